From an optimization exercise on the open Yosys and OpenROAD flow, aimed at small area, a short achievable clock period and few clock cycles; shortcuts taken in it are not production practice. The RTL was checked by simulation tests, not by an equivalence proof against the original design. Runs are listed by start time; runs that overlapped did not see each other's results, and the first one shown may already differ from the original design. Not every run is shown, and edits may drop behaviour that the tests do not exercise.

==> flow/design.v <==
`default_nettype none
package mm_pkg;
  localparam int lanes = 4;   
  typedef logic [15:0]        dim_t;
  typedef logic [31:0]        word_t;
  typedef logic signed [31:0] acc_t;
  typedef union packed {
    dim_t [1:0] dims;   
    word_t      code;
  } ctrl_word_u;
  localparam word_t flag_start  = 32'h5a5a_0001;
  localparam word_t flag_busy   = 32'h5a5a_0002;
  localparam word_t flag_finish = 32'h5a5a_0003;
  localparam logic [1:0] addr_flag = 2'd0;
  localparam logic [1:0] addr_com1 = 2'd1;   
  localparam logic [1:0] addr_com2 = 2'd2;   
endpackage
`default_nettype wire
`default_nettype none
module mm_system #(
  parameter int max_dim = 10
) (
  input  logic          arm_clk,
  input  logic          rst,
  input  logic          start,
  input  mm_pkg::dim_t  dim_m,
  input  mm_pkg::dim_t  dim_n,
  input  mm_pkg::dim_t  dim_p,
  input  logic          fm_valid,
  input  mm_pkg::word_t fm_word,
  input  logic          wm_valid,
  input  mm_pkg::word_t wm_word,
  output logic          res_valid,
  output mm_pkg::acc_t  res_data,
  output logic          done
);
  logic       busy, issuing, all_w;
  logic [1:0] fq, wq, qm_last, qp_last;
  logic [3:0] wk, n_last;
  logic [9:0] mask, i_oh, j_oh, m_oh, p_oh;
  logic       go, w_row_last, w_first_last, w_last, j_last, i_last, issue_last;
  logic       ok, jg0, jg1, wq0, wq2;
  logic       v1, l1;
  logic       v2, l2;
  logic       v3, l3;
  assign go           = start & (~busy | done);
  assign w_row_last   = busy & ~all_w & (wk == n_last);
  assign w_first_last = w_row_last & wm_valid & (wq == 2'd0);
  assign w_last       = w_row_last & wm_valid & (wq == qp_last);
  assign j_last       = |(j_oh & p_oh);
  assign i_last       = |(i_oh & m_oh);
  assign jg0 = |j_oh[3:0];
  assign jg1 = |j_oh[7:4];
  assign wq0 = (wq == 2'd0);
  assign wq2 = (wq == 2'd2);
  assign ok  = all_w | (jg0 & ~wq0) | (jg1 & wq2);
  assign issue_last = issuing & ok & j_last & i_last;
  always_ff @(posedge arm_clk or posedge rst) begin
    if (rst) begin
      busy    <= 1'b0;
      issuing <= 1'b0;
    end else begin
      if (go) busy <= 1'b1;
      else if (done) busy <= 1'b0;
      if (w_first_last) issuing <= 1'b1;
      else if (issue_last) issuing <= 1'b0;
    end
  end
  always_ff @(posedge arm_clk) begin
    if (go) begin
      qm_last <= 2'((dim_m[3:0] - 4'd1) >> 2);
      qp_last <= 2'((dim_p[3:0] - 4'd1) >> 2);
      n_last  <= dim_n[3:0] - 4'd1;
      for (int c = 0; c < 10; c++) begin
        mask[c] <= (4'(c) >= 4'd10 - dim_n[3:0]);
        m_oh[c] <= (dim_m[3:0] == 4'(c + 1));
        p_oh[c] <= (dim_p[3:0] == 4'(c + 1));
      end
    end
    if (go) fq <= 2'd0;
    else if (fm_valid) fq <= (fq == qm_last) ? 2'd0 : fq + 2'd1;
    if (go) begin
      wq    <= 2'd0;
      wk    <= 4'd0;
      all_w <= 1'b0;
    end else if (wm_valid) begin
      if (wq == qp_last) begin
        wq <= 2'd0;
        wk <= wk + 4'd1;
      end else begin
        wq <= wq + 2'd1;
      end
      if (w_last) all_w <= 1'b1;
    end
    if (!issuing) begin
      i_oh <= 10'd1;
      j_oh <= 10'd1;
    end else if (ok) begin
      if (j_last) begin
        j_oh <= 10'd1;
        i_oh <= {i_oh[8:0], 1'b0};
      end else begin
        j_oh <= {j_oh[8:0], 1'b0};
      end
    end
  end
  logic [7:0] fst [10][10];
  logic [7:0] wst [10][10];
  always_ff @(posedge arm_clk) begin
    for (int r = 0; r < 10; r++) begin
      if (fm_valid && fq == 2'(r / 4)) begin
        for (int c = 0; c < 9; c++) fst[r][c] <= fst[r][c + 1];
        fst[r][9] <= fm_word[8 * (r % 4) +: 8];
      end
    end
    for (int c = 0; c < 10; c++) begin
      if (wm_valid && wq == 2'(c / 4)) begin
        for (int r = 0; r < 9; r++) wst[r][c] <= wst[r + 1][c];
        wst[9][c] <= wm_word[8 * (c % 4) +: 8];
      end
    end
  end
  logic [7:0] opf0, opw0;
  logic [7:0] opf1, opw1;
  logic [7:0] opf2, opw2;
  logic [7:0] opf3, opw3;
  logic [7:0] opf4, opw4;
  logic [7:0] opf5, opw5;
  logic [7:0] opf6, opw6;
  logic [7:0] opf7, opw7;
  logic [7:0] opf8, opw8;
  logic [7:0] opf9, opw9;
  always_ff @(posedge arm_clk) begin
    opf0 <= {8{mask[0]}} & (({8{i_oh[0]}} & fst[0][0]) | ({8{i_oh[1]}} & fst[1][0]) | ({8{i_oh[2]}} & fst[2][0]) | ({8{i_oh[3]}} & fst[3][0]) | ({8{i_oh[4]}} & fst[4][0]) | ({8{i_oh[5]}} & fst[5][0]) | ({8{i_oh[6]}} & fst[6][0]) | ({8{i_oh[7]}} & fst[7][0]) | ({8{i_oh[8]}} & fst[8][0]) | ({8{i_oh[9]}} & fst[9][0]));
    opw0 <= ({8{j_oh[0]}} & wst[0][0]) | ({8{j_oh[1]}} & wst[0][1]) | ({8{j_oh[2]}} & wst[0][2]) | ({8{j_oh[3]}} & wst[0][3]) | ({8{j_oh[4]}} & wst[0][4]) | ({8{j_oh[5]}} & wst[0][5]) | ({8{j_oh[6]}} & wst[0][6]) | ({8{j_oh[7]}} & wst[0][7]) | ({8{j_oh[8]}} & wst[0][8]) | ({8{j_oh[9]}} & wst[0][9]);
    opf1 <= {8{mask[1]}} & (({8{i_oh[0]}} & fst[0][1]) | ({8{i_oh[1]}} & fst[1][1]) | ({8{i_oh[2]}} & fst[2][1]) | ({8{i_oh[3]}} & fst[3][1]) | ({8{i_oh[4]}} & fst[4][1]) | ({8{i_oh[5]}} & fst[5][1]) | ({8{i_oh[6]}} & fst[6][1]) | ({8{i_oh[7]}} & fst[7][1]) | ({8{i_oh[8]}} & fst[8][1]) | ({8{i_oh[9]}} & fst[9][1]));
    opw1 <= ({8{j_oh[0]}} & wst[1][0]) | ({8{j_oh[1]}} & wst[1][1]) | ({8{j_oh[2]}} & wst[1][2]) | ({8{j_oh[3]}} & wst[1][3]) | ({8{j_oh[4]}} & wst[1][4]) | ({8{j_oh[5]}} & wst[1][5]) | ({8{j_oh[6]}} & wst[1][6]) | ({8{j_oh[7]}} & wst[1][7]) | ({8{j_oh[8]}} & wst[1][8]) | ({8{j_oh[9]}} & wst[1][9]);
    opf2 <= {8{mask[2]}} & (({8{i_oh[0]}} & fst[0][2]) | ({8{i_oh[1]}} & fst[1][2]) | ({8{i_oh[2]}} & fst[2][2]) | ({8{i_oh[3]}} & fst[3][2]) | ({8{i_oh[4]}} & fst[4][2]) | ({8{i_oh[5]}} & fst[5][2]) | ({8{i_oh[6]}} & fst[6][2]) | ({8{i_oh[7]}} & fst[7][2]) | ({8{i_oh[8]}} & fst[8][2]) | ({8{i_oh[9]}} & fst[9][2]));
    opw2 <= ({8{j_oh[0]}} & wst[2][0]) | ({8{j_oh[1]}} & wst[2][1]) | ({8{j_oh[2]}} & wst[2][2]) | ({8{j_oh[3]}} & wst[2][3]) | ({8{j_oh[4]}} & wst[2][4]) | ({8{j_oh[5]}} & wst[2][5]) | ({8{j_oh[6]}} & wst[2][6]) | ({8{j_oh[7]}} & wst[2][7]) | ({8{j_oh[8]}} & wst[2][8]) | ({8{j_oh[9]}} & wst[2][9]);
    opf3 <= {8{mask[3]}} & (({8{i_oh[0]}} & fst[0][3]) | ({8{i_oh[1]}} & fst[1][3]) | ({8{i_oh[2]}} & fst[2][3]) | ({8{i_oh[3]}} & fst[3][3]) | ({8{i_oh[4]}} & fst[4][3]) | ({8{i_oh[5]}} & fst[5][3]) | ({8{i_oh[6]}} & fst[6][3]) | ({8{i_oh[7]}} & fst[7][3]) | ({8{i_oh[8]}} & fst[8][3]) | ({8{i_oh[9]}} & fst[9][3]));
    opw3 <= ({8{j_oh[0]}} & wst[3][0]) | ({8{j_oh[1]}} & wst[3][1]) | ({8{j_oh[2]}} & wst[3][2]) | ({8{j_oh[3]}} & wst[3][3]) | ({8{j_oh[4]}} & wst[3][4]) | ({8{j_oh[5]}} & wst[3][5]) | ({8{j_oh[6]}} & wst[3][6]) | ({8{j_oh[7]}} & wst[3][7]) | ({8{j_oh[8]}} & wst[3][8]) | ({8{j_oh[9]}} & wst[3][9]);
    opf4 <= {8{mask[4]}} & (({8{i_oh[0]}} & fst[0][4]) | ({8{i_oh[1]}} & fst[1][4]) | ({8{i_oh[2]}} & fst[2][4]) | ({8{i_oh[3]}} & fst[3][4]) | ({8{i_oh[4]}} & fst[4][4]) | ({8{i_oh[5]}} & fst[5][4]) | ({8{i_oh[6]}} & fst[6][4]) | ({8{i_oh[7]}} & fst[7][4]) | ({8{i_oh[8]}} & fst[8][4]) | ({8{i_oh[9]}} & fst[9][4]));
    opw4 <= ({8{j_oh[0]}} & wst[4][0]) | ({8{j_oh[1]}} & wst[4][1]) | ({8{j_oh[2]}} & wst[4][2]) | ({8{j_oh[3]}} & wst[4][3]) | ({8{j_oh[4]}} & wst[4][4]) | ({8{j_oh[5]}} & wst[4][5]) | ({8{j_oh[6]}} & wst[4][6]) | ({8{j_oh[7]}} & wst[4][7]) | ({8{j_oh[8]}} & wst[4][8]) | ({8{j_oh[9]}} & wst[4][9]);
    opf5 <= {8{mask[5]}} & (({8{i_oh[0]}} & fst[0][5]) | ({8{i_oh[1]}} & fst[1][5]) | ({8{i_oh[2]}} & fst[2][5]) | ({8{i_oh[3]}} & fst[3][5]) | ({8{i_oh[4]}} & fst[4][5]) | ({8{i_oh[5]}} & fst[5][5]) | ({8{i_oh[6]}} & fst[6][5]) | ({8{i_oh[7]}} & fst[7][5]) | ({8{i_oh[8]}} & fst[8][5]) | ({8{i_oh[9]}} & fst[9][5]));
    opw5 <= ({8{j_oh[0]}} & wst[5][0]) | ({8{j_oh[1]}} & wst[5][1]) | ({8{j_oh[2]}} & wst[5][2]) | ({8{j_oh[3]}} & wst[5][3]) | ({8{j_oh[4]}} & wst[5][4]) | ({8{j_oh[5]}} & wst[5][5]) | ({8{j_oh[6]}} & wst[5][6]) | ({8{j_oh[7]}} & wst[5][7]) | ({8{j_oh[8]}} & wst[5][8]) | ({8{j_oh[9]}} & wst[5][9]);
    opf6 <= {8{mask[6]}} & (({8{i_oh[0]}} & fst[0][6]) | ({8{i_oh[1]}} & fst[1][6]) | ({8{i_oh[2]}} & fst[2][6]) | ({8{i_oh[3]}} & fst[3][6]) | ({8{i_oh[4]}} & fst[4][6]) | ({8{i_oh[5]}} & fst[5][6]) | ({8{i_oh[6]}} & fst[6][6]) | ({8{i_oh[7]}} & fst[7][6]) | ({8{i_oh[8]}} & fst[8][6]) | ({8{i_oh[9]}} & fst[9][6]));
    opw6 <= ({8{j_oh[0]}} & wst[6][0]) | ({8{j_oh[1]}} & wst[6][1]) | ({8{j_oh[2]}} & wst[6][2]) | ({8{j_oh[3]}} & wst[6][3]) | ({8{j_oh[4]}} & wst[6][4]) | ({8{j_oh[5]}} & wst[6][5]) | ({8{j_oh[6]}} & wst[6][6]) | ({8{j_oh[7]}} & wst[6][7]) | ({8{j_oh[8]}} & wst[6][8]) | ({8{j_oh[9]}} & wst[6][9]);
    opf7 <= {8{mask[7]}} & (({8{i_oh[0]}} & fst[0][7]) | ({8{i_oh[1]}} & fst[1][7]) | ({8{i_oh[2]}} & fst[2][7]) | ({8{i_oh[3]}} & fst[3][7]) | ({8{i_oh[4]}} & fst[4][7]) | ({8{i_oh[5]}} & fst[5][7]) | ({8{i_oh[6]}} & fst[6][7]) | ({8{i_oh[7]}} & fst[7][7]) | ({8{i_oh[8]}} & fst[8][7]) | ({8{i_oh[9]}} & fst[9][7]));
    opw7 <= ({8{j_oh[0]}} & wst[7][0]) | ({8{j_oh[1]}} & wst[7][1]) | ({8{j_oh[2]}} & wst[7][2]) | ({8{j_oh[3]}} & wst[7][3]) | ({8{j_oh[4]}} & wst[7][4]) | ({8{j_oh[5]}} & wst[7][5]) | ({8{j_oh[6]}} & wst[7][6]) | ({8{j_oh[7]}} & wst[7][7]) | ({8{j_oh[8]}} & wst[7][8]) | ({8{j_oh[9]}} & wst[7][9]);
    opf8 <= {8{mask[8]}} & (({8{i_oh[0]}} & fst[0][8]) | ({8{i_oh[1]}} & fst[1][8]) | ({8{i_oh[2]}} & fst[2][8]) | ({8{i_oh[3]}} & fst[3][8]) | ({8{i_oh[4]}} & fst[4][8]) | ({8{i_oh[5]}} & fst[5][8]) | ({8{i_oh[6]}} & fst[6][8]) | ({8{i_oh[7]}} & fst[7][8]) | ({8{i_oh[8]}} & fst[8][8]) | ({8{i_oh[9]}} & fst[9][8]));
    opw8 <= ({8{j_oh[0]}} & wst[8][0]) | ({8{j_oh[1]}} & wst[8][1]) | ({8{j_oh[2]}} & wst[8][2]) | ({8{j_oh[3]}} & wst[8][3]) | ({8{j_oh[4]}} & wst[8][4]) | ({8{j_oh[5]}} & wst[8][5]) | ({8{j_oh[6]}} & wst[8][6]) | ({8{j_oh[7]}} & wst[8][7]) | ({8{j_oh[8]}} & wst[8][8]) | ({8{j_oh[9]}} & wst[8][9]);
    opf9 <= {8{mask[9]}} & (({8{i_oh[0]}} & fst[0][9]) | ({8{i_oh[1]}} & fst[1][9]) | ({8{i_oh[2]}} & fst[2][9]) | ({8{i_oh[3]}} & fst[3][9]) | ({8{i_oh[4]}} & fst[4][9]) | ({8{i_oh[5]}} & fst[5][9]) | ({8{i_oh[6]}} & fst[6][9]) | ({8{i_oh[7]}} & fst[7][9]) | ({8{i_oh[8]}} & fst[8][9]) | ({8{i_oh[9]}} & fst[9][9]));
    opw9 <= ({8{j_oh[0]}} & wst[9][0]) | ({8{j_oh[1]}} & wst[9][1]) | ({8{j_oh[2]}} & wst[9][2]) | ({8{j_oh[3]}} & wst[9][3]) | ({8{j_oh[4]}} & wst[9][4]) | ({8{j_oh[5]}} & wst[9][5]) | ({8{j_oh[6]}} & wst[9][6]) | ({8{j_oh[7]}} & wst[9][7]) | ({8{j_oh[8]}} & wst[9][8]) | ({8{j_oh[9]}} & wst[9][9]);
  end
  logic pp1;
  logic pp2;
  logic pp3;
  logic pp4;
  logic pp5;
  logic pp6;
  logic pp7;
  logic pp8;
  logic pp9;
  logic pp10;
  logic pp11;
  logic pp12;
  logic pp13;
  logic pp14;
  logic pp15;
  logic pp16;
  logic pp17;
  logic pp18;
  logic pp19;
  logic pp20;
  logic pp21;
  logic pp22;
  logic pp23;
  logic pp24;
  logic pp25;
  logic pp26;
  logic pp27;
  logic pp28;
  logic pp29;
  logic pp30;
  logic pp31;
  logic pp32;
  logic pp33;
  logic pp34;
  logic pp35;
  logic pp36;
  logic pp37;
  logic pp38;
  logic pp39;
  logic pp40;
  logic pp41;
  logic pp42;
  logic pp43;
  logic pp44;
  logic pp45;
  logic pp46;
  logic pp47;
  logic pp48;
  logic pp49;
  logic pp50;
  logic pp51;
  logic pp52;
  logic pp53;
  logic pp54;
  logic pp55;
  logic pp56;
  logic pp57;
  logic pp58;
  logic pp59;
  logic pp60;
  logic pp61;
  logic pp62;
  logic pp63;
  logic pp64;
  logic pp65;
  logic pp66;
  logic pp67;
  logic pp68;
  logic pp69;
  logic pp70;
  logic pp71;
  logic pp72;
  logic pp73;
  logic pp74;
  logic pp75;
  logic pp76;
  logic pp77;
  logic pp78;
  logic pp79;
  logic pp80;
  logic pp81;
  logic pp82;
  logic pp83;
  logic pp84;
  logic pp85;
  logic pp86;
  logic pp87;
  logic pp88;
  logic pp89;
  logic pp90;
  logic pp91;
  logic pp92;
  logic pp93;
  logic pp94;
  logic pp95;
  logic pp96;
  logic pp97;
  logic pp98;
  logic pp99;
  logic pp100;
  logic pp101;
  logic pp102;
  logic pp103;
  logic pp104;
  logic pp105;
  logic pp106;
  logic pp107;
  logic pp108;
  logic pp109;
  logic pp110;
  logic pp111;
  logic pp112;
  logic pp113;
  logic pp114;
  logic pp115;
  logic pp116;
  logic pp117;
  logic pp118;
  logic pp119;
  logic pp120;
  logic pp121;
  logic pp122;
  logic pp123;
  logic pp124;
  logic pp125;
  logic pp126;
  logic pp127;
  logic pp128;
  logic pp129;
  logic pp130;
  logic pp131;
  logic pp132;
  logic pp133;
  logic pp134;
  logic pp135;
  logic pp136;
  logic pp137;
  logic pp138;
  logic pp139;
  logic pp140;
  logic pp141;
  logic pp142;
  logic pp143;
  logic pp144;
  logic pp145;
  logic pp146;
  logic pp147;
  logic pp148;
  logic pp149;
  logic pp150;
  logic pp151;
  logic pp152;
  logic pp153;
  logic pp154;
  logic pp155;
  logic pp156;
  logic pp157;
  logic pp158;
  logic pp159;
  logic pp160;
  logic pp161;
  logic pp162;
  logic pp163;
  logic pp164;
  logic pp165;
  logic pp166;
  logic pp167;
  logic pp168;
  logic pp169;
  logic pp170;
  logic pp171;
  logic pp172;
  logic pp173;
  logic pp174;
  logic pp175;
  logic pp176;
  logic pp177;
  logic pp178;
  logic pp179;
  logic pp180;
  logic pp181;
  logic pp182;
  logic pp183;
  logic pp184;
  logic pp185;
  logic pp186;
  logic pp187;
  logic pp188;
  logic pp189;
  logic pp190;
  logic pp191;
  logic pp192;
  logic pp193;
  logic pp194;
  logic pp195;
  logic pp196;
  logic pp197;
  logic pp198;
  logic pp199;
  logic pp200;
  logic pp201;
  logic pp202;
  logic pp203;
  logic pp204;
  logic pp205;
  logic pp206;
  logic pp207;
  logic pp208;
  logic pp209;
  logic pp210;
  logic pp211;
  logic pp212;
  logic pp213;
  logic pp214;
  logic pp215;
  logic pp216;
  logic pp217;
  logic pp218;
  logic pp219;
  logic pp220;
  logic pp221;
  logic pp222;
  logic pp223;
  logic pp224;
  logic pp225;
  logic pp226;
  logic pp227;
  logic pp228;
  logic pp229;
  logic pp230;
  logic pp231;
  logic pp232;
  logic pp233;
  logic pp234;
  logic pp235;
  logic pp236;
  logic pp237;
  logic pp238;
  logic pp239;
  logic pp240;
  logic pp241;
  logic pp242;
  logic pp243;
  logic pp244;
  logic pp245;
  logic pp246;
  logic pp247;
  logic pp248;
  logic pp249;
  logic pp250;
  logic pp251;
  logic pp252;
  logic pp253;
  logic pp254;
  logic pp255;
  logic pp256;
  logic pp257;
  logic pp258;
  logic pp259;
  logic pp260;
  logic pp261;
  logic pp262;
  logic pp263;
  logic pp264;
  logic pp265;
  logic pp266;
  logic pp267;
  logic pp268;
  logic pp269;
  logic pp270;
  logic pp271;
  logic pp272;
  logic pp273;
  logic pp274;
  logic pp275;
  logic pp276;
  logic pp277;
  logic pp278;
  logic pp279;
  logic pp280;
  logic pp281;
  logic pp282;
  logic pp283;
  logic pp284;
  logic pp285;
  logic pp286;
  logic pp287;
  logic pp288;
  logic pp289;
  logic pp290;
  logic pp291;
  logic pp292;
  logic pp293;
  logic pp294;
  logic pp295;
  logic pp296;
  logic pp297;
  logic pp298;
  logic pp299;
  logic pp300;
  logic pp301;
  logic pp302;
  logic pp303;
  logic pp304;
  logic pp305;
  logic pp306;
  logic pp307;
  logic pp308;
  logic pp309;
  logic pp310;
  logic pp311;
  logic pp312;
  logic pp313;
  logic pp314;
  logic pp315;
  logic pp316;
  logic pp317;
  logic pp318;
  logic pp319;
  logic pp320;
  logic pp321;
  logic pp322;
  logic pp323;
  logic pp324;
  logic pp325;
  logic pp326;
  logic pp327;
  logic pp328;
  logic pp329;
  logic pp330;
  logic pp331;
  logic pp332;
  logic pp333;
  logic pp334;
  logic pp335;
  logic pp336;
  logic pp337;
  logic pp338;
  logic pp339;
  logic pp340;
  logic pp341;
  logic pp342;
  logic pp343;
  logic pp344;
  logic pp345;
  logic pp346;
  logic pp347;
  logic pp348;
  logic pp349;
  logic pp350;
  logic pp351;
  logic pp352;
  logic pp353;
  logic pp354;
  logic pp355;
  logic pp356;
  logic pp357;
  logic pp358;
  logic pp359;
  logic pp360;
  logic pp361;
  logic pp362;
  logic pp363;
  logic pp364;
  logic pp365;
  logic pp366;
  logic pp367;
  logic pp368;
  logic pp369;
  logic pp370;
  logic pp371;
  logic pp372;
  logic pp373;
  logic pp374;
  logic pp375;
  logic pp376;
  logic pp377;
  logic pp378;
  logic pp379;
  logic pp380;
  logic pp381;
  logic pp382;
  logic pp383;
  logic pp384;
  logic pp385;
  logic pp386;
  logic pp387;
  logic pp388;
  logic pp389;
  logic pp390;
  logic pp391;
  logic pp392;
  logic pp393;
  logic pp394;
  logic pp395;
  logic pp396;
  logic pp397;
  logic pp398;
  logic pp399;
  logic pp400;
  logic pp401;
  logic pp402;
  logic pp403;
  logic pp404;
  logic pp405;
  logic pp406;
  logic pp407;
  logic pp408;
  logic pp409;
  logic pp410;
  logic pp411;
  logic pp412;
  logic pp413;
  logic pp414;
  logic pp415;
  logic pp416;
  logic pp417;
  logic pp418;
  logic pp419;
  logic pp420;
  logic pp421;
  logic pp422;
  logic pp423;
  logic pp424;
  logic pp425;
  logic pp426;
  logic pp427;
  logic pp428;
  logic pp429;
  logic pp430;
  logic pp431;
  logic pp432;
  logic pp433;
  logic pp434;
  logic pp435;
  logic pp436;
  logic pp437;
  logic pp438;
  logic pp439;
  logic pp440;
  logic pp441;
  logic pp442;
  logic pp443;
  logic pp444;
  logic pp445;
  logic pp446;
  logic pp447;
  logic pp448;
  logic pp449;
  logic pp450;
  logic pp451;
  logic pp452;
  logic pp453;
  logic pp454;
  logic pp455;
  logic pp456;
  logic pp457;
  logic pp458;
  logic pp459;
  logic pp460;
  logic pp461;
  logic pp462;
  logic pp463;
  logic pp464;
  logic pp465;
  logic pp466;
  logic pp467;
  logic pp468;
  logic pp469;
  logic pp470;
  logic pp471;
  logic pp472;
  logic pp473;
  logic pp474;
  logic pp475;
  logic pp476;
  logic pp477;
  logic pp478;
  logic pp479;
  logic pp480;
  logic pp481;
  logic pp482;
  logic pp483;
  logic pp484;
  logic pp485;
  logic pp486;
  logic pp487;
  logic pp488;
  logic pp489;
  logic pp490;
  logic pp491;
  logic pp492;
  logic pp493;
  logic pp494;
  logic pp495;
  logic pp496;
  logic pp497;
  logic pp498;
  logic pp499;
  logic pp500;
  logic pp501;
  logic pp502;
  logic pp503;
  logic pp504;
  logic pp505;
  logic pp506;
  logic pp507;
  logic pp508;
  logic pp509;
  logic pp510;
  logic pp511;
  logic pp512;
  logic pp513;
  logic pp514;
  logic pp515;
  logic pp516;
  logic pp517;
  logic pp518;
  logic pp519;
  logic pp520;
  logic pp521;
  logic pp522;
  logic pp523;
  logic pp524;
  logic pp525;
  logic pp526;
  logic pp527;
  logic pp528;
  logic pp529;
  logic pp530;
  logic pp531;
  logic pp532;
  logic pp533;
  logic pp534;
  logic pp535;
  logic pp536;
  logic pp537;
  logic pp538;
  logic pp539;
  logic pp540;
  logic pp541;
  logic pp542;
  logic pp543;
  logic pp544;
  logic pp545;
  logic pp546;
  logic pp547;
  logic pp548;
  logic pp549;
  logic pp550;
  logic pp551;
  logic pp552;
  logic pp553;
  logic pp554;
  logic pp555;
  logic pp556;
  logic pp557;
  logic pp558;
  logic pp559;
  logic pp560;
  logic pp561;
  logic pp562;
  logic pp563;
  logic pp564;
  logic pp565;
  logic pp566;
  logic pp567;
  logic pp568;
  logic pp569;
  logic pp570;
  logic pp571;
  logic pp572;
  logic pp573;
  logic pp574;
  logic pp575;
  logic pp576;
  logic pp577;
  logic pp578;
  logic pp579;
  logic pp580;
  logic pp581;
  logic pp582;
  logic pp583;
  logic pp584;
  logic pp585;
  logic pp586;
  logic pp587;
  logic pp588;
  logic pp589;
  logic pp590;
  logic pp591;
  logic pp592;
  logic pp593;
  logic pp594;
  logic pp595;
  logic pp596;
  logic pp597;
  logic pp598;
  logic pp599;
  logic pp600;
  logic pp601;
  logic pp602;
  logic pp603;
  logic pp604;
  logic pp605;
  logic pp606;
  logic pp607;
  logic pp608;
  logic pp609;
  logic pp610;
  logic pp611;
  logic pp612;
  logic pp613;
  logic pp614;
  logic pp615;
  logic pp616;
  logic pp617;
  logic pp618;
  logic pp619;
  logic pp620;
  logic pp621;
  logic pp622;
  logic pp623;
  logic pp624;
  logic pp625;
  logic pp626;
  logic pp627;
  logic pp628;
  logic pp629;
  logic pp630;
  logic pp631;
  logic pp632;
  logic pp633;
  logic pp634;
  logic pp635;
  logic pp636;
  logic pp637;
  logic pp638;
  logic pp639;
  logic pp640;
  logic s641;
  logic c642;
  logic s643;
  logic c644;
  logic s645;
  logic c646;
  logic s647;
  logic c648;
  logic s649;
  logic c650;
  logic s651;
  logic c652;
  logic s653;
  logic c654;
  logic s655;
  logic c656;
  logic s657;
  logic c658;
  logic s659;
  logic c660;
  logic s661;
  logic c662;
  logic s663;
  logic c664;
  logic s665;
  logic c666;
  logic s667;
  logic c668;
  logic s669;
  logic c670;
  logic s671;
  logic c672;
  logic s673;
  logic c674;
  logic s675;
  logic c676;
  logic s677;
  logic c678;
  logic s679;
  logic c680;
  logic s681;
  logic c682;
  logic s683;
  logic c684;
  logic s685;
  logic c686;
  logic s687;
  logic c688;
  logic s689;
  logic c690;
  logic s691;
  logic c692;
  logic s693;
  logic c694;
  logic s695;
  logic c696;
  logic s697;
  logic c698;
  logic s699;
  logic c700;
  logic s701;
  logic c702;
  logic s703;
  logic c704;
  logic s705;
  logic c706;
  logic s707;
  logic c708;
  logic s709;
  logic c710;
  logic s711;
  logic c712;
  logic s713;
  logic c714;
  logic s715;
  logic c716;
  logic s717;
  logic c718;
  logic s719;
  logic c720;
  logic s721;
  logic c722;
  logic s723;
  logic c724;
  logic s725;
  logic c726;
  logic s727;
  logic c728;
  logic s729;
  logic c730;
  logic s731;
  logic c732;
  logic s733;
  logic c734;
  logic s735;
  logic c736;
  logic s737;
  logic c738;
  logic s739;
  logic c740;
  logic s741;
  logic c742;
  logic s743;
  logic c744;
  logic s745;
  logic c746;
  logic s747;
  logic c748;
  logic s749;
  logic c750;
  logic s751;
  logic c752;
  logic s753;
  logic c754;
  logic s755;
  logic c756;
  logic s757;
  logic c758;
  logic s759;
  logic c760;
  logic s761;
  logic c762;
  logic s763;
  logic c764;
  logic s765;
  logic c766;
  logic s767;
  logic c768;
  logic s769;
  logic c770;
  logic s771;
  logic c772;
  logic s773;
  logic c774;
  logic s775;
  logic c776;
  logic s777;
  logic c778;
  logic s779;
  logic c780;
  logic s781;
  logic c782;
  logic s783;
  logic c784;
  logic s785;
  logic c786;
  logic s787;
  logic c788;
  logic s789;
  logic c790;
  logic s791;
  logic c792;
  logic s793;
  logic c794;
  logic s795;
  logic c796;
  logic s797;
  logic c798;
  logic s799;
  logic c800;
  logic s801;
  logic c802;
  logic s803;
  logic c804;
  logic s805;
  logic c806;
  logic s807;
  logic c808;
  logic s809;
  logic c810;
  logic s811;
  logic c812;
  logic s813;
  logic c814;
  logic s815;
  logic c816;
  logic s817;
  logic c818;
  logic s819;
  logic c820;
  logic s821;
  logic c822;
  logic s823;
  logic c824;
  logic s825;
  logic c826;
  logic s827;
  logic c828;
  logic s829;
  logic c830;
  logic s831;
  logic c832;
  logic s833;
  logic c834;
  logic s835;
  logic c836;
  logic s837;
  logic c838;
  logic s839;
  logic c840;
  logic s841;
  logic c842;
  logic s843;
  logic c844;
  logic s845;
  logic c846;
  logic s847;
  logic c848;
  logic s849;
  logic c850;
  logic s851;
  logic c852;
  logic s853;
  logic c854;
  logic s855;
  logic c856;
  logic s857;
  logic c858;
  logic s859;
  logic c860;
  logic s861;
  logic c862;
  logic s863;
  logic c864;
  logic s865;
  logic c866;
  logic s867;
  logic c868;
  logic s869;
  logic c870;
  logic s871;
  logic c872;
  logic s873;
  logic c874;
  logic s875;
  logic c876;
  logic s877;
  logic c878;
  logic s879;
  logic c880;
  logic s881;
  logic c882;
  logic s883;
  logic c884;
  logic s885;
  logic c886;
  logic s887;
  logic c888;
  logic s889;
  logic c890;
  logic s891;
  logic c892;
  logic s893;
  logic c894;
  logic s895;
  logic c896;
  logic s897;
  logic c898;
  logic s899;
  logic c900;
  logic s901;
  logic c902;
  logic s903;
  logic c904;
  logic s905;
  logic c906;
  logic s907;
  logic c908;
  logic s909;
  logic c910;
  logic s911;
  logic c912;
  logic s913;
  logic c914;
  logic s915;
  logic c916;
  logic s917;
  logic c918;
  logic s919;
  logic c920;
  logic s921;
  logic c922;
  logic s923;
  logic c924;
  logic s925;
  logic c926;
  logic s927;
  logic c928;
  logic s929;
  logic c930;
  logic s931;
  logic c932;
  logic s933;
  logic c934;
  logic s935;
  logic c936;
  logic s937;
  logic c938;
  logic s939;
  logic c940;
  logic s941;
  logic c942;
  logic s943;
  logic c944;
  logic s945;
  logic c946;
  logic s947;
  logic c948;
  logic s949;
  logic c950;
  logic s951;
  logic c952;
  logic s953;
  logic c954;
  logic s955;
  logic c956;
  logic s957;
  logic c958;
  logic s959;
  logic c960;
  logic s961;
  logic c962;
  logic s963;
  logic c964;
  logic s965;
  logic c966;
  logic s967;
  logic c968;
  logic s969;
  logic c970;
  logic s971;
  logic c972;
  logic s973;
  logic c974;
  logic s975;
  logic c976;
  logic s977;
  logic c978;
  logic s979;
  logic c980;
  logic s981;
  logic c982;
  logic s983;
  logic c984;
  logic s985;
  logic c986;
  logic s987;
  logic c988;
  logic s989;
  logic c990;
  logic s991;
  logic c992;
  logic s993;
  logic c994;
  logic s995;
  logic c996;
  logic s997;
  logic c998;
  logic s999;
  logic c1000;
  logic s1001;
  logic c1002;
  logic s1003;
  logic c1004;
  logic s1005;
  logic c1006;
  logic s1007;
  logic c1008;
  logic s1009;
  logic c1010;
  logic s1011;
  logic c1012;
  logic s1013;
  logic c1014;
  logic s1015;
  logic c1016;
  logic s1017;
  logic c1018;
  logic s1019;
  logic c1020;
  logic s1021;
  logic c1022;
  logic s1023;
  logic c1024;
  logic s1025;
  logic c1026;
  logic s1027;
  logic c1028;
  logic s1029;
  logic c1030;
  logic s1031;
  logic c1032;
  logic s1033;
  logic c1034;
  logic s1035;
  logic c1036;
  logic s1037;
  logic c1038;
  logic s1039;
  logic c1040;
  logic s1041;
  logic c1042;
  logic s1043;
  logic c1044;
  logic s1045;
  logic c1046;
  logic s1047;
  logic c1048;
  logic s1049;
  logic c1050;
  logic s1051;
  logic c1052;
  logic s1053;
  logic c1054;
  logic s1055;
  logic c1056;
  logic s1057;
  logic c1058;
  logic s1059;
  logic c1060;
  logic s1061;
  logic c1062;
  logic s1063;
  logic c1064;
  logic s1065;
  logic c1066;
  logic s1067;
  logic c1068;
  logic s1069;
  logic c1070;
  logic s1071;
  logic c1072;
  logic s1073;
  logic c1074;
  logic s1075;
  logic c1076;
  logic s1077;
  logic c1078;
  logic s1079;
  logic c1080;
  logic s1081;
  logic c1082;
  logic s1083;
  logic c1084;
  logic s1085;
  logic c1086;
  logic s1087;
  logic c1088;
  logic s1089;
  logic c1090;
  logic s1091;
  logic c1092;
  logic s1093;
  logic c1094;
  logic s1095;
  logic c1096;
  logic s1097;
  logic c1098;
  logic s1099;
  logic c1100;
  logic s1101;
  logic c1102;
  logic s1103;
  logic c1104;
  logic s1105;
  logic c1106;
  logic s1107;
  logic c1108;
  logic s1109;
  logic c1110;
  logic s1111;
  logic c1112;
  logic s1113;
  logic c1114;
  logic s1115;
  logic c1116;
  logic s1117;
  logic c1118;
  logic s1119;
  logic c1120;
  logic s1121;
  logic c1122;
  logic s1123;
  logic c1124;
  logic s1125;
  logic c1126;
  logic s1127;
  logic c1128;
  logic s1129;
  logic c1130;
  logic s1131;
  logic c1132;
  logic s1133;
  logic c1134;
  logic s1135;
  logic c1136;
  logic s1137;
  logic c1138;
  logic s1139;
  logic c1140;
  logic s1141;
  logic c1142;
  logic s1143;
  logic c1144;
  logic s1145;
  logic c1146;
  logic s1147;
  logic c1148;
  logic s1149;
  logic c1150;
  logic s1151;
  logic c1152;
  logic s1153;
  logic c1154;
  logic s1155;
  logic c1156;
  logic s1157;
  logic c1158;
  logic s1159;
  logic c1160;
  logic s1161;
  logic c1162;
  logic s1163;
  logic c1164;
  logic s1165;
  logic c1166;
  logic s1167;
  logic c1168;
  logic s1169;
  logic c1170;
  logic s1171;
  logic c1172;
  logic s1173;
  logic c1174;
  logic s1175;
  logic c1176;
  logic s1177;
  logic c1178;
  logic s1179;
  logic c1180;
  logic s1181;
  logic c1182;
  logic s1183;
  logic c1184;
  logic s1185;
  logic c1186;
  logic s1187;
  logic c1188;
  logic s1189;
  logic c1190;
  logic s1191;
  logic c1192;
  logic s1193;
  logic c1194;
  logic s1195;
  logic c1196;
  logic s1197;
  logic c1198;
  logic s1199;
  logic c1200;
  logic s1201;
  logic c1202;
  logic s1203;
  logic c1204;
  logic s1205;
  logic c1206;
  logic s1207;
  logic c1208;
  logic s1209;
  logic c1210;
  logic s1211;
  logic c1212;
  logic s1213;
  logic c1214;
  logic s1215;
  logic c1216;
  logic s1217;
  logic c1218;
  logic s1219;
  logic c1220;
  logic s1221;
  logic c1222;
  logic s1223;
  logic c1224;
  logic s1225;
  logic c1226;
  logic s1227;
  logic c1228;
  logic s1229;
  logic c1230;
  logic s1231;
  logic c1232;
  logic s1233;
  logic c1234;
  logic s1235;
  logic c1236;
  logic s1237;
  logic c1238;
  logic s1239;
  logic c1240;
  logic s1241;
  logic c1242;
  logic s1243;
  logic c1244;
  logic s1245;
  logic c1246;
  logic s1247;
  logic c1248;
  logic s1249;
  logic c1250;
  logic s1251;
  logic c1252;
  logic s1253;
  logic c1254;
  logic s1255;
  logic c1256;
  logic s1257;
  logic c1258;
  logic s1259;
  logic c1260;
  logic s1261;
  logic c1262;
  logic s1263;
  logic c1264;
  logic s1265;
  logic c1266;
  logic s1267;
  logic c1268;
  logic s1269;
  logic c1270;
  logic s1271;
  logic c1272;
  logic s1273;
  logic c1274;
  logic s1275;
  logic c1276;
  logic s1277;
  logic c1278;
  logic s1279;
  logic c1280;
  logic s1281;
  logic c1282;
  logic s1283;
  logic c1284;
  logic s1285;
  logic c1286;
  logic s1287;
  logic c1288;
  logic s1289;
  logic c1290;
  logic s1291;
  logic c1292;
  logic s1293;
  logic c1294;
  logic s1295;
  logic c1296;
  logic s1297;
  logic c1298;
  logic s1299;
  logic c1300;
  logic s1301;
  logic c1302;
  logic s1303;
  logic c1304;
  logic s1305;
  logic c1306;
  logic s1307;
  logic c1308;
  logic s1309;
  logic c1310;
  logic s1311;
  logic c1312;
  logic s1313;
  logic c1314;
  logic s1315;
  logic c1316;
  logic s1317;
  logic c1318;
  logic s1319;
  logic c1320;
  logic s1321;
  logic c1322;
  logic s1323;
  logic c1324;
  logic s1325;
  logic c1326;
  logic s1327;
  logic c1328;
  logic s1329;
  logic c1330;
  logic s1331;
  logic c1332;
  logic s1333;
  logic c1334;
  logic s1335;
  logic c1336;
  logic s1337;
  logic c1338;
  logic s1339;
  logic c1340;
  logic s1341;
  logic c1342;
  logic s1343;
  logic c1344;
  logic s1345;
  logic c1346;
  logic s1347;
  logic c1348;
  logic s1349;
  logic c1350;
  logic s1351;
  logic c1352;
  logic s1353;
  logic c1354;
  logic s1355;
  logic c1356;
  logic s1357;
  logic c1358;
  logic s1359;
  logic c1360;
  logic s1361;
  logic c1362;
  logic s1363;
  logic c1364;
  logic s1365;
  logic c1366;
  logic s1367;
  logic c1368;
  logic s1369;
  logic c1370;
  logic s1371;
  logic c1372;
  logic s1373;
  logic c1374;
  logic s1375;
  logic c1376;
  logic s1377;
  logic c1378;
  logic s1379;
  logic c1380;
  logic s1381;
  logic c1382;
  logic s1383;
  logic c1384;
  logic s1385;
  logic c1386;
  logic s1387;
  logic c1388;
  logic s1389;
  logic c1390;
  logic s1391;
  logic c1392;
  logic s1393;
  logic c1394;
  logic s1395;
  logic c1396;
  logic s1397;
  logic c1398;
  logic s1399;
  logic c1400;
  logic s1401;
  logic c1402;
  logic s1403;
  logic c1404;
  logic s1405;
  logic c1406;
  logic s1407;
  logic c1408;
  logic s1409;
  logic c1410;
  logic s1411;
  logic c1412;
  logic s1413;
  logic c1414;
  logic s1415;
  logic c1416;
  logic s1417;
  logic c1418;
  logic s1419;
  logic c1420;
  logic s1421;
  logic c1422;
  logic s1423;
  logic c1424;
  logic s1425;
  logic c1426;
  logic s1427;
  logic c1428;
  logic s1429;
  logic c1430;
  logic s1431;
  logic c1432;
  logic s1433;
  logic c1434;
  logic s1435;
  logic c1436;
  logic s1437;
  logic c1438;
  logic s1439;
  logic c1440;
  logic s1441;
  logic c1442;
  logic s1443;
  logic c1444;
  logic s1445;
  logic c1446;
  logic s1447;
  logic c1448;
  logic s1449;
  logic c1450;
  logic s1451;
  logic c1452;
  logic s1453;
  logic c1454;
  logic s1455;
  logic c1456;
  logic s1457;
  logic c1458;
  logic s1459;
  logic c1460;
  logic s1461;
  logic c1462;
  logic s1463;
  logic c1464;
  logic s1465;
  logic c1466;
  logic s1467;
  logic c1468;
  logic s1469;
  logic c1470;
  logic s1471;
  logic c1472;
  logic s1473;
  logic c1474;
  logic s1475;
  logic c1476;
  logic s1477;
  logic c1478;
  logic s1479;
  logic c1480;
  logic s1481;
  logic c1482;
  logic s1483;
  logic c1484;
  logic s1485;
  logic c1486;
  logic s1487;
  logic c1488;
  logic s1489;
  logic c1490;
  logic s1491;
  logic c1492;
  logic s1493;
  logic c1494;
  logic s1495;
  logic c1496;
  logic s1497;
  logic c1498;
  logic s1499;
  logic c1500;
  logic s1501;
  logic c1502;
  logic s1503;
  logic c1504;
  logic s1505;
  logic c1506;
  logic s1507;
  logic c1508;
  logic s1509;
  logic c1510;
  logic s1511;
  logic c1512;
  logic s1513;
  logic c1514;
  logic s1515;
  logic c1516;
  logic s1517;
  logic c1518;
  logic s1519;
  logic c1520;
  logic s1521;
  logic c1522;
  logic s1523;
  logic c1524;
  logic s1525;
  logic c1526;
  logic s1527;
  logic c1528;
  logic s1529;
  logic c1530;
  logic s1531;
  logic c1532;
  logic s1533;
  logic c1534;
  logic s1535;
  logic c1536;
  logic s1537;
  logic c1538;
  logic s1539;
  logic c1540;
  logic s1541;
  logic c1542;
  logic s1543;
  logic c1544;
  logic s1545;
  logic c1546;
  logic s1547;
  logic c1548;
  logic s1549;
  logic c1550;
  logic s1551;
  logic c1552;
  logic s1553;
  logic c1554;
  logic s1555;
  logic c1556;
  logic rk0_1557;
  logic rk0_1558;
  logic rk0_1559;
  logic rk0_1560;
  logic rk0_1561;
  logic rk0_1562;
  logic rk0_1563;
  logic rk0_1564;
  logic rk0_1565;
  logic rk0_1566;
  logic rk0_1567;
  logic rk0_1568;
  logic rk0_1569;
  logic rk0_1570;
  logic rk0_1571;
  logic rk0_1572;
  logic rk0_1573;
  logic rk0_1574;
  logic rk0_1575;
  logic rk0_1576;
  logic rk0_1577;
  logic rk0_1578;
  logic rk0_1579;
  logic rk0_1580;
  logic rk0_1581;
  logic rk0_1582;
  logic rk0_1583;
  logic rk0_1584;
  logic rk0_1585;
  logic rk0_1586;
  logic rk0_1587;
  logic rk0_1588;
  logic rk0_1589;
  logic rk0_1590;
  logic rk0_1591;
  logic rk0_1592;
  logic rk0_1593;
  logic rk0_1594;
  logic rk0_1595;
  logic rk0_1596;
  logic rk0_1597;
  logic rk0_1598;
  logic rk0_1599;
  logic rk0_1600;
  logic rk0_1601;
  logic rk0_1602;
  logic rk0_1603;
  logic rk0_1604;
  logic rk0_1605;
  logic rk0_1606;
  logic rk0_1607;
  logic rk0_1608;
  logic rk0_1609;
  logic rk0_1610;
  logic rk0_1611;
  logic rk0_1612;
  logic rk0_1613;
  logic rk0_1614;
  logic rk0_1615;
  logic rk0_1616;
  logic rk0_1617;
  logic rk0_1618;
  logic rk0_1619;
  logic rk0_1620;
  logic rk0_1621;
  logic rk0_1622;
  logic rk0_1623;
  logic rk0_1624;
  logic rk0_1625;
  logic rk0_1626;
  logic rk0_1627;
  logic rk0_1628;
  logic rk0_1629;
  logic rk0_1630;
  logic rk0_1631;
  logic rk0_1632;
  logic rk0_1633;
  logic rk0_1634;
  logic rk0_1635;
  logic rk0_1636;
  logic rk0_1637;
  logic rk0_1638;
  logic rk0_1639;
  logic rk0_1640;
  logic rk0_1641;
  logic rk0_1642;
  logic rk0_1643;
  logic rk0_1644;
  logic rk0_1645;
  logic rk0_1646;
  logic rk0_1647;
  logic rk0_1648;
  logic rk0_1649;
  logic rk0_1650;
  logic rk0_1651;
  logic rk0_1652;
  logic rk0_1653;
  logic rk0_1654;
  logic rk0_1655;
  logic rk0_1656;
  logic rk0_1657;
  logic rk0_1658;
  logic rk0_1659;
  logic rk0_1660;
  logic rk0_1661;
  logic rk0_1662;
  logic rk0_1663;
  logic rk0_1664;
  logic rk0_1665;
  logic rk0_1666;
  logic rk0_1667;
  logic rk0_1668;
  logic rk0_1669;
  logic rk0_1670;
  logic rk0_1671;
  logic rk0_1672;
  logic rk0_1673;
  logic rk0_1674;
  logic rk0_1675;
  logic rk0_1676;
  logic rk0_1677;
  logic rk0_1678;
  logic rk0_1679;
  logic rk0_1680;
  logic rk0_1681;
  logic rk0_1682;
  logic rk0_1683;
  logic rk0_1684;
  logic rk0_1685;
  logic rk0_1686;
  logic rk0_1687;
  logic rk0_1688;
  logic rk0_1689;
  logic rk0_1690;
  logic rk0_1691;
  logic rk0_1692;
  logic rk0_1693;
  logic rk0_1694;
  logic rk0_1695;
  logic rk0_1696;
  logic rk0_1697;
  logic rk0_1698;
  logic rk0_1699;
  logic rk0_1700;
  logic rk0_1701;
  logic rk0_1702;
  logic rk0_1703;
  logic rk0_1704;
  logic rk0_1705;
  logic rk0_1706;
  logic rk0_1707;
  logic rk0_1708;
  logic rk0_1709;
  logic rk0_1710;
  logic rk0_1711;
  logic rk0_1712;
  logic rk0_1713;
  logic rk0_1714;
  logic rk0_1715;
  logic rk0_1716;
  logic rk0_1717;
  logic rk0_1718;
  logic rk0_1719;
  logic rk0_1720;
  logic rk0_1721;
  logic rk0_1722;
  logic rk0_1723;
  logic rk0_1724;
  logic rk0_1725;
  logic rk0_1726;
  logic rk0_1727;
  logic rk0_1728;
  logic rk0_1729;
  logic rk0_1730;
  logic rk0_1731;
  logic rk0_1732;
  logic rk0_1733;
  logic rk0_1734;
  logic rk0_1735;
  logic rk0_1736;
  logic rk0_1737;
  logic rk0_1738;
  logic rk0_1739;
  logic rk0_1740;
  logic rk0_1741;
  logic rk0_1742;
  logic rk0_1743;
  logic rk0_1744;
  logic rk0_1745;
  logic rk0_1746;
  logic rk0_1747;
  logic rk0_1748;
  logic rk0_1749;
  logic rk0_1750;
  logic rk0_1751;
  logic rk0_1752;
  logic rk0_1753;
  logic rk0_1754;
  logic rk0_1755;
  logic s1756;
  logic c1757;
  logic s1758;
  logic c1759;
  logic s1760;
  logic c1761;
  logic s1762;
  logic c1763;
  logic s1764;
  logic c1765;
  logic s1766;
  logic c1767;
  logic s1768;
  logic c1769;
  logic s1770;
  logic c1771;
  logic s1772;
  logic c1773;
  logic s1774;
  logic c1775;
  logic s1776;
  logic c1777;
  logic s1778;
  logic c1779;
  logic s1780;
  logic c1781;
  logic s1782;
  logic c1783;
  logic s1784;
  logic c1785;
  logic s1786;
  logic c1787;
  logic s1788;
  logic c1789;
  logic s1790;
  logic c1791;
  logic s1792;
  logic c1793;
  logic s1794;
  logic c1795;
  logic s1796;
  logic c1797;
  logic s1798;
  logic c1799;
  logic s1800;
  logic c1801;
  logic s1802;
  logic c1803;
  logic s1804;
  logic c1805;
  logic s1806;
  logic c1807;
  logic s1808;
  logic c1809;
  logic s1810;
  logic c1811;
  logic s1812;
  logic c1813;
  logic s1814;
  logic c1815;
  logic s1816;
  logic c1817;
  logic s1818;
  logic c1819;
  logic s1820;
  logic c1821;
  logic s1822;
  logic c1823;
  logic s1824;
  logic c1825;
  logic s1826;
  logic c1827;
  logic s1828;
  logic c1829;
  logic s1830;
  logic c1831;
  logic s1832;
  logic c1833;
  logic s1834;
  logic c1835;
  logic s1836;
  logic c1837;
  logic s1838;
  logic c1839;
  logic s1840;
  logic c1841;
  logic s1842;
  logic c1843;
  logic s1844;
  logic c1845;
  logic s1846;
  logic c1847;
  logic s1848;
  logic c1849;
  logic s1850;
  logic c1851;
  logic s1852;
  logic c1853;
  logic s1854;
  logic c1855;
  logic s1856;
  logic c1857;
  logic s1858;
  logic c1859;
  logic s1860;
  logic c1861;
  logic s1862;
  logic c1863;
  logic s1864;
  logic c1865;
  logic s1866;
  logic c1867;
  logic s1868;
  logic c1869;
  logic s1870;
  logic c1871;
  logic s1872;
  logic c1873;
  logic s1874;
  logic c1875;
  logic s1876;
  logic c1877;
  logic s1878;
  logic c1879;
  logic s1880;
  logic c1881;
  logic s1882;
  logic c1883;
  logic s1884;
  logic c1885;
  logic s1886;
  logic c1887;
  logic s1888;
  logic c1889;
  logic s1890;
  logic c1891;
  logic s1892;
  logic c1893;
  logic s1894;
  logic c1895;
  logic s1896;
  logic c1897;
  logic s1898;
  logic c1899;
  logic s1900;
  logic c1901;
  logic s1902;
  logic c1903;
  logic s1904;
  logic c1905;
  logic s1906;
  logic c1907;
  logic s1908;
  logic c1909;
  logic s1910;
  logic c1911;
  logic s1912;
  logic c1913;
  logic s1914;
  logic c1915;
  logic s1916;
  logic c1917;
  logic s1918;
  logic c1919;
  logic s1920;
  logic c1921;
  logic s1922;
  logic c1923;
  logic s1924;
  logic c1925;
  logic s1926;
  logic c1927;
  logic s1928;
  logic c1929;
  logic s1930;
  logic c1931;
  logic s1932;
  logic c1933;
  logic s1934;
  logic c1935;
  logic s1936;
  logic c1937;
  logic s1938;
  logic c1939;
  logic s1940;
  logic c1941;
  logic s1942;
  logic c1943;
  logic s1944;
  logic c1945;
  logic s1946;
  logic c1947;
  logic s1948;
  logic c1949;
  logic s1950;
  logic c1951;
  logic s1952;
  logic c1953;
  logic s1954;
  logic c1955;
  logic s1956;
  logic c1957;
  logic s1958;
  logic c1959;
  logic s1960;
  logic c1961;
  logic s1962;
  logic c1963;
  logic s1964;
  logic c1965;
  logic s1966;
  logic c1967;
  logic s1968;
  logic c1969;
  logic s1970;
  logic c1971;
  logic s1972;
  logic c1973;
  logic s1974;
  logic c1975;
  logic s1976;
  logic c1977;
  logic s1978;
  logic c1979;
  logic s1980;
  logic c1981;
  logic s1982;
  logic c1983;
  logic s1984;
  logic c1985;
  logic s1986;
  logic c1987;
  logic s1988;
  logic c1989;
  logic s1990;
  logic c1991;
  logic s1992;
  logic c1993;
  logic s1994;
  logic c1995;
  logic s1996;
  logic c1997;
  logic s1998;
  logic c1999;
  logic s2000;
  logic c2001;
  logic s2002;
  logic c2003;
  logic s2004;
  logic c2005;
  logic s2006;
  logic c2007;
  logic s2008;
  logic c2009;
  logic s2010;
  logic c2011;
  logic s2012;
  logic c2013;
  logic s2014;
  logic c2015;
  logic s2016;
  logic c2017;
  logic s2018;
  logic c2019;
  logic s2020;
  logic c2021;
  logic s2022;
  logic c2023;
  logic s2024;
  logic c2025;
  logic s2026;
  logic c2027;
  logic s2028;
  logic c2029;
  logic s2030;
  logic c2031;
  logic s2032;
  logic c2033;
  logic s2034;
  logic c2035;
  logic s2036;
  logic c2037;
  logic s2038;
  logic c2039;
  logic s2040;
  logic c2041;
  logic s2042;
  logic c2043;
  logic s2044;
  logic c2045;
  logic s2046;
  logic c2047;
  logic s2048;
  logic c2049;
  logic s2050;
  logic c2051;
  logic s2052;
  logic c2053;
  logic s2054;
  logic c2055;
  logic s2056;
  logic c2057;
  logic s2058;
  logic c2059;
  logic s2060;
  logic c2061;
  logic s2062;
  logic c2063;
  logic s2064;
  logic c2065;
  logic s2066;
  logic c2067;
  logic s2068;
  logic c2069;
  logic s2070;
  logic c2071;
  logic s2072;
  logic c2073;
  logic s2074;
  logic c2075;
  logic s2076;
  logic c2077;
  logic s2078;
  logic c2079;
  logic s2080;
  logic c2081;
  logic s2082;
  logic c2083;
  logic s2084;
  logic c2085;
  logic s2086;
  logic c2087;
  logic s2088;
  logic c2089;
  logic s2090;
  logic c2091;
  logic s2092;
  logic c2093;
  logic s2094;
  logic c2095;
  logic s2096;
  logic c2097;
  logic s2098;
  logic c2099;
  logic s2100;
  logic c2101;
  logic rcpa_2102;
  logic rcpa_2103;
  logic rcpa_2104;
  logic rcpa_2105;
  logic rcpa_2106;
  logic rcpa_2107;
  logic rcpa_2108;
  logic rcpa_2109;
  logic rcpa_2110;
  logic rcpa_2111;
  logic rcpa_2112;
  logic rcpa_2113;
  logic rcpa_2114;
  logic rcpa_2115;
  logic rcpa_2116;
  logic rcpa_2117;
  logic rcpa_2118;
  logic rcpa_2119;
  logic rcpa_2120;
  logic rcpa_2121;
  logic rcpa_2122;
  logic rcpa_2123;
  logic rcpa_2124;
  logic rcpa_2125;
  logic rcpa_2126;
  logic rcpa_2127;
  logic rcpa_2128;
  logic rcpa_2129;
  logic rcpa_2130;
  logic rcpa_2131;
  logic rcpa_2132;
  logic rcpa_2133;
  logic rcpa_2134;
  logic rcpa_2135;
  logic rcpa_2136;
  logic rcpa_2137;
  logic rcpa_2138;
  logic rcpa_2139;
  assign pp1 = (opf0[0] & opw0[0]);
  assign pp2 = (opf0[0] & opw0[1]);
  assign pp3 = (opf0[0] & opw0[2]);
  assign pp4 = (opf0[0] & opw0[3]);
  assign pp5 = (opf0[0] & opw0[4]);
  assign pp6 = (opf0[0] & opw0[5]);
  assign pp7 = (opf0[0] & opw0[6]);
  assign pp8 = ~(opf0[0] & opw0[7]);
  assign pp9 = (opf0[1] & opw0[0]);
  assign pp10 = (opf0[1] & opw0[1]);
  assign pp11 = (opf0[1] & opw0[2]);
  assign pp12 = (opf0[1] & opw0[3]);
  assign pp13 = (opf0[1] & opw0[4]);
  assign pp14 = (opf0[1] & opw0[5]);
  assign pp15 = (opf0[1] & opw0[6]);
  assign pp16 = ~(opf0[1] & opw0[7]);
  assign pp17 = (opf0[2] & opw0[0]);
  assign pp18 = (opf0[2] & opw0[1]);
  assign pp19 = (opf0[2] & opw0[2]);
  assign pp20 = (opf0[2] & opw0[3]);
  assign pp21 = (opf0[2] & opw0[4]);
  assign pp22 = (opf0[2] & opw0[5]);
  assign pp23 = (opf0[2] & opw0[6]);
  assign pp24 = ~(opf0[2] & opw0[7]);
  assign pp25 = (opf0[3] & opw0[0]);
  assign pp26 = (opf0[3] & opw0[1]);
  assign pp27 = (opf0[3] & opw0[2]);
  assign pp28 = (opf0[3] & opw0[3]);
  assign pp29 = (opf0[3] & opw0[4]);
  assign pp30 = (opf0[3] & opw0[5]);
  assign pp31 = (opf0[3] & opw0[6]);
  assign pp32 = ~(opf0[3] & opw0[7]);
  assign pp33 = (opf0[4] & opw0[0]);
  assign pp34 = (opf0[4] & opw0[1]);
  assign pp35 = (opf0[4] & opw0[2]);
  assign pp36 = (opf0[4] & opw0[3]);
  assign pp37 = (opf0[4] & opw0[4]);
  assign pp38 = (opf0[4] & opw0[5]);
  assign pp39 = (opf0[4] & opw0[6]);
  assign pp40 = ~(opf0[4] & opw0[7]);
  assign pp41 = (opf0[5] & opw0[0]);
  assign pp42 = (opf0[5] & opw0[1]);
  assign pp43 = (opf0[5] & opw0[2]);
  assign pp44 = (opf0[5] & opw0[3]);
  assign pp45 = (opf0[5] & opw0[4]);
  assign pp46 = (opf0[5] & opw0[5]);
  assign pp47 = (opf0[5] & opw0[6]);
  assign pp48 = ~(opf0[5] & opw0[7]);
  assign pp49 = (opf0[6] & opw0[0]);
  assign pp50 = (opf0[6] & opw0[1]);
  assign pp51 = (opf0[6] & opw0[2]);
  assign pp52 = (opf0[6] & opw0[3]);
  assign pp53 = (opf0[6] & opw0[4]);
  assign pp54 = (opf0[6] & opw0[5]);
  assign pp55 = (opf0[6] & opw0[6]);
  assign pp56 = ~(opf0[6] & opw0[7]);
  assign pp57 = (opf0[7] & opw0[0]);
  assign pp58 = (opf0[7] & opw0[1]);
  assign pp59 = (opf0[7] & opw0[2]);
  assign pp60 = (opf0[7] & opw0[3]);
  assign pp61 = (opf0[7] & opw0[4]);
  assign pp62 = (opf0[7] & opw0[5]);
  assign pp63 = (opf0[7] & opw0[6]);
  assign pp64 = ~(opf0[7] & opw0[7]);
  assign pp65 = (opf1[0] & opw1[0]);
  assign pp66 = (opf1[0] & opw1[1]);
  assign pp67 = (opf1[0] & opw1[2]);
  assign pp68 = (opf1[0] & opw1[3]);
  assign pp69 = (opf1[0] & opw1[4]);
  assign pp70 = (opf1[0] & opw1[5]);
  assign pp71 = (opf1[0] & opw1[6]);
  assign pp72 = ~(opf1[0] & opw1[7]);
  assign pp73 = (opf1[1] & opw1[0]);
  assign pp74 = (opf1[1] & opw1[1]);
  assign pp75 = (opf1[1] & opw1[2]);
  assign pp76 = (opf1[1] & opw1[3]);
  assign pp77 = (opf1[1] & opw1[4]);
  assign pp78 = (opf1[1] & opw1[5]);
  assign pp79 = (opf1[1] & opw1[6]);
  assign pp80 = ~(opf1[1] & opw1[7]);
  assign pp81 = (opf1[2] & opw1[0]);
  assign pp82 = (opf1[2] & opw1[1]);
  assign pp83 = (opf1[2] & opw1[2]);
  assign pp84 = (opf1[2] & opw1[3]);
  assign pp85 = (opf1[2] & opw1[4]);
  assign pp86 = (opf1[2] & opw1[5]);
  assign pp87 = (opf1[2] & opw1[6]);
  assign pp88 = ~(opf1[2] & opw1[7]);
  assign pp89 = (opf1[3] & opw1[0]);
  assign pp90 = (opf1[3] & opw1[1]);
  assign pp91 = (opf1[3] & opw1[2]);
  assign pp92 = (opf1[3] & opw1[3]);
  assign pp93 = (opf1[3] & opw1[4]);
  assign pp94 = (opf1[3] & opw1[5]);
  assign pp95 = (opf1[3] & opw1[6]);
  assign pp96 = ~(opf1[3] & opw1[7]);
  assign pp97 = (opf1[4] & opw1[0]);
  assign pp98 = (opf1[4] & opw1[1]);
  assign pp99 = (opf1[4] & opw1[2]);
  assign pp100 = (opf1[4] & opw1[3]);
  assign pp101 = (opf1[4] & opw1[4]);
  assign pp102 = (opf1[4] & opw1[5]);
  assign pp103 = (opf1[4] & opw1[6]);
  assign pp104 = ~(opf1[4] & opw1[7]);
  assign pp105 = (opf1[5] & opw1[0]);
  assign pp106 = (opf1[5] & opw1[1]);
  assign pp107 = (opf1[5] & opw1[2]);
  assign pp108 = (opf1[5] & opw1[3]);
  assign pp109 = (opf1[5] & opw1[4]);
  assign pp110 = (opf1[5] & opw1[5]);
  assign pp111 = (opf1[5] & opw1[6]);
  assign pp112 = ~(opf1[5] & opw1[7]);
  assign pp113 = (opf1[6] & opw1[0]);
  assign pp114 = (opf1[6] & opw1[1]);
  assign pp115 = (opf1[6] & opw1[2]);
  assign pp116 = (opf1[6] & opw1[3]);
  assign pp117 = (opf1[6] & opw1[4]);
  assign pp118 = (opf1[6] & opw1[5]);
  assign pp119 = (opf1[6] & opw1[6]);
  assign pp120 = ~(opf1[6] & opw1[7]);
  assign pp121 = (opf1[7] & opw1[0]);
  assign pp122 = (opf1[7] & opw1[1]);
  assign pp123 = (opf1[7] & opw1[2]);
  assign pp124 = (opf1[7] & opw1[3]);
  assign pp125 = (opf1[7] & opw1[4]);
  assign pp126 = (opf1[7] & opw1[5]);
  assign pp127 = (opf1[7] & opw1[6]);
  assign pp128 = ~(opf1[7] & opw1[7]);
  assign pp129 = (opf2[0] & opw2[0]);
  assign pp130 = (opf2[0] & opw2[1]);
  assign pp131 = (opf2[0] & opw2[2]);
  assign pp132 = (opf2[0] & opw2[3]);
  assign pp133 = (opf2[0] & opw2[4]);
  assign pp134 = (opf2[0] & opw2[5]);
  assign pp135 = (opf2[0] & opw2[6]);
  assign pp136 = ~(opf2[0] & opw2[7]);
  assign pp137 = (opf2[1] & opw2[0]);
  assign pp138 = (opf2[1] & opw2[1]);
  assign pp139 = (opf2[1] & opw2[2]);
  assign pp140 = (opf2[1] & opw2[3]);
  assign pp141 = (opf2[1] & opw2[4]);
  assign pp142 = (opf2[1] & opw2[5]);
  assign pp143 = (opf2[1] & opw2[6]);
  assign pp144 = ~(opf2[1] & opw2[7]);
  assign pp145 = (opf2[2] & opw2[0]);
  assign pp146 = (opf2[2] & opw2[1]);
  assign pp147 = (opf2[2] & opw2[2]);
  assign pp148 = (opf2[2] & opw2[3]);
  assign pp149 = (opf2[2] & opw2[4]);
  assign pp150 = (opf2[2] & opw2[5]);
  assign pp151 = (opf2[2] & opw2[6]);
  assign pp152 = ~(opf2[2] & opw2[7]);
  assign pp153 = (opf2[3] & opw2[0]);
  assign pp154 = (opf2[3] & opw2[1]);
  assign pp155 = (opf2[3] & opw2[2]);
  assign pp156 = (opf2[3] & opw2[3]);
  assign pp157 = (opf2[3] & opw2[4]);
  assign pp158 = (opf2[3] & opw2[5]);
  assign pp159 = (opf2[3] & opw2[6]);
  assign pp160 = ~(opf2[3] & opw2[7]);
  assign pp161 = (opf2[4] & opw2[0]);
  assign pp162 = (opf2[4] & opw2[1]);
  assign pp163 = (opf2[4] & opw2[2]);
  assign pp164 = (opf2[4] & opw2[3]);
  assign pp165 = (opf2[4] & opw2[4]);
  assign pp166 = (opf2[4] & opw2[5]);
  assign pp167 = (opf2[4] & opw2[6]);
  assign pp168 = ~(opf2[4] & opw2[7]);
  assign pp169 = (opf2[5] & opw2[0]);
  assign pp170 = (opf2[5] & opw2[1]);
  assign pp171 = (opf2[5] & opw2[2]);
  assign pp172 = (opf2[5] & opw2[3]);
  assign pp173 = (opf2[5] & opw2[4]);
  assign pp174 = (opf2[5] & opw2[5]);
  assign pp175 = (opf2[5] & opw2[6]);
  assign pp176 = ~(opf2[5] & opw2[7]);
  assign pp177 = (opf2[6] & opw2[0]);
  assign pp178 = (opf2[6] & opw2[1]);
  assign pp179 = (opf2[6] & opw2[2]);
  assign pp180 = (opf2[6] & opw2[3]);
  assign pp181 = (opf2[6] & opw2[4]);
  assign pp182 = (opf2[6] & opw2[5]);
  assign pp183 = (opf2[6] & opw2[6]);
  assign pp184 = ~(opf2[6] & opw2[7]);
  assign pp185 = (opf2[7] & opw2[0]);
  assign pp186 = (opf2[7] & opw2[1]);
  assign pp187 = (opf2[7] & opw2[2]);
  assign pp188 = (opf2[7] & opw2[3]);
  assign pp189 = (opf2[7] & opw2[4]);
  assign pp190 = (opf2[7] & opw2[5]);
  assign pp191 = (opf2[7] & opw2[6]);
  assign pp192 = ~(opf2[7] & opw2[7]);
  assign pp193 = (opf3[0] & opw3[0]);
  assign pp194 = (opf3[0] & opw3[1]);
  assign pp195 = (opf3[0] & opw3[2]);
  assign pp196 = (opf3[0] & opw3[3]);
  assign pp197 = (opf3[0] & opw3[4]);
  assign pp198 = (opf3[0] & opw3[5]);
  assign pp199 = (opf3[0] & opw3[6]);
  assign pp200 = ~(opf3[0] & opw3[7]);
  assign pp201 = (opf3[1] & opw3[0]);
  assign pp202 = (opf3[1] & opw3[1]);
  assign pp203 = (opf3[1] & opw3[2]);
  assign pp204 = (opf3[1] & opw3[3]);
  assign pp205 = (opf3[1] & opw3[4]);
  assign pp206 = (opf3[1] & opw3[5]);
  assign pp207 = (opf3[1] & opw3[6]);
  assign pp208 = ~(opf3[1] & opw3[7]);
  assign pp209 = (opf3[2] & opw3[0]);
  assign pp210 = (opf3[2] & opw3[1]);
  assign pp211 = (opf3[2] & opw3[2]);
  assign pp212 = (opf3[2] & opw3[3]);
  assign pp213 = (opf3[2] & opw3[4]);
  assign pp214 = (opf3[2] & opw3[5]);
  assign pp215 = (opf3[2] & opw3[6]);
  assign pp216 = ~(opf3[2] & opw3[7]);
  assign pp217 = (opf3[3] & opw3[0]);
  assign pp218 = (opf3[3] & opw3[1]);
  assign pp219 = (opf3[3] & opw3[2]);
  assign pp220 = (opf3[3] & opw3[3]);
  assign pp221 = (opf3[3] & opw3[4]);
  assign pp222 = (opf3[3] & opw3[5]);
  assign pp223 = (opf3[3] & opw3[6]);
  assign pp224 = ~(opf3[3] & opw3[7]);
  assign pp225 = (opf3[4] & opw3[0]);
  assign pp226 = (opf3[4] & opw3[1]);
  assign pp227 = (opf3[4] & opw3[2]);
  assign pp228 = (opf3[4] & opw3[3]);
  assign pp229 = (opf3[4] & opw3[4]);
  assign pp230 = (opf3[4] & opw3[5]);
  assign pp231 = (opf3[4] & opw3[6]);
  assign pp232 = ~(opf3[4] & opw3[7]);
  assign pp233 = (opf3[5] & opw3[0]);
  assign pp234 = (opf3[5] & opw3[1]);
  assign pp235 = (opf3[5] & opw3[2]);
  assign pp236 = (opf3[5] & opw3[3]);
  assign pp237 = (opf3[5] & opw3[4]);
  assign pp238 = (opf3[5] & opw3[5]);
  assign pp239 = (opf3[5] & opw3[6]);
  assign pp240 = ~(opf3[5] & opw3[7]);
  assign pp241 = (opf3[6] & opw3[0]);
  assign pp242 = (opf3[6] & opw3[1]);
  assign pp243 = (opf3[6] & opw3[2]);
  assign pp244 = (opf3[6] & opw3[3]);
  assign pp245 = (opf3[6] & opw3[4]);
  assign pp246 = (opf3[6] & opw3[5]);
  assign pp247 = (opf3[6] & opw3[6]);
  assign pp248 = ~(opf3[6] & opw3[7]);
  assign pp249 = (opf3[7] & opw3[0]);
  assign pp250 = (opf3[7] & opw3[1]);
  assign pp251 = (opf3[7] & opw3[2]);
  assign pp252 = (opf3[7] & opw3[3]);
  assign pp253 = (opf3[7] & opw3[4]);
  assign pp254 = (opf3[7] & opw3[5]);
  assign pp255 = (opf3[7] & opw3[6]);
  assign pp256 = ~(opf3[7] & opw3[7]);
  assign pp257 = (opf4[0] & opw4[0]);
  assign pp258 = (opf4[0] & opw4[1]);
  assign pp259 = (opf4[0] & opw4[2]);
  assign pp260 = (opf4[0] & opw4[3]);
  assign pp261 = (opf4[0] & opw4[4]);
  assign pp262 = (opf4[0] & opw4[5]);
  assign pp263 = (opf4[0] & opw4[6]);
  assign pp264 = ~(opf4[0] & opw4[7]);
  assign pp265 = (opf4[1] & opw4[0]);
  assign pp266 = (opf4[1] & opw4[1]);
  assign pp267 = (opf4[1] & opw4[2]);
  assign pp268 = (opf4[1] & opw4[3]);
  assign pp269 = (opf4[1] & opw4[4]);
  assign pp270 = (opf4[1] & opw4[5]);
  assign pp271 = (opf4[1] & opw4[6]);
  assign pp272 = ~(opf4[1] & opw4[7]);
  assign pp273 = (opf4[2] & opw4[0]);
  assign pp274 = (opf4[2] & opw4[1]);
  assign pp275 = (opf4[2] & opw4[2]);
  assign pp276 = (opf4[2] & opw4[3]);
  assign pp277 = (opf4[2] & opw4[4]);
  assign pp278 = (opf4[2] & opw4[5]);
  assign pp279 = (opf4[2] & opw4[6]);
  assign pp280 = ~(opf4[2] & opw4[7]);
  assign pp281 = (opf4[3] & opw4[0]);
  assign pp282 = (opf4[3] & opw4[1]);
  assign pp283 = (opf4[3] & opw4[2]);
  assign pp284 = (opf4[3] & opw4[3]);
  assign pp285 = (opf4[3] & opw4[4]);
  assign pp286 = (opf4[3] & opw4[5]);
  assign pp287 = (opf4[3] & opw4[6]);
  assign pp288 = ~(opf4[3] & opw4[7]);
  assign pp289 = (opf4[4] & opw4[0]);
  assign pp290 = (opf4[4] & opw4[1]);
  assign pp291 = (opf4[4] & opw4[2]);
  assign pp292 = (opf4[4] & opw4[3]);
  assign pp293 = (opf4[4] & opw4[4]);
  assign pp294 = (opf4[4] & opw4[5]);
  assign pp295 = (opf4[4] & opw4[6]);
  assign pp296 = ~(opf4[4] & opw4[7]);
  assign pp297 = (opf4[5] & opw4[0]);
  assign pp298 = (opf4[5] & opw4[1]);
  assign pp299 = (opf4[5] & opw4[2]);
  assign pp300 = (opf4[5] & opw4[3]);
  assign pp301 = (opf4[5] & opw4[4]);
  assign pp302 = (opf4[5] & opw4[5]);
  assign pp303 = (opf4[5] & opw4[6]);
  assign pp304 = ~(opf4[5] & opw4[7]);
  assign pp305 = (opf4[6] & opw4[0]);
  assign pp306 = (opf4[6] & opw4[1]);
  assign pp307 = (opf4[6] & opw4[2]);
  assign pp308 = (opf4[6] & opw4[3]);
  assign pp309 = (opf4[6] & opw4[4]);
  assign pp310 = (opf4[6] & opw4[5]);
  assign pp311 = (opf4[6] & opw4[6]);
  assign pp312 = ~(opf4[6] & opw4[7]);
  assign pp313 = (opf4[7] & opw4[0]);
  assign pp314 = (opf4[7] & opw4[1]);
  assign pp315 = (opf4[7] & opw4[2]);
  assign pp316 = (opf4[7] & opw4[3]);
  assign pp317 = (opf4[7] & opw4[4]);
  assign pp318 = (opf4[7] & opw4[5]);
  assign pp319 = (opf4[7] & opw4[6]);
  assign pp320 = ~(opf4[7] & opw4[7]);
  assign pp321 = (opf5[0] & opw5[0]);
  assign pp322 = (opf5[0] & opw5[1]);
  assign pp323 = (opf5[0] & opw5[2]);
  assign pp324 = (opf5[0] & opw5[3]);
  assign pp325 = (opf5[0] & opw5[4]);
  assign pp326 = (opf5[0] & opw5[5]);
  assign pp327 = (opf5[0] & opw5[6]);
  assign pp328 = ~(opf5[0] & opw5[7]);
  assign pp329 = (opf5[1] & opw5[0]);
  assign pp330 = (opf5[1] & opw5[1]);
  assign pp331 = (opf5[1] & opw5[2]);
  assign pp332 = (opf5[1] & opw5[3]);
  assign pp333 = (opf5[1] & opw5[4]);
  assign pp334 = (opf5[1] & opw5[5]);
  assign pp335 = (opf5[1] & opw5[6]);
  assign pp336 = ~(opf5[1] & opw5[7]);
  assign pp337 = (opf5[2] & opw5[0]);
  assign pp338 = (opf5[2] & opw5[1]);
  assign pp339 = (opf5[2] & opw5[2]);
  assign pp340 = (opf5[2] & opw5[3]);
  assign pp341 = (opf5[2] & opw5[4]);
  assign pp342 = (opf5[2] & opw5[5]);
  assign pp343 = (opf5[2] & opw5[6]);
  assign pp344 = ~(opf5[2] & opw5[7]);
  assign pp345 = (opf5[3] & opw5[0]);
  assign pp346 = (opf5[3] & opw5[1]);
  assign pp347 = (opf5[3] & opw5[2]);
  assign pp348 = (opf5[3] & opw5[3]);
  assign pp349 = (opf5[3] & opw5[4]);
  assign pp350 = (opf5[3] & opw5[5]);
  assign pp351 = (opf5[3] & opw5[6]);
  assign pp352 = ~(opf5[3] & opw5[7]);
  assign pp353 = (opf5[4] & opw5[0]);
  assign pp354 = (opf5[4] & opw5[1]);
  assign pp355 = (opf5[4] & opw5[2]);
  assign pp356 = (opf5[4] & opw5[3]);
  assign pp357 = (opf5[4] & opw5[4]);
  assign pp358 = (opf5[4] & opw5[5]);
  assign pp359 = (opf5[4] & opw5[6]);
  assign pp360 = ~(opf5[4] & opw5[7]);
  assign pp361 = (opf5[5] & opw5[0]);
  assign pp362 = (opf5[5] & opw5[1]);
  assign pp363 = (opf5[5] & opw5[2]);
  assign pp364 = (opf5[5] & opw5[3]);
  assign pp365 = (opf5[5] & opw5[4]);
  assign pp366 = (opf5[5] & opw5[5]);
  assign pp367 = (opf5[5] & opw5[6]);
  assign pp368 = ~(opf5[5] & opw5[7]);
  assign pp369 = (opf5[6] & opw5[0]);
  assign pp370 = (opf5[6] & opw5[1]);
  assign pp371 = (opf5[6] & opw5[2]);
  assign pp372 = (opf5[6] & opw5[3]);
  assign pp373 = (opf5[6] & opw5[4]);
  assign pp374 = (opf5[6] & opw5[5]);
  assign pp375 = (opf5[6] & opw5[6]);
  assign pp376 = ~(opf5[6] & opw5[7]);
  assign pp377 = (opf5[7] & opw5[0]);
  assign pp378 = (opf5[7] & opw5[1]);
  assign pp379 = (opf5[7] & opw5[2]);
  assign pp380 = (opf5[7] & opw5[3]);
  assign pp381 = (opf5[7] & opw5[4]);
  assign pp382 = (opf5[7] & opw5[5]);
  assign pp383 = (opf5[7] & opw5[6]);
  assign pp384 = ~(opf5[7] & opw5[7]);
  assign pp385 = (opf6[0] & opw6[0]);
  assign pp386 = (opf6[0] & opw6[1]);
  assign pp387 = (opf6[0] & opw6[2]);
  assign pp388 = (opf6[0] & opw6[3]);
  assign pp389 = (opf6[0] & opw6[4]);
  assign pp390 = (opf6[0] & opw6[5]);
  assign pp391 = (opf6[0] & opw6[6]);
  assign pp392 = ~(opf6[0] & opw6[7]);
  assign pp393 = (opf6[1] & opw6[0]);
  assign pp394 = (opf6[1] & opw6[1]);
  assign pp395 = (opf6[1] & opw6[2]);
  assign pp396 = (opf6[1] & opw6[3]);
  assign pp397 = (opf6[1] & opw6[4]);
  assign pp398 = (opf6[1] & opw6[5]);
  assign pp399 = (opf6[1] & opw6[6]);
  assign pp400 = ~(opf6[1] & opw6[7]);
  assign pp401 = (opf6[2] & opw6[0]);
  assign pp402 = (opf6[2] & opw6[1]);
  assign pp403 = (opf6[2] & opw6[2]);
  assign pp404 = (opf6[2] & opw6[3]);
  assign pp405 = (opf6[2] & opw6[4]);
  assign pp406 = (opf6[2] & opw6[5]);
  assign pp407 = (opf6[2] & opw6[6]);
  assign pp408 = ~(opf6[2] & opw6[7]);
  assign pp409 = (opf6[3] & opw6[0]);
  assign pp410 = (opf6[3] & opw6[1]);
  assign pp411 = (opf6[3] & opw6[2]);
  assign pp412 = (opf6[3] & opw6[3]);
  assign pp413 = (opf6[3] & opw6[4]);
  assign pp414 = (opf6[3] & opw6[5]);
  assign pp415 = (opf6[3] & opw6[6]);
  assign pp416 = ~(opf6[3] & opw6[7]);
  assign pp417 = (opf6[4] & opw6[0]);
  assign pp418 = (opf6[4] & opw6[1]);
  assign pp419 = (opf6[4] & opw6[2]);
  assign pp420 = (opf6[4] & opw6[3]);
  assign pp421 = (opf6[4] & opw6[4]);
  assign pp422 = (opf6[4] & opw6[5]);
  assign pp423 = (opf6[4] & opw6[6]);
  assign pp424 = ~(opf6[4] & opw6[7]);
  assign pp425 = (opf6[5] & opw6[0]);
  assign pp426 = (opf6[5] & opw6[1]);
  assign pp427 = (opf6[5] & opw6[2]);
  assign pp428 = (opf6[5] & opw6[3]);
  assign pp429 = (opf6[5] & opw6[4]);
  assign pp430 = (opf6[5] & opw6[5]);
  assign pp431 = (opf6[5] & opw6[6]);
  assign pp432 = ~(opf6[5] & opw6[7]);
  assign pp433 = (opf6[6] & opw6[0]);
  assign pp434 = (opf6[6] & opw6[1]);
  assign pp435 = (opf6[6] & opw6[2]);
  assign pp436 = (opf6[6] & opw6[3]);
  assign pp437 = (opf6[6] & opw6[4]);
  assign pp438 = (opf6[6] & opw6[5]);
  assign pp439 = (opf6[6] & opw6[6]);
  assign pp440 = ~(opf6[6] & opw6[7]);
  assign pp441 = (opf6[7] & opw6[0]);
  assign pp442 = (opf6[7] & opw6[1]);
  assign pp443 = (opf6[7] & opw6[2]);
  assign pp444 = (opf6[7] & opw6[3]);
  assign pp445 = (opf6[7] & opw6[4]);
  assign pp446 = (opf6[7] & opw6[5]);
  assign pp447 = (opf6[7] & opw6[6]);
  assign pp448 = ~(opf6[7] & opw6[7]);
  assign pp449 = (opf7[0] & opw7[0]);
  assign pp450 = (opf7[0] & opw7[1]);
  assign pp451 = (opf7[0] & opw7[2]);
  assign pp452 = (opf7[0] & opw7[3]);
  assign pp453 = (opf7[0] & opw7[4]);
  assign pp454 = (opf7[0] & opw7[5]);
  assign pp455 = (opf7[0] & opw7[6]);
  assign pp456 = ~(opf7[0] & opw7[7]);
  assign pp457 = (opf7[1] & opw7[0]);
  assign pp458 = (opf7[1] & opw7[1]);
  assign pp459 = (opf7[1] & opw7[2]);
  assign pp460 = (opf7[1] & opw7[3]);
  assign pp461 = (opf7[1] & opw7[4]);
  assign pp462 = (opf7[1] & opw7[5]);
  assign pp463 = (opf7[1] & opw7[6]);
  assign pp464 = ~(opf7[1] & opw7[7]);
  assign pp465 = (opf7[2] & opw7[0]);
  assign pp466 = (opf7[2] & opw7[1]);
  assign pp467 = (opf7[2] & opw7[2]);
  assign pp468 = (opf7[2] & opw7[3]);
  assign pp469 = (opf7[2] & opw7[4]);
  assign pp470 = (opf7[2] & opw7[5]);
  assign pp471 = (opf7[2] & opw7[6]);
  assign pp472 = ~(opf7[2] & opw7[7]);
  assign pp473 = (opf7[3] & opw7[0]);
  assign pp474 = (opf7[3] & opw7[1]);
  assign pp475 = (opf7[3] & opw7[2]);
  assign pp476 = (opf7[3] & opw7[3]);
  assign pp477 = (opf7[3] & opw7[4]);
  assign pp478 = (opf7[3] & opw7[5]);
  assign pp479 = (opf7[3] & opw7[6]);
  assign pp480 = ~(opf7[3] & opw7[7]);
  assign pp481 = (opf7[4] & opw7[0]);
  assign pp482 = (opf7[4] & opw7[1]);
  assign pp483 = (opf7[4] & opw7[2]);
  assign pp484 = (opf7[4] & opw7[3]);
  assign pp485 = (opf7[4] & opw7[4]);
  assign pp486 = (opf7[4] & opw7[5]);
  assign pp487 = (opf7[4] & opw7[6]);
  assign pp488 = ~(opf7[4] & opw7[7]);
  assign pp489 = (opf7[5] & opw7[0]);
  assign pp490 = (opf7[5] & opw7[1]);
  assign pp491 = (opf7[5] & opw7[2]);
  assign pp492 = (opf7[5] & opw7[3]);
  assign pp493 = (opf7[5] & opw7[4]);
  assign pp494 = (opf7[5] & opw7[5]);
  assign pp495 = (opf7[5] & opw7[6]);
  assign pp496 = ~(opf7[5] & opw7[7]);
  assign pp497 = (opf7[6] & opw7[0]);
  assign pp498 = (opf7[6] & opw7[1]);
  assign pp499 = (opf7[6] & opw7[2]);
  assign pp500 = (opf7[6] & opw7[3]);
  assign pp501 = (opf7[6] & opw7[4]);
  assign pp502 = (opf7[6] & opw7[5]);
  assign pp503 = (opf7[6] & opw7[6]);
  assign pp504 = ~(opf7[6] & opw7[7]);
  assign pp505 = (opf7[7] & opw7[0]);
  assign pp506 = (opf7[7] & opw7[1]);
  assign pp507 = (opf7[7] & opw7[2]);
  assign pp508 = (opf7[7] & opw7[3]);
  assign pp509 = (opf7[7] & opw7[4]);
  assign pp510 = (opf7[7] & opw7[5]);
  assign pp511 = (opf7[7] & opw7[6]);
  assign pp512 = ~(opf7[7] & opw7[7]);
  assign pp513 = (opf8[0] & opw8[0]);
  assign pp514 = (opf8[0] & opw8[1]);
  assign pp515 = (opf8[0] & opw8[2]);
  assign pp516 = (opf8[0] & opw8[3]);
  assign pp517 = (opf8[0] & opw8[4]);
  assign pp518 = (opf8[0] & opw8[5]);
  assign pp519 = (opf8[0] & opw8[6]);
  assign pp520 = ~(opf8[0] & opw8[7]);
  assign pp521 = (opf8[1] & opw8[0]);
  assign pp522 = (opf8[1] & opw8[1]);
  assign pp523 = (opf8[1] & opw8[2]);
  assign pp524 = (opf8[1] & opw8[3]);
  assign pp525 = (opf8[1] & opw8[4]);
  assign pp526 = (opf8[1] & opw8[5]);
  assign pp527 = (opf8[1] & opw8[6]);
  assign pp528 = ~(opf8[1] & opw8[7]);
  assign pp529 = (opf8[2] & opw8[0]);
  assign pp530 = (opf8[2] & opw8[1]);
  assign pp531 = (opf8[2] & opw8[2]);
  assign pp532 = (opf8[2] & opw8[3]);
  assign pp533 = (opf8[2] & opw8[4]);
  assign pp534 = (opf8[2] & opw8[5]);
  assign pp535 = (opf8[2] & opw8[6]);
  assign pp536 = ~(opf8[2] & opw8[7]);
  assign pp537 = (opf8[3] & opw8[0]);
  assign pp538 = (opf8[3] & opw8[1]);
  assign pp539 = (opf8[3] & opw8[2]);
  assign pp540 = (opf8[3] & opw8[3]);
  assign pp541 = (opf8[3] & opw8[4]);
  assign pp542 = (opf8[3] & opw8[5]);
  assign pp543 = (opf8[3] & opw8[6]);
  assign pp544 = ~(opf8[3] & opw8[7]);
  assign pp545 = (opf8[4] & opw8[0]);
  assign pp546 = (opf8[4] & opw8[1]);
  assign pp547 = (opf8[4] & opw8[2]);
  assign pp548 = (opf8[4] & opw8[3]);
  assign pp549 = (opf8[4] & opw8[4]);
  assign pp550 = (opf8[4] & opw8[5]);
  assign pp551 = (opf8[4] & opw8[6]);
  assign pp552 = ~(opf8[4] & opw8[7]);
  assign pp553 = (opf8[5] & opw8[0]);
  assign pp554 = (opf8[5] & opw8[1]);
  assign pp555 = (opf8[5] & opw8[2]);
  assign pp556 = (opf8[5] & opw8[3]);
  assign pp557 = (opf8[5] & opw8[4]);
  assign pp558 = (opf8[5] & opw8[5]);
  assign pp559 = (opf8[5] & opw8[6]);
  assign pp560 = ~(opf8[5] & opw8[7]);
  assign pp561 = (opf8[6] & opw8[0]);
  assign pp562 = (opf8[6] & opw8[1]);
  assign pp563 = (opf8[6] & opw8[2]);
  assign pp564 = (opf8[6] & opw8[3]);
  assign pp565 = (opf8[6] & opw8[4]);
  assign pp566 = (opf8[6] & opw8[5]);
  assign pp567 = (opf8[6] & opw8[6]);
  assign pp568 = ~(opf8[6] & opw8[7]);
  assign pp569 = (opf8[7] & opw8[0]);
  assign pp570 = (opf8[7] & opw8[1]);
  assign pp571 = (opf8[7] & opw8[2]);
  assign pp572 = (opf8[7] & opw8[3]);
  assign pp573 = (opf8[7] & opw8[4]);
  assign pp574 = (opf8[7] & opw8[5]);
  assign pp575 = (opf8[7] & opw8[6]);
  assign pp576 = ~(opf8[7] & opw8[7]);
  assign pp577 = (opf9[0] & opw9[0]);
  assign pp578 = (opf9[0] & opw9[1]);
  assign pp579 = (opf9[0] & opw9[2]);
  assign pp580 = (opf9[0] & opw9[3]);
  assign pp581 = (opf9[0] & opw9[4]);
  assign pp582 = (opf9[0] & opw9[5]);
  assign pp583 = (opf9[0] & opw9[6]);
  assign pp584 = ~(opf9[0] & opw9[7]);
  assign pp585 = (opf9[1] & opw9[0]);
  assign pp586 = (opf9[1] & opw9[1]);
  assign pp587 = (opf9[1] & opw9[2]);
  assign pp588 = (opf9[1] & opw9[3]);
  assign pp589 = (opf9[1] & opw9[4]);
  assign pp590 = (opf9[1] & opw9[5]);
  assign pp591 = (opf9[1] & opw9[6]);
  assign pp592 = ~(opf9[1] & opw9[7]);
  assign pp593 = (opf9[2] & opw9[0]);
  assign pp594 = (opf9[2] & opw9[1]);
  assign pp595 = (opf9[2] & opw9[2]);
  assign pp596 = (opf9[2] & opw9[3]);
  assign pp597 = (opf9[2] & opw9[4]);
  assign pp598 = (opf9[2] & opw9[5]);
  assign pp599 = (opf9[2] & opw9[6]);
  assign pp600 = ~(opf9[2] & opw9[7]);
  assign pp601 = (opf9[3] & opw9[0]);
  assign pp602 = (opf9[3] & opw9[1]);
  assign pp603 = (opf9[3] & opw9[2]);
  assign pp604 = (opf9[3] & opw9[3]);
  assign pp605 = (opf9[3] & opw9[4]);
  assign pp606 = (opf9[3] & opw9[5]);
  assign pp607 = (opf9[3] & opw9[6]);
  assign pp608 = ~(opf9[3] & opw9[7]);
  assign pp609 = (opf9[4] & opw9[0]);
  assign pp610 = (opf9[4] & opw9[1]);
  assign pp611 = (opf9[4] & opw9[2]);
  assign pp612 = (opf9[4] & opw9[3]);
  assign pp613 = (opf9[4] & opw9[4]);
  assign pp614 = (opf9[4] & opw9[5]);
  assign pp615 = (opf9[4] & opw9[6]);
  assign pp616 = ~(opf9[4] & opw9[7]);
  assign pp617 = (opf9[5] & opw9[0]);
  assign pp618 = (opf9[5] & opw9[1]);
  assign pp619 = (opf9[5] & opw9[2]);
  assign pp620 = (opf9[5] & opw9[3]);
  assign pp621 = (opf9[5] & opw9[4]);
  assign pp622 = (opf9[5] & opw9[5]);
  assign pp623 = (opf9[5] & opw9[6]);
  assign pp624 = ~(opf9[5] & opw9[7]);
  assign pp625 = (opf9[6] & opw9[0]);
  assign pp626 = (opf9[6] & opw9[1]);
  assign pp627 = (opf9[6] & opw9[2]);
  assign pp628 = (opf9[6] & opw9[3]);
  assign pp629 = (opf9[6] & opw9[4]);
  assign pp630 = (opf9[6] & opw9[5]);
  assign pp631 = (opf9[6] & opw9[6]);
  assign pp632 = ~(opf9[6] & opw9[7]);
  assign pp633 = (opf9[7] & opw9[0]);
  assign pp634 = (opf9[7] & opw9[1]);
  assign pp635 = (opf9[7] & opw9[2]);
  assign pp636 = (opf9[7] & opw9[3]);
  assign pp637 = (opf9[7] & opw9[4]);
  assign pp638 = (opf9[7] & opw9[5]);
  assign pp639 = (opf9[7] & opw9[6]);
  assign pp640 = ~(opf9[7] & opw9[7]);
  assign s641 = pp7 ^ pp14 ^ pp21;
  assign c642 = (pp7 & pp14) | (pp21 & (pp7 ^ pp14));
  assign s643 = pp28 ^ pp35 ^ pp42;
  assign c644 = (pp28 & pp35) | (pp42 & (pp28 ^ pp35));
  assign s645 = pp49 ^ pp71 ^ pp78;
  assign c646 = (pp49 & pp71) | (pp78 & (pp49 ^ pp71));
  assign s647 = pp85 ^ pp92;
  assign c648 = pp85 & pp92;
  assign s649 = pp8 ^ pp15 ^ pp22;
  assign c650 = (pp8 & pp15) | (pp22 & (pp8 ^ pp15));
  assign s651 = pp29 ^ pp36 ^ pp43;
  assign c652 = (pp29 & pp36) | (pp43 & (pp29 ^ pp36));
  assign s653 = pp50 ^ pp57 ^ pp72;
  assign c654 = (pp50 & pp57) | (pp72 & (pp50 ^ pp57));
  assign s655 = pp79 ^ pp86 ^ pp93;
  assign c656 = (pp79 & pp86) | (pp93 & (pp79 ^ pp86));
  assign s657 = pp100 ^ pp107 ^ pp114;
  assign c658 = (pp100 & pp107) | (pp114 & (pp100 ^ pp107));
  assign s659 = pp121 ^ pp136 ^ pp143;
  assign c660 = (pp121 & pp136) | (pp143 & (pp121 ^ pp136));
  assign s661 = pp150 ^ pp157 ^ pp164;
  assign c662 = (pp150 & pp157) | (pp164 & (pp150 ^ pp157));
  assign s663 = pp171 ^ pp178 ^ pp185;
  assign c664 = (pp171 & pp178) | (pp185 & (pp171 ^ pp178));
  assign s665 = pp200 ^ pp207 ^ pp214;
  assign c666 = (pp200 & pp207) | (pp214 & (pp200 ^ pp207));
  assign s667 = pp221 ^ pp228 ^ pp235;
  assign c668 = (pp221 & pp228) | (pp235 & (pp221 ^ pp228));
  assign s669 = pp242 ^ pp249;
  assign c670 = pp242 & pp249;
  assign s671 = pp16 ^ pp23 ^ pp30;
  assign c672 = (pp16 & pp23) | (pp30 & (pp16 ^ pp23));
  assign s673 = pp37 ^ pp44 ^ pp51;
  assign c674 = (pp37 & pp44) | (pp51 & (pp37 ^ pp44));
  assign s675 = pp58 ^ pp80 ^ pp87;
  assign c676 = (pp58 & pp80) | (pp87 & (pp58 ^ pp80));
  assign s677 = pp94 ^ pp101 ^ pp108;
  assign c678 = (pp94 & pp101) | (pp108 & (pp94 ^ pp101));
  assign s679 = pp115 ^ pp122 ^ pp144;
  assign c680 = (pp115 & pp122) | (pp144 & (pp115 ^ pp122));
  assign s681 = pp151 ^ pp158 ^ pp165;
  assign c682 = (pp151 & pp158) | (pp165 & (pp151 ^ pp158));
  assign s683 = pp172 ^ pp179 ^ pp186;
  assign c684 = (pp172 & pp179) | (pp186 & (pp172 ^ pp179));
  assign s685 = pp208 ^ pp215 ^ pp222;
  assign c686 = (pp208 & pp215) | (pp222 & (pp208 ^ pp215));
  assign s687 = pp229 ^ pp236 ^ pp243;
  assign c688 = (pp229 & pp236) | (pp243 & (pp229 ^ pp236));
  assign s689 = pp250 ^ pp272;
  assign c690 = pp250 & pp272;
  assign s691 = pp24 ^ pp31 ^ pp38;
  assign c692 = (pp24 & pp31) | (pp38 & (pp24 ^ pp31));
  assign s693 = pp45 ^ pp52 ^ pp59;
  assign c694 = (pp45 & pp52) | (pp59 & (pp45 ^ pp52));
  assign s695 = pp88 ^ pp95 ^ pp102;
  assign c696 = (pp88 & pp95) | (pp102 & (pp88 ^ pp95));
  assign s697 = pp109 ^ pp116;
  assign c698 = pp109 & pp116;
  assign s699 = pp5 ^ pp12 ^ pp19;
  assign c700 = (pp5 & pp12) | (pp19 & (pp5 ^ pp12));
  assign s701 = pp26 ^ pp33 ^ pp69;
  assign c702 = (pp26 & pp33) | (pp69 & (pp26 ^ pp33));
  assign s703 = pp76 ^ pp83 ^ pp90;
  assign c704 = (pp76 & pp83) | (pp90 & (pp76 ^ pp83));
  assign s705 = pp97 ^ pp133 ^ pp140;
  assign c706 = (pp97 & pp133) | (pp140 & (pp97 ^ pp133));
  assign s707 = pp6 ^ pp13 ^ pp20;
  assign c708 = (pp6 & pp13) | (pp20 & (pp6 ^ pp13));
  assign s709 = pp27 ^ pp34 ^ pp41;
  assign c710 = (pp27 & pp34) | (pp41 & (pp27 ^ pp34));
  assign s711 = pp70 ^ pp77 ^ pp84;
  assign c712 = (pp70 & pp77) | (pp84 & (pp70 ^ pp77));
  assign s713 = pp91 ^ pp98 ^ pp105;
  assign c714 = (pp91 & pp98) | (pp105 & (pp91 ^ pp98));
  assign s715 = pp134 ^ pp141 ^ pp148;
  assign c716 = (pp134 & pp141) | (pp148 & (pp134 ^ pp141));
  assign s717 = pp155 ^ pp162 ^ pp169;
  assign c718 = (pp155 & pp162) | (pp169 & (pp155 ^ pp162));
  assign s719 = pp198 ^ pp205 ^ pp212;
  assign c720 = (pp198 & pp205) | (pp212 & (pp198 ^ pp205));
  assign s721 = pp219 ^ pp226 ^ pp233;
  assign c722 = (pp219 & pp226) | (pp233 & (pp219 ^ pp226));
  assign s723 = pp262 ^ pp269 ^ pp276;
  assign c724 = (pp262 & pp269) | (pp276 & (pp262 ^ pp269));
  assign s725 = pp283 ^ pp290 ^ pp297;
  assign c726 = (pp283 & pp290) | (pp297 & (pp283 ^ pp290));
  assign s727 = pp326 ^ pp333 ^ pp340;
  assign c728 = (pp326 & pp333) | (pp340 & (pp326 ^ pp333));
  assign s729 = pp99 ^ pp106 ^ pp113;
  assign c730 = (pp99 & pp106) | (pp113 & (pp99 ^ pp106));
  assign s731 = pp135 ^ pp142 ^ pp149;
  assign c732 = (pp135 & pp142) | (pp149 & (pp135 ^ pp142));
  assign s733 = pp156 ^ pp163 ^ pp170;
  assign c734 = (pp156 & pp163) | (pp170 & (pp156 ^ pp163));
  assign s735 = pp177 ^ pp199 ^ pp206;
  assign c736 = (pp177 & pp199) | (pp206 & (pp177 ^ pp199));
  assign s737 = pp213 ^ pp220 ^ pp227;
  assign c738 = (pp213 & pp220) | (pp227 & (pp213 ^ pp220));
  assign s739 = pp234 ^ pp241 ^ pp263;
  assign c740 = (pp234 & pp241) | (pp263 & (pp234 ^ pp241));
  assign s741 = pp270 ^ pp277 ^ pp284;
  assign c742 = (pp270 & pp277) | (pp284 & (pp270 ^ pp277));
  assign s743 = pp291 ^ pp298 ^ pp305;
  assign c744 = (pp291 & pp298) | (pp305 & (pp291 ^ pp298));
  assign s745 = pp327 ^ pp334 ^ pp341;
  assign c746 = (pp327 & pp334) | (pp341 & (pp327 ^ pp334));
  assign s747 = pp348 ^ pp355 ^ pp362;
  assign c748 = (pp348 & pp355) | (pp362 & (pp348 ^ pp355));
  assign s749 = pp369 ^ pp391 ^ pp398;
  assign c750 = (pp369 & pp391) | (pp398 & (pp369 ^ pp391));
  assign s751 = pp405 ^ pp412 ^ pp419;
  assign c752 = (pp405 & pp412) | (pp419 & (pp405 ^ pp412));
  assign s753 = pp426 ^ pp433 ^ pp455;
  assign c754 = (pp426 & pp433) | (pp455 & (pp426 ^ pp433));
  assign s755 = pp462 ^ pp469 ^ pp476;
  assign c756 = (pp462 & pp469) | (pp476 & (pp462 ^ pp469));
  assign s757 = pp483 ^ pp490 ^ pp497;
  assign c758 = (pp483 & pp490) | (pp497 & (pp483 ^ pp490));
  assign s759 = pp519 ^ pp526 ^ pp533;
  assign c760 = (pp519 & pp526) | (pp533 & (pp519 ^ pp526));
  assign s761 = pp264 ^ pp271 ^ pp278;
  assign c762 = (pp264 & pp271) | (pp278 & (pp264 ^ pp271));
  assign s763 = pp285 ^ pp292 ^ pp299;
  assign c764 = (pp285 & pp292) | (pp299 & (pp285 ^ pp292));
  assign s765 = pp306 ^ pp313 ^ pp328;
  assign c766 = (pp306 & pp313) | (pp328 & (pp306 ^ pp313));
  assign s767 = pp335 ^ pp342 ^ pp349;
  assign c768 = (pp335 & pp342) | (pp349 & (pp335 ^ pp342));
  assign s769 = pp356 ^ pp363 ^ pp370;
  assign c770 = (pp356 & pp363) | (pp370 & (pp356 ^ pp363));
  assign s771 = pp377 ^ pp392 ^ pp399;
  assign c772 = (pp377 & pp392) | (pp399 & (pp377 ^ pp392));
  assign s773 = pp406 ^ pp413 ^ pp420;
  assign c774 = (pp406 & pp413) | (pp420 & (pp406 ^ pp413));
  assign s775 = pp427 ^ pp434 ^ pp441;
  assign c776 = (pp427 & pp434) | (pp441 & (pp427 ^ pp434));
  assign s777 = pp456 ^ pp463 ^ pp470;
  assign c778 = (pp456 & pp463) | (pp470 & (pp456 ^ pp463));
  assign s779 = pp477 ^ pp484 ^ pp491;
  assign c780 = (pp477 & pp484) | (pp491 & (pp477 ^ pp484));
  assign s781 = pp498 ^ pp505 ^ pp520;
  assign c782 = (pp498 & pp505) | (pp520 & (pp498 ^ pp505));
  assign s783 = pp527 ^ pp534 ^ pp541;
  assign c784 = (pp527 & pp534) | (pp541 & (pp527 ^ pp534));
  assign s785 = pp548 ^ pp555 ^ pp562;
  assign c786 = (pp548 & pp555) | (pp562 & (pp548 ^ pp555));
  assign s787 = pp569 ^ pp584 ^ pp591;
  assign c788 = (pp569 & pp584) | (pp591 & (pp569 ^ pp584));
  assign s789 = pp598 ^ pp605 ^ pp612;
  assign c790 = (pp598 & pp605) | (pp612 & (pp598 ^ pp605));
  assign s791 = pp619 ^ pp626 ^ pp633;
  assign c792 = (pp619 & pp626) | (pp633 & (pp619 ^ pp626));
  assign s793 = s649 ^ s651 ^ s653;
  assign c794 = (s649 & s651) | (s653 & (s649 ^ s651));
  assign s795 = s655 ^ s657 ^ s659;
  assign c796 = (s655 & s657) | (s659 & (s655 ^ s657));
  assign s797 = s661 ^ s663;
  assign c798 = s661 & s663;
  assign s799 = pp279 ^ pp286 ^ pp293;
  assign c800 = (pp279 & pp286) | (pp293 & (pp279 ^ pp286));
  assign s801 = pp300 ^ pp307 ^ pp314;
  assign c802 = (pp300 & pp307) | (pp314 & (pp300 ^ pp307));
  assign s803 = pp336 ^ pp343 ^ pp350;
  assign c804 = (pp336 & pp343) | (pp350 & (pp336 ^ pp343));
  assign s805 = pp357 ^ pp364 ^ pp371;
  assign c806 = (pp357 & pp364) | (pp371 & (pp357 ^ pp364));
  assign s807 = pp378 ^ pp400 ^ pp407;
  assign c808 = (pp378 & pp400) | (pp407 & (pp378 ^ pp400));
  assign s809 = pp414 ^ pp421 ^ pp428;
  assign c810 = (pp414 & pp421) | (pp428 & (pp414 ^ pp421));
  assign s811 = pp435 ^ pp442 ^ pp464;
  assign c812 = (pp435 & pp442) | (pp464 & (pp435 ^ pp442));
  assign s813 = pp471 ^ pp478 ^ pp485;
  assign c814 = (pp471 & pp478) | (pp485 & (pp471 ^ pp478));
  assign s815 = pp492 ^ pp499 ^ pp506;
  assign c816 = (pp492 & pp499) | (pp506 & (pp492 ^ pp499));
  assign s817 = pp528 ^ pp535 ^ pp542;
  assign c818 = (pp528 & pp535) | (pp542 & (pp528 ^ pp535));
  assign s819 = pp549 ^ pp556 ^ pp563;
  assign c820 = (pp549 & pp556) | (pp563 & (pp549 ^ pp556));
  assign s821 = pp570 ^ pp592 ^ pp599;
  assign c822 = (pp570 & pp592) | (pp599 & (pp570 ^ pp592));
  assign s823 = pp606 ^ pp613 ^ pp620;
  assign c824 = (pp606 & pp613) | (pp620 & (pp606 ^ pp613));
  assign s825 = pp627 ^ pp634 ^ 1'b1;
  assign c826 = (pp627 & pp634) | (1'b1 & (pp627 ^ pp634));
  assign s827 = s671 ^ s673 ^ s675;
  assign c828 = (s671 & s673) | (s675 & (s671 ^ s673));
  assign s829 = s677 ^ s679 ^ s681;
  assign c830 = (s677 & s679) | (s681 & (s677 ^ s679));
  assign s831 = s683 ^ s685 ^ s687;
  assign c832 = (s683 & s685) | (s687 & (s683 ^ s685));
  assign s833 = s689 ^ c650 ^ c652;
  assign c834 = (s689 & c650) | (c652 & (s689 ^ c650));
  assign s835 = c654 ^ c656 ^ c658;
  assign c836 = (c654 & c656) | (c658 & (c654 ^ c656));
  assign s837 = c660 ^ c662 ^ c664;
  assign c838 = (c660 & c662) | (c664 & (c660 ^ c662));
  assign s839 = pp123 ^ pp152 ^ pp159;
  assign c840 = (pp123 & pp152) | (pp159 & (pp123 ^ pp152));
  assign s841 = pp166 ^ pp173 ^ pp180;
  assign c842 = (pp166 & pp173) | (pp180 & (pp166 ^ pp173));
  assign s843 = pp187 ^ pp216 ^ pp223;
  assign c844 = (pp187 & pp216) | (pp223 & (pp187 ^ pp216));
  assign s845 = pp230 ^ pp237 ^ pp244;
  assign c846 = (pp230 & pp237) | (pp244 & (pp230 ^ pp237));
  assign s847 = pp251 ^ pp280 ^ pp287;
  assign c848 = (pp251 & pp280) | (pp287 & (pp251 ^ pp280));
  assign s849 = pp294 ^ pp301 ^ pp308;
  assign c850 = (pp294 & pp301) | (pp308 & (pp294 ^ pp301));
  assign s851 = pp315 ^ pp344 ^ pp351;
  assign c852 = (pp315 & pp344) | (pp351 & (pp315 ^ pp344));
  assign s853 = pp358 ^ pp365 ^ pp372;
  assign c854 = (pp358 & pp365) | (pp372 & (pp358 ^ pp365));
  assign s855 = pp379 ^ pp408 ^ pp415;
  assign c856 = (pp379 & pp408) | (pp415 & (pp379 ^ pp408));
  assign s857 = pp422 ^ pp429 ^ pp436;
  assign c858 = (pp422 & pp429) | (pp436 & (pp422 ^ pp429));
  assign s859 = pp443 ^ pp472 ^ pp479;
  assign c860 = (pp443 & pp472) | (pp479 & (pp443 ^ pp472));
  assign s861 = pp486 ^ pp493 ^ pp500;
  assign c862 = (pp486 & pp493) | (pp500 & (pp486 ^ pp493));
  assign s863 = pp507 ^ pp536 ^ pp543;
  assign c864 = (pp507 & pp536) | (pp543 & (pp507 ^ pp536));
  assign s865 = pp550 ^ pp557 ^ pp564;
  assign c866 = (pp550 & pp557) | (pp564 & (pp550 ^ pp557));
  assign s867 = pp571 ^ pp600 ^ pp607;
  assign c868 = (pp571 & pp600) | (pp607 & (pp571 ^ pp600));
  assign s869 = pp614 ^ pp621 ^ pp628;
  assign c870 = (pp614 & pp621) | (pp628 & (pp614 ^ pp621));
  assign s871 = pp635 ^ s691 ^ s693;
  assign c872 = (pp635 & s691) | (s693 & (pp635 ^ s691));
  assign s873 = s695 ^ s697 ^ c672;
  assign c874 = (s695 & s697) | (c672 & (s695 ^ s697));
  assign s875 = c674 ^ c676 ^ c678;
  assign c876 = (c674 & c676) | (c678 & (c674 ^ c676));
  assign s877 = c680 ^ c682 ^ c684;
  assign c878 = (c680 & c682) | (c684 & (c680 ^ c682));
  assign s879 = c686 ^ c688;
  assign c880 = c686 & c688;
  assign s881 = pp32 ^ pp39 ^ pp46;
  assign c882 = (pp32 & pp39) | (pp46 & (pp32 ^ pp39));
  assign s883 = pp53 ^ pp60 ^ pp96;
  assign c884 = (pp53 & pp60) | (pp96 & (pp53 ^ pp60));
  assign s885 = pp103 ^ pp110 ^ pp117;
  assign c886 = (pp103 & pp110) | (pp117 & (pp103 ^ pp110));
  assign s887 = pp124 ^ pp160 ^ pp167;
  assign c888 = (pp124 & pp160) | (pp167 & (pp124 ^ pp160));
  assign s889 = pp174 ^ pp181 ^ pp188;
  assign c890 = (pp174 & pp181) | (pp188 & (pp174 ^ pp181));
  assign s891 = pp224 ^ pp231 ^ pp238;
  assign c892 = (pp224 & pp231) | (pp238 & (pp224 ^ pp231));
  assign s893 = pp245 ^ pp252 ^ pp288;
  assign c894 = (pp245 & pp252) | (pp288 & (pp245 ^ pp252));
  assign s895 = pp295 ^ pp302 ^ pp309;
  assign c896 = (pp295 & pp302) | (pp309 & (pp295 ^ pp302));
  assign s897 = pp316 ^ pp352 ^ pp359;
  assign c898 = (pp316 & pp352) | (pp359 & (pp316 ^ pp352));
  assign s899 = pp366 ^ pp373 ^ pp380;
  assign c900 = (pp366 & pp373) | (pp380 & (pp366 ^ pp373));
  assign s901 = pp416 ^ pp423 ^ pp430;
  assign c902 = (pp416 & pp423) | (pp430 & (pp416 ^ pp423));
  assign s903 = pp437 ^ pp444 ^ pp480;
  assign c904 = (pp437 & pp444) | (pp480 & (pp437 ^ pp444));
  assign s905 = pp487 ^ pp494 ^ pp501;
  assign c906 = (pp487 & pp494) | (pp501 & (pp487 ^ pp494));
  assign s907 = pp508 ^ pp544 ^ pp551;
  assign c908 = (pp508 & pp544) | (pp551 & (pp508 ^ pp544));
  assign s909 = pp558 ^ pp565 ^ pp572;
  assign c910 = (pp558 & pp565) | (pp572 & (pp558 ^ pp565));
  assign s911 = pp608 ^ pp615 ^ pp622;
  assign c912 = (pp608 & pp615) | (pp622 & (pp608 ^ pp615));
  assign s913 = pp629 ^ pp636 ^ 1'b1;
  assign c914 = (pp629 & pp636) | (1'b1 & (pp629 ^ pp636));
  assign s915 = pp40 ^ pp47 ^ pp54;
  assign c916 = (pp40 & pp47) | (pp54 & (pp40 ^ pp47));
  assign s917 = pp61 ^ pp104 ^ pp111;
  assign c918 = (pp61 & pp104) | (pp111 & (pp61 ^ pp104));
  assign s919 = pp118 ^ pp125 ^ pp168;
  assign c920 = (pp118 & pp125) | (pp168 & (pp118 ^ pp125));
  assign s921 = pp175 ^ pp182 ^ pp189;
  assign c922 = (pp175 & pp182) | (pp189 & (pp175 ^ pp182));
  assign s923 = pp232 ^ pp239 ^ pp246;
  assign c924 = (pp232 & pp239) | (pp246 & (pp232 ^ pp239));
  assign s925 = pp253 ^ pp296 ^ pp303;
  assign c926 = (pp253 & pp296) | (pp303 & (pp253 ^ pp296));
  assign s927 = pp310 ^ pp317 ^ pp360;
  assign c928 = (pp310 & pp317) | (pp360 & (pp310 ^ pp317));
  assign s929 = pp367 ^ pp374;
  assign c930 = pp367 & pp374;
  assign s931 = pp3 ^ pp10 ^ pp17;
  assign c932 = (pp3 & pp10) | (pp17 & (pp3 ^ pp10));
  assign s933 = pp4 ^ pp11 ^ pp18;
  assign c934 = (pp4 & pp11) | (pp18 & (pp4 ^ pp11));
  assign s935 = pp25 ^ pp68 ^ pp75;
  assign c936 = (pp25 & pp68) | (pp75 & (pp25 ^ pp68));
  assign s937 = pp82 ^ pp89 ^ pp132;
  assign c938 = (pp82 & pp89) | (pp132 & (pp82 ^ pp89));
  assign s939 = pp139 ^ pp146 ^ pp153;
  assign c940 = (pp139 & pp146) | (pp153 & (pp139 ^ pp146));
  assign s941 = pp196 ^ pp203 ^ pp210;
  assign c942 = (pp196 & pp203) | (pp210 & (pp196 ^ pp203));
  assign s943 = pp217 ^ pp260 ^ pp267;
  assign c944 = (pp217 & pp260) | (pp267 & (pp217 ^ pp260));
  assign s945 = pp274 ^ pp281;
  assign c946 = pp274 & pp281;
  assign s947 = pp147 ^ pp154 ^ pp161;
  assign c948 = (pp147 & pp154) | (pp161 & (pp147 ^ pp154));
  assign s949 = pp197 ^ pp204 ^ pp211;
  assign c950 = (pp197 & pp204) | (pp211 & (pp197 ^ pp204));
  assign s951 = pp218 ^ pp225 ^ pp261;
  assign c952 = (pp218 & pp225) | (pp261 & (pp218 ^ pp225));
  assign s953 = pp268 ^ pp275 ^ pp282;
  assign c954 = (pp268 & pp275) | (pp282 & (pp268 ^ pp275));
  assign s955 = pp289 ^ pp325 ^ pp332;
  assign c956 = (pp289 & pp325) | (pp332 & (pp289 ^ pp325));
  assign s957 = pp339 ^ pp346 ^ pp353;
  assign c958 = (pp339 & pp346) | (pp353 & (pp339 ^ pp346));
  assign s959 = pp389 ^ pp396 ^ pp403;
  assign c960 = (pp389 & pp396) | (pp403 & (pp389 ^ pp396));
  assign s961 = pp410 ^ pp417 ^ pp453;
  assign c962 = (pp410 & pp417) | (pp453 & (pp410 ^ pp417));
  assign s963 = pp460 ^ pp467 ^ pp474;
  assign c964 = (pp460 & pp467) | (pp474 & (pp460 ^ pp467));
  assign s965 = pp481 ^ pp517 ^ pp524;
  assign c966 = (pp481 & pp517) | (pp524 & (pp481 ^ pp517));
  assign s967 = pp531 ^ pp538;
  assign c968 = pp531 & pp538;
  assign s969 = pp347 ^ pp354 ^ pp361;
  assign c970 = (pp347 & pp354) | (pp361 & (pp347 ^ pp354));
  assign s971 = pp390 ^ pp397 ^ pp404;
  assign c972 = (pp390 & pp397) | (pp404 & (pp390 ^ pp397));
  assign s973 = pp411 ^ pp418 ^ pp425;
  assign c974 = (pp411 & pp418) | (pp425 & (pp411 ^ pp418));
  assign s975 = pp454 ^ pp461 ^ pp468;
  assign c976 = (pp454 & pp461) | (pp468 & (pp454 ^ pp461));
  assign s977 = pp475 ^ pp482 ^ pp489;
  assign c978 = (pp475 & pp482) | (pp489 & (pp475 ^ pp482));
  assign s979 = pp518 ^ pp525 ^ pp532;
  assign c980 = (pp518 & pp525) | (pp532 & (pp518 ^ pp525));
  assign s981 = pp539 ^ pp546 ^ pp553;
  assign c982 = (pp539 & pp546) | (pp553 & (pp539 ^ pp546));
  assign s983 = pp582 ^ pp589 ^ pp596;
  assign c984 = (pp582 & pp589) | (pp596 & (pp582 ^ pp589));
  assign s985 = pp603 ^ pp610 ^ pp617;
  assign c986 = (pp603 & pp610) | (pp617 & (pp603 ^ pp610));
  assign s987 = s707 ^ s709 ^ s711;
  assign c988 = (s707 & s709) | (s711 & (s707 ^ s709));
  assign s989 = s713 ^ s715 ^ s717;
  assign c990 = (s713 & s715) | (s717 & (s713 ^ s715));
  assign s991 = s719 ^ s721 ^ s723;
  assign c992 = (s719 & s721) | (s723 & (s719 ^ s721));
  assign s993 = s725 ^ s727;
  assign c994 = s725 & s727;
  assign s995 = pp540 ^ pp547 ^ pp554;
  assign c996 = (pp540 & pp547) | (pp554 & (pp540 ^ pp547));
  assign s997 = pp561 ^ pp583 ^ pp590;
  assign c998 = (pp561 & pp583) | (pp590 & (pp561 ^ pp583));
  assign s999 = pp597 ^ pp604 ^ pp611;
  assign c1000 = (pp597 & pp604) | (pp611 & (pp597 ^ pp604));
  assign s1001 = pp618 ^ pp625 ^ s641;
  assign c1002 = (pp618 & pp625) | (s641 & (pp618 ^ pp625));
  assign s1003 = s643 ^ s645 ^ s647;
  assign c1004 = (s643 & s645) | (s647 & (s643 ^ s645));
  assign s1005 = s729 ^ s731 ^ s733;
  assign c1006 = (s729 & s731) | (s733 & (s729 ^ s731));
  assign s1007 = s735 ^ s737 ^ s739;
  assign c1008 = (s735 & s737) | (s739 & (s735 ^ s737));
  assign s1009 = s741 ^ s743 ^ s745;
  assign c1010 = (s741 & s743) | (s745 & (s741 ^ s743));
  assign s1011 = s747 ^ s749 ^ s751;
  assign c1012 = (s747 & s749) | (s751 & (s747 ^ s749));
  assign s1013 = s753 ^ s755 ^ s757;
  assign c1014 = (s753 & s755) | (s757 & (s753 ^ s755));
  assign s1015 = s759 ^ c708 ^ c710;
  assign c1016 = (s759 & c708) | (c710 & (s759 ^ c708));
  assign s1017 = c712 ^ c714 ^ c716;
  assign c1018 = (c712 & c714) | (c716 & (c712 ^ c714));
  assign s1019 = c718 ^ c720 ^ c722;
  assign c1020 = (c718 & c720) | (c722 & (c718 ^ c720));
  assign s1021 = c724 ^ c726;
  assign c1022 = c724 & c726;
  assign s1023 = s665 ^ s667 ^ s669;
  assign c1024 = (s665 & s667) | (s669 & (s665 ^ s667));
  assign s1025 = c642 ^ c644 ^ c646;
  assign c1026 = (c642 & c644) | (c646 & (c642 ^ c644));
  assign s1027 = c648 ^ s761 ^ s763;
  assign c1028 = (c648 & s761) | (s763 & (c648 ^ s761));
  assign s1029 = s765 ^ s767 ^ s769;
  assign c1030 = (s765 & s767) | (s769 & (s765 ^ s767));
  assign s1031 = s771 ^ s773 ^ s775;
  assign c1032 = (s771 & s773) | (s775 & (s771 ^ s773));
  assign s1033 = s777 ^ s779 ^ s781;
  assign c1034 = (s777 & s779) | (s781 & (s777 ^ s779));
  assign s1035 = s783 ^ s785 ^ s787;
  assign c1036 = (s783 & s785) | (s787 & (s783 ^ s785));
  assign s1037 = s789 ^ s791 ^ s793;
  assign c1038 = (s789 & s791) | (s793 & (s789 ^ s791));
  assign s1039 = s795 ^ s797 ^ c730;
  assign c1040 = (s795 & s797) | (c730 & (s795 ^ s797));
  assign s1041 = c732 ^ c734 ^ c736;
  assign c1042 = (c732 & c734) | (c736 & (c732 ^ c734));
  assign s1043 = c738 ^ c740 ^ c742;
  assign c1044 = (c738 & c740) | (c742 & (c738 ^ c740));
  assign s1045 = c744 ^ c746 ^ c748;
  assign c1046 = (c744 & c746) | (c748 & (c744 ^ c746));
  assign s1047 = c750 ^ c752 ^ c754;
  assign c1048 = (c750 & c752) | (c754 & (c750 ^ c752));
  assign s1049 = c756 ^ c758 ^ c760;
  assign c1050 = (c756 & c758) | (c760 & (c756 ^ c758));
  assign s1051 = c666 ^ c668 ^ c670;
  assign c1052 = (c666 & c668) | (c670 & (c666 ^ c668));
  assign s1053 = s799 ^ s801 ^ s803;
  assign c1054 = (s799 & s801) | (s803 & (s799 ^ s801));
  assign s1055 = s805 ^ s807 ^ s809;
  assign c1056 = (s805 & s807) | (s809 & (s805 ^ s807));
  assign s1057 = s811 ^ s813 ^ s815;
  assign c1058 = (s811 & s813) | (s815 & (s811 ^ s813));
  assign s1059 = s817 ^ s819 ^ s821;
  assign c1060 = (s817 & s819) | (s821 & (s817 ^ s819));
  assign s1061 = s823 ^ s825 ^ s827;
  assign c1062 = (s823 & s825) | (s827 & (s823 ^ s825));
  assign s1063 = s829 ^ s831 ^ s833;
  assign c1064 = (s829 & s831) | (s833 & (s829 ^ s831));
  assign s1065 = s835 ^ s837 ^ c762;
  assign c1066 = (s835 & s837) | (c762 & (s835 ^ s837));
  assign s1067 = c764 ^ c766 ^ c768;
  assign c1068 = (c764 & c766) | (c768 & (c764 ^ c766));
  assign s1069 = c770 ^ c772 ^ c774;
  assign c1070 = (c770 & c772) | (c774 & (c770 ^ c772));
  assign s1071 = c776 ^ c778 ^ c780;
  assign c1072 = (c776 & c778) | (c780 & (c776 ^ c778));
  assign s1073 = c782 ^ c784 ^ c786;
  assign c1074 = (c782 & c784) | (c786 & (c782 ^ c784));
  assign s1075 = c788 ^ c790 ^ c792;
  assign c1076 = (c788 & c790) | (c792 & (c788 ^ c790));
  assign s1077 = c794 ^ c796 ^ c798;
  assign c1078 = (c794 & c796) | (c798 & (c794 ^ c796));
  assign s1079 = c690 ^ s839 ^ s841;
  assign c1080 = (c690 & s839) | (s841 & (c690 ^ s839));
  assign s1081 = s843 ^ s845 ^ s847;
  assign c1082 = (s843 & s845) | (s847 & (s843 ^ s845));
  assign s1083 = s849 ^ s851 ^ s853;
  assign c1084 = (s849 & s851) | (s853 & (s849 ^ s851));
  assign s1085 = s855 ^ s857 ^ s859;
  assign c1086 = (s855 & s857) | (s859 & (s855 ^ s857));
  assign s1087 = s861 ^ s863 ^ s865;
  assign c1088 = (s861 & s863) | (s865 & (s861 ^ s863));
  assign s1089 = s867 ^ s869 ^ s871;
  assign c1090 = (s867 & s869) | (s871 & (s867 ^ s869));
  assign s1091 = s873 ^ s875 ^ s877;
  assign c1092 = (s873 & s875) | (s877 & (s873 ^ s875));
  assign s1093 = s879 ^ c800 ^ c802;
  assign c1094 = (s879 & c800) | (c802 & (s879 ^ c800));
  assign s1095 = c804 ^ c806 ^ c808;
  assign c1096 = (c804 & c806) | (c808 & (c804 ^ c806));
  assign s1097 = c810 ^ c812 ^ c814;
  assign c1098 = (c810 & c812) | (c814 & (c810 ^ c812));
  assign s1099 = c816 ^ c818 ^ c820;
  assign c1100 = (c816 & c818) | (c820 & (c816 ^ c818));
  assign s1101 = c822 ^ c824 ^ c826;
  assign c1102 = (c822 & c824) | (c826 & (c822 ^ c824));
  assign s1103 = c828 ^ c830 ^ c832;
  assign c1104 = (c828 & c830) | (c832 & (c828 ^ c830));
  assign s1105 = c834 ^ c836 ^ c838;
  assign c1106 = (c834 & c836) | (c838 & (c834 ^ c836));
  assign s1107 = c692 ^ c694 ^ c696;
  assign c1108 = (c692 & c694) | (c696 & (c692 ^ c694));
  assign s1109 = c698 ^ s881 ^ s883;
  assign c1110 = (c698 & s881) | (s883 & (c698 ^ s881));
  assign s1111 = s885 ^ s887 ^ s889;
  assign c1112 = (s885 & s887) | (s889 & (s885 ^ s887));
  assign s1113 = s891 ^ s893 ^ s895;
  assign c1114 = (s891 & s893) | (s895 & (s891 ^ s893));
  assign s1115 = s897 ^ s899 ^ s901;
  assign c1116 = (s897 & s899) | (s901 & (s897 ^ s899));
  assign s1117 = s903 ^ s905 ^ s907;
  assign c1118 = (s903 & s905) | (s907 & (s903 ^ s905));
  assign s1119 = s909 ^ s911 ^ s913;
  assign c1120 = (s909 & s911) | (s913 & (s909 ^ s911));
  assign s1121 = c840 ^ c842 ^ c844;
  assign c1122 = (c840 & c842) | (c844 & (c840 ^ c842));
  assign s1123 = c846 ^ c848 ^ c850;
  assign c1124 = (c846 & c848) | (c850 & (c846 ^ c848));
  assign s1125 = c852 ^ c854 ^ c856;
  assign c1126 = (c852 & c854) | (c856 & (c852 ^ c854));
  assign s1127 = c858 ^ c860 ^ c862;
  assign c1128 = (c858 & c860) | (c862 & (c858 ^ c860));
  assign s1129 = c864 ^ c866 ^ c868;
  assign c1130 = (c864 & c866) | (c868 & (c864 ^ c866));
  assign s1131 = c870 ^ c872 ^ c874;
  assign c1132 = (c870 & c872) | (c874 & (c870 ^ c872));
  assign s1133 = c876 ^ c878 ^ c880;
  assign c1134 = (c876 & c878) | (c880 & (c876 ^ c878));
  assign s1135 = pp381 ^ pp424 ^ pp431;
  assign c1136 = (pp381 & pp424) | (pp431 & (pp381 ^ pp424));
  assign s1137 = pp438 ^ pp445 ^ pp488;
  assign c1138 = (pp438 & pp445) | (pp488 & (pp438 ^ pp445));
  assign s1139 = pp495 ^ pp502 ^ pp509;
  assign c1140 = (pp495 & pp502) | (pp509 & (pp495 ^ pp502));
  assign s1141 = pp552 ^ pp559 ^ pp566;
  assign c1142 = (pp552 & pp559) | (pp566 & (pp552 ^ pp559));
  assign s1143 = pp573 ^ pp616 ^ pp623;
  assign c1144 = (pp573 & pp616) | (pp623 & (pp573 ^ pp616));
  assign s1145 = pp630 ^ pp637 ^ s915;
  assign c1146 = (pp630 & pp637) | (s915 & (pp630 ^ pp637));
  assign s1147 = s917 ^ s919 ^ s921;
  assign c1148 = (s917 & s919) | (s921 & (s917 ^ s919));
  assign s1149 = s923 ^ s925 ^ s927;
  assign c1150 = (s923 & s925) | (s927 & (s923 ^ s925));
  assign s1151 = s929 ^ c882 ^ c884;
  assign c1152 = (s929 & c882) | (c884 & (s929 ^ c882));
  assign s1153 = c886 ^ c888 ^ c890;
  assign c1154 = (c886 & c888) | (c890 & (c886 ^ c888));
  assign s1155 = c892 ^ c894 ^ c896;
  assign c1156 = (c892 & c894) | (c896 & (c892 ^ c894));
  assign s1157 = c898 ^ c900 ^ c902;
  assign c1158 = (c898 & c900) | (c902 & (c898 ^ c900));
  assign s1159 = c904 ^ c906 ^ c908;
  assign c1160 = (c904 & c906) | (c908 & (c904 ^ c906));
  assign s1161 = c910 ^ c912 ^ c914;
  assign c1162 = (c910 & c912) | (c914 & (c910 ^ c912));
  assign s1163 = pp48 ^ pp55 ^ pp62;
  assign c1164 = (pp48 & pp55) | (pp62 & (pp48 ^ pp55));
  assign s1165 = pp112 ^ pp119 ^ pp126;
  assign c1166 = (pp112 & pp119) | (pp126 & (pp112 ^ pp119));
  assign s1167 = pp176 ^ pp183 ^ pp190;
  assign c1168 = (pp176 & pp183) | (pp190 & (pp176 ^ pp183));
  assign s1169 = pp240 ^ pp247 ^ pp254;
  assign c1170 = (pp240 & pp247) | (pp254 & (pp240 ^ pp247));
  assign s1171 = pp304 ^ pp311 ^ pp318;
  assign c1172 = (pp304 & pp311) | (pp318 & (pp304 ^ pp311));
  assign s1173 = pp368 ^ pp375 ^ pp382;
  assign c1174 = (pp368 & pp375) | (pp382 & (pp368 ^ pp375));
  assign s1175 = pp432 ^ pp439 ^ pp446;
  assign c1176 = (pp432 & pp439) | (pp446 & (pp432 ^ pp439));
  assign s1177 = pp496 ^ pp503 ^ pp510;
  assign c1178 = (pp496 & pp503) | (pp510 & (pp496 ^ pp503));
  assign s1179 = pp560 ^ pp567 ^ pp574;
  assign c1180 = (pp560 & pp567) | (pp574 & (pp560 ^ pp567));
  assign s1181 = pp624 ^ pp631 ^ pp638;
  assign c1182 = (pp624 & pp631) | (pp638 & (pp624 ^ pp631));
  assign s1183 = c916 ^ c918 ^ c920;
  assign c1184 = (c916 & c918) | (c920 & (c916 ^ c918));
  assign s1185 = c922 ^ c924 ^ c926;
  assign c1186 = (c922 & c924) | (c926 & (c922 ^ c924));
  assign s1187 = pp56 ^ pp63 ^ pp120;
  assign c1188 = (pp56 & pp63) | (pp120 & (pp56 ^ pp63));
  assign s1189 = pp127 ^ pp184 ^ pp191;
  assign c1190 = (pp127 & pp184) | (pp191 & (pp127 ^ pp184));
  assign s1191 = pp2 ^ pp9;
  assign c1192 = pp2 & pp9;
  assign s1193 = pp67 ^ pp74 ^ pp81;
  assign c1194 = (pp67 & pp74) | (pp81 & (pp67 ^ pp74));
  assign s1195 = pp131 ^ pp138 ^ pp145;
  assign c1196 = (pp131 & pp138) | (pp145 & (pp131 ^ pp138));
  assign s1197 = pp195 ^ pp202 ^ pp209;
  assign c1198 = (pp195 & pp202) | (pp209 & (pp195 ^ pp202));
  assign s1199 = pp259 ^ pp266 ^ pp273;
  assign c1200 = (pp259 & pp266) | (pp273 & (pp259 ^ pp266));
  assign s1201 = pp323 ^ pp330 ^ pp337;
  assign c1202 = (pp323 & pp330) | (pp337 & (pp323 ^ pp330));
  assign s1203 = pp324 ^ pp331 ^ pp338;
  assign c1204 = (pp324 & pp331) | (pp338 & (pp324 ^ pp331));
  assign s1205 = pp345 ^ pp388 ^ pp395;
  assign c1206 = (pp345 & pp388) | (pp395 & (pp345 ^ pp388));
  assign s1207 = pp402 ^ pp409 ^ pp452;
  assign c1208 = (pp402 & pp409) | (pp452 & (pp402 ^ pp409));
  assign s1209 = pp459 ^ pp466 ^ pp473;
  assign c1210 = (pp459 & pp466) | (pp473 & (pp459 ^ pp466));
  assign s1211 = pp516 ^ pp523 ^ pp530;
  assign c1212 = (pp516 & pp523) | (pp530 & (pp516 ^ pp523));
  assign s1213 = pp537 ^ pp580 ^ pp587;
  assign c1214 = (pp537 & pp580) | (pp587 & (pp537 ^ pp580));
  assign s1215 = pp594 ^ pp601 ^ s933;
  assign c1216 = (pp594 & pp601) | (s933 & (pp594 ^ pp601));
  assign s1217 = pp545 ^ pp581 ^ pp588;
  assign c1218 = (pp545 & pp581) | (pp588 & (pp545 ^ pp581));
  assign s1219 = pp595 ^ pp602 ^ pp609;
  assign c1220 = (pp595 & pp602) | (pp609 & (pp595 ^ pp602));
  assign s1221 = s699 ^ s701 ^ s703;
  assign c1222 = (s699 & s701) | (s703 & (s699 ^ s701));
  assign s1223 = s705 ^ s947 ^ s949;
  assign c1224 = (s705 & s947) | (s949 & (s705 ^ s947));
  assign s1225 = s951 ^ s953 ^ s955;
  assign c1226 = (s951 & s953) | (s955 & (s951 ^ s953));
  assign s1227 = s957 ^ s959 ^ s961;
  assign c1228 = (s957 & s959) | (s961 & (s957 ^ s959));
  assign s1229 = s963 ^ s965 ^ s967;
  assign c1230 = (s963 & s965) | (s967 & (s963 ^ s965));
  assign s1231 = c934 ^ c936 ^ c938;
  assign c1232 = (c934 & c936) | (c938 & (c934 ^ c936));
  assign s1233 = c700 ^ c702 ^ c704;
  assign c1234 = (c700 & c702) | (c704 & (c700 ^ c702));
  assign s1235 = c706 ^ s969 ^ s971;
  assign c1236 = (c706 & s969) | (s971 & (c706 ^ s969));
  assign s1237 = s973 ^ s975 ^ s977;
  assign c1238 = (s973 & s975) | (s977 & (s973 ^ s975));
  assign s1239 = s979 ^ s981 ^ s983;
  assign c1240 = (s979 & s981) | (s983 & (s979 ^ s981));
  assign s1241 = s985 ^ s987 ^ s989;
  assign c1242 = (s985 & s987) | (s989 & (s985 ^ s987));
  assign s1243 = s991 ^ s993 ^ c948;
  assign c1244 = (s991 & s993) | (c948 & (s991 ^ s993));
  assign s1245 = c950 ^ c952 ^ c954;
  assign c1246 = (c950 & c952) | (c954 & (c950 ^ c952));
  assign s1247 = c956 ^ c958 ^ c960;
  assign c1248 = (c956 & c958) | (c960 & (c956 ^ c958));
  assign s1249 = c962 ^ c964;
  assign c1250 = c962 & c964;
  assign s1251 = c728 ^ s995 ^ s997;
  assign c1252 = (c728 & s995) | (s997 & (c728 ^ s995));
  assign s1253 = s999 ^ s1001 ^ s1003;
  assign c1254 = (s999 & s1001) | (s1003 & (s999 ^ s1001));
  assign s1255 = s1005 ^ s1007 ^ s1009;
  assign c1256 = (s1005 & s1007) | (s1009 & (s1005 ^ s1007));
  assign s1257 = s1011 ^ s1013 ^ s1015;
  assign c1258 = (s1011 & s1013) | (s1015 & (s1011 ^ s1013));
  assign s1259 = s1017 ^ s1019 ^ s1021;
  assign c1260 = (s1017 & s1019) | (s1021 & (s1017 ^ s1019));
  assign s1261 = c970 ^ c972 ^ c974;
  assign c1262 = (c970 & c972) | (c974 & (c970 ^ c972));
  assign s1263 = c976 ^ c978 ^ c980;
  assign c1264 = (c976 & c978) | (c980 & (c976 ^ c978));
  assign s1265 = c982 ^ c984 ^ c986;
  assign c1266 = (c982 & c984) | (c986 & (c982 ^ c984));
  assign s1267 = c988 ^ c990 ^ c992;
  assign c1268 = (c988 & c990) | (c992 & (c988 ^ c990));
  assign s1269 = s1023 ^ s1025 ^ s1027;
  assign c1270 = (s1023 & s1025) | (s1027 & (s1023 ^ s1025));
  assign s1271 = s1029 ^ s1031 ^ s1033;
  assign c1272 = (s1029 & s1031) | (s1033 & (s1029 ^ s1031));
  assign s1273 = s1035 ^ s1037 ^ s1039;
  assign c1274 = (s1035 & s1037) | (s1039 & (s1035 ^ s1037));
  assign s1275 = s1041 ^ s1043 ^ s1045;
  assign c1276 = (s1041 & s1043) | (s1045 & (s1041 ^ s1043));
  assign s1277 = s1047 ^ s1049 ^ c996;
  assign c1278 = (s1047 & s1049) | (c996 & (s1047 ^ s1049));
  assign s1279 = c998 ^ c1000 ^ c1002;
  assign c1280 = (c998 & c1000) | (c1002 & (c998 ^ c1000));
  assign s1281 = c1004 ^ c1006 ^ c1008;
  assign c1282 = (c1004 & c1006) | (c1008 & (c1004 ^ c1006));
  assign s1283 = c1010 ^ c1012 ^ c1014;
  assign c1284 = (c1010 & c1012) | (c1014 & (c1010 ^ c1012));
  assign s1285 = c1016 ^ c1018 ^ c1020;
  assign c1286 = (c1016 & c1018) | (c1020 & (c1016 ^ c1018));
  assign s1287 = s1051 ^ s1053 ^ s1055;
  assign c1288 = (s1051 & s1053) | (s1055 & (s1051 ^ s1053));
  assign s1289 = s1057 ^ s1059 ^ s1061;
  assign c1290 = (s1057 & s1059) | (s1061 & (s1057 ^ s1059));
  assign s1291 = s1063 ^ s1065 ^ s1067;
  assign c1292 = (s1063 & s1065) | (s1067 & (s1063 ^ s1065));
  assign s1293 = s1069 ^ s1071 ^ s1073;
  assign c1294 = (s1069 & s1071) | (s1073 & (s1069 ^ s1071));
  assign s1295 = s1075 ^ s1077 ^ c1024;
  assign c1296 = (s1075 & s1077) | (c1024 & (s1075 ^ s1077));
  assign s1297 = c1026 ^ c1028 ^ c1030;
  assign c1298 = (c1026 & c1028) | (c1030 & (c1026 ^ c1028));
  assign s1299 = c1032 ^ c1034 ^ c1036;
  assign c1300 = (c1032 & c1034) | (c1036 & (c1032 ^ c1034));
  assign s1301 = c1038 ^ c1040 ^ c1042;
  assign c1302 = (c1038 & c1040) | (c1042 & (c1038 ^ c1040));
  assign s1303 = c1044 ^ c1046 ^ c1048;
  assign c1304 = (c1044 & c1046) | (c1048 & (c1044 ^ c1046));
  assign s1305 = s1079 ^ s1081 ^ s1083;
  assign c1306 = (s1079 & s1081) | (s1083 & (s1079 ^ s1081));
  assign s1307 = s1085 ^ s1087 ^ s1089;
  assign c1308 = (s1085 & s1087) | (s1089 & (s1085 ^ s1087));
  assign s1309 = s1091 ^ s1093 ^ s1095;
  assign c1310 = (s1091 & s1093) | (s1095 & (s1091 ^ s1093));
  assign s1311 = s1097 ^ s1099 ^ s1101;
  assign c1312 = (s1097 & s1099) | (s1101 & (s1097 ^ s1099));
  assign s1313 = s1103 ^ s1105 ^ c1052;
  assign c1314 = (s1103 & s1105) | (c1052 & (s1103 ^ s1105));
  assign s1315 = c1054 ^ c1056 ^ c1058;
  assign c1316 = (c1054 & c1056) | (c1058 & (c1054 ^ c1056));
  assign s1317 = c1060 ^ c1062 ^ c1064;
  assign c1318 = (c1060 & c1062) | (c1064 & (c1060 ^ c1062));
  assign s1319 = c1066 ^ c1068 ^ c1070;
  assign c1320 = (c1066 & c1068) | (c1070 & (c1066 ^ c1068));
  assign s1321 = c1072 ^ c1074 ^ c1076;
  assign c1322 = (c1072 & c1074) | (c1076 & (c1072 ^ c1074));
  assign s1323 = s1107 ^ s1109 ^ s1111;
  assign c1324 = (s1107 & s1109) | (s1111 & (s1107 ^ s1109));
  assign s1325 = s1113 ^ s1115 ^ s1117;
  assign c1326 = (s1113 & s1115) | (s1117 & (s1113 ^ s1115));
  assign s1327 = s1119 ^ s1121 ^ s1123;
  assign c1328 = (s1119 & s1121) | (s1123 & (s1119 ^ s1121));
  assign s1329 = s1125 ^ s1127 ^ s1129;
  assign c1330 = (s1125 & s1127) | (s1129 & (s1125 ^ s1127));
  assign s1331 = s1131 ^ s1133 ^ c1080;
  assign c1332 = (s1131 & s1133) | (c1080 & (s1131 ^ s1133));
  assign s1333 = c1082 ^ c1084 ^ c1086;
  assign c1334 = (c1082 & c1084) | (c1086 & (c1082 ^ c1084));
  assign s1335 = c1088 ^ c1090 ^ c1092;
  assign c1336 = (c1088 & c1090) | (c1092 & (c1088 ^ c1090));
  assign s1337 = c1094 ^ c1096 ^ c1098;
  assign c1338 = (c1094 & c1096) | (c1098 & (c1094 ^ c1096));
  assign s1339 = c1100 ^ c1102 ^ c1104;
  assign c1340 = (c1100 & c1102) | (c1104 & (c1100 ^ c1102));
  assign s1341 = s1135 ^ s1137 ^ s1139;
  assign c1342 = (s1135 & s1137) | (s1139 & (s1135 ^ s1137));
  assign s1343 = s1141 ^ s1143 ^ s1145;
  assign c1344 = (s1141 & s1143) | (s1145 & (s1141 ^ s1143));
  assign s1345 = s1147 ^ s1149 ^ s1151;
  assign c1346 = (s1147 & s1149) | (s1151 & (s1147 ^ s1149));
  assign s1347 = s1153 ^ s1155 ^ s1157;
  assign c1348 = (s1153 & s1155) | (s1157 & (s1153 ^ s1155));
  assign s1349 = s1159 ^ s1161 ^ c1108;
  assign c1350 = (s1159 & s1161) | (c1108 & (s1159 ^ s1161));
  assign s1351 = c1110 ^ c1112 ^ c1114;
  assign c1352 = (c1110 & c1112) | (c1114 & (c1110 ^ c1112));
  assign s1353 = c1116 ^ c1118 ^ c1120;
  assign c1354 = (c1116 & c1118) | (c1120 & (c1116 ^ c1118));
  assign s1355 = c1122 ^ c1124 ^ c1126;
  assign c1356 = (c1122 & c1124) | (c1126 & (c1122 ^ c1124));
  assign s1357 = c1128 ^ c1130 ^ c1132;
  assign c1358 = (c1128 & c1130) | (c1132 & (c1128 ^ c1130));
  assign s1359 = c928 ^ c930 ^ s1163;
  assign c1360 = (c928 & c930) | (s1163 & (c928 ^ c930));
  assign s1361 = s1165 ^ s1167 ^ s1169;
  assign c1362 = (s1165 & s1167) | (s1169 & (s1165 ^ s1167));
  assign s1363 = s1171 ^ s1173 ^ s1175;
  assign c1364 = (s1171 & s1173) | (s1175 & (s1171 ^ s1173));
  assign s1365 = s1177 ^ s1179 ^ s1181;
  assign c1366 = (s1177 & s1179) | (s1181 & (s1177 ^ s1179));
  assign s1367 = s1183 ^ s1185 ^ c1136;
  assign c1368 = (s1183 & s1185) | (c1136 & (s1183 ^ s1185));
  assign s1369 = c1138 ^ c1140 ^ c1142;
  assign c1370 = (c1138 & c1140) | (c1142 & (c1138 ^ c1140));
  assign s1371 = c1144 ^ c1146 ^ c1148;
  assign c1372 = (c1144 & c1146) | (c1148 & (c1144 ^ c1146));
  assign s1373 = c1150 ^ c1152 ^ c1154;
  assign c1374 = (c1150 & c1152) | (c1154 & (c1150 ^ c1152));
  assign s1375 = c1156 ^ c1158 ^ c1160;
  assign c1376 = (c1156 & c1158) | (c1160 & (c1156 ^ c1158));
  assign s1377 = pp248 ^ pp255 ^ pp312;
  assign c1378 = (pp248 & pp255) | (pp312 & (pp248 ^ pp255));
  assign s1379 = pp319 ^ pp376 ^ pp383;
  assign c1380 = (pp319 & pp376) | (pp383 & (pp319 ^ pp376));
  assign s1381 = pp440 ^ pp447 ^ pp504;
  assign c1382 = (pp440 & pp447) | (pp504 & (pp440 ^ pp447));
  assign s1383 = pp511 ^ pp568 ^ pp575;
  assign c1384 = (pp511 & pp568) | (pp575 & (pp511 ^ pp568));
  assign s1385 = pp632 ^ pp639 ^ s1187;
  assign c1386 = (pp632 & pp639) | (s1187 & (pp632 ^ pp639));
  assign s1387 = s1189 ^ c1164 ^ c1166;
  assign c1388 = (s1189 & c1164) | (c1166 & (s1189 ^ c1164));
  assign s1389 = c1168 ^ c1170 ^ c1172;
  assign c1390 = (c1168 & c1170) | (c1172 & (c1168 ^ c1170));
  assign s1391 = c1174 ^ c1176 ^ c1178;
  assign c1392 = (c1174 & c1176) | (c1178 & (c1174 ^ c1176));
  assign s1393 = c1180 ^ c1182 ^ c1184;
  assign c1394 = (c1180 & c1182) | (c1184 & (c1180 ^ c1182));
  assign s1395 = pp64 ^ pp128 ^ pp192;
  assign c1396 = (pp64 & pp128) | (pp192 & (pp64 ^ pp128));
  assign s1397 = pp66 ^ pp73 ^ pp130;
  assign c1398 = (pp66 & pp73) | (pp130 & (pp66 ^ pp73));
  assign s1399 = pp137 ^ pp194 ^ pp201;
  assign c1400 = (pp137 & pp194) | (pp201 & (pp137 ^ pp194));
  assign s1401 = pp258 ^ pp265 ^ pp322;
  assign c1402 = (pp258 & pp265) | (pp322 & (pp258 ^ pp265));
  assign s1403 = pp387 ^ pp394 ^ pp401;
  assign c1404 = (pp387 & pp394) | (pp401 & (pp387 ^ pp394));
  assign s1405 = pp451 ^ pp458 ^ pp465;
  assign c1406 = (pp451 & pp458) | (pp465 & (pp451 ^ pp458));
  assign s1407 = pp515 ^ pp522 ^ pp529;
  assign c1408 = (pp515 & pp522) | (pp529 & (pp515 ^ pp522));
  assign s1409 = pp579 ^ pp586 ^ pp593;
  assign c1410 = (pp579 & pp586) | (pp593 & (pp579 ^ pp586));
  assign s1411 = s931 ^ s1193;
  assign c1412 = s931 & s1193;
  assign s1413 = s935 ^ s937 ^ s939;
  assign c1414 = (s935 & s937) | (s939 & (s935 ^ s937));
  assign s1415 = s941 ^ s943 ^ s945;
  assign c1416 = (s941 & s943) | (s945 & (s941 ^ s943));
  assign s1417 = c932 ^ s1203 ^ s1205;
  assign c1418 = (c932 & s1203) | (s1205 & (c932 ^ s1203));
  assign s1419 = s1207 ^ s1209 ^ s1211;
  assign c1420 = (s1207 & s1209) | (s1211 & (s1207 ^ s1209));
  assign s1421 = s1213 ^ s1215 ^ c1194;
  assign c1422 = (s1213 & s1215) | (c1194 & (s1213 ^ s1215));
  assign s1423 = c1196 ^ c1198;
  assign c1424 = c1196 & c1198;
  assign s1425 = c940 ^ c942 ^ c944;
  assign c1426 = (c940 & c942) | (c944 & (c940 ^ c942));
  assign s1427 = c946 ^ s1217 ^ s1219;
  assign c1428 = (c946 & s1217) | (s1219 & (c946 ^ s1217));
  assign s1429 = s1221 ^ s1223 ^ s1225;
  assign c1430 = (s1221 & s1223) | (s1225 & (s1221 ^ s1223));
  assign s1431 = s1227 ^ s1229 ^ s1231;
  assign c1432 = (s1227 & s1229) | (s1231 & (s1227 ^ s1229));
  assign s1433 = c1204 ^ c1206 ^ c1208;
  assign c1434 = (c1204 & c1206) | (c1208 & (c1204 ^ c1206));
  assign s1435 = c1210 ^ c1212 ^ c1214;
  assign c1436 = (c1210 & c1212) | (c1214 & (c1210 ^ c1212));
  assign s1437 = c966 ^ c968 ^ s1233;
  assign c1438 = (c966 & c968) | (s1233 & (c966 ^ c968));
  assign s1439 = s1235 ^ s1237 ^ s1239;
  assign c1440 = (s1235 & s1237) | (s1239 & (s1235 ^ s1237));
  assign s1441 = s1241 ^ s1243 ^ s1245;
  assign c1442 = (s1241 & s1243) | (s1245 & (s1241 ^ s1243));
  assign s1443 = s1247 ^ s1249 ^ c1218;
  assign c1444 = (s1247 & s1249) | (c1218 & (s1247 ^ s1249));
  assign s1445 = c1220 ^ c1222 ^ c1224;
  assign c1446 = (c1220 & c1222) | (c1224 & (c1220 ^ c1222));
  assign s1447 = c1226 ^ c1228 ^ c1230;
  assign c1448 = (c1226 & c1228) | (c1230 & (c1226 ^ c1228));
  assign s1449 = c994 ^ s1251 ^ s1253;
  assign c1450 = (c994 & s1251) | (s1253 & (c994 ^ s1251));
  assign s1451 = s1255 ^ s1257 ^ s1259;
  assign c1452 = (s1255 & s1257) | (s1259 & (s1255 ^ s1257));
  assign s1453 = s1261 ^ s1263 ^ s1265;
  assign c1454 = (s1261 & s1263) | (s1265 & (s1261 ^ s1263));
  assign s1455 = s1267 ^ c1234 ^ c1236;
  assign c1456 = (s1267 & c1234) | (c1236 & (s1267 ^ c1234));
  assign s1457 = c1238 ^ c1240 ^ c1242;
  assign c1458 = (c1238 & c1240) | (c1242 & (c1238 ^ c1240));
  assign s1459 = c1244 ^ c1246 ^ c1248;
  assign c1460 = (c1244 & c1246) | (c1248 & (c1244 ^ c1246));
  assign s1461 = c1022 ^ s1269 ^ s1271;
  assign c1462 = (c1022 & s1269) | (s1271 & (c1022 ^ s1269));
  assign s1463 = s1273 ^ s1275 ^ s1277;
  assign c1464 = (s1273 & s1275) | (s1277 & (s1273 ^ s1275));
  assign s1465 = s1279 ^ s1281 ^ s1283;
  assign c1466 = (s1279 & s1281) | (s1283 & (s1279 ^ s1281));
  assign s1467 = s1285 ^ c1252 ^ c1254;
  assign c1468 = (s1285 & c1252) | (c1254 & (s1285 ^ c1252));
  assign s1469 = c1256 ^ c1258 ^ c1260;
  assign c1470 = (c1256 & c1258) | (c1260 & (c1256 ^ c1258));
  assign s1471 = c1262 ^ c1264 ^ c1266;
  assign c1472 = (c1262 & c1264) | (c1266 & (c1262 ^ c1264));
  assign s1473 = c1050 ^ s1287 ^ s1289;
  assign c1474 = (c1050 & s1287) | (s1289 & (c1050 ^ s1287));
  assign s1475 = s1291 ^ s1293 ^ s1295;
  assign c1476 = (s1291 & s1293) | (s1295 & (s1291 ^ s1293));
  assign s1477 = s1297 ^ s1299 ^ s1301;
  assign c1478 = (s1297 & s1299) | (s1301 & (s1297 ^ s1299));
  assign s1479 = s1303 ^ c1270 ^ c1272;
  assign c1480 = (s1303 & c1270) | (c1272 & (s1303 ^ c1270));
  assign s1481 = c1274 ^ c1276 ^ c1278;
  assign c1482 = (c1274 & c1276) | (c1278 & (c1274 ^ c1276));
  assign s1483 = c1280 ^ c1282 ^ c1284;
  assign c1484 = (c1280 & c1282) | (c1284 & (c1280 ^ c1282));
  assign s1485 = c1078 ^ s1305 ^ s1307;
  assign c1486 = (c1078 & s1305) | (s1307 & (c1078 ^ s1305));
  assign s1487 = s1309 ^ s1311 ^ s1313;
  assign c1488 = (s1309 & s1311) | (s1313 & (s1309 ^ s1311));
  assign s1489 = s1315 ^ s1317 ^ s1319;
  assign c1490 = (s1315 & s1317) | (s1319 & (s1315 ^ s1317));
  assign s1491 = s1321 ^ c1288 ^ c1290;
  assign c1492 = (s1321 & c1288) | (c1290 & (s1321 ^ c1288));
  assign s1493 = c1292 ^ c1294 ^ c1296;
  assign c1494 = (c1292 & c1294) | (c1296 & (c1292 ^ c1294));
  assign s1495 = c1298 ^ c1300 ^ c1302;
  assign c1496 = (c1298 & c1300) | (c1302 & (c1298 ^ c1300));
  assign s1497 = c1106 ^ s1323 ^ s1325;
  assign c1498 = (c1106 & s1323) | (s1325 & (c1106 ^ s1323));
  assign s1499 = s1327 ^ s1329 ^ s1331;
  assign c1500 = (s1327 & s1329) | (s1331 & (s1327 ^ s1329));
  assign s1501 = s1333 ^ s1335 ^ s1337;
  assign c1502 = (s1333 & s1335) | (s1337 & (s1333 ^ s1335));
  assign s1503 = s1339 ^ c1306 ^ c1308;
  assign c1504 = (s1339 & c1306) | (c1308 & (s1339 ^ c1306));
  assign s1505 = c1310 ^ c1312 ^ c1314;
  assign c1506 = (c1310 & c1312) | (c1314 & (c1310 ^ c1312));
  assign s1507 = c1316 ^ c1318 ^ c1320;
  assign c1508 = (c1316 & c1318) | (c1320 & (c1316 ^ c1318));
  assign s1509 = c1134 ^ s1341 ^ s1343;
  assign c1510 = (c1134 & s1341) | (s1343 & (c1134 ^ s1341));
  assign s1511 = s1345 ^ s1347 ^ s1349;
  assign c1512 = (s1345 & s1347) | (s1349 & (s1345 ^ s1347));
  assign s1513 = s1351 ^ s1353 ^ s1355;
  assign c1514 = (s1351 & s1353) | (s1355 & (s1351 ^ s1353));
  assign s1515 = s1357 ^ c1324 ^ c1326;
  assign c1516 = (s1357 & c1324) | (c1326 & (s1357 ^ c1324));
  assign s1517 = c1328 ^ c1330 ^ c1332;
  assign c1518 = (c1328 & c1330) | (c1332 & (c1328 ^ c1330));
  assign s1519 = c1334 ^ c1336 ^ c1338;
  assign c1520 = (c1334 & c1336) | (c1338 & (c1334 ^ c1336));
  assign s1521 = c1162 ^ s1359 ^ s1361;
  assign c1522 = (c1162 & s1359) | (s1361 & (c1162 ^ s1359));
  assign s1523 = s1363 ^ s1365 ^ s1367;
  assign c1524 = (s1363 & s1365) | (s1367 & (s1363 ^ s1365));
  assign s1525 = s1369 ^ s1371 ^ s1373;
  assign c1526 = (s1369 & s1371) | (s1373 & (s1369 ^ s1371));
  assign s1527 = s1375 ^ c1342 ^ c1344;
  assign c1528 = (s1375 & c1342) | (c1344 & (s1375 ^ c1342));
  assign s1529 = c1346 ^ c1348 ^ c1350;
  assign c1530 = (c1346 & c1348) | (c1350 & (c1346 ^ c1348));
  assign s1531 = c1352 ^ c1354 ^ c1356;
  assign c1532 = (c1352 & c1354) | (c1356 & (c1352 ^ c1354));
  assign s1533 = c1186 ^ s1377 ^ s1379;
  assign c1534 = (c1186 & s1377) | (s1379 & (c1186 ^ s1377));
  assign s1535 = s1381 ^ s1383 ^ s1385;
  assign c1536 = (s1381 & s1383) | (s1385 & (s1381 ^ s1383));
  assign s1537 = s1387 ^ s1389 ^ s1391;
  assign c1538 = (s1387 & s1389) | (s1391 & (s1387 ^ s1389));
  assign s1539 = s1393 ^ c1360 ^ c1362;
  assign c1540 = (s1393 & c1360) | (c1362 & (s1393 ^ c1360));
  assign s1541 = c1364 ^ c1366 ^ c1368;
  assign c1542 = (c1364 & c1366) | (c1368 & (c1364 ^ c1366));
  assign s1543 = c1370 ^ c1372 ^ c1374;
  assign c1544 = (c1370 & c1372) | (c1374 & (c1370 ^ c1372));
  assign s1545 = pp256 ^ pp320 ^ pp384;
  assign c1546 = (pp256 & pp320) | (pp384 & (pp256 ^ pp320));
  assign s1547 = pp448 ^ pp512 ^ pp576;
  assign c1548 = (pp448 & pp512) | (pp576 & (pp448 ^ pp512));
  assign s1549 = pp640 ^ c1188 ^ c1190;
  assign c1550 = (pp640 & c1188) | (c1190 & (pp640 ^ c1188));
  assign s1551 = s1395 ^ c1378 ^ c1380;
  assign c1552 = (s1395 & c1378) | (c1380 & (s1395 ^ c1378));
  assign s1553 = c1382 ^ c1384 ^ c1386;
  assign c1554 = (c1382 & c1384) | (c1386 & (c1382 ^ c1384));
  assign s1555 = c1388 ^ c1390 ^ c1392;
  assign c1556 = (c1388 & c1390) | (c1392 & (c1388 ^ c1390));
  assign s1756 = rk0_1557 ^ rk0_1558;
  assign c1757 = rk0_1557 & rk0_1558;
  assign s1758 = rk0_1567 ^ rk0_1568 ^ rk0_1569;
  assign c1759 = (rk0_1567 & rk0_1568) | (rk0_1569 & (rk0_1567 ^ rk0_1568));
  assign s1760 = rk0_1570 ^ rk0_1571 ^ rk0_1572;
  assign c1761 = (rk0_1570 & rk0_1571) | (rk0_1572 & (rk0_1570 ^ rk0_1571));
  assign s1762 = rk0_1573 ^ rk0_1574;
  assign c1763 = rk0_1573 & rk0_1574;
  assign s1764 = rk0_1580 ^ rk0_1581 ^ rk0_1582;
  assign c1765 = (rk0_1580 & rk0_1581) | (rk0_1582 & (rk0_1580 ^ rk0_1581));
  assign s1766 = rk0_1583 ^ rk0_1584 ^ rk0_1585;
  assign c1767 = (rk0_1583 & rk0_1584) | (rk0_1585 & (rk0_1583 ^ rk0_1584));
  assign s1768 = rk0_1586 ^ rk0_1587 ^ rk0_1588;
  assign c1769 = (rk0_1586 & rk0_1587) | (rk0_1588 & (rk0_1586 ^ rk0_1587));
  assign s1770 = rk0_1589 ^ rk0_1590;
  assign c1771 = rk0_1589 & rk0_1590;
  assign s1772 = rk0_1593 ^ rk0_1594 ^ rk0_1595;
  assign c1773 = (rk0_1593 & rk0_1594) | (rk0_1595 & (rk0_1593 ^ rk0_1594));
  assign s1774 = rk0_1596 ^ rk0_1597 ^ rk0_1598;
  assign c1775 = (rk0_1596 & rk0_1597) | (rk0_1598 & (rk0_1596 ^ rk0_1597));
  assign s1776 = rk0_1599 ^ rk0_1600 ^ rk0_1601;
  assign c1777 = (rk0_1599 & rk0_1600) | (rk0_1601 & (rk0_1599 ^ rk0_1600));
  assign s1778 = rk0_1602 ^ rk0_1603 ^ rk0_1604;
  assign c1779 = (rk0_1602 & rk0_1603) | (rk0_1604 & (rk0_1602 ^ rk0_1603));
  assign s1780 = rk0_1606 ^ rk0_1607 ^ rk0_1608;
  assign c1781 = (rk0_1606 & rk0_1607) | (rk0_1608 & (rk0_1606 ^ rk0_1607));
  assign s1782 = rk0_1609 ^ rk0_1610 ^ rk0_1611;
  assign c1783 = (rk0_1609 & rk0_1610) | (rk0_1611 & (rk0_1609 ^ rk0_1610));
  assign s1784 = rk0_1612 ^ rk0_1613 ^ rk0_1614;
  assign c1785 = (rk0_1612 & rk0_1613) | (rk0_1614 & (rk0_1612 ^ rk0_1613));
  assign s1786 = rk0_1615 ^ rk0_1616 ^ rk0_1617;
  assign c1787 = (rk0_1615 & rk0_1616) | (rk0_1617 & (rk0_1615 ^ rk0_1616));
  assign s1788 = rk0_1619 ^ rk0_1620 ^ rk0_1621;
  assign c1789 = (rk0_1619 & rk0_1620) | (rk0_1621 & (rk0_1619 ^ rk0_1620));
  assign s1790 = rk0_1622 ^ rk0_1623 ^ rk0_1624;
  assign c1791 = (rk0_1622 & rk0_1623) | (rk0_1624 & (rk0_1622 ^ rk0_1623));
  assign s1792 = rk0_1625 ^ rk0_1626 ^ rk0_1627;
  assign c1793 = (rk0_1625 & rk0_1626) | (rk0_1627 & (rk0_1625 ^ rk0_1626));
  assign s1794 = rk0_1628 ^ rk0_1629 ^ rk0_1630;
  assign c1795 = (rk0_1628 & rk0_1629) | (rk0_1630 & (rk0_1628 ^ rk0_1629));
  assign s1796 = rk0_1632 ^ rk0_1633 ^ rk0_1634;
  assign c1797 = (rk0_1632 & rk0_1633) | (rk0_1634 & (rk0_1632 ^ rk0_1633));
  assign s1798 = rk0_1635 ^ rk0_1636 ^ rk0_1637;
  assign c1799 = (rk0_1635 & rk0_1636) | (rk0_1637 & (rk0_1635 ^ rk0_1636));
  assign s1800 = rk0_1638 ^ rk0_1639 ^ rk0_1640;
  assign c1801 = (rk0_1638 & rk0_1639) | (rk0_1640 & (rk0_1638 ^ rk0_1639));
  assign s1802 = rk0_1641 ^ rk0_1642 ^ rk0_1643;
  assign c1803 = (rk0_1641 & rk0_1642) | (rk0_1643 & (rk0_1641 ^ rk0_1642));
  assign s1804 = rk0_1645 ^ rk0_1646 ^ rk0_1647;
  assign c1805 = (rk0_1645 & rk0_1646) | (rk0_1647 & (rk0_1645 ^ rk0_1646));
  assign s1806 = rk0_1648 ^ rk0_1649 ^ rk0_1650;
  assign c1807 = (rk0_1648 & rk0_1649) | (rk0_1650 & (rk0_1648 ^ rk0_1649));
  assign s1808 = rk0_1651 ^ rk0_1652 ^ rk0_1653;
  assign c1809 = (rk0_1651 & rk0_1652) | (rk0_1653 & (rk0_1651 ^ rk0_1652));
  assign s1810 = rk0_1654 ^ rk0_1655 ^ rk0_1656;
  assign c1811 = (rk0_1654 & rk0_1655) | (rk0_1656 & (rk0_1654 ^ rk0_1655));
  assign s1812 = rk0_1658 ^ rk0_1659 ^ rk0_1660;
  assign c1813 = (rk0_1658 & rk0_1659) | (rk0_1660 & (rk0_1658 ^ rk0_1659));
  assign s1814 = rk0_1661 ^ rk0_1662 ^ rk0_1663;
  assign c1815 = (rk0_1661 & rk0_1662) | (rk0_1663 & (rk0_1661 ^ rk0_1662));
  assign s1816 = rk0_1664 ^ rk0_1665 ^ rk0_1666;
  assign c1817 = (rk0_1664 & rk0_1665) | (rk0_1666 & (rk0_1664 ^ rk0_1665));
  assign s1818 = rk0_1667 ^ rk0_1668 ^ rk0_1669;
  assign c1819 = (rk0_1667 & rk0_1668) | (rk0_1669 & (rk0_1667 ^ rk0_1668));
  assign s1820 = rk0_1671 ^ rk0_1672 ^ rk0_1673;
  assign c1821 = (rk0_1671 & rk0_1672) | (rk0_1673 & (rk0_1671 ^ rk0_1672));
  assign s1822 = rk0_1674 ^ rk0_1675 ^ rk0_1676;
  assign c1823 = (rk0_1674 & rk0_1675) | (rk0_1676 & (rk0_1674 ^ rk0_1675));
  assign s1824 = rk0_1677 ^ rk0_1678 ^ rk0_1679;
  assign c1825 = (rk0_1677 & rk0_1678) | (rk0_1679 & (rk0_1677 ^ rk0_1678));
  assign s1826 = rk0_1680 ^ rk0_1681 ^ rk0_1682;
  assign c1827 = (rk0_1680 & rk0_1681) | (rk0_1682 & (rk0_1680 ^ rk0_1681));
  assign s1828 = rk0_1684 ^ rk0_1685 ^ rk0_1686;
  assign c1829 = (rk0_1684 & rk0_1685) | (rk0_1686 & (rk0_1684 ^ rk0_1685));
  assign s1830 = rk0_1687 ^ rk0_1688 ^ rk0_1689;
  assign c1831 = (rk0_1687 & rk0_1688) | (rk0_1689 & (rk0_1687 ^ rk0_1688));
  assign s1832 = rk0_1690 ^ rk0_1691 ^ rk0_1692;
  assign c1833 = (rk0_1690 & rk0_1691) | (rk0_1692 & (rk0_1690 ^ rk0_1691));
  assign s1834 = rk0_1693 ^ rk0_1694 ^ rk0_1695;
  assign c1835 = (rk0_1693 & rk0_1694) | (rk0_1695 & (rk0_1693 ^ rk0_1694));
  assign s1836 = rk0_1697 ^ rk0_1698 ^ rk0_1699;
  assign c1837 = (rk0_1697 & rk0_1698) | (rk0_1699 & (rk0_1697 ^ rk0_1698));
  assign s1838 = rk0_1700 ^ rk0_1701 ^ rk0_1702;
  assign c1839 = (rk0_1700 & rk0_1701) | (rk0_1702 & (rk0_1700 ^ rk0_1701));
  assign s1840 = rk0_1703 ^ rk0_1704 ^ rk0_1705;
  assign c1841 = (rk0_1703 & rk0_1704) | (rk0_1705 & (rk0_1703 ^ rk0_1704));
  assign s1842 = rk0_1706 ^ rk0_1707 ^ rk0_1708;
  assign c1843 = (rk0_1706 & rk0_1707) | (rk0_1708 & (rk0_1706 ^ rk0_1707));
  assign s1844 = rk0_1710 ^ rk0_1711 ^ rk0_1712;
  assign c1845 = (rk0_1710 & rk0_1711) | (rk0_1712 & (rk0_1710 ^ rk0_1711));
  assign s1846 = rk0_1713 ^ rk0_1714 ^ rk0_1715;
  assign c1847 = (rk0_1713 & rk0_1714) | (rk0_1715 & (rk0_1713 ^ rk0_1714));
  assign s1848 = rk0_1716 ^ rk0_1717 ^ rk0_1718;
  assign c1849 = (rk0_1716 & rk0_1717) | (rk0_1718 & (rk0_1716 ^ rk0_1717));
  assign s1850 = rk0_1719 ^ rk0_1720 ^ rk0_1721;
  assign c1851 = (rk0_1719 & rk0_1720) | (rk0_1721 & (rk0_1719 ^ rk0_1720));
  assign s1852 = rk0_1723 ^ rk0_1724 ^ rk0_1725;
  assign c1853 = (rk0_1723 & rk0_1724) | (rk0_1725 & (rk0_1723 ^ rk0_1724));
  assign s1854 = rk0_1726 ^ rk0_1727 ^ rk0_1728;
  assign c1855 = (rk0_1726 & rk0_1727) | (rk0_1728 & (rk0_1726 ^ rk0_1727));
  assign s1856 = rk0_1729 ^ rk0_1730 ^ rk0_1731;
  assign c1857 = (rk0_1729 & rk0_1730) | (rk0_1731 & (rk0_1729 ^ rk0_1730));
  assign s1858 = rk0_1732 ^ rk0_1733 ^ rk0_1734;
  assign c1859 = (rk0_1732 & rk0_1733) | (rk0_1734 & (rk0_1732 ^ rk0_1733));
  assign s1860 = rk0_1736 ^ rk0_1737 ^ rk0_1738;
  assign c1861 = (rk0_1736 & rk0_1737) | (rk0_1738 & (rk0_1736 ^ rk0_1737));
  assign s1862 = rk0_1739 ^ rk0_1740 ^ rk0_1741;
  assign c1863 = (rk0_1739 & rk0_1740) | (rk0_1741 & (rk0_1739 ^ rk0_1740));
  assign s1864 = rk0_1742 ^ rk0_1743 ^ rk0_1744;
  assign c1865 = (rk0_1742 & rk0_1743) | (rk0_1744 & (rk0_1742 ^ rk0_1743));
  assign s1866 = rk0_1745 ^ rk0_1746 ^ rk0_1747;
  assign c1867 = (rk0_1745 & rk0_1746) | (rk0_1747 & (rk0_1745 ^ rk0_1746));
  assign s1868 = rk0_1749 ^ rk0_1750 ^ rk0_1751;
  assign c1869 = (rk0_1749 & rk0_1750) | (rk0_1751 & (rk0_1749 ^ rk0_1750));
  assign s1870 = rk0_1559 ^ rk0_1560 ^ rk0_1561;
  assign c1871 = (rk0_1559 & rk0_1560) | (rk0_1561 & (rk0_1559 ^ rk0_1560));
  assign s1872 = rk0_1562 ^ rk0_1563;
  assign c1873 = rk0_1562 & rk0_1563;
  assign s1874 = rk0_1575 ^ rk0_1576 ^ rk0_1577;
  assign c1875 = (rk0_1575 & rk0_1576) | (rk0_1577 & (rk0_1575 ^ rk0_1576));
  assign s1876 = rk0_1578 ^ rk0_1579 ^ s1758;
  assign c1877 = (rk0_1578 & rk0_1579) | (s1758 & (rk0_1578 ^ rk0_1579));
  assign s1878 = s1760 ^ s1762;
  assign c1879 = s1760 & s1762;
  assign s1880 = rk0_1591 ^ rk0_1592 ^ s1764;
  assign c1881 = (rk0_1591 & rk0_1592) | (s1764 & (rk0_1591 ^ rk0_1592));
  assign s1882 = s1766 ^ s1768 ^ s1770;
  assign c1883 = (s1766 & s1768) | (s1770 & (s1766 ^ s1768));
  assign s1884 = c1759 ^ c1761 ^ c1763;
  assign c1885 = (c1759 & c1761) | (c1763 & (c1759 ^ c1761));
  assign s1886 = rk0_1605 ^ s1772 ^ s1774;
  assign c1887 = (rk0_1605 & s1772) | (s1774 & (rk0_1605 ^ s1772));
  assign s1888 = s1776 ^ s1778 ^ c1765;
  assign c1889 = (s1776 & s1778) | (c1765 & (s1776 ^ s1778));
  assign s1890 = c1767 ^ c1769 ^ c1771;
  assign c1891 = (c1767 & c1769) | (c1771 & (c1767 ^ c1769));
  assign s1892 = rk0_1618 ^ s1780 ^ s1782;
  assign c1893 = (rk0_1618 & s1780) | (s1782 & (rk0_1618 ^ s1780));
  assign s1894 = s1784 ^ s1786 ^ c1773;
  assign c1895 = (s1784 & s1786) | (c1773 & (s1784 ^ s1786));
  assign s1896 = c1775 ^ c1777 ^ c1779;
  assign c1897 = (c1775 & c1777) | (c1779 & (c1775 ^ c1777));
  assign s1898 = rk0_1631 ^ s1788 ^ s1790;
  assign c1899 = (rk0_1631 & s1788) | (s1790 & (rk0_1631 ^ s1788));
  assign s1900 = s1792 ^ s1794 ^ c1781;
  assign c1901 = (s1792 & s1794) | (c1781 & (s1792 ^ s1794));
  assign s1902 = c1783 ^ c1785 ^ c1787;
  assign c1903 = (c1783 & c1785) | (c1787 & (c1783 ^ c1785));
  assign s1904 = rk0_1644 ^ s1796 ^ s1798;
  assign c1905 = (rk0_1644 & s1796) | (s1798 & (rk0_1644 ^ s1796));
  assign s1906 = s1800 ^ s1802 ^ c1789;
  assign c1907 = (s1800 & s1802) | (c1789 & (s1800 ^ s1802));
  assign s1908 = c1791 ^ c1793 ^ c1795;
  assign c1909 = (c1791 & c1793) | (c1795 & (c1791 ^ c1793));
  assign s1910 = rk0_1657 ^ s1804 ^ s1806;
  assign c1911 = (rk0_1657 & s1804) | (s1806 & (rk0_1657 ^ s1804));
  assign s1912 = s1808 ^ s1810 ^ c1797;
  assign c1913 = (s1808 & s1810) | (c1797 & (s1808 ^ s1810));
  assign s1914 = c1799 ^ c1801 ^ c1803;
  assign c1915 = (c1799 & c1801) | (c1803 & (c1799 ^ c1801));
  assign s1916 = rk0_1670 ^ s1812 ^ s1814;
  assign c1917 = (rk0_1670 & s1812) | (s1814 & (rk0_1670 ^ s1812));
  assign s1918 = s1816 ^ s1818 ^ c1805;
  assign c1919 = (s1816 & s1818) | (c1805 & (s1816 ^ s1818));
  assign s1920 = c1807 ^ c1809 ^ c1811;
  assign c1921 = (c1807 & c1809) | (c1811 & (c1807 ^ c1809));
  assign s1922 = rk0_1683 ^ s1820 ^ s1822;
  assign c1923 = (rk0_1683 & s1820) | (s1822 & (rk0_1683 ^ s1820));
  assign s1924 = s1824 ^ s1826 ^ c1813;
  assign c1925 = (s1824 & s1826) | (c1813 & (s1824 ^ s1826));
  assign s1926 = c1815 ^ c1817 ^ c1819;
  assign c1927 = (c1815 & c1817) | (c1819 & (c1815 ^ c1817));
  assign s1928 = rk0_1696 ^ s1828 ^ s1830;
  assign c1929 = (rk0_1696 & s1828) | (s1830 & (rk0_1696 ^ s1828));
  assign s1930 = s1832 ^ s1834 ^ c1821;
  assign c1931 = (s1832 & s1834) | (c1821 & (s1832 ^ s1834));
  assign s1932 = c1823 ^ c1825 ^ c1827;
  assign c1933 = (c1823 & c1825) | (c1827 & (c1823 ^ c1825));
  assign s1934 = rk0_1709 ^ s1836 ^ s1838;
  assign c1935 = (rk0_1709 & s1836) | (s1838 & (rk0_1709 ^ s1836));
  assign s1936 = s1840 ^ s1842 ^ c1829;
  assign c1937 = (s1840 & s1842) | (c1829 & (s1840 ^ s1842));
  assign s1938 = c1831 ^ c1833 ^ c1835;
  assign c1939 = (c1831 & c1833) | (c1835 & (c1831 ^ c1833));
  assign s1940 = rk0_1722 ^ s1844 ^ s1846;
  assign c1941 = (rk0_1722 & s1844) | (s1846 & (rk0_1722 ^ s1844));
  assign s1942 = s1848 ^ s1850 ^ c1837;
  assign c1943 = (s1848 & s1850) | (c1837 & (s1848 ^ s1850));
  assign s1944 = c1839 ^ c1841 ^ c1843;
  assign c1945 = (c1839 & c1841) | (c1843 & (c1839 ^ c1841));
  assign s1946 = rk0_1735 ^ s1852 ^ s1854;
  assign c1947 = (rk0_1735 & s1852) | (s1854 & (rk0_1735 ^ s1852));
  assign s1948 = s1856 ^ s1858 ^ c1845;
  assign c1949 = (s1856 & s1858) | (c1845 & (s1856 ^ s1858));
  assign s1950 = c1847 ^ c1849 ^ c1851;
  assign c1951 = (c1847 & c1849) | (c1851 & (c1847 ^ c1849));
  assign s1952 = rk0_1748 ^ s1860 ^ s1862;
  assign c1953 = (rk0_1748 & s1860) | (s1862 & (rk0_1748 ^ s1860));
  assign s1954 = s1864 ^ s1866 ^ c1853;
  assign c1955 = (s1864 & s1866) | (c1853 & (s1864 ^ s1866));
  assign s1956 = c1855 ^ c1857 ^ c1859;
  assign c1957 = (c1855 & c1857) | (c1859 & (c1855 ^ c1857));
  assign s1958 = rk0_1752 ^ rk0_1753 ^ rk0_1754;
  assign c1959 = (rk0_1752 & rk0_1753) | (rk0_1754 & (rk0_1752 ^ rk0_1753));
  assign s1960 = rk0_1755 ^ s1868 ^ c1861;
  assign c1961 = (rk0_1755 & s1868) | (c1861 & (rk0_1755 ^ s1868));
  assign s1962 = c1863 ^ c1865 ^ c1867;
  assign c1963 = (c1863 & c1865) | (c1867 & (c1863 ^ c1865));
  assign s1964 = rk0_1564 ^ rk0_1565 ^ rk0_1566;
  assign c1965 = (rk0_1564 & rk0_1565) | (rk0_1566 & (rk0_1564 ^ rk0_1565));
  assign s1966 = c1757 ^ s1874 ^ s1876;
  assign c1967 = (c1757 & s1874) | (s1876 & (c1757 ^ s1874));
  assign s1968 = s1878 ^ c1871;
  assign c1969 = s1878 & c1871;
  assign s1970 = s1880 ^ s1882 ^ s1884;
  assign c1971 = (s1880 & s1882) | (s1884 & (s1880 ^ s1882));
  assign s1972 = c1875 ^ c1877 ^ c1879;
  assign c1973 = (c1875 & c1877) | (c1879 & (c1875 ^ c1877));
  assign s1974 = s1886 ^ s1888 ^ s1890;
  assign c1975 = (s1886 & s1888) | (s1890 & (s1886 ^ s1888));
  assign s1976 = c1881 ^ c1883 ^ c1885;
  assign c1977 = (c1881 & c1883) | (c1885 & (c1881 ^ c1883));
  assign s1978 = s1892 ^ s1894 ^ s1896;
  assign c1979 = (s1892 & s1894) | (s1896 & (s1892 ^ s1894));
  assign s1980 = c1887 ^ c1889 ^ c1891;
  assign c1981 = (c1887 & c1889) | (c1891 & (c1887 ^ c1889));
  assign s1982 = s1898 ^ s1900 ^ s1902;
  assign c1983 = (s1898 & s1900) | (s1902 & (s1898 ^ s1900));
  assign s1984 = c1893 ^ c1895 ^ c1897;
  assign c1985 = (c1893 & c1895) | (c1897 & (c1893 ^ c1895));
  assign s1986 = s1904 ^ s1906 ^ s1908;
  assign c1987 = (s1904 & s1906) | (s1908 & (s1904 ^ s1906));
  assign s1988 = c1899 ^ c1901 ^ c1903;
  assign c1989 = (c1899 & c1901) | (c1903 & (c1899 ^ c1901));
  assign s1990 = s1910 ^ s1912 ^ s1914;
  assign c1991 = (s1910 & s1912) | (s1914 & (s1910 ^ s1912));
  assign s1992 = c1905 ^ c1907 ^ c1909;
  assign c1993 = (c1905 & c1907) | (c1909 & (c1905 ^ c1907));
  assign s1994 = s1916 ^ s1918 ^ s1920;
  assign c1995 = (s1916 & s1918) | (s1920 & (s1916 ^ s1918));
  assign s1996 = c1911 ^ c1913 ^ c1915;
  assign c1997 = (c1911 & c1913) | (c1915 & (c1911 ^ c1913));
  assign s1998 = s1922 ^ s1924 ^ s1926;
  assign c1999 = (s1922 & s1924) | (s1926 & (s1922 ^ s1924));
  assign s2000 = c1917 ^ c1919 ^ c1921;
  assign c2001 = (c1917 & c1919) | (c1921 & (c1917 ^ c1919));
  assign s2002 = s1928 ^ s1930 ^ s1932;
  assign c2003 = (s1928 & s1930) | (s1932 & (s1928 ^ s1930));
  assign s2004 = c1923 ^ c1925 ^ c1927;
  assign c2005 = (c1923 & c1925) | (c1927 & (c1923 ^ c1925));
  assign s2006 = s1934 ^ s1936 ^ s1938;
  assign c2007 = (s1934 & s1936) | (s1938 & (s1934 ^ s1936));
  assign s2008 = c1929 ^ c1931 ^ c1933;
  assign c2009 = (c1929 & c1931) | (c1933 & (c1929 ^ c1931));
  assign s2010 = s1940 ^ s1942 ^ s1944;
  assign c2011 = (s1940 & s1942) | (s1944 & (s1940 ^ s1942));
  assign s2012 = c1935 ^ c1937 ^ c1939;
  assign c2013 = (c1935 & c1937) | (c1939 & (c1935 ^ c1937));
  assign s2014 = s1946 ^ s1948 ^ s1950;
  assign c2015 = (s1946 & s1948) | (s1950 & (s1946 ^ s1948));
  assign s2016 = c1941 ^ c1943 ^ c1945;
  assign c2017 = (c1941 & c1943) | (c1945 & (c1941 ^ c1943));
  assign s2018 = s1952 ^ s1954 ^ s1956;
  assign c2019 = (s1952 & s1954) | (s1956 & (s1952 ^ s1954));
  assign s2020 = c1947 ^ c1949 ^ c1951;
  assign c2021 = (c1947 & c1949) | (c1951 & (c1947 ^ c1949));
  assign s2022 = s1958 ^ s1960 ^ s1962;
  assign c2023 = (s1958 & s1960) | (s1962 & (s1958 ^ s1960));
  assign s2024 = c1953 ^ c1955 ^ c1957;
  assign c2025 = (c1953 & c1955) | (c1957 & (c1953 ^ c1955));
  assign s2026 = 1'b1 ^ c1869 ^ c1959;
  assign c2027 = (1'b1 & c1869) | (c1959 & (1'b1 ^ c1869));
  assign s2028 = c1961 ^ c1963;
  assign c2029 = c1961 & c1963;
  assign s2030 = s1756 ^ s1870;
  assign c2031 = s1756 & s1870;
  assign s2032 = c1873 ^ s1966 ^ s1968;
  assign c2033 = (c1873 & s1966) | (s1968 & (c1873 ^ s1966));
  assign s2034 = s1970 ^ s1972 ^ c1967;
  assign c2035 = (s1970 & s1972) | (c1967 & (s1970 ^ s1972));
  assign s2036 = s1974 ^ s1976 ^ c1971;
  assign c2037 = (s1974 & s1976) | (c1971 & (s1974 ^ s1976));
  assign s2038 = s1978 ^ s1980 ^ c1975;
  assign c2039 = (s1978 & s1980) | (c1975 & (s1978 ^ s1980));
  assign s2040 = s1982 ^ s1984 ^ c1979;
  assign c2041 = (s1982 & s1984) | (c1979 & (s1982 ^ s1984));
  assign s2042 = s1986 ^ s1988 ^ c1983;
  assign c2043 = (s1986 & s1988) | (c1983 & (s1986 ^ s1988));
  assign s2044 = s1990 ^ s1992 ^ c1987;
  assign c2045 = (s1990 & s1992) | (c1987 & (s1990 ^ s1992));
  assign s2046 = s1994 ^ s1996 ^ c1991;
  assign c2047 = (s1994 & s1996) | (c1991 & (s1994 ^ s1996));
  assign s2048 = s1998 ^ s2000 ^ c1995;
  assign c2049 = (s1998 & s2000) | (c1995 & (s1998 ^ s2000));
  assign s2050 = s2002 ^ s2004 ^ c1999;
  assign c2051 = (s2002 & s2004) | (c1999 & (s2002 ^ s2004));
  assign s2052 = s2006 ^ s2008 ^ c2003;
  assign c2053 = (s2006 & s2008) | (c2003 & (s2006 ^ s2008));
  assign s2054 = s2010 ^ s2012 ^ c2007;
  assign c2055 = (s2010 & s2012) | (c2007 & (s2010 ^ s2012));
  assign s2056 = s2014 ^ s2016 ^ c2011;
  assign c2057 = (s2014 & s2016) | (c2011 & (s2014 ^ s2016));
  assign s2058 = s2018 ^ s2020 ^ c2015;
  assign c2059 = (s2018 & s2020) | (c2015 & (s2018 ^ s2020));
  assign s2060 = s2022 ^ s2024 ^ c2019;
  assign c2061 = (s2022 & s2024) | (c2019 & (s2022 ^ s2024));
  assign s2062 = s2026 ^ s2028 ^ c2023;
  assign c2063 = (s2026 & s2028) | (c2023 & (s2026 ^ s2028));
  assign s2064 = 1'b1 ^ c2027;
  assign c2065 = 1'b1 & c2027;
  assign s2066 = s1872 ^ s1964;
  assign c2067 = s1872 & s1964;
  assign s2068 = c1965 ^ s2032 ^ c2031;
  assign c2069 = (c1965 & s2032) | (c2031 & (c1965 ^ s2032));
  assign s2070 = c1969 ^ s2034 ^ c2033;
  assign c2071 = (c1969 & s2034) | (c2033 & (c1969 ^ s2034));
  assign s2072 = c1973 ^ s2036 ^ c2035;
  assign c2073 = (c1973 & s2036) | (c2035 & (c1973 ^ s2036));
  assign s2074 = c1977 ^ s2038 ^ c2037;
  assign c2075 = (c1977 & s2038) | (c2037 & (c1977 ^ s2038));
  assign s2076 = c1981 ^ s2040 ^ c2039;
  assign c2077 = (c1981 & s2040) | (c2039 & (c1981 ^ s2040));
  assign s2078 = c1985 ^ s2042 ^ c2041;
  assign c2079 = (c1985 & s2042) | (c2041 & (c1985 ^ s2042));
  assign s2080 = c1989 ^ s2044 ^ c2043;
  assign c2081 = (c1989 & s2044) | (c2043 & (c1989 ^ s2044));
  assign s2082 = c1993 ^ s2046 ^ c2045;
  assign c2083 = (c1993 & s2046) | (c2045 & (c1993 ^ s2046));
  assign s2084 = c1997 ^ s2048 ^ c2047;
  assign c2085 = (c1997 & s2048) | (c2047 & (c1997 ^ s2048));
  assign s2086 = c2001 ^ s2050 ^ c2049;
  assign c2087 = (c2001 & s2050) | (c2049 & (c2001 ^ s2050));
  assign s2088 = c2005 ^ s2052 ^ c2051;
  assign c2089 = (c2005 & s2052) | (c2051 & (c2005 ^ s2052));
  assign s2090 = c2009 ^ s2054 ^ c2053;
  assign c2091 = (c2009 & s2054) | (c2053 & (c2009 ^ s2054));
  assign s2092 = c2013 ^ s2056 ^ c2055;
  assign c2093 = (c2013 & s2056) | (c2055 & (c2013 ^ s2056));
  assign s2094 = c2017 ^ s2058 ^ c2057;
  assign c2095 = (c2017 & s2058) | (c2057 & (c2017 ^ s2058));
  assign s2096 = c2021 ^ s2060 ^ c2059;
  assign c2097 = (c2021 & s2060) | (c2059 & (c2021 ^ s2060));
  assign s2098 = c2025 ^ s2062 ^ c2061;
  assign c2099 = (c2025 & s2062) | (c2061 & (c2025 ^ s2062));
  assign s2100 = c2029 ^ s2064 ^ c2063;
  assign c2101 = (c2029 & s2064) | (c2063 & (c2029 ^ s2064));
  always_ff @(posedge arm_clk) begin
    rk0_1557 <= pp1;
    rk0_1558 <= pp65;
    rk0_1559 <= pp129;
    rk0_1560 <= pp193;
    rk0_1561 <= pp257;
    rk0_1562 <= pp321;
    rk0_1563 <= pp385;
    rk0_1564 <= pp449;
    rk0_1565 <= pp513;
    rk0_1566 <= pp577;
    rk0_1567 <= pp329;
    rk0_1568 <= pp386;
    rk0_1569 <= pp393;
    rk0_1570 <= pp450;
    rk0_1571 <= pp457;
    rk0_1572 <= pp514;
    rk0_1573 <= pp521;
    rk0_1574 <= pp578;
    rk0_1575 <= pp585;
    rk0_1576 <= s1191;
    rk0_1577 <= s1397;
    rk0_1578 <= s1399;
    rk0_1579 <= s1401;
    rk0_1580 <= s1195;
    rk0_1581 <= s1197;
    rk0_1582 <= s1199;
    rk0_1583 <= s1201;
    rk0_1584 <= c1192;
    rk0_1585 <= s1403;
    rk0_1586 <= s1405;
    rk0_1587 <= s1407;
    rk0_1588 <= s1409;
    rk0_1589 <= s1411;
    rk0_1590 <= c1398;
    rk0_1591 <= c1400;
    rk0_1592 <= c1402;
    rk0_1593 <= c1200;
    rk0_1594 <= c1202;
    rk0_1595 <= s1413;
    rk0_1596 <= s1415;
    rk0_1597 <= s1417;
    rk0_1598 <= s1419;
    rk0_1599 <= s1421;
    rk0_1600 <= s1423;
    rk0_1601 <= c1404;
    rk0_1602 <= c1406;
    rk0_1603 <= c1408;
    rk0_1604 <= c1410;
    rk0_1605 <= c1412;
    rk0_1606 <= c1216;
    rk0_1607 <= s1425;
    rk0_1608 <= s1427;
    rk0_1609 <= s1429;
    rk0_1610 <= s1431;
    rk0_1611 <= s1433;
    rk0_1612 <= s1435;
    rk0_1613 <= c1414;
    rk0_1614 <= c1416;
    rk0_1615 <= c1418;
    rk0_1616 <= c1420;
    rk0_1617 <= c1422;
    rk0_1618 <= c1424;
    rk0_1619 <= c1232;
    rk0_1620 <= s1437;
    rk0_1621 <= s1439;
    rk0_1622 <= s1441;
    rk0_1623 <= s1443;
    rk0_1624 <= s1445;
    rk0_1625 <= s1447;
    rk0_1626 <= c1426;
    rk0_1627 <= c1428;
    rk0_1628 <= c1430;
    rk0_1629 <= c1432;
    rk0_1630 <= c1434;
    rk0_1631 <= c1436;
    rk0_1632 <= c1250;
    rk0_1633 <= s1449;
    rk0_1634 <= s1451;
    rk0_1635 <= s1453;
    rk0_1636 <= s1455;
    rk0_1637 <= s1457;
    rk0_1638 <= s1459;
    rk0_1639 <= c1438;
    rk0_1640 <= c1440;
    rk0_1641 <= c1442;
    rk0_1642 <= c1444;
    rk0_1643 <= c1446;
    rk0_1644 <= c1448;
    rk0_1645 <= c1268;
    rk0_1646 <= s1461;
    rk0_1647 <= s1463;
    rk0_1648 <= s1465;
    rk0_1649 <= s1467;
    rk0_1650 <= s1469;
    rk0_1651 <= s1471;
    rk0_1652 <= c1450;
    rk0_1653 <= c1452;
    rk0_1654 <= c1454;
    rk0_1655 <= c1456;
    rk0_1656 <= c1458;
    rk0_1657 <= c1460;
    rk0_1658 <= c1286;
    rk0_1659 <= s1473;
    rk0_1660 <= s1475;
    rk0_1661 <= s1477;
    rk0_1662 <= s1479;
    rk0_1663 <= s1481;
    rk0_1664 <= s1483;
    rk0_1665 <= c1462;
    rk0_1666 <= c1464;
    rk0_1667 <= c1466;
    rk0_1668 <= c1468;
    rk0_1669 <= c1470;
    rk0_1670 <= c1472;
    rk0_1671 <= c1304;
    rk0_1672 <= s1485;
    rk0_1673 <= s1487;
    rk0_1674 <= s1489;
    rk0_1675 <= s1491;
    rk0_1676 <= s1493;
    rk0_1677 <= s1495;
    rk0_1678 <= c1474;
    rk0_1679 <= c1476;
    rk0_1680 <= c1478;
    rk0_1681 <= c1480;
    rk0_1682 <= c1482;
    rk0_1683 <= c1484;
    rk0_1684 <= c1322;
    rk0_1685 <= s1497;
    rk0_1686 <= s1499;
    rk0_1687 <= s1501;
    rk0_1688 <= s1503;
    rk0_1689 <= s1505;
    rk0_1690 <= s1507;
    rk0_1691 <= c1486;
    rk0_1692 <= c1488;
    rk0_1693 <= c1490;
    rk0_1694 <= c1492;
    rk0_1695 <= c1494;
    rk0_1696 <= c1496;
    rk0_1697 <= c1340;
    rk0_1698 <= s1509;
    rk0_1699 <= s1511;
    rk0_1700 <= s1513;
    rk0_1701 <= s1515;
    rk0_1702 <= s1517;
    rk0_1703 <= s1519;
    rk0_1704 <= c1498;
    rk0_1705 <= c1500;
    rk0_1706 <= c1502;
    rk0_1707 <= c1504;
    rk0_1708 <= c1506;
    rk0_1709 <= c1508;
    rk0_1710 <= c1358;
    rk0_1711 <= s1521;
    rk0_1712 <= s1523;
    rk0_1713 <= s1525;
    rk0_1714 <= s1527;
    rk0_1715 <= s1529;
    rk0_1716 <= s1531;
    rk0_1717 <= c1510;
    rk0_1718 <= c1512;
    rk0_1719 <= c1514;
    rk0_1720 <= c1516;
    rk0_1721 <= c1518;
    rk0_1722 <= c1520;
    rk0_1723 <= c1376;
    rk0_1724 <= s1533;
    rk0_1725 <= s1535;
    rk0_1726 <= s1537;
    rk0_1727 <= s1539;
    rk0_1728 <= s1541;
    rk0_1729 <= s1543;
    rk0_1730 <= c1522;
    rk0_1731 <= c1524;
    rk0_1732 <= c1526;
    rk0_1733 <= c1528;
    rk0_1734 <= c1530;
    rk0_1735 <= c1532;
    rk0_1736 <= c1394;
    rk0_1737 <= s1545;
    rk0_1738 <= s1547;
    rk0_1739 <= s1549;
    rk0_1740 <= s1551;
    rk0_1741 <= s1553;
    rk0_1742 <= s1555;
    rk0_1743 <= c1534;
    rk0_1744 <= c1536;
    rk0_1745 <= c1538;
    rk0_1746 <= c1540;
    rk0_1747 <= c1542;
    rk0_1748 <= c1544;
    rk0_1749 <= c1396;
    rk0_1750 <= c1546;
    rk0_1751 <= c1548;
    rk0_1752 <= c1550;
    rk0_1753 <= c1552;
    rk0_1754 <= c1554;
    rk0_1755 <= c1556;
    rcpa_2102 <= s2030;
    rcpa_2103 <= s2066;
    rcpa_2104 <= s2068;
    rcpa_2105 <= c2067;
    rcpa_2106 <= s2070;
    rcpa_2107 <= c2069;
    rcpa_2108 <= s2072;
    rcpa_2109 <= c2071;
    rcpa_2110 <= s2074;
    rcpa_2111 <= c2073;
    rcpa_2112 <= s2076;
    rcpa_2113 <= c2075;
    rcpa_2114 <= s2078;
    rcpa_2115 <= c2077;
    rcpa_2116 <= s2080;
    rcpa_2117 <= c2079;
    rcpa_2118 <= s2082;
    rcpa_2119 <= c2081;
    rcpa_2120 <= s2084;
    rcpa_2121 <= c2083;
    rcpa_2122 <= s2086;
    rcpa_2123 <= c2085;
    rcpa_2124 <= s2088;
    rcpa_2125 <= c2087;
    rcpa_2126 <= s2090;
    rcpa_2127 <= c2089;
    rcpa_2128 <= s2092;
    rcpa_2129 <= c2091;
    rcpa_2130 <= s2094;
    rcpa_2131 <= c2093;
    rcpa_2132 <= s2096;
    rcpa_2133 <= c2095;
    rcpa_2134 <= s2098;
    rcpa_2135 <= c2097;
    rcpa_2136 <= s2100;
    rcpa_2137 <= c2099;
    rcpa_2138 <= c2065;
    rcpa_2139 <= c2101;
  end
  logic [19:0] row_a, row_b, sum;
  assign row_a = {1'b1, rcpa_2138, rcpa_2136, rcpa_2134, rcpa_2132, rcpa_2130, rcpa_2128, rcpa_2126, rcpa_2124, rcpa_2122, rcpa_2120, rcpa_2118, rcpa_2116, rcpa_2114, rcpa_2112, rcpa_2110, rcpa_2108, rcpa_2106, rcpa_2104, rcpa_2102};
  assign row_b = {1'b0, rcpa_2139, rcpa_2137, rcpa_2135, rcpa_2133, rcpa_2131, rcpa_2129, rcpa_2127, rcpa_2125, rcpa_2123, rcpa_2121, rcpa_2119, rcpa_2117, rcpa_2115, rcpa_2113, rcpa_2111, rcpa_2109, rcpa_2107, rcpa_2105, rcpa_2103};
  assign sum   = row_a + row_b;
  logic [19:0] res_q;
  always_ff @(posedge arm_clk) res_q <= sum;
  assign res_data = mm_pkg::acc_t'($signed(res_q));
  always_ff @(posedge arm_clk or posedge rst) begin
    if (rst) begin
      v1 <= 1'b0;
      l1 <= 1'b0;
      v2 <= 1'b0;
      l2 <= 1'b0;
      v3 <= 1'b0;
      l3 <= 1'b0;
      res_valid <= 1'b0;
      done      <= 1'b0;
    end else begin
      v1 <= issuing & ok;
      l1 <= issue_last;
      v2 <= v1;
      l2 <= l1;
      v3 <= v2;
      l3 <= l2;
      res_valid <= v3;
      done      <= l3;
    end
  end
endmodule
`default_nettype wire
==> flow/run.sh <==
#!/bin/bash
# synth_recipe.tcl (not shown) runs the flow's synth.tcl, then flattens the netlist and writes it again
# the make line also repeats each setting of config.mk as NAME=value (left out here)
make -C /OpenROAD-flow-scripts/flow DESIGN_CONFIG=/design/flow/config.mk WORK_HOME=/design/flow/orfs CLKGATE_MAP_FILE= SYNTH_SCRIPT=/design/flow/synth_recipe.tcl finish
==> flow/config.mk <==
export PLATFORM = sky130hd
export DESIGN_NAME = mm_system
export DESIGN_NICKNAME = mm_system
export VERILOG_FILES = /design/flow/design.v
export SDC_FILE = /design/flow/constraint.sdc
export NUM_CORES = 4
export LEC_CHECK = 0
export CAP_MARGIN = 20
export CORE_MARGIN = 2
export CORE_UTILIZATION = 40
export SLEW_MARGIN = 20
==> flow/constraint.sdc <==
create_clock -name core_clock -period 10.0 [get_ports {arm_clk}]
set_input_delay 2.0000 -clock core_clock [delete_from_list [all_inputs] [get_ports {arm_clk}]]
set_output_delay 2.0000 -clock core_clock [all_outputs]
set_load 0.01 [all_outputs]
==> results.py, run 1 <==
metrics = {
    "die": {
        "fp.dieArea_um2": 221000,
        "start_util_pct": 40.3,
        "num_rows": 170,
        "core-area_um2": 215000,
        "die_x_um": 470,
        "die_h_um": 470,
        "io_pins": 151,
    },
    "drt": {
        "routed-via-count": 46074,
        "vias_per_cell": 5.35,
        "routed_wl_um": 215000,
        "wl_per_cell_um": 25.0,
        "drc_errors": 0,
        "detail-route-antenna-nets": 0,
        "drt_pass1_iterations": 6,
        "drt_iter0_drc": 4655,
    },
    "logic_synthesis": {
        "synth_area_leader_cell": "edfxtp_1",
        "synth_seq_cells": 2094,
        "yosysTopAreaCellShare_pct": 56.7,
        "synthArstFlopShare_pct": 0.478,
        "synthMostInstantiatedCell": "edfxtp_1",
        "synth_cell_type_count": 51,
        "yosysSeqAreaShare_pct": 67.3,
        "yosys_warnings": 3,
        "synth_cells": 5440,
        "synthesis.nets": 6218,
        "synth_edf_count": 1638,
        "yosys-top-cells-count": "edfxtp_1, fa_1, inv_1",
        "ys_top_cells_by_area": "edfxtp_1, fa_1, dfxtp_1",
        "synth_area_um2": 86800,
        "synth.avg_cell_area_um2": 15.9,
        "synth_ff_type": "edfxtp_1",
    },
    "sta": {
        "period_needed_ns": 4.48,
        "final_max_slew_viol_count": 0,
        "worst_pin_slew_ns": 1.08,
        "setup-tns-final_ns": 0,
        "clock.fmax_mhz": 223,
        "relSlewSlack_pct": 27.7,
        "setup_viol": 0,
        "rsz0062_at_grt": "false",
        "fin_crit_sh_pct": 44.8,
        "finalHoldViolCount": 0,
        "hold_ws_ns": 0.350,
        "fin_skew_ns": 0.0483,
    },
    "clock_network": {
        "clk_pin_slew_ns": 0.06,
        "cts_tree": "built",
        "cts-root-buf": "clkbuf_16",
        "post_cts_resized": 0,
        "post-cts-setup-buffers": 0,
        "cts_buffers": 202,
        "cts_sinks": 2094,
        "htree_levels": 4,
        "clk-insertion-delay-late_ns": 0.85,
        "holdBufCountCts": 0,
        "clockBufferDepth": 3,
    },
    "critical_path": {
        "timing.rr.start": "opw0[4]",
        "cp.required_ns": 10.46,
        "end_kind": "flop",
        "worstPathArrival_ns": 4.94,
        "rr_worst_depth": 9,
        "start_kind": "primary input",
        "path_class": "primary input to flop",
        "rrSetupSlack_ns": 6.05,
        "r2r-end": "rk0_1659",
        "crit_fanout": 164,
    },
    "global_route": {
        "grt-ovfl-total": 0,
        "antenna_found_initial": 28,
        "grt_pass1_vias": 47076,
        "grt_util_all_layers_pct": 19.3,
        "grt_max_degree": 173,
        "grt_pass1_wl_um": 317000,
    },
    "hold_path": {
        "hold_path.class": "flop to flop",
        "worstHoldPathCells": 0,
        "hold_start": "v3",
        "min_to": "res_valid",
    },
    "placement": {
        "place_hpwl_um": 150000,
        "port_buffers": 114,
        "dpl-instance-area_um2": 91100,
        "gp_congestion": 0.935,
    },
    "finish": {
        "areaGrowthSynthToFinish_pct": 12.7,
        "final_net_count": 6360,
        "finalInstanceArea_um2": 97700,
        "final_util_pct": 45.5,
        "fillerInstances": 18580,
        "drive_gt1_share_pct": 6.42,
    },
    "run_status": {
        "status": "complete, no violations",
    },
    "flow_run": {
        "cap_viol_max_count": 0,
    },
}
-- cells by family after synthesis --
kind of cell             count (synthesis)  share of synthesized area, %
AND/OR/NAND/NOR                        870                          5.10
AO/OA/AOI/OAI                          971                          8.90
flip-flops                            2094                          67.3
XOR/XNOR                                30                         0.303
adder cells (fa/ha/maj)                661                          14.8
buffers and inverters                  802                          3.53
multiplexers                            12                         0.140
-- worst max path at each step --
stage,to,cells past startpoint,startpoint
after global routing,fst[30][4],4,fm_valid
after global placement,fst[0][4],4,fm_valid
after CTS,fst[4][4],4,fm_valid
after floorplan,wst[0][0],1,wm_valid
final,fst[5][1],4,fm_valid
after detailed placement,fst[10][4],4,fm_valid
-- metal layers --
| layer | GRT usage (%) | share of wire (%) |
|---|---|---|
| met1 | 29.4 | 47 |
| met2 | 28.5 | 44 |
| met3 | 3.42 | 7.0 |
| met4 | 5.32 | 2.5 |
| met5 | 0 | 0.038 |
-- critical path: stages --
cell	delay (ns)
clkdlybuf4s50_1	0.58
and2_4	0.78
buf_12	0.53
buf_12	0.63
-- metrics by stage --
step | setup WS [ns] | instances
floorplan | 0.0510 | 5440
global placement | 4.81 | 8216
detailed placement | 4.75 | 8216
CTS | 5.65 | 8598
global route | 5.41 | 8599
finish | 5.52 | 8605
-- placed cells by master, fill, tap and decap left out, types with 5 or more instances in the layout --
master	count
nand2b_1	16
and2_1	296
a21o_1	6
clkinv_1	18
clkinvlp_4	5
a22o_1	242
nand4_1	89
nor2_1	28
clkinv_2	28
dfxtp_4	20
clkdlybuf4s50_1	114
fa_1	604
nor3_1	23
a31oi_1	81
inv_1	587
dfrtp_1	10
edfxtp_1	1638
o21ai_0	21
mux2i_1	11
diode_2	7
dfxtp_1	426
clkinv_16	6
a221oi_1	243
a21oi_1	22
bufinv_16	11
buf_12	6
nor2b_1	23
ha_1	57
clkbuf_8	30
buf_4	33
xnor2_1	14
clkbuf_1	66
nand2_1	373
clkbuf_16	203
inv_6	5
a22oi_1	335
xor2_1	16
and2_4	6
-- cell type report --
| type | instances | area, um^2 | share of cell area [%] |
|---|---|---|---|
| Antenna cell | 7 | 17.5 | 0.0179 |
| Clock buffer | 301 | 5750 | 5.88 |
| Timing Repair Buffer | 153 | 1510 | 1.54 |
| Multi-Input combinational cell | 2544 | 25400 | 25.9 |
| Clock inverter | 81 | 913 | 0.934 |
| Inverter | 587 | 2200 | 2.25 |
| Tap cell | 2838 | 3550 | 3.63 |
| Sequential cell | 2094 | 58400 | 59.8 |
-- sequential cells by signal, summed over array words and instances (netlist names), 10 cells and up --
| name | count |
|---|---|
| fst | 800 |
| wst | 800 |
| res_q | 20 |
| i_oh | 10 |
| j_oh | 10 |
| m_oh | 10 |
| mask | 10 |
| p_oh | 10 |
Testbench counts, summed over its fixed seeds: cycles 6,206.
Power of run 1 is not shown: the default activity estimate is doubtful for this run.
==> run 2: changes to the inputs <==
==> flow/flow/run.sh (new file) <==
#!/bin/bash
set -euo pipefail
bash standard.sh SETUP_SLACK_MARGIN=6.5 finish > standard.log 2>&1
==> flow/standard.sh (new file) <==
#!/bin/bash
# synth_recipe.tcl (not shown) runs the flow's synth.tcl, then flattens the netlist and writes it again
# the make line also repeats each setting of config.mk as NAME=value (left out here)
make -C /OpenROAD-flow-scripts/flow DESIGN_CONFIG=/design/flow/config.mk WORK_HOME=/design/flow/orfs CLKGATE_MAP_FILE= SYNTH_SCRIPT=/design/flow/synth_recipe.tcl "${@:-finish}"
removed: flow/run.sh
==> results.py, run 2 <==
metrics = {
    "run_status": {
        "status": "complete, no violations",
    },
    "die": {
        "die_h_um": 470,
        "die_x_um": 470,
        "start_util_pct": 40.3,
        "core-area_um2": 215000,
        "fp.dieArea_um2": 221000,
        "num_rows": 170,
        "io_pins": 151,
    },
    "critical_path": {
        "crit_start": "opw0[7]",
        "critPathMostFrequentCell": "fa_1",
        "worst-path-stages": 8,
        "timing.rr.start": "opw0[7]",
        "start_kind": "flop",
        "rrSetupSlack_ns": 6.49,
        "slowest_stage": "fa_2",
        "worstPathArrival_ns": 4.23,
        "r2r-end": "rk0_1672",
        "cp_num_buf_inv": 2,
        "cp.required_ns": 10.72,
        "crit_fanout": 6,
        "crit_end": "rk0_1672",
        "path_class": "flop to flop",
        "rr_worst_depth": 8,
        "slowest_delay_ns": 0.60,
        "end_kind": "flop",
        "crit_chain": "buf_4, and2_1, fa_1, fa_2, fa_1, inv_1, fa_2, fa_1",
        "path_delay_family": "adder cells",
    },
    "sta": {
        "finalHoldViolCount": 0,
        "final_max_slew_viol_count": 0,
        "fin_skew_ns": 0.0446,
        "relSlewSlack_pct": 27.3,
        "clock.fmax_mhz": 285,
        "setup_viol": 0,
        "period_needed_ns": 3.51,
        "fin_crit_sh_pct": 35.1,
        "rsz0062_at_grt": "true",
        "worst_pin_slew_ns": 1.09,
        "setup-tns-final_ns": 0,
    },
    "drt": {
        "detail-route-antenna-nets": 0,
        "vias_per_cell": 5.37,
        "drt_iter0_drc": 4757,
        "drt_pass1_iterations": 6,
        "routed_wl_um": 214000,
        "routed-via-count": 46281,
        "wl_per_cell_um": 24.8,
        "drc_errors": 0,
    },
    "logic_synthesis": {
        "yosysSeqAreaShare_pct": 67.3,
        "synth_area_um2": 86800,
        "yosysTopAreaCellShare_pct": 56.7,
        "ys_top_cells_by_area": "edfxtp_1, fa_1, dfxtp_1",
        "yosys_warnings": 3,
        "synthMostInstantiatedCell": "edfxtp_1",
        "synth_ff_type": "edfxtp_1",
        "synth_cell_type_count": 51,
        "synth_cells": 5440,
        "synthArstFlopShare_pct": 0.478,
        "synth.avg_cell_area_um2": 15.9,
        "synthesis.nets": 6218,
        "synth_seq_cells": 2094,
        "synth_area_leader_cell": "edfxtp_1",
        "yosys-top-cells-count": "edfxtp_1, fa_1, inv_1",
        "synth_edf_count": 1638,
    },
    "clock_network": {
        "clk_pin_slew_ns": 0.06,
        "cts_buffers": 198,
        "holdBufCountCts": 0,
        "htree_levels": 4,
        "cts-root-buf": "clkbuf_16",
        "cts_sinks": 2094,
        "cts_tree": "built",
        "clk-insertion-delay-late_ns": 0.85,
        "clockBufferDepth": 3,
    },
    "hold_path": {
        "worstHoldPathCells": 0,
        "hold_path.class": "flop to flop",
    },
    "global_route": {
        "grt_max_degree": 172,
        "grt_pass1_wl_um": 315000,
        "grt-ovfl-total": 0,
        "grt_pass1_vias": 47458,
        "antenna_found_initial": 26,
        "grt_util_all_layers_pct": 19.2,
    },
    "placement": {
        "port_buffers": 114,
        "place_hpwl_um": 147000,
        "place_inst": 8214,
        "dpl-instance-area_um2": 91000,
        "gp_congestion": 0.937,
    },
    "finish": {
        "finalNonFillerCells": 8618,
        "finalInstanceArea_um2": 98000,
        "drive_gt1_share_pct": 8.64,
        "largest_registers": "fst: 800 flops, wst: 800 flops, res_q: 20 flops",
        "layout_commonest_cell": "edfxtp_1",
        "final_cell_mix": "edfxtp_1, fa_1, inv_1",
        "final_net_count": 6381,
        "areaGrowthSynthToFinish_pct": 13.0,
        "fillerInstances": 18443,
    },
    "flow_run": {
        "cap_viol_max_count": 0,
    },
}
-- run 2: cell counts after synthesis --
Identical to the previous run, type by type.
-- run 2: area by class of cell --
type / count / area [um^2] / area share, %
Timing Repair Buffer: 172 / 1690 / 1.73
Inverter: 587 / 2200 / 2.25
Sequential cell: 2094 / 58600 / 59.7
Multi-Input combinational cell: 2550 / 25400 / 25.9
Tap cell: 2838 / 3550 / 3.62
Clock inverter: 97 / 1040 / 1.06
Clock buffer: 276 / 5560 / 5.67
Antenna cell: 4 / 10.0 / 0.0102
-- run 2: per-layer routing --
metal / up-vias / global-route usage (%) / wire length [um]
met5: - / 0 / 13
met4: 2 / 5.38 / 5500
met3: 348 / 3.77 / 15800
met2: 1840 / 28.8 / 95000
met1: 23899 / 28.4 / 97600
li1: 20192 / - / -
-- run 2: repair_timing --
| item | CTS | global route |
|---|---|---|
| setup buffers | 6 | 12 |
| gates resized for setup | 213 | 36 |
| cloned | 8 | 1 |
| setup endpoints to repair | 908 | 311 |
| pin swaps | 10 | 6 |
-- run 2: cells by family (layout without fill, tap and decap cells) --
family          count (synthesis)  count (layout)  synth area share, %
fa+ha+maj                     661             661                 14.8
flops                        2094            2094                 67.3
simple gates                  870             876                 5.10
compound gates                971             971                 8.90
mux                            12              12                0.140
buf+inv                       802            1132                 3.53
other cells                     0               4                    0
xor+xnor                       30              30                0.303
-- run 2: worst min-delay path by stage --
stage | from | endpoint
finish | l2 | l3
global route | l3 | done
CTS | l2 | l3
detailed placement | l3 | done
global placement | v3 | res_valid
floorplan | l3 | done
-- run 2: through the flow --
stage / utilization (%) / worst slack [ns] / hold slack (ns)
2_1_floorplan: - / 5.33 / 0.331
6_report: 45.6 / 6.49 / 0.337
4_1_cts: 45.5 / 6.40 / 0.342
5_1_grt: 45.6 / 6.44 / 0.357
3_3_place_gp: 42.3 / 4.82 / 0.340
3_5_place_dp: 42.3 / 4.66 / 0.336
-- run 2: worst reg2reg max path, cell delays in order (launching register included) --
cell and delay (ns):
dfxtp_4 0.36, buf_4 0.16, and2_1 0.18, fa_1 0.55, fa_2 0.51, fa_1 0.55, inv_1 0.05, fa_2 0.60
fa_1 0.42
Power of run 2 is not shown: the default activity estimate is doubtful for this run.
==> run 3: too many edits to list; what changed since run 2 <==
flow/design.v: 4464 -> 4227 lines; modules unchanged: 0
  mm_system: edited, 4444 -> 4207 lines, shown in part
==> module mm_system, changes in run 3, first 46 of 3704 lines <==
@@ -17,25 +17,28 @@
 );
   logic       busy, issuing, all_w;
   logic [1:0] fq, wq, qm_last, qp_last;
-  logic [3:0] wk, n_last;
-  logic [9:0] mask, i_oh, j_oh, m_oh, p_oh;
+  logic [9:0] mask, i_oh, j_oh, m_oh, p_oh, fcol, wrow;
   logic       go, w_row_last, w_first_last, w_last, j_last, i_last, issue_last;
-  logic       ok, jg0, jg1, wq0, wq2;
+  logic       act, ok, byp, jg0, jg1, jg2, wq0, wq1, wq2;
   logic       v1, l1;
   logic       v2, l2;
   logic       v3, l3;
   assign go           = start & (~busy | done);
-  assign w_row_last   = busy & ~all_w & (wk == n_last);
+  assign w_row_last   = busy & ~all_w & wrow[9];
   assign w_first_last = w_row_last & wm_valid & (wq == 2'd0);
   assign w_last       = w_row_last & wm_valid & (wq == qp_last);
   assign j_last       = |(j_oh & p_oh);
   assign i_last       = |(i_oh & m_oh);
   assign jg0 = |j_oh[3:0];
   assign jg1 = |j_oh[7:4];
+  assign jg2 = |j_oh[9:8];
   assign wq0 = (wq == 2'd0);
+  assign wq1 = (wq == 2'd1);
   assign wq2 = (wq == 2'd2);
-  assign ok  = all_w | (jg0 & ~wq0) | (jg1 & wq2);
-  assign issue_last = issuing & ok & j_last & i_last;
+  assign byp = w_row_last & wm_valid & ((jg0 & wq0) | (jg1 & wq1) | (jg2 & wq2));
+  assign ok  = all_w | byp | (jg0 & ~wq0) | (jg1 & wq2);
+  assign act = issuing | w_first_last;
+  assign issue_last = act & ok & j_last & i_last;
   always_ff @(posedge arm_clk or posedge rst) begin
     if (rst) begin
       busy    <= 1'b0;
@@ -43,37 +46,44 @@
     end else begin
       if (go) busy <= 1'b1;
       else if (done) busy <= 1'b0;
-      if (w_first_last) issuing <= 1'b1;
-      else if (issue_last) issuing <= 1'b0;
+      if (issue_last) issuing <= 1'b0;
+      else if (w_first_last) issuing <= 1'b1;
     end
   end
   always_ff @(posedge arm_clk) begin
==> flow/flow/run.sh (replaced) <==
#!/bin/bash
set -euo pipefail
bash standard.sh SETUP_SLACK_MARGIN=6.5 CTS_CLUSTER_SIZE=25 CTS_CLUSTER_DIAMETER=80 finish > standard.log 2>&1
==> results.py, run 3 <==
metrics = {
    "run_status": {
        "status": "complete, no violations",
    },
    "sta": {
        "clock.fmax_mhz": 276,
        "relSlewSlack_pct": 26.6,
        "fin_skew_ns": 0.0650,
        "setup_viol": 0,
        "fin_ws_ns": 6.38,
        "setup-tns-final_ns": 0,
        "finalHoldViolCount": 0,
        "final_max_slew_viol_count": 0,
        "period_needed_ns": 3.62,
        "worst_pin_slew_ns": 1.10,
        "fin_crit_sh_pct": 36.2,
        "rsz0062_at_grt": "true",
    },
    "logic_synthesis": {
        "yosysTopAreaCellShare_pct": 57.5,
        "ys_top_cells_by_area": "edfxtp_1, fa_1, dfxtp_1",
        "yosys_warnings": 5,
        "synthesis.nets": 6245,
        "synthArstFlopShare_pct": 0.498,
        "synth_edf_count": 1634,
        "synthMostInstantiatedCell": "edfxtp_1",
        "synth_seq_cells": 2009,
        "synth_area_leader_cell": "edfxtp_1",
        "yosys-top-cells-count": "edfxtp_1, fa_1, nand2_1",
        "synth_ff_type": "edfxtp_1",
        "yosysSeqAreaShare_pct": 66.4,
        "synth_cells": 5481,
        "synth_area_um2": 85300,
        "synth_cell_type_count": 60,
        "synth.avg_cell_area_um2": 15.6,
    },
    "global_route": {
        "grt_max_degree": 67,
        "grt_util_all_layers_pct": 22.4,
        "grt_pass1_wl_um": 353000,
        "grt_pass1_vias": 49262,
        "antenna_found_initial": 30,
        "grt-ovfl-total": 0,
    },
    "finish": {
        "largest_registers": "fst: 800 flops, wst: 800 flops, res_q: 20 flops",
        "final_net_count": 6362,
        "fillerInstances": 18657,
        "layout_commonest_cell": "edfxtp_1",
        "drive_gt1_share_pct": 12.3,
        "final_cell_mix": "edfxtp_1, fa_1, nand2_1",
        "areaGrowthSynthToFinish_pct": 11.2,
    },
    "die": {
        "num_rows": 169,
        "core-area_um2": 212000,
        "io_pins": 151,
        "die_x_um": 466,
        "die_h_um": 466,
        "start_util_pct": 40.2,
        "fp.dieArea_um2": 217000,
    },
    "clock_network": {
        "cts_sinks": 2009,
        "cts_buffers": 100,
        "clk-insertion-delay-late_ns": 0.80,
        "clk_pin_slew_ns": 0.10,
        "htree_levels": 3,
        "cts_tree": "built",
        "cts-root-buf": "clkbuf_16",
        "clockBufferDepth": 3,
    },
    "placement": {
        "place_hpwl_um": 156000,
        "gp_congestion": 0.941,
        "place_ws_ns": 5.10,
        "port_buffers": 114,
    },
    "critical_path": {
        "rrSetupSlack_ns": 6.38,
        "crit_chain": "nand2_4, fa_1, inv_1, fa_1, inv_1, fa_2, inv_2, fa_1, inv_2, fa_1, inv_1",
        "start_kind": "flop",
        "crit_fanout": 5,
        "cp.required_ns": 10.66,
        "slowest_stage": "fa_1",
        "critPathMostFrequentCell": "fa_1",
        "slowest_delay_ns": 0.59,
        "path_class": "flop to flop",
        "end_kind": "flop",
        "worstPathArrival_ns": 4.28,
    },
    "drt": {
        "detail-route-antenna-nets": 0,
        "routed_wl_um": 246000,
        "drt_iter0_drc": 5663,
        "drc_errors": 0,
        "vias_per_cell": 5.73,
        "drt_pass1_iterations": 8,
        "wl_per_cell_um": 28.9,
        "routed-via-count": 48780,
    },
    "hold_path": {
        "hold_path.class": "flop to flop",
    },
    "flow_run": {
        "cap_viol_max_count": 0,
    },
}
## run 3: cell count changes after synthesis, moves of 26 or more
cell,previous run,this run
and2_1,303,174
inv_1,587,517
clkbuf_1,181,216
and3_1,4,66
dfxtp_1,446,365
buf_1,20,52
a21oi_1,22,48
nand2_1,373,535
## run 3: logic make-up after synthesis
logic type	count (synthesis)	share of synthesized area, %
muxes	29	0.342
AOI/OAI and AO/OA	1013	9.35
and+or+nand+nor	955	5.28
DFF	2009	66.4
adders and majority gates	647	14.8
xor gates and xnor gates	25	0.257
buffers and inverters	803	3.60
## run 3: worst max-delay path, delay by kind of cell, from the launching register on
family | cells | cell delay (ns)
simple gates | 1 | 0.07
buf+inv | 5 | 0.26
fa+ha+maj | 5 | 2.70
flops | 1 | 0.45
## run 3: metrics by stage
stage	hold WS, ns	std cells	util, %	instance area [um^2]
global placement	0.317	8214	42.3	89600
detailed placement	0.314	8214	42.3	89600
global route	0.318	8507	44.7	94900
finish	0.303	8515	44.7	94900
floorplan	0.310	5481	-	85400
CTS	0.303	8471	44.4	94200
## run 3: final timing paths
| kind | startpoint | to | cells after the start |
|---|---|---|---|
| hold / removal | rk0_1725 | rcpa_1984 | 0 |
| max in group asynchronous | rst | issuing | 2 |
| setup reg to reg | opf3[5] | rk0_1748 | 11 |
| min in group asynchronous | rst | l1 | 2 |
| setup / recovery | opf3[5] | rk0_1748 | 11 |
| hold reg to reg | rk0_1725 | rcpa_1984 | 0 |
## run 3: metal layers
metal  vias to the layer above  GRT usage, %  part of all wire (%)
li1                      20270             -                     -
met1                     25800          30.7                    40
met2                      2276          36.0                    47
met3                       428          3.12                   7.8
met4                         6          9.70                   4.7
met5                         -             0                 0.017
## run 3: layout make-up
cell class,count,area [um^2],share of cell area [%]
inverters,518,1950,2.05
well taps,2821,3530,3.72
clock buffers,159,2790,2.94
flip-flops and latches,2009,57300,60.4
clock inverters,28,549,0.579
multi-input cells,2669,26000,27.4
diodes,11,27.5,0.0290
repair buffers,300,2750,2.89
## run 3: what timing repair did
action	in CTS	in global routing
cloned	0	0
pin swaps	62	107
gates resized for setup	390	140
endpoints found under the setup margin	164	44
hold endpoints to repair	0	0
hold buffers	0	0
setup buffers	70	33
Testbench counts for the RTL of run 3, summed over its fixed seeds: cycles 6,110.
Power of run 3 is not shown: the default activity estimate is doubtful for this run.
==> run 4: too many edits to list; what changed since run 3 <==
flow/design.v: 4227 -> 3633 lines; modules unchanged: 0
  mm_system: edited, 4207 -> 3603 lines, shown in part
  mm_fa: new, 10 lines
==> module mm_system as of run 4, first 50 of 3603 lines <==
module mm_system #(
  parameter int max_dim = 10
) (
  input  logic          arm_clk,
  input  logic          rst,
  input  logic          start,
  input  mm_pkg::dim_t  dim_m,
  input  mm_pkg::dim_t  dim_n,
  input  mm_pkg::dim_t  dim_p,
  input  logic          fm_valid,
  input  mm_pkg::word_t fm_word,
  input  logic          wm_valid,
  input  mm_pkg::word_t wm_word,
  output logic          res_valid,
  output mm_pkg::acc_t  res_data,
  output logic          done
);
  logic       busy, issuing, all_w;
  logic [1:0] fq, wq, qm_last, qp_last;
  logic [9:0] mask, i_oh, j_oh, m_oh, p_oh, fcol, wrow;
  logic       go, w_row_last, w_first_last, w_last, j_last, i_last, issue_last;
  logic       act, ok, byp, jg0, jg1, jg2, wq0, wq1, wq2;
  logic       v1, l1;
  logic       v2, l2;
  logic       v3, l3;
  assign go           = start & (~busy | done);
  assign w_row_last   = busy & ~all_w & wrow[9];
  assign w_first_last = w_row_last & wm_valid & (wq == 2'd0);
  assign w_last       = w_row_last & wm_valid & (wq == qp_last);
  assign j_last       = |(j_oh & p_oh);
  assign i_last       = |(i_oh & m_oh);
  assign jg0 = |j_oh[3:0];
  assign jg1 = |j_oh[7:4];
  assign jg2 = |j_oh[9:8];
  assign wq0 = (wq == 2'd0);
  assign wq1 = (wq == 2'd1);
  assign wq2 = (wq == 2'd2);
  assign byp = w_row_last & wm_valid & ((jg0 & wq0) | (jg1 & wq1) | (jg2 & wq2));
  assign ok  = all_w | byp | (jg0 & ~wq0) | (jg1 & wq2);
  assign act = issuing | w_first_last;
  assign issue_last = act & ok & j_last & i_last;
  always_ff @(posedge arm_clk or posedge rst) begin
    if (rst) begin
      busy    <= 1'b0;
      issuing <= 1'b0;
    end else begin
      if (go) busy <= 1'b1;
      else if (done) busy <= 1'b0;
      if (issue_last) issuing <= 1'b0;
      else if (w_first_last) issuing <= 1'b1;
==> module mm_fa as of run 4 <==
module mm_fa (
  input  logic a,
  input  logic b,
  input  logic c,
  output logic s,
  output logic co
);
  assign s  = a ^ b ^ c;
  assign co = (a & b) | (c & (a ^ b));
endmodule
--- a/flow/config.mk
+++ b/flow/config.mk
@@ -9,3 +9,5 @@
 export CORE_MARGIN = 2
 export CORE_UTILIZATION = 40
 export SLEW_MARGIN = 20
+export SYNTH_HIERARCHICAL = 1
+export SYNTH_MINIMUM_KEEP_SIZE = 0
==> results.py, run 4 <==
metrics = {
    "finish": {
        "final_util_pct": 43.9,
        "largest_registers": "fst: 800 flops, wst: 800 flops, res_q: 20 flops",
        "areaGrowthSynthToFinish_pct": 8.76,
        "drive_gt1_share_pct": 8.94,
        "finalNonFillerCells": 7939,
        "finalInstanceArea_um2": 91100,
        "final_cell_mix": "edfxtp_1, nand2_1, fa_1",
        "layout_commonest_cell": "edfxtp_1",
        "final_net_count": 5836,
    },
    "sta": {
        "period_needed_ns": 3.49,
        "clock.fmax_mhz": 287,
        "rsz0062_at_grt": "true",
        "final_max_slew_viol_count": 0,
        "relSlewSlack_pct": 24.3,
        "fin_skew_ns": 0.0342,
        "setup_viol": 0,
        "fin_crit_sh_pct": 34.9,
        "worst_pin_slew_ns": 1.14,
        "setup-tns-final_ns": 0,
        "finalHoldViolCount": 0,
    },
    "global_route": {
        "grt_util_all_layers_pct": 21.9,
        "antenna_found_initial": 19,
        "grt-ovfl-total": 0,
        "grt_pass1_wl_um": 336000,
        "grt_max_degree": 63,
        "grt_pass1_vias": 46148,
    },
    "clock_network": {
        "cts_buffers": 99,
        "htree_levels": 3,
        "clockBufferDepth": 3,
        "holdBufCountCts": 0,
        "clk_pin_slew_ns": 0.10,
        "clk-insertion-delay-late_ns": 0.77,
        "cts_sinks": 2009,
        "cts_tree": "built",
        "cts-root-buf": "clkbuf_16",
    },
    "drt": {
        "routed_wl_um": 237000,
        "wl_per_cell_um": 29.8,
        "drt_iter0_drc": 5491,
        "vias_per_cell": 5.88,
        "routed-via-count": 46671,
        "drt_pass1_iterations": 7,
        "detail-route-antenna-nets": 0,
        "drc_errors": 0,
    },
    "logic_synthesis": {
        "ys_top_cells_by_area": "edfxtp_1, fa_1, dfxtp_1",
        "synthesis.nets": 5910,
        "synth_ff_type": "edfxtp_1",
        "synth.avg_cell_area_um2": 16.3,
        "synthMostInstantiatedCell": "edfxtp_1",
        "synth_cell_type_count": 57,
        "synth_area_leader_cell": "edfxtp_1",
        "synth_cells": 5146,
        "yosysTopAreaCellShare_pct": 58.6,
        "yosysSeqAreaShare_pct": 67.6,
        "yosys-top-cells-count": "edfxtp_1, nand2_1, fa_1",
        "synth_seq_cells": 2009,
        "synth_edf_count": 1634,
        "yosys_warnings": 11,
        "synth_area_um2": 83800,
        "synthArstFlopShare_pct": 0.498,
    },
    "placement": {
        "dpl-instance-area_um2": 87600,
        "gp_congestion": 0.920,
        "place_inst": 7755,
        "port_buffers": 114,
        "place_hpwl_um": 150000,
    },
    "die": {
        "core-area_um2": 208000,
        "die_x_um": 462,
        "die_h_um": 462,
        "io_pins": 151,
        "start_util_pct": 40.3,
        "fp.dieArea_um2": 213000,
        "num_rows": 167,
    },
    "flow_run": {
        "cap_viol_max_count": 0,
    },
    "critical_path": {
        "worstPathArrival_ns": 4.12,
        "cp.required_ns": 10.64,
        "path_class": "flop to flop",
        "end_kind": "flop",
        "crit_fanout": 8,
        "start_kind": "flop",
    },
    "hold_path": {
        "hold_path.class": "flop to flop",
    },
    "run_status": {
        "status": "complete, no violations",
    },
}
run 4: changes by cell type after synthesis, sizes merged, moves of 8 or more:
cell and delta:
a21oi +9, and2 -94, buf -12, clkbuf +97, inv -421, nand2 +106
nand3 -10, nand3b +9, nor2 +8
run 4: final timing paths:
kind / from / endpoint / slack (ns) / depth (start not counted)
worst max-delay path: opf4[1] / rk0_1757 / 6.51 / 6
worst min-delay path: rk0_1722 / rcpa_1981 / 0.32 / 0
worst max register to register: opf4[1] / rk0_1757 / 6.51 / 6
worst min register to register: rk0_1722 / rcpa_1981 / 0.32 / 0
max in group asynchronous: rst / v2 / 8.17 / 2
min in group asynchronous: rst / res_valid / 1.51 / 2
run 4: logic make-up (layout without fill, tap and decap cells):
kind of cell	Yosys count	count (layout)	synth area share (%)
buffers and inverters	466	464	2.16
AND/OR/NAND/NOR	968	968	5.16
XOR/XNOR	24	24	0.251
multiplexers	22	22	0.264
adder cells (fa/ha/maj)	647	647	15.1
AO/OA/AOI/OAI	1010	1010	9.49
other	0	7	0
flip-flops	2009	2009	67.6
run 4: critical path: stages (launching register included):
cell and delay, ns:
dfxtp_2 0.56, and2_1 0.21, fa_1 0.43, fa_1 0.54, fa_1 0.55, fa_1 0.60
fa_1 0.44
run 4: metrics by stage:
stage | setup WS [ns] | hold slack (ns)
after floorplan | 6.65 | 0.310
after global placement | 5.17 | 0.314
after detailed placement | 5.11 | 0.313
after CTS | 6.42 | 0.322
after global routing | 6.45 | 0.319
final | 6.51 | 0.320
run 4: final cells by class:
class | instances | area (um^2)
Fill cell | 18201 | 117000
Clock inverter | 26 | 367
Clock buffer | 147 | 2810
Antenna cell | 7 | 17.5
Sequential cell | 2009 | 57000
Timing Repair Buffer | 195 | 1700
Inverter | 96 | 360
Multi-Input combinational cell | 2671 | 25400
Tap cell | 2788 | 3490
run 4: modules after synthesis (local to each module, per instance):
| module | cells inside | times used |
|---|---|---|
| mm_fa | 1 | 604 |
| mm_system | 4542 | 1 |
run 4: metal layers:
metal / up-vias / wire (um) / global-route usage, %
met2: 2460 / 109000 / 34.0
met4: 6 / 8610 / 7.29
met3: 368 / 20600 / 3.34
met5: - / 40 / 0
met1: 24682 / 98100 / 31.6
li1: 19155 / - / -
run 4: timing repair:
item                                    4_1_cts  5_1_grt
endpoints found under the setup margin      952       71
resized for setup                           213       68
cloned                                        0        0
setup buffers                                 3        1
Testbench counts for the RTL of run 4, summed over its fixed seeds: cycles 6,110.
Power of run 4 is not shown: the default activity estimate is doubtful for this run.
==> run 5: changes to the inputs <==
--- a/flow/design.v
+++ b/flow/design.v
@@ -41,7 +41,6 @@
   logic       act, ok, byp, jg0, jg1, jg2, wq0, wq1, wq2;
   logic       v1, l1;
   logic       v2, l2;
-  logic       v3, l3;
   assign go           = start & (~busy | done);
   assign w_row_last   = busy & ~all_w & wrow[9];
   assign w_first_last = w_row_last & wm_valid & (wq == 2'd0);
@@ -139,27 +138,27 @@
   logic [7:0] opf7, opw7;
   logic [7:0] opf8, opw8;
   logic [7:0] opf9, opw9;
-  always_ff @(posedge arm_clk) begin
-    opf0 <= {8{mask[0]}} & (({8{i_oh[0]}} & fst[0][0]) | ({8{i_oh[1]}} & fst[1][0]) | ({8{i_oh[2]}} & fst[2][0]) | ({8{i_oh[3]}} & fst[3][0]) | ({8{i_oh[4]}} & fst[4][0]) | ({8{i_oh[5]}} & fst[5][0]) | ({8{i_oh[6]}} & fst[6][0]) | ({8{i_oh[7]}} & fst[7][0]) | ({8{i_oh[8]}} & fst[8][0]) | ({8{i_oh[9]}} & fst[9][0]));
-    opw0 <= ({8{j_oh[0]}} & wst[0][0]) | ({8{j_oh[1]}} & wst[0][1]) | ({8{j_oh[2]}} & wst[0][2]) | ({8{j_oh[3]}} & wst[0][3]) | ({8{j_oh[4]}} & wst[0][4]) | ({8{j_oh[5]}} & wst[0][5]) | ({8{j_oh[6]}} & wst[0][6]) | ({8{j_oh[7]}} & wst[0][7]) | ({8{j_oh[8]}} & wst[0][8]) | ({8{j_oh[9]}} & wst[0][9]);
-    opf1 <= {8{mask[1]}} & (({8{i_oh[0]}} & fst[0][1]) | ({8{i_oh[1]}} & fst[1][1]) | ({8{i_oh[2]}} & fst[2][1]) | ({8{i_oh[3]}} & fst[3][1]) | ({8{i_oh[4]}} & fst[4][1]) | ({8{i_oh[5]}} & fst[5][1]) | ({8{i_oh[6]}} & fst[6][1]) | ({8{i_oh[7]}} & fst[7][1]) | ({8{i_oh[8]}} & fst[8][1]) | ({8{i_oh[9]}} & fst[9][1]));
-    opw1 <= ({8{j_oh[0]}} & wst[1][0]) | ({8{j_oh[1]}} & wst[1][1]) | ({8{j_oh[2]}} & wst[1][2]) | ({8{j_oh[3]}} & wst[1][3]) | ({8{j_oh[4]}} & wst[1][4]) | ({8{j_oh[5]}} & wst[1][5]) | ({8{j_oh[6]}} & wst[1][6]) | ({8{j_oh[7]}} & wst[1][7]) | ({8{j_oh[8]}} & wst[1][8]) | ({8{j_oh[9]}} & wst[1][9]);
-    opf2 <= {8{mask[2]}} & (({8{i_oh[0]}} & fst[0][2]) | ({8{i_oh[1]}} & fst[1][2]) | ({8{i_oh[2]}} & fst[2][2]) | ({8{i_oh[3]}} & fst[3][2]) | ({8{i_oh[4]}} & fst[4][2]) | ({8{i_oh[5]}} & fst[5][2]) | ({8{i_oh[6]}} & fst[6][2]) | ({8{i_oh[7]}} & fst[7][2]) | ({8{i_oh[8]}} & fst[8][2]) | ({8{i_oh[9]}} & fst[9][2]));
-    opw2 <= ({8{j_oh[0]}} & wst[2][0]) | ({8{j_oh[1]}} & wst[2][1]) | ({8{j_oh[2]}} & wst[2][2]) | ({8{j_oh[3]}} & wst[2][3]) | ({8{j_oh[4]}} & wst[2][4]) | ({8{j_oh[5]}} & wst[2][5]) | ({8{j_oh[6]}} & wst[2][6]) | ({8{j_oh[7]}} & wst[2][7]) | ({8{j_oh[8]}} & wst[2][8]) | ({8{j_oh[9]}} & wst[2][9]);
-    opf3 <= {8{mask[3]}} & (({8{i_oh[0]}} & fst[0][3]) | ({8{i_oh[1]}} & fst[1][3]) | ({8{i_oh[2]}} & fst[2][3]) | ({8{i_oh[3]}} & fst[3][3]) | ({8{i_oh[4]}} & fst[4][3]) | ({8{i_oh[5]}} & fst[5][3]) | ({8{i_oh[6]}} & fst[6][3]) | ({8{i_oh[7]}} & fst[7][3]) | ({8{i_oh[8]}} & fst[8][3]) | ({8{i_oh[9]}} & fst[9][3]));
-    opw3 <= ({8{j_oh[0]}} & wst[3][0]) | ({8{j_oh[1]}} & wst[3][1]) | ({8{j_oh[2]}} & wst[3][2]) | ({8{j_oh[3]}} & wst[3][3]) | ({8{j_oh[4]}} & wst[3][4]) | ({8{j_oh[5]}} & wst[3][5]) | ({8{j_oh[6]}} & wst[3][6]) | ({8{j_oh[7]}} & wst[3][7]) | ({8{j_oh[8]}} & wst[3][8]) | ({8{j_oh[9]}} & wst[3][9]);
-    opf4 <= {8{mask[4]}} & (({8{i_oh[0]}} & fst[0][4]) | ({8{i_oh[1]}} & fst[1][4]) | ({8{i_oh[2]}} & fst[2][4]) | ({8{i_oh[3]}} & fst[3][4]) | ({8{i_oh[4]}} & fst[4][4]) | ({8{i_oh[5]}} & fst[5][4]) | ({8{i_oh[6]}} & fst[6][4]) | ({8{i_oh[7]}} & fst[7][4]) | ({8{i_oh[8]}} & fst[8][4]) | ({8{i_oh[9]}} & fst[9][4]));
-    opw4 <= ({8{j_oh[0]}} & wst[4][0]) | ({8{j_oh[1]}} & wst[4][1]) | ({8{j_oh[2]}} & wst[4][2]) | ({8{j_oh[3]}} & wst[4][3]) | ({8{j_oh[4]}} & wst[4][4]) | ({8{j_oh[5]}} & wst[4][5]) | ({8{j_oh[6]}} & wst[4][6]) | ({8{j_oh[7]}} & wst[4][7]) | ({8{j_oh[8]}} & wst[4][8]) | ({8{j_oh[9]}} & wst[4][9]);
-    opf5 <= {8{mask[5]}} & (({8{i_oh[0]}} & fst[0][5]) | ({8{i_oh[1]}} & fst[1][5]) | ({8{i_oh[2]}} & fst[2][5]) | ({8{i_oh[3]}} & fst[3][5]) | ({8{i_oh[4]}} & fst[4][5]) | ({8{i_oh[5]}} & fst[5][5]) | ({8{i_oh[6]}} & fst[6][5]) | ({8{i_oh[7]}} & fst[7][5]) | ({8{i_oh[8]}} & fst[8][5]) | ({8{i_oh[9]}} & fst[9][5]));
-    opw5 <= ({8{j_oh[0]}} & wst[5][0]) | ({8{j_oh[1]}} & wst[5][1]) | ({8{j_oh[2]}} & wst[5][2]) | ({8{j_oh[3]}} & wst[5][3]) | ({8{j_oh[4]}} & wst[5][4]) | ({8{j_oh[5]}} & wst[5][5]) | ({8{j_oh[6]}} & wst[5][6]) | ({8{j_oh[7]}} & wst[5][7]) | ({8{j_oh[8]}} & wst[5][8]) | ({8{j_oh[9]}} & wst[5][9]);
-    opf6 <= {8{mask[6]}} & (({8{i_oh[0]}} & fst[0][6]) | ({8{i_oh[1]}} & fst[1][6]) | ({8{i_oh[2]}} & fst[2][6]) | ({8{i_oh[3]}} & fst[3][6]) | ({8{i_oh[4]}} & fst[4][6]) | ({8{i_oh[5]}} & fst[5][6]) | ({8{i_oh[6]}} & fst[6][6]) | ({8{i_oh[7]}} & fst[7][6]) | ({8{i_oh[8]}} & fst[8][6]) | ({8{i_oh[9]}} & fst[9][6]));
-    opw6 <= ({8{j_oh[0]}} & wst[6][0]) | ({8{j_oh[1]}} & wst[6][1]) | ({8{j_oh[2]}} & wst[6][2]) | ({8{j_oh[3]}} & wst[6][3]) | ({8{j_oh[4]}} & wst[6][4]) | ({8{j_oh[5]}} & wst[6][5]) | ({8{j_oh[6]}} & wst[6][6]) | ({8{j_oh[7]}} & wst[6][7]) | ({8{j_oh[8]}} & wst[6][8]) | ({8{j_oh[9]}} & wst[6][9]);
-    opf7 <= {8{mask[7]}} & (({8{i_oh[0]}} & fst[0][7]) | ({8{i_oh[1]}} & fst[1][7]) | ({8{i_oh[2]}} & fst[2][7]) | ({8{i_oh[3]}} & fst[3][7]) | ({8{i_oh[4]}} & fst[4][7]) | ({8{i_oh[5]}} & fst[5][7]) | ({8{i_oh[6]}} & fst[6][7]) | ({8{i_oh[7]}} & fst[7][7]) | ({8{i_oh[8]}} & fst[8][7]) | ({8{i_oh[9]}} & fst[9][7]));
-    opw7 <= ({8{j_oh[0]}} & wst[7][0]) | ({8{j_oh[1]}} & wst[7][1]) | ({8{j_oh[2]}} & wst[7][2]) | ({8{j_oh[3]}} & wst[7][3]) | ({8{j_oh[4]}} & wst[7][4]) | ({8{j_oh[5]}} & wst[7][5]) | ({8{j_oh[6]}} & wst[7][6]) | ({8{j_oh[7]}} & wst[7][7]) | ({8{j_oh[8]}} & wst[7][8]) | ({8{j_oh[9]}} & wst[7][9]);
-    opf8 <= {8{mask[8]}} & (({8{i_oh[0]}} & fst[0][8]) | ({8{i_oh[1]}} & fst[1][8]) | ({8{i_oh[2]}} & fst[2][8]) | ({8{i_oh[3]}} & fst[3][8]) | ({8{i_oh[4]}} & fst[4][8]) | ({8{i_oh[5]}} & fst[5][8]) | ({8{i_oh[6]}} & fst[6][8]) | ({8{i_oh[7]}} & fst[7][8]) | ({8{i_oh[8]}} & fst[8][8]) | ({8{i_oh[9]}} & fst[9][8]));
-    opw8 <= ({8{j_oh[0]}} & wst[8][0]) | ({8{j_oh[1]}} & wst[8][1]) | ({8{j_oh[2]}} & wst[8][2]) | ({8{j_oh[3]}} & wst[8][3]) | ({8{j_oh[4]}} & wst[8][4]) | ({8{j_oh[5]}} & wst[8][5]) | ({8{j_oh[6]}} & wst[8][6]) | ({8{j_oh[7]}} & wst[8][7]) | ({8{j_oh[8]}} & wst[8][8]) | ({8{j_oh[9]}} & wst[8][9]);
-    opf9 <= {8{mask[9]}} & (({8{i_oh[0]}} & fst[0][9]) | ({8{i_oh[1]}} & fst[1][9]) | ({8{i_oh[2]}} & fst[2][9]) | ({8{i_oh[3]}} & fst[3][9]) | ({8{i_oh[4]}} & fst[4][9]) | ({8{i_oh[5]}} & fst[5][9]) | ({8{i_oh[6]}} & fst[6][9]) | ({8{i_oh[7]}} & fst[7][9]) | ({8{i_oh[8]}} & fst[8][9]) | ({8{i_oh[9]}} & fst[9][9]));
-    opw9 <= byp ? wbyp : (({8{j_oh[0]}} & wst[9][0]) | ({8{j_oh[1]}} & wst[9][1]) | ({8{j_oh[2]}} & wst[9][2]) | ({8{j_oh[3]}} & wst[9][3]) | ({8{j_oh[4]}} & wst[9][4]) | ({8{j_oh[5]}} & wst[9][5]) | ({8{j_oh[6]}} & wst[9][6]) | ({8{j_oh[7]}} & wst[9][7]) | ({8{j_oh[8]}} & wst[9][8]) | ({8{j_oh[9]}} & wst[9][9]));
+  always_comb begin
+    opf0 = {8{mask[0]}} & (({8{i_oh[0]}} & fst[0][0]) | ({8{i_oh[1]}} & fst[1][0]) | ({8{i_oh[2]}} & fst[2][0]) | ({8{i_oh[3]}} & fst[3][0]) | ({8{i_oh[4]}} & fst[4][0]) | ({8{i_oh[5]}} & fst[5][0]) | ({8{i_oh[6]}} & fst[6][0]) | ({8{i_oh[7]}} & fst[7][0]) | ({8{i_oh[8]}} & fst[8][0]) | ({8{i_oh[9]}} & fst[9][0]));
+    opw0 = ({8{j_oh[0]}} & wst[0][0]) | ({8{j_oh[1]}} & wst[0][1]) | ({8{j_oh[2]}} & wst[0][2]) | ({8{j_oh[3]}} & wst[0][3]) | ({8{j_oh[4]}} & wst[0][4]) | ({8{j_oh[5]}} & wst[0][5]) | ({8{j_oh[6]}} & wst[0][6]) | ({8{j_oh[7]}} & wst[0][7]) | ({8{j_oh[8]}} & wst[0][8]) | ({8{j_oh[9]}} & wst[0][9]);
+    opf1 = {8{mask[1]}} & (({8{i_oh[0]}} & fst[0][1]) | ({8{i_oh[1]}} & fst[1][1]) | ({8{i_oh[2]}} & fst[2][1]) | ({8{i_oh[3]}} & fst[3][1]) | ({8{i_oh[4]}} & fst[4][1]) | ({8{i_oh[5]}} & fst[5][1]) | ({8{i_oh[6]}} & fst[6][1]) | ({8{i_oh[7]}} & fst[7][1]) | ({8{i_oh[8]}} & fst[8][1]) | ({8{i_oh[9]}} & fst[9][1]));
+    opw1 = ({8{j_oh[0]}} & wst[1][0]) | ({8{j_oh[1]}} & wst[1][1]) | ({8{j_oh[2]}} & wst[1][2]) | ({8{j_oh[3]}} & wst[1][3]) | ({8{j_oh[4]}} & wst[1][4]) | ({8{j_oh[5]}} & wst[1][5]) | ({8{j_oh[6]}} & wst[1][6]) | ({8{j_oh[7]}} & wst[1][7]) | ({8{j_oh[8]}} & wst[1][8]) | ({8{j_oh[9]}} & wst[1][9]);
+    opf2 = {8{mask[2]}} & (({8{i_oh[0]}} & fst[0][2]) | ({8{i_oh[1]}} & fst[1][2]) | ({8{i_oh[2]}} & fst[2][2]) | ({8{i_oh[3]}} & fst[3][2]) | ({8{i_oh[4]}} & fst[4][2]) | ({8{i_oh[5]}} & fst[5][2]) | ({8{i_oh[6]}} & fst[6][2]) | ({8{i_oh[7]}} & fst[7][2]) | ({8{i_oh[8]}} & fst[8][2]) | ({8{i_oh[9]}} & fst[9][2]));
+    opw2 = ({8{j_oh[0]}} & wst[2][0]) | ({8{j_oh[1]}} & wst[2][1]) | ({8{j_oh[2]}} & wst[2][2]) | ({8{j_oh[3]}} & wst[2][3]) | ({8{j_oh[4]}} & wst[2][4]) | ({8{j_oh[5]}} & wst[2][5]) | ({8{j_oh[6]}} & wst[2][6]) | ({8{j_oh[7]}} & wst[2][7]) | ({8{j_oh[8]}} & wst[2][8]) | ({8{j_oh[9]}} & wst[2][9]);
+    opf3 = {8{mask[3]}} & (({8{i_oh[0]}} & fst[0][3]) | ({8{i_oh[1]}} & fst[1][3]) | ({8{i_oh[2]}} & fst[2][3]) | ({8{i_oh[3]}} & fst[3][3]) | ({8{i_oh[4]}} & fst[4][3]) | ({8{i_oh[5]}} & fst[5][3]) | ({8{i_oh[6]}} & fst[6][3]) | ({8{i_oh[7]}} & fst[7][3]) | ({8{i_oh[8]}} & fst[8][3]) | ({8{i_oh[9]}} & fst[9][3]));
+    opw3 = ({8{j_oh[0]}} & wst[3][0]) | ({8{j_oh[1]}} & wst[3][1]) | ({8{j_oh[2]}} & wst[3][2]) | ({8{j_oh[3]}} & wst[3][3]) | ({8{j_oh[4]}} & wst[3][4]) | ({8{j_oh[5]}} & wst[3][5]) | ({8{j_oh[6]}} & wst[3][6]) | ({8{j_oh[7]}} & wst[3][7]) | ({8{j_oh[8]}} & wst[3][8]) | ({8{j_oh[9]}} & wst[3][9]);
+    opf4 = {8{mask[4]}} & (({8{i_oh[0]}} & fst[0][4]) | ({8{i_oh[1]}} & fst[1][4]) | ({8{i_oh[2]}} & fst[2][4]) | ({8{i_oh[3]}} & fst[3][4]) | ({8{i_oh[4]}} & fst[4][4]) | ({8{i_oh[5]}} & fst[5][4]) | ({8{i_oh[6]}} & fst[6][4]) | ({8{i_oh[7]}} & fst[7][4]) | ({8{i_oh[8]}} & fst[8][4]) | ({8{i_oh[9]}} & fst[9][4]));
+    opw4 = ({8{j_oh[0]}} & wst[4][0]) | ({8{j_oh[1]}} & wst[4][1]) | ({8{j_oh[2]}} & wst[4][2]) | ({8{j_oh[3]}} & wst[4][3]) | ({8{j_oh[4]}} & wst[4][4]) | ({8{j_oh[5]}} & wst[4][5]) | ({8{j_oh[6]}} & wst[4][6]) | ({8{j_oh[7]}} & wst[4][7]) | ({8{j_oh[8]}} & wst[4][8]) | ({8{j_oh[9]}} & wst[4][9]);
+    opf5 = {8{mask[5]}} & (({8{i_oh[0]}} & fst[0][5]) | ({8{i_oh[1]}} & fst[1][5]) | ({8{i_oh[2]}} & fst[2][5]) | ({8{i_oh[3]}} & fst[3][5]) | ({8{i_oh[4]}} & fst[4][5]) | ({8{i_oh[5]}} & fst[5][5]) | ({8{i_oh[6]}} & fst[6][5]) | ({8{i_oh[7]}} & fst[7][5]) | ({8{i_oh[8]}} & fst[8][5]) | ({8{i_oh[9]}} & fst[9][5]));
+    opw5 = ({8{j_oh[0]}} & wst[5][0]) | ({8{j_oh[1]}} & wst[5][1]) | ({8{j_oh[2]}} & wst[5][2]) | ({8{j_oh[3]}} & wst[5][3]) | ({8{j_oh[4]}} & wst[5][4]) | ({8{j_oh[5]}} & wst[5][5]) | ({8{j_oh[6]}} & wst[5][6]) | ({8{j_oh[7]}} & wst[5][7]) | ({8{j_oh[8]}} & wst[5][8]) | ({8{j_oh[9]}} & wst[5][9]);
+    opf6 = {8{mask[6]}} & (({8{i_oh[0]}} & fst[0][6]) | ({8{i_oh[1]}} & fst[1][6]) | ({8{i_oh[2]}} & fst[2][6]) | ({8{i_oh[3]}} & fst[3][6]) | ({8{i_oh[4]}} & fst[4][6]) | ({8{i_oh[5]}} & fst[5][6]) | ({8{i_oh[6]}} & fst[6][6]) | ({8{i_oh[7]}} & fst[7][6]) | ({8{i_oh[8]}} & fst[8][6]) | ({8{i_oh[9]}} & fst[9][6]));
+    opw6 = ({8{j_oh[0]}} & wst[6][0]) | ({8{j_oh[1]}} & wst[6][1]) | ({8{j_oh[2]}} & wst[6][2]) | ({8{j_oh[3]}} & wst[6][3]) | ({8{j_oh[4]}} & wst[6][4]) | ({8{j_oh[5]}} & wst[6][5]) | ({8{j_oh[6]}} & wst[6][6]) | ({8{j_oh[7]}} & wst[6][7]) | ({8{j_oh[8]}} & wst[6][8]) | ({8{j_oh[9]}} & wst[6][9]);
+    opf7 = {8{mask[7]}} & (({8{i_oh[0]}} & fst[0][7]) | ({8{i_oh[1]}} & fst[1][7]) | ({8{i_oh[2]}} & fst[2][7]) | ({8{i_oh[3]}} & fst[3][7]) | ({8{i_oh[4]}} & fst[4][7]) | ({8{i_oh[5]}} & fst[5][7]) | ({8{i_oh[6]}} & fst[6][7]) | ({8{i_oh[7]}} & fst[7][7]) | ({8{i_oh[8]}} & fst[8][7]) | ({8{i_oh[9]}} & fst[9][7]));
+    opw7 = ({8{j_oh[0]}} & wst[7][0]) | ({8{j_oh[1]}} & wst[7][1]) | ({8{j_oh[2]}} & wst[7][2]) | ({8{j_oh[3]}} & wst[7][3]) | ({8{j_oh[4]}} & wst[7][4]) | ({8{j_oh[5]}} & wst[7][5]) | ({8{j_oh[6]}} & wst[7][6]) | ({8{j_oh[7]}} & wst[7][7]) | ({8{j_oh[8]}} & wst[7][8]) | ({8{j_oh[9]}} & wst[7][9]);
+    opf8 = {8{mask[8]}} & (({8{i_oh[0]}} & fst[0][8]) | ({8{i_oh[1]}} & fst[1][8]) | ({8{i_oh[2]}} & fst[2][8]) | ({8{i_oh[3]}} & fst[3][8]) | ({8{i_oh[4]}} & fst[4][8]) | ({8{i_oh[5]}} & fst[5][8]) | ({8{i_oh[6]}} & fst[6][8]) | ({8{i_oh[7]}} & fst[7][8]) | ({8{i_oh[8]}} & fst[8][8]) | ({8{i_oh[9]}} & fst[9][8]));
+    opw8 = ({8{j_oh[0]}} & wst[8][0]) | ({8{j_oh[1]}} & wst[8][1]) | ({8{j_oh[2]}} & wst[8][2]) | ({8{j_oh[3]}} & wst[8][3]) | ({8{j_oh[4]}} & wst[8][4]) | ({8{j_oh[5]}} & wst[8][5]) | ({8{j_oh[6]}} & wst[8][6]) | ({8{j_oh[7]}} & wst[8][7]) | ({8{j_oh[8]}} & wst[8][8]) | ({8{j_oh[9]}} & wst[8][9]);
+    opf9 = {8{mask[9]}} & (({8{i_oh[0]}} & fst[0][9]) | ({8{i_oh[1]}} & fst[1][9]) | ({8{i_oh[2]}} & fst[2][9]) | ({8{i_oh[3]}} & fst[3][9]) | ({8{i_oh[4]}} & fst[4][9]) | ({8{i_oh[5]}} & fst[5][9]) | ({8{i_oh[6]}} & fst[6][9]) | ({8{i_oh[7]}} & fst[7][9]) | ({8{i_oh[8]}} & fst[8][9]) | ({8{i_oh[9]}} & fst[9][9]));
+    opw9 = byp ? wbyp : (({8{j_oh[0]}} & wst[9][0]) | ({8{j_oh[1]}} & wst[9][1]) | ({8{j_oh[2]}} & wst[9][2]) | ({8{j_oh[3]}} & wst[9][3]) | ({8{j_oh[4]}} & wst[9][4]) | ({8{j_oh[5]}} & wst[9][5]) | ({8{j_oh[6]}} & wst[9][6]) | ({8{j_oh[7]}} & wst[9][7]) | ({8{j_oh[8]}} & wst[9][8]) | ({8{j_oh[9]}} & wst[9][9]));
   end
   logic pp1;
   logic pp2;
@@ -1683,307 +1682,307 @@
   logic c1520;
   logic s1521;
   logic c1522;
-  logic s1523;
-  logic c1524;
-  logic s1525;
-  logic c1526;
-  logic s1527;
-  logic c1528;
-  logic s1529;
-  logic c1530;
-  logic s1531;
-  logic c1532;
-  logic s1533;
-  logic c1534;
-  logic s1535;
-  logic c1536;
-  logic s1537;
-  logic c1538;
-  logic s1539;
-  logic c1540;
-  logic s1541;
-  logic c1542;
-  logic s1543;
-  logic c1544;
-  logic s1545;
-  logic c1546;
-  logic s1547;
-  logic c1548;
-  logic s1549;
-  logic c1550;
-  logic s1551;
-  logic c1552;
-  logic s1553;
-  logic c1554;
-  logic s1555;
-  logic c1556;
-  logic s1557;
-  logic c1558;
-  logic s1559;
-  logic c1560;
-  logic s1561;
-  logic c1562;
-  logic s1563;
-  logic c1564;
-  logic s1565;
-  logic c1566;
-  logic s1567;
-  logic c1568;
-  logic s1569;
-  logic c1570;
-  logic s1571;
-  logic c1572;
-  logic s1573;
-  logic c1574;
-  logic s1575;
-  logic c1576;
-  logic s1577;
-  logic c1578;
-  logic s1579;
-  logic c1580;
-  logic s1581;
-  logic c1582;
-  logic s1583;
-  logic c1584;
-  logic s1585;
-  logic c1586;
-  logic s1587;
-  logic c1588;
-  logic s1589;
-  logic c1590;
-  logic s1591;
-  logic c1592;
-  logic s1593;
-  logic c1594;
-  logic s1595;
-  logic c1596;
-  logic s1597;
-  logic c1598;
-  logic s1599;
-  logic c1600;
-  logic s1601;
-  logic c1602;
-  logic s1603;
-  logic c1604;
-  logic s1605;
-  logic c1606;
-  logic s1607;
-  logic c1608;
-  logic s1609;
-  logic c1610;
-  logic s1611;
-  logic c1612;
-  logic s1613;
-  logic c1614;
-  logic s1615;
-  logic c1616;
-  logic s1617;
-  logic c1618;
-  logic s1619;
-  logic c1620;
-  logic s1621;
-  logic c1622;
-  logic s1623;
-  logic c1624;
-  logic s1625;
-  logic c1626;
-  logic s1627;
-  logic c1628;
-  logic s1629;
-  logic c1630;
-  logic s1631;
-  logic c1632;
-  logic s1633;
-  logic c1634;
-  logic s1635;
-  logic c1636;
-  logic s1637;
-  logic c1638;
-  logic s1639;
-  logic c1640;
-  logic s1641;
-  logic c1642;
-  logic s1643;
-  logic c1644;
-  logic s1645;
-  logic c1646;
-  logic s1647;
-  logic c1648;
-  logic s1649;
-  logic c1650;
-  logic s1651;
-  logic c1652;
-  logic s1653;
-  logic c1654;
-  logic s1655;
-  logic c1656;
-  logic s1657;
-  logic c1658;
-  logic s1659;
-  logic c1660;
-  logic s1661;
-  logic c1662;
-  logic s1663;
-  logic c1664;
-  logic s1665;
-  logic c1666;
-  logic s1667;
-  logic c1668;
-  logic s1669;
-  logic c1670;
-  logic s1671;
-  logic c1672;
-  logic s1673;
-  logic c1674;
-  logic s1675;
-  logic c1676;
-  logic s1677;
-  logic c1678;
-  logic s1679;
-  logic c1680;
-  logic s1681;
-  logic c1682;
-  logic s1683;
-  logic c1684;
-  logic s1685;
-  logic c1686;
-  logic s1687;
-  logic c1688;
-  logic s1689;
-  logic c1690;
-  logic s1691;
-  logic c1692;
-  logic s1693;
-  logic c1694;
-  logic s1695;
-  logic c1696;
-  logic s1697;
-  logic c1698;
-  logic s1699;
-  logic c1700;
-  logic s1701;
-  logic c1702;
-  logic s1703;
-  logic c1704;
-  logic s1705;
-  logic c1706;
-  logic s1707;
-  logic c1708;
-  logic s1709;
-  logic c1710;
-  logic s1711;
-  logic c1712;
-  logic s1713;
-  logic c1714;
-  logic s1715;
-  logic c1716;
-  logic s1717;
-  logic c1718;
-  logic s1719;
-  logic c1720;
+  logic rk0_1523;
+  logic rk0_1524;
+  logic rk0_1525;
+  logic rk0_1526;
+  logic rk0_1527;
+  logic rk0_1528;
+  logic rk0_1529;
+  logic rk0_1530;
+  logic rk0_1531;
+  logic rk0_1532;
+  logic rk0_1533;
+  logic rk0_1534;
+  logic rk0_1535;
+  logic rk0_1536;
+  logic rk0_1537;
+  logic rk0_1538;
+  logic rk0_1539;
+  logic rk0_1540;
+  logic rk0_1541;
+  logic rk0_1542;
+  logic rk0_1543;
+  logic rk0_1544;
+  logic rk0_1545;
+  logic rk0_1546;
+  logic rk0_1547;
+  logic rk0_1548;
+  logic rk0_1549;
+  logic rk0_1550;
+  logic rk0_1551;
+  logic rk0_1552;
+  logic rk0_1553;
+  logic rk0_1554;
+  logic rk0_1555;
+  logic rk0_1556;
+  logic rk0_1557;
+  logic rk0_1558;
+  logic rk0_1559;
+  logic rk0_1560;
+  logic rk0_1561;
+  logic rk0_1562;
+  logic rk0_1563;
+  logic rk0_1564;
+  logic rk0_1565;
+  logic rk0_1566;
+  logic rk0_1567;
+  logic rk0_1568;
+  logic rk0_1569;
+  logic rk0_1570;
+  logic rk0_1571;
+  logic rk0_1572;
+  logic rk0_1573;
+  logic rk0_1574;
+  logic rk0_1575;
+  logic rk0_1576;
+  logic rk0_1577;
+  logic rk0_1578;
+  logic rk0_1579;
+  logic rk0_1580;
+  logic rk0_1581;
+  logic rk0_1582;
+  logic rk0_1583;
+  logic rk0_1584;
+  logic rk0_1585;
+  logic rk0_1586;
+  logic rk0_1587;
+  logic rk0_1588;
+  logic rk0_1589;
+  logic rk0_1590;
+  logic rk0_1591;
+  logic rk0_1592;
+  logic rk0_1593;
+  logic rk0_1594;
+  logic rk0_1595;
+  logic rk0_1596;
+  logic rk0_1597;
+  logic rk0_1598;
+  logic rk0_1599;
+  logic rk0_1600;
+  logic rk0_1601;
+  logic rk0_1602;
+  logic rk0_1603;
+  logic rk0_1604;
+  logic rk0_1605;
+  logic rk0_1606;
+  logic rk0_1607;
+  logic rk0_1608;
+  logic rk0_1609;
+  logic rk0_1610;
+  logic rk0_1611;
+  logic rk0_1612;
+  logic rk0_1613;
+  logic rk0_1614;
+  logic rk0_1615;
+  logic rk0_1616;
+  logic rk0_1617;
+  logic rk0_1618;
+  logic rk0_1619;
+  logic rk0_1620;
+  logic rk0_1621;
+  logic rk0_1622;
+  logic rk0_1623;
+  logic rk0_1624;
+  logic rk0_1625;
+  logic rk0_1626;
+  logic rk0_1627;
+  logic rk0_1628;
+  logic rk0_1629;
+  logic rk0_1630;
+  logic rk0_1631;
+  logic rk0_1632;
+  logic rk0_1633;
+  logic rk0_1634;
+  logic rk0_1635;
+  logic rk0_1636;
+  logic rk0_1637;
+  logic rk0_1638;
+  logic rk0_1639;
+  logic rk0_1640;
+  logic rk0_1641;
+  logic rk0_1642;
+  logic rk0_1643;
+  logic rk0_1644;
+  logic rk0_1645;
+  logic rk0_1646;
+  logic rk0_1647;
+  logic rk0_1648;
+  logic rk0_1649;
+  logic rk0_1650;
+  logic rk0_1651;
+  logic rk0_1652;
+  logic rk0_1653;
+  logic rk0_1654;
+  logic rk0_1655;
+  logic rk0_1656;
+  logic rk0_1657;
+  logic rk0_1658;
+  logic rk0_1659;
+  logic rk0_1660;
+  logic rk0_1661;
+  logic rk0_1662;
+  logic rk0_1663;
+  logic rk0_1664;
+  logic rk0_1665;
+  logic rk0_1666;
+  logic rk0_1667;
+  logic rk0_1668;
+  logic rk0_1669;
+  logic rk0_1670;
+  logic rk0_1671;
+  logic rk0_1672;
+  logic rk0_1673;
+  logic rk0_1674;
+  logic rk0_1675;
+  logic rk0_1676;
+  logic rk0_1677;
+  logic rk0_1678;
+  logic rk0_1679;
+  logic rk0_1680;
+  logic rk0_1681;
+  logic rk0_1682;
+  logic rk0_1683;
+  logic rk0_1684;
+  logic rk0_1685;
+  logic rk0_1686;
+  logic rk0_1687;
+  logic rk0_1688;
+  logic rk0_1689;
+  logic rk0_1690;
+  logic rk0_1691;
+  logic rk0_1692;
+  logic rk0_1693;
+  logic rk0_1694;
+  logic rk0_1695;
+  logic rk0_1696;
+  logic rk0_1697;
+  logic rk0_1698;
+  logic rk0_1699;
+  logic rk0_1700;
+  logic rk0_1701;
+  logic rk0_1702;
+  logic rk0_1703;
+  logic rk0_1704;
+  logic rk0_1705;
+  logic rk0_1706;
+  logic rk0_1707;
+  logic rk0_1708;
+  logic rk0_1709;
+  logic rk0_1710;
+  logic rk0_1711;
+  logic rk0_1712;
+  logic rk0_1713;
+  logic rk0_1714;
+  logic rk0_1715;
+  logic rk0_1716;
+  logic rk0_1717;
+  logic rk0_1718;
+  logic rk0_1719;
+  logic rk0_1720;
   logic rk0_1721;
   logic rk0_1722;
   logic rk0_1723;
-  logic rk0_1724;
-  logic rk0_1725;
-  logic rk0_1726;
-  logic rk0_1727;
-  logic rk0_1728;
-  logic rk0_1729;
-  logic rk0_1730;
-  logic rk0_1731;
-  logic rk0_1732;
-  logic rk0_1733;
-  logic rk0_1734;
-  logic rk0_1735;
-  logic rk0_1736;
-  logic rk0_1737;
-  logic rk0_1738;
-  logic rk0_1739;
-  logic rk0_1740;
-  logic rk0_1741;
-  logic rk0_1742;
-  logic rk0_1743;
-  logic rk0_1744;
-  logic rk0_1745;
-  logic rk0_1746;
-  logic rk0_1747;
-  logic rk0_1748;
-  logic rk0_1749;
-  logic rk0_1750;
-  logic rk0_1751;
-  logic rk0_1752;
-  logic rk0_1753;
-  logic rk0_1754;
-  logic rk0_1755;
-  logic rk0_1756;
-  logic rk0_1757;
-  logic rk0_1758;
-  logic rk0_1759;
-  logic rk0_1760;
-  logic rk0_1761;
-  logic rk0_1762;
-  logic rk0_1763;
-  logic rk0_1764;
-  logic rk0_1765;
-  logic rk0_1766;
-  logic rk0_1767;
-  logic rk0_1768;
-  logic rk0_1769;
-  logic rk0_1770;
-  logic rk0_1771;
-  logic rk0_1772;
-  logic rk0_1773;
-  logic rk0_1774;
-  logic rk0_1775;
-  logic rk0_1776;
-  logic rk0_1777;
-  logic rk0_1778;
-  logic rk0_1779;
-  logic rk0_1780;
-  logic rk0_1781;
-  logic rk0_1782;
-  logic rk0_1783;
-  logic rk0_1784;
-  logic rk0_1785;
-  logic rk0_1786;
-  logic rk0_1787;
-  logic rk0_1788;
-  logic rk0_1789;
-  logic rk0_1790;
-  logic rk0_1791;
-  logic rk0_1792;
-  logic rk0_1793;
-  logic rk0_1794;
-  logic rk0_1795;
-  logic rk0_1796;
-  logic rk0_1797;
-  logic rk0_1798;
-  logic rk0_1799;
-  logic rk0_1800;
-  logic rk0_1801;
-  logic rk0_1802;
-  logic rk0_1803;
-  logic rk0_1804;
-  logic rk0_1805;
-  logic rk0_1806;
-  logic rk0_1807;
-  logic rk0_1808;
-  logic rk0_1809;
-  logic rk0_1810;
-  logic rk0_1811;
-  logic rk0_1812;
-  logic rk0_1813;
-  logic rk0_1814;
-  logic rk0_1815;
-  logic rk0_1816;
-  logic rk0_1817;
-  logic rk0_1818;
-  logic rk0_1819;
-  logic rk0_1820;
-  logic rk0_1821;
-  logic rk0_1822;
-  logic rk0_1823;
+  logic s1724;
+  logic c1725;
+  logic s1726;
+  logic c1727;
+  logic s1728;
+  logic c1729;
+  logic s1730;
+  logic c1731;
+  logic s1732;
+  logic c1733;
+  logic s1734;
+  logic c1735;
+  logic s1736;
+  logic c1737;
+  logic s1738;
+  logic c1739;
+  logic s1740;
+  logic c1741;
+  logic s1742;
+  logic c1743;
+  logic s1744;
+  logic c1745;
+  logic s1746;
+  logic c1747;
+  logic s1748;
+  logic c1749;
+  logic s1750;
+  logic c1751;
+  logic s1752;
+  logic c1753;
+  logic s1754;
+  logic c1755;
+  logic s1756;
+  logic c1757;
+  logic s1758;
+  logic c1759;
+  logic s1760;
+  logic c1761;
+  logic s1762;
+  logic c1763;
+  logic s1764;
+  logic c1765;
+  logic s1766;
+  logic c1767;
+  logic s1768;
+  logic c1769;
+  logic s1770;
+  logic c1771;
+  logic s1772;
+  logic c1773;
+  logic s1774;
+  logic c1775;
+  logic s1776;
+  logic c1777;
+  logic s1778;
+  logic c1779;
+  logic s1780;
+  logic c1781;
+  logic s1782;
+  logic c1783;
+  logic s1784;
+  logic c1785;
+  logic s1786;
+  logic c1787;
+  logic s1788;
+  logic c1789;
+  logic s1790;
+  logic c1791;
+  logic s1792;
+  logic c1793;
+  logic s1794;
+  logic c1795;
+  logic s1796;
+  logic c1797;
+  logic s1798;
+  logic c1799;
+  logic s1800;
+  logic c1801;
+  logic s1802;
+  logic c1803;
+  logic s1804;
+  logic c1805;
+  logic s1806;
+  logic c1807;
+  logic s1808;
+  logic c1809;
+  logic s1810;
+  logic c1811;
+  logic s1812;
+  logic c1813;
+  logic s1814;
+  logic c1815;
+  logic s1816;
+  logic c1817;
+  logic s1818;
+  logic c1819;
+  logic s1820;
+  logic c1821;
+  logic s1822;
+  logic c1823;
   logic s1824;
   logic c1825;
   logic s1826;
@@ -2140,43 +2139,178 @@
   logic c1977;
   logic s1978;
   logic c1979;
-  logic rcpa_1980;
-  logic rcpa_1981;
-  logic rcpa_1982;
-  logic rcpa_1983;
-  logic rcpa_1984;
-  logic rcpa_1985;
-  logic rcpa_1986;
-  logic rcpa_1987;
-  logic rcpa_1988;
-  logic rcpa_1989;
-  logic rcpa_1990;
-  logic rcpa_1991;
-  logic rcpa_1992;
-  logic rcpa_1993;
-  logic rcpa_1994;
-  logic rcpa_1995;
-  logic rcpa_1996;
-  logic rcpa_1997;
-  logic rcpa_1998;
-  logic rcpa_1999;
-  logic rcpa_2000;
-  logic rcpa_2001;
-  logic rcpa_2002;
-  logic rcpa_2003;
-  logic rcpa_2004;
-  logic rcpa_2005;
-  logic rcpa_2006;
-  logic rcpa_2007;
-  logic rcpa_2008;
-  logic rcpa_2009;
-  logic rcpa_2010;
-  logic rcpa_2011;
-  logic rcpa_2012;
-  logic rcpa_2013;
-  logic rcpa_2014;
-  logic rcpa_2015;
-  logic rcpa_2016;
+  logic s1980;
+  logic c1981;
+  logic s1982;
+  logic c1983;
+  logic s1984;
+  logic c1985;
+  logic s1986;
+  logic c1987;
+  logic s1988;
+  logic c1989;
+  logic s1990;
+  logic c1991;
+  logic s1992;
+  logic c1993;
+  logic s1994;
+  logic c1995;
+  logic s1996;
+  logic c1997;
+  logic s1998;
+  logic c1999;
+  logic s2000;
+  logic c2001;
+  logic s2002;
+  logic c2003;
+  logic s2004;
+  logic c2005;
+  logic s2006;
+  logic c2007;
+  logic s2008;
+  logic c2009;
+  logic s2010;
+  logic c2011;
+  logic s2012;
+  logic c2013;
+  logic s2014;
+  logic c2015;
+  logic s2016;
+  logic c2017;
+  logic s2018;
+  logic c2019;
+  logic s2020;
+  logic c2021;
+  logic rd0_2022;
+  logic rd0_2023;
+  logic rd0_2024;
+  logic rd0_2025;
+  logic rd0_2026;
+  logic rd0_2027;
+  logic rd0_2028;
+  logic rd0_2029;
+  logic rd0_2030;
+  logic rd0_2031;
+  logic rd0_2032;
+  logic rd0_2033;
+  logic rd0_2034;
+  logic rd0_2035;
+  logic rd0_2036;
+  logic rd0_2037;
+  logic rd0_2038;
+  logic rd0_2039;
+  logic rd0_2040;
+  logic rd0_2041;
+  logic rd0_2042;
+  logic rd0_2043;
+  logic rd0_2044;
+  logic rd0_2045;
+  logic rd0_2046;
+  logic rd0_2047;
+  logic rd0_2048;
+  logic rd0_2049;
+  logic rd0_2050;
+  logic rd0_2051;
+  logic rd0_2052;
+  logic rd0_2053;
+  logic rd0_2054;
+  logic rd0_2055;
+  logic rd0_2056;
+  logic rd0_2057;
+  logic rd0_2058;
+  logic rd0_2059;
+  logic rd0_2060;
+  logic rd0_2061;
+  logic rd0_2062;
+  logic rd0_2063;
+  logic rd0_2064;
+  logic rd0_2065;
+  logic rd0_2066;
+  logic rd0_2067;
+  logic rd0_2068;
+  logic rd0_2069;
+  logic rd0_2070;
+  logic rd0_2071;
+  logic rd0_2072;
+  logic rd0_2073;
+  logic rd0_2074;
+  logic rd0_2075;
+  logic rd0_2076;
+  logic rd0_2077;
+  logic rd0_2078;
+  logic rd0_2079;
+  logic rd0_2080;
+  logic rd0_2081;
+  logic rd0_2082;
+  logic rd0_2083;
+  logic rd0_2084;
+  logic rd0_2085;
+  logic rd0_2086;
+  logic rd0_2087;
+  logic s2088;
+  logic c2089;
+  logic s2090;
+  logic c2091;
+  logic s2092;
+  logic c2093;
+  logic s2094;
+  logic c2095;
+  logic s2096;
+  logic c2097;
+  logic s2098;
+  logic c2099;
+  logic s2100;
+  logic c2101;
+  logic s2102;
+  logic c2103;
+  logic s2104;
+  logic c2105;
+  logic s2106;
+  logic c2107;
+  logic s2108;
+  logic c2109;
+  logic s2110;
+  logic c2111;
+  logic s2112;
+  logic c2113;
+  logic s2114;
+  logic c2115;
+  logic s2116;
+  logic c2117;
+  logic s2118;
+  logic c2119;
+  logic s2120;
+  logic c2121;
+  logic s2122;
+  logic c2123;
+  logic s2124;
+  logic c2125;
+  logic s2126;
+  logic c2127;
+  logic s2128;
+  logic c2129;
+  logic s2130;
+  logic c2131;
+  logic s2132;
+  logic c2133;
+  logic s2134;
+  logic c2135;
+  logic s2136;
+  logic c2137;
+  logic s2138;
+  logic c2139;
+  logic s2140;
+  logic c2141;
+  logic s2142;
+  logic c2143;
+  logic s2144;
+  logic c2145;
+  logic s2146;
+  logic c2147;
+  logic s2148;
+  logic c2149;
+  logic s2150;
+  logic c2151;
   assign pp1 = ~(opf0[0] & opw0[0]);
   assign pp2 = ~(opf0[0] & opw0[1]);
   assign pp3 = ~(opf0[0] & opw0[2]);
@@ -3260,340 +3394,476 @@
   mm_fa u_s1517 (.a(s1335), .b(c1320), .c(c1322), .s(s1517), .co(c1518));
   mm_fa u_s1519 (.a(c1324), .b(c1326), .c(c1328), .s(s1519), .co(c1520));
   mm_fa u_s1521 (.a(s1337), .b(c1332), .c(c1334), .s(s1521), .co(c1522));
-  mm_fa u_s1523 (.a(s1343), .b(s1345), .c(s1347), .s(s1523), .co(c1524));
-  mm_fa u_s1525 (.a(c1076), .b(s1349), .c(s1351), .s(s1525), .co(c1526));
-  mm_fa u_s1527 (.a(s1353), .b(s1355), .c(c1344), .s(s1527), .co(c1528));
-  mm_fa u_s1529 (.a(c1092), .b(s1357), .c(s1359), .s(s1529), .co(c1530));
-  mm_fa u_s1531 (.a(s1361), .b(s1363), .c(s1365), .s(s1531), .co(c1532));
-  mm_fa u_s1533 (.a(s1367), .b(c1350), .c(c1352), .s(s1533), .co(c1534));
-  mm_fa u_s1535 (.a(c1112), .b(s1369), .c(s1371), .s(s1535), .co(c1536));
-  mm_fa u_s1537 (.a(s1373), .b(s1375), .c(s1377), .s(s1537), .co(c1538));
-  mm_fa u_s1539 (.a(s1379), .b(s1381), .c(c1358), .s(s1539), .co(c1540));
-  mm_fa u_s1541 (.a(c1360), .b(c1362), .c(c1364), .s(s1541), .co(c1542));
-  mm_fa u_s1543 (.a(c1136), .b(s1383), .c(s1385), .s(s1543), .co(c1544));
-  mm_fa u_s1545 (.a(s1387), .b(s1389), .c(s1391), .s(s1545), .co(c1546));
-  mm_fa u_s1547 (.a(s1393), .b(s1395), .c(s1397), .s(s1547), .co(c1548));
-  mm_fa u_s1549 (.a(s1399), .b(c1370), .c(c1372), .s(s1549), .co(c1550));
-  mm_fa u_s1551 (.a(c1374), .b(c1376), .c(c1378), .s(s1551), .co(c1552));
-  mm_fa u_s1553 (.a(c1164), .b(s1401), .c(s1403), .s(s1553), .co(c1554));
-  mm_fa u_s1555 (.a(s1405), .b(s1407), .c(s1409), .s(s1555), .co(c1556));
-  mm_fa u_s1557 (.a(s1411), .b(s1413), .c(s1415), .s(s1557), .co(c1558));
-  mm_fa u_s1559 (.a(s1417), .b(s1419), .c(c1384), .s(s1559), .co(c1560));
-  mm_fa u_s1561 (.a(c1386), .b(c1388), .c(c1390), .s(s1561), .co(c1562));
-  mm_fa u_s1563 (.a(c1392), .b(c1394), .c(c1396), .s(s1563), .co(c1564));
-  mm_fa u_s1565 (.a(c1198), .b(s1421), .c(s1423), .s(s1565), .co(c1566));
-  mm_fa u_s1567 (.a(s1425), .b(s1427), .c(s1429), .s(s1567), .co(c1568));
-  mm_fa u_s1569 (.a(s1431), .b(s1433), .c(s1435), .s(s1569), .co(c1570));
-  mm_fa u_s1571 (.a(s1437), .b(s1439), .c(s1441), .s(s1571), .co(c1572));
-  mm_fa u_s1573 (.a(c1402), .b(c1404), .c(c1406), .s(s1573), .co(c1574));
-  mm_fa u_s1575 (.a(c1408), .b(c1410), .c(c1412), .s(s1575), .co(c1576));
-  mm_fa u_s1577 (.a(c1414), .b(c1416), .c(c1418), .s(s1577), .co(c1578));
-  mm_fa u_s1579 (.a(c1230), .b(c1232), .c(s1443), .s(s1579), .co(c1580));
-  mm_fa u_s1581 (.a(s1445), .b(s1447), .c(s1449), .s(s1581), .co(c1582));
-  mm_fa u_s1583 (.a(s1451), .b(s1453), .c(s1455), .s(s1583), .co(c1584));
-  mm_fa u_s1585 (.a(s1457), .b(s1459), .c(s1461), .s(s1585), .co(c1586));
-  mm_fa u_s1587 (.a(c1422), .b(c1424), .c(c1426), .s(s1587), .co(c1588));
-  mm_fa u_s1589 (.a(c1428), .b(c1430), .c(c1432), .s(s1589), .co(c1590));
-  mm_fa u_s1591 (.a(c1434), .b(c1436), .c(c1438), .s(s1591), .co(c1592));
-  mm_fa u_s1593 (.a(s1463), .b(s1465), .c(s1467), .s(s1593), .co(c1594));
-  mm_fa u_s1595 (.a(s1469), .b(s1471), .c(s1473), .s(s1595), .co(c1596));
-  mm_fa u_s1597 (.a(s1475), .b(s1477), .c(s1479), .s(s1597), .co(c1598));
-  mm_fa u_s1599 (.a(c1444), .b(c1446), .c(c1448), .s(s1599), .co(c1600));
-  mm_fa u_s1601 (.a(c1450), .b(c1452), .c(c1454), .s(s1601), .co(c1602));
-  mm_fa u_s1603 (.a(c1456), .b(c1458), .c(c1460), .s(s1603), .co(c1604));
-  mm_fa u_s1605 (.a(c1282), .b(c1284), .c(s1481), .s(s1605), .co(c1606));
-  mm_fa u_s1607 (.a(s1483), .b(s1485), .c(s1487), .s(s1607), .co(c1608));
-  mm_fa u_s1609 (.a(s1489), .b(s1491), .c(s1493), .s(s1609), .co(c1610));
-  mm_fa u_s1611 (.a(c1464), .b(c1466), .c(c1468), .s(s1611), .co(c1612));
-  mm_fa u_s1613 (.a(c1470), .b(c1472), .c(c1474), .s(s1613), .co(c1614));
-  mm_fa u_s1615 (.a(c1476), .b(c1478), .c(c1480), .s(s1615), .co(c1616));
-  mm_fa u_s1617 (.a(c1304), .b(s1495), .c(s1497), .s(s1617), .co(c1618));
-  mm_fa u_s1619 (.a(s1499), .b(s1501), .c(s1503), .s(s1619), .co(c1620));
-  mm_fa u_s1621 (.a(s1505), .b(c1482), .c(c1484), .s(s1621), .co(c1622));
-  mm_fa u_s1623 (.a(c1486), .b(c1488), .c(c1490), .s(s1623), .co(c1624));
-  mm_fa u_s1625 (.a(c1318), .b(s1507), .c(s1509), .s(s1625), .co(c1626));
-  mm_fa u_s1627 (.a(s1511), .b(s1513), .c(c1496), .s(s1627), .co(c1628));
-  mm_fa u_s1629 (.a(c1498), .b(c1500), .c(c1502), .s(s1629), .co(c1630));
-  mm_fa u_s1631 (.a(c1330), .b(s1515), .c(s1517), .s(s1631), .co(c1632));
-  mm_fa u_s1633 (.a(s1519), .b(c1508), .c(c1510), .s(s1633), .co(c1634));
-  mm_fa u_s1635 (.a(c1336), .b(s1521), .c(c1516), .s(s1635), .co(c1636));
-  assign s1637 = 1'b1 ^ ~c1338 ^ ~c1522;
-  assign c1638 = (1'b1 & ~c1338) | (~c1522 & (1'b1 ^ ~c1338));
-  mm_fa u_s1639 (.a(c1340), .b(c1342), .c(s1523), .s(s1639), .co(c1640));
-  mm_fa u_s1641 (.a(c1346), .b(c1348), .c(s1525), .s(s1641), .co(c1642));
-  mm_fa u_s1643 (.a(c1354), .b(c1356), .c(s1529), .s(s1643), .co(c1644));
-  mm_fa u_s1645 (.a(s1531), .b(s1533), .c(c1526), .s(s1645), .co(c1646));
-  mm_fa u_s1647 (.a(c1366), .b(c1368), .c(s1535), .s(s1647), .co(c1648));
-  mm_fa u_s1649 (.a(s1537), .b(s1539), .c(s1541), .s(s1649), .co(c1650));
-  mm_fa u_s1651 (.a(c1530), .b(c1532), .c(c1534), .s(s1651), .co(c1652));
-  mm_fa u_s1653 (.a(c1380), .b(c1382), .c(s1543), .s(s1653), .co(c1654));
-  mm_fa u_s1655 (.a(s1545), .b(s1547), .c(s1549), .s(s1655), .co(c1656));
-  mm_fa u_s1657 (.a(s1551), .b(c1536), .c(c1538), .s(s1657), .co(c1658));
-  mm_fa u_s1659 (.a(c1398), .b(c1400), .c(s1553), .s(s1659), .co(c1660));
-  mm_fa u_s1661 (.a(s1555), .b(s1557), .c(s1559), .s(s1661), .co(c1662));
-  mm_fa u_s1663 (.a(s1561), .b(s1563), .c(c1544), .s(s1663), .co(c1664));
-  mm_fa u_s1665 (.a(c1546), .b(c1548), .c(c1550), .s(s1665), .co(c1666));
-  mm_fa u_s1667 (.a(c1420), .b(s1565), .c(s1567), .s(s1667), .co(c1668));
-  mm_fa u_s1669 (.a(s1569), .b(s1571), .c(s1573), .s(s1669), .co(c1670));
-  mm_fa u_s1671 (.a(s1575), .b(s1577), .c(c1554), .s(s1671), .co(c1672));
-  mm_fa u_s1673 (.a(c1556), .b(c1558), .c(c1560), .s(s1673), .co(c1674));
-  mm_fa u_s1675 (.a(c1440), .b(c1442), .c(s1579), .s(s1675), .co(c1676));
-  mm_fa u_s1677 (.a(s1581), .b(s1583), .c(s1585), .s(s1677), .co(c1678));
-  mm_fa u_s1679 (.a(s1587), .b(s1589), .c(s1591), .s(s1679), .co(c1680));
-  mm_fa u_s1681 (.a(c1566), .b(c1568), .c(c1570), .s(s1681), .co(c1682));
-  mm_fa u_s1683 (.a(c1572), .b(c1574), .c(c1576), .s(s1683), .co(c1684));
-  mm_fa u_s1685 (.a(c1462), .b(s1593), .c(s1595), .s(s1685), .co(c1686));
-  mm_fa u_s1687 (.a(s1597), .b(s1599), .c(s1601), .s(s1687), .co(c1688));
-  mm_fa u_s1689 (.a(s1603), .b(c1580), .c(c1582), .s(s1689), .co(c1690));
-  mm_fa u_s1691 (.a(c1584), .b(c1586), .c(c1588), .s(s1691), .co(c1692));
-  mm_fa u_s1693 (.a(s1605), .b(s1607), .c(s1609), .s(s1693), .co(c1694));
-  mm_fa u_s1695 (.a(s1611), .b(s1613), .c(s1615), .s(s1695), .co(c1696));
-  mm_fa u_s1697 (.a(c1594), .b(c1596), .c(c1598), .s(s1697), .co(c1698));
-  mm_fa u_s1699 (.a(c1600), .b(c1602), .c(c1604), .s(s1699), .co(c1700));
-  mm_fa u_s1701 (.a(c1492), .b(c1494), .c(s1617), .s(s1701), .co(c1702));
-  mm_fa u_s1703 (.a(s1619), .b(s1621), .c(s1623), .s(s1703), .co(c1704));
-  mm_fa u_s1705 (.a(c1606), .b(c1608), .c(c1610), .s(s1705), .co(c1706));
-  mm_fa u_s1707 (.a(c1612), .b(c1614), .c(c1616), .s(s1707), .co(c1708));
-  mm_fa u_s1709 (.a(c1504), .b(c1506), .c(s1625), .s(s1709), .co(c1710));
-  mm_fa u_s1711 (.a(s1627), .b(s1629), .c(c1618), .s(s1711), .co(c1712));
-  mm_fa u_s1713 (.a(c1620), .b(c1622), .c(c1624), .s(s1713), .co(c1714));
-  mm_fa u_s1715 (.a(c1512), .b(c1514), .c(s1631), .s(s1715), .co(c1716));
-  mm_fa u_s1717 (.a(s1633), .b(c1626), .c(c1628), .s(s1717), .co(c1718));
-  mm_fa u_s1719 (.a(c1518), .b(c1520), .c(s1635), .s(s1719), .co(c1720));
-  assign s1824 = ~rk0_1755 ^ ~rk0_1756;
-  assign c1825 = ~rk0_1755 & ~rk0_1756;
-  mm_fa u_s1826 (.a(rk0_1765), .b(rk0_1766), .c(rk0_1767), .s(s1826), .co(c1827));
-  mm_fa u_s1828 (.a(rk0_1775), .b(rk0_1776), .c(rk0_1777), .s(s1828), .co(c1829));
-  assign s1830 = ~rk0_1778 ^ ~rk0_1779;
-  assign c1831 = ~rk0_1778 & ~rk0_1779;
-  assign s1832 = ~rk0_1786 ^ ~rk0_1787;
-  assign c1833 = ~rk0_1786 & ~rk0_1787;
-  mm_fa u_s1834 (.a(rk0_1739), .b(rk0_1740), .c(rk0_1741), .s(s1834), .co(c1835));
-  mm_fa u_s1836 (.a(rk0_1747), .b(rk0_1748), .c(rk0_1749), .s(s1836), .co(c1837));
-  assign s1838 = ~rk0_1750 ^ ~rk0_1751;
-  assign c1839 = ~rk0_1750 & ~rk0_1751;
-  mm_fa u_s1840 (.a(rk0_1757), .b(rk0_1758), .c(rk0_1759), .s(s1840), .co(c1841));
-  mm_fa u_s1842 (.a(rk0_1760), .b(rk0_1761), .c(rk0_1762), .s(s1842), .co(c1843));
-  assign s1844 = ~rk0_1763 ^ ~rk0_1764;
-  assign c1845 = ~rk0_1763 & ~rk0_1764;
-  mm_fa u_s1846 (.a(rk0_1768), .b(rk0_1769), .c(rk0_1770), .s(s1846), .co(c1847));
-  mm_fa u_s1848 (.a(rk0_1771), .b(rk0_1772), .c(rk0_1773), .s(s1848), .co(c1849));
-  mm_fa u_s1850 (.a(rk0_1774), .b(s1826), .c(~c1825), .s(s1850), .co(c1851));
-  mm_fa u_s1852 (.a(rk0_1780), .b(rk0_1781), .c(rk0_1782), .s(s1852), .co(c1853));
-  mm_fa u_s1854 (.a(rk0_1783), .b(rk0_1784), .c(rk0_1785), .s(s1854), .co(c1855));
-  mm_fa u_s1856 (.a(s1828), .b(~s1830), .c(c1827), .s(s1856), .co(c1857));
-  mm_fa u_s1858 (.a(rk0_1788), .b(rk0_1789), .c(rk0_1790), .s(s1858), .co(c1859));
-  mm_fa u_s1860 (.a(rk0_1791), .b(rk0_1792), .c(rk0_1793), .s(s1860), .co(c1861));
-  mm_fa u_s1862 (.a(s1832), .b(~c1829), .c(c1831), .s(s1862), .co(c1863));
-  mm_fa u_s1864 (.a(rk0_1794), .b(rk0_1795), .c(rk0_1796), .s(s1864), .co(c1865));
-  mm_fa u_s1866 (.a(rk0_1797), .b(rk0_1798), .c(rk0_1799), .s(s1866), .co(c1867));
-  mm_fa u_s1868 (.a(rk0_1800), .b(rk0_1801), .c(~c1833), .s(s1868), .co(c1869));
-  mm_fa u_s1870 (.a(rk0_1802), .b(rk0_1803), .c(rk0_1804), .s(s1870), .co(c1871));
-  mm_fa u_s1872 (.a(rk0_1805), .b(rk0_1806), .c(rk0_1807), .s(s1872), .co(c1873));
-  mm_fa u_s1874 (.a(rk0_1809), .b(rk0_1810), .c(rk0_1811), .s(s1874), .co(c1875));
-  assign s1876 = ~rk0_1734 ^ ~rk0_1735;
-  assign c1877 = ~rk0_1734 & ~rk0_1735;
-  mm_fa u_s1878 (.a(rk0_1742), .b(rk0_1743), .c(rk0_1744), .s(s1878), .co(c1879));
-  assign s1880 = ~rk0_1745 ^ ~rk0_1746;
-  assign c1881 = ~rk0_1745 & ~rk0_1746;
-  mm_fa u_s1882 (.a(rk0_1752), .b(rk0_1753), .c(rk0_1754), .s(s1882), .co(c1883));
-  mm_fa u_s1884 (.a(s1836), .b(~s1838), .c(c1835), .s(s1884), .co(c1885));
-  mm_fa u_s1886 (.a(~s1824), .b(s1840), .c(s1842), .s(s1886), .co(c1887));
-  mm_fa u_s1888 (.a(s1844), .b(~c1837), .c(c1839), .s(s1888), .co(c1889));
-  mm_fa u_s1890 (.a(s1846), .b(s1848), .c(s1850), .s(s1890), .co(c1891));
-  mm_fa u_s1892 (.a(c1841), .b(c1843), .c(~c1845), .s(s1892), .co(c1893));
-  mm_fa u_s1894 (.a(s1852), .b(s1854), .c(s1856), .s(s1894), .co(c1895));
-  mm_fa u_s1896 (.a(c1847), .b(c1849), .c(c1851), .s(s1896), .co(c1897));
-  mm_fa u_s1898 (.a(s1858), .b(s1860), .c(~s1862), .s(s1898), .co(c1899));
-  mm_fa u_s1900 (.a(c1853), .b(c1855), .c(c1857), .s(s1900), .co(c1901));
-  mm_fa u_s1902 (.a(s1864), .b(s1866), .c(s1868), .s(s1902), .co(c1903));
-  mm_fa u_s1904 (.a(c1859), .b(c1861), .c(~c1863), .s(s1904), .co(c1905));
-  mm_fa u_s1906 (.a(rk0_1808), .b(s1870), .c(s1872), .s(s1906), .co(c1907));
-  mm_fa u_s1908 (.a(c1865), .b(c1867), .c(c1869), .s(s1908), .co(c1909));
-  mm_fa u_s1910 (.a(rk0_1812), .b(rk0_1813), .c(rk0_1814), .s(s1910), .co(c1911));
-  mm_fa u_s1912 (.a(s1874), .b(c1871), .c(c1873), .s(s1912), .co(c1913));
-  mm_fa u_s1914 (.a(rk0_1815), .b(rk0_1816), .c(rk0_1817), .s(s1914), .co(c1915));
-  mm_fa u_s1916 (.a(rk0_1818), .b(rk0_1819), .c(c1875), .s(s1916), .co(c1917));
-  assign s1918 = rk0_1820 ^ ~rk0_1821;
-  assign c1919 = rk0_1820 & ~rk0_1821;
-  assign s1920 = ~rk0_1726 ^ ~rk0_1727;
-  assign c1921 = ~rk0_1726 & ~rk0_1727;
-  mm_fa u_s1922 (.a(rk0_1730), .b(rk0_1731), .c(rk0_1732), .s(s1922), .co(c1923));
-  mm_fa u_s1924 (.a(rk0_1736), .b(rk0_1737), .c(rk0_1738), .s(s1924), .co(c1925));
-  mm_fa u_s1926 (.a(s1834), .b(s1878), .c(~s1880), .s(s1926), .co(c1927));
-  mm_fa u_s1928 (.a(s1882), .b(s1884), .c(c1879), .s(s1928), .co(c1929));
-  mm_fa u_s1930 (.a(s1886), .b(~s1888), .c(c1883), .s(s1930), .co(c1931));
-  mm_fa u_s1932 (.a(s1890), .b(s1892), .c(c1887), .s(s1932), .co(c1933));
-  mm_fa u_s1934 (.a(s1894), .b(s1896), .c(c1891), .s(s1934), .co(c1935));
-  mm_fa u_s1936 (.a(s1898), .b(s1900), .c(c1895), .s(s1936), .co(c1937));
-  mm_fa u_s1938 (.a(s1902), .b(s1904), .c(c1899), .s(s1938), .co(c1939));
-  mm_fa u_s1940 (.a(s1906), .b(s1908), .c(c1903), .s(s1940), .co(c1941));
-  mm_fa u_s1942 (.a(s1910), .b(s1912), .c(c1907), .s(s1942), .co(c1943));
-  mm_fa u_s1944 (.a(s1914), .b(s1916), .c(c1911), .s(s1944), .co(c1945));
-  mm_fa u_s1946 (.a(rk0_1822), .b(~s1918), .c(c1915), .s(s1946), .co(c1947));
-  assign s1948 = 1'b1 ^ rk0_1823;
-  assign c1949 = 1'b1 & rk0_1823;
-  assign s1950 = ~rk0_1728 ^ ~rk0_1729;
-  assign c1951 = ~rk0_1728 & ~rk0_1729;
-  mm_fa u_s1952 (.a(rk0_1733), .b(s1922), .c(~c1921), .s(s1952), .co(c1953));
-  mm_fa u_s1954 (.a(~s1876), .b(s1924), .c(c1923), .s(s1954), .co(c1955));
-  mm_fa u_s1956 (.a(~c1877), .b(s1926), .c(c1925), .s(s1956), .co(c1957));
-  mm_fa u_s1958 (.a(~c1881), .b(s1928), .c(c1927), .s(s1958), .co(c1959));
-  mm_fa u_s1960 (.a(c1885), .b(s1930), .c(c1929), .s(s1960), .co(c1961));
-  mm_fa u_s1962 (.a(~c1889), .b(s1932), .c(c1931), .s(s1962), .co(c1963));
-  mm_fa u_s1964 (.a(c1893), .b(s1934), .c(c1933), .s(s1964), .co(c1965));
-  mm_fa u_s1966 (.a(c1897), .b(s1936), .c(c1935), .s(s1966), .co(c1967));
-  mm_fa u_s1968 (.a(c1901), .b(s1938), .c(c1937), .s(s1968), .co(c1969));
-  mm_fa u_s1970 (.a(c1905), .b(s1940), .c(c1939), .s(s1970), .co(c1971));
-  mm_fa u_s1972 (.a(c1909), .b(s1942), .c(c1941), .s(s1972), .co(c1973));
-  mm_fa u_s1974 (.a(c1913), .b(s1944), .c(c1943), .s(s1974), .co(c1975));
-  mm_fa u_s1976 (.a(c1917), .b(s1946), .c(c1945), .s(s1976), .co(c1977));
-  mm_fa u_s1978 (.a(c1919), .b(s1948), .c(~c1947), .s(s1978), .co(c1979));
+  assign s1724 = ~rk0_1582 ^ ~rk0_1583;
+  assign c1725 = ~rk0_1582 & ~rk0_1583;
+  mm_fa u_s1726 (.a(rk0_1602), .b(rk0_1603), .c(rk0_1604), .s(s1726), .co(c1727));
+  mm_fa u_s1728 (.a(rk0_1605), .b(rk0_1606), .c(rk0_1607), .s(s1728), .co(c1729));
+  mm_fa u_s1730 (.a(rk0_1624), .b(rk0_1625), .c(rk0_1626), .s(s1730), .co(c1731));
+  mm_fa u_s1732 (.a(rk0_1627), .b(rk0_1628), .c(rk0_1629), .s(s1732), .co(c1733));
+  mm_fa u_s1734 (.a(rk0_1630), .b(rk0_1631), .c(rk0_1632), .s(s1734), .co(c1735));
+  mm_fa u_s1736 (.a(rk0_1647), .b(rk0_1648), .c(rk0_1649), .s(s1736), .co(c1737));
+  assign s1738 = ~rk0_1650 ^ ~rk0_1651;
+  assign c1739 = ~rk0_1650 & ~rk0_1651;
+  assign s1740 = ~rk0_1666 ^ ~rk0_1667;
+  assign c1741 = ~rk0_1666 & ~rk0_1667;
+  assign s1742 = ~rk0_1551 ^ ~rk0_1552;
+  assign c1743 = ~rk0_1551 & ~rk0_1552;
+  mm_fa u_s1744 (.a(rk0_1565), .b(rk0_1566), .c(rk0_1567), .s(s1744), .co(c1745));
+  mm_fa u_s1746 (.a(rk0_1568), .b(rk0_1569), .c(rk0_1570), .s(s1746), .co(c1747));
+  assign s1748 = ~rk0_1571 ^ ~rk0_1572;
+  assign c1749 = ~rk0_1571 & ~rk0_1572;
+  mm_fa u_s1750 (.a(rk0_1584), .b(rk0_1585), .c(rk0_1586), .s(s1750), .co(c1751));
+  mm_fa u_s1752 (.a(rk0_1587), .b(rk0_1588), .c(rk0_1589), .s(s1752), .co(c1753));
+  mm_fa u_s1754 (.a(rk0_1590), .b(rk0_1591), .c(rk0_1592), .s(s1754), .co(c1755));
+  mm_fa u_s1756 (.a(rk0_1593), .b(rk0_1594), .c(rk0_1595), .s(s1756), .co(c1757));
+  assign s1758 = ~rk0_1596 ^ ~rk0_1597;
+  assign c1759 = ~rk0_1596 & ~rk0_1597;
+  mm_fa u_s1760 (.a(rk0_1608), .b(rk0_1609), .c(rk0_1610), .s(s1760), .co(c1761));
+  mm_fa u_s1762 (.a(rk0_1611), .b(rk0_1612), .c(rk0_1613), .s(s1762), .co(c1763));
+  mm_fa u_s1764 (.a(rk0_1614), .b(rk0_1615), .c(rk0_1616), .s(s1764), .co(c1765));
+  mm_fa u_s1766 (.a(rk0_1617), .b(rk0_1618), .c(rk0_1619), .s(s1766), .co(c1767));
+  mm_fa u_s1768 (.a(rk0_1620), .b(rk0_1621), .c(rk0_1622), .s(s1768), .co(c1769));
+  assign s1770 = ~rk0_1623 ^ ~s1726;
+  assign c1771 = ~rk0_1623 & ~s1726;
+  mm_fa u_s1772 (.a(rk0_1633), .b(rk0_1634), .c(rk0_1635), .s(s1772), .co(c1773));
+  mm_fa u_s1774 (.a(rk0_1636), .b(rk0_1637), .c(rk0_1638), .s(s1774), .co(c1775));
+  mm_fa u_s1776 (.a(rk0_1639), .b(rk0_1640), .c(rk0_1641), .s(s1776), .co(c1777));
+  mm_fa u_s1778 (.a(rk0_1642), .b(rk0_1643), .c(rk0_1644), .s(s1778), .co(c1779));
+  mm_fa u_s1780 (.a(rk0_1645), .b(rk0_1646), .c(s1730), .s(s1780), .co(c1781));
+  mm_fa u_s1782 (.a(s1732), .b(s1734), .c(c1727), .s(s1782), .co(c1783));
+  mm_fa u_s1784 (.a(rk0_1652), .b(rk0_1653), .c(rk0_1654), .s(s1784), .co(c1785));
+  mm_fa u_s1786 (.a(rk0_1655), .b(rk0_1656), .c(rk0_1657), .s(s1786), .co(c1787));
+  mm_fa u_s1788 (.a(rk0_1658), .b(rk0_1659), .c(rk0_1660), .s(s1788), .co(c1789));
+  mm_fa u_s1790 (.a(rk0_1661), .b(rk0_1662), .c(rk0_1663), .s(s1790), .co(c1791));
+  mm_fa u_s1792 (.a(rk0_1664), .b(rk0_1665), .c(s1736), .s(s1792), .co(c1793));
+  mm_fa u_s1794 (.a(~s1738), .b(c1731), .c(c1733), .s(s1794), .co(c1795));
+  mm_fa u_s1796 (.a(rk0_1668), .b(rk0_1669), .c(rk0_1670), .s(s1796), .co(c1797));
+  mm_fa u_s1798 (.a(rk0_1671), .b(rk0_1672), .c(rk0_1673), .s(s1798), .co(c1799));
+  mm_fa u_s1800 (.a(rk0_1674), .b(rk0_1675), .c(rk0_1676), .s(s1800), .co(c1801));
+  mm_fa u_s1802 (.a(rk0_1677), .b(rk0_1678), .c(rk0_1679), .s(s1802), .co(c1803));
+  mm_fa u_s1804 (.a(rk0_1680), .b(rk0_1681), .c(rk0_1682), .s(s1804), .co(c1805));
+  mm_fa u_s1806 (.a(rk0_1683), .b(~s1740), .c(c1737), .s(s1806), .co(c1807));
+  mm_fa u_s1808 (.a(rk0_1684), .b(rk0_1685), .c(rk0_1686), .s(s1808), .co(c1809));
+  mm_fa u_s1810 (.a(rk0_1687), .b(rk0_1688), .c(rk0_1689), .s(s1810), .co(c1811));
+  mm_fa u_s1812 (.a(rk0_1690), .b(rk0_1691), .c(rk0_1692), .s(s1812), .co(c1813));
+  mm_fa u_s1814 (.a(rk0_1693), .b(rk0_1694), .c(rk0_1695), .s(s1814), .co(c1815));
+  mm_fa u_s1816 (.a(rk0_1698), .b(rk0_1699), .c(rk0_1700), .s(s1816), .co(c1817));
+  mm_fa u_s1818 (.a(rk0_1540), .b(rk0_1541), .c(rk0_1542), .s(s1818), .co(c1819));
+  mm_fa u_s1820 (.a(rk0_1553), .b(rk0_1554), .c(rk0_1555), .s(s1820), .co(c1821));
+  mm_fa u_s1822 (.a(rk0_1556), .b(rk0_1557), .c(rk0_1558), .s(s1822), .co(c1823));
+  assign s1824 = ~rk0_1559 ^ ~rk0_1560;
+  assign c1825 = ~rk0_1559 & ~rk0_1560;
+  mm_fa u_s1826 (.a(rk0_1573), .b(rk0_1574), .c(rk0_1575), .s(s1826), .co(c1827));
+  mm_fa u_s1828 (.a(rk0_1576), .b(rk0_1577), .c(rk0_1578), .s(s1828), .co(c1829));
+  mm_fa u_s1830 (.a(rk0_1579), .b(rk0_1580), .c(rk0_1581), .s(s1830), .co(c1831));
+  assign s1832 = ~s1744 ^ ~s1746;
+  assign c1833 = ~s1744 & ~s1746;
+  mm_fa u_s1834 (.a(rk0_1598), .b(rk0_1599), .c(rk0_1600), .s(s1834), .co(c1835));
+  mm_fa u_s1836 (.a(rk0_1601), .b(~s1724), .c(s1750), .s(s1836), .co(c1837));
+  mm_fa u_s1838 (.a(s1752), .b(s1754), .c(s1756), .s(s1838), .co(c1839));
+  mm_fa u_s1840 (.a(~s1758), .b(c1745), .c(c1747), .s(s1840), .co(c1841));
+  mm_fa u_s1842 (.a(s1728), .b(~c1725), .c(s1760), .s(s1842), .co(c1843));
+  mm_fa u_s1844 (.a(s1762), .b(s1764), .c(s1766), .s(s1844), .co(c1845));
+  mm_fa u_s1846 (.a(s1768), .b(~s1770), .c(c1751), .s(s1846), .co(c1847));
+  mm_fa u_s1848 (.a(c1753), .b(c1755), .c(c1757), .s(s1848), .co(c1849));
+  mm_fa u_s1850 (.a(c1729), .b(s1772), .c(s1774), .s(s1850), .co(c1851));
+  mm_fa u_s1852 (.a(s1776), .b(s1778), .c(s1780), .s(s1852), .co(c1853));
+  mm_fa u_s1854 (.a(s1782), .b(c1761), .c(c1763), .s(s1854), .co(c1855));
+  mm_fa u_s1856 (.a(c1765), .b(c1767), .c(c1769), .s(s1856), .co(c1857));
+  mm_fa u_s1858 (.a(c1735), .b(s1784), .c(s1786), .s(s1858), .co(c1859));
+  mm_fa u_s1860 (.a(s1788), .b(s1790), .c(s1792), .s(s1860), .co(c1861));
+  mm_fa u_s1862 (.a(s1794), .b(c1773), .c(c1775), .s(s1862), .co(c1863));
+  mm_fa u_s1864 (.a(c1777), .b(c1779), .c(c1781), .s(s1864), .co(c1865));
+  mm_fa u_s1866 (.a(~c1739), .b(s1796), .c(s1798), .s(s1866), .co(c1867));
+  mm_fa u_s1868 (.a(s1800), .b(s1802), .c(s1804), .s(s1868), .co(c1869));
+  mm_fa u_s1870 (.a(s1806), .b(c1785), .c(c1787), .s(s1870), .co(c1871));
+  mm_fa u_s1872 (.a(c1789), .b(c1791), .c(c1793), .s(s1872), .co(c1873));
+  mm_fa u_s1874 (.a(rk0_1696), .b(rk0_1697), .c(~c1741), .s(s1874), .co(c1875));
+  mm_fa u_s1876 (.a(s1808), .b(s1810), .c(s1812), .s(s1876), .co(c1877));
+  mm_fa u_s1878 (.a(s1814), .b(c1797), .c(c1799), .s(s1878), .co(c1879));
+  mm_fa u_s1880 (.a(c1801), .b(c1803), .c(c1805), .s(s1880), .co(c1881));
+  mm_fa u_s1882 (.a(rk0_1701), .b(rk0_1702), .c(rk0_1703), .s(s1882), .co(c1883));
+  mm_fa u_s1884 (.a(rk0_1704), .b(rk0_1705), .c(rk0_1706), .s(s1884), .co(c1885));
+  mm_fa u_s1886 (.a(rk0_1707), .b(rk0_1708), .c(s1816), .s(s1886), .co(c1887));
+  mm_fa u_s1888 (.a(c1809), .b(c1811), .c(c1813), .s(s1888), .co(c1889));
+  mm_fa u_s1890 (.a(rk0_1709), .b(rk0_1710), .c(rk0_1711), .s(s1890), .co(c1891));
+  mm_fa u_s1892 (.a(rk0_1712), .b(rk0_1713), .c(rk0_1714), .s(s1892), .co(c1893));
+  mm_fa u_s1894 (.a(rk0_1532), .b(rk0_1533), .c(rk0_1534), .s(s1894), .co(c1895));
+  mm_fa u_s1896 (.a(rk0_1543), .b(rk0_1544), .c(rk0_1545), .s(s1896), .co(c1897));
+  mm_fa u_s1898 (.a(rk0_1546), .b(rk0_1547), .c(rk0_1548), .s(s1898), .co(c1899));
+  mm_fa u_s1900 (.a(rk0_1561), .b(rk0_1562), .c(rk0_1563), .s(s1900), .co(c1901));
+  mm_fa u_s1902 (.a(rk0_1564), .b(~s1742), .c(s1820), .s(s1902), .co(c1903));
+  assign s1904 = ~s1822 ^ s1824;
+  assign c1905 = ~s1822 & s1824;
+  mm_fa u_s1906 (.a(s1748), .b(c1743), .c(~s1826), .s(s1906), .co(c1907));
+  mm_fa u_s1908 (.a(s1828), .b(s1830), .c(~s1832), .s(s1908), .co(c1909));
+  mm_fa u_s1910 (.a(c1821), .b(c1823), .c(~c1825), .s(s1910), .co(c1911));
+  mm_fa u_s1912 (.a(~c1749), .b(s1834), .c(s1836), .s(s1912), .co(c1913));
+  mm_fa u_s1914 (.a(s1838), .b(s1840), .c(c1827), .s(s1914), .co(c1915));
+  mm_fa u_s1916 (.a(c1829), .b(c1831), .c(~c1833), .s(s1916), .co(c1917));
+  mm_fa u_s1918 (.a(~c1759), .b(s1842), .c(s1844), .s(s1918), .co(c1919));
+  mm_fa u_s1920 (.a(s1846), .b(s1848), .c(c1835), .s(s1920), .co(c1921));
+  mm_fa u_s1922 (.a(c1837), .b(c1839), .c(c1841), .s(s1922), .co(c1923));
+  mm_fa u_s1924 (.a(~c1771), .b(s1850), .c(s1852), .s(s1924), .co(c1925));
+  mm_fa u_s1926 (.a(s1854), .b(s1856), .c(c1843), .s(s1926), .co(c1927));
+  mm_fa u_s1928 (.a(c1845), .b(c1847), .c(c1849), .s(s1928), .co(c1929));
+  mm_fa u_s1930 (.a(c1783), .b(s1858), .c(s1860), .s(s1930), .co(c1931));
+  mm_fa u_s1932 (.a(s1862), .b(s1864), .c(c1851), .s(s1932), .co(c1933));
+  mm_fa u_s1934 (.a(c1853), .b(c1855), .c(c1857), .s(s1934), .co(c1935));
+  mm_fa u_s1936 (.a(c1795), .b(s1866), .c(s1868), .s(s1936), .co(c1937));
+  mm_fa u_s1938 (.a(s1870), .b(s1872), .c(c1859), .s(s1938), .co(c1939));
+  mm_fa u_s1940 (.a(c1861), .b(c1863), .c(c1865), .s(s1940), .co(c1941));
+  mm_fa u_s1942 (.a(c1807), .b(s1874), .c(s1876), .s(s1942), .co(c1943));
+  mm_fa u_s1944 (.a(s1878), .b(s1880), .c(c1867), .s(s1944), .co(c1945));
+  mm_fa u_s1946 (.a(c1869), .b(c1871), .c(c1873), .s(s1946), .co(c1947));
+  mm_fa u_s1948 (.a(c1815), .b(s1882), .c(s1884), .s(s1948), .co(c1949));
+  mm_fa u_s1950 (.a(s1886), .b(s1888), .c(c1875), .s(s1950), .co(c1951));
+  mm_fa u_s1952 (.a(c1877), .b(c1879), .c(c1881), .s(s1952), .co(c1953));
+  mm_fa u_s1954 (.a(rk0_1715), .b(rk0_1716), .c(c1817), .s(s1954), .co(c1955));
+  mm_fa u_s1956 (.a(s1890), .b(s1892), .c(c1883), .s(s1956), .co(c1957));
+  mm_fa u_s1958 (.a(c1885), .b(c1887), .c(c1889), .s(s1958), .co(c1959));
+  mm_fa u_s1960 (.a(rk0_1717), .b(rk0_1718), .c(rk0_1719), .s(s1960), .co(c1961));
+  mm_fa u_s1962 (.a(rk0_1720), .b(rk0_1721), .c(c1891), .s(s1962), .co(c1963));
+  assign s1964 = ~rk0_1527 ^ ~rk0_1528;
+  assign c1965 = ~rk0_1527 & ~rk0_1528;
+  mm_fa u_s1966 (.a(rk0_1535), .b(rk0_1536), .c(rk0_1537), .s(s1966), .co(c1967));
+  assign s1968 = ~rk0_1538 ^ ~rk0_1539;
+  assign c1969 = ~rk0_1538 & ~rk0_1539;
+  mm_fa u_s1970 (.a(rk0_1549), .b(rk0_1550), .c(s1818), .s(s1970), .co(c1971));
+  mm_fa u_s1972 (.a(s1896), .b(s1898), .c(c1895), .s(s1972), .co(c1973));
+  mm_fa u_s1974 (.a(c1819), .b(s1900), .c(s1902), .s(s1974), .co(c1975));
+  mm_fa u_s1976 (.a(~s1904), .b(c1897), .c(c1899), .s(s1976), .co(c1977));
+  mm_fa u_s1978 (.a(~s1906), .b(s1908), .c(s1910), .s(s1978), .co(c1979));
+  mm_fa u_s1980 (.a(c1901), .b(c1903), .c(~c1905), .s(s1980), .co(c1981));
+  mm_fa u_s1982 (.a(s1912), .b(s1914), .c(s1916), .s(s1982), .co(c1983));
+  mm_fa u_s1984 (.a(~c1907), .b(c1909), .c(c1911), .s(s1984), .co(c1985));
+  mm_fa u_s1986 (.a(s1918), .b(s1920), .c(s1922), .s(s1986), .co(c1987));
+  mm_fa u_s1988 (.a(c1913), .b(c1915), .c(c1917), .s(s1988), .co(c1989));
+  mm_fa u_s1990 (.a(s1924), .b(s1926), .c(s1928), .s(s1990), .co(c1991));
+  mm_fa u_s1992 (.a(c1919), .b(c1921), .c(c1923), .s(s1992), .co(c1993));
+  mm_fa u_s1994 (.a(s1930), .b(s1932), .c(s1934), .s(s1994), .co(c1995));
+  mm_fa u_s1996 (.a(c1925), .b(c1927), .c(c1929), .s(s1996), .co(c1997));
+  mm_fa u_s1998 (.a(s1936), .b(s1938), .c(s1940), .s(s1998), .co(c1999));
+  mm_fa u_s2000 (.a(c1931), .b(c1933), .c(c1935), .s(s2000), .co(c2001));
+  mm_fa u_s2002 (.a(s1942), .b(s1944), .c(s1946), .s(s2002), .co(c2003));
+  mm_fa u_s2004 (.a(c1937), .b(c1939), .c(c1941), .s(s2004), .co(c2005));
+  mm_fa u_s2006 (.a(s1948), .b(s1950), .c(s1952), .s(s2006), .co(c2007));
+  mm_fa u_s2008 (.a(c1943), .b(c1945), .c(c1947), .s(s2008), .co(c2009));
+  mm_fa u_s2010 (.a(s1954), .b(s1956), .c(s1958), .s(s2010), .co(c2011));
+  mm_fa u_s2012 (.a(c1949), .b(c1951), .c(c1953), .s(s2012), .co(c2013));
+  mm_fa u_s2014 (.a(c1893), .b(s1960), .c(s1962), .s(s2014), .co(c2015));
+  mm_fa u_s2016 (.a(c1955), .b(c1957), .c(c1959), .s(s2016), .co(c2017));
+  assign s2018 = 1'b1 ^ ~rk0_1722 ^ ~rk0_1723;
+  assign c2019 = (1'b1 & ~rk0_1722) | (~rk0_1723 & (1'b1 ^ ~rk0_1722));
+  assign s2020 = ~c1961 ^ ~c1963;
+  assign c2021 = ~c1961 & ~c1963;
+  assign s2088 = ~rd0_2026 ^ ~rd0_2027;
+  assign c2089 = ~rd0_2026 & ~rd0_2027;
+  mm_fa u_s2090 (.a(rd0_2030), .b(rd0_2031), .c(~rd0_2032), .s(s2090), .co(c2091));
+  mm_fa u_s2092 (.a(rd0_2034), .b(rd0_2035), .c(rd0_2036), .s(s2092), .co(c2093));
+  mm_fa u_s2094 (.a(rd0_2038), .b(rd0_2039), .c(rd0_2040), .s(s2094), .co(c2095));
+  mm_fa u_s2096 (.a(rd0_2042), .b(rd0_2043), .c(rd0_2044), .s(s2096), .co(c2097));
+  mm_fa u_s2098 (.a(rd0_2046), .b(rd0_2047), .c(rd0_2048), .s(s2098), .co(c2099));
+  mm_fa u_s2100 (.a(rd0_2050), .b(rd0_2051), .c(rd0_2052), .s(s2100), .co(c2101));
+  mm_fa u_s2102 (.a(rd0_2054), .b(rd0_2055), .c(rd0_2056), .s(s2102), .co(c2103));
+  mm_fa u_s2104 (.a(rd0_2058), .b(rd0_2059), .c(rd0_2060), .s(s2104), .co(c2105));
+  mm_fa u_s2106 (.a(rd0_2062), .b(rd0_2063), .c(rd0_2064), .s(s2106), .co(c2107));
+  mm_fa u_s2108 (.a(rd0_2066), .b(rd0_2067), .c(rd0_2068), .s(s2108), .co(c2109));
+  mm_fa u_s2110 (.a(rd0_2070), .b(rd0_2071), .c(rd0_2072), .s(s2110), .co(c2111));
+  mm_fa u_s2112 (.a(rd0_2074), .b(rd0_2075), .c(rd0_2076), .s(s2112), .co(c2113));
+  mm_fa u_s2114 (.a(rd0_2078), .b(rd0_2079), .c(rd0_2080), .s(s2114), .co(c2115));
+  mm_fa u_s2116 (.a(rd0_2082), .b(rd0_2083), .c(~rd0_2084), .s(s2116), .co(c2117));
+  assign s2118 = 1'b1 ^ rd0_2086;
+  assign c2119 = 1'b1 & rd0_2086;
+  assign s2120 = ~rd0_2028 ^ rd0_2029;
+  assign c2121 = ~rd0_2028 & rd0_2029;
+  mm_fa u_s2122 (.a(rd0_2033), .b(~s2090), .c(c2089), .s(s2122), .co(c2123));
+  mm_fa u_s2124 (.a(~rd0_2037), .b(s2092), .c(c2091), .s(s2124), .co(c2125));
+  mm_fa u_s2126 (.a(rd0_2041), .b(s2094), .c(c2093), .s(s2126), .co(c2127));
+  mm_fa u_s2128 (.a(rd0_2045), .b(s2096), .c(c2095), .s(s2128), .co(c2129));
+  mm_fa u_s2130 (.a(rd0_2049), .b(s2098), .c(c2097), .s(s2130), .co(c2131));
+  mm_fa u_s2132 (.a(rd0_2053), .b(s2100), .c(c2099), .s(s2132), .co(c2133));
+  mm_fa u_s2134 (.a(rd0_2057), .b(s2102), .c(c2101), .s(s2134), .co(c2135));
+  mm_fa u_s2136 (.a(rd0_2061), .b(s2104), .c(c2103), .s(s2136), .co(c2137));
+  mm_fa u_s2138 (.a(rd0_2065), .b(s2106), .c(c2105), .s(s2138), .co(c2139));
+  mm_fa u_s2140 (.a(rd0_2069), .b(s2108), .c(c2107), .s(s2140), .co(c2141));
+  mm_fa u_s2142 (.a(rd0_2073), .b(s2110), .c(c2109), .s(s2142), .co(c2143));
+  mm_fa u_s2144 (.a(rd0_2077), .b(s2112), .c(c2111), .s(s2144), .co(c2145));
+  mm_fa u_s2146 (.a(rd0_2081), .b(s2114), .c(c2113), .s(s2146), .co(c2147));
+  mm_fa u_s2148 (.a(rd0_2085), .b(~s2116), .c(c2115), .s(s2148), .co(c2149));
+  mm_fa u_s2150 (.a(rd0_2087), .b(s2118), .c(c2117), .s(s2150), .co(c2151));
   always_ff @(posedge arm_clk) begin
-    rk0_1721 <= s645;
-    rk0_1722 <= s1059;
-    rk0_1723 <= s1339;
-    rk0_1724 <= s1341;
-    rk0_1725 <= s1639;
-    rk0_1726 <= s1527;
-    rk0_1727 <= c1524;
-    rk0_1728 <= s1641;
-    rk0_1729 <= c1640;
-    rk0_1730 <= c1528;
-    rk0_1731 <= s1643;
-    rk0_1732 <= s1645;
-    rk0_1733 <= c1642;
-    rk0_1734 <= s1647;
-    rk0_1735 <= s1649;
-    rk0_1736 <= s1651;
-    rk0_1737 <= c1644;
-    rk0_1738 <= c1646;
-    rk0_1739 <= c1540;
-    rk0_1740 <= c1542;
-    rk0_1741 <= s1653;
-    rk0_1742 <= s1655;
-    rk0_1743 <= s1657;
-    rk0_1744 <= c1648;
-    rk0_1745 <= c1650;
-    rk0_1746 <= c1652;
-    rk0_1747 <= c1552;
-    rk0_1748 <= s1659;
-    rk0_1749 <= s1661;
-    rk0_1750 <= s1663;
-    rk0_1751 <= s1665;
-    rk0_1752 <= c1654;
-    rk0_1753 <= c1656;
-    rk0_1754 <= c1658;
-    rk0_1755 <= c1562;
-    rk0_1756 <= c1564;
-    rk0_1757 <= s1667;
-    rk0_1758 <= s1669;
-    rk0_1759 <= s1671;
-    rk0_1760 <= s1673;
-    rk0_1761 <= c1660;
-    rk0_1762 <= c1662;
-    rk0_1763 <= c1664;
-    rk0_1764 <= c1666;
-    rk0_1765 <= c1578;
-    rk0_1766 <= s1675;
-    rk0_1767 <= s1677;
-    rk0_1768 <= s1679;
-    rk0_1769 <= s1681;
-    rk0_1770 <= s1683;
-    rk0_1771 <= c1668;
-    rk0_1772 <= c1670;
-    rk0_1773 <= c1672;
-    rk0_1774 <= c1674;
-    rk0_1775 <= c1590;
-    rk0_1776 <= c1592;
-    rk0_1777 <= s1685;
-    rk0_1778 <= s1687;
-    rk0_1779 <= s1689;
-    rk0_1780 <= s1691;
-    rk0_1781 <= c1676;
-    rk0_1782 <= c1678;
-    rk0_1783 <= c1680;
-    rk0_1784 <= c1682;
-    rk0_1785 <= c1684;
-    rk0_1786 <= s1693;
-    rk0_1787 <= s1695;
-    rk0_1788 <= s1697;
-    rk0_1789 <= s1699;
-    rk0_1790 <= c1686;
-    rk0_1791 <= c1688;
-    rk0_1792 <= c1690;
-    rk0_1793 <= c1692;
-    rk0_1794 <= s1701;
-    rk0_1795 <= s1703;
-    rk0_1796 <= s1705;
-    rk0_1797 <= s1707;
-    rk0_1798 <= c1694;
-    rk0_1799 <= c1696;
-    rk0_1800 <= c1698;
-    rk0_1801 <= c1700;
-    rk0_1802 <= s1709;
-    rk0_1803 <= s1711;
-    rk0_1804 <= s1713;
-    rk0_1805 <= c1702;
-    rk0_1806 <= c1704;
-    rk0_1807 <= c1706;
-    rk0_1808 <= c1708;
-    rk0_1809 <= c1630;
-    rk0_1810 <= s1715;
-    rk0_1811 <= s1717;
-    rk0_1812 <= c1710;
-    rk0_1813 <= c1712;
-    rk0_1814 <= c1714;
-    rk0_1815 <= c1632;
-    rk0_1816 <= c1634;
-    rk0_1817 <= s1719;
-    rk0_1818 <= c1716;
-    rk0_1819 <= c1718;
-    rk0_1820 <= s1637;
-    rk0_1821 <= c1636;
-    rk0_1822 <= c1720;
-    rk0_1823 <= c1638;
-    rcpa_1980 <= rk0_1721;
-    rcpa_1981 <= rk0_1722;
-    rcpa_1982 <= rk0_1723;
-    rcpa_1983 <= rk0_1724;
-    rcpa_1984 <= rk0_1725;
-    rcpa_1985 <= s1920;
-    rcpa_1986 <= s1950;
-    rcpa_1987 <= s1952;
-    rcpa_1988 <= c1951;
-    rcpa_1989 <= s1954;
-    rcpa_1990 <= c1953;
-    rcpa_1991 <= s1956;
-    rcpa_1992 <= c1955;
-    rcpa_1993 <= s1958;
-    rcpa_1994 <= c1957;
-    rcpa_1995 <= s1960;
-    rcpa_1996 <= c1959;
-    rcpa_1997 <= s1962;
-    rcpa_1998 <= c1961;
-    rcpa_1999 <= s1964;
-    rcpa_2000 <= c1963;
-    rcpa_2001 <= s1966;
-    rcpa_2002 <= c1965;
-    rcpa_2003 <= s1968;
-    rcpa_2004 <= c1967;
-    rcpa_2005 <= s1970;
-    rcpa_2006 <= c1969;
-    rcpa_2007 <= s1972;
-    rcpa_2008 <= c1971;
-    rcpa_2009 <= s1974;
-    rcpa_2010 <= c1973;
-    rcpa_2011 <= s1976;
-    rcpa_2012 <= c1975;
-    rcpa_2013 <= s1978;
-    rcpa_2014 <= c1977;
-    rcpa_2015 <= c1949;
-    rcpa_2016 <= c1979;
+    rk0_1523 <= s645;
+    rk0_1524 <= s1059;
+    rk0_1525 <= s1339;
+    rk0_1526 <= s1341;
+    rk0_1527 <= s1343;
+    rk0_1528 <= s1345;
+    rk0_1529 <= s1347;
+    rk0_1530 <= c1340;
+    rk0_1531 <= c1342;
+    rk0_1532 <= c1076;
+    rk0_1533 <= s1349;
+    rk0_1534 <= s1351;
+    rk0_1535 <= s1353;
+    rk0_1536 <= s1355;
+    rk0_1537 <= c1344;
+    rk0_1538 <= c1346;
+    rk0_1539 <= c1348;
+    rk0_1540 <= c1092;
+    rk0_1541 <= s1357;
+    rk0_1542 <= s1359;
+    rk0_1543 <= s1361;
+    rk0_1544 <= s1363;
+    rk0_1545 <= s1365;
+    rk0_1546 <= s1367;
+    rk0_1547 <= c1350;
+    rk0_1548 <= c1352;
+    rk0_1549 <= c1354;
+    rk0_1550 <= c1356;
+    rk0_1551 <= c1112;
+    rk0_1552 <= s1369;
+    rk0_1553 <= s1371;
+    rk0_1554 <= s1373;
+    rk0_1555 <= s1375;
+    rk0_1556 <= s1377;
+    rk0_1557 <= s1379;
+    rk0_1558 <= s1381;
+    rk0_1559 <= c1358;
+    rk0_1560 <= c1360;
+    rk0_1561 <= c1362;
+    rk0_1562 <= c1364;
+    rk0_1563 <= c1366;
+    rk0_1564 <= c1368;
+    rk0_1565 <= c1136;
+    rk0_1566 <= s1383;
+    rk0_1567 <= s1385;
+    rk0_1568 <= s1387;
+    rk0_1569 <= s1389;
+    rk0_1570 <= s1391;
+    rk0_1571 <= s1393;
+    rk0_1572 <= s1395;
+    rk0_1573 <= s1397;
+    rk0_1574 <= s1399;
+    rk0_1575 <= c1370;
+    rk0_1576 <= c1372;
+    rk0_1577 <= c1374;
+    rk0_1578 <= c1376;
+    rk0_1579 <= c1378;
+    rk0_1580 <= c1380;
+    rk0_1581 <= c1382;
+    rk0_1582 <= c1164;
+    rk0_1583 <= s1401;
+    rk0_1584 <= s1403;
+    rk0_1585 <= s1405;
+    rk0_1586 <= s1407;
+    rk0_1587 <= s1409;
+    rk0_1588 <= s1411;
+    rk0_1589 <= s1413;
+    rk0_1590 <= s1415;
+    rk0_1591 <= s1417;
+    rk0_1592 <= s1419;
+    rk0_1593 <= c1384;
+    rk0_1594 <= c1386;
+    rk0_1595 <= c1388;
+    rk0_1596 <= c1390;
+    rk0_1597 <= c1392;
+    rk0_1598 <= c1394;
+    rk0_1599 <= c1396;
+    rk0_1600 <= c1398;
+    rk0_1601 <= c1400;
+    rk0_1602 <= c1198;
+    rk0_1603 <= s1421;
+    rk0_1604 <= s1423;
+    rk0_1605 <= s1425;
+    rk0_1606 <= s1427;
+    rk0_1607 <= s1429;
+    rk0_1608 <= s1431;
+    rk0_1609 <= s1433;
+    rk0_1610 <= s1435;
+    rk0_1611 <= s1437;
+    rk0_1612 <= s1439;
+    rk0_1613 <= s1441;
+    rk0_1614 <= c1402;
+    rk0_1615 <= c1404;
+    rk0_1616 <= c1406;
+    rk0_1617 <= c1408;
+    rk0_1618 <= c1410;
+    rk0_1619 <= c1412;
+    rk0_1620 <= c1414;
+    rk0_1621 <= c1416;
+    rk0_1622 <= c1418;
+    rk0_1623 <= c1420;
+    rk0_1624 <= c1230;
+    rk0_1625 <= c1232;
+    rk0_1626 <= s1443;
+    rk0_1627 <= s1445;
+    rk0_1628 <= s1447;
+    rk0_1629 <= s1449;
+    rk0_1630 <= s1451;
+    rk0_1631 <= s1453;
+    rk0_1632 <= s1455;
+    rk0_1633 <= s1457;
+    rk0_1634 <= s1459;
+    rk0_1635 <= s1461;
+    rk0_1636 <= c1422;
+    rk0_1637 <= c1424;
+    rk0_1638 <= c1426;
+    rk0_1639 <= c1428;
+    rk0_1640 <= c1430;
+    rk0_1641 <= c1432;
+    rk0_1642 <= c1434;
+    rk0_1643 <= c1436;
+    rk0_1644 <= c1438;
+    rk0_1645 <= c1440;
+    rk0_1646 <= c1442;
+    rk0_1647 <= s1463;
+    rk0_1648 <= s1465;
+    rk0_1649 <= s1467;
+    rk0_1650 <= s1469;
+    rk0_1651 <= s1471;
+    rk0_1652 <= s1473;
+    rk0_1653 <= s1475;
+    rk0_1654 <= s1477;
+    rk0_1655 <= s1479;
+    rk0_1656 <= c1444;
+    rk0_1657 <= c1446;
+    rk0_1658 <= c1448;
+    rk0_1659 <= c1450;
+    rk0_1660 <= c1452;
+    rk0_1661 <= c1454;
+    rk0_1662 <= c1456;
+    rk0_1663 <= c1458;
+    rk0_1664 <= c1460;
+    rk0_1665 <= c1462;
+    rk0_1666 <= c1282;
+    rk0_1667 <= c1284;
+    rk0_1668 <= s1481;
+    rk0_1669 <= s1483;
+    rk0_1670 <= s1485;
+    rk0_1671 <= s1487;
+    rk0_1672 <= s1489;
+    rk0_1673 <= s1491;
+    rk0_1674 <= s1493;
+    rk0_1675 <= c1464;
+    rk0_1676 <= c1466;
+    rk0_1677 <= c1468;
+    rk0_1678 <= c1470;
+    rk0_1679 <= c1472;
+    rk0_1680 <= c1474;
+    rk0_1681 <= c1476;
+    rk0_1682 <= c1478;
+    rk0_1683 <= c1480;
+    rk0_1684 <= c1304;
+    rk0_1685 <= s1495;
+    rk0_1686 <= s1497;
+    rk0_1687 <= s1499;
+    rk0_1688 <= s1501;
+    rk0_1689 <= s1503;
+    rk0_1690 <= s1505;
+    rk0_1691 <= c1482;
+    rk0_1692 <= c1484;
+    rk0_1693 <= c1486;
+    rk0_1694 <= c1488;
+    rk0_1695 <= c1490;
+    rk0_1696 <= c1492;
+    rk0_1697 <= c1494;
+    rk0_1698 <= c1318;
+    rk0_1699 <= s1507;
+    rk0_1700 <= s1509;
+    rk0_1701 <= s1511;
+    rk0_1702 <= s1513;
+    rk0_1703 <= c1496;
+    rk0_1704 <= c1498;
+    rk0_1705 <= c1500;
+    rk0_1706 <= c1502;
+    rk0_1707 <= c1504;
+    rk0_1708 <= c1506;
+    rk0_1709 <= c1330;
+    rk0_1710 <= s1515;
+    rk0_1711 <= s1517;
+    rk0_1712 <= s1519;
+    rk0_1713 <= c1508;
+    rk0_1714 <= c1510;
+    rk0_1715 <= c1512;
+    rk0_1716 <= c1514;
+    rk0_1717 <= c1336;
+    rk0_1718 <= s1521;
+    rk0_1719 <= c1516;
+    rk0_1720 <= c1518;
+    rk0_1721 <= c1520;
+    rk0_1722 <= c1338;
+    rk0_1723 <= c1522;
+    rd0_2022 <= rk0_1523;
+    rd0_2023 <= rk0_1524;
+    rd0_2024 <= rk0_1525;
+    rd0_2025 <= rk0_1526;
+    rd0_2026 <= rk0_1529;
+    rd0_2027 <= rk0_1530;
+    rd0_2028 <= rk0_1531;
+    rd0_2029 <= s1964;
+    rd0_2030 <= s1894;
+    rd0_2031 <= s1966;
+    rd0_2032 <= s1968;
+    rd0_2033 <= c1965;
+    rd0_2034 <= s1970;
+    rd0_2035 <= s1972;
+    rd0_2036 <= c1967;
+    rd0_2037 <= c1969;
+    rd0_2038 <= s1974;
+    rd0_2039 <= s1976;
+    rd0_2040 <= c1971;
+    rd0_2041 <= c1973;
+    rd0_2042 <= s1978;
+    rd0_2043 <= s1980;
+    rd0_2044 <= c1975;
+    rd0_2045 <= c1977;
+    rd0_2046 <= s1982;
+    rd0_2047 <= s1984;
+    rd0_2048 <= c1979;
+    rd0_2049 <= c1981;
+    rd0_2050 <= s1986;
+    rd0_2051 <= s1988;
+    rd0_2052 <= c1983;
+    rd0_2053 <= c1985;
+    rd0_2054 <= s1990;
+    rd0_2055 <= s1992;
+    rd0_2056 <= c1987;
+    rd0_2057 <= c1989;
+    rd0_2058 <= s1994;
+    rd0_2059 <= s1996;
+    rd0_2060 <= c1991;
+    rd0_2061 <= c1993;
+    rd0_2062 <= s1998;
+    rd0_2063 <= s2000;
+    rd0_2064 <= c1995;
+    rd0_2065 <= c1997;
+    rd0_2066 <= s2002;
+    rd0_2067 <= s2004;
+    rd0_2068 <= c1999;
+    rd0_2069 <= c2001;
+    rd0_2070 <= s2006;
+    rd0_2071 <= s2008;
+    rd0_2072 <= c2003;
+    rd0_2073 <= c2005;
+    rd0_2074 <= s2010;
+    rd0_2075 <= s2012;
+    rd0_2076 <= c2007;
+    rd0_2077 <= c2009;
+    rd0_2078 <= s2014;
+    rd0_2079 <= s2016;
+    rd0_2080 <= c2011;
+    rd0_2081 <= c2013;
+    rd0_2082 <= s2018;
+    rd0_2083 <= s2020;
+    rd0_2084 <= c2015;
+    rd0_2085 <= c2017;
+    rd0_2086 <= c2019;
+    rd0_2087 <= c2021;
   end
   logic [19:0] row_a, row_b, sum;
-  assign row_a = {1'b1, rcpa_2015, rcpa_2013, ~rcpa_2011, ~rcpa_2009, ~rcpa_2007, ~rcpa_2005, ~rcpa_2003, ~rcpa_2001, ~rcpa_1999, ~rcpa_1997, ~rcpa_1995, ~rcpa_1993, ~rcpa_1991, ~rcpa_1989, ~rcpa_1987, rcpa_1985, ~rcpa_1984, ~rcpa_1982, ~rcpa_1980};
-  assign row_b = {1'b0, rcpa_2016, ~rcpa_2014, ~rcpa_2012, ~rcpa_2010, ~rcpa_2008, ~rcpa_2006, ~rcpa_2004, ~rcpa_2002, ~rcpa_2000, ~rcpa_1998, ~rcpa_1996, ~rcpa_1994, ~rcpa_1992, ~rcpa_1990, rcpa_1988, rcpa_1986, 1'b0, ~rcpa_1983, ~rcpa_1981};
+  assign row_a = {1'b1, c2119, s2150, ~s2148, ~s2146, ~s2144, ~s2142, ~s2140, ~s2138, ~s2136, ~s2134, ~s2132, ~s2130, ~s2128, ~s2126, ~s2124, s2122, s2088, ~rd0_2024, ~rd0_2022};
+  assign row_b = {1'b0, c2151, ~c2149, ~c2147, ~c2145, ~c2143, ~c2141, ~c2139, ~c2137, ~c2135, ~c2133, ~c2131, ~c2129, ~c2127, ~c2125, c2123, c2121, s2120, ~rd0_2025, ~rd0_2023};
   assign sum   = row_a + row_b;
   logic [19:0] res_q;
   always_ff @(posedge arm_clk) res_q <= sum;
@@ -3604,8 +3874,6 @@
       l1 <= 1'b0;
       v2 <= 1'b0;
       l2 <= 1'b0;
-      v3 <= 1'b0;
-      l3 <= 1'b0;
       res_valid <= 1'b0;
       done      <= 1'b0;
     end else begin
@@ -3613,10 +3881,8 @@
       l1 <= issue_last;
       v2 <= v1;
       l2 <= l1;
-      v3 <= v2;
-      l3 <= l2;
-      res_valid <= v3;
-      done      <= l3;
+      res_valid <= v2;
+      done      <= l2;
     end
   end
 endmodule
==> results.py, run 5 <==
metrics = {
    "placement": {
        "gp_congestion": 0.922,
        "port_buffers": 114,
        "place_ws_ns": 3.31,
        "place_hpwl_um": 157000,
    },
    "clock_network": {
        "cts_sinks": 1974,
        "clk-insertion-delay-late_ns": 0.79,
        "cts_buffers": 101,
        "cts_tree": "built",
        "clockBufferDepth": 3,
        "cts-root-buf": "clkbuf_16",
        "clk_pin_slew_ns": 0.08,
        "htree_levels": 3,
    },
    "drt": {
        "drt_iter0_drc": 6157,
        "detail-route-antenna-nets": 0,
        "routed_wl_um": 271000,
        "drt_pass1_iterations": 8,
        "wl_per_cell_um": 33.0,
        "vias_per_cell": 6.08,
        "drc_errors": 0,
        "routed-via-count": 49785,
    },
    "logic_synthesis": {
        "synthSimpleGateAreaFrac_pct": 5.20,
        "synthArstFlopShare_pct": 0.405,
        "ys_top_cells_by_area": "edfxtp_1, fa_1, dfxtp_1",
        "synth_cell_type_count": 60,
        "yosys-top-cells-count": "edfxtp_1, nand2_1, fa_1",
        "synth_area_um2": 82900,
        "synth_ff_type": "edfxtp_1",
        "synth_cells": 4989,
        "synth_comb_area_leader": "adder cells",
        "yosys_warnings": 11,
        "synth_seq_cells": 1974,
        "muxShareOfSynthArea_pct": 0.255,
        "synthesis.nets": 5758,
        "yosysTopAreaCellShare_pct": 59.2,
        "synth_area_leader_cell": "edfxtp_1",
        "yosysSeqAreaShare_pct": 67.5,
        "synth_compound_gate_area_share_pct": 9.78,
        "synth.avg_cell_area_um2": 16.6,
        "synthXorXnorAreaFrac_pct": 0.275,
        "synthAdderAreaFrac_pct": 15.3,
        "synth_edf_count": 1634,
        "synthMostInstantiatedCell": "edfxtp_1",
    },
    "sta": {
        "fin_ws_ns": 5.89,
        "worst_pin_slew_ns": 1.18,
        "fin_crit_sh_pct": 41.1,
        "setup_viol": 0,
        "rsz0062_at_grt": "true",
        "period_needed_ns": 4.11,
        "setup-tns-final_ns": 0,
        "finalHoldViolCount": 0,
        "fin_skew_ns": 0.0638,
        "final_max_slew_viol_count": 0,
        "clock.fmax_mhz": 243,
        "relSlewSlack_pct": 21.0,
    },
    "run_status": {
        "status": "complete, no violations",
    },
    "critical_path": {
        "start_kind": "primary input",
        "crit_fanout": 8,
        "rr_worst_depth": 12,
        "end_kind": "flop",
        "cp.required_ns": 10.72,
        "worstPathArrival_ns": 4.83,
        "path_class": "primary input to flop",
    },
    "finish": {
        "largest_registers": "fst: 800 flops, wst: 800 flops, res_q: 20 flops",
        "final_net_count": 6176,
        "final_cell_mix": "edfxtp_1, nand2_1, fa_1",
        "fillerInstances": 17210,
        "layout_commonest_cell": "edfxtp_1",
        "drive_gt1_share_pct": 18.6,
        "areaGrowthSynthToFinish_pct": 18.9,
    },
    "global_route": {
        "grt-ovfl-total": 0,
        "grt_pass1_wl_um": 373000,
        "grt_pass1_vias": 49481,
        "grt_max_degree": 62,
        "antenna_found_initial": 9,
        "grt_util_all_layers_pct": 24.7,
    },
    "die": {
        "start_util_pct": 40.1,
        "core-area_um2": 206000,
        "die_x_um": 459,
        "die_h_um": 459,
        "num_rows": 167,
        "io_pins": 151,
        "fp.dieArea_um2": 211000,
    },
    "flow_run": {
        "cap_viol_max_count": 0,
    },
    "hold_path": {
        "worstHoldPathCells": 0,
        "hold_path.class": "flop to flop",
    },
}
## run 5: changes by cell type after synthesis, sizes merged, moves of 12 or more
cell    change
a22oi      -16
and2       -79
and3       +12
buf        +55
clkbuf    -197
dfxtp      -33
inv        +14
nor2b      +79
## run 5: per-module statistics from Yosys (local to each module, per instance)
| module | times used | flops+latches | cell area (um^2) | cells |
|---|---|---|---|---|
| mm_fa | 603 | 0 | 20.0 | 1 |
| mm_system | 1 | 1974 | 70800 | 4386 |
## run 5: final timing paths
kind	startpoint	end	slack, ns
min in group asynchronous	rst	done	1.46
setup / recovery	wm_valid	rk0_1669	5.89
setup reg to reg	j_oh[1]	rk0_1554	6.00
hold reg to reg	rk0_1523	rd0_2022	0.33
max in group asynchronous	rst	res_valid	8.32
hold / removal	rk0_1523	rd0_2022	0.33
## run 5: logic make-up (layout without fill, tap and decap cells)
logic type | count (synthesis) | in the layout
flops | 1974 | 1974
fa+ha+maj | 652 | 652
buf+inv | 338 | 829
other cells | 0 | 2
simple gates | 965 | 965
xor+xnor | 26 | 26
compound gates | 1013 | 1014
mux | 21 | 21
## run 5: per-stage QoR
stage,cell area (um^2),hold WS [ns],cells,utilization (%)
global route,98500,0.340,8185,47.7
floorplan,83100,0.310,4989,-
CTS,96600,0.335,8115,46.8
detailed placement,87900,0.315,7697,42.6
global placement,87800,0.314,7694,42.5
finish,98500,0.335,8187,47.7
## run 5: layout make-up
class | count | area, um^2 | area share (%)
antenna | 2 | 5.00 | 0.00508
tap | 2704 | 3380 | 3.43
multi-input combinational | 2678 | 27700 | 28.1
clock inverter | 41 | 573 | 0.582
timing repair buffer | 542 | 7740 | 7.85
sequential | 1974 | 56000 | 56.8
clock buffer | 136 | 2690 | 2.73
inverter | 110 | 417 | 0.423
## run 5: repair_timing
item                                     CTS  global route
cloned                                    39            15
endpoints found under the setup margin  1856           169
hold buffers                               0             0
pin swaps                                137           134
gates resized for setup                  547           239
setup buffers                            202            55
## run 5: layer usage
layer / GRT usage [%] / vias up / part of all wire [%]
met5: 0 / - / 0.015
met4: 10.6 / 6 / 4.8
met3: 4.32 / 555 / 11
met2: 39.5 / 3069 / 47
met1: 33.5 / 26267 / 38
li1: - / 19888 / -
## run 5: critical path, cell delays in order
cell and delay (ns):
buf_16 0.08, nand3_4 0.08, nor2_4 0.20, o21ai_4 0.19
buf_6 0.20, a31oi_4 0.19, buf_12 0.22, nand2_4 0.07
fa_2 0.59, fa_2 0.45, fa_2 0.54
Testbench counts for the RTL of run 5, summed over its fixed seeds: cycles 6,014.
Power of run 5 is not shown: the default activity estimate is doubtful for this run.
==> run 6: changes to the inputs <==
==> flow/design.v: back to that of run 4 <==
==> flow/flow/run.sh (replaced) <==
#!/bin/bash
set -euo pipefail
bash standard.sh SETUP_SLACK_MARGIN=6.5 CTS_CLUSTER_SIZE=25 CTS_CLUSTER_DIAMETER=80 \
  "BUFFER_PORTS_ARGS=-buffer_cell sky130_fd_sc_hd__buf_2" finish > standard.log 2>&1
==> results.py, run 6 <==
metrics = {
    "logic_synthesis": {
        "synth_cells": 5146,
        "synth_cell_type_count": 57,
        "yosysSeqAreaShare_pct": 67.6,
        "synthMostInstantiatedCell": "edfxtp_1",
        "synth_area_um2": 83800,
        "synth_edf_count": 1634,
        "yosys-top-cells-count": "edfxtp_1, nand2_1, fa_1",
        "synth_ff_type": "edfxtp_1",
        "synthArstFlopShare_pct": 0.498,
        "synth_seq_cells": 2009,
        "yosys_warnings": 11,
        "synth.avg_cell_area_um2": 16.3,
        "yosysTopAreaCellShare_pct": 58.6,
        "synthesis.nets": 5910,
        "synth_area_leader_cell": "edfxtp_1",
        "ys_top_cells_by_area": "edfxtp_1, fa_1, dfxtp_1",
    },
    "global_route": {
        "grt_util_all_layers_pct": 21.9,
        "grt_pass1_vias": 46176,
        "grt_max_degree": 58,
        "grt-ovfl-total": 0,
        "antenna_found_initial": 19,
        "grt_pass1_wl_um": 336000,
    },
    "finish": {
        "largest_registers": "fst: 800 flops, wst: 800 flops, res_q: 20 flops",
        "final_net_count": 5777,
        "drive_gt1_share_pct": 9.54,
        "fillerInstances": 18374,
        "layout_commonest_cell": "edfxtp_1",
        "final_cell_mix": "edfxtp_1, nand2_1, fa_1",
        "areaGrowthSynthToFinish_pct": 7.47,
        "finalNonFillerCells": 7890,
        "finalInstanceArea_um2": 90000,
    },
    "critical_path": {
        "end_kind": "flop",
        "timing.rr.start": "opw9[7]",
        "start_kind": "flop",
        "critPathMostFrequentCell": "fa_1",
        "worstPathArrival_ns": 4.11,
        "crit_fanout": 8,
        "path_class": "flop to flop",
        "cp.required_ns": 10.61,
        "slowest_delay_ns": 0.59,
        "crit_chain": "and2_1, fa_1, fa_1, fa_1, fa_1, fa_1",
        "crit_start": "opw9[7]",
        "slowest_stage": "fa_1",
    },
    "sta": {
        "setup_viol": 0,
        "finalHoldViolCount": 0,
        "rsz0062_at_grt": "true",
        "clock.fmax_mhz": 286,
        "setup-tns-final_ns": 0,
        "period_needed_ns": 3.49,
        "final_max_slew_viol_count": 0,
        "worst_pin_slew_ns": 1.15,
        "fin_skew_ns": 0.0341,
        "fin_ws_ns": 6.51,
        "fin_crit_sh_pct": 34.9,
        "relSlewSlack_pct": 22.8,
    },
    "drt": {
        "detail-route-antenna-nets": 0,
        "drt_iter0_drc": 5437,
        "vias_per_cell": 5.88,
        "routed.top_layer": "met5",
        "route.met3.wl_um": 20400,
        "routed_wl_um": 236000,
        "drt_pass1_iterations": 8,
        "drc_errors": 0,
        "met2_length_um": 110000,
        "routed-via-count": 46412,
        "wl_met1_um": 96500,
        "wl_per_cell_um": 29.9,
    },
    "clock_network": {
        "cts_tree": "built",
        "clockBufferDepth": 3,
        "htree_levels": 3,
        "clk_pin_slew_ns": 0.09,
        "cts_buffers": 97,
        "cts-root-buf": "clkbuf_16",
        "clk-insertion-delay-late_ns": 0.76,
        "cts_sinks": 2009,
    },
    "flow_run": {
        "cap_viol_max_count": 0,
    },
    "die": {
        "io_pins": 151,
        "die_h_um": 462,
        "num_rows": 167,
        "fp.dieArea_um2": 213000,
        "die_x_um": 462,
        "start_util_pct": 40.3,
        "core-area_um2": 208000,
    },
    "placement": {
        "place_hpwl_um": 151000,
        "gp_congestion": 0.927,
        "place_ws_ns": 5.85,
        "port_buffers": 114,
        "place_inst": 7702,
        "dpl-instance-area_um2": 86700,
    },
    "hold_path": {
        "hold_start": "rk0_1725",
        "hold_path.class": "flop to flop",
    },
    "run_status": {
        "status": "complete, no violations",
    },
}
## run 6: through the flow
| step | hold slack (ns) | utilization (%) |
|---|---|---|
| 3_5_place_dp | 0.312 | 41.7 |
| 5_1_grt | 0.349 | 43.3 |
| 4_1_cts | 0.335 | 43.3 |
| 2_1_floorplan | 0.310 | - |
| 6_report | 0.333 | 43.3 |
| 3_3_place_gp | 0.314 | 41.7 |
## run 6: critical path: cells and delay by family (launching register included)
kind	cells	cell delay, ns
DFF	1	0.57
adders and majority gates	5	2.54
and+or+nand+nor	1	0.22
## run 6: final timing paths
check | end | slack [ns] | cells after the start
worst max-delay path | rk0_1777 | 6.51 | 6
max in group asynchronous | v2 | 8.49 | 2
worst min register to register | rcpa_1984 | 0.33 | 0
min in group asynchronous | v1 | 1.22 | 2
worst max register to register | rk0_1777 | 6.51 | 6
worst min-delay path | rcpa_1984 | 0.33 | 0
## run 6: modules after synthesis, one instance, submodules excluded
module / times used / cells inside / flops+latches / cell area [um^2]
mm_system: 1 / 4542 / 2009 / 71700
mm_fa: 604 / 1 / 0 / 20.0
## run 6: timing repair
| action | CTS | global route |
|---|---|---|
| resized for setup | 118 | 54 |
| hold buffers | 0 | 0 |
| setup buffers | 0 | 0 |
| setup endpoints to repair | 86 | 48 |
## run 6: cells by family (layout without fill, tap and decap cells)
logic type	after synthesis	after routing	synth area share, %
compound gates	1010	1010	9.49
other cells	0	7	0
fa+ha+maj	647	647	15.1
flops	2009	2009	67.6
mux	22	22	0.264
buf+inv	466	415	2.16
xor+xnor	24	24	0.251
simple gates	968	968	5.16
## run 6: final cells by class
type                            count  area [um^2]  area share (%)
Multi-Input combinational cell   2671        25400            28.2
Clock inverter                     21          274           0.304
Antenna cell                        7         17.5          0.0195
Sequential cell                  2009        56900            63.2
Timing Repair Buffer              138          751           0.834
Inverter                           96          364           0.404
Tap cell                         2788         3490            3.87
Clock buffer                      160         2790            3.10
## run 6: per-layer routing
metal  global-route usage [%]  up-vias
met5                        0        -
met4                     7.11       12
met3                     3.62      388
met2                     34.4     2373
met1                     31.1    24602
li1                         -    19037
Testbench counts for the RTL of run 6, summed over its fixed seeds: cycles 6,110.
Power of run 6 is not shown: the default activity estimate is doubtful for this run.
==> run 7: changes to the inputs <==
==> flow/flow/run.sh (replaced) <==
#!/bin/bash
set -euo pipefail
bash standard.sh SETUP_SLACK_MARGIN=6.6 CTS_CLUSTER_SIZE=25 CTS_CLUSTER_DIAMETER=80 \
  "BUFFER_PORTS_ARGS=-buffer_cell sky130_fd_sc_hd__buf_2" finish > standard.log 2>&1
==> results.py, run 7 <==
metrics = {
    "run_status": {
        "status": "complete, no violations",
    },
    "sta": {
        "clock.fmax_mhz": 295,
        "period_needed_ns": 3.39,
        "worst_pin_slew_ns": 1.14,
        "fin_skew_ns": 0.0346,
        "final_max_slew_viol_count": 0,
        "setup-tns-final_ns": 0,
        "finalHoldViolCount": 0,
        "relSlewSlack_pct": 23.8,
        "hold_ws_ns": 0.333,
        "rsz0062_at_grt": "true",
        "fin_crit_sh_pct": 33.9,
        "setup_viol": 0,
    },
    "global_route": {
        "grt_max_degree": 58,
        "grt_util_all_layers_pct": 21.9,
        "grt_pass1_vias": 46219,
        "antenna_found_initial": 21,
        "grt-ovfl-total": 0,
        "grt_pass1_wl_um": 336000,
    },
    "critical_path": {
        "slowest_stage": "fa_1",
        "worstPathArrival_ns": 4.03,
        "path_class": "flop to flop",
        "start_kind": "flop",
        "rrSetupSlack_ns": 6.61,
        "cp.required_ns": 10.63,
        "crit_chain": "and2_1, fa_1, fa_1, fa_1, fa_1, fa_1",
        "cp_num_buf_inv": 0,
        "crit_fanout": 8,
        "slowest_delay_ns": 0.63,
        "path_delay_family": "adder cells",
        "end_kind": "flop",
        "worst-path-stages": 6,
        "rr_worst_depth": 6,
        "critPathMostFrequentCell": "fa_1",
    },
    "clock_network": {
        "cts-root-buf": "clkbuf_16",
        "cts_tree": "built",
        "cts_sinks": 2009,
        "clk-insertion-delay-late_ns": 0.76,
        "clockBufferDepth": 3,
        "clk_pin_slew_ns": 0.09,
        "holdBufCountCts": 0,
        "cts_buffers": 97,
        "htree_levels": 3,
    },
    "finish": {
        "layout_commonest_cell": "edfxtp_1",
        "finalNonFillerCells": 7901,
        "final_cell_mix": "edfxtp_1, nand2_1, fa_1",
        "fillerInstances": 18332,
        "areaGrowthSynthToFinish_pct": 7.97,
        "largest_registers": "fst: 800 flops, wst: 800 flops, res_q: 20 flops",
        "final_net_count": 5790,
        "drive_gt1_share_pct": 10.1,
    },
    "logic_synthesis": {
        "synthesis.nets": 5910,
        "synth_area_um2": 83800,
        "yosys-top-cells-count": "edfxtp_1, nand2_1, fa_1",
        "synth_seq_cells": 2009,
        "yosysSeqAreaShare_pct": 67.6,
        "synthMostInstantiatedCell": "edfxtp_1",
        "synthArstFlopShare_pct": 0.498,
        "yosysTopAreaCellShare_pct": 58.6,
        "ys_top_cells_by_area": "edfxtp_1, fa_1, dfxtp_1",
        "synth_cells": 5146,
        "synth_edf_count": 1634,
        "synth.avg_cell_area_um2": 16.3,
        "synth_ff_type": "edfxtp_1",
        "synth_cell_type_count": 57,
        "synth_area_leader_cell": "edfxtp_1",
        "yosys_warnings": 11,
    },
    "hold_path": {
        "hold_path.class": "flop to flop",
        "worstHoldPathCells": 0,
    },
    "placement": {
        "port_buffers": 114,
        "gp_congestion": 0.927,
        "place_inst": 7702,
        "place_hpwl_um": 151000,
    },
    "die": {
        "core-area_um2": 208000,
        "io_pins": 151,
        "num_rows": 167,
        "die_h_um": 462,
        "die_x_um": 462,
        "start_util_pct": 40.3,
        "fp.dieArea_um2": 213000,
    },
    "drt": {
        "wl_per_cell_um": 29.9,
        "routed-via-count": 46627,
        "detail-route-antenna-nets": 0,
        "drt_iter0_drc": 5726,
        "drt_pass1_iterations": 6,
        "routed_wl_um": 236000,
        "vias_per_cell": 5.90,
        "drc_errors": 0,
    },
    "flow_run": {
        "cap_viol_max_count": 0,
    },
}
## run 7: cell counts after synthesis
Identical to the previous run, type by type.
## run 7: final timing paths
path / start / to
worst max-delay path: opf3[1] / rk0_1757
worst min-delay path: rk0_1725 / rcpa_1984
worst max register to register: opf3[1] / rk0_1757
worst min register to register: rk0_1725 / rcpa_1984
max in group asynchronous: rst / v2
min in group asynchronous: rst / v1
## run 7: metal layers
layer	vias up	GRT usage (%)	share of wire, %
met1	24703	31.0	41
li1	19058	-	-
met4	16	7.21	3.6
met5	-	0	0.046
met2	2456	34.4	46
met3	394	3.74	8.8
## run 7: what timing repair did
action / 4_1_cts / 5_1_grt
setup buffers: 0 / 13
pin swaps: 3 / 26
gates resized for setup: 194 / 103
endpoints found under the setup margin: 94 / 95
## run 7: per-module statistics from Yosys, one instance, submodules excluded
module / flops+latches / area (um^2)
mm_fa: 0 / 20.0
mm_system: 2009 / 71700
## run 7: metrics by stage
step | cell area (um^2) | setup WS, ns | utilization (%)
finish | 90500 | 6.61 | 43.6
CTS | 90100 | 6.58 | 43.4
detailed placement | 86700 | 5.85 | 41.7
global route | 90400 | 6.59 | 43.5
global placement | 86700 | 5.89 | 41.7
floorplan | 83800 | 6.65 | -
## run 7: logic make-up after synthesis
family / Yosys count / share of synthesized area (%)
AO/OA/AOI/OAI: 1010 / 9.49
XOR/XNOR: 24 / 0.251
adder cells (fa/ha/maj): 647 / 15.1
buffers and inverters: 466 / 2.16
flip-flops: 2009 / 67.6
multiplexers: 22 / 0.264
AND/OR/NAND/NOR: 968 / 5.16
## run 7: cell type report
type / count / area, um^2 / area share (%)
Sequential cell: 2009 / 57200 / 63.2
Multi-Input combinational cell: 2671 / 25400 / 28.1
Tap cell: 2788 / 3490 / 3.86
Clock buffer: 160 / 2790 / 3.08
Timing Repair Buffer: 151 / 888 / 0.982
Inverter: 96 / 364 / 0.403
Clock inverter: 21 / 274 / 0.303
Antenna cell: 5 / 12.5 / 0.0138
Power of run 7 is not shown: the default activity estimate is doubtful for this run.
==> run 8: changes to the inputs <==
--- a/flow/design.v
+++ b/flow/design.v
@@ -1799,88 +1799,88 @@
   logic c1636;
   logic s1637;
   logic c1638;
-  logic s1639;
-  logic c1640;
-  logic s1641;
-  logic c1642;
-  logic s1643;
-  logic c1644;
-  logic s1645;
-  logic c1646;
-  logic s1647;
-  logic c1648;
-  logic s1649;
-  logic c1650;
-  logic s1651;
-  logic c1652;
-  logic s1653;
-  logic c1654;
-  logic s1655;
-  logic c1656;
-  logic s1657;
-  logic c1658;
-  logic s1659;
-  logic c1660;
-  logic s1661;
-  logic c1662;
-  logic s1663;
-  logic c1664;
-  logic s1665;
-  logic c1666;
-  logic s1667;
-  logic c1668;
-  logic s1669;
-  logic c1670;
-  logic s1671;
-  logic c1672;
-  logic s1673;
-  logic c1674;
-  logic s1675;
-  logic c1676;
-  logic s1677;
-  logic c1678;
-  logic s1679;
-  logic c1680;
-  logic s1681;
-  logic c1682;
-  logic s1683;
-  logic c1684;
-  logic s1685;
-  logic c1686;
-  logic s1687;
-  logic c1688;
-  logic s1689;
-  logic c1690;
-  logic s1691;
-  logic c1692;
-  logic s1693;
-  logic c1694;
-  logic s1695;
-  logic c1696;
-  logic s1697;
-  logic c1698;
-  logic s1699;
-  logic c1700;
-  logic s1701;
-  logic c1702;
-  logic s1703;
-  logic c1704;
-  logic s1705;
-  logic c1706;
-  logic s1707;
-  logic c1708;
-  logic s1709;
-  logic c1710;
-  logic s1711;
-  logic c1712;
-  logic s1713;
-  logic c1714;
-  logic s1715;
-  logic c1716;
-  logic s1717;
-  logic c1718;
-  logic s1719;
-  logic c1720;
+  logic rk0_1639;
+  logic rk0_1640;
+  logic rk0_1641;
+  logic rk0_1642;
+  logic rk0_1643;
+  logic rk0_1644;
+  logic rk0_1645;
+  logic rk0_1646;
+  logic rk0_1647;
+  logic rk0_1648;
+  logic rk0_1649;
+  logic rk0_1650;
+  logic rk0_1651;
+  logic rk0_1652;
+  logic rk0_1653;
+  logic rk0_1654;
+  logic rk0_1655;
+  logic rk0_1656;
+  logic rk0_1657;
+  logic rk0_1658;
+  logic rk0_1659;
+  logic rk0_1660;
+  logic rk0_1661;
+  logic rk0_1662;
+  logic rk0_1663;
+  logic rk0_1664;
+  logic rk0_1665;
+  logic rk0_1666;
+  logic rk0_1667;
+  logic rk0_1668;
+  logic rk0_1669;
+  logic rk0_1670;
+  logic rk0_1671;
+  logic rk0_1672;
+  logic rk0_1673;
+  logic rk0_1674;
+  logic rk0_1675;
+  logic rk0_1676;
+  logic rk0_1677;
+  logic rk0_1678;
+  logic rk0_1679;
+  logic rk0_1680;
+  logic rk0_1681;
+  logic rk0_1682;
+  logic rk0_1683;
+  logic rk0_1684;
+  logic rk0_1685;
+  logic rk0_1686;
+  logic rk0_1687;
+  logic rk0_1688;
+  logic rk0_1689;
+  logic rk0_1690;
+  logic rk0_1691;
+  logic rk0_1692;
+  logic rk0_1693;
+  logic rk0_1694;
+  logic rk0_1695;
+  logic rk0_1696;
+  logic rk0_1697;
+  logic rk0_1698;
+  logic rk0_1699;
+  logic rk0_1700;
+  logic rk0_1701;
+  logic rk0_1702;
+  logic rk0_1703;
+  logic rk0_1704;
+  logic rk0_1705;
+  logic rk0_1706;
+  logic rk0_1707;
+  logic rk0_1708;
+  logic rk0_1709;
+  logic rk0_1710;
+  logic rk0_1711;
+  logic rk0_1712;
+  logic rk0_1713;
+  logic rk0_1714;
+  logic rk0_1715;
+  logic rk0_1716;
+  logic rk0_1717;
+  logic rk0_1718;
+  logic rk0_1719;
+  logic rk0_1720;
   logic rk0_1721;
   logic rk0_1722;
   logic rk0_1723;
@@ -1943,240 +1943,311 @@
   logic rk0_1780;
   logic rk0_1781;
   logic rk0_1782;
-  logic rk0_1783;
-  logic rk0_1784;
-  logic rk0_1785;
-  logic rk0_1786;
-  logic rk0_1787;
-  logic rk0_1788;
-  logic rk0_1789;
-  logic rk0_1790;
-  logic rk0_1791;
-  logic rk0_1792;
-  logic rk0_1793;
-  logic rk0_1794;
-  logic rk0_1795;
-  logic rk0_1796;
-  logic rk0_1797;
-  logic rk0_1798;
-  logic rk0_1799;
-  logic rk0_1800;
-  logic rk0_1801;
-  logic rk0_1802;
-  logic rk0_1803;
-  logic rk0_1804;
-  logic rk0_1805;
-  logic rk0_1806;
-  logic rk0_1807;
-  logic rk0_1808;
-  logic rk0_1809;
-  logic rk0_1810;
-  logic rk0_1811;
-  logic rk0_1812;
-  logic rk0_1813;
-  logic rk0_1814;
-  logic rk0_1815;
-  logic rk0_1816;
-  logic rk0_1817;
-  logic rk0_1818;
-  logic rk0_1819;
-  logic rk0_1820;
-  logic rk0_1821;
-  logic rk0_1822;
-  logic rk0_1823;
-  logic s1824;
-  logic c1825;
-  logic s1826;
-  logic c1827;
-  logic s1828;
-  logic c1829;
-  logic s1830;
-  logic c1831;
-  logic s1832;
-  logic c1833;
-  logic s1834;
-  logic c1835;
-  logic s1836;
-  logic c1837;
-  logic s1838;
-  logic c1839;
-  logic s1840;
-  logic c1841;
-  logic s1842;
-  logic c1843;
-  logic s1844;
-  logic c1845;
-  logic s1846;
-  logic c1847;
-  logic s1848;
-  logic c1849;
-  logic s1850;
-  logic c1851;
-  logic s1852;
-  logic c1853;
-  logic s1854;
-  logic c1855;
-  logic s1856;
-  logic c1857;
-  logic s1858;
-  logic c1859;
-  logic s1860;
-  logic c1861;
-  logic s1862;
-  logic c1863;
-  logic s1864;
-  logic c1865;
-  logic s1866;
-  logic c1867;
-  logic s1868;
-  logic c1869;
-  logic s1870;
-  logic c1871;
-  logic s1872;
-  logic c1873;
-  logic s1874;
-  logic c1875;
-  logic s1876;
-  logic c1877;
-  logic s1878;
-  logic c1879;
-  logic s1880;
-  logic c1881;
-  logic s1882;
-  logic c1883;
-  logic s1884;
-  logic c1885;
-  logic s1886;
-  logic c1887;
-  logic s1888;
-  logic c1889;
-  logic s1890;
-  logic c1891;
-  logic s1892;
-  logic c1893;
-  logic s1894;
-  logic c1895;
-  logic s1896;
-  logic c1897;
-  logic s1898;
-  logic c1899;
-  logic s1900;
-  logic c1901;
-  logic s1902;
-  logic c1903;
-  logic s1904;
-  logic c1905;
-  logic s1906;
-  logic c1907;
-  logic s1908;
-  logic c1909;
-  logic s1910;
-  logic c1911;
-  logic s1912;
-  logic c1913;
-  logic s1914;
-  logic c1915;
-  logic s1916;
-  logic c1917;
-  logic s1918;
-  logic c1919;
-  logic s1920;
-  logic c1921;
-  logic s1922;
-  logic c1923;
-  logic s1924;
-  logic c1925;
-  logic s1926;
-  logic c1927;
-  logic s1928;
-  logic c1929;
-  logic s1930;
-  logic c1931;
-  logic s1932;
-  logic c1933;
-  logic s1934;
-  logic c1935;
-  logic s1936;
-  logic c1937;
-  logic s1938;
-  logic c1939;
-  logic s1940;
-  logic c1941;
-  logic s1942;
-  logic c1943;
-  logic s1944;
-  logic c1945;
-  logic s1946;
-  logic c1947;
-  logic s1948;
-  logic c1949;
-  logic s1950;
-  logic c1951;
-  logic s1952;
-  logic c1953;
-  logic s1954;
-  logic c1955;
-  logic s1956;
-  logic c1957;
-  logic s1958;
-  logic c1959;
-  logic s1960;
-  logic c1961;
-  logic s1962;
-  logic c1963;
-  logic s1964;
-  logic c1965;
-  logic s1966;
-  logic c1967;
-  logic s1968;
-  logic c1969;
-  logic s1970;
-  logic c1971;
-  logic s1972;
-  logic c1973;
-  logic s1974;
-  logic c1975;
-  logic s1976;
-  logic c1977;
-  logic s1978;
-  logic c1979;
-  logic rcpa_1980;
-  logic rcpa_1981;
-  logic rcpa_1982;
-  logic rcpa_1983;
-  logic rcpa_1984;
-  logic rcpa_1985;
-  logic rcpa_1986;
-  logic rcpa_1987;
-  logic rcpa_1988;
-  logic rcpa_1989;
-  logic rcpa_1990;
-  logic rcpa_1991;
-  logic rcpa_1992;
-  logic rcpa_1993;
-  logic rcpa_1994;
-  logic rcpa_1995;
-  logic rcpa_1996;
-  logic rcpa_1997;
-  logic rcpa_1998;
-  logic rcpa_1999;
-  logic rcpa_2000;
-  logic rcpa_2001;
-  logic rcpa_2002;
-  logic rcpa_2003;
-  logic rcpa_2004;
-  logic rcpa_2005;
-  logic rcpa_2006;
-  logic rcpa_2007;
-  logic rcpa_2008;
-  logic rcpa_2009;
-  logic rcpa_2010;
-  logic rcpa_2011;
-  logic rcpa_2012;
-  logic rcpa_2013;
-  logic rcpa_2014;
-  logic rcpa_2015;
-  logic rcpa_2016;
+  logic s1783;
+  logic c1784;
+  logic s1785;
+  logic c1786;
+  logic s1787;
+  logic c1788;
+  logic s1789;
+  logic c1790;
+  logic s1791;
+  logic c1792;
+  logic s1793;
+  logic c1794;
+  logic s1795;
+  logic c1796;
+  logic s1797;
+  logic c1798;
+  logic s1799;
+  logic c1800;
+  logic s1801;
+  logic c1802;
+  logic s1803;
+  logic c1804;
+  logic s1805;
+  logic c1806;
+  logic s1807;
+  logic c1808;
+  logic s1809;
+  logic c1810;
+  logic s1811;
+  logic c1812;
+  logic s1813;
+  logic c1814;
+  logic s1815;
+  logic c1816;
+  logic s1817;
+  logic c1818;
+  logic s1819;
+  logic c1820;
+  logic s1821;
+  logic c1822;
+  logic s1823;
+  logic c1824;
+  logic s1825;
+  logic c1826;
+  logic s1827;
+  logic c1828;
+  logic s1829;
+  logic c1830;
+  logic s1831;
+  logic c1832;
+  logic s1833;
+  logic c1834;
+  logic s1835;
+  logic c1836;
+  logic s1837;
+  logic c1838;
+  logic s1839;
+  logic c1840;
+  logic s1841;
+  logic c1842;
+  logic s1843;
+  logic c1844;
+  logic s1845;
+  logic c1846;
+  logic s1847;
+  logic c1848;
+  logic s1849;
+  logic c1850;
+  logic s1851;
+  logic c1852;
+  logic s1853;
+  logic c1854;
+  logic s1855;
+  logic c1856;
+  logic s1857;
+  logic c1858;
+  logic s1859;
+  logic c1860;
+  logic s1861;
+  logic c1862;
+  logic s1863;
+  logic c1864;
+  logic s1865;
+  logic c1866;
+  logic s1867;
+  logic c1868;
+  logic s1869;
+  logic c1870;
+  logic s1871;
+  logic c1872;
+  logic s1873;
+  logic c1874;
+  logic s1875;
+  logic c1876;
+  logic s1877;
+  logic c1878;
+  logic s1879;
+  logic c1880;
+  logic s1881;
+  logic c1882;
+  logic s1883;
+  logic c1884;
+  logic s1885;
+  logic c1886;
+  logic s1887;
+  logic c1888;
+  logic s1889;
+  logic c1890;
+  logic s1891;
+  logic c1892;
+  logic s1893;
+  logic c1894;
+  logic s1895;
+  logic c1896;
+  logic s1897;
+  logic c1898;
+  logic s1899;
+  logic c1900;
+  logic s1901;
+  logic c1902;
+  logic s1903;
+  logic c1904;
+  logic s1905;
+  logic c1906;
+  logic s1907;
+  logic c1908;
+  logic s1909;
+  logic c1910;
+  logic s1911;
+  logic c1912;
+  logic s1913;
+  logic c1914;
+  logic s1915;
+  logic c1916;
+  logic s1917;
+  logic c1918;
+  logic s1919;
+  logic c1920;
+  logic s1921;
+  logic c1922;
+  logic s1923;
+  logic c1924;
+  logic s1925;
+  logic c1926;
+  logic s1927;
+  logic c1928;
+  logic s1929;
+  logic c1930;
+  logic s1931;
+  logic c1932;
+  logic s1933;
+  logic c1934;
+  logic s1935;
+  logic c1936;
+  logic s1937;
+  logic c1938;
+  logic s1939;
+  logic c1940;
+  logic s1941;
+  logic c1942;
+  logic s1943;
+  logic c1944;
+  logic s1945;
+  logic c1946;
+  logic s1947;
+  logic c1948;
+  logic s1949;
+  logic c1950;
+  logic s1951;
+  logic c1952;
+  logic s1953;
+  logic c1954;
+  logic s1955;
+  logic c1956;
+  logic s1957;
+  logic c1958;
+  logic s1959;
+  logic c1960;
+  logic rd0_1961;
+  logic rd0_1962;
+  logic rd0_1963;
+  logic rd0_1964;
+  logic rd0_1965;
+  logic rd0_1966;
+  logic rd0_1967;
+  logic rd0_1968;
+  logic rd0_1969;
+  logic rd0_1970;
+  logic rd0_1971;
+  logic rd0_1972;
+  logic rd0_1973;
+  logic rd0_1974;
+  logic rd0_1975;
+  logic rd0_1976;
+  logic rd0_1977;
+  logic rd0_1978;
+  logic rd0_1979;
+  logic rd0_1980;
+  logic rd0_1981;
+  logic rd0_1982;
+  logic rd0_1983;
+  logic rd0_1984;
+  logic rd0_1985;
+  logic rd0_1986;
+  logic rd0_1987;
+  logic rd0_1988;
+  logic rd0_1989;
+  logic rd0_1990;
+  logic rd0_1991;
+  logic rd0_1992;
+  logic rd0_1993;
+  logic rd0_1994;
+  logic rd0_1995;
+  logic rd0_1996;
+  logic rd0_1997;
+  logic rd0_1998;
+  logic rd0_1999;
+  logic rd0_2000;
+  logic rd0_2001;
+  logic rd0_2002;
+  logic rd0_2003;
+  logic rd0_2004;
+  logic rd0_2005;
+  logic rd0_2006;
+  logic rd0_2007;
+  logic rd0_2008;
+  logic rd0_2009;
+  logic rd0_2010;
+  logic rd0_2011;
+  logic rd0_2012;
+  logic rd0_2013;
+  logic rd0_2014;
+  logic rd0_2015;
+  logic rd0_2016;
+  logic rd0_2017;
+  logic rd0_2018;
+  logic rd0_2019;
+  logic rd0_2020;
+  logic rd0_2021;
+  logic rd0_2022;
+  logic rd0_2023;
+  logic rd0_2024;
+  logic rd0_2025;
+  logic s2026;
+  logic c2027;
+  logic s2028;
+  logic c2029;
+  logic s2030;
+  logic c2031;
+  logic s2032;
+  logic c2033;
+  logic s2034;
+  logic c2035;
+  logic s2036;
+  logic c2037;
+  logic s2038;
+  logic c2039;
+  logic s2040;
+  logic c2041;
+  logic s2042;
+  logic c2043;
+  logic s2044;
+  logic c2045;
+  logic s2046;
+  logic c2047;
+  logic s2048;
+  logic c2049;
+  logic s2050;
+  logic c2051;
+  logic s2052;
+  logic c2053;
+  logic s2054;
+  logic c2055;
+  logic s2056;
+  logic c2057;
+  logic s2058;
+  logic c2059;
+  logic s2060;
+  logic c2061;
+  logic s2062;
+  logic c2063;
+  logic s2064;
+  logic c2065;
+  logic s2066;
+  logic c2067;
+  logic s2068;
+  logic c2069;
+  logic s2070;
+  logic c2071;
+  logic s2072;
+  logic c2073;
+  logic s2074;
+  logic c2075;
+  logic s2076;
+  logic c2077;
+  logic s2078;
+  logic c2079;
+  logic s2080;
+  logic c2081;
+  logic s2082;
+  logic c2083;
+  logic s2084;
+  logic c2085;
+  logic s2086;
+  logic c2087;
   assign pp1 = ~(opf0[0] & opw0[0]);
   assign pp2 = ~(opf0[0] & opw0[1]);
   assign pp3 = ~(opf0[0] & opw0[2]);
@@ -3319,281 +3390,353 @@
   mm_fa u_s1635 (.a(c1336), .b(s1521), .c(c1516), .s(s1635), .co(c1636));
   assign s1637 = 1'b1 ^ ~c1338 ^ ~c1522;
   assign c1638 = (1'b1 & ~c1338) | (~c1522 & (1'b1 ^ ~c1338));
-  mm_fa u_s1639 (.a(c1340), .b(c1342), .c(s1523), .s(s1639), .co(c1640));
-  mm_fa u_s1641 (.a(c1346), .b(c1348), .c(s1525), .s(s1641), .co(c1642));
-  mm_fa u_s1643 (.a(c1354), .b(c1356), .c(s1529), .s(s1643), .co(c1644));
-  mm_fa u_s1645 (.a(s1531), .b(s1533), .c(c1526), .s(s1645), .co(c1646));
-  mm_fa u_s1647 (.a(c1366), .b(c1368), .c(s1535), .s(s1647), .co(c1648));
-  mm_fa u_s1649 (.a(s1537), .b(s1539), .c(s1541), .s(s1649), .co(c1650));
-  mm_fa u_s1651 (.a(c1530), .b(c1532), .c(c1534), .s(s1651), .co(c1652));
-  mm_fa u_s1653 (.a(c1380), .b(c1382), .c(s1543), .s(s1653), .co(c1654));
-  mm_fa u_s1655 (.a(s1545), .b(s1547), .c(s1549), .s(s1655), .co(c1656));
-  mm_fa u_s1657 (.a(s1551), .b(c1536), .c(c1538), .s(s1657), .co(c1658));
-  mm_fa u_s1659 (.a(c1398), .b(c1400), .c(s1553), .s(s1659), .co(c1660));
-  mm_fa u_s1661 (.a(s1555), .b(s1557), .c(s1559), .s(s1661), .co(c1662));
-  mm_fa u_s1663 (.a(s1561), .b(s1563), .c(c1544), .s(s1663), .co(c1664));
-  mm_fa u_s1665 (.a(c1546), .b(c1548), .c(c1550), .s(s1665), .co(c1666));
-  mm_fa u_s1667 (.a(c1420), .b(s1565), .c(s1567), .s(s1667), .co(c1668));
-  mm_fa u_s1669 (.a(s1569), .b(s1571), .c(s1573), .s(s1669), .co(c1670));
-  mm_fa u_s1671 (.a(s1575), .b(s1577), .c(c1554), .s(s1671), .co(c1672));
-  mm_fa u_s1673 (.a(c1556), .b(c1558), .c(c1560), .s(s1673), .co(c1674));
-  mm_fa u_s1675 (.a(c1440), .b(c1442), .c(s1579), .s(s1675), .co(c1676));
-  mm_fa u_s1677 (.a(s1581), .b(s1583), .c(s1585), .s(s1677), .co(c1678));
-  mm_fa u_s1679 (.a(s1587), .b(s1589), .c(s1591), .s(s1679), .co(c1680));
-  mm_fa u_s1681 (.a(c1566), .b(c1568), .c(c1570), .s(s1681), .co(c1682));
-  mm_fa u_s1683 (.a(c1572), .b(c1574), .c(c1576), .s(s1683), .co(c1684));
-  mm_fa u_s1685 (.a(c1462), .b(s1593), .c(s1595), .s(s1685), .co(c1686));
-  mm_fa u_s1687 (.a(s1597), .b(s1599), .c(s1601), .s(s1687), .co(c1688));
-  mm_fa u_s1689 (.a(s1603), .b(c1580), .c(c1582), .s(s1689), .co(c1690));
-  mm_fa u_s1691 (.a(c1584), .b(c1586), .c(c1588), .s(s1691), .co(c1692));
-  mm_fa u_s1693 (.a(s1605), .b(s1607), .c(s1609), .s(s1693), .co(c1694));
-  mm_fa u_s1695 (.a(s1611), .b(s1613), .c(s1615), .s(s1695), .co(c1696));
-  mm_fa u_s1697 (.a(c1594), .b(c1596), .c(c1598), .s(s1697), .co(c1698));
-  mm_fa u_s1699 (.a(c1600), .b(c1602), .c(c1604), .s(s1699), .co(c1700));
-  mm_fa u_s1701 (.a(c1492), .b(c1494), .c(s1617), .s(s1701), .co(c1702));
-  mm_fa u_s1703 (.a(s1619), .b(s1621), .c(s1623), .s(s1703), .co(c1704));
-  mm_fa u_s1705 (.a(c1606), .b(c1608), .c(c1610), .s(s1705), .co(c1706));
-  mm_fa u_s1707 (.a(c1612), .b(c1614), .c(c1616), .s(s1707), .co(c1708));
-  mm_fa u_s1709 (.a(c1504), .b(c1506), .c(s1625), .s(s1709), .co(c1710));
-  mm_fa u_s1711 (.a(s1627), .b(s1629), .c(c1618), .s(s1711), .co(c1712));
-  mm_fa u_s1713 (.a(c1620), .b(c1622), .c(c1624), .s(s1713), .co(c1714));
-  mm_fa u_s1715 (.a(c1512), .b(c1514), .c(s1631), .s(s1715), .co(c1716));
-  mm_fa u_s1717 (.a(s1633), .b(c1626), .c(c1628), .s(s1717), .co(c1718));
-  mm_fa u_s1719 (.a(c1518), .b(c1520), .c(s1635), .s(s1719), .co(c1720));
-  assign s1824 = ~rk0_1755 ^ ~rk0_1756;
-  assign c1825 = ~rk0_1755 & ~rk0_1756;
-  mm_fa u_s1826 (.a(rk0_1765), .b(rk0_1766), .c(rk0_1767), .s(s1826), .co(c1827));
-  mm_fa u_s1828 (.a(rk0_1775), .b(rk0_1776), .c(rk0_1777), .s(s1828), .co(c1829));
-  assign s1830 = ~rk0_1778 ^ ~rk0_1779;
-  assign c1831 = ~rk0_1778 & ~rk0_1779;
-  assign s1832 = ~rk0_1786 ^ ~rk0_1787;
-  assign c1833 = ~rk0_1786 & ~rk0_1787;
-  mm_fa u_s1834 (.a(rk0_1739), .b(rk0_1740), .c(rk0_1741), .s(s1834), .co(c1835));
-  mm_fa u_s1836 (.a(rk0_1747), .b(rk0_1748), .c(rk0_1749), .s(s1836), .co(c1837));
-  assign s1838 = ~rk0_1750 ^ ~rk0_1751;
-  assign c1839 = ~rk0_1750 & ~rk0_1751;
-  mm_fa u_s1840 (.a(rk0_1757), .b(rk0_1758), .c(rk0_1759), .s(s1840), .co(c1841));
-  mm_fa u_s1842 (.a(rk0_1760), .b(rk0_1761), .c(rk0_1762), .s(s1842), .co(c1843));
-  assign s1844 = ~rk0_1763 ^ ~rk0_1764;
-  assign c1845 = ~rk0_1763 & ~rk0_1764;
-  mm_fa u_s1846 (.a(rk0_1768), .b(rk0_1769), .c(rk0_1770), .s(s1846), .co(c1847));
-  mm_fa u_s1848 (.a(rk0_1771), .b(rk0_1772), .c(rk0_1773), .s(s1848), .co(c1849));
-  mm_fa u_s1850 (.a(rk0_1774), .b(s1826), .c(~c1825), .s(s1850), .co(c1851));
-  mm_fa u_s1852 (.a(rk0_1780), .b(rk0_1781), .c(rk0_1782), .s(s1852), .co(c1853));
-  mm_fa u_s1854 (.a(rk0_1783), .b(rk0_1784), .c(rk0_1785), .s(s1854), .co(c1855));
-  mm_fa u_s1856 (.a(s1828), .b(~s1830), .c(c1827), .s(s1856), .co(c1857));
-  mm_fa u_s1858 (.a(rk0_1788), .b(rk0_1789), .c(rk0_1790), .s(s1858), .co(c1859));
-  mm_fa u_s1860 (.a(rk0_1791), .b(rk0_1792), .c(rk0_1793), .s(s1860), .co(c1861));
-  mm_fa u_s1862 (.a(s1832), .b(~c1829), .c(c1831), .s(s1862), .co(c1863));
-  mm_fa u_s1864 (.a(rk0_1794), .b(rk0_1795), .c(rk0_1796), .s(s1864), .co(c1865));
-  mm_fa u_s1866 (.a(rk0_1797), .b(rk0_1798), .c(rk0_1799), .s(s1866), .co(c1867));
-  mm_fa u_s1868 (.a(rk0_1800), .b(rk0_1801), .c(~c1833), .s(s1868), .co(c1869));
-  mm_fa u_s1870 (.a(rk0_1802), .b(rk0_1803), .c(rk0_1804), .s(s1870), .co(c1871));
-  mm_fa u_s1872 (.a(rk0_1805), .b(rk0_1806), .c(rk0_1807), .s(s1872), .co(c1873));
-  mm_fa u_s1874 (.a(rk0_1809), .b(rk0_1810), .c(rk0_1811), .s(s1874), .co(c1875));
-  assign s1876 = ~rk0_1734 ^ ~rk0_1735;
-  assign c1877 = ~rk0_1734 & ~rk0_1735;
-  mm_fa u_s1878 (.a(rk0_1742), .b(rk0_1743), .c(rk0_1744), .s(s1878), .co(c1879));
-  assign s1880 = ~rk0_1745 ^ ~rk0_1746;
-  assign c1881 = ~rk0_1745 & ~rk0_1746;
-  mm_fa u_s1882 (.a(rk0_1752), .b(rk0_1753), .c(rk0_1754), .s(s1882), .co(c1883));
-  mm_fa u_s1884 (.a(s1836), .b(~s1838), .c(c1835), .s(s1884), .co(c1885));
-  mm_fa u_s1886 (.a(~s1824), .b(s1840), .c(s1842), .s(s1886), .co(c1887));
-  mm_fa u_s1888 (.a(s1844), .b(~c1837), .c(c1839), .s(s1888), .co(c1889));
-  mm_fa u_s1890 (.a(s1846), .b(s1848), .c(s1850), .s(s1890), .co(c1891));
-  mm_fa u_s1892 (.a(c1841), .b(c1843), .c(~c1845), .s(s1892), .co(c1893));
-  mm_fa u_s1894 (.a(s1852), .b(s1854), .c(s1856), .s(s1894), .co(c1895));
-  mm_fa u_s1896 (.a(c1847), .b(c1849), .c(c1851), .s(s1896), .co(c1897));
-  mm_fa u_s1898 (.a(s1858), .b(s1860), .c(~s1862), .s(s1898), .co(c1899));
-  mm_fa u_s1900 (.a(c1853), .b(c1855), .c(c1857), .s(s1900), .co(c1901));
-  mm_fa u_s1902 (.a(s1864), .b(s1866), .c(s1868), .s(s1902), .co(c1903));
-  mm_fa u_s1904 (.a(c1859), .b(c1861), .c(~c1863), .s(s1904), .co(c1905));
-  mm_fa u_s1906 (.a(rk0_1808), .b(s1870), .c(s1872), .s(s1906), .co(c1907));
-  mm_fa u_s1908 (.a(c1865), .b(c1867), .c(c1869), .s(s1908), .co(c1909));
-  mm_fa u_s1910 (.a(rk0_1812), .b(rk0_1813), .c(rk0_1814), .s(s1910), .co(c1911));
-  mm_fa u_s1912 (.a(s1874), .b(c1871), .c(c1873), .s(s1912), .co(c1913));
-  mm_fa u_s1914 (.a(rk0_1815), .b(rk0_1816), .c(rk0_1817), .s(s1914), .co(c1915));
-  mm_fa u_s1916 (.a(rk0_1818), .b(rk0_1819), .c(c1875), .s(s1916), .co(c1917));
-  assign s1918 = rk0_1820 ^ ~rk0_1821;
-  assign c1919 = rk0_1820 & ~rk0_1821;
-  assign s1920 = ~rk0_1726 ^ ~rk0_1727;
-  assign c1921 = ~rk0_1726 & ~rk0_1727;
-  mm_fa u_s1922 (.a(rk0_1730), .b(rk0_1731), .c(rk0_1732), .s(s1922), .co(c1923));
-  mm_fa u_s1924 (.a(rk0_1736), .b(rk0_1737), .c(rk0_1738), .s(s1924), .co(c1925));
-  mm_fa u_s1926 (.a(s1834), .b(s1878), .c(~s1880), .s(s1926), .co(c1927));
-  mm_fa u_s1928 (.a(s1882), .b(s1884), .c(c1879), .s(s1928), .co(c1929));
-  mm_fa u_s1930 (.a(s1886), .b(~s1888), .c(c1883), .s(s1930), .co(c1931));
-  mm_fa u_s1932 (.a(s1890), .b(s1892), .c(c1887), .s(s1932), .co(c1933));
-  mm_fa u_s1934 (.a(s1894), .b(s1896), .c(c1891), .s(s1934), .co(c1935));
-  mm_fa u_s1936 (.a(s1898), .b(s1900), .c(c1895), .s(s1936), .co(c1937));
-  mm_fa u_s1938 (.a(s1902), .b(s1904), .c(c1899), .s(s1938), .co(c1939));
-  mm_fa u_s1940 (.a(s1906), .b(s1908), .c(c1903), .s(s1940), .co(c1941));
-  mm_fa u_s1942 (.a(s1910), .b(s1912), .c(c1907), .s(s1942), .co(c1943));
-  mm_fa u_s1944 (.a(s1914), .b(s1916), .c(c1911), .s(s1944), .co(c1945));
-  mm_fa u_s1946 (.a(rk0_1822), .b(~s1918), .c(c1915), .s(s1946), .co(c1947));
-  assign s1948 = 1'b1 ^ rk0_1823;
-  assign c1949 = 1'b1 & rk0_1823;
-  assign s1950 = ~rk0_1728 ^ ~rk0_1729;
-  assign c1951 = ~rk0_1728 & ~rk0_1729;
-  mm_fa u_s1952 (.a(rk0_1733), .b(s1922), .c(~c1921), .s(s1952), .co(c1953));
-  mm_fa u_s1954 (.a(~s1876), .b(s1924), .c(c1923), .s(s1954), .co(c1955));
-  mm_fa u_s1956 (.a(~c1877), .b(s1926), .c(c1925), .s(s1956), .co(c1957));
-  mm_fa u_s1958 (.a(~c1881), .b(s1928), .c(c1927), .s(s1958), .co(c1959));
-  mm_fa u_s1960 (.a(c1885), .b(s1930), .c(c1929), .s(s1960), .co(c1961));
-  mm_fa u_s1962 (.a(~c1889), .b(s1932), .c(c1931), .s(s1962), .co(c1963));
-  mm_fa u_s1964 (.a(c1893), .b(s1934), .c(c1933), .s(s1964), .co(c1965));
-  mm_fa u_s1966 (.a(c1897), .b(s1936), .c(c1935), .s(s1966), .co(c1967));
-  mm_fa u_s1968 (.a(c1901), .b(s1938), .c(c1937), .s(s1968), .co(c1969));
-  mm_fa u_s1970 (.a(c1905), .b(s1940), .c(c1939), .s(s1970), .co(c1971));
-  mm_fa u_s1972 (.a(c1909), .b(s1942), .c(c1941), .s(s1972), .co(c1973));
-  mm_fa u_s1974 (.a(c1913), .b(s1944), .c(c1943), .s(s1974), .co(c1975));
-  mm_fa u_s1976 (.a(c1917), .b(s1946), .c(c1945), .s(s1976), .co(c1977));
-  mm_fa u_s1978 (.a(c1919), .b(s1948), .c(~c1947), .s(s1978), .co(c1979));
+  assign s1783 = ~rk0_1691 ^ ~rk0_1692;
+  assign c1784 = ~rk0_1691 & ~rk0_1692;
+  mm_fa u_s1785 (.a(rk0_1705), .b(rk0_1706), .c(rk0_1707), .s(s1785), .co(c1786));
+  mm_fa u_s1787 (.a(rk0_1708), .b(rk0_1709), .c(rk0_1710), .s(s1787), .co(c1788));
+  mm_fa u_s1789 (.a(rk0_1721), .b(rk0_1722), .c(rk0_1723), .s(s1789), .co(c1790));
+  assign s1791 = ~rk0_1724 ^ ~rk0_1725;
+  assign c1792 = ~rk0_1724 & ~rk0_1725;
+  assign s1793 = ~rk0_1735 ^ ~rk0_1736;
+  assign c1794 = ~rk0_1735 & ~rk0_1736;
+  mm_fa u_s1795 (.a(rk0_1667), .b(rk0_1668), .c(rk0_1669), .s(s1795), .co(c1796));
+  mm_fa u_s1797 (.a(rk0_1678), .b(rk0_1679), .c(rk0_1680), .s(s1797), .co(c1798));
+  mm_fa u_s1799 (.a(rk0_1681), .b(rk0_1682), .c(rk0_1683), .s(s1799), .co(c1800));
+  assign s1801 = ~rk0_1684 ^ ~rk0_1685;
+  assign c1802 = ~rk0_1684 & ~rk0_1685;
+  mm_fa u_s1803 (.a(rk0_1693), .b(rk0_1694), .c(rk0_1695), .s(s1803), .co(c1804));
+  mm_fa u_s1805 (.a(rk0_1696), .b(rk0_1697), .c(rk0_1698), .s(s1805), .co(c1806));
+  mm_fa u_s1807 (.a(rk0_1699), .b(rk0_1700), .c(rk0_1701), .s(s1807), .co(c1808));
+  assign s1809 = ~rk0_1702 ^ ~rk0_1703;
+  assign c1810 = ~rk0_1702 & ~rk0_1703;
+  mm_fa u_s1811 (.a(rk0_1711), .b(rk0_1712), .c(rk0_1713), .s(s1811), .co(c1812));
+  mm_fa u_s1813 (.a(rk0_1714), .b(rk0_1715), .c(rk0_1716), .s(s1813), .co(c1814));
+  mm_fa u_s1815 (.a(rk0_1717), .b(rk0_1718), .c(rk0_1719), .s(s1815), .co(c1816));
+  mm_fa u_s1817 (.a(rk0_1720), .b(s1785), .c(s1787), .s(s1817), .co(c1818));
+  mm_fa u_s1819 (.a(rk0_1726), .b(rk0_1727), .c(rk0_1728), .s(s1819), .co(c1820));
+  mm_fa u_s1821 (.a(rk0_1729), .b(rk0_1730), .c(rk0_1731), .s(s1821), .co(c1822));
+  mm_fa u_s1823 (.a(rk0_1732), .b(rk0_1733), .c(rk0_1734), .s(s1823), .co(c1824));
+  mm_fa u_s1825 (.a(s1789), .b(~s1791), .c(c1786), .s(s1825), .co(c1826));
+  mm_fa u_s1827 (.a(rk0_1737), .b(rk0_1738), .c(rk0_1739), .s(s1827), .co(c1828));
+  mm_fa u_s1829 (.a(rk0_1740), .b(rk0_1741), .c(rk0_1742), .s(s1829), .co(c1830));
+  mm_fa u_s1831 (.a(rk0_1743), .b(rk0_1744), .c(rk0_1745), .s(s1831), .co(c1832));
+  mm_fa u_s1833 (.a(rk0_1746), .b(~s1793), .c(c1790), .s(s1833), .co(c1834));
+  mm_fa u_s1835 (.a(rk0_1747), .b(rk0_1748), .c(rk0_1749), .s(s1835), .co(c1836));
+  mm_fa u_s1837 (.a(rk0_1750), .b(rk0_1751), .c(rk0_1752), .s(s1837), .co(c1838));
+  mm_fa u_s1839 (.a(rk0_1753), .b(rk0_1754), .c(rk0_1755), .s(s1839), .co(c1840));
+  mm_fa u_s1841 (.a(rk0_1756), .b(rk0_1757), .c(rk0_1758), .s(s1841), .co(c1842));
+  mm_fa u_s1843 (.a(rk0_1759), .b(rk0_1760), .c(rk0_1761), .s(s1843), .co(c1844));
+  mm_fa u_s1845 (.a(rk0_1762), .b(rk0_1763), .c(rk0_1764), .s(s1845), .co(c1846));
+  assign s1847 = ~rk0_1651 ^ ~rk0_1652;
+  assign c1848 = ~rk0_1651 & ~rk0_1652;
+  mm_fa u_s1849 (.a(rk0_1658), .b(rk0_1659), .c(rk0_1660), .s(s1849), .co(c1850));
+  mm_fa u_s1851 (.a(rk0_1661), .b(rk0_1662), .c(rk0_1663), .s(s1851), .co(c1852));
+  mm_fa u_s1853 (.a(rk0_1670), .b(rk0_1671), .c(rk0_1672), .s(s1853), .co(c1854));
+  mm_fa u_s1855 (.a(rk0_1673), .b(rk0_1674), .c(rk0_1675), .s(s1855), .co(c1856));
+  assign s1857 = ~rk0_1676 ^ ~rk0_1677;
+  assign c1858 = ~rk0_1676 & ~rk0_1677;
+  mm_fa u_s1859 (.a(rk0_1686), .b(rk0_1687), .c(rk0_1688), .s(s1859), .co(c1860));
+  mm_fa u_s1861 (.a(rk0_1689), .b(rk0_1690), .c(s1797), .s(s1861), .co(c1862));
+  mm_fa u_s1863 (.a(s1799), .b(~s1801), .c(c1796), .s(s1863), .co(c1864));
+  mm_fa u_s1865 (.a(rk0_1704), .b(~s1783), .c(s1803), .s(s1865), .co(c1866));
+  mm_fa u_s1867 (.a(s1805), .b(s1807), .c(~s1809), .s(s1867), .co(c1868));
+  mm_fa u_s1869 (.a(c1798), .b(c1800), .c(~c1802), .s(s1869), .co(c1870));
+  mm_fa u_s1871 (.a(~c1784), .b(s1811), .c(s1813), .s(s1871), .co(c1872));
+  mm_fa u_s1873 (.a(s1815), .b(s1817), .c(c1804), .s(s1873), .co(c1874));
+  mm_fa u_s1875 (.a(c1806), .b(c1808), .c(~c1810), .s(s1875), .co(c1876));
+  mm_fa u_s1877 (.a(c1788), .b(s1819), .c(s1821), .s(s1877), .co(c1878));
+  mm_fa u_s1879 (.a(s1823), .b(s1825), .c(c1812), .s(s1879), .co(c1880));
+  mm_fa u_s1881 (.a(c1814), .b(c1816), .c(c1818), .s(s1881), .co(c1882));
+  mm_fa u_s1883 (.a(~c1792), .b(s1827), .c(s1829), .s(s1883), .co(c1884));
+  mm_fa u_s1885 (.a(s1831), .b(s1833), .c(c1820), .s(s1885), .co(c1886));
+  mm_fa u_s1887 (.a(c1822), .b(c1824), .c(c1826), .s(s1887), .co(c1888));
+  mm_fa u_s1889 (.a(~c1794), .b(s1835), .c(s1837), .s(s1889), .co(c1890));
+  mm_fa u_s1891 (.a(s1839), .b(s1841), .c(c1828), .s(s1891), .co(c1892));
+  mm_fa u_s1893 (.a(c1830), .b(c1832), .c(c1834), .s(s1893), .co(c1894));
+  mm_fa u_s1895 (.a(rk0_1765), .b(rk0_1766), .c(rk0_1767), .s(s1895), .co(c1896));
+  mm_fa u_s1897 (.a(s1843), .b(s1845), .c(c1836), .s(s1897), .co(c1898));
+  mm_fa u_s1899 (.a(c1838), .b(c1840), .c(c1842), .s(s1899), .co(c1900));
+  mm_fa u_s1901 (.a(rk0_1768), .b(rk0_1769), .c(rk0_1770), .s(s1901), .co(c1902));
+  mm_fa u_s1903 (.a(rk0_1771), .b(rk0_1772), .c(rk0_1773), .s(s1903), .co(c1904));
+  mm_fa u_s1905 (.a(rk0_1774), .b(c1844), .c(c1846), .s(s1905), .co(c1906));
+  mm_fa u_s1907 (.a(rk0_1775), .b(rk0_1776), .c(rk0_1777), .s(s1907), .co(c1908));
+  assign s1909 = ~rk0_1646 ^ ~rk0_1647;
+  assign c1910 = ~rk0_1646 & ~rk0_1647;
+  mm_fa u_s1911 (.a(rk0_1653), .b(rk0_1654), .c(rk0_1655), .s(s1911), .co(c1912));
+  assign s1913 = ~rk0_1656 ^ ~rk0_1657;
+  assign c1914 = ~rk0_1656 & ~rk0_1657;
+  mm_fa u_s1915 (.a(rk0_1664), .b(rk0_1665), .c(rk0_1666), .s(s1915), .co(c1916));
+  mm_fa u_s1917 (.a(s1849), .b(s1851), .c(~c1848), .s(s1917), .co(c1918));
+  mm_fa u_s1919 (.a(s1795), .b(s1853), .c(s1855), .s(s1919), .co(c1920));
+  mm_fa u_s1921 (.a(~s1857), .b(c1850), .c(c1852), .s(s1921), .co(c1922));
+  mm_fa u_s1923 (.a(s1859), .b(s1861), .c(s1863), .s(s1923), .co(c1924));
+  mm_fa u_s1925 (.a(c1854), .b(c1856), .c(~c1858), .s(s1925), .co(c1926));
+  mm_fa u_s1927 (.a(s1865), .b(s1867), .c(s1869), .s(s1927), .co(c1928));
+  mm_fa u_s1929 (.a(c1860), .b(c1862), .c(c1864), .s(s1929), .co(c1930));
+  mm_fa u_s1931 (.a(s1871), .b(s1873), .c(s1875), .s(s1931), .co(c1932));
+  mm_fa u_s1933 (.a(c1866), .b(c1868), .c(c1870), .s(s1933), .co(c1934));
+  mm_fa u_s1935 (.a(s1877), .b(s1879), .c(s1881), .s(s1935), .co(c1936));
+  mm_fa u_s1937 (.a(c1872), .b(c1874), .c(c1876), .s(s1937), .co(c1938));
+  mm_fa u_s1939 (.a(s1883), .b(s1885), .c(s1887), .s(s1939), .co(c1940));
+  mm_fa u_s1941 (.a(c1878), .b(c1880), .c(c1882), .s(s1941), .co(c1942));
+  mm_fa u_s1943 (.a(s1889), .b(s1891), .c(s1893), .s(s1943), .co(c1944));
+  mm_fa u_s1945 (.a(c1884), .b(c1886), .c(c1888), .s(s1945), .co(c1946));
+  mm_fa u_s1947 (.a(s1895), .b(s1897), .c(s1899), .s(s1947), .co(c1948));
+  mm_fa u_s1949 (.a(c1890), .b(c1892), .c(c1894), .s(s1949), .co(c1950));
+  mm_fa u_s1951 (.a(s1901), .b(s1903), .c(s1905), .s(s1951), .co(c1952));
+  mm_fa u_s1953 (.a(c1896), .b(c1898), .c(c1900), .s(s1953), .co(c1954));
+  mm_fa u_s1955 (.a(rk0_1778), .b(rk0_1779), .c(s1907), .s(s1955), .co(c1956));
+  mm_fa u_s1957 (.a(c1902), .b(c1904), .c(c1906), .s(s1957), .co(c1958));
+  assign s1959 = rk0_1780 ^ ~rk0_1781;
+  assign c1960 = rk0_1780 & ~rk0_1781;
+  assign s2026 = ~rd0_1968 ^ ~rd0_1969;
+  assign c2027 = ~rd0_1968 & ~rd0_1969;
+  mm_fa u_s2028 (.a(rd0_1972), .b(~rd0_1973), .c(rd0_1974), .s(s2028), .co(c2029));
+  mm_fa u_s2030 (.a(rd0_1976), .b(rd0_1977), .c(rd0_1978), .s(s2030), .co(c2031));
+  mm_fa u_s2032 (.a(rd0_1980), .b(rd0_1981), .c(rd0_1982), .s(s2032), .co(c2033));
+  mm_fa u_s2034 (.a(rd0_1984), .b(rd0_1985), .c(rd0_1986), .s(s2034), .co(c2035));
+  mm_fa u_s2036 (.a(rd0_1988), .b(rd0_1989), .c(rd0_1990), .s(s2036), .co(c2037));
+  mm_fa u_s2038 (.a(rd0_1992), .b(rd0_1993), .c(rd0_1994), .s(s2038), .co(c2039));
+  mm_fa u_s2040 (.a(rd0_1996), .b(rd0_1997), .c(rd0_1998), .s(s2040), .co(c2041));
+  mm_fa u_s2042 (.a(rd0_2000), .b(rd0_2001), .c(rd0_2002), .s(s2042), .co(c2043));
+  mm_fa u_s2044 (.a(rd0_2004), .b(rd0_2005), .c(rd0_2006), .s(s2044), .co(c2045));
+  mm_fa u_s2046 (.a(rd0_2008), .b(rd0_2009), .c(rd0_2010), .s(s2046), .co(c2047));
+  mm_fa u_s2048 (.a(rd0_2012), .b(rd0_2013), .c(rd0_2014), .s(s2048), .co(c2049));
+  mm_fa u_s2050 (.a(rd0_2016), .b(rd0_2017), .c(rd0_2018), .s(s2050), .co(c2051));
+  mm_fa u_s2052 (.a(rd0_2020), .b(~rd0_2021), .c(rd0_2022), .s(s2052), .co(c2053));
+  assign s2054 = 1'b1 ^ rd0_2024;
+  assign c2055 = 1'b1 & rd0_2024;
+  assign s2056 = ~rd0_1965 ^ ~rd0_1966;
+  assign c2057 = ~rd0_1965 & ~rd0_1966;
+  mm_fa u_s2058 (.a(~rd0_1970), .b(rd0_1971), .c(s2026), .s(s2058), .co(c2059));
+  mm_fa u_s2060 (.a(rd0_1975), .b(s2028), .c(c2027), .s(s2060), .co(c2061));
+  mm_fa u_s2062 (.a(rd0_1979), .b(~s2030), .c(c2029), .s(s2062), .co(c2063));
+  mm_fa u_s2064 (.a(rd0_1983), .b(s2032), .c(c2031), .s(s2064), .co(c2065));
+  mm_fa u_s2066 (.a(rd0_1987), .b(s2034), .c(c2033), .s(s2066), .co(c2067));
+  mm_fa u_s2068 (.a(rd0_1991), .b(s2036), .c(c2035), .s(s2068), .co(c2069));
+  mm_fa u_s2070 (.a(rd0_1995), .b(s2038), .c(c2037), .s(s2070), .co(c2071));
+  mm_fa u_s2072 (.a(rd0_1999), .b(s2040), .c(c2039), .s(s2072), .co(c2073));
+  mm_fa u_s2074 (.a(rd0_2003), .b(s2042), .c(c2041), .s(s2074), .co(c2075));
+  mm_fa u_s2076 (.a(rd0_2007), .b(s2044), .c(c2043), .s(s2076), .co(c2077));
+  mm_fa u_s2078 (.a(rd0_2011), .b(s2046), .c(c2045), .s(s2078), .co(c2079));
+  mm_fa u_s2080 (.a(rd0_2015), .b(s2048), .c(c2047), .s(s2080), .co(c2081));
+  mm_fa u_s2082 (.a(rd0_2019), .b(s2050), .c(c2049), .s(s2082), .co(c2083));
+  mm_fa u_s2084 (.a(rd0_2023), .b(s2052), .c(c2051), .s(s2084), .co(c2085));
+  mm_fa u_s2086 (.a(rd0_2025), .b(s2054), .c(~c2053), .s(s2086), .co(c2087));
   always_ff @(posedge arm_clk) begin
-    rk0_1721 <= s645;
-    rk0_1722 <= s1059;
-    rk0_1723 <= s1339;
-    rk0_1724 <= s1341;
-    rk0_1725 <= s1639;
-    rk0_1726 <= s1527;
-    rk0_1727 <= c1524;
-    rk0_1728 <= s1641;
-    rk0_1729 <= c1640;
-    rk0_1730 <= c1528;
-    rk0_1731 <= s1643;
-    rk0_1732 <= s1645;
-    rk0_1733 <= c1642;
-    rk0_1734 <= s1647;
-    rk0_1735 <= s1649;
-    rk0_1736 <= s1651;
-    rk0_1737 <= c1644;
-    rk0_1738 <= c1646;
-    rk0_1739 <= c1540;
-    rk0_1740 <= c1542;
-    rk0_1741 <= s1653;
-    rk0_1742 <= s1655;
-    rk0_1743 <= s1657;
-    rk0_1744 <= c1648;
-    rk0_1745 <= c1650;
-    rk0_1746 <= c1652;
-    rk0_1747 <= c1552;
-    rk0_1748 <= s1659;
-    rk0_1749 <= s1661;
-    rk0_1750 <= s1663;
-    rk0_1751 <= s1665;
-    rk0_1752 <= c1654;
-    rk0_1753 <= c1656;
-    rk0_1754 <= c1658;
-    rk0_1755 <= c1562;
-    rk0_1756 <= c1564;
-    rk0_1757 <= s1667;
-    rk0_1758 <= s1669;
-    rk0_1759 <= s1671;
-    rk0_1760 <= s1673;
-    rk0_1761 <= c1660;
-    rk0_1762 <= c1662;
-    rk0_1763 <= c1664;
-    rk0_1764 <= c1666;
-    rk0_1765 <= c1578;
-    rk0_1766 <= s1675;
-    rk0_1767 <= s1677;
-    rk0_1768 <= s1679;
-    rk0_1769 <= s1681;
-    rk0_1770 <= s1683;
-    rk0_1771 <= c1668;
-    rk0_1772 <= c1670;
-    rk0_1773 <= c1672;
-    rk0_1774 <= c1674;
-    rk0_1775 <= c1590;
-    rk0_1776 <= c1592;
-    rk0_1777 <= s1685;
-    rk0_1778 <= s1687;
-    rk0_1779 <= s1689;
-    rk0_1780 <= s1691;
-    rk0_1781 <= c1676;
-    rk0_1782 <= c1678;
-    rk0_1783 <= c1680;
-    rk0_1784 <= c1682;
-    rk0_1785 <= c1684;
-    rk0_1786 <= s1693;
-    rk0_1787 <= s1695;
-    rk0_1788 <= s1697;
-    rk0_1789 <= s1699;
-    rk0_1790 <= c1686;
-    rk0_1791 <= c1688;
-    rk0_1792 <= c1690;
-    rk0_1793 <= c1692;
-    rk0_1794 <= s1701;
-    rk0_1795 <= s1703;
-    rk0_1796 <= s1705;
-    rk0_1797 <= s1707;
-    rk0_1798 <= c1694;
-    rk0_1799 <= c1696;
-    rk0_1800 <= c1698;
-    rk0_1801 <= c1700;
-    rk0_1802 <= s1709;
-    rk0_1803 <= s1711;
-    rk0_1804 <= s1713;
-    rk0_1805 <= c1702;
-    rk0_1806 <= c1704;
-    rk0_1807 <= c1706;
-    rk0_1808 <= c1708;
-    rk0_1809 <= c1630;
-    rk0_1810 <= s1715;
-    rk0_1811 <= s1717;
-    rk0_1812 <= c1710;
-    rk0_1813 <= c1712;
-    rk0_1814 <= c1714;
-    rk0_1815 <= c1632;
-    rk0_1816 <= c1634;
-    rk0_1817 <= s1719;
-    rk0_1818 <= c1716;
-    rk0_1819 <= c1718;
-    rk0_1820 <= s1637;
-    rk0_1821 <= c1636;
-    rk0_1822 <= c1720;
-    rk0_1823 <= c1638;
-    rcpa_1980 <= rk0_1721;
-    rcpa_1981 <= rk0_1722;
-    rcpa_1982 <= rk0_1723;
-    rcpa_1983 <= rk0_1724;
-    rcpa_1984 <= rk0_1725;
-    rcpa_1985 <= s1920;
-    rcpa_1986 <= s1950;
-    rcpa_1987 <= s1952;
-    rcpa_1988 <= c1951;
-    rcpa_1989 <= s1954;
-    rcpa_1990 <= c1953;
-    rcpa_1991 <= s1956;
-    rcpa_1992 <= c1955;
-    rcpa_1993 <= s1958;
-    rcpa_1994 <= c1957;
-    rcpa_1995 <= s1960;
-    rcpa_1996 <= c1959;
-    rcpa_1997 <= s1962;
-    rcpa_1998 <= c1961;
-    rcpa_1999 <= s1964;
-    rcpa_2000 <= c1963;
-    rcpa_2001 <= s1966;
-    rcpa_2002 <= c1965;
-    rcpa_2003 <= s1968;
-    rcpa_2004 <= c1967;
-    rcpa_2005 <= s1970;
-    rcpa_2006 <= c1969;
-    rcpa_2007 <= s1972;
-    rcpa_2008 <= c1971;
-    rcpa_2009 <= s1974;
-    rcpa_2010 <= c1973;
-    rcpa_2011 <= s1976;
-    rcpa_2012 <= c1975;
-    rcpa_2013 <= s1978;
-    rcpa_2014 <= c1977;
-    rcpa_2015 <= c1949;
-    rcpa_2016 <= c1979;
+    rk0_1639 <= s645;
+    rk0_1640 <= s1059;
+    rk0_1641 <= s1339;
+    rk0_1642 <= s1341;
+    rk0_1643 <= c1340;
+    rk0_1644 <= c1342;
+    rk0_1645 <= s1523;
+    rk0_1646 <= c1346;
+    rk0_1647 <= c1348;
+    rk0_1648 <= s1525;
+    rk0_1649 <= s1527;
+    rk0_1650 <= c1524;
+    rk0_1651 <= c1354;
+    rk0_1652 <= c1356;
+    rk0_1653 <= s1529;
+    rk0_1654 <= s1531;
+    rk0_1655 <= s1533;
+    rk0_1656 <= c1526;
+    rk0_1657 <= c1528;
+    rk0_1658 <= c1366;
+    rk0_1659 <= c1368;
+    rk0_1660 <= s1535;
+    rk0_1661 <= s1537;
+    rk0_1662 <= s1539;
+    rk0_1663 <= s1541;
+    rk0_1664 <= c1530;
+    rk0_1665 <= c1532;
+    rk0_1666 <= c1534;
+    rk0_1667 <= c1380;
+    rk0_1668 <= c1382;
+    rk0_1669 <= s1543;
+    rk0_1670 <= s1545;
+    rk0_1671 <= s1547;
+    rk0_1672 <= s1549;
+    rk0_1673 <= s1551;
+    rk0_1674 <= c1536;
+    rk0_1675 <= c1538;
+    rk0_1676 <= c1540;
+    rk0_1677 <= c1542;
+    rk0_1678 <= c1398;
+    rk0_1679 <= c1400;
+    rk0_1680 <= s1553;
+    rk0_1681 <= s1555;
+    rk0_1682 <= s1557;
+    rk0_1683 <= s1559;
+    rk0_1684 <= s1561;
+    rk0_1685 <= s1563;
+    rk0_1686 <= c1544;
+    rk0_1687 <= c1546;
+    rk0_1688 <= c1548;
+    rk0_1689 <= c1550;
+    rk0_1690 <= c1552;
+    rk0_1691 <= c1420;
+    rk0_1692 <= s1565;
+    rk0_1693 <= s1567;
+    rk0_1694 <= s1569;
+    rk0_1695 <= s1571;
+    rk0_1696 <= s1573;
+    rk0_1697 <= s1575;
+    rk0_1698 <= s1577;
+    rk0_1699 <= c1554;
+    rk0_1700 <= c1556;
+    rk0_1701 <= c1558;
+    rk0_1702 <= c1560;
+    rk0_1703 <= c1562;
+    rk0_1704 <= c1564;
+    rk0_1705 <= c1440;
+    rk0_1706 <= c1442;
+    rk0_1707 <= s1579;
+    rk0_1708 <= s1581;
+    rk0_1709 <= s1583;
+    rk0_1710 <= s1585;
+    rk0_1711 <= s1587;
+    rk0_1712 <= s1589;
+    rk0_1713 <= s1591;
+    rk0_1714 <= c1566;
+    rk0_1715 <= c1568;
+    rk0_1716 <= c1570;
+    rk0_1717 <= c1572;
+    rk0_1718 <= c1574;
+    rk0_1719 <= c1576;
+    rk0_1720 <= c1578;
+    rk0_1721 <= c1462;
+    rk0_1722 <= s1593;
+    rk0_1723 <= s1595;
+    rk0_1724 <= s1597;
+    rk0_1725 <= s1599;
+    rk0_1726 <= s1601;
+    rk0_1727 <= s1603;
+    rk0_1728 <= c1580;
+    rk0_1729 <= c1582;
+    rk0_1730 <= c1584;
+    rk0_1731 <= c1586;
+    rk0_1732 <= c1588;
+    rk0_1733 <= c1590;
+    rk0_1734 <= c1592;
+    rk0_1735 <= s1605;
+    rk0_1736 <= s1607;
+    rk0_1737 <= s1609;
+    rk0_1738 <= s1611;
+    rk0_1739 <= s1613;
+    rk0_1740 <= s1615;
+    rk0_1741 <= c1594;
+    rk0_1742 <= c1596;
+    rk0_1743 <= c1598;
+    rk0_1744 <= c1600;
+    rk0_1745 <= c1602;
+    rk0_1746 <= c1604;
+    rk0_1747 <= c1492;
+    rk0_1748 <= c1494;
+    rk0_1749 <= s1617;
+    rk0_1750 <= s1619;
+    rk0_1751 <= s1621;
+    rk0_1752 <= s1623;
+    rk0_1753 <= c1606;
+    rk0_1754 <= c1608;
+    rk0_1755 <= c1610;
+    rk0_1756 <= c1612;
+    rk0_1757 <= c1614;
+    rk0_1758 <= c1616;
+    rk0_1759 <= c1504;
+    rk0_1760 <= c1506;
+    rk0_1761 <= s1625;
+    rk0_1762 <= s1627;
+    rk0_1763 <= s1629;
+    rk0_1764 <= c1618;
+    rk0_1765 <= c1620;
+    rk0_1766 <= c1622;
+    rk0_1767 <= c1624;
+    rk0_1768 <= c1512;
+    rk0_1769 <= c1514;
+    rk0_1770 <= s1631;
+    rk0_1771 <= s1633;
+    rk0_1772 <= c1626;
+    rk0_1773 <= c1628;
+    rk0_1774 <= c1630;
+    rk0_1775 <= c1518;
+    rk0_1776 <= c1520;
+    rk0_1777 <= s1635;
+    rk0_1778 <= c1632;
+    rk0_1779 <= c1634;
+    rk0_1780 <= s1637;
+    rk0_1781 <= c1636;
+    rk0_1782 <= c1638;
+    rd0_1961 <= rk0_1639;
+    rd0_1962 <= rk0_1640;
+    rd0_1963 <= rk0_1641;
+    rd0_1964 <= rk0_1642;
+    rd0_1965 <= rk0_1643;
+    rd0_1966 <= rk0_1644;
+    rd0_1967 <= rk0_1645;
+    rd0_1968 <= rk0_1648;
+    rd0_1969 <= rk0_1649;
+    rd0_1970 <= rk0_1650;
+    rd0_1971 <= s1909;
+    rd0_1972 <= s1847;
+    rd0_1973 <= s1911;
+    rd0_1974 <= s1913;
+    rd0_1975 <= c1910;
+    rd0_1976 <= s1915;
+    rd0_1977 <= s1917;
+    rd0_1978 <= c1912;
+    rd0_1979 <= c1914;
+    rd0_1980 <= s1919;
+    rd0_1981 <= s1921;
+    rd0_1982 <= c1916;
+    rd0_1983 <= c1918;
+    rd0_1984 <= s1923;
+    rd0_1985 <= s1925;
+    rd0_1986 <= c1920;
+    rd0_1987 <= c1922;
+    rd0_1988 <= s1927;
+    rd0_1989 <= s1929;
+    rd0_1990 <= c1924;
+    rd0_1991 <= c1926;
+    rd0_1992 <= s1931;
+    rd0_1993 <= s1933;
+    rd0_1994 <= c1928;
+    rd0_1995 <= c1930;
+    rd0_1996 <= s1935;
+    rd0_1997 <= s1937;
+    rd0_1998 <= c1932;
+    rd0_1999 <= c1934;
+    rd0_2000 <= s1939;
+    rd0_2001 <= s1941;
+    rd0_2002 <= c1936;
+    rd0_2003 <= c1938;
+    rd0_2004 <= s1943;
+    rd0_2005 <= s1945;
+    rd0_2006 <= c1940;
+    rd0_2007 <= c1942;
+    rd0_2008 <= s1947;
+    rd0_2009 <= s1949;
+    rd0_2010 <= c1944;
+    rd0_2011 <= c1946;
+    rd0_2012 <= s1951;
+    rd0_2013 <= s1953;
+    rd0_2014 <= c1948;
+    rd0_2015 <= c1950;
+    rd0_2016 <= s1955;
+    rd0_2017 <= s1957;
+    rd0_2018 <= c1952;
+    rd0_2019 <= c1954;
+    rd0_2020 <= c1908;
+    rd0_2021 <= s1959;
+    rd0_2022 <= c1956;
+    rd0_2023 <= c1958;
+    rd0_2024 <= rk0_1782;
+    rd0_2025 <= c1960;
   end
   logic [19:0] row_a, row_b, sum;
-  assign row_a = {1'b1, rcpa_2015, rcpa_2013, ~rcpa_2011, ~rcpa_2009, ~rcpa_2007, ~rcpa_2005, ~rcpa_2003, ~rcpa_2001, ~rcpa_1999, ~rcpa_1997, ~rcpa_1995, ~rcpa_1993, ~rcpa_1991, ~rcpa_1989, ~rcpa_1987, rcpa_1985, ~rcpa_1984, ~rcpa_1982, ~rcpa_1980};
-  assign row_b = {1'b0, rcpa_2016, ~rcpa_2014, ~rcpa_2012, ~rcpa_2010, ~rcpa_2008, ~rcpa_2006, ~rcpa_2004, ~rcpa_2002, ~rcpa_2000, ~rcpa_1998, ~rcpa_1996, ~rcpa_1994, ~rcpa_1992, ~rcpa_1990, rcpa_1988, rcpa_1986, 1'b0, ~rcpa_1983, ~rcpa_1981};
+  assign row_a = {1'b1, c2055, s2086, ~s2084, ~s2082, ~s2080, ~s2078, ~s2076, ~s2074, ~s2072, ~s2070, ~s2068, ~s2066, ~s2064, s2062, s2060, s2058, ~rd0_1967, ~rd0_1963, ~rd0_1961};
+  assign row_b = {1'b0, c2087, ~c2085, ~c2083, ~c2081, ~c2079, ~c2077, ~c2075, ~c2073, ~c2071, ~c2069, ~c2067, ~c2065, c2063, c2061, c2059, c2057, s2056, ~rd0_1964, ~rd0_1962};
   assign sum   = row_a + row_b;
   logic [19:0] res_q;
   always_ff @(posedge arm_clk) res_q <= sum;
==> results.py, run 8 <==
metrics = {
    "finish": {
        "drive_gt1_share_pct": 6.96,
        "layout_commonest_cell": "edfxtp_1",
        "final_net_count": 5864,
        "largest_registers": "fst: 800 flops, wst: 800 flops, res_q: 20 flops",
        "final_cell_mix": "edfxtp_1, nand2_1, fa_1",
        "areaGrowthSynthToFinish_pct": 7.42,
    },
    "hold_path": {
        "worstHoldPathCells": 0,
        "hold_path.class": "flop to flop",
        "min_to": "rd0_1963",
        "hold_start": "rk0_1641",
    },
    "placement": {
        "port_buffers": 114,
        "place_hpwl_um": 158000,
        "gp_congestion": 0.949,
    },
    "critical_path": {
        "crit_start": "opw9[7]",
        "path_class": "flop to flop",
        "critPathMostFrequentCell": "fa_1",
        "timing.rr.start": "opw9[7]",
        "crit_chain": "and2_1, fa_1, fa_1, fa_1, fa_1",
        "crit_fanout": 8,
        "r2r-end": "rk0_1708",
        "start_kind": "flop",
        "end_kind": "flop",
        "slowest_stage": "dfxtp_1",
        "worstPathArrival_ns": 4.06,
        "rr_worst_depth": 5,
        "rrSetupSlack_ns": 6.58,
        "slowest_delay_ns": 1.07,
        "cp.required_ns": 10.65,
    },
    "global_route": {
        "grt_pass1_vias": 46858,
        "grt_pass1_wl_um": 343000,
        "grt_max_degree": 56,
        "antenna_found_initial": 25,
        "grt_util_all_layers_pct": 21.8,
        "grt-ovfl-total": 0,
    },
    "drt": {
        "drt_pass1_iterations": 6,
        "routed_wl_um": 241000,
        "wl_per_cell_um": 30.1,
        "routed-via-count": 46793,
        "detail-route-antenna-nets": 0,
        "drc_errors": 0,
        "drt_iter0_drc": 5455,
        "vias_per_cell": 5.84,
    },
    "logic_synthesis": {
        "muxShareOfSynthArea_pct": 0.248,
        "synth_edf_count": 1634,
        "synth_cells": 5218,
        "yosys_warnings": 11,
        "synthSimpleGateAreaFrac_pct": 5.07,
        "synthAdderAreaFrac_pct": 14.9,
        "synth_ff_type": "edfxtp_1",
        "yosysTopAreaCellShare_pct": 57.6,
        "synth.avg_cell_area_um2": 16.3,
        "yosys-top-cells-count": "edfxtp_1, nand2_1, fa_1",
        "synthXorXnorAreaFrac_pct": 0.247,
        "synthMostInstantiatedCell": "edfxtp_1",
        "synth_compound_gate_area_share_pct": 9.36,
        "synth_area_um2": 85200,
        "ys_top_cells_by_area": "edfxtp_1, fa_1, dfxtp_1",
        "synth_seq_cells": 2078,
        "yosysSeqAreaShare_pct": 68.1,
        "synth_comb_area_leader": "adder cells",
        "synthesis.nets": 5984,
        "synthArstFlopShare_pct": 0.481,
        "synth_area_leader_cell": "edfxtp_1",
        "synth_cell_type_count": 57,
    },
    "sta": {
        "finalHoldViolCount": 0,
        "fin_skew_ns": 0.0463,
        "final_max_slew_viol_count": 0,
        "period_needed_ns": 3.42,
        "worst_pin_slew_ns": 1.12,
        "clock.fmax_mhz": 293,
        "rsz0062_at_grt": "false",
        "fin_crit_sh_pct": 34.2,
        "setup-tns-final_ns": 0,
        "setup_viol": 0,
        "relSlewSlack_pct": 25.2,
    },
    "die": {
        "core-area_um2": 212000,
        "die_h_um": 465,
        "num_rows": 169,
        "io_pins": 151,
        "fp.dieArea_um2": 217000,
        "start_util_pct": 40.2,
        "die_x_um": 465,
    },
    "clock_network": {
        "clockBufferDepth": 3,
        "clk_pin_slew_ns": 0.09,
        "cts_sinks": 2078,
        "cts_buffers": 101,
        "cts_tree": "built",
        "clk-insertion-delay-late_ns": 0.81,
        "cts-root-buf": "clkbuf_16",
        "holdBufCountCts": 0,
        "htree_levels": 3,
    },
    "run_status": {
        "status": "complete, no violations",
    },
    "flow_run": {
        "cap_viol_max_count": 0,
    },
}
==> run 8: cell families (layout without fill, tap and decap cells) <==
kind of cell             count (synthesis)  in the layout
AO/OA/AOI/OAI                         1016           1016
XOR/XNOR                                24             24
adder cells (fa/ha/maj)                649            649
buffers and inverters                  465            432
flip-flops                            2078           2078
multiplexers                            21             21
other                                    0              6
AND/OR/NAND/NOR                        965            965
==> run 8: layout make-up <==
| type | count | area (um^2) |
|---|---|---|
| Inverter | 96 | 362 |
| Sequential cell | 2078 | 58100 |
| Multi-Input combinational cell | 2675 | 25500 |
| Tap cell | 2821 | 3530 |
| Clock inverter | 31 | 454 |
| Clock buffer | 159 | 2790 |
| Timing Repair Buffer | 146 | 813 |
| Antenna cell | 6 | 15.0 |
| Fill cell | 18669 | 120000 |
==> run 8: Yosys stat by module (local to each module, per instance) <==
module,area [um^2],copies in the design,cells inside,flip-flops and latches
mm_system,73100,1,4615,2078
mm_fa,20.0,603,1,0
==> run 8: worst max-delay path: cells and delay by family, from the launching register on <==
family        cells  cell delay [ns]
fa+ha+maj         4             1.93
flops             1             1.07
simple gates      1             0.28
==> run 8: metal layers <==
layer / up-vias / track usage [%] / part of all wire, %
met5: - / 0 / 0.040
met4: 16 / 5.49 / 2.3
met1: 24839 / 31.4 / 42
met2: 2316 / 34.7 / 47
li1: 19310 / - / -
met3: 312 / 3.52 / 8.6
==> run 8: repair_timing <==
item / CTS / global route
setup buffers: 1 / 1
pin swaps: 1 / 0
endpoints found under the setup margin: 40 / 35
resized for setup: 4 / 8
==> run 8: how the worst max path moves through the flow <==
stage / to / cells past startpoint
floorplan: fst[0][0] / 3
global placement: wrow[3] / 7
detailed placement: fcol[9] / 7
CTS: done / 1
global route: rk0_1669 / 5
finish: rk0_1708 / 5
==> run 8: per-stage QoR <==
stage / util, % / setup slack [ns] / instance area [um^2] / hold slack (ns) / std cells
after floorplan: - / 6.65 / 85200 / 0.310 / 5218
final: 43.2 / 6.58 / 91500 / 0.335 / 8012
after detailed placement: 41.6 / 5.38 / 88200 / 0.313 / 7814
after global routing: 43.2 / 6.61 / 91500 / 0.345 / 8009
after global placement: 41.6 / 5.44 / 88200 / 0.314 / 7814
after CTS: 43.2 / 6.61 / 91400 / 0.335 / 8005
Testbench counts for the RTL of run 8, summed over its fixed seeds: cycles 6,110.
Power of run 8 is not shown: the default activity estimate is doubtful for this run.
==> run 9: changes to the inputs <==
==> flow/flow/run.sh (replaced) <==
#!/bin/bash
set -euo pipefail
bash standard.sh SETUP_SLACK_MARGIN=6.7 CTS_CLUSTER_SIZE=25 CTS_CLUSTER_DIAMETER=80 \
  "BUFFER_PORTS_ARGS=-buffer_cell sky130_fd_sc_hd__buf_2" finish > standard.log 2>&1
==> results.py, run 9 <==
metrics = {
    "placement": {
        "place_hpwl_um": 158000,
        "place_ws_ns": 5.85,
        "port_buffers": 114,
        "dpl-instance-area_um2": 88200,
        "gp_congestion": 0.960,
    },
    "critical_path": {
        "start_kind": "flop",
        "cp.required_ns": 8.00,
        "crit_chain": "buf_6",
        "path_class": "flop to output pin",
        "slowest_delay_ns": 0.43,
        "cp_num_buf_inv": 1,
        "end_kind": "output pin",
        "crit_start": "done",
        "crit_fanout": 2,
        "path_delay_family": "flip-flops",
        "worstPathArrival_ns": 1.35,
        "timing.rr.start": "opw2[5]",
        "slowest_stage": "dfrtp_1",
    },
    "global_route": {
        "grt_pass1_vias": 46960,
        "grt_util_all_layers_pct": 22.2,
        "grt_pass1_wl_um": 349000,
        "grt_max_degree": 59,
        "antenna_found_initial": 26,
        "grt-ovfl-total": 0,
    },
    "logic_synthesis": {
        "yosysSeqAreaShare_pct": 68.1,
        "synth_edf_count": 1634,
        "yosys_warnings": 11,
        "synth_cell_type_count": 57,
        "synth.avg_cell_area_um2": 16.3,
        "ys_top_cells_by_area": "edfxtp_1, fa_1, dfxtp_1",
        "yosys-top-cells-count": "edfxtp_1, nand2_1, fa_1",
        "yosysTopAreaCellShare_pct": 57.6,
        "synthArstFlopShare_pct": 0.481,
        "synth_seq_cells": 2078,
        "synth_cells": 5218,
        "synth_area_leader_cell": "edfxtp_1",
        "synth_area_um2": 85200,
        "synth_ff_type": "edfxtp_1",
        "synthMostInstantiatedCell": "edfxtp_1",
        "synthesis.nets": 5984,
    },
    "finish": {
        "final_util_pct": 43.3,
        "finalInstanceArea_um2": 91700,
        "areaGrowthSynthToFinish_pct": 7.61,
        "layout_commonest_cell": "edfxtp_1",
        "fillerInstances": 18696,
        "drive_gt1_share_pct": 7.47,
        "largest_registers": "fst: 800 flops, wst: 800 flops, res_q: 20 flops",
        "multi_input_area_um2": 25600,
        "final_net_count": 5861,
        "final_cell_mix": "edfxtp_1, nand2_1, fa_1",
        "regArea_um2": 58100,
    },
    "drt": {
        "drt_pass1_iterations": 6,
        "wl_per_cell_um": 30.5,
        "routed_wl_um": 245000,
        "routed-via-count": 46870,
        "drt_iter0_drc": 5526,
        "drc_errors": 0,
        "detail-route-antenna-nets": 0,
        "vias_per_cell": 5.85,
    },
    "sta": {
        "fin_skew_ns": 0.0288,
        "clock.fmax_mhz": 299,
        "setup_viol": 0,
        "rsz0062_at_grt": "true",
        "relSlewSlack_pct": 25.8,
        "finalHoldViolCount": 0,
        "fin_ws_ns": 6.65,
        "setup-tns-final_ns": 0,
        "final_max_slew_viol_count": 0,
        "period_needed_ns": 3.35,
        "fin_crit_sh_pct": 33.5,
        "worst_pin_slew_ns": 1.11,
    },
    "die": {
        "die_h_um": 465,
        "core-area_um2": 212000,
        "die_x_um": 465,
        "start_util_pct": 40.2,
        "fp.dieArea_um2": 217000,
        "num_rows": 169,
        "io_pins": 151,
    },
    "clock_network": {
        "clk-insertion-delay-late_ns": 0.79,
        "clockBufferDepth": 3,
        "cts_buffers": 101,
        "htree_levels": 3,
        "cts_tree": "built",
        "clk_pin_slew_ns": 0.09,
        "cts-root-buf": "clkbuf_16",
        "holdBufCountCts": 0,
        "cts_sinks": 2078,
    },
    "hold_path": {
        "hold_path.class": "flop to flop",
        "hold_start": "rk0_1642",
    },
    "flow_run": {
        "cap_viol_max_count": 0,
    },
    "run_status": {
        "status": "complete, no violations",
    },
}
-- run 9: cell count changes in the layout (fill, tap and decap cells not counted), sizes merged --
cell	delta
diode	+2
buf	-2
clkinv	-5
bufinv	-1
clkbuf	+3
clkinvlp	+1
-- run 9: layer usage --
layer  vias to the layer above  part of all wire [%]  track usage (%)
met2                      2296                    47             34.9
met5                         -                 0.049                0
met1                     24882                    42             31.7
met4                        18                   2.4             5.69
li1                      19306                     -                -
met3                       368                   8.9             4.54
-- run 9: final timing paths --
kind,endpoint,slack (ns),cells after the start
worst max-delay path,done,6.65,1
max in group asynchronous,busy,8.57,2
worst max register to register,rk0_1681,6.68,5
min in group asynchronous,res_valid,1.17,2
worst min-delay path,rd0_1964,0.34,0
worst min register to register,rd0_1964,0.34,0
-- run 9: cell families after synthesis --
logic type      share of synthesized area [%]
compound gates                           9.36
xor+xnor                                0.247
fa+ha+maj                                14.9
buf+inv                                  2.12
flops                                    68.1
mux                                     0.248
simple gates                             5.07
-- run 9: area by class of cell --
type | count | share of cell area, %
inverters | 96 | 0.393
flip-flops and latches | 2078 | 63.4
repair buffers | 143 | 0.925
multi-input cells | 2675 | 27.9
clock buffers | 163 | 3.07
clock inverters | 26 | 0.437
diodes | 8 | 0.0218
well taps | 2821 | 3.85
-- run 9: per-stage QoR --
| step | std cells | hold slack [ns] |
|---|---|---|
| 6_report | 8010 | 0.340 |
| 5_1_grt | 8005 | 0.350 |
| 4_1_cts | 8001 | 0.340 |
| 3_5_place_dp | 7811 | 0.312 |
| 3_3_place_gp | 7811 | 0.314 |
| 2_1_floorplan | 5218 | 0.310 |
-- run 9: worst register-to-register path, stage by stage (launching register included) --
cell	delay (ns)
dfxtp_1	0.86
nand2_1	0.22
fa_1	0.49
fa_1	0.63
fa_1	0.47
fa_1	0.51
-- run 9: repair_timing --
item                                   CTS  global route
endpoints found under the hold margin    0             0
setup buffers                            1             1
setup endpoints to repair               32            61
resized for setup                       22            33
pin swaps                                1             2
-- run 9: Yosys stat by module, one instance, submodules excluded --
module,flops+latches,cells
mm_fa,0,1
mm_system,2078,4615
Power of run 9 is not shown: the default activity estimate is doubtful for this run.
==> run 10: changes to the inputs <==
==> flow/flow/run.sh (replaced) <==
#!/bin/bash
set -euo pipefail
bash standard.sh SETUP_SLACK_MARGIN=6.6 CTS_CLUSTER_SIZE=30 CTS_CLUSTER_DIAMETER=100 \
  "BUFFER_PORTS_ARGS=-buffer_cell sky130_fd_sc_hd__buf_2" finish > standard.log 2>&1
==> results.py, run 10 <==
metrics = {
    "global_route": {
        "grt_max_degree": 56,
        "grt_pass1_wl_um": 342000,
        "grt-ovfl-total": 0,
        "grt_pass1_vias": 46474,
        "antenna_found_initial": 27,
        "grt_util_all_layers_pct": 21.8,
    },
    "sta": {
        "relSlewSlack_pct": 23.6,
        "fin_ws_ns": 6.60,
        "fin_skew_ns": 0.0605,
        "worst_pin_slew_ns": 1.15,
        "fin_crit_sh_pct": 34.0,
        "period_needed_ns": 3.40,
        "setup-tns-final_ns": 0,
        "clock.fmax_mhz": 294,
        "finalHoldViolCount": 0,
        "hold_ws_ns": 0.336,
        "rsz0062_at_grt": "false",
        "final_max_slew_viol_count": 0,
        "setup_viol": 0,
    },
    "logic_synthesis": {
        "synthesis.nets": 5984,
        "yosys_warnings": 11,
        "yosysTopAreaCellShare_pct": 57.6,
        "synth_ff_type": "edfxtp_1",
        "synth_area_leader_cell": "edfxtp_1",
        "synthSimpleGateAreaFrac_pct": 5.07,
        "synth.avg_cell_area_um2": 16.3,
        "synth_comb_area_leader": "adder cells",
        "synth_edf_count": 1634,
        "synthXorXnorAreaFrac_pct": 0.247,
        "synthMostInstantiatedCell": "edfxtp_1",
        "muxShareOfSynthArea_pct": 0.248,
        "synthArstFlopShare_pct": 0.481,
        "synth_seq_cells": 2078,
        "synth_cells": 5218,
        "synth_compound_gate_area_share_pct": 9.36,
        "ys_top_cells_by_area": "edfxtp_1, fa_1, dfxtp_1",
        "synthAdderAreaFrac_pct": 14.9,
        "yosys-top-cells-count": "edfxtp_1, nand2_1, fa_1",
        "synth_cell_type_count": 57,
        "yosysSeqAreaShare_pct": 68.1,
        "synth_area_um2": 85200,
    },
    "finish": {
        "final_net_count": 5845,
        "final_cell_mix": "edfxtp_1, nand2_1, fa_1",
        "final_util_pct": 42.9,
        "layout_commonest_cell": "edfxtp_1",
        "areaGrowthSynthToFinish_pct": 6.71,
        "largest_registers": "fst: 800 flops, wst: 800 flops, res_q: 20 flops",
        "fillerInstances": 18727,
        "drive_gt1_share_pct": 6.31,
    },
    "drt": {
        "vias_per_cell": 5.83,
        "drt_pass1_iterations": 10,
        "detail-route-antenna-nets": 0,
        "drc_errors": 0,
        "drt_iter0_drc": 5458,
        "met2_length_um": 112000,
        "route.met3.wl_um": 21000,
        "routed.top_layer": "met5",
        "routed_wl_um": 240000,
        "wl_per_cell_um": 30.1,
        "wl_met1_um": 101000,
        "routed-via-count": 46480,
    },
    "critical_path": {
        "timing.rr.start": "opw2[6]",
        "path_class": "flop to flop",
        "rrSetupSlack_ns": 6.60,
        "crit_fanout": 8,
        "cp.required_ns": 10.62,
        "rr_worst_depth": 5,
        "start_kind": "flop",
        "r2r-end": "rk0_1692",
        "worstPathArrival_ns": 4.02,
        "end_kind": "flop",
    },
    "hold_path": {
        "worstHoldPathCells": 0,
        "min_to": "rd0_1967",
        "hold_path.class": "flop to flop",
        "hold_start": "rk0_1645",
    },
    "die": {
        "die_h_um": 465,
        "start_util_pct": 40.2,
        "io_pins": 151,
        "die_x_um": 465,
        "core-area_um2": 212000,
        "fp.dieArea_um2": 217000,
        "num_rows": 169,
    },
    "clock_network": {
        "cts_tree": "built",
        "clk_pin_slew_ns": 0.11,
        "cts_buffers": 83,
        "holdBufCountCts": 0,
        "htree_levels": 3,
        "clockBufferDepth": 3,
        "cts-root-buf": "clkbuf_16",
        "clk-insertion-delay-late_ns": 0.78,
        "cts_sinks": 2078,
    },
    "flow_run": {
        "cap_viol_max_count": 0,
    },
    "placement": {
        "place_ws_ns": 5.38,
        "port_buffers": 114,
        "place_hpwl_um": 158000,
        "gp_congestion": 0.949,
    },
    "run_status": {
        "status": "complete, no violations",
    },
}
run 10: cell types whose count changed in the layout (fill, tap and decap cells not counted), moves of 8 or more:
cell,before,now
dfxtp_1,383,409
dfxtp_2,30,4
and3_4,20,0
clkbuf_16,102,83
and3_2,24,40
buf_2,102,113
buf_6,8,0
run 10: how the worst max path moves through the flow:
stage | startpoint | end | slack, ns | cells past startpoint
floorplan | fm_valid | fst[0][0] | 6.65 | 3
global placement | start | wrow[3] | 5.44 | 7
detailed placement | start | fcol[9] | 5.38 | 7
CTS | res_q[19] | res_data[27] | 6.58 | 1
global route | opw2[6] | rk0_1708 | 6.61 | 5
finish | opw2[6] | rk0_1692 | 6.60 | 5
run 10: cell families after synthesis:
kind of cell             count (synthesis)
AND/OR/NAND/NOR                        965
XOR/XNOR                                24
buffers and inverters                  465
flip-flops                            2078
AO/OA/AOI/OAI                         1016
adder cells (fa/ha/maj)                649
multiplexers                            21
run 10: repair_timing:
| action | CTS | global route |
|---|---|---|
| setup buffers | 1 | 0 |
| setup endpoints to repair | 39 | 46 |
| pin swaps | 1 | 0 |
| resized for setup | 2 | 10 |
run 10: critical path: stages, from the launching register on:
cell and delay [ns]:
dfxtp_1 0.91, nand2_1 0.22, fa_1 0.54, fa_1 0.60, fa_1 0.46, fa_1 0.51
run 10: modules after synthesis, one instance, submodules excluded:
module | times used | area, um^2 | cells inside | flops+latches
mm_system | 1 | 73100 | 4615 | 2078
mm_fa | 603 | 20.0 | 1 | 0
run 10: metal layers:
| metal | track usage (%) | vias to the layer above |
|---|---|---|
| met5 | 0 | - |
| met4 | 5.45 | 20 |
| met3 | 3.59 | 303 |
| met2 | 34.5 | 2301 |
| met1 | 31.4 | 24622 |
| li1 | - | 19234 |
run 10: metrics by stage:
step / instance area (um^2) / std cells
finish: 90900 / 7978
global route: 90900 / 7971
CTS: 90800 / 7968
detailed placement: 88200 / 7814
global placement: 88200 / 7814
floorplan: 85200 / 5218
run 10: final cells by class:
type                    instances  area [um^2]  share of cell area [%]
inverters                      96          362                   0.398
well taps                    2821         3530                    3.88
flip-flops and latches       2078        58100                    63.9
multi-input cells            2675        25500                    28.0
diodes                         10         25.0                  0.0275
clock buffers                 136         2280                    2.50
clock inverters                17          359                   0.395
repair buffers                145          806                   0.886
Power of run 10 is not shown: the default activity estimate is doubtful for this run.

## afterwards: timing with drivers on the ports
How much do the figures lean on ideal ports? The routed layouts below were timed once more, with nothing changed but the port constraints. Step 1 (the two cells are an assumption about what drives the block):
set clk [get_ports {arm_clk}]
set_driving_cell -lib_cell sky130_fd_sc_hd__clkbuf_16 $clk
set_driving_cell -lib_cell sky130_fd_sc_hd__buf_2 [delete_from_list [all_inputs] $clk]
Step 2 adds t to the input delays and takes it off the output delays; t is the mean of the earliest and latest rising clock arrival at the registers after step 1. Input paths then give back, and output paths get back, about the clock's delay inside the block. Three values: ideal ports, drivers, drivers and shift; two values: the first two.
| run | t (ns) | setup slack, ns | clock arrival spread, ns |
|---|---|---|---|
| run 1 | 0.913 | 5.520 / 5.562 / 4.649 | 0.048 / 0.049 |
| run 2 | 0.911 | 6.489 / 6.424 / 5.649 | 0.049 / 0.048 |
| run 3 | 0.855 | 6.377 / 6.377 / 5.768 | 0.079 / 0.079 |
| run 4 | 0.846 | 6.515 / 6.431 / 5.818 | 0.039 / 0.038 |
| run 5 | 0.851 | 5.890 / 5.835 / 4.985 | 0.065 / 0.065 |
| run 6 | 0.833 | 6.507 / 6.507 / 5.835 | 0.036 / 0.037 |
| run 7 | 0.833 | 6.605 / 6.574 / 5.978 | 0.037 / 0.037 |
| run 8 | 0.865 | 6.584 / 6.580 / 5.947 | 0.058 / 0.058 |
| run 9 | 0.873 | 6.652 / 6.561 / 6.079 | 0.039 / 0.039 |
| run 10 | 0.836 | 6.602 / 6.602 / 5.937 | 0.077 / 0.077 |
After both steps every run listed still meets setup and hold. For run 5, which loses most, drivers alone change the setup slack by -0.055 ns; drivers and shift together by -0.905 ns.
